Background: an optimization exercise with open tools, aiming at small area, a short achievable clock period and few clock cycles per item. Do not read the settings as production practice. At most, simulation tests tie the RTL to the original design; equivalence was not proved. Runs are listed by start time; runs that overlapped did not see each other's results, and the first one shown may already differ from the original design. Some runs may be left out. An edit can pass the tests and still lose a function that they never use. Function not checked in runs 5, 6, 8, 11 to 14, 17 to 20 and 22: the RTL went through the layout flow alone.

`config.mk`:
```
export PLATFORM = sky130hd
export DESIGN_NAME = mdct_resonator_bank
export DESIGN_NICKNAME = mdct_resonator_bank
export VERILOG_FILES = /design/flow/design.v
export SDC_FILE = /design/flow/constraint.sdc
export NUM_CORES = 4
export LEC_CHECK = 0
export CAP_MARGIN = 20
export CORE_MARGIN = 2
export CORE_UTILIZATION = 40
export SLEW_MARGIN = 20
```
`constraint.sdc`:
```
create_clock -name core_clock -period 13.0 [get_ports {clk_in}]
set_input_delay 2.6000 -clock core_clock [delete_from_list [all_inputs] [get_ports {clk_in}]]
set_output_delay 2.6000 -clock core_clock [all_outputs]
set_load 0.01 [all_outputs]
```
`run.sh`:
```
#!/bin/bash
# synth_recipe.tcl (not shown) runs the flow's synth.tcl, then flattens the netlist and writes it again
# the make line also repeats each setting of config.mk as NAME=value (left out here)
make -C /OpenROAD-flow-scripts/flow DESIGN_CONFIG=/design/flow/config.mk WORK_HOME=/design/flow/orfs CLKGATE_MAP_FILE= SYNTH_SCRIPT=/design/flow/synth_recipe.tcl finish
```
`design.v`:
```
module mdct_resonator_bank #(
    parameter int DW   = 32,
    parameter int CW   = 16,
    parameter int FRAC = 14,
    parameter int NCH  = 4,
    parameter int SAT  = 1,
    parameter int LW   = 16,
    localparam int CHW = (NCH > 1) ? $clog2(NCH) : 1
) (
    input  logic              clk_in,
    input  logic              rst_sys,
    input  logic              start,
    input  logic              abort,
    input  logic [LW-1:0]     frame_len,
    input  logic [NCH*CW-1:0] coef,
    input  logic [DW-1:0]     init_s1,
    input  logic [DW-1:0]     init_s2,
    input  logic              s_valid,
    output logic              s_ready,
    input  logic [DW-1:0]     s_data,
    output logic              m_valid,
    input  logic              m_ready,
    output logic [DW-1:0]     m_data,
    output logic [CHW-1:0]    m_chan,
    output logic              m_last,
    output logic              busy,
    output logic              done
);
    localparam int PW = DW + CW;
    localparam int YW = DW + CW + 2;
    localparam logic signed [YW-1:0] YMAX = {{(YW-DW+1){1'b0}}, {(DW-1){1'b1}}};
    localparam logic signed [YW-1:0] YMIN = {{(YW-DW+1){1'b1}}, {(DW-1){1'b0}}};
    typedef enum logic [1:0] {S_IDLE, S_WAIT, S_CALC, S_DRAIN} state_t;
    state_t state, state_nx;
    logic signed [DW-1:0] s1 [NCH];
    logic signed [DW-1:0] s2 [NCH];
    logic signed [DW-1:0] x_reg;
    logic [LW-1:0]        cnt;
    logic [CHW-1:0]       ch;
    logic                 last_ch;
    logic signed [CW-1:0] c_sel;
    logic signed [DW-1:0] s1_sel;
    logic signed [DW-1:0] s2_sel;
    logic signed [PW-1:0] prod;
    logic signed [PW-1:0] q;
    logic signed [YW-1:0] y_full;
    logic signed [DW-1:0] y_out;
    assign last_ch = (ch == CHW'(NCH - 1));
    always_comb begin
        c_sel  = coef[int'(ch)*CW +: CW];
        s1_sel = s1[ch];
        s2_sel = s2[ch];
        prod   = c_sel * s1_sel;
        q      = prod >>> FRAC;
        y_full = {{(YW-DW){x_reg[DW-1]}}, x_reg}
               + {{(YW-PW){q[PW-1]}}, q}
               - {{(YW-DW){s2_sel[DW-1]}}, s2_sel};
        y_out  = y_full[DW-1:0];
        if (SAT != 0) begin
            if (y_full > YMAX)
                y_out = YMAX[DW-1:0];
            else if (y_full < YMIN)
                y_out = YMIN[DW-1:0];
        end
    end
    always_ff @(posedge clk_in or posedge rst_sys) begin
        if (rst_sys)
            state <= S_IDLE;
        else
            state <= state_nx;
    end
    always_comb begin
        state_nx = state;
        s_ready  = 1'b0;
        m_valid  = 1'b0;
        m_last   = 1'b0;
        m_data   = '0;
        m_chan   = '0;
        busy     = (state != S_IDLE);
        case (state)
            S_IDLE: begin
                if (start)
                    state_nx = (frame_len != '0) ? S_WAIT : S_DRAIN;
            end
            S_WAIT: begin
                s_ready = !abort;
                if (s_valid)
                    state_nx = S_CALC;
            end
            S_CALC: begin
                if (last_ch)
                    state_nx = (cnt == LW'(1)) ? S_DRAIN : S_WAIT;
            end
            S_DRAIN: begin
                m_valid = !abort;
                m_data  = s1[ch];
                m_chan  = ch;
                m_last  = last_ch;
                if (m_ready && last_ch)
                    state_nx = S_IDLE;
            end
            default: state_nx = S_IDLE;
        endcase
        if (abort)
            state_nx = S_IDLE;
    end
    always_ff @(posedge clk_in or posedge rst_sys) begin
        if (rst_sys) begin
            for (int unsigned i = 0; i < NCH; i++) begin
                s1[i] <= '0;
                s2[i] <= '0;
            end
            x_reg <= '0;
            cnt   <= '0;
            ch    <= '0;
            done  <= 1'b0;
        end else begin
            done <= 1'b0;
            if (!abort) begin
                case (state)
                    S_IDLE: begin
                        if (start) begin
                            cnt <= frame_len;
                            ch  <= '0;
                            for (int unsigned i = 0; i < NCH; i++) begin
                                s1[i] <= init_s1;
                                s2[i] <= init_s2;
                            end
                        end
                    end
                    S_WAIT: begin
                        if (s_valid) begin
                            x_reg <= s_data;
                            ch    <= '0;
                        end
                    end
                    S_CALC: begin
                        s1[ch] <= y_out;
                        s2[ch] <= s1_sel;
                        if (last_ch) begin
                            cnt <= cnt - LW'(1);
                            ch  <= '0;
                        end else begin
                            ch <= ch + CHW'(1);
                        end
                    end
                    S_DRAIN: begin
                        if (m_ready) begin
                            if (last_ch) begin
                                done <= 1'b1;
                                ch   <= '0;
                            end else begin
                                ch <= ch + CHW'(1);
                            end
                        end
                    end
                    default: ;
                endcase
            end
        end
    end
endmodule
```
==> impl_metrics.env, run 1 <==
export IMPL_grtUsageTotal_pct=25.8
export IMPL_synth_area_leaders="fa_1, dfrtp_1, nand2_1, inv_1, ha_1"
export IMPL_grt_pass1_vias=29000
export IMPL_post_cts_setup_buffers=0
export IMPL_arrival_ps=12900
export IMPL_cp_slowest_cell="fa_1"
export IMPL_clkSlewWorstSetupHoldPaths_ps=60
export IMPL_grt_max_degree=85
export IMPL_grt_pass1_wl_um=176000
export IMPL_routedWlPerCell_um=21.4
export IMPL_path_max_fanout=20
export IMPL_worst_path_buf_inv=5
export IMPL_die_area_mm2=0.0895
export IMPL_post_synth_top_area_cell="fa_1"
export IMPL_fill_cells=8465
export IMPL_yosysWarnings=3
export IMPL_ys_types=84
export IMPL_critPathTopFamily="adder cells"
export IMPL_synth_flop_cell="dfrtp_1"
export IMPL_ctsResizeCount=0
export IMPL_syn_to_final_growth_pct=16.0
export IMPL_crit_type="in -> reg"
export IMPL_cts_sinks=309
export IMPL_status="timing/DRC/antenna clean"
export IMPL_syn_area_per_cell_um2=8.91
export IMPL_drive_gt1_share_pct=9.73
export IMPL_crit_path_end_kind="flip-flop"
export IMPL_cts_root_buf="clkbuf_16"
export IMPL_drc=0
export IMPL_post_route_util_pct=46.7
export IMPL_numPlacedInstances=5273
export IMPL_start_util_pct=40.3
export IMPL_synthDominantCellAreaShare_pct=29.8
export IMPL_routed_wl_um=114000
export IMPL_hpwl_um=90800
export IMPL_cts_buffers=30
export IMPL_clock_path_buffers=3
export IMPL_finalHoldViolCount=0
export IMPL_min_period_over_period_pct=95.6
export IMPL_hold_buffers=0
export IMPL_drtAntennaViolNets=0
export IMPL_die_h_um=299
export IMPL_rsz0062_at_grt="no"
export IMPL_hold_start="s2[0][26]"
export IMPL_r2r_start="ch[0]"
export IMPL_fin_crit_ps=12430
export IMPL_finalClockSkew_ps=16.9
export IMPL_report_final_slew_viol_count=0
export IMPL_startpoint_type="input pin"
export IMPL_io_pins=221
export IMPL_place_congestion=0.922
export IMPL_worstPathRequired_ps=13470
export IMPL_crit_start="coef[50]"
export IMPL_final_nets=5004
export IMPL_finalSetupViolCount=0
export IMPL_cts_tree="done"
export IMPL_htree_levels=1
export IMPL_worst_path_largest_cell_delay_ps=590
export IMPL_final_cells=5327
export IMPL_final_common_cell="nand2_1"
export IMPL_die_width_um=299
export IMPL_ys_seq_elements=309
export IMPL_final_cell_mix="nand2_1, inv_1, fa_1"
export IMPL_overflow=0
export IMPL_synth_edf_count=0
export IMPL_ys_seq_area_share_pct=22.2
export IMPL_cp_common_cell="fa_1"
export IMPL_core_area_mm2=0.0865
export IMPL_hold_worst_slack_ps=475
export IMPL_port_buffers=220
export IMPL_hold_path_class="reg -> reg"
export IMPL_via_count=28600
export IMPL_num_rows=108
export IMPL_antenna_found_initial=8
export IMPL_slew_headroom_pct=22.6
export IMPL_clk_latency_ps=590
export IMPL_netlist_area_mm2=0.0348
export IMPL_async_flop_share_pct=100
export IMPL_drt_iter0_markers=2443
export IMPL_fmax_ghz=0.0804
export IMPL_via_per_inst=5.37
export IMPL_drt_pass1_iter_count=6
export IMPL_worst_pin_slew_ps=1130
export IMPL_maxCapViolCount=0
export IMPL_synth_cells=3909
## cell families after synthesis
logic type	Yosys count	synth area share [%]
AO/OA/AOI/OAI	675	12.3
XOR/XNOR	74	1.86
adder cells (fa/ha/maj)	672	35.3
buffers and inverters	800	8.70
flip-flops	309	22.2
multiplexers	166	5.36
AND/OR/NAND/NOR	1213	14.2
## through the flow
| step | setup WS (ps) | instance area, µm² | TNS [ps] |
|---|---|---|---|
| 2_1_floorplan | 951 | 34800 | 0 |
| 3_3_place_gp | 47.9 | 39400 | 0 |
| 3_5_place_dp | -70.3 | 39400 | -881 |
| 4_1_cts | 508 | 40400 | 0 |
| 5_1_grt | 39.7 | 40400 | 0 |
| 6_report | 566 | 40400 | 0 |
## cell type report
cell class | count | area (µm²) | area share (%)
sequential | 309 | 7730 | 19.1
timing repair buffer | 403 | 3780 | 9.35
antenna | 1 | 2.50 | 0.00619
multi-input combinational | 2800 | 24200 | 59.8
clock inverter | 4 | 45.0 | 0.111
inverter | 606 | 2280 | 5.65
clock buffer | 49 | 953 | 2.36
tap | 1155 | 1450 | 3.58
## worst paths after layout
check | slack (ps) | depth (start not counted) | endpoint
max reg2reg | 1010 | 40 | s1[3][8]
max in group asynchronous | 9040 | 3 | ch[0]
min reg2reg | 480 | 2 | s2[0][26]
min in group asynchronous | 2500 | 2 | x_reg[19]
max | 570 | 37 | s1[3][8]
min | 480 | 2 | s2[0][26]
## tightest hold or removal path, cell delays in order, from the launching register on
cell     delay (ps)
dfrtp_1         330
nand2_1          50
o21ai_0          60
## layer usage
metal / vias up / share of wire [%] / track usage [%]
met4: 6 / 3.2 / 7.46
met2: 997 / 48 / 42.4
li1: 13000 / - / -
met5: - / 0.036 / 0
met3: 175 / 7.4 / 4.41
met1: 14400 / 42 / 35.0
## cell usage after synthesis (all sizes together), types with 24 or more instances
library cell	instances
a21o	33
nor2	381
dfrtp	309
o21a	24
a21oi	131
buf	32
mux2i	46
o31ai	28
a22oi	35
inv	605
ha	153
nand2	660
a222oi	32
mux2	115
xor2	24
xnor2	50
nor3	27
fa	519
a31oi	34
nand3	41
clkbuf	162
o21ai	271
Testbench counts, summed over its fixed seeds: cycles 22,908, samples 4,452.
Power of run 1 is not shown: default switching activity piles up to over one toggle a cycle in this logic, so the estimate is an artifact.
==> inputs of run 2 (changes only) <==
==> design.v (replaced) <==
module mdct_resonator_bank #(
    parameter int DW   = 32,
    parameter int CW   = 16,
    parameter int FRAC = 14,
    parameter int NCH  = 4,
    parameter int SAT  = 1,
    parameter int LW   = 16,
    localparam int CHW = (NCH > 1) ? $clog2(NCH) : 1
) (
    input  logic              clk_in,
    input  logic              rst_sys,
    input  logic              start,
    input  logic              abort,
    input  logic [LW-1:0]     frame_len,
    input  logic [NCH*CW-1:0] coef,
    input  logic [DW-1:0]     init_s1,
    input  logic [DW-1:0]     init_s2,
    input  logic              s_valid,
    output logic              s_ready,
    input  logic [DW-1:0]     s_data,
    output logic              m_valid,
    input  logic              m_ready,
    output logic [DW-1:0]     m_data,
    output logic [CHW-1:0]    m_chan,
    output logic              m_last,
    output logic              busy,
    output logic              done
);
    localparam logic [2:0] S_IDLE  = 3'd0;
    localparam logic [2:0] S_P0F   = 3'd1;
    localparam logic [2:0] S_P0    = 3'd2;
    localparam logic [2:0] S_WAIT  = 3'd3;
    localparam logic [2:0] S_P1    = 3'd4;
    localparam logic [2:0] S_FLUSH = 3'd5;
    localparam logic [2:0] S_DRAIN = 3'd6;
    logic [2:0]  state, state_nx;
    logic [15:0] cnt;
    logic        lastf;
    logic        zlen;
    logic [1:0]  rix, rix_nx;
    logic        take_s, take_m;
    logic        st_idle, st_p0f, st_p0, st_wait, st_p1, st_flush, st_drain;
    assign st_idle  = (state == S_IDLE);
    assign st_p0f   = (state == S_P0F);
    assign st_p0    = (state == S_P0);
    assign st_wait  = (state == S_WAIT);
    assign st_p1    = (state == S_P1);
    assign st_flush = (state == S_FLUSH);
    assign st_drain = (state == S_DRAIN);
    assign take_s = s_ready & s_valid & ~abort;
    assign take_m = m_valid & m_ready & ~abort;
    logic        adv, ld_y, nxt_b;
    assign adv   = st_p0f | st_p0 | st_p1 | st_flush;
    assign ld_y  = st_p0 | st_p1 | st_flush;
    assign nxt_b = st_p0f | st_p0 | st_wait;
    logic signed [31:0] x_reg;
    always_ff @(posedge clk_in) begin
        if (s_ready)
            x_reg <= s_data;
    end
    logic [31:0] y0, y1, r1_0, r1_1, d1_0, d1_1;
    mrb_lane u_l0 (
        .clk(clk_in), .idle(st_idle), .adv(adv), .ld_y(ld_y), .nxt_b(nxt_b),
        .ca(coef[15:0]), .cb(coef[31:16]), .init_s1(init_s1), .init_s2(init_s2),
        .x(x_reg), .y(y0), .r1(r1_0), .d1(d1_0)
    );
    mrb_lane u_l1 (
        .clk(clk_in), .idle(st_idle), .adv(adv), .ld_y(ld_y), .nxt_b(nxt_b),
        .ca(coef[47:32]), .cb(coef[63:48]), .init_s1(init_s1), .init_s2(init_s2),
        .x(x_reg), .y(y1), .r1(r1_1), .d1(d1_1)
    );
    always_comb begin
        state_nx = state;
        rix_nx   = rix;
        case (state)
            S_IDLE:  if (start) state_nx = (frame_len == 16'd0) ? S_DRAIN : S_P0F;
            S_P0F,
            S_P0:    state_nx = s_valid ? S_P1 : S_WAIT;
            S_WAIT:  if (s_valid) state_nx = S_P1;
            S_P1:    state_nx = lastf ? S_FLUSH : S_P0;
            S_FLUSH: state_nx = S_DRAIN;
            S_DRAIN: if (m_ready && rix == 2'd3) state_nx = S_IDLE;
            default: state_nx = S_IDLE;
        endcase
        if (st_idle || st_p1)
            rix_nx = 2'd0;
        else if (m_ready && (st_flush || st_drain))
            rix_nx = rix + 2'd1;
        if (abort)
            state_nx = S_IDLE;
    end
    always_ff @(posedge clk_in or posedge rst_sys) begin
        if (rst_sys) begin
            state   <= S_IDLE;
            s_ready <= 1'b0;
            m_valid <= 1'b0;
            busy    <= 1'b0;
            done    <= 1'b0;
        end else begin
            state   <= state_nx;
            s_ready <= (state_nx == S_P0F) || (state_nx == S_P0) || (state_nx == S_WAIT);
            m_valid <= (state_nx == S_FLUSH) || (state_nx == S_DRAIN);
            busy    <= (state_nx != S_IDLE);
            done    <= st_drain && take_m && (rix == 2'd3);
        end
    end
    always_ff @(posedge clk_in) begin
        rix    <= rix_nx;
        m_chan <= rix_nx;
        m_last <= (rix_nx == 2'd3);
        if (st_idle) begin
            cnt  <= frame_len;
            zlen <= (frame_len == 16'd0);
        end else if (take_s) begin
            cnt   <= cnt - 16'd1;
            lastf <= (cnt == 16'd1);
        end
    end
    always_ff @(posedge clk_in) begin
        if (st_idle)
            m_data <= init_s1;
        else if (st_p1 || (st_flush && m_ready))
            m_data <= y0;
        else if (st_drain && m_ready) begin
            case (rix)
                2'd0:    m_data <= r1_0;
                2'd1:    m_data <= zlen ? r1_1 : d1_1;
                default: m_data <= r1_1;
            endcase
        end
    end
endmodule
module mrb_lane (
    input  logic        clk,
    input  logic        idle,
    input  logic        adv,
    input  logic        ld_y,
    input  logic        nxt_b,
    input  logic [15:0] ca,
    input  logic [15:0] cb,
    input  logic [31:0] init_s1,
    input  logic [31:0] init_s2,
    input  logic [31:0] x,
    output logic [31:0] y,
    output logic [31:0] r1,
    output logic [31:0] d1
);
    logic [31:0] d2;
    logic [7:0]  one, two, neg;
    logic [33:0] ps, pc, ps_q, pc_q;
    logic        pcin, pcin_q;
    logic [15:0] cn;
    logic [16:0] cx;
    assign cn = nxt_b ? cb : ca;
    assign cx = {cn, 1'b0};
    always_ff @(posedge clk) begin
        for (int j = 0; j < 8; j++) begin
            one[j] <= cx[2*j+1] ^ cx[2*j];
            two[j] <= (cx[2*j+2] & ~cx[2*j+1] & ~cx[2*j]) | (~cx[2*j+2] & cx[2*j+1] & cx[2*j]);
            neg[j] <= cx[2*j+2];
        end
    end
    mrb_csa u_csa (.s1(r1), .s2(d2), .one(one), .two(two), .neg(neg),
                   .ps(ps), .pc(pc), .pcin(pcin));
    always_ff @(posedge clk) begin
        if (adv) begin
            ps_q   <= ps;
            pc_q   <= pc;
            pcin_q <= pcin;
        end
    end
    logic [33:0] xe, s3, c3, yf;
    assign xe = {{2{x[31]}}, x};
    assign s3 = ps_q ^ pc_q ^ xe;
    assign c3 = {(ps_q[32:0] & pc_q[32:0]) | (xe[32:0] & (ps_q[32:0] ^ pc_q[32:0])), pcin_q};
    assign yf = s3 + c3;
    always_comb begin
        if (yf[33:31] == 3'b000 || yf[33:31] == 3'b111)
            y = yf[31:0];
        else
            y = yf[33] ? 32'h80000000 : 32'h7fffffff;
    end
    always_ff @(posedge clk) begin
        if (idle) begin
            r1 <= init_s1;
            d1 <= init_s2;
            d2 <= init_s2;
        end else if (adv) begin
            if (ld_y)
                r1 <= y;
            d1 <= r1;
            d2 <= d1;
        end
    end
endmodule
module mrb_csa (
    input  logic [31:0] s1,
    input  logic [31:0] s2,
    input  logic [7:0]  one,
    input  logic [7:0]  two,
    input  logic [7:0]  neg,
    output logic [33:0] ps,
    output logic [33:0] pc,
    output logic        pcin
);
    logic pp0_0;
    logic pp0_1;
    logic pp0_2;
    logic pp0_3;
    logic pp0_4;
    logic pp0_5;
    logic pp0_6;
    logic pp0_7;
    logic pp0_8;
    logic pp0_9;
    logic pp0_10;
    logic pp0_11;
    logic pp0_12;
    logic pp0_13;
    logic pp0_14;
    logic pp0_15;
    logic pp0_16;
    logic pp0_17;
    logic pp0_18;
    logic pp0_19;
    logic pp0_20;
    logic pp0_21;
    logic pp0_22;
    logic pp0_23;
    logic pp0_24;
    logic pp0_25;
    logic pp0_26;
    logic pp0_27;
    logic pp0_28;
    logic pp0_29;
    logic pp0_30;
    logic pp0_31;
    logic pp0_32;
    logic pps0;
    logic pp1_0;
    logic pp1_1;
    logic pp1_2;
    logic pp1_3;
    logic pp1_4;
    logic pp1_5;
    logic pp1_6;
    logic pp1_7;
    logic pp1_8;
    logic pp1_9;
    logic pp1_10;
    logic pp1_11;
    logic pp1_12;
    logic pp1_13;
    logic pp1_14;
    logic pp1_15;
    logic pp1_16;
    logic pp1_17;
    logic pp1_18;
    logic pp1_19;
    logic pp1_20;
    logic pp1_21;
    logic pp1_22;
    logic pp1_23;
    logic pp1_24;
    logic pp1_25;
    logic pp1_26;
    logic pp1_27;
    logic pp1_28;
    logic pp1_29;
    logic pp1_30;
    logic pp1_31;
    logic pp1_32;
    logic pps1;
    logic pp2_0;
    logic pp2_1;
    logic pp2_2;
    logic pp2_3;
    logic pp2_4;
    logic pp2_5;
    logic pp2_6;
    logic pp2_7;
    logic pp2_8;
    logic pp2_9;
    logic pp2_10;
    logic pp2_11;
    logic pp2_12;
    logic pp2_13;
    logic pp2_14;
    logic pp2_15;
    logic pp2_16;
    logic pp2_17;
    logic pp2_18;
    logic pp2_19;
    logic pp2_20;
    logic pp2_21;
    logic pp2_22;
    logic pp2_23;
    logic pp2_24;
    logic pp2_25;
    logic pp2_26;
    logic pp2_27;
    logic pp2_28;
    logic pp2_29;
    logic pp2_30;
    logic pp2_31;
    logic pp2_32;
    logic pps2;
    logic pp3_0;
    logic pp3_1;
    logic pp3_2;
    logic pp3_3;
    logic pp3_4;
    logic pp3_5;
    logic pp3_6;
    logic pp3_7;
    logic pp3_8;
    logic pp3_9;
    logic pp3_10;
    logic pp3_11;
    logic pp3_12;
    logic pp3_13;
    logic pp3_14;
    logic pp3_15;
    logic pp3_16;
    logic pp3_17;
    logic pp3_18;
    logic pp3_19;
    logic pp3_20;
    logic pp3_21;
    logic pp3_22;
    logic pp3_23;
    logic pp3_24;
    logic pp3_25;
    logic pp3_26;
    logic pp3_27;
    logic pp3_28;
    logic pp3_29;
    logic pp3_30;
    logic pp3_31;
    logic pp3_32;
    logic pps3;
    logic pp4_0;
    logic pp4_1;
    logic pp4_2;
    logic pp4_3;
    logic pp4_4;
    logic pp4_5;
    logic pp4_6;
    logic pp4_7;
    logic pp4_8;
    logic pp4_9;
    logic pp4_10;
    logic pp4_11;
    logic pp4_12;
    logic pp4_13;
    logic pp4_14;
    logic pp4_15;
    logic pp4_16;
    logic pp4_17;
    logic pp4_18;
    logic pp4_19;
    logic pp4_20;
    logic pp4_21;
    logic pp4_22;
    logic pp4_23;
    logic pp4_24;
    logic pp4_25;
    logic pp4_26;
    logic pp4_27;
    logic pp4_28;
    logic pp4_29;
    logic pp4_30;
    logic pp4_31;
    logic pp4_32;
    logic pps4;
    logic pp5_0;
    logic pp5_1;
    logic pp5_2;
    logic pp5_3;
    logic pp5_4;
    logic pp5_5;
    logic pp5_6;
    logic pp5_7;
    logic pp5_8;
    logic pp5_9;
    logic pp5_10;
    logic pp5_11;
    logic pp5_12;
    logic pp5_13;
    logic pp5_14;
    logic pp5_15;
    logic pp5_16;
    logic pp5_17;
    logic pp5_18;
    logic pp5_19;
    logic pp5_20;
    logic pp5_21;
    logic pp5_22;
    logic pp5_23;
    logic pp5_24;
    logic pp5_25;
    logic pp5_26;
    logic pp5_27;
    logic pp5_28;
    logic pp5_29;
    logic pp5_30;
    logic pp5_31;
    logic pp5_32;
    logic pps5;
    logic pp6_0;
    logic pp6_1;
    logic pp6_2;
    logic pp6_3;
    logic pp6_4;
    logic pp6_5;
    logic pp6_6;
    logic pp6_7;
    logic pp6_8;
    logic pp6_9;
    logic pp6_10;
    logic pp6_11;
    logic pp6_12;
    logic pp6_13;
    logic pp6_14;
    logic pp6_15;
    logic pp6_16;
    logic pp6_17;
    logic pp6_18;
    logic pp6_19;
    logic pp6_20;
    logic pp6_21;
    logic pp6_22;
    logic pp6_23;
    logic pp6_24;
    logic pp6_25;
    logic pp6_26;
    logic pp6_27;
    logic pp6_28;
    logic pp6_29;
    logic pp6_30;
    logic pp6_31;
    logic pp6_32;
    logic pps6;
    logic pp7_0;
    logic pp7_1;
    logic pp7_2;
    logic pp7_3;
    logic pp7_4;
    logic pp7_5;
    logic pp7_6;
    logic pp7_7;
    logic pp7_8;
    logic pp7_9;
    logic pp7_10;
    logic pp7_11;
    logic pp7_12;
    logic pp7_13;
    logic pp7_14;
    logic pp7_15;
    logic pp7_16;
    logic pp7_17;
    logic pp7_18;
    logic pp7_19;
    logic pp7_20;
    logic pp7_21;
    logic pp7_22;
    logic pp7_23;
    logic pp7_24;
    logic pp7_25;
    logic pp7_26;
    logic pp7_27;
    logic pp7_28;
    logic pp7_29;
    logic pp7_30;
    logic pp7_31;
    logic pp7_32;
    logic pps7;
    logic fs1;
    logic fc2;
    logic hs3;
    logic hc4;
    logic hs5;
    logic hc6;
    logic hs7;
    logic hc8;
    logic hs9;
    logic hc10;
    logic hs11;
    logic hc12;
    logic hs13;
    logic hc14;
    logic hs15;
    logic hc16;
    logic hs17;
    logic hc18;
    logic hs19;
    logic hc20;
    logic hs21;
    logic hc22;
    logic hs23;
    logic hc24;
    logic hs25;
    logic hc26;
    logic hs27;
    logic hc28;
    logic hs29;
    logic hc30;
    logic hs31;
    logic hc32;
    logic hs33;
    logic hc34;
    logic hs35;
    logic hc36;
    logic hs37;
    logic hc38;
    logic fs39;
    logic fc40;
    logic hs41;
    logic hc42;
    logic hs43;
    logic hc44;
    logic hs45;
    logic hc46;
    logic fs47;
    logic fc48;
    logic hs49;
    logic hc50;
    logic fs51;
    logic fc52;
    logic hs53;
    logic hc54;
    logic fs55;
    logic fc56;
    logic fs57;
    logic fc58;
    logic hs59;
    logic hc60;
    logic fs61;
    logic fc62;
    logic fs63;
    logic fc64;
    logic fs65;
    logic fc66;
    logic fs67;
    logic fc68;
    logic fs69;
    logic fc70;
    logic fs71;
    logic fc72;
    logic fs73;
    logic fc74;
    logic fs75;
    logic fc76;
    logic fs77;
    logic fc78;
    logic fs79;
    logic fc80;
    logic fs81;
    logic fc82;
    logic fs83;
    logic fc84;
    logic fs85;
    logic fc86;
    logic fs87;
    logic fc88;
    logic fs89;
    logic fc90;
    logic fs91;
    logic fc92;
    logic fs93;
    logic fc94;
    logic fs95;
    logic fc96;
    logic fs97;
    logic fc98;
    logic fs99;
    logic fc100;
    logic fs101;
    logic fc102;
    logic fs103;
    logic fc104;
    logic fs105;
    logic fc106;
    logic fs107;
    logic fc108;
    logic fs109;
    logic fc110;
    logic fs111;
    logic fc112;
    logic fs113;
    logic fc114;
    logic fs115;
    logic fc116;
    logic fs117;
    logic fc118;
    logic fs119;
    logic fc120;
    logic fs121;
    logic fc122;
    logic fs123;
    logic fc124;
    logic fs125;
    logic fc126;
    logic fs127;
    logic fc128;
    logic fs129;
    logic fc130;
    logic fs131;
    logic fc132;
    logic fs133;
    logic fc134;
    logic fs135;
    logic fc136;
    logic fs137;
    logic fc138;
    logic fs139;
    logic fc140;
    logic fs141;
    logic fc142;
    logic fs143;
    logic fc144;
    logic fs145;
    logic fc146;
    logic fs147;
    logic fc148;
    logic fs149;
    logic fc150;
    logic fs151;
    logic fc152;
    logic fs153;
    logic fc154;
    logic fs155;
    logic fc156;
    logic fs157;
    logic fc158;
    logic fs159;
    logic fc160;
    logic fs161;
    logic fc162;
    logic fs163;
    logic fc164;
    logic fs165;
    logic fc166;
    logic fs167;
    logic fc168;
    logic fs169;
    logic fc170;
    logic fs171;
    logic fc172;
    logic fs173;
    logic fc174;
    logic fs175;
    logic fc176;
    logic fs177;
    logic fc178;
    logic fs179;
    logic fc180;
    logic fs181;
    logic fc182;
    logic fs183;
    logic fc184;
    logic fs185;
    logic fc186;
    logic fs187;
    logic fc188;
    logic fs189;
    logic fc190;
    logic hs191;
    logic hc192;
    logic fs193;
    logic fc194;
    logic fs195;
    logic fc196;
    logic fs197;
    logic fc198;
    logic hs199;
    logic hc200;
    logic fs201;
    logic fc202;
    logic hs203;
    logic hc204;
    logic hs205;
    logic hc206;
    logic hs207;
    logic hc208;
    logic fs209;
    logic fc210;
    logic hs211;
    logic hc212;
    logic fs213;
    logic fc214;
    logic hs215;
    logic hc216;
    logic fs217;
    logic fc218;
    logic fs219;
    logic fc220;
    logic fs221;
    logic fc222;
    logic fs223;
    logic fc224;
    logic fs225;
    logic fc226;
    logic fs227;
    logic fc228;
    logic fs229;
    logic fc230;
    logic fs231;
    logic fc232;
    logic fs233;
    logic fc234;
    logic fs235;
    logic fc236;
    logic fs237;
    logic fc238;
    logic fs239;
    logic fc240;
    logic fs241;
    logic fc242;
    logic fs243;
    logic fc244;
    logic fs245;
    logic fc246;
    logic fs247;
    logic fc248;
    logic fs249;
    logic fc250;
    logic fs251;
    logic fc252;
    logic fs253;
    logic fc254;
    logic fs255;
    logic fc256;
    logic fs257;
    logic fc258;
    logic fs259;
    logic fc260;
    logic fs261;
    logic fc262;
    logic fs263;
    logic fc264;
    logic fs265;
    logic fc266;
    logic fs267;
    logic fc268;
    logic fs269;
    logic fc270;
    logic fs271;
    logic fc272;
    logic fs273;
    logic fc274;
    logic fs275;
    logic fc276;
    logic fs277;
    logic fc278;
    logic fs279;
    logic fc280;
    logic fs281;
    logic fc282;
    logic fs283;
    logic fc284;
    logic fs285;
    logic fc286;
    logic fs287;
    logic fc288;
    logic fs289;
    logic fc290;
    logic fs291;
    logic fc292;
    logic fs293;
    logic fc294;
    logic fs295;
    logic fc296;
    logic fs297;
    logic fc298;
    logic fs299;
    logic fc300;
    logic fs301;
    logic fc302;
    logic fs303;
    logic fc304;
    logic fs305;
    logic fc306;
    logic fs307;
    logic fc308;
    logic fs309;
    logic fc310;
    logic fs311;
    logic fc312;
    logic fs313;
    logic fc314;
    logic fs315;
    logic fc316;
    logic fs317;
    logic fc318;
    logic fs319;
    logic fc320;
    logic fs321;
    logic fc322;
    logic fs323;
    logic fc324;
    logic fs325;
    logic fc326;
    logic fs327;
    logic fc328;
    logic fs329;
    logic fc330;
    logic fs331;
    logic fc332;
    logic fs333;
    logic fc334;
    logic fs335;
    logic fc336;
    logic fs337;
    logic fc338;
    logic fs339;
    logic fc340;
    logic fs341;
    logic fc342;
    logic fs343;
    logic fc344;
    logic fs345;
    logic fc346;
    logic hs347;
    logic hc348;
    logic fs349;
    logic fc350;
    logic hs351;
    logic hc352;
    logic hs353;
    logic hc354;
    logic hs355;
    logic hc356;
    logic hs357;
    logic hc358;
    logic fs359;
    logic fc360;
    logic fs361;
    logic fc362;
    logic fs363;
    logic fc364;
    logic fs365;
    logic fc366;
    logic fs367;
    logic fc368;
    logic fs369;
    logic fc370;
    logic fs371;
    logic fc372;
    logic fs373;
    logic fc374;
    logic fs375;
    logic fc376;
    logic fs377;
    logic fc378;
    logic fs379;
    logic fc380;
    logic fs381;
    logic fc382;
    logic fs383;
    logic fc384;
    logic fs385;
    logic fc386;
    logic fs387;
    logic fc388;
    logic fs389;
    logic fc390;
    logic fs391;
    logic fc392;
    logic fs393;
    logic fc394;
    logic fs395;
    logic fc396;
    logic fs397;
    logic fc398;
    logic fs399;
    logic fc400;
    logic fs401;
    logic fc402;
    logic fs403;
    logic fc404;
    logic fs405;
    logic fc406;
    logic fs407;
    logic fc408;
    logic fs409;
    logic fc410;
    logic fs411;
    logic fc412;
    logic fs413;
    logic fc414;
    logic fs415;
    logic fc416;
    logic fs417;
    logic fc418;
    logic fs419;
    logic fc420;
    logic fs421;
    logic fc422;
    logic fs423;
    logic fc424;
    logic fs425;
    logic fc426;
    logic fs427;
    logic fc428;
    logic fs429;
    logic fc430;
    logic fs431;
    logic fc432;
    logic fs433;
    logic fc434;
    logic fs435;
    logic fc436;
    logic fs437;
    logic fc438;
    logic hs439;
    logic hc440;
    logic hs441;
    logic hc442;
    logic fs443;
    logic fc444;
    logic fs445;
    logic fc446;
    logic fs447;
    logic fc448;
    logic fs449;
    logic fc450;
    logic fs451;
    logic fc452;
    logic fs453;
    logic fc454;
    logic fs455;
    logic fc456;
    logic fs457;
    logic fc458;
    logic fs459;
    logic fc460;
    logic fs461;
    logic fc462;
    logic fs463;
    logic fc464;
    logic fs465;
    logic fc466;
    logic fs467;
    logic fc468;
    logic fs469;
    logic fc470;
    logic fs471;
    logic fc472;
    logic fs473;
    logic fc474;
    logic fs475;
    logic fc476;
    logic fs477;
    logic fc478;
    logic fs479;
    logic fc480;
    logic fs481;
    logic fc482;
    logic fs483;
    logic fc484;
    logic fs485;
    logic fc486;
    logic fs487;
    logic fc488;
    logic fs489;
    logic fc490;
    logic fs491;
    logic fc492;
    logic fs493;
    logic fc494;
    logic fs495;
    logic fc496;
    logic fs497;
    logic fc498;
    logic fs499;
    logic fc500;
    logic fs501;
    logic fc502;
    logic fs503;
    logic fc504;
    logic fs505;
    logic fc506;
    logic fs507;
    logic fc508;
    logic fs509;
    logic fc510;
    logic fs511;
    logic fc512;
    logic fs513;
    logic fc514;
    logic fs515;
    logic fc516;
    logic fs517;
    logic fc518;
    logic fs519;
    logic fc520;
    logic fs521;
    logic fc522;
    logic fs523;
    logic fc524;
    logic fs525;
    logic fc526;
    logic fs527;
    logic fc528;
    logic [13:0] la, lb;
    logic [13:0] lsum;
    assign pp0_0 = ((one[0] & s1[0])) ^ neg[0];
    assign pp0_1 = ((one[0] & s1[1]) | (two[0] & s1[0])) ^ neg[0];
    assign pp0_2 = ((one[0] & s1[2]) | (two[0] & s1[1])) ^ neg[0];
    assign pp0_3 = ((one[0] & s1[3]) | (two[0] & s1[2])) ^ neg[0];
    assign pp0_4 = ((one[0] & s1[4]) | (two[0] & s1[3])) ^ neg[0];
    assign pp0_5 = ((one[0] & s1[5]) | (two[0] & s1[4])) ^ neg[0];
    assign pp0_6 = ((one[0] & s1[6]) | (two[0] & s1[5])) ^ neg[0];
    assign pp0_7 = ((one[0] & s1[7]) | (two[0] & s1[6])) ^ neg[0];
    assign pp0_8 = ((one[0] & s1[8]) | (two[0] & s1[7])) ^ neg[0];
    assign pp0_9 = ((one[0] & s1[9]) | (two[0] & s1[8])) ^ neg[0];
    assign pp0_10 = ((one[0] & s1[10]) | (two[0] & s1[9])) ^ neg[0];
    assign pp0_11 = ((one[0] & s1[11]) | (two[0] & s1[10])) ^ neg[0];
    assign pp0_12 = ((one[0] & s1[12]) | (two[0] & s1[11])) ^ neg[0];
    assign pp0_13 = ((one[0] & s1[13]) | (two[0] & s1[12])) ^ neg[0];
    assign pp0_14 = ((one[0] & s1[14]) | (two[0] & s1[13])) ^ neg[0];
    assign pp0_15 = ((one[0] & s1[15]) | (two[0] & s1[14])) ^ neg[0];
    assign pp0_16 = ((one[0] & s1[16]) | (two[0] & s1[15])) ^ neg[0];
    assign pp0_17 = ((one[0] & s1[17]) | (two[0] & s1[16])) ^ neg[0];
    assign pp0_18 = ((one[0] & s1[18]) | (two[0] & s1[17])) ^ neg[0];
    assign pp0_19 = ((one[0] & s1[19]) | (two[0] & s1[18])) ^ neg[0];
    assign pp0_20 = ((one[0] & s1[20]) | (two[0] & s1[19])) ^ neg[0];
    assign pp0_21 = ((one[0] & s1[21]) | (two[0] & s1[20])) ^ neg[0];
    assign pp0_22 = ((one[0] & s1[22]) | (two[0] & s1[21])) ^ neg[0];
    assign pp0_23 = ((one[0] & s1[23]) | (two[0] & s1[22])) ^ neg[0];
    assign pp0_24 = ((one[0] & s1[24]) | (two[0] & s1[23])) ^ neg[0];
    assign pp0_25 = ((one[0] & s1[25]) | (two[0] & s1[24])) ^ neg[0];
    assign pp0_26 = ((one[0] & s1[26]) | (two[0] & s1[25])) ^ neg[0];
    assign pp0_27 = ((one[0] & s1[27]) | (two[0] & s1[26])) ^ neg[0];
    assign pp0_28 = ((one[0] & s1[28]) | (two[0] & s1[27])) ^ neg[0];
    assign pp0_29 = ((one[0] & s1[29]) | (two[0] & s1[28])) ^ neg[0];
    assign pp0_30 = ((one[0] & s1[30]) | (two[0] & s1[29])) ^ neg[0];
    assign pp0_31 = ((one[0] & s1[31]) | (two[0] & s1[30])) ^ neg[0];
    assign pp0_32 = ((one[0] & s1[31]) | (two[0] & s1[31])) ^ neg[0];
    assign pps0 = ~((s1[31] & (one[0] | two[0])) ^ neg[0]);
    assign pp1_0 = ((one[1] & s1[0])) ^ neg[1];
    assign pp1_1 = ((one[1] & s1[1]) | (two[1] & s1[0])) ^ neg[1];
    assign pp1_2 = ((one[1] & s1[2]) | (two[1] & s1[1])) ^ neg[1];
    assign pp1_3 = ((one[1] & s1[3]) | (two[1] & s1[2])) ^ neg[1];
    assign pp1_4 = ((one[1] & s1[4]) | (two[1] & s1[3])) ^ neg[1];
    assign pp1_5 = ((one[1] & s1[5]) | (two[1] & s1[4])) ^ neg[1];
    assign pp1_6 = ((one[1] & s1[6]) | (two[1] & s1[5])) ^ neg[1];
    assign pp1_7 = ((one[1] & s1[7]) | (two[1] & s1[6])) ^ neg[1];
    assign pp1_8 = ((one[1] & s1[8]) | (two[1] & s1[7])) ^ neg[1];
    assign pp1_9 = ((one[1] & s1[9]) | (two[1] & s1[8])) ^ neg[1];
    assign pp1_10 = ((one[1] & s1[10]) | (two[1] & s1[9])) ^ neg[1];
    assign pp1_11 = ((one[1] & s1[11]) | (two[1] & s1[10])) ^ neg[1];
    assign pp1_12 = ((one[1] & s1[12]) | (two[1] & s1[11])) ^ neg[1];
    assign pp1_13 = ((one[1] & s1[13]) | (two[1] & s1[12])) ^ neg[1];
    assign pp1_14 = ((one[1] & s1[14]) | (two[1] & s1[13])) ^ neg[1];
    assign pp1_15 = ((one[1] & s1[15]) | (two[1] & s1[14])) ^ neg[1];
    assign pp1_16 = ((one[1] & s1[16]) | (two[1] & s1[15])) ^ neg[1];
    assign pp1_17 = ((one[1] & s1[17]) | (two[1] & s1[16])) ^ neg[1];
    assign pp1_18 = ((one[1] & s1[18]) | (two[1] & s1[17])) ^ neg[1];
    assign pp1_19 = ((one[1] & s1[19]) | (two[1] & s1[18])) ^ neg[1];
    assign pp1_20 = ((one[1] & s1[20]) | (two[1] & s1[19])) ^ neg[1];
    assign pp1_21 = ((one[1] & s1[21]) | (two[1] & s1[20])) ^ neg[1];
    assign pp1_22 = ((one[1] & s1[22]) | (two[1] & s1[21])) ^ neg[1];
    assign pp1_23 = ((one[1] & s1[23]) | (two[1] & s1[22])) ^ neg[1];
    assign pp1_24 = ((one[1] & s1[24]) | (two[1] & s1[23])) ^ neg[1];
    assign pp1_25 = ((one[1] & s1[25]) | (two[1] & s1[24])) ^ neg[1];
    assign pp1_26 = ((one[1] & s1[26]) | (two[1] & s1[25])) ^ neg[1];
    assign pp1_27 = ((one[1] & s1[27]) | (two[1] & s1[26])) ^ neg[1];
    assign pp1_28 = ((one[1] & s1[28]) | (two[1] & s1[27])) ^ neg[1];
    assign pp1_29 = ((one[1] & s1[29]) | (two[1] & s1[28])) ^ neg[1];
    assign pp1_30 = ((one[1] & s1[30]) | (two[1] & s1[29])) ^ neg[1];
    assign pp1_31 = ((one[1] & s1[31]) | (two[1] & s1[30])) ^ neg[1];
    assign pp1_32 = ((one[1] & s1[31]) | (two[1] & s1[31])) ^ neg[1];
    assign pps1 = ~((s1[31] & (one[1] | two[1])) ^ neg[1]);
    assign pp2_0 = ((one[2] & s1[0])) ^ neg[2];
    assign pp2_1 = ((one[2] & s1[1]) | (two[2] & s1[0])) ^ neg[2];
    assign pp2_2 = ((one[2] & s1[2]) | (two[2] & s1[1])) ^ neg[2];
    assign pp2_3 = ((one[2] & s1[3]) | (two[2] & s1[2])) ^ neg[2];
    assign pp2_4 = ((one[2] & s1[4]) | (two[2] & s1[3])) ^ neg[2];
    assign pp2_5 = ((one[2] & s1[5]) | (two[2] & s1[4])) ^ neg[2];
    assign pp2_6 = ((one[2] & s1[6]) | (two[2] & s1[5])) ^ neg[2];
    assign pp2_7 = ((one[2] & s1[7]) | (two[2] & s1[6])) ^ neg[2];
    assign pp2_8 = ((one[2] & s1[8]) | (two[2] & s1[7])) ^ neg[2];
    assign pp2_9 = ((one[2] & s1[9]) | (two[2] & s1[8])) ^ neg[2];
    assign pp2_10 = ((one[2] & s1[10]) | (two[2] & s1[9])) ^ neg[2];
    assign pp2_11 = ((one[2] & s1[11]) | (two[2] & s1[10])) ^ neg[2];
    assign pp2_12 = ((one[2] & s1[12]) | (two[2] & s1[11])) ^ neg[2];
    assign pp2_13 = ((one[2] & s1[13]) | (two[2] & s1[12])) ^ neg[2];
    assign pp2_14 = ((one[2] & s1[14]) | (two[2] & s1[13])) ^ neg[2];
    assign pp2_15 = ((one[2] & s1[15]) | (two[2] & s1[14])) ^ neg[2];
    assign pp2_16 = ((one[2] & s1[16]) | (two[2] & s1[15])) ^ neg[2];
    assign pp2_17 = ((one[2] & s1[17]) | (two[2] & s1[16])) ^ neg[2];
    assign pp2_18 = ((one[2] & s1[18]) | (two[2] & s1[17])) ^ neg[2];
    assign pp2_19 = ((one[2] & s1[19]) | (two[2] & s1[18])) ^ neg[2];
    assign pp2_20 = ((one[2] & s1[20]) | (two[2] & s1[19])) ^ neg[2];
    assign pp2_21 = ((one[2] & s1[21]) | (two[2] & s1[20])) ^ neg[2];
    assign pp2_22 = ((one[2] & s1[22]) | (two[2] & s1[21])) ^ neg[2];
    assign pp2_23 = ((one[2] & s1[23]) | (two[2] & s1[22])) ^ neg[2];
    assign pp2_24 = ((one[2] & s1[24]) | (two[2] & s1[23])) ^ neg[2];
    assign pp2_25 = ((one[2] & s1[25]) | (two[2] & s1[24])) ^ neg[2];
    assign pp2_26 = ((one[2] & s1[26]) | (two[2] & s1[25])) ^ neg[2];
    assign pp2_27 = ((one[2] & s1[27]) | (two[2] & s1[26])) ^ neg[2];
    assign pp2_28 = ((one[2] & s1[28]) | (two[2] & s1[27])) ^ neg[2];
    assign pp2_29 = ((one[2] & s1[29]) | (two[2] & s1[28])) ^ neg[2];
    assign pp2_30 = ((one[2] & s1[30]) | (two[2] & s1[29])) ^ neg[2];
    assign pp2_31 = ((one[2] & s1[31]) | (two[2] & s1[30])) ^ neg[2];
    assign pp2_32 = ((one[2] & s1[31]) | (two[2] & s1[31])) ^ neg[2];
    assign pps2 = ~((s1[31] & (one[2] | two[2])) ^ neg[2]);
    assign pp3_0 = ((one[3] & s1[0])) ^ neg[3];
    assign pp3_1 = ((one[3] & s1[1]) | (two[3] & s1[0])) ^ neg[3];
    assign pp3_2 = ((one[3] & s1[2]) | (two[3] & s1[1])) ^ neg[3];
    assign pp3_3 = ((one[3] & s1[3]) | (two[3] & s1[2])) ^ neg[3];
    assign pp3_4 = ((one[3] & s1[4]) | (two[3] & s1[3])) ^ neg[3];
    assign pp3_5 = ((one[3] & s1[5]) | (two[3] & s1[4])) ^ neg[3];
    assign pp3_6 = ((one[3] & s1[6]) | (two[3] & s1[5])) ^ neg[3];
    assign pp3_7 = ((one[3] & s1[7]) | (two[3] & s1[6])) ^ neg[3];
    assign pp3_8 = ((one[3] & s1[8]) | (two[3] & s1[7])) ^ neg[3];
    assign pp3_9 = ((one[3] & s1[9]) | (two[3] & s1[8])) ^ neg[3];
    assign pp3_10 = ((one[3] & s1[10]) | (two[3] & s1[9])) ^ neg[3];
    assign pp3_11 = ((one[3] & s1[11]) | (two[3] & s1[10])) ^ neg[3];
    assign pp3_12 = ((one[3] & s1[12]) | (two[3] & s1[11])) ^ neg[3];
    assign pp3_13 = ((one[3] & s1[13]) | (two[3] & s1[12])) ^ neg[3];
    assign pp3_14 = ((one[3] & s1[14]) | (two[3] & s1[13])) ^ neg[3];
    assign pp3_15 = ((one[3] & s1[15]) | (two[3] & s1[14])) ^ neg[3];
    assign pp3_16 = ((one[3] & s1[16]) | (two[3] & s1[15])) ^ neg[3];
    assign pp3_17 = ((one[3] & s1[17]) | (two[3] & s1[16])) ^ neg[3];
    assign pp3_18 = ((one[3] & s1[18]) | (two[3] & s1[17])) ^ neg[3];
    assign pp3_19 = ((one[3] & s1[19]) | (two[3] & s1[18])) ^ neg[3];
    assign pp3_20 = ((one[3] & s1[20]) | (two[3] & s1[19])) ^ neg[3];
    assign pp3_21 = ((one[3] & s1[21]) | (two[3] & s1[20])) ^ neg[3];
    assign pp3_22 = ((one[3] & s1[22]) | (two[3] & s1[21])) ^ neg[3];
    assign pp3_23 = ((one[3] & s1[23]) | (two[3] & s1[22])) ^ neg[3];
    assign pp3_24 = ((one[3] & s1[24]) | (two[3] & s1[23])) ^ neg[3];
    assign pp3_25 = ((one[3] & s1[25]) | (two[3] & s1[24])) ^ neg[3];
    assign pp3_26 = ((one[3] & s1[26]) | (two[3] & s1[25])) ^ neg[3];
    assign pp3_27 = ((one[3] & s1[27]) | (two[3] & s1[26])) ^ neg[3];
    assign pp3_28 = ((one[3] & s1[28]) | (two[3] & s1[27])) ^ neg[3];
    assign pp3_29 = ((one[3] & s1[29]) | (two[3] & s1[28])) ^ neg[3];
    assign pp3_30 = ((one[3] & s1[30]) | (two[3] & s1[29])) ^ neg[3];
    assign pp3_31 = ((one[3] & s1[31]) | (two[3] & s1[30])) ^ neg[3];
    assign pp3_32 = ((one[3] & s1[31]) | (two[3] & s1[31])) ^ neg[3];
    assign pps3 = ~((s1[31] & (one[3] | two[3])) ^ neg[3]);
    assign pp4_0 = ((one[4] & s1[0])) ^ neg[4];
    assign pp4_1 = ((one[4] & s1[1]) | (two[4] & s1[0])) ^ neg[4];
    assign pp4_2 = ((one[4] & s1[2]) | (two[4] & s1[1])) ^ neg[4];
    assign pp4_3 = ((one[4] & s1[3]) | (two[4] & s1[2])) ^ neg[4];
    assign pp4_4 = ((one[4] & s1[4]) | (two[4] & s1[3])) ^ neg[4];
    assign pp4_5 = ((one[4] & s1[5]) | (two[4] & s1[4])) ^ neg[4];
    assign pp4_6 = ((one[4] & s1[6]) | (two[4] & s1[5])) ^ neg[4];
    assign pp4_7 = ((one[4] & s1[7]) | (two[4] & s1[6])) ^ neg[4];
    assign pp4_8 = ((one[4] & s1[8]) | (two[4] & s1[7])) ^ neg[4];
    assign pp4_9 = ((one[4] & s1[9]) | (two[4] & s1[8])) ^ neg[4];
    assign pp4_10 = ((one[4] & s1[10]) | (two[4] & s1[9])) ^ neg[4];
    assign pp4_11 = ((one[4] & s1[11]) | (two[4] & s1[10])) ^ neg[4];
    assign pp4_12 = ((one[4] & s1[12]) | (two[4] & s1[11])) ^ neg[4];
    assign pp4_13 = ((one[4] & s1[13]) | (two[4] & s1[12])) ^ neg[4];
    assign pp4_14 = ((one[4] & s1[14]) | (two[4] & s1[13])) ^ neg[4];
    assign pp4_15 = ((one[4] & s1[15]) | (two[4] & s1[14])) ^ neg[4];
    assign pp4_16 = ((one[4] & s1[16]) | (two[4] & s1[15])) ^ neg[4];
    assign pp4_17 = ((one[4] & s1[17]) | (two[4] & s1[16])) ^ neg[4];
    assign pp4_18 = ((one[4] & s1[18]) | (two[4] & s1[17])) ^ neg[4];
    assign pp4_19 = ((one[4] & s1[19]) | (two[4] & s1[18])) ^ neg[4];
    assign pp4_20 = ((one[4] & s1[20]) | (two[4] & s1[19])) ^ neg[4];
    assign pp4_21 = ((one[4] & s1[21]) | (two[4] & s1[20])) ^ neg[4];
    assign pp4_22 = ((one[4] & s1[22]) | (two[4] & s1[21])) ^ neg[4];
    assign pp4_23 = ((one[4] & s1[23]) | (two[4] & s1[22])) ^ neg[4];
    assign pp4_24 = ((one[4] & s1[24]) | (two[4] & s1[23])) ^ neg[4];
    assign pp4_25 = ((one[4] & s1[25]) | (two[4] & s1[24])) ^ neg[4];
    assign pp4_26 = ((one[4] & s1[26]) | (two[4] & s1[25])) ^ neg[4];
    assign pp4_27 = ((one[4] & s1[27]) | (two[4] & s1[26])) ^ neg[4];
    assign pp4_28 = ((one[4] & s1[28]) | (two[4] & s1[27])) ^ neg[4];
    assign pp4_29 = ((one[4] & s1[29]) | (two[4] & s1[28])) ^ neg[4];
    assign pp4_30 = ((one[4] & s1[30]) | (two[4] & s1[29])) ^ neg[4];
    assign pp4_31 = ((one[4] & s1[31]) | (two[4] & s1[30])) ^ neg[4];
    assign pp4_32 = ((one[4] & s1[31]) | (two[4] & s1[31])) ^ neg[4];
    assign pps4 = ~((s1[31] & (one[4] | two[4])) ^ neg[4]);
    assign pp5_0 = ((one[5] & s1[0])) ^ neg[5];
    assign pp5_1 = ((one[5] & s1[1]) | (two[5] & s1[0])) ^ neg[5];
    assign pp5_2 = ((one[5] & s1[2]) | (two[5] & s1[1])) ^ neg[5];
    assign pp5_3 = ((one[5] & s1[3]) | (two[5] & s1[2])) ^ neg[5];
    assign pp5_4 = ((one[5] & s1[4]) | (two[5] & s1[3])) ^ neg[5];
    assign pp5_5 = ((one[5] & s1[5]) | (two[5] & s1[4])) ^ neg[5];
    assign pp5_6 = ((one[5] & s1[6]) | (two[5] & s1[5])) ^ neg[5];
    assign pp5_7 = ((one[5] & s1[7]) | (two[5] & s1[6])) ^ neg[5];
    assign pp5_8 = ((one[5] & s1[8]) | (two[5] & s1[7])) ^ neg[5];
    assign pp5_9 = ((one[5] & s1[9]) | (two[5] & s1[8])) ^ neg[5];
    assign pp5_10 = ((one[5] & s1[10]) | (two[5] & s1[9])) ^ neg[5];
    assign pp5_11 = ((one[5] & s1[11]) | (two[5] & s1[10])) ^ neg[5];
    assign pp5_12 = ((one[5] & s1[12]) | (two[5] & s1[11])) ^ neg[5];
    assign pp5_13 = ((one[5] & s1[13]) | (two[5] & s1[12])) ^ neg[5];
    assign pp5_14 = ((one[5] & s1[14]) | (two[5] & s1[13])) ^ neg[5];
    assign pp5_15 = ((one[5] & s1[15]) | (two[5] & s1[14])) ^ neg[5];
    assign pp5_16 = ((one[5] & s1[16]) | (two[5] & s1[15])) ^ neg[5];
    assign pp5_17 = ((one[5] & s1[17]) | (two[5] & s1[16])) ^ neg[5];
    assign pp5_18 = ((one[5] & s1[18]) | (two[5] & s1[17])) ^ neg[5];
    assign pp5_19 = ((one[5] & s1[19]) | (two[5] & s1[18])) ^ neg[5];
    assign pp5_20 = ((one[5] & s1[20]) | (two[5] & s1[19])) ^ neg[5];
    assign pp5_21 = ((one[5] & s1[21]) | (two[5] & s1[20])) ^ neg[5];
    assign pp5_22 = ((one[5] & s1[22]) | (two[5] & s1[21])) ^ neg[5];
    assign pp5_23 = ((one[5] & s1[23]) | (two[5] & s1[22])) ^ neg[5];
    assign pp5_24 = ((one[5] & s1[24]) | (two[5] & s1[23])) ^ neg[5];
    assign pp5_25 = ((one[5] & s1[25]) | (two[5] & s1[24])) ^ neg[5];
    assign pp5_26 = ((one[5] & s1[26]) | (two[5] & s1[25])) ^ neg[5];
    assign pp5_27 = ((one[5] & s1[27]) | (two[5] & s1[26])) ^ neg[5];
    assign pp5_28 = ((one[5] & s1[28]) | (two[5] & s1[27])) ^ neg[5];
    assign pp5_29 = ((one[5] & s1[29]) | (two[5] & s1[28])) ^ neg[5];
    assign pp5_30 = ((one[5] & s1[30]) | (two[5] & s1[29])) ^ neg[5];
    assign pp5_31 = ((one[5] & s1[31]) | (two[5] & s1[30])) ^ neg[5];
    assign pp5_32 = ((one[5] & s1[31]) | (two[5] & s1[31])) ^ neg[5];
    assign pps5 = ~((s1[31] & (one[5] | two[5])) ^ neg[5]);
    assign pp6_0 = ((one[6] & s1[0])) ^ neg[6];
    assign pp6_1 = ((one[6] & s1[1]) | (two[6] & s1[0])) ^ neg[6];
    assign pp6_2 = ((one[6] & s1[2]) | (two[6] & s1[1])) ^ neg[6];
    assign pp6_3 = ((one[6] & s1[3]) | (two[6] & s1[2])) ^ neg[6];
    assign pp6_4 = ((one[6] & s1[4]) | (two[6] & s1[3])) ^ neg[6];
    assign pp6_5 = ((one[6] & s1[5]) | (two[6] & s1[4])) ^ neg[6];
    assign pp6_6 = ((one[6] & s1[6]) | (two[6] & s1[5])) ^ neg[6];
    assign pp6_7 = ((one[6] & s1[7]) | (two[6] & s1[6])) ^ neg[6];
    assign pp6_8 = ((one[6] & s1[8]) | (two[6] & s1[7])) ^ neg[6];
    assign pp6_9 = ((one[6] & s1[9]) | (two[6] & s1[8])) ^ neg[6];
    assign pp6_10 = ((one[6] & s1[10]) | (two[6] & s1[9])) ^ neg[6];
    assign pp6_11 = ((one[6] & s1[11]) | (two[6] & s1[10])) ^ neg[6];
    assign pp6_12 = ((one[6] & s1[12]) | (two[6] & s1[11])) ^ neg[6];
    assign pp6_13 = ((one[6] & s1[13]) | (two[6] & s1[12])) ^ neg[6];
    assign pp6_14 = ((one[6] & s1[14]) | (two[6] & s1[13])) ^ neg[6];
    assign pp6_15 = ((one[6] & s1[15]) | (two[6] & s1[14])) ^ neg[6];
    assign pp6_16 = ((one[6] & s1[16]) | (two[6] & s1[15])) ^ neg[6];
    assign pp6_17 = ((one[6] & s1[17]) | (two[6] & s1[16])) ^ neg[6];
    assign pp6_18 = ((one[6] & s1[18]) | (two[6] & s1[17])) ^ neg[6];
    assign pp6_19 = ((one[6] & s1[19]) | (two[6] & s1[18])) ^ neg[6];
    assign pp6_20 = ((one[6] & s1[20]) | (two[6] & s1[19])) ^ neg[6];
    assign pp6_21 = ((one[6] & s1[21]) | (two[6] & s1[20])) ^ neg[6];
    assign pp6_22 = ((one[6] & s1[22]) | (two[6] & s1[21])) ^ neg[6];
    assign pp6_23 = ((one[6] & s1[23]) | (two[6] & s1[22])) ^ neg[6];
    assign pp6_24 = ((one[6] & s1[24]) | (two[6] & s1[23])) ^ neg[6];
    assign pp6_25 = ((one[6] & s1[25]) | (two[6] & s1[24])) ^ neg[6];
    assign pp6_26 = ((one[6] & s1[26]) | (two[6] & s1[25])) ^ neg[6];
    assign pp6_27 = ((one[6] & s1[27]) | (two[6] & s1[26])) ^ neg[6];
    assign pp6_28 = ((one[6] & s1[28]) | (two[6] & s1[27])) ^ neg[6];
    assign pp6_29 = ((one[6] & s1[29]) | (two[6] & s1[28])) ^ neg[6];
    assign pp6_30 = ((one[6] & s1[30]) | (two[6] & s1[29])) ^ neg[6];
    assign pp6_31 = ((one[6] & s1[31]) | (two[6] & s1[30])) ^ neg[6];
    assign pp6_32 = ((one[6] & s1[31]) | (two[6] & s1[31])) ^ neg[6];
    assign pps6 = ~((s1[31] & (one[6] | two[6])) ^ neg[6]);
    assign pp7_0 = ((one[7] & s1[0])) ^ neg[7];
    assign pp7_1 = ((one[7] & s1[1]) | (two[7] & s1[0])) ^ neg[7];
    assign pp7_2 = ((one[7] & s1[2]) | (two[7] & s1[1])) ^ neg[7];
    assign pp7_3 = ((one[7] & s1[3]) | (two[7] & s1[2])) ^ neg[7];
    assign pp7_4 = ((one[7] & s1[4]) | (two[7] & s1[3])) ^ neg[7];
    assign pp7_5 = ((one[7] & s1[5]) | (two[7] & s1[4])) ^ neg[7];
    assign pp7_6 = ((one[7] & s1[6]) | (two[7] & s1[5])) ^ neg[7];
    assign pp7_7 = ((one[7] & s1[7]) | (two[7] & s1[6])) ^ neg[7];
    assign pp7_8 = ((one[7] & s1[8]) | (two[7] & s1[7])) ^ neg[7];
    assign pp7_9 = ((one[7] & s1[9]) | (two[7] & s1[8])) ^ neg[7];
    assign pp7_10 = ((one[7] & s1[10]) | (two[7] & s1[9])) ^ neg[7];
    assign pp7_11 = ((one[7] & s1[11]) | (two[7] & s1[10])) ^ neg[7];
    assign pp7_12 = ((one[7] & s1[12]) | (two[7] & s1[11])) ^ neg[7];
    assign pp7_13 = ((one[7] & s1[13]) | (two[7] & s1[12])) ^ neg[7];
    assign pp7_14 = ((one[7] & s1[14]) | (two[7] & s1[13])) ^ neg[7];
    assign pp7_15 = ((one[7] & s1[15]) | (two[7] & s1[14])) ^ neg[7];
    assign pp7_16 = ((one[7] & s1[16]) | (two[7] & s1[15])) ^ neg[7];
    assign pp7_17 = ((one[7] & s1[17]) | (two[7] & s1[16])) ^ neg[7];
    assign pp7_18 = ((one[7] & s1[18]) | (two[7] & s1[17])) ^ neg[7];
    assign pp7_19 = ((one[7] & s1[19]) | (two[7] & s1[18])) ^ neg[7];
    assign pp7_20 = ((one[7] & s1[20]) | (two[7] & s1[19])) ^ neg[7];
    assign pp7_21 = ((one[7] & s1[21]) | (two[7] & s1[20])) ^ neg[7];
    assign pp7_22 = ((one[7] & s1[22]) | (two[7] & s1[21])) ^ neg[7];
    assign pp7_23 = ((one[7] & s1[23]) | (two[7] & s1[22])) ^ neg[7];
    assign pp7_24 = ((one[7] & s1[24]) | (two[7] & s1[23])) ^ neg[7];
    assign pp7_25 = ((one[7] & s1[25]) | (two[7] & s1[24])) ^ neg[7];
    assign pp7_26 = ((one[7] & s1[26]) | (two[7] & s1[25])) ^ neg[7];
    assign pp7_27 = ((one[7] & s1[27]) | (two[7] & s1[26])) ^ neg[7];
    assign pp7_28 = ((one[7] & s1[28]) | (two[7] & s1[27])) ^ neg[7];
    assign pp7_29 = ((one[7] & s1[29]) | (two[7] & s1[28])) ^ neg[7];
    assign pp7_30 = ((one[7] & s1[30]) | (two[7] & s1[29])) ^ neg[7];
    assign pp7_31 = ((one[7] & s1[31]) | (two[7] & s1[30])) ^ neg[7];
    assign pp7_32 = ((one[7] & s1[31]) | (two[7] & s1[31])) ^ neg[7];
    assign pps7 = ~((s1[31] & (one[7] | two[7])) ^ neg[7]);
    assign fs1 = neg[7] ^ ~s2[0] ^ 1'b1;
    assign fc2 = (neg[7] & ~s2[0]) | (1'b1 & (neg[7] ^ ~s2[0]));
    assign hs3 = ~s2[1] ^ pp0_15;
    assign hc4 = ~s2[1] & pp0_15;
    assign hs5 = ~s2[2] ^ pp0_16;
    assign hc6 = ~s2[2] & pp0_16;
    assign hs7 = ~s2[3] ^ pp0_17;
    assign hc8 = ~s2[3] & pp0_17;
    assign hs9 = ~s2[4] ^ pp0_18;
    assign hc10 = ~s2[4] & pp0_18;
    assign hs11 = ~s2[5] ^ pp0_19;
    assign hc12 = ~s2[5] & pp0_19;
    assign hs13 = ~s2[6] ^ pp0_20;
    assign hc14 = ~s2[6] & pp0_20;
    assign hs15 = ~s2[7] ^ pp0_21;
    assign hc16 = ~s2[7] & pp0_21;
    assign hs17 = ~s2[8] ^ pp0_22;
    assign hc18 = ~s2[8] & pp0_22;
    assign hs19 = ~s2[9] ^ pp0_23;
    assign hc20 = ~s2[9] & pp0_23;
    assign hs21 = ~s2[10] ^ pp0_24;
    assign hc22 = ~s2[10] & pp0_24;
    assign hs23 = ~s2[11] ^ pp0_25;
    assign hc24 = ~s2[11] & pp0_25;
    assign hs25 = ~s2[12] ^ pp0_26;
    assign hc26 = ~s2[12] & pp0_26;
    assign hs27 = ~s2[13] ^ pp0_27;
    assign hc28 = ~s2[13] & pp0_27;
    assign hs29 = ~s2[14] ^ pp0_28;
    assign hc30 = ~s2[14] & pp0_28;
    assign hs31 = ~s2[15] ^ pp0_29;
    assign hc32 = ~s2[15] & pp0_29;
    assign hs33 = ~s2[16] ^ pp0_30;
    assign hc34 = ~s2[16] & pp0_30;
    assign hs35 = ~s2[17] ^ pp0_31;
    assign hc36 = ~s2[17] & pp0_31;
    assign hs37 = ~s2[18] ^ pp0_32;
    assign hc38 = ~s2[18] & pp0_32;
    assign fs39 = ~s2[19] ^ 1'b1 ^ pps0;
    assign fc40 = (~s2[19] & 1'b1) | (pps0 & (~s2[19] ^ 1'b1));
    assign hs41 = ~s2[20] ^ 1'b1;
    assign hc42 = ~s2[20] & 1'b1;
    assign hs43 = neg[5] ^ pp0_10;
    assign hc44 = neg[5] & pp0_10;
    assign hs45 = pp0_11 ^ pp1_9;
    assign hc46 = pp0_11 & pp1_9;
    assign fs47 = neg[6] ^ pp0_12 ^ pp1_10;
    assign fc48 = (neg[6] & pp0_12) | (pp1_10 & (neg[6] ^ pp0_12));
    assign hs49 = pp2_8 ^ pp3_6;
    assign hc50 = pp2_8 & pp3_6;
    assign fs51 = pp0_13 ^ pp1_11 ^ pp2_9;
    assign fc52 = (pp0_13 & pp1_11) | (pp2_9 & (pp0_13 ^ pp1_11));
    assign hs53 = pp3_7 ^ pp4_5;
    assign hc54 = pp3_7 & pp4_5;
    assign fs55 = fs1 ^ pp0_14 ^ pp1_12;
    assign fc56 = (fs1 & pp0_14) | (pp1_12 & (fs1 ^ pp0_14));
    assign fs57 = pp2_10 ^ pp3_8 ^ pp4_6;
    assign fc58 = (pp2_10 & pp3_8) | (pp4_6 & (pp2_10 ^ pp3_8));
    assign hs59 = pp5_4 ^ pp6_2;
    assign hc60 = pp5_4 & pp6_2;
    assign fs61 = fc2 ^ pp1_13 ^ pp2_11;
    assign fc62 = (fc2 & pp1_13) | (pp2_11 & (fc2 ^ pp1_13));
    assign fs63 = pp3_9 ^ pp4_7 ^ pp5_5;
    assign fc64 = (pp3_9 & pp4_7) | (pp5_5 & (pp3_9 ^ pp4_7));
    assign fs65 = pp6_3 ^ pp7_1 ^ hs3;
    assign fc66 = (pp6_3 & pp7_1) | (hs3 & (pp6_3 ^ pp7_1));
    assign fs67 = pp1_14 ^ pp2_12 ^ pp3_10;
    assign fc68 = (pp1_14 & pp2_12) | (pp3_10 & (pp1_14 ^ pp2_12));
    assign fs69 = pp4_8 ^ pp5_6 ^ pp6_4;
    assign fc70 = (pp4_8 & pp5_6) | (pp6_4 & (pp4_8 ^ pp5_6));
    assign fs71 = pp7_2 ^ hc4 ^ hs5;
    assign fc72 = (pp7_2 & hc4) | (hs5 & (pp7_2 ^ hc4));
    assign fs73 = pp1_15 ^ pp2_13 ^ pp3_11;
    assign fc74 = (pp1_15 & pp2_13) | (pp3_11 & (pp1_15 ^ pp2_13));
    assign fs75 = pp4_9 ^ pp5_7 ^ pp6_5;
    assign fc76 = (pp4_9 & pp5_7) | (pp6_5 & (pp4_9 ^ pp5_7));
    assign fs77 = pp7_3 ^ hc6 ^ hs7;
    assign fc78 = (pp7_3 & hc6) | (hs7 & (pp7_3 ^ hc6));
    assign fs79 = pp1_16 ^ pp2_14 ^ pp3_12;
    assign fc80 = (pp1_16 & pp2_14) | (pp3_12 & (pp1_16 ^ pp2_14));
    assign fs81 = pp4_10 ^ pp5_8 ^ pp6_6;
    assign fc82 = (pp4_10 & pp5_8) | (pp6_6 & (pp4_10 ^ pp5_8));
    assign fs83 = pp7_4 ^ hc8 ^ hs9;
    assign fc84 = (pp7_4 & hc8) | (hs9 & (pp7_4 ^ hc8));
    assign fs85 = pp1_17 ^ pp2_15 ^ pp3_13;
    assign fc86 = (pp1_17 & pp2_15) | (pp3_13 & (pp1_17 ^ pp2_15));
    assign fs87 = pp4_11 ^ pp5_9 ^ pp6_7;
    assign fc88 = (pp4_11 & pp5_9) | (pp6_7 & (pp4_11 ^ pp5_9));
    assign fs89 = pp7_5 ^ hc10 ^ hs11;
    assign fc90 = (pp7_5 & hc10) | (hs11 & (pp7_5 ^ hc10));
    assign fs91 = pp1_18 ^ pp2_16 ^ pp3_14;
    assign fc92 = (pp1_18 & pp2_16) | (pp3_14 & (pp1_18 ^ pp2_16));
    assign fs93 = pp4_12 ^ pp5_10 ^ pp6_8;
    assign fc94 = (pp4_12 & pp5_10) | (pp6_8 & (pp4_12 ^ pp5_10));
    assign fs95 = pp7_6 ^ hc12 ^ hs13;
    assign fc96 = (pp7_6 & hc12) | (hs13 & (pp7_6 ^ hc12));
    assign fs97 = pp1_19 ^ pp2_17 ^ pp3_15;
    assign fc98 = (pp1_19 & pp2_17) | (pp3_15 & (pp1_19 ^ pp2_17));
    assign fs99 = pp4_13 ^ pp5_11 ^ pp6_9;
    assign fc100 = (pp4_13 & pp5_11) | (pp6_9 & (pp4_13 ^ pp5_11));
    assign fs101 = pp7_7 ^ hc14 ^ hs15;
    assign fc102 = (pp7_7 & hc14) | (hs15 & (pp7_7 ^ hc14));
    assign fs103 = pp1_20 ^ pp2_18 ^ pp3_16;
    assign fc104 = (pp1_20 & pp2_18) | (pp3_16 & (pp1_20 ^ pp2_18));
    assign fs105 = pp4_14 ^ pp5_12 ^ pp6_10;
    assign fc106 = (pp4_14 & pp5_12) | (pp6_10 & (pp4_14 ^ pp5_12));
    assign fs107 = pp7_8 ^ hc16 ^ hs17;
    assign fc108 = (pp7_8 & hc16) | (hs17 & (pp7_8 ^ hc16));
    assign fs109 = pp1_21 ^ pp2_19 ^ pp3_17;
    assign fc110 = (pp1_21 & pp2_19) | (pp3_17 & (pp1_21 ^ pp2_19));
    assign fs111 = pp4_15 ^ pp5_13 ^ pp6_11;
    assign fc112 = (pp4_15 & pp5_13) | (pp6_11 & (pp4_15 ^ pp5_13));
    assign fs113 = pp7_9 ^ hc18 ^ hs19;
    assign fc114 = (pp7_9 & hc18) | (hs19 & (pp7_9 ^ hc18));
    assign fs115 = pp1_22 ^ pp2_20 ^ pp3_18;
    assign fc116 = (pp1_22 & pp2_20) | (pp3_18 & (pp1_22 ^ pp2_20));
    assign fs117 = pp4_16 ^ pp5_14 ^ pp6_12;
    assign fc118 = (pp4_16 & pp5_14) | (pp6_12 & (pp4_16 ^ pp5_14));
    assign fs119 = pp7_10 ^ hc20 ^ hs21;
    assign fc120 = (pp7_10 & hc20) | (hs21 & (pp7_10 ^ hc20));
    assign fs121 = pp1_23 ^ pp2_21 ^ pp3_19;
    assign fc122 = (pp1_23 & pp2_21) | (pp3_19 & (pp1_23 ^ pp2_21));
    assign fs123 = pp4_17 ^ pp5_15 ^ pp6_13;
    assign fc124 = (pp4_17 & pp5_15) | (pp6_13 & (pp4_17 ^ pp5_15));
    assign fs125 = pp7_11 ^ hc22 ^ hs23;
    assign fc126 = (pp7_11 & hc22) | (hs23 & (pp7_11 ^ hc22));
    assign fs127 = pp1_24 ^ pp2_22 ^ pp3_20;
    assign fc128 = (pp1_24 & pp2_22) | (pp3_20 & (pp1_24 ^ pp2_22));
    assign fs129 = pp4_18 ^ pp5_16 ^ pp6_14;
    assign fc130 = (pp4_18 & pp5_16) | (pp6_14 & (pp4_18 ^ pp5_16));
    assign fs131 = pp7_12 ^ hc24 ^ hs25;
    assign fc132 = (pp7_12 & hc24) | (hs25 & (pp7_12 ^ hc24));
    assign fs133 = pp1_25 ^ pp2_23 ^ pp3_21;
    assign fc134 = (pp1_25 & pp2_23) | (pp3_21 & (pp1_25 ^ pp2_23));
    assign fs135 = pp4_19 ^ pp5_17 ^ pp6_15;
    assign fc136 = (pp4_19 & pp5_17) | (pp6_15 & (pp4_19 ^ pp5_17));
    assign fs137 = pp7_13 ^ hc26 ^ hs27;
    assign fc138 = (pp7_13 & hc26) | (hs27 & (pp7_13 ^ hc26));
    assign fs139 = pp1_26 ^ pp2_24 ^ pp3_22;
    assign fc140 = (pp1_26 & pp2_24) | (pp3_22 & (pp1_26 ^ pp2_24));
    assign fs141 = pp4_20 ^ pp5_18 ^ pp6_16;
    assign fc142 = (pp4_20 & pp5_18) | (pp6_16 & (pp4_20 ^ pp5_18));
    assign fs143 = pp7_14 ^ hc28 ^ hs29;
    assign fc144 = (pp7_14 & hc28) | (hs29 & (pp7_14 ^ hc28));
    assign fs145 = pp1_27 ^ pp2_25 ^ pp3_23;
    assign fc146 = (pp1_27 & pp2_25) | (pp3_23 & (pp1_27 ^ pp2_25));
    assign fs147 = pp4_21 ^ pp5_19 ^ pp6_17;
    assign fc148 = (pp4_21 & pp5_19) | (pp6_17 & (pp4_21 ^ pp5_19));
    assign fs149 = pp7_15 ^ hc30 ^ hs31;
    assign fc150 = (pp7_15 & hc30) | (hs31 & (pp7_15 ^ hc30));
    assign fs151 = pp1_28 ^ pp2_26 ^ pp3_24;
    assign fc152 = (pp1_28 & pp2_26) | (pp3_24 & (pp1_28 ^ pp2_26));
    assign fs153 = pp4_22 ^ pp5_20 ^ pp6_18;
    assign fc154 = (pp4_22 & pp5_20) | (pp6_18 & (pp4_22 ^ pp5_20));
    assign fs155 = pp7_16 ^ hc32 ^ hs33;
    assign fc156 = (pp7_16 & hc32) | (hs33 & (pp7_16 ^ hc32));
    assign fs157 = pp1_29 ^ pp2_27 ^ pp3_25;
    assign fc158 = (pp1_29 & pp2_27) | (pp3_25 & (pp1_29 ^ pp2_27));
    assign fs159 = pp4_23 ^ pp5_21 ^ pp6_19;
    assign fc160 = (pp4_23 & pp5_21) | (pp6_19 & (pp4_23 ^ pp5_21));
    assign fs161 = pp7_17 ^ hc34 ^ hs35;
    assign fc162 = (pp7_17 & hc34) | (hs35 & (pp7_17 ^ hc34));
    assign fs163 = pp1_30 ^ pp2_28 ^ pp3_26;
    assign fc164 = (pp1_30 & pp2_28) | (pp3_26 & (pp1_30 ^ pp2_28));
    assign fs165 = pp4_24 ^ pp5_22 ^ pp6_20;
    assign fc166 = (pp4_24 & pp5_22) | (pp6_20 & (pp4_24 ^ pp5_22));
    assign fs167 = pp7_18 ^ hc36 ^ hs37;
    assign fc168 = (pp7_18 & hc36) | (hs37 & (pp7_18 ^ hc36));
    assign fs169 = pp1_31 ^ pp2_29 ^ pp3_27;
    assign fc170 = (pp1_31 & pp2_29) | (pp3_27 & (pp1_31 ^ pp2_29));
    assign fs171 = pp4_25 ^ pp5_23 ^ pp6_21;
    assign fc172 = (pp4_25 & pp5_23) | (pp6_21 & (pp4_25 ^ pp5_23));
    assign fs173 = pp7_19 ^ hc38 ^ fs39;
    assign fc174 = (pp7_19 & hc38) | (fs39 & (pp7_19 ^ hc38));
    assign fs175 = hs41 ^ pp1_32 ^ pp2_30;
    assign fc176 = (hs41 & pp1_32) | (pp2_30 & (hs41 ^ pp1_32));
    assign fs177 = pp3_28 ^ pp4_26 ^ pp5_24;
    assign fc178 = (pp3_28 & pp4_26) | (pp5_24 & (pp3_28 ^ pp4_26));
    assign fs179 = pp6_22 ^ pp7_20 ^ fc40;
    assign fc180 = (pp6_22 & pp7_20) | (fc40 & (pp6_22 ^ pp7_20));
    assign fs181 = ~s2[21] ^ hc42 ^ pps1;
    assign fc182 = (~s2[21] & hc42) | (pps1 & (~s2[21] ^ hc42));
    assign fs183 = pp2_31 ^ pp3_29 ^ pp4_27;
    assign fc184 = (pp2_31 & pp3_29) | (pp4_27 & (pp2_31 ^ pp3_29));
    assign fs185 = pp5_25 ^ pp6_23 ^ pp7_21;
    assign fc186 = (pp5_25 & pp6_23) | (pp7_21 & (pp5_25 ^ pp6_23));
    assign fs187 = ~s2[22] ^ 1'b1 ^ pp2_32;
    assign fc188 = (~s2[22] & 1'b1) | (pp2_32 & (~s2[22] ^ 1'b1));
    assign fs189 = pp3_30 ^ pp4_28 ^ pp5_26;
    assign fc190 = (pp3_30 & pp4_28) | (pp5_26 & (pp3_30 ^ pp4_28));
    assign hs191 = pp6_24 ^ pp7_22;
    assign hc192 = pp6_24 & pp7_22;
    assign fs193 = ~s2[23] ^ pps2 ^ pp3_31;
    assign fc194 = (~s2[23] & pps2) | (pp3_31 & (~s2[23] ^ pps2));
    assign fs195 = pp4_29 ^ pp5_27 ^ pp6_25;
    assign fc196 = (pp4_29 & pp5_27) | (pp6_25 & (pp4_29 ^ pp5_27));
    assign fs197 = ~s2[24] ^ 1'b1 ^ pp3_32;
    assign fc198 = (~s2[24] & 1'b1) | (pp3_32 & (~s2[24] ^ 1'b1));
    assign hs199 = pp4_30 ^ pp5_28;
    assign hc200 = pp4_30 & pp5_28;
    assign fs201 = ~s2[25] ^ pps3 ^ pp4_31;
    assign fc202 = (~s2[25] & pps3) | (pp4_31 & (~s2[25] ^ pps3));
    assign hs203 = ~s2[26] ^ 1'b1;
    assign hc204 = ~s2[26] & 1'b1;
    assign hs205 = neg[3] ^ pp0_6;
    assign hc206 = neg[3] & pp0_6;
    assign hs207 = pp0_7 ^ pp1_5;
    assign hc208 = pp0_7 & pp1_5;
    assign fs209 = neg[4] ^ pp0_8 ^ pp1_6;
    assign fc210 = (neg[4] & pp0_8) | (pp1_6 & (neg[4] ^ pp0_8));
    assign hs211 = pp2_4 ^ pp3_2;
    assign hc212 = pp2_4 & pp3_2;
    assign fs213 = pp0_9 ^ pp1_7 ^ pp2_5;
    assign fc214 = (pp0_9 & pp1_7) | (pp2_5 & (pp0_9 ^ pp1_7));
    assign hs215 = pp3_3 ^ pp4_1;
    assign hc216 = pp3_3 & pp4_1;
    assign fs217 = pp1_8 ^ pp2_6 ^ pp3_4;
    assign fc218 = (pp1_8 & pp2_6) | (pp3_4 & (pp1_8 ^ pp2_6));
    assign fs219 = pp4_2 ^ pp5_0 ^ hs43;
    assign fc220 = (pp4_2 & pp5_0) | (hs43 & (pp4_2 ^ pp5_0));
    assign fs221 = pp2_7 ^ pp3_5 ^ pp4_3;
    assign fc222 = (pp2_7 & pp3_5) | (pp4_3 & (pp2_7 ^ pp3_5));
    assign fs223 = pp5_1 ^ hc44 ^ hs45;
    assign fc224 = (pp5_1 & hc44) | (hs45 & (pp5_1 ^ hc44));
    assign fs225 = pp4_4 ^ pp5_2 ^ pp6_0;
    assign fc226 = (pp4_4 & pp5_2) | (pp6_0 & (pp4_4 ^ pp5_2));
    assign fs227 = hc46 ^ fs47 ^ hs49;
    assign fc228 = (hc46 & fs47) | (hs49 & (hc46 ^ fs47));
    assign fs229 = pp5_3 ^ pp6_1 ^ fc48;
    assign fc230 = (pp5_3 & pp6_1) | (fc48 & (pp5_3 ^ pp6_1));
    assign fs231 = hc50 ^ fs51 ^ hs53;
    assign fc232 = (hc50 & fs51) | (hs53 & (hc50 ^ fs51));
    assign fs233 = pp7_0 ^ fc52 ^ hc54;
    assign fc234 = (pp7_0 & fc52) | (hc54 & (pp7_0 ^ fc52));
    assign fs235 = fs55 ^ fs57 ^ hs59;
    assign fc236 = (fs55 & fs57) | (hs59 & (fs55 ^ fs57));
    assign fs237 = fc56 ^ fc58 ^ hc60;
    assign fc238 = (fc56 & fc58) | (hc60 & (fc56 ^ fc58));
    assign fs239 = fs61 ^ fs63 ^ fs65;
    assign fc240 = (fs61 & fs63) | (fs65 & (fs61 ^ fs63));
    assign fs241 = fc62 ^ fc64 ^ fs67;
    assign fc242 = (fc62 & fc64) | (fs67 & (fc62 ^ fc64));
    assign fs243 = fs69 ^ fc66 ^ fs71;
    assign fc244 = (fs69 & fc66) | (fs71 & (fs69 ^ fc66));
    assign fs245 = fc68 ^ fc70 ^ fs73;
    assign fc246 = (fc68 & fc70) | (fs73 & (fc68 ^ fc70));
    assign fs247 = fs75 ^ fc72 ^ fs77;
    assign fc248 = (fs75 & fc72) | (fs77 & (fs75 ^ fc72));
    assign fs249 = fc74 ^ fc76 ^ fs79;
    assign fc250 = (fc74 & fc76) | (fs79 & (fc74 ^ fc76));
    assign fs251 = fs81 ^ fc78 ^ fs83;
    assign fc252 = (fs81 & fc78) | (fs83 & (fs81 ^ fc78));
    assign fs253 = fc80 ^ fc82 ^ fs85;
    assign fc254 = (fc80 & fc82) | (fs85 & (fc80 ^ fc82));
    assign fs255 = fs87 ^ fc84 ^ fs89;
    assign fc256 = (fs87 & fc84) | (fs89 & (fs87 ^ fc84));
    assign fs257 = fc86 ^ fc88 ^ fs91;
    assign fc258 = (fc86 & fc88) | (fs91 & (fc86 ^ fc88));
    assign fs259 = fs93 ^ fc90 ^ fs95;
    assign fc260 = (fs93 & fc90) | (fs95 & (fs93 ^ fc90));
    assign fs261 = fc92 ^ fc94 ^ fs97;
    assign fc262 = (fc92 & fc94) | (fs97 & (fc92 ^ fc94));
    assign fs263 = fs99 ^ fc96 ^ fs101;
    assign fc264 = (fs99 & fc96) | (fs101 & (fs99 ^ fc96));
    assign fs265 = fc98 ^ fc100 ^ fs103;
    assign fc266 = (fc98 & fc100) | (fs103 & (fc98 ^ fc100));
    assign fs267 = fs105 ^ fc102 ^ fs107;
    assign fc268 = (fs105 & fc102) | (fs107 & (fs105 ^ fc102));
    assign fs269 = fc104 ^ fc106 ^ fs109;
    assign fc270 = (fc104 & fc106) | (fs109 & (fc104 ^ fc106));
    assign fs271 = fs111 ^ fc108 ^ fs113;
    assign fc272 = (fs111 & fc108) | (fs113 & (fs111 ^ fc108));
    assign fs273 = fc110 ^ fc112 ^ fs115;
    assign fc274 = (fc110 & fc112) | (fs115 & (fc110 ^ fc112));
    assign fs275 = fs117 ^ fc114 ^ fs119;
    assign fc276 = (fs117 & fc114) | (fs119 & (fs117 ^ fc114));
    assign fs277 = fc116 ^ fc118 ^ fs121;
    assign fc278 = (fc116 & fc118) | (fs121 & (fc116 ^ fc118));
    assign fs279 = fs123 ^ fc120 ^ fs125;
    assign fc280 = (fs123 & fc120) | (fs125 & (fs123 ^ fc120));
    assign fs281 = fc122 ^ fc124 ^ fs127;
    assign fc282 = (fc122 & fc124) | (fs127 & (fc122 ^ fc124));
    assign fs283 = fs129 ^ fc126 ^ fs131;
    assign fc284 = (fs129 & fc126) | (fs131 & (fs129 ^ fc126));
    assign fs285 = fc128 ^ fc130 ^ fs133;
    assign fc286 = (fc128 & fc130) | (fs133 & (fc128 ^ fc130));
    assign fs287 = fs135 ^ fc132 ^ fs137;
    assign fc288 = (fs135 & fc132) | (fs137 & (fs135 ^ fc132));
    assign fs289 = fc134 ^ fc136 ^ fs139;
    assign fc290 = (fc134 & fc136) | (fs139 & (fc134 ^ fc136));
    assign fs291 = fs141 ^ fc138 ^ fs143;
    assign fc292 = (fs141 & fc138) | (fs143 & (fs141 ^ fc138));
    assign fs293 = fc140 ^ fc142 ^ fs145;
    assign fc294 = (fc140 & fc142) | (fs145 & (fc140 ^ fc142));
    assign fs295 = fs147 ^ fc144 ^ fs149;
    assign fc296 = (fs147 & fc144) | (fs149 & (fs147 ^ fc144));
    assign fs297 = fc146 ^ fc148 ^ fs151;
    assign fc298 = (fc146 & fc148) | (fs151 & (fc146 ^ fc148));
    assign fs299 = fs153 ^ fc150 ^ fs155;
    assign fc300 = (fs153 & fc150) | (fs155 & (fs153 ^ fc150));
    assign fs301 = fc152 ^ fc154 ^ fs157;
    assign fc302 = (fc152 & fc154) | (fs157 & (fc152 ^ fc154));
    assign fs303 = fs159 ^ fc156 ^ fs161;
    assign fc304 = (fs159 & fc156) | (fs161 & (fs159 ^ fc156));
    assign fs305 = fc158 ^ fc160 ^ fs163;
    assign fc306 = (fc158 & fc160) | (fs163 & (fc158 ^ fc160));
    assign fs307 = fs165 ^ fc162 ^ fs167;
    assign fc308 = (fs165 & fc162) | (fs167 & (fs165 ^ fc162));
    assign fs309 = fc164 ^ fc166 ^ fs169;
    assign fc310 = (fc164 & fc166) | (fs169 & (fc164 ^ fc166));
    assign fs311 = fs171 ^ fc168 ^ fs173;
    assign fc312 = (fs171 & fc168) | (fs173 & (fs171 ^ fc168));
    assign fs313 = fc170 ^ fc172 ^ fs175;
    assign fc314 = (fc170 & fc172) | (fs175 & (fc170 ^ fc172));
    assign fs315 = fs177 ^ fc174 ^ fs179;
    assign fc316 = (fs177 & fc174) | (fs179 & (fs177 ^ fc174));
    assign fs317 = fc176 ^ fc178 ^ fs181;
    assign fc318 = (fc176 & fc178) | (fs181 & (fc176 ^ fc178));
    assign fs319 = fs183 ^ fs185 ^ fc180;
    assign fc320 = (fs183 & fs185) | (fc180 & (fs183 ^ fs185));
    assign fs321 = fc182 ^ fc184 ^ fc186;
    assign fc322 = (fc182 & fc184) | (fc186 & (fc182 ^ fc184));
    assign fs323 = fs187 ^ fs189 ^ hs191;
    assign fc324 = (fs187 & fs189) | (hs191 & (fs187 ^ fs189));
    assign fs325 = pp7_23 ^ fc188 ^ fc190;
    assign fc326 = (pp7_23 & fc188) | (fc190 & (pp7_23 ^ fc188));
    assign fs327 = hc192 ^ fs193 ^ fs195;
    assign fc328 = (hc192 & fs193) | (fs195 & (hc192 ^ fs193));
    assign fs329 = pp6_26 ^ pp7_24 ^ fc194;
    assign fc330 = (pp6_26 & pp7_24) | (fc194 & (pp6_26 ^ pp7_24));
    assign fs331 = fc196 ^ fs197 ^ hs199;
    assign fc332 = (fc196 & fs197) | (hs199 & (fc196 ^ fs197));
    assign fs333 = pp5_29 ^ pp6_27 ^ pp7_25;
    assign fc334 = (pp5_29 & pp6_27) | (pp7_25 & (pp5_29 ^ pp6_27));
    assign fs335 = fc198 ^ hc200 ^ fs201;
    assign fc336 = (fc198 & hc200) | (fs201 & (fc198 ^ hc200));
    assign fs337 = hs203 ^ pp4_32 ^ pp5_30;
    assign fc338 = (hs203 & pp4_32) | (pp5_30 & (hs203 ^ pp4_32));
    assign fs339 = pp6_28 ^ pp7_26 ^ fc202;
    assign fc340 = (pp6_28 & pp7_26) | (fc202 & (pp6_28 ^ pp7_26));
    assign fs341 = ~s2[27] ^ hc204 ^ pps4;
    assign fc342 = (~s2[27] & hc204) | (pps4 & (~s2[27] ^ hc204));
    assign fs343 = pp5_31 ^ pp6_29 ^ pp7_27;
    assign fc344 = (pp5_31 & pp6_29) | (pp7_27 & (pp5_31 ^ pp6_29));
    assign fs345 = ~s2[28] ^ 1'b1 ^ pp5_32;
    assign fc346 = (~s2[28] & 1'b1) | (pp5_32 & (~s2[28] ^ 1'b1));
    assign hs347 = pp6_30 ^ pp7_28;
    assign hc348 = pp6_30 & pp7_28;
    assign fs349 = ~s2[29] ^ pps5 ^ pp6_31;
    assign fc350 = (~s2[29] & pps5) | (pp6_31 & (~s2[29] ^ pps5));
    assign hs351 = ~s2[30] ^ 1'b1;
    assign hc352 = ~s2[30] & 1'b1;
    assign hs353 = s2[31] ^ 1'b1;
    assign hc354 = s2[31] & 1'b1;
    assign hs355 = neg[2] ^ pp0_4;
    assign hc356 = neg[2] & pp0_4;
    assign hs357 = pp0_5 ^ pp1_3;
    assign hc358 = pp0_5 & pp1_3;
    assign fs359 = pp1_4 ^ pp2_2 ^ pp3_0;
    assign fc360 = (pp1_4 & pp2_2) | (pp3_0 & (pp1_4 ^ pp2_2));
    assign fs361 = pp2_3 ^ pp3_1 ^ hc206;
    assign fc362 = (pp2_3 & pp3_1) | (hc206 & (pp2_3 ^ pp3_1));
    assign fs363 = pp4_0 ^ hc208 ^ fs209;
    assign fc364 = (pp4_0 & hc208) | (fs209 & (pp4_0 ^ hc208));
    assign fs365 = fc210 ^ hc212 ^ fs213;
    assign fc366 = (fc210 & hc212) | (fs213 & (fc210 ^ hc212));
    assign fs367 = fc214 ^ hc216 ^ fs217;
    assign fc368 = (fc214 & hc216) | (fs217 & (fc214 ^ hc216));
    assign fs369 = fc218 ^ fs221 ^ fc220;
    assign fc370 = (fc218 & fs221) | (fc220 & (fc218 ^ fs221));
    assign fs371 = fc222 ^ fs225 ^ fc224;
    assign fc372 = (fc222 & fs225) | (fc224 & (fc222 ^ fs225));
    assign fs373 = fc226 ^ fc228 ^ fs229;
    assign fc374 = (fc226 & fc228) | (fs229 & (fc226 ^ fc228));
    assign fs375 = fc230 ^ fc232 ^ fs233;
    assign fc376 = (fc230 & fc232) | (fs233 & (fc230 ^ fc232));
    assign fs377 = fc234 ^ fc236 ^ fs237;
    assign fc378 = (fc234 & fc236) | (fs237 & (fc234 ^ fc236));
    assign fs379 = fc238 ^ fs241 ^ fc240;
    assign fc380 = (fc238 & fs241) | (fc240 & (fc238 ^ fs241));
    assign fs381 = fc242 ^ fs245 ^ fc244;
    assign fc382 = (fc242 & fs245) | (fc244 & (fc242 ^ fs245));
    assign fs383 = fc246 ^ fs249 ^ fc248;
    assign fc384 = (fc246 & fs249) | (fc248 & (fc246 ^ fs249));
    assign fs385 = fc250 ^ fs253 ^ fc252;
    assign fc386 = (fc250 & fs253) | (fc252 & (fc250 ^ fs253));
    assign fs387 = fc254 ^ fs257 ^ fc256;
    assign fc388 = (fc254 & fs257) | (fc256 & (fc254 ^ fs257));
    assign fs389 = fc258 ^ fs261 ^ fc260;
    assign fc390 = (fc258 & fs261) | (fc260 & (fc258 ^ fs261));
    assign fs391 = fc262 ^ fs265 ^ fc264;
    assign fc392 = (fc262 & fs265) | (fc264 & (fc262 ^ fs265));
    assign fs393 = fc266 ^ fs269 ^ fc268;
    assign fc394 = (fc266 & fs269) | (fc268 & (fc266 ^ fs269));
    assign fs395 = fc270 ^ fs273 ^ fc272;
    assign fc396 = (fc270 & fs273) | (fc272 & (fc270 ^ fs273));
    assign fs397 = fc274 ^ fs277 ^ fc276;
    assign fc398 = (fc274 & fs277) | (fc276 & (fc274 ^ fs277));
    assign fs399 = fc278 ^ fs281 ^ fc280;
    assign fc400 = (fc278 & fs281) | (fc280 & (fc278 ^ fs281));
    assign fs401 = fc282 ^ fs285 ^ fc284;
    assign fc402 = (fc282 & fs285) | (fc284 & (fc282 ^ fs285));
    assign fs403 = fc286 ^ fs289 ^ fc288;
    assign fc404 = (fc286 & fs289) | (fc288 & (fc286 ^ fs289));
    assign fs405 = fc290 ^ fs293 ^ fc292;
    assign fc406 = (fc290 & fs293) | (fc292 & (fc290 ^ fs293));
    assign fs407 = fc294 ^ fs297 ^ fc296;
    assign fc408 = (fc294 & fs297) | (fc296 & (fc294 ^ fs297));
    assign fs409 = fc298 ^ fs301 ^ fc300;
    assign fc410 = (fc298 & fs301) | (fc300 & (fc298 ^ fs301));
    assign fs411 = fc302 ^ fs305 ^ fc304;
    assign fc412 = (fc302 & fs305) | (fc304 & (fc302 ^ fs305));
    assign fs413 = fc306 ^ fs309 ^ fc308;
    assign fc414 = (fc306 & fs309) | (fc308 & (fc306 ^ fs309));
    assign fs415 = fc310 ^ fs313 ^ fc312;
    assign fc416 = (fc310 & fs313) | (fc312 & (fc310 ^ fs313));
    assign fs417 = fc314 ^ fs317 ^ fc316;
    assign fc418 = (fc314 & fs317) | (fc316 & (fc314 ^ fs317));
    assign fs419 = fc318 ^ fs321 ^ fs323;
    assign fc420 = (fc318 & fs321) | (fs323 & (fc318 ^ fs321));
    assign fs421 = fc322 ^ fc324 ^ fs325;
    assign fc422 = (fc322 & fc324) | (fs325 & (fc322 ^ fc324));
    assign fs423 = fc326 ^ fc328 ^ fs329;
    assign fc424 = (fc326 & fc328) | (fs329 & (fc326 ^ fc328));
    assign fs425 = fs333 ^ fc330 ^ fc332;
    assign fc426 = (fs333 & fc330) | (fc332 & (fs333 ^ fc330));
    assign fs427 = fc334 ^ fs337 ^ fc336;
    assign fc428 = (fc334 & fs337) | (fc336 & (fc334 ^ fs337));
    assign fs429 = fc338 ^ fs341 ^ fs343;
    assign fc430 = (fc338 & fs341) | (fs343 & (fc338 ^ fs341));
    assign fs431 = fc342 ^ fc344 ^ fs345;
    assign fc432 = (fc342 & fc344) | (fs345 & (fc342 ^ fc344));
    assign fs433 = pp7_29 ^ fc346 ^ hc348;
    assign fc434 = (pp7_29 & fc346) | (hc348 & (pp7_29 ^ fc346));
    assign fs435 = hs351 ^ pp6_32 ^ pp7_30;
    assign fc436 = (hs351 & pp6_32) | (pp7_30 & (hs351 ^ pp6_32));
    assign fs437 = hc352 ^ hs353 ^ pps6;
    assign fc438 = (hc352 & hs353) | (pps6 & (hc352 ^ hs353));
    assign hs439 = neg[1] ^ pp0_2;
    assign hc440 = neg[1] & pp0_2;
    assign hs441 = pp0_3 ^ pp1_1;
    assign hc442 = pp0_3 & pp1_1;
    assign fs443 = pp1_2 ^ pp2_0 ^ hs355;
    assign fc444 = (pp1_2 & pp2_0) | (hs355 & (pp1_2 ^ pp2_0));
    assign fs445 = pp2_1 ^ hc356 ^ hs357;
    assign fc446 = (pp2_1 & hc356) | (hs357 & (pp2_1 ^ hc356));
    assign fs447 = hc358 ^ fs359 ^ hs205;
    assign fc448 = (hc358 & fs359) | (hs205 & (hc358 ^ fs359));
    assign fs449 = fc360 ^ hs207 ^ fs361;
    assign fc450 = (fc360 & hs207) | (fs361 & (fc360 ^ hs207));
    assign fs451 = hs211 ^ fc362 ^ fs363;
    assign fc452 = (hs211 & fc362) | (fs363 & (hs211 ^ fc362));
    assign fs453 = hs215 ^ fc364 ^ fs365;
    assign fc454 = (hs215 & fc364) | (fs365 & (hs215 ^ fc364));
    assign fs455 = fc366 ^ fs367 ^ fs219;
    assign fc456 = (fc366 & fs367) | (fs219 & (fc366 ^ fs367));
    assign fs457 = fc368 ^ fs223 ^ fs369;
    assign fc458 = (fc368 & fs223) | (fs369 & (fc368 ^ fs223));
    assign fs459 = fs227 ^ fc370 ^ fs371;
    assign fc460 = (fs227 & fc370) | (fs371 & (fs227 ^ fc370));
    assign fs461 = fs231 ^ fc372 ^ fs373;
    assign fc462 = (fs231 & fc372) | (fs373 & (fs231 ^ fc372));
    assign fs463 = fs235 ^ fc374 ^ fs375;
    assign fc464 = (fs235 & fc374) | (fs375 & (fs235 ^ fc374));
    assign fs465 = fc376 ^ fs377 ^ fs239;
    assign fc466 = (fc376 & fs377) | (fs239 & (fc376 ^ fs377));
    assign fs467 = fc378 ^ fs243 ^ fs379;
    assign fc468 = (fc378 & fs243) | (fs379 & (fc378 ^ fs243));
    assign fs469 = fs247 ^ fc380 ^ fs381;
    assign fc470 = (fs247 & fc380) | (fs381 & (fs247 ^ fc380));
    assign fs471 = fs251 ^ fc382 ^ fs383;
    assign fc472 = (fs251 & fc382) | (fs383 & (fs251 ^ fc382));
    assign fs473 = fs255 ^ fc384 ^ fs385;
    assign fc474 = (fs255 & fc384) | (fs385 & (fs255 ^ fc384));
    assign fs475 = fs259 ^ fc386 ^ fs387;
    assign fc476 = (fs259 & fc386) | (fs387 & (fs259 ^ fc386));
    assign fs477 = fs263 ^ fc388 ^ fs389;
    assign fc478 = (fs263 & fc388) | (fs389 & (fs263 ^ fc388));
    assign fs479 = fs267 ^ fc390 ^ fs391;
    assign fc480 = (fs267 & fc390) | (fs391 & (fs267 ^ fc390));
    assign fs481 = fs271 ^ fc392 ^ fs393;
    assign fc482 = (fs271 & fc392) | (fs393 & (fs271 ^ fc392));
    assign fs483 = fs275 ^ fc394 ^ fs395;
    assign fc484 = (fs275 & fc394) | (fs395 & (fs275 ^ fc394));
    assign fs485 = fs279 ^ fc396 ^ fs397;
    assign fc486 = (fs279 & fc396) | (fs397 & (fs279 ^ fc396));
    assign fs487 = fs283 ^ fc398 ^ fs399;
    assign fc488 = (fs283 & fc398) | (fs399 & (fs283 ^ fc398));
    assign fs489 = fs287 ^ fc400 ^ fs401;
    assign fc490 = (fs287 & fc400) | (fs401 & (fs287 ^ fc400));
    assign fs491 = fs291 ^ fc402 ^ fs403;
    assign fc492 = (fs291 & fc402) | (fs403 & (fs291 ^ fc402));
    assign fs493 = fs295 ^ fc404 ^ fs405;
    assign fc494 = (fs295 & fc404) | (fs405 & (fs295 ^ fc404));
    assign fs495 = fs299 ^ fc406 ^ fs407;
    assign fc496 = (fs299 & fc406) | (fs407 & (fs299 ^ fc406));
    assign fs497 = fs303 ^ fc408 ^ fs409;
    assign fc498 = (fs303 & fc408) | (fs409 & (fs303 ^ fc408));
    assign fs499 = fs307 ^ fc410 ^ fs411;
    assign fc500 = (fs307 & fc410) | (fs411 & (fs307 ^ fc410));
    assign fs501 = fs311 ^ fc412 ^ fs413;
    assign fc502 = (fs311 & fc412) | (fs413 & (fs311 ^ fc412));
    assign fs503 = fs315 ^ fc414 ^ fs415;
    assign fc504 = (fs315 & fc414) | (fs415 & (fs315 ^ fc414));
    assign fs505 = fs319 ^ fc416 ^ fs417;
    assign fc506 = (fs319 & fc416) | (fs417 & (fs319 ^ fc416));
    assign fs507 = fs419 ^ fc320 ^ fc418;
    assign fc508 = (fs419 & fc320) | (fc418 & (fs419 ^ fc320));
    assign fs509 = fs327 ^ fc420 ^ fs421;
    assign fc510 = (fs327 & fc420) | (fs421 & (fs327 ^ fc420));
    assign fs511 = fs331 ^ fc422 ^ fs423;
    assign fc512 = (fs331 & fc422) | (fs423 & (fs331 ^ fc422));
    assign fs513 = fs335 ^ fc424 ^ fs425;
    assign fc514 = (fs335 & fc424) | (fs425 & (fs335 ^ fc424));
    assign fs515 = fs339 ^ fc426 ^ fs427;
    assign fc516 = (fs339 & fc426) | (fs427 & (fs339 ^ fc426));
    assign fs517 = fs429 ^ fc340 ^ fc428;
    assign fc518 = (fs429 & fc340) | (fc428 & (fs429 ^ fc340));
    assign fs519 = hs347 ^ fc430 ^ fs431;
    assign fc520 = (hs347 & fc430) | (fs431 & (hs347 ^ fc430));
    assign fs521 = fs349 ^ fc432 ^ fs433;
    assign fc522 = (fs349 & fc432) | (fs433 & (fs349 ^ fc432));
    assign fs523 = fs435 ^ fc350 ^ fc434;
    assign fc524 = (fs435 & fc350) | (fc434 & (fs435 ^ fc350));
    assign fs525 = pp7_31 ^ fc436 ^ fs437;
    assign fc526 = (pp7_31 & fc436) | (fs437 & (pp7_31 ^ fc436));
    assign fs527 = hc354 ^ pp7_32 ^ fc438;
    assign fc528 = (hc354 & pp7_32) | (fc438 & (hc354 ^ pp7_32));
    assign la = {fc460, fc458, fc456, fc454, fc452, fc450, fc448, fc446, fc444, hc442, hc440, hs439, pp0_1, neg[0]};
    assign lb = {fs461, fs459, fs457, fs455, fs453, fs451, fs449, fs447, fs445, fs443, hs441, pp1_0, 1'b0, pp0_0};
    assign {pcin, lsum} = {1'b0, la} + {1'b0, lb};
    assign ps = {fc528, fc526, fc524, fc522, fc520, fc518, fc516, fc514, fc512, fc510, fc508, fc506, fc504, fc502, fc500, fc498, fc496, fc494, fc492, fc490, fc488, fc486, fc484, fc482, fc480, fc478, fc476, fc474, fc472, fc470, fc468, fc466, fc464, fc462};
    assign pc = {pps7, fs527, fs525, fs523, fs521, fs519, fs517, fs515, fs513, fs511, fs509, fs507, fs505, fs503, fs501, fs499, fs497, fs495, fs493, fs491, fs489, fs487, fs485, fs483, fs481, fs479, fs477, fs475, fs473, fs471, fs469, fs467, fs465, fs463};
endmodule
==> impl_metrics.env, run 2 <==
export IMPL_antenna_found_initial=4
export IMPL_post_place_ws_ps=7870
export IMPL_yosysWarnings=2
export IMPL_core_area_mm2=0.112
export IMPL_synthDominantCellAreaShare_pct=27.5
export IMPL_cp_slowest_cell="and3_1"
export IMPL_clk_latency_ps=680
export IMPL_diodes=0
export IMPL_setup_tns_ps=0
export IMPL_clock_path_buffers=3
export IMPL_overflow=0
export IMPL_worst_path_largest_cell_delay_ps=1040
export IMPL_cp_cell_sequence="fa_1 -> ha_1 -> fa_1 -> a211oi_1 -> o21a_1 -> a211o_1 -> a21boi_2 -> o211ai_1 -> a211oi_1 -> o31ai_1 -> and3_1 -> a221o_1"
export IMPL_finalClockSkew_ps=39.4
export IMPL_grt_pass1_vias=33900
export IMPL_die_area_mm2=0.115
export IMPL_ys_seq_elements=470
export IMPL_synth_edf_count=412
export IMPL_grtUsageTotal_pct=24.7
export IMPL_ys_types=88
export IMPL_place_congestion=0.922
export IMPL_crit_type="reg -> reg"
export IMPL_finalHoldViolCount=0
export IMPL_min_delay_worst_endpoint="u_l0.d2[7]"
export IMPL_clkSlewWorstSetupHoldPaths_ps=60
export IMPL_status="timing/DRC/antenna clean"
export IMPL_yosysMostFrequentCell="fa_1"
export IMPL_final_cell_mix="fa_1, a22oi_1, nand2_1"
export IMPL_rrSetupSlack_ps=7690
export IMPL_num_rows=123
export IMPL_drive_gt1_share_pct=5.99
export IMPL_syn_to_final_growth_pct=11.5
export IMPL_final_nets=5193
export IMPL_startpoint_type="flip-flop"
export IMPL_drc=0
export IMPL_cts_root_buf="clkbuf_16"
export IMPL_grt_max_degree=87
export IMPL_cts_sinks=470
export IMPL_routedWlPerCell_um=24.3
export IMPL_io_pins=221
export IMPL_ctsResizeCount=0
export IMPL_post_cts_setup_buffers=0
export IMPL_htree_levels=2
export IMPL_final_cells=5873
export IMPL_worstPathRequired_ps=13510
export IMPL_drt_iter0_markers=3751
export IMPL_rsz0062_at_grt="no"
export IMPL_hold_start="u_l0.d1[7]"
export IMPL_min_path_cells=2
export IMPL_synth_area_leaders="edfxtp_1, fa_1, a22oi_1, xor2_1, xnor2_1"
export IMPL_hold_buffers=0
export IMPL_drtAntennaViolNets=0
export IMPL_final_common_cell="fa_1"
export IMPL_arrival_ps=5830
export IMPL_post_synth_top_area_cell="edfxtp_1"
export IMPL_finalSetupViolCount=0
export IMPL_crit_start="x_reg[0]"
export IMPL_via_per_inst=5.70
export IMPL_multi_input_area_mm2=0.0283
export IMPL_fin_crit_ps=5310
export IMPL_netlist_area_mm2=0.0450
export IMPL_crit_path_end_kind="flip-flop"
export IMPL_fmax_ghz=0.188
export IMPL_ys_seq_area_share_pct=30.2
export IMPL_syn_area_per_cell_um2=10.4
export IMPL_report_final_slew_viol_count=0
export IMPL_die_width_um=339
export IMPL_async_flop_share_pct=1.49
export IMPL_hpwl_um=105000
export IMPL_min_period_over_period_pct=40.9
export IMPL_start_util_pct=40.1
export IMPL_port_buffers=220
export IMPL_slew_headroom_pct=23.8
export IMPL_numPlacedInstances=5770
export IMPL_worst_path_buf_inv=0
export IMPL_synth_cells=4325
export IMPL_grt_pass1_wl_um=217000
export IMPL_cts_buffers=56
export IMPL_r2r_start="x_reg[0]"
export IMPL_drt_pass1_iter_count=6
export IMPL_routed_wl_um=143000
export IMPL_die_h_um=339
export IMPL_regArea_mm2=0.0136
export IMPL_reg2regPathDepth=12
export IMPL_via_count=33500
export IMPL_synth_flop_cell="edfxtp_1"
export IMPL_hold_worst_slack_ps=515
export IMPL_ys_top_cells_by_count="fa_1, a22oi_1, nand2_1"
export IMPL_maxCapViolCount=0
export IMPL_setup_ws_ps=7690
export IMPL_critPathTopFamily="compound AO/OA/AOI/OAI gates"
export IMPL_fill_cells=10700
export IMPL_cts_tree="done"
export IMPL_regToRegEndpoint="u_l1.r1[29]"
export IMPL_hold_path_class="reg -> reg"
export IMPL_path_max_fanout=28
export IMPL_worst_pin_slew_ps=1140
==> run 2: cell count changes in the layout (fill, tap and decap cells not counted), moves of 229 or more <==
cell	previous run	this run
a22oi_1	35	497
nor2_1	381	79
xnor2_1	49	278
xor2_1	24	343
dfrtp_1	307	6
edfxtp_1	0	412
==> run 2: cells by family (layout without fill, tap and decap cells) <==
family          count (synthesis)  count (layout)  share of synthesized area [%]
flops                         470             470                           30.2
buf+inv                       830             878                           7.11
simple gates                  706             706                           6.57
xor+xnor                      623             623                           12.2
compound gates                983             983                           15.8
mux                            30              30                          0.668
fa+ha+maj                     683             683                           27.5
==> run 2: how the worst max path moves through the flow <==
stage          slack [ps]  depth (start not counted)      endpoint
2_1_floorplan        2430                          4  u_l0.pc_q[0]
3_3_place_gp         7880                          9    m_data[30]
3_5_place_dp         7870                          9    m_data[30]
4_1_cts              7800                         12   u_l1.r1[29]
5_1_grt              7550                         12   u_l1.r1[29]
6_report             7690                         12   u_l1.r1[29]
==> run 2: final cells by class <==
class	count	share of cell area, %
timing repair buffer	331	6.05
clock inverter	35	0.566
inverter	444	3.33
tap	1500	3.74
multi-input combinational	3025	56.3
sequential	470	27.1
clock buffer	68	2.88
==> run 2: tightest hold or removal path, cell delays in order (launching register included) <==
cell and delay (ps):
edfxtp_1 320, nand2_1 40, nand2_1 50
==> run 2: per-layer routing <==
layer,wire (µm),vias up,global-route usage [%]
li1,-,14700,-
met1,61700,16900,35.7
met2,64000,1625,37.6
met3,12600,196,4.56
met4,4110,6,7.50
met5,34,-,0
==> run 2: through the flow <==
stage	cell area [µm²]	util, %
global placement	48400	43.2
finish	50200	44.8
floorplan	45000	-
detailed placement	48400	43.2
CTS	50200	44.8
global route	50200	44.8
Testbench counts for the RTL of run 2, summed over its fixed seeds: cycles 9,552, samples 4,452.
Power of run 2 is left out for the same reason.
==> inputs of run 3 (changes only) <==
==> flow/run.sh (new file) <==
#!/bin/bash
set -euo pipefail
MARGIN=$(cat flow/margin.txt)
bash standard.sh SETUP_SLACK_MARGIN=$MARGIN finish > standard.log 2>&1
==> flow/margin.txt (new file) <==
9.0
==> standard.sh (new file) <==
#!/bin/bash
# synth_recipe.tcl (not shown) runs the flow's synth.tcl, then flattens the netlist and writes it again
# the make line also repeats each setting of config.mk as NAME=value (left out here)
make -C /OpenROAD-flow-scripts/flow DESIGN_CONFIG=/design/flow/config.mk WORK_HOME=/design/flow/orfs CLKGATE_MAP_FILE= SYNTH_SCRIPT=/design/flow/synth_recipe.tcl "${@:-finish}"
--- a/config.mk
+++ b/config.mk
@@ -5,6 +5,7 @@
 export SDC_FILE = /design/flow/constraint.sdc
 export NUM_CORES = 4
 export LEC_CHECK = 0
+export ABC_CLOCK_PERIOD_IN_PS = 4000
 export CAP_MARGIN = 20
 export CORE_MARGIN = 2
 export CORE_UTILIZATION = 40
removed: run.sh
==> impl_metrics.env, run 3 <==
export IMPL_synth_comb_area_leader="adder cells"
export IMPL_finalSetupViolCount=0
export IMPL_overflow=0
export IMPL_status="timing/DRC/antenna clean"
export IMPL_synth_compound_area_share_pct=15.8
export IMPL_drt_iter0_markers=3876
export IMPL_via_per_inst=5.76
export IMPL_regToRegEndpoint="u_l1.r1[26]"
export IMPL_synthMuxAreaShare_pct=0.668
export IMPL_maxCapViolCount=0
export IMPL_clock_path_buffers=3
export IMPL_endpoint="u_l1.r1[26]"
export IMPL_grt_pass1_wl_um=222000
export IMPL_finalHoldViolCount=0
export IMPL_ys_top_cells_by_count="fa_1, a22oi_1, nand2_1"
export IMPL_post_place_ws_ps=7730
export IMPL_clk_latency_ps=670
export IMPL_synthAdderAreaFrac_pct=27.5
export IMPL_die_area_mm2=0.115
export IMPL_crit_start="x_reg[0]"
export IMPL_ys_seq_elements=470
export IMPL_grt_pass1_vias=34200
export IMPL_ys_seq_area_share_pct=30.2
export IMPL_port_buffers=220
export IMPL_crit_path_end_kind="flip-flop"
export IMPL_report_final_slew_viol_count=0
export IMPL_place_congestion=0.961
export IMPL_drtAntennaViolNets=0
export IMPL_via_count=34400
export IMPL_drive_gt1_share_pct=11.5
export IMPL_synth_edf_count=412
export IMPL_cts_buffers=58
export IMPL_yosys_area_share_simple_pct=6.57
export IMPL_routed_wl_um=149000
export IMPL_slew_headroom_pct=25.7
export IMPL_yosysMostFrequentCell="fa_1"
export IMPL_syn_to_final_growth_pct=16.1
export IMPL_fin_crit_ps=4150
export IMPL_start_util_pct=40.1
export IMPL_post_synth_top_area_cell="edfxtp_1"
export IMPL_drt_pass1_iter_count=6
export IMPL_rsz0062_at_grt="yes"
export IMPL_hpwl_um=105000
export IMPL_antenna_found_initial=7
export IMPL_min_period_over_period_pct=31.9
export IMPL_io_pins=221
export IMPL_synthDominantCellAreaShare_pct=27.5
export IMPL_finalClockSkew_ps=36.1
export IMPL_arrival_ps=4540
export IMPL_startpoint_type="flip-flop"
export IMPL_synth_flop_cell="edfxtp_1"
export IMPL_fmax_ghz=0.241
export IMPL_grt_max_degree=71
export IMPL_synth_cells=4325
export IMPL_htree_levels=2
export IMPL_path_max_fanout=7
export IMPL_worst_pin_slew_ps=1110
export IMPL_drc=0
export IMPL_rrSetupSlack_ps=8850
export IMPL_cts_sinks=470
export IMPL_r2r_start="x_reg[0]"
export IMPL_crit_type="reg -> reg"
export IMPL_diodes=0
export IMPL_hold_path_class="reg -> reg"
export IMPL_num_rows=123
export IMPL_cts_root_buf="clkbuf_16"
export IMPL_setup_ws_ps=8850
export IMPL_core_area_mm2=0.112
export IMPL_ys_types=88
export IMPL_synth_area_leaders="edfxtp_1, fa_1, a22oi_1, xor2_1, xnor2_1"
export IMPL_netlist_area_mm2=0.0450
export IMPL_yosysWarnings=2
export IMPL_die_width_um=339
export IMPL_reg2regPathDepth=17
export IMPL_setup_tns_ps=0
export IMPL_worstPathRequired_ps=13390
export IMPL_die_h_um=339
export IMPL_grtUsageTotal_pct=25.4
export IMPL_routedWlPerCell_um=24.9
export IMPL_syn_area_per_cell_um2=10.4
export IMPL_final_nets=5286
export IMPL_final_common_cell="fa_1"
export IMPL_cts_tree="done"
export IMPL_clkSlewWorstSetupHoldPaths_ps=60
export IMPL_synth_xor_area_share_pct=12.2
export IMPL_async_flop_share_pct=1.49
export IMPL_final_cell_mix="fa_1, a22oi_1, nand2_1"
-- run 3: cell counts after synthesis --
Identical to the previous run, type by type.
-- run 3: routing by layer --
| metal | wire (µm) | vias up | share of wire (%) | track usage [%] |
|---|---|---|---|---|
| li1 | - | 14900 | - | - |
| met1 | 62400 | 17400 | 42 | 36.7 |
| met2 | 66300 | 1822 | 45 | 38.9 |
| met3 | 15000 | 245 | 10 | 4.59 |
| met4 | 4760 | 6 | 3.2 | 7.56 |
| met5 | 41 | - | 0.028 | 0 |
-- run 3: final cells by class --
class,instances,area (µm²)
multi-input cells,3032,29200
well taps,1500,1880
inverters,444,1670
clock buffers,71,1520
repair buffers,415,4020
flip-flops and latches,470,13600
clock inverters,32,298
fillers,10400,59800
-- run 3: worst min path at each step --
stage | from | to | slack [ps] | cells after the start
after global routing | u_l0.d1[28] | u_l0.d2[28] | 520 | 2
after global placement | u_l0.d1[7] | u_l0.d2[7] | 500 | 2
final | rix[0] | rix[0] | 510 | 1
after floorplan | u_l0.d1[0] | u_l0.d2[0] | 490 | 2
after CTS | rix[0] | rix[0] | 510 | 1
after detailed placement | u_l0.d1[6] | u_l0.d2[6] | 500 | 2
-- run 3: timing repair --
item,CTS,global route
cloned,6,5
gates resized for setup,191,186
endpoints found under the setup margin,134,113
setup buffers,44,36
pin swaps,23,59
hold buffers,0,0
-- run 3: cell families (layout without fill, tap and decap cells) --
| logic type | count (synthesis) | in the layout |
|---|---|---|
| compound gates | 983 | 987 |
| buf+inv | 830 | 962 |
| simple gates | 706 | 709 |
| fa+ha+maj | 683 | 683 |
| xor+xnor | 623 | 623 |
| flops | 470 | 470 |
| mux | 30 | 30 |
-- run 3: metrics by stage --
stage,utilization (%),instances,hold slack (ps),area [µm²]
floorplan,-,4325,492,45000
global placement,43.2,5770,496,48400
detailed placement,43.2,5770,503,48400
CTS,45.5,5923,509,51000
global route,46.6,5964,523,52200
finish,46.6,5964,509,52200
-- run 3: critical path, stage by stage, from the launching register on --
cell	delay [ps]
edfxtp_1	420
buf_6	140
fa_1	490
ha_2	190
fa_2	210
a211oi_2	70
o21a_1	200
a211o_1	390
a21boi_2	210
o211ai_1	100
buf_4	180
buf_6	120
a211oi_4	210
buf_4	160
nor4_4	40
buf_6	150
o21a_4	270
a311o_1	320
Power of run 3 is left out for the same reason.
==> inputs of run 4 (changes only) <==
==> flow/margin.txt (replaced) <==
8.3
==> impl_metrics.env, run 4 <==
export IMPL_status="timing/DRC/antenna clean"
export IMPL_cts_tree="done"
export IMPL_slew_headroom_pct=25.6
export IMPL_ys_top_cells_by_count="fa_1, a22oi_1, nand2_1"
export IMPL_drt_iter0_markers=3505
export IMPL_drc=0
export IMPL_yosysMostFrequentCell="fa_1"
export IMPL_hold_start="u_l0.d1[2]"
export IMPL_finalSetupViolCount=0
export IMPL_antenna_found_initial=2
export IMPL_start_util_pct=40.1
export IMPL_crit_start="s_ready"
export IMPL_fill_cells=10700
export IMPL_regArea_mm2=0.0136
export IMPL_synth_flop_cell="edfxtp_1"
export IMPL_die_width_um=339
export IMPL_die_h_um=339
export IMPL_min_period_over_period_pct=34.9
export IMPL_ys_seq_elements=470
export IMPL_arrival_ps=1940
export IMPL_grt_pass1_wl_um=218000
export IMPL_final_common_cell="fa_1"
export IMPL_via_per_inst=5.73
export IMPL_maxCapViolCount=0
export IMPL_io_pins=221
export IMPL_hpwl_um=104000
export IMPL_cts_sinks=470
export IMPL_synth_edf_count=412
export IMPL_worst_pin_slew_ps=1120
export IMPL_grt_pass1_vias=33900
export IMPL_synthDominantCellAreaShare_pct=27.5
export IMPL_startpoint_type="flip-flop"
export IMPL_r2r_start="x_reg[0]"
export IMPL_syn_area_per_cell_um2=10.4
export IMPL_rsz0062_at_grt="no"
export IMPL_drt_pass1_iter_count=6
export IMPL_diodes=0
export IMPL_synth_area_leaders="edfxtp_1, fa_1, a22oi_1, xor2_1, xnor2_1"
export IMPL_routedWlPerCell_um=24.5
export IMPL_setup_tns_ps=0
export IMPL_cts_buffers=56
export IMPL_ys_types=88
export IMPL_report_final_slew_viol_count=0
export IMPL_path_max_fanout=12
export IMPL_place_congestion=0.931
export IMPL_final_nets=5193
export IMPL_overflow=0
export IMPL_grt_max_degree=145
export IMPL_netlist_area_mm2=0.0450
export IMPL_hold_path_class="reg -> reg"
export IMPL_cts_root_buf="clkbuf_16"
export IMPL_final_cell_mix="fa_1, a22oi_1, nand2_1"
export IMPL_drtAntennaViolNets=0
export IMPL_clock_path_buffers=3
export IMPL_finalHoldViolCount=0
export IMPL_reg2regPathDepth=15
export IMPL_routed_wl_um=144000
export IMPL_via_count=33700
export IMPL_fin_crit_ps=4540
export IMPL_port_buffers=220
export IMPL_htree_levels=2
export IMPL_num_rows=123
export IMPL_rrSetupSlack_ps=8480
export IMPL_drive_gt1_share_pct=6.26
export IMPL_syn_to_final_growth_pct=12.1
export IMPL_min_path_cells=2
export IMPL_hold_buffers=0
export IMPL_synth_cells=4325
export IMPL_core_area_mm2=0.112
export IMPL_async_flop_share_pct=1.49
export IMPL_grtUsageTotal_pct=24.8
export IMPL_multi_input_area_mm2=0.0283
export IMPL_yosysWarnings=2
export IMPL_clkSlewWorstSetupHoldPaths_ps=70
export IMPL_ys_seq_area_share_pct=30.2
export IMPL_fmax_ghz=0.220
export IMPL_worstPathRequired_ps=10400
export IMPL_die_area_mm2=0.115
export IMPL_finalClockSkew_ps=42.4
export IMPL_clk_latency_ps=680
export IMPL_post_synth_top_area_cell="edfxtp_1"
export IMPL_crit_type="reg -> out"
export IMPL_crit_path_end_kind="output port"
[run 4: cell counts after synthesis]
Identical to the previous run, type by type.
[run 4: per-stage QoR]
stage | worst slack [ps] | cells | cell area [µm²] | hold WS [ps] | utilization [%]
6_report | 8460 | 5876 | 50400 | 512 | 45.0
5_1_grt | 8310 | 5876 | 50400 | 534 | 45.0
4_1_cts | 8330 | 5871 | 50300 | 516 | 44.9
3_5_place_dp | 7850 | 5765 | 48400 | 503 | 43.2
3_3_place_gp | 7860 | 5765 | 48400 | 497 | 43.2
2_1_floorplan | 7760 | 4325 | 45000 | 492 | -
[run 4: logic make-up after synthesis]
logic type               Yosys count  synth area share (%)
adder cells (fa/ha/maj)          683                  27.5
AND/OR/NAND/NOR                  706                  6.57
AO/OA/AOI/OAI                    983                  15.8
flip-flops                       470                  30.2
buffers and inverters            830                  7.11
XOR/XNOR                         623                  12.2
multiplexers                      30                 0.668
[run 4: layer usage]
metal | vias to the layer above | track usage, % | routed length (µm)
li1 | 14700 | - | -
met4 | 0 | 7.61 | 4520
met1 | 17200 | 35.9 | 62200
met2 | 1573 | 38.1 | 64500
met3 | 197 | 4.16 | 12700
met5 | - | 0 | 0
[run 4: layout make-up]
class                      instances  area share (%)
inverter                         444            3.31
sequential                       470            27.0
timing repair buffer             330            6.09
tap                             1500            3.72
clock inverter                    44           0.973
clock buffer                      62            2.83
multi-input combinational       3026            56.1
[run 4: worst max-delay path, cell delays in order, from the launching register on]
cell	delay, ps
dfrtp_2	340
buf_4	310
clkdlybuf4s50_1	630
[run 4: final timing paths]
kind | end
setup / recovery | s_ready
hold / removal | u_l0.d2[2]
setup reg to reg | u_l0.r1[22]
hold reg to reg | u_l0.d2[2]
max in group asynchronous | s_ready
min in group asynchronous | done
[run 4: timing repair]
action | CTS | global route
gates resized for setup | 3 | 3
setup endpoints to repair | 28 | 70
pin swaps | 0 | 3
cloned | 0 | 1
setup buffers | 0 | 4
Power of run 4 is left out for the same reason.
==> run 5: too many edits to list; what changed since run 4 <==
design.v: 1813 -> 1583 lines; modules unchanged: 1
  mrb_lane: edited, 63 -> 67 lines
  mrb_fa: new, 10 lines
  mrb_ha: new, 9 lines
  mrb_csa: edited, 1618 -> 1365 lines, shown in part
==> module mrb_lane, changes in run 5 <==
@@ -38,9 +38,13 @@
         end
     end
     logic [33:0] xe, s3, c3, yf;
+    logic        c3x;
     assign xe = {{2{x[31]}}, x};
-    assign s3 = ps_q ^ pc_q ^ xe;
-    assign c3 = {(ps_q[32:0] & pc_q[32:0]) | (xe[32:0] & (ps_q[32:0] ^ pc_q[32:0])), pcin_q};
+    for (genvar i = 0; i < 33; i++) begin : g_s2fa
+        mrb_fa u_fa (.a(ps_q[i]), .b(pc_q[i]), .c(xe[i]), .s(s3[i]), .co(c3[i+1]));
+    end
+    mrb_fa u_fa33 (.a(ps_q[33]), .b(pc_q[33]), .c(xe[33]), .s(s3[33]), .co(c3x));
+    assign c3[0] = pcin_q;
     assign yf = s3 + c3;
     always_comb begin
         if (yf[33:31] == 3'b000 || yf[33:31] == 3'b111)
==> module mrb_fa as of run 5 <==
module mrb_fa (
    input  logic a,
    input  logic b,
    input  logic c,
    output logic s,
    output logic co
);
    assign s  = a ^ b ^ c;
    assign co = (a & b) | (c & (a ^ b));
endmodule
==> module mrb_ha as of run 5 <==
module mrb_ha (
    input  logic a,
    input  logic b,
    output logic s,
    output logic co
);
    assign s  = a ^ b;
    assign co = a & b;
endmodule
==> module mrb_csa as of run 5, first 97 of 1365 lines <==
module mrb_csa (
    input  logic [31:0] s1,
    input  logic [31:0] s2,
    input  logic [7:0]  one,
    input  logic [7:0]  two,
    input  logic [7:0]  neg,
    output logic [33:0] ps,
    output logic [33:0] pc,
    output logic        pcin
);
    logic [31:0] ns2;
    assign ns2 = ~s2;
    logic pp0_0;
    logic pp0_1;
    logic pp0_2;
    logic pp0_3;
    logic pp0_4;
    logic pp0_5;
    logic pp0_6;
    logic pp0_7;
    logic pp0_8;
    logic pp0_9;
    logic pp0_10;
    logic pp0_11;
    logic pp0_12;
    logic pp0_13;
    logic pp0_14;
    logic pp0_15;
    logic pp0_16;
    logic pp0_17;
    logic pp0_18;
    logic pp0_19;
    logic pp0_20;
    logic pp0_21;
    logic pp0_22;
    logic pp0_23;
    logic pp0_24;
    logic pp0_25;
    logic pp0_26;
    logic pp0_27;
    logic pp0_28;
    logic pp0_29;
    logic pp0_30;
    logic pp0_31;
    logic pp0_32;
    logic pps0;
    logic pp1_0;
    logic pp1_1;
    logic pp1_2;
    logic pp1_3;
    logic pp1_4;
    logic pp1_5;
    logic pp1_6;
    logic pp1_7;
    logic pp1_8;
    logic pp1_9;
    logic pp1_10;
    logic pp1_11;
    logic pp1_12;
    logic pp1_13;
    logic pp1_14;
    logic pp1_15;
    logic pp1_16;
    logic pp1_17;
    logic pp1_18;
    logic pp1_19;
    logic pp1_20;
    logic pp1_21;
    logic pp1_22;
    logic pp1_23;
    logic pp1_24;
    logic pp1_25;
    logic pp1_26;
    logic pp1_27;
    logic pp1_28;
    logic pp1_29;
    logic pp1_30;
    logic pp1_31;
    logic pp1_32;
    logic pps1;
    logic pp2_0;
    logic pp2_1;
    logic pp2_2;
    logic pp2_3;
    logic pp2_4;
    logic pp2_5;
    logic pp2_6;
    logic pp2_7;
    logic pp2_8;
    logic pp2_9;
    logic pp2_10;
    logic pp2_11;
    logic pp2_12;
    logic pp2_13;
    logic pp2_14;
    logic pp2_15;
    logic pp2_16;
removed: flow/margin.txt
==> flow/run.sh (replaced) <==
#!/bin/bash
set -euo pipefail
source flow/params.sh
bash standard.sh SETUP_SLACK_MARGIN=$MARGIN "BUFFER_PORTS_ARGS=-buffer_cell $PORTBUF" finish > standard.log 2>&1
==> flow/params.sh (new file) <==
MARGIN=9.4
PORTBUF=sky130_fd_sc_hd__buf_2
--- a/config.mk
+++ b/config.mk
@@ -8,5 +8,5 @@
 export ABC_CLOCK_PERIOD_IN_PS = 4000
 export CAP_MARGIN = 20
 export CORE_MARGIN = 2
-export CORE_UTILIZATION = 40
+export CORE_UTILIZATION = 60
 export SLEW_MARGIN = 20
==> impl_metrics.env, run 5 <==
export IMPL_slew_headroom_pct=18.5
export IMPL_finalClockSkew_ps=37.9
export IMPL_finalSetupViolCount=0
export IMPL_crit_type="reg -> reg"
export IMPL_status="timing/DRC/antenna clean"
export IMPL_htree_levels=2
export IMPL_path_max_fanout=6
export IMPL_regToRegEndpoint="m_data[6]"
export IMPL_fmax_ghz=0.244
export IMPL_yosys_area_share_simple_pct=6.67
export IMPL_rrSetupSlack_ps=8900
export IMPL_worst_path_largest_cell_delay_ps=570
export IMPL_min_delay_worst_endpoint="u_l0.d2[29]"
export IMPL_syn_area_per_cell_um2=10.3
export IMPL_yosysMostFrequentCell="fa_1"
export IMPL_crit_path_end_kind="flip-flop"
export IMPL_report_final_slew_viol_count=0
export IMPL_grt_pass1_vias=35500
export IMPL_r2r_start="u_l0.ps_q[0]"
export IMPL_worstPathRequired_ps=13370
export IMPL_via_per_inst=6.39
export IMPL_cp_cell_sequence="fa_1 -> ha_2 -> inv_2 -> fa_2 -> nor2b_4 -> o31ai_4 -> a31o_4 -> a2111oi_4 -> o41ai_4 -> and3_4 -> o31a_4 -> buf_6 -> nor2_4 -> clkbuf_16 -> a21oi_1"
export IMPL_maxCapViolCount=0
export IMPL_routed_wl_um=147000
export IMPL_synth_edf_count=412
export IMPL_routedWlPerCell_um=26.5
export IMPL_post_synth_top_area_cell="edfxtp_1"
export IMPL_hold_start="u_l0.d1[29]"
export IMPL_synthAdderAreaFrac_pct=27.7
export IMPL_grtUsageTotal_pct=38.2
export IMPL_startpoint_type="flip-flop"
export IMPL_synthDominantCellAreaShare_pct=27.7
export IMPL_ys_seq_elements=470
export IMPL_critPathTopFamily="compound AO/OA/AOI/OAI gates"
export IMPL_final_common_cell="fa_1"
export IMPL_clkSlewWorstSetupHoldPaths_ps=60
export IMPL_synth_compound_area_share_pct=15.4
export IMPL_diodes=0
export IMPL_final_nets=5385
export IMPL_cts_buffers=55
export IMPL_io_pins=221
export IMPL_ys_seq_area_share_pct=30.4
export IMPL_worst_pin_slew_ps=1220
export IMPL_min_period_over_period_pct=31.5
export IMPL_drive_gt1_share_pct=18.0
export IMPL_synth_comb_area_leader="adder cells"
export IMPL_rsz0062_at_grt="yes"
export IMPL_cts_root_buf="clkbuf_16"
export IMPL_num_rows=99
export IMPL_cts_sinks=470
export IMPL_drt_iter0_markers=4342
export IMPL_clock_path_buffers=3
export IMPL_synth_cells=4313
export IMPL_die_h_um=277
export IMPL_synthMuxAreaShare_pct=0.628
export IMPL_ys_top_cells_by_count="fa_1, a22oi_1, nand2_1"
export IMPL_grt_max_degree=129
export IMPL_drc=0
export IMPL_cp_slowest_cell="fa_1"
export IMPL_netlist_area_mm2=0.0446
export IMPL_ys_types=73
export IMPL_synth_area_leaders="edfxtp_1, fa_1, a22oi_1, xor2_1, xnor2_1"
export IMPL_worst_path_buf_inv=3
export IMPL_die_width_um=277
export IMPL_antenna_found_initial=0
export IMPL_start_util_pct=60.8
export IMPL_grt_pass1_wl_um=221000
export IMPL_fin_crit_ps=4100
export IMPL_min_path_cells=2
export IMPL_clk_latency_ps=650
export IMPL_synth_xor_area_share_pct=12.0
export IMPL_hpwl_um=98200
export IMPL_hold_buffers=0
export IMPL_place_congestion=0.979
export IMPL_synth_flop_cell="edfxtp_1"
export IMPL_arrival_ps=4470
export IMPL_hold_path_class="reg -> reg"
export IMPL_die_area_mm2=0.0766
export IMPL_async_flop_share_pct=1.49
export IMPL_via_count=35300
export IMPL_drtAntennaViolNets=0
export IMPL_final_cell_mix="fa_1, a22oi_1, inv_1"
export IMPL_cts_tree="done"
export IMPL_overflow=0
export IMPL_drt_pass1_iter_count=7
export IMPL_reg2regPathDepth=15
export IMPL_syn_to_final_growth_pct=16.2
export IMPL_finalHoldViolCount=0
export IMPL_yosysWarnings=2
export IMPL_core_area_mm2=0.0733
export IMPL_port_buffers=220
export IMPL_setup_tns_ps=0
-- run 5: worst register-to-register path, stage by stage (launching register included) --
cell	delay (ps)
edfxtp_1	410
fa_1	570
ha_2	190
inv_2	40
fa_2	370
nor2b_4	150
o31ai_4	80
a31o_4	280
a2111oi_4	440
o41ai_4	140
and3_4	230
o31a_4	330
buf_6	150
nor2_4	170
clkbuf_16	210
a21oi_1	70
-- run 5: how the worst max path moves through the flow --
stage                      start      endpoint  depth (start not counted)
detailed placement      x_reg[1]   u_l1.r1[12]                         11
global route        u_l0.ps_q[0]    m_data[11]                         15
floorplan               state[0]  u_l0.pc_q[0]                          3
CTS                 u_l0.ps_q[0]    m_data[10]                         15
global placement        x_reg[1]   u_l1.r1[15]                         11
finish              u_l0.ps_q[0]     m_data[6]                         15
-- run 5: cells by family (layout without fill, tap and decap cells) --
| kind of cell | after synthesis | in the layout |
|---|---|---|
| AOI/OAI and AO/OA | 969 | 981 |
| buffers and inverters | 844 | 1079 |
| and+or+nand+nor | 708 | 710 |
| adders and majority gates | 683 | 683 |
| xor gates and xnor gates | 611 | 612 |
| DFF | 470 | 470 |
| muxes | 28 | 28 |
-- run 5: what timing repair did --
item | CTS | global route
gates cloned | 20 | 1
endpoints found under the setup margin | 366 | 372
resized for setup | 237 | 99
pin swaps | 46 | 28
setup buffers | 154 | 31
-- run 5: area by class of cell --
| cell class | count | area, µm² |
|---|---|---|
| Multi-Input combinational cell | 3014 | 29200 |
| Timing Repair Buffer | 510 | 4330 |
| Fill cell | 5501 | 21500 |
| Tap cell | 959 | 1200 |
| Clock buffer | 67 | 1420 |
| Clock inverter | 33 | 302 |
| Sequential cell | 470 | 13600 |
| Inverter | 469 | 1770 |
-- run 5: stage by stage --
stage / cell area, µm² / util [%] / std cells / worst slack (ps) / hold slack [ps]
3_5_place_dp: 46500 / 63.4 / 5216 / 8170 / 506
4_1_cts: 51100 / 69.7 / 5490 / 9010 / 521
6_report: 51800 / 70.7 / 5522 / 8900 / 521
3_3_place_gp: 46500 / 63.4 / 5216 / 8300 / 496
5_1_grt: 51800 / 70.7 / 5522 / 8840 / 543
2_1_floorplan: 45000 / - / 4313 / 5990 / 492
-- run 5: per-layer routing --
layer / part of all wire, % / vias to the layer above / track usage, %
li1: - / 15100 / -
met1: 39 / 17600 / 53.0
met2: 45 / 2189 / 58.3
met3: 12 / 347 / 9.25
met4: 4.7 / 2 / 15.3
met5: 0.012 / - / 0
Power of run 5 is left out for the same reason.
==> inputs of run 6 (changes only) <==
--- a/design.v
+++ b/design.v
@@ -119,15 +119,17 @@
     always_ff @(posedge clk_in) begin
         if (st_idle)
             m_data <= init_s1;
-        else if (st_p1 || (st_flush && m_ready))
-            m_data <= y0;
-        else if (st_drain && m_ready) begin
-            case (rix)
-                2'd0:    m_data <= r1_0;
-                2'd1:    m_data <= zlen ? r1_1 : d1_1;
+        else if (st_drain) begin
+            case (rix_nx)
+                2'd0:    m_data <= zlen ? r1_0 : d1_0;
+                2'd1:    m_data <= r1_0;
+                2'd2:    m_data <= zlen ? r1_1 : d1_1;
                 default: m_data <= r1_1;
             endcase
-        end
+        end else if (st_flush && !m_ready)
+            m_data <= r1_0;
+        else
+            m_data <= y0;
     end
 endmodule
 module mrb_lane (
@@ -146,7 +148,7 @@
     output logic [31:0] d1
 );
     logic [31:0] d2;
-    logic [7:0]  one, two, neg;
+    logic [7:0]  one, two, neg, one_n, two_n, neg_n;
     logic [33:0] ps, pc, ps_q, pc_q;
     logic        pcin, pcin_q;
     logic [15:0] cn;
@@ -158,9 +160,12 @@
             one[j] <= cx[2*j+1] ^ cx[2*j];
             two[j] <= (cx[2*j+2] & ~cx[2*j+1] & ~cx[2*j]) | (~cx[2*j+2] & cx[2*j+1] & cx[2*j]);
             neg[j] <= cx[2*j+2];
+            one_n[j] <= ~(cx[2*j+1] ^ cx[2*j]);
+            two_n[j] <= ~((cx[2*j+2] & ~cx[2*j+1] & ~cx[2*j]) | (~cx[2*j+2] & cx[2*j+1] & cx[2*j]));
+            neg_n[j] <= ~cx[2*j+2];
         end
     end
-    mrb_csa u_csa (.s1(r1), .s2(d2), .one(one), .two(two), .neg(neg),
+    mrb_csa u_csa (.s1(r1), .s2(d2), .one(one), .two(two), .neg(neg), .one_n(one_n), .two_n(two_n), .neg_n(neg_n),
                    .ps(ps), .pc(pc), .pcin(pcin));
     always_ff @(posedge clk) begin
         if (adv) begin
@@ -222,6 +227,9 @@
     input  logic [7:0]  one,
     input  logic [7:0]  two,
     input  logic [7:0]  neg,
+    input  logic [7:0]  one_n,
+    input  logic [7:0]  two_n,
+    input  logic [7:0]  neg_n,
     output logic [33:0] ps,
     output logic [33:0] pc,
     output logic        pcin
@@ -1047,23 +1055,23 @@
     assign pp0_14 = ((one[0] & s1[14]) | (two[0] & s1[13])) ^ neg[0];
     assign pp0_15 = ((one[0] & s1[15]) | (two[0] & s1[14])) ^ neg[0];
     assign pp0_16 = ((one[0] & s1[16]) | (two[0] & s1[15])) ^ neg[0];
-    assign pp0_17 = ((one[0] & s1[17]) | (two[0] & s1[16])) ^ neg[0];
-    assign pp0_18 = ((one[0] & s1[18]) | (two[0] & s1[17])) ^ neg[0];
-    assign pp0_19 = ((one[0] & s1[19]) | (two[0] & s1[18])) ^ neg[0];
-    assign pp0_20 = ((one[0] & s1[20]) | (two[0] & s1[19])) ^ neg[0];
-    assign pp0_21 = ((one[0] & s1[21]) | (two[0] & s1[20])) ^ neg[0];
-    assign pp0_22 = ((one[0] & s1[22]) | (two[0] & s1[21])) ^ neg[0];
-    assign pp0_23 = ((one[0] & s1[23]) | (two[0] & s1[22])) ^ neg[0];
-    assign pp0_24 = ((one[0] & s1[24]) | (two[0] & s1[23])) ^ neg[0];
-    assign pp0_25 = ((one[0] & s1[25]) | (two[0] & s1[24])) ^ neg[0];
-    assign pp0_26 = ((one[0] & s1[26]) | (two[0] & s1[25])) ^ neg[0];
-    assign pp0_27 = ((one[0] & s1[27]) | (two[0] & s1[26])) ^ neg[0];
-    assign pp0_28 = ((one[0] & s1[28]) | (two[0] & s1[27])) ^ neg[0];
-    assign pp0_29 = ((one[0] & s1[29]) | (two[0] & s1[28])) ^ neg[0];
-    assign pp0_30 = ((one[0] & s1[30]) | (two[0] & s1[29])) ^ neg[0];
-    assign pp0_31 = ((one[0] & s1[31]) | (two[0] & s1[30])) ^ neg[0];
-    assign pp0_32 = ((one[0] & s1[31]) | (two[0] & s1[31])) ^ neg[0];
-    assign pps0 = ~((s1[31] & (one[0] | two[0])) ^ neg[0]);
+    assign pp0_17 = ~(((~one_n[0] & s1[17]) | (~two_n[0] & s1[16])) ^ neg_n[0]);
+    assign pp0_18 = ~(((~one_n[0] & s1[18]) | (~two_n[0] & s1[17])) ^ neg_n[0]);
+    assign pp0_19 = ~(((~one_n[0] & s1[19]) | (~two_n[0] & s1[18])) ^ neg_n[0]);
+    assign pp0_20 = ~(((~one_n[0] & s1[20]) | (~two_n[0] & s1[19])) ^ neg_n[0]);
+    assign pp0_21 = ~(((~one_n[0] & s1[21]) | (~two_n[0] & s1[20])) ^ neg_n[0]);
+    assign pp0_22 = ~(((~one_n[0] & s1[22]) | (~two_n[0] & s1[21])) ^ neg_n[0]);
+    assign pp0_23 = ~(((~one_n[0] & s1[23]) | (~two_n[0] & s1[22])) ^ neg_n[0]);
+    assign pp0_24 = ~(((~one_n[0] & s1[24]) | (~two_n[0] & s1[23])) ^ neg_n[0]);
+    assign pp0_25 = ~(((~one_n[0] & s1[25]) | (~two_n[0] & s1[24])) ^ neg_n[0]);
+    assign pp0_26 = ~(((~one_n[0] & s1[26]) | (~two_n[0] & s1[25])) ^ neg_n[0]);
+    assign pp0_27 = ~(((~one_n[0] & s1[27]) | (~two_n[0] & s1[26])) ^ neg_n[0]);
+    assign pp0_28 = ~(((~one_n[0] & s1[28]) | (~two_n[0] & s1[27])) ^ neg_n[0]);
+    assign pp0_29 = ~(((~one_n[0] & s1[29]) | (~two_n[0] & s1[28])) ^ neg_n[0]);
+    assign pp0_30 = ~(((~one_n[0] & s1[30]) | (~two_n[0] & s1[29])) ^ neg_n[0]);
+    assign pp0_31 = ~(((~one_n[0] & s1[31]) | (~two_n[0] & s1[30])) ^ neg_n[0]);
+    assign pp0_32 = ~(((~one_n[0] & s1[31]) | (~two_n[0] & s1[31])) ^ neg_n[0]);
+    assign pps0 = (s1[31] & ~(one_n[0] & two_n[0])) ^ neg_n[0];
     assign pp1_0 = ((one[1] & s1[0])) ^ neg[1];
     assign pp1_1 = ((one[1] & s1[1]) | (two[1] & s1[0])) ^ neg[1];
     assign pp1_2 = ((one[1] & s1[2]) | (two[1] & s1[1])) ^ neg[1];
@@ -1081,23 +1089,23 @@
     assign pp1_14 = ((one[1] & s1[14]) | (two[1] & s1[13])) ^ neg[1];
     assign pp1_15 = ((one[1] & s1[15]) | (two[1] & s1[14])) ^ neg[1];
     assign pp1_16 = ((one[1] & s1[16]) | (two[1] & s1[15])) ^ neg[1];
-    assign pp1_17 = ((one[1] & s1[17]) | (two[1] & s1[16])) ^ neg[1];
-    assign pp1_18 = ((one[1] & s1[18]) | (two[1] & s1[17])) ^ neg[1];
-    assign pp1_19 = ((one[1] & s1[19]) | (two[1] & s1[18])) ^ neg[1];
-    assign pp1_20 = ((one[1] & s1[20]) | (two[1] & s1[19])) ^ neg[1];
-    assign pp1_21 = ((one[1] & s1[21]) | (two[1] & s1[20])) ^ neg[1];
-    assign pp1_22 = ((one[1] & s1[22]) | (two[1] & s1[21])) ^ neg[1];
-    assign pp1_23 = ((one[1] & s1[23]) | (two[1] & s1[22])) ^ neg[1];
-    assign pp1_24 = ((one[1] & s1[24]) | (two[1] & s1[23])) ^ neg[1];
-    assign pp1_25 = ((one[1] & s1[25]) | (two[1] & s1[24])) ^ neg[1];
-    assign pp1_26 = ((one[1] & s1[26]) | (two[1] & s1[25])) ^ neg[1];
-    assign pp1_27 = ((one[1] & s1[27]) | (two[1] & s1[26])) ^ neg[1];
-    assign pp1_28 = ((one[1] & s1[28]) | (two[1] & s1[27])) ^ neg[1];
-    assign pp1_29 = ((one[1] & s1[29]) | (two[1] & s1[28])) ^ neg[1];
-    assign pp1_30 = ((one[1] & s1[30]) | (two[1] & s1[29])) ^ neg[1];
-    assign pp1_31 = ((one[1] & s1[31]) | (two[1] & s1[30])) ^ neg[1];
-    assign pp1_32 = ((one[1] & s1[31]) | (two[1] & s1[31])) ^ neg[1];
-    assign pps1 = ~((s1[31] & (one[1] | two[1])) ^ neg[1]);
+    assign pp1_17 = ~(((~one_n[1] & s1[17]) | (~two_n[1] & s1[16])) ^ neg_n[1]);
+    assign pp1_18 = ~(((~one_n[1] & s1[18]) | (~two_n[1] & s1[17])) ^ neg_n[1]);
+    assign pp1_19 = ~(((~one_n[1] & s1[19]) | (~two_n[1] & s1[18])) ^ neg_n[1]);
+    assign pp1_20 = ~(((~one_n[1] & s1[20]) | (~two_n[1] & s1[19])) ^ neg_n[1]);
+    assign pp1_21 = ~(((~one_n[1] & s1[21]) | (~two_n[1] & s1[20])) ^ neg_n[1]);
+    assign pp1_22 = ~(((~one_n[1] & s1[22]) | (~two_n[1] & s1[21])) ^ neg_n[1]);
+    assign pp1_23 = ~(((~one_n[1] & s1[23]) | (~two_n[1] & s1[22])) ^ neg_n[1]);
+    assign pp1_24 = ~(((~one_n[1] & s1[24]) | (~two_n[1] & s1[23])) ^ neg_n[1]);
+    assign pp1_25 = ~(((~one_n[1] & s1[25]) | (~two_n[1] & s1[24])) ^ neg_n[1]);
+    assign pp1_26 = ~(((~one_n[1] & s1[26]) | (~two_n[1] & s1[25])) ^ neg_n[1]);
+    assign pp1_27 = ~(((~one_n[1] & s1[27]) | (~two_n[1] & s1[26])) ^ neg_n[1]);
+    assign pp1_28 = ~(((~one_n[1] & s1[28]) | (~two_n[1] & s1[27])) ^ neg_n[1]);
+    assign pp1_29 = ~(((~one_n[1] & s1[29]) | (~two_n[1] & s1[28])) ^ neg_n[1]);
+    assign pp1_30 = ~(((~one_n[1] & s1[30]) | (~two_n[1] & s1[29])) ^ neg_n[1]);
+    assign pp1_31 = ~(((~one_n[1] & s1[31]) | (~two_n[1] & s1[30])) ^ neg_n[1]);
+    assign pp1_32 = ~(((~one_n[1] & s1[31]) | (~two_n[1] & s1[31])) ^ neg_n[1]);
+    assign pps1 = (s1[31] & ~(one_n[1] & two_n[1])) ^ neg_n[1];
     assign pp2_0 = ((one[2] & s1[0])) ^ neg[2];
     assign pp2_1 = ((one[2] & s1[1]) | (two[2] & s1[0])) ^ neg[2];
     assign pp2_2 = ((one[2] & s1[2]) | (two[2] & s1[1])) ^ neg[2];
@@ -1115,23 +1123,23 @@
     assign pp2_14 = ((one[2] & s1[14]) | (two[2] & s1[13])) ^ neg[2];
     assign pp2_15 = ((one[2] & s1[15]) | (two[2] & s1[14])) ^ neg[2];
     assign pp2_16 = ((one[2] & s1[16]) | (two[2] & s1[15])) ^ neg[2];
-    assign pp2_17 = ((one[2] & s1[17]) | (two[2] & s1[16])) ^ neg[2];
-    assign pp2_18 = ((one[2] & s1[18]) | (two[2] & s1[17])) ^ neg[2];
-    assign pp2_19 = ((one[2] & s1[19]) | (two[2] & s1[18])) ^ neg[2];
-    assign pp2_20 = ((one[2] & s1[20]) | (two[2] & s1[19])) ^ neg[2];
-    assign pp2_21 = ((one[2] & s1[21]) | (two[2] & s1[20])) ^ neg[2];
-    assign pp2_22 = ((one[2] & s1[22]) | (two[2] & s1[21])) ^ neg[2];
-    assign pp2_23 = ((one[2] & s1[23]) | (two[2] & s1[22])) ^ neg[2];
-    assign pp2_24 = ((one[2] & s1[24]) | (two[2] & s1[23])) ^ neg[2];
-    assign pp2_25 = ((one[2] & s1[25]) | (two[2] & s1[24])) ^ neg[2];
-    assign pp2_26 = ((one[2] & s1[26]) | (two[2] & s1[25])) ^ neg[2];
-    assign pp2_27 = ((one[2] & s1[27]) | (two[2] & s1[26])) ^ neg[2];
-    assign pp2_28 = ((one[2] & s1[28]) | (two[2] & s1[27])) ^ neg[2];
-    assign pp2_29 = ((one[2] & s1[29]) | (two[2] & s1[28])) ^ neg[2];
-    assign pp2_30 = ((one[2] & s1[30]) | (two[2] & s1[29])) ^ neg[2];
-    assign pp2_31 = ((one[2] & s1[31]) | (two[2] & s1[30])) ^ neg[2];
-    assign pp2_32 = ((one[2] & s1[31]) | (two[2] & s1[31])) ^ neg[2];
-    assign pps2 = ~((s1[31] & (one[2] | two[2])) ^ neg[2]);
+    assign pp2_17 = ~(((~one_n[2] & s1[17]) | (~two_n[2] & s1[16])) ^ neg_n[2]);
+    assign pp2_18 = ~(((~one_n[2] & s1[18]) | (~two_n[2] & s1[17])) ^ neg_n[2]);
+    assign pp2_19 = ~(((~one_n[2] & s1[19]) | (~two_n[2] & s1[18])) ^ neg_n[2]);
+    assign pp2_20 = ~(((~one_n[2] & s1[20]) | (~two_n[2] & s1[19])) ^ neg_n[2]);
+    assign pp2_21 = ~(((~one_n[2] & s1[21]) | (~two_n[2] & s1[20])) ^ neg_n[2]);
+    assign pp2_22 = ~(((~one_n[2] & s1[22]) | (~two_n[2] & s1[21])) ^ neg_n[2]);
+    assign pp2_23 = ~(((~one_n[2] & s1[23]) | (~two_n[2] & s1[22])) ^ neg_n[2]);
+    assign pp2_24 = ~(((~one_n[2] & s1[24]) | (~two_n[2] & s1[23])) ^ neg_n[2]);
+    assign pp2_25 = ~(((~one_n[2] & s1[25]) | (~two_n[2] & s1[24])) ^ neg_n[2]);
+    assign pp2_26 = ~(((~one_n[2] & s1[26]) | (~two_n[2] & s1[25])) ^ neg_n[2]);
+    assign pp2_27 = ~(((~one_n[2] & s1[27]) | (~two_n[2] & s1[26])) ^ neg_n[2]);
+    assign pp2_28 = ~(((~one_n[2] & s1[28]) | (~two_n[2] & s1[27])) ^ neg_n[2]);
+    assign pp2_29 = ~(((~one_n[2] & s1[29]) | (~two_n[2] & s1[28])) ^ neg_n[2]);
+    assign pp2_30 = ~(((~one_n[2] & s1[30]) | (~two_n[2] & s1[29])) ^ neg_n[2]);
+    assign pp2_31 = ~(((~one_n[2] & s1[31]) | (~two_n[2] & s1[30])) ^ neg_n[2]);
+    assign pp2_32 = ~(((~one_n[2] & s1[31]) | (~two_n[2] & s1[31])) ^ neg_n[2]);
+    assign pps2 = (s1[31] & ~(one_n[2] & two_n[2])) ^ neg_n[2];
     assign pp3_0 = ((one[3] & s1[0])) ^ neg[3];
     assign pp3_1 = ((one[3] & s1[1]) | (two[3] & s1[0])) ^ neg[3];
     assign pp3_2 = ((one[3] & s1[2]) | (two[3] & s1[1])) ^ neg[3];
@@ -1149,23 +1157,23 @@
     assign pp3_14 = ((one[3] & s1[14]) | (two[3] & s1[13])) ^ neg[3];
     assign pp3_15 = ((one[3] & s1[15]) | (two[3] & s1[14])) ^ neg[3];
     assign pp3_16 = ((one[3] & s1[16]) | (two[3] & s1[15])) ^ neg[3];
-    assign pp3_17 = ((one[3] & s1[17]) | (two[3] & s1[16])) ^ neg[3];
-    assign pp3_18 = ((one[3] & s1[18]) | (two[3] & s1[17])) ^ neg[3];
-    assign pp3_19 = ((one[3] & s1[19]) | (two[3] & s1[18])) ^ neg[3];
-    assign pp3_20 = ((one[3] & s1[20]) | (two[3] & s1[19])) ^ neg[3];
-    assign pp3_21 = ((one[3] & s1[21]) | (two[3] & s1[20])) ^ neg[3];
-    assign pp3_22 = ((one[3] & s1[22]) | (two[3] & s1[21])) ^ neg[3];
-    assign pp3_23 = ((one[3] & s1[23]) | (two[3] & s1[22])) ^ neg[3];
-    assign pp3_24 = ((one[3] & s1[24]) | (two[3] & s1[23])) ^ neg[3];
-    assign pp3_25 = ((one[3] & s1[25]) | (two[3] & s1[24])) ^ neg[3];
-    assign pp3_26 = ((one[3] & s1[26]) | (two[3] & s1[25])) ^ neg[3];
-    assign pp3_27 = ((one[3] & s1[27]) | (two[3] & s1[26])) ^ neg[3];
-    assign pp3_28 = ((one[3] & s1[28]) | (two[3] & s1[27])) ^ neg[3];
-    assign pp3_29 = ((one[3] & s1[29]) | (two[3] & s1[28])) ^ neg[3];
-    assign pp3_30 = ((one[3] & s1[30]) | (two[3] & s1[29])) ^ neg[3];
-    assign pp3_31 = ((one[3] & s1[31]) | (two[3] & s1[30])) ^ neg[3];
-    assign pp3_32 = ((one[3] & s1[31]) | (two[3] & s1[31])) ^ neg[3];
-    assign pps3 = ~((s1[31] & (one[3] | two[3])) ^ neg[3]);
+    assign pp3_17 = ~(((~one_n[3] & s1[17]) | (~two_n[3] & s1[16])) ^ neg_n[3]);
+    assign pp3_18 = ~(((~one_n[3] & s1[18]) | (~two_n[3] & s1[17])) ^ neg_n[3]);
+    assign pp3_19 = ~(((~one_n[3] & s1[19]) | (~two_n[3] & s1[18])) ^ neg_n[3]);
+    assign pp3_20 = ~(((~one_n[3] & s1[20]) | (~two_n[3] & s1[19])) ^ neg_n[3]);
+    assign pp3_21 = ~(((~one_n[3] & s1[21]) | (~two_n[3] & s1[20])) ^ neg_n[3]);
+    assign pp3_22 = ~(((~one_n[3] & s1[22]) | (~two_n[3] & s1[21])) ^ neg_n[3]);
+    assign pp3_23 = ~(((~one_n[3] & s1[23]) | (~two_n[3] & s1[22])) ^ neg_n[3]);
+    assign pp3_24 = ~(((~one_n[3] & s1[24]) | (~two_n[3] & s1[23])) ^ neg_n[3]);
+    assign pp3_25 = ~(((~one_n[3] & s1[25]) | (~two_n[3] & s1[24])) ^ neg_n[3]);
+    assign pp3_26 = ~(((~one_n[3] & s1[26]) | (~two_n[3] & s1[25])) ^ neg_n[3]);
+    assign pp3_27 = ~(((~one_n[3] & s1[27]) | (~two_n[3] & s1[26])) ^ neg_n[3]);
+    assign pp3_28 = ~(((~one_n[3] & s1[28]) | (~two_n[3] & s1[27])) ^ neg_n[3]);
+    assign pp3_29 = ~(((~one_n[3] & s1[29]) | (~two_n[3] & s1[28])) ^ neg_n[3]);
+    assign pp3_30 = ~(((~one_n[3] & s1[30]) | (~two_n[3] & s1[29])) ^ neg_n[3]);
+    assign pp3_31 = ~(((~one_n[3] & s1[31]) | (~two_n[3] & s1[30])) ^ neg_n[3]);
+    assign pp3_32 = ~(((~one_n[3] & s1[31]) | (~two_n[3] & s1[31])) ^ neg_n[3]);
+    assign pps3 = (s1[31] & ~(one_n[3] & two_n[3])) ^ neg_n[3];
     assign pp4_0 = ((one[4] & s1[0])) ^ neg[4];
     assign pp4_1 = ((one[4] & s1[1]) | (two[4] & s1[0])) ^ neg[4];
     assign pp4_2 = ((one[4] & s1[2]) | (two[4] & s1[1])) ^ neg[4];
@@ -1183,23 +1191,23 @@
     assign pp4_14 = ((one[4] & s1[14]) | (two[4] & s1[13])) ^ neg[4];
     assign pp4_15 = ((one[4] & s1[15]) | (two[4] & s1[14])) ^ neg[4];
     assign pp4_16 = ((one[4] & s1[16]) | (two[4] & s1[15])) ^ neg[4];
-    assign pp4_17 = ((one[4] & s1[17]) | (two[4] & s1[16])) ^ neg[4];
-    assign pp4_18 = ((one[4] & s1[18]) | (two[4] & s1[17])) ^ neg[4];
-    assign pp4_19 = ((one[4] & s1[19]) | (two[4] & s1[18])) ^ neg[4];
-    assign pp4_20 = ((one[4] & s1[20]) | (two[4] & s1[19])) ^ neg[4];
-    assign pp4_21 = ((one[4] & s1[21]) | (two[4] & s1[20])) ^ neg[4];
-    assign pp4_22 = ((one[4] & s1[22]) | (two[4] & s1[21])) ^ neg[4];
-    assign pp4_23 = ((one[4] & s1[23]) | (two[4] & s1[22])) ^ neg[4];
-    assign pp4_24 = ((one[4] & s1[24]) | (two[4] & s1[23])) ^ neg[4];
-    assign pp4_25 = ((one[4] & s1[25]) | (two[4] & s1[24])) ^ neg[4];
-    assign pp4_26 = ((one[4] & s1[26]) | (two[4] & s1[25])) ^ neg[4];
-    assign pp4_27 = ((one[4] & s1[27]) | (two[4] & s1[26])) ^ neg[4];
-    assign pp4_28 = ((one[4] & s1[28]) | (two[4] & s1[27])) ^ neg[4];
-    assign pp4_29 = ((one[4] & s1[29]) | (two[4] & s1[28])) ^ neg[4];
-    assign pp4_30 = ((one[4] & s1[30]) | (two[4] & s1[29])) ^ neg[4];
-    assign pp4_31 = ((one[4] & s1[31]) | (two[4] & s1[30])) ^ neg[4];
-    assign pp4_32 = ((one[4] & s1[31]) | (two[4] & s1[31])) ^ neg[4];
-    assign pps4 = ~((s1[31] & (one[4] | two[4])) ^ neg[4]);
+    assign pp4_17 = ~(((~one_n[4] & s1[17]) | (~two_n[4] & s1[16])) ^ neg_n[4]);
+    assign pp4_18 = ~(((~one_n[4] & s1[18]) | (~two_n[4] & s1[17])) ^ neg_n[4]);
+    assign pp4_19 = ~(((~one_n[4] & s1[19]) | (~two_n[4] & s1[18])) ^ neg_n[4]);
+    assign pp4_20 = ~(((~one_n[4] & s1[20]) | (~two_n[4] & s1[19])) ^ neg_n[4]);
+    assign pp4_21 = ~(((~one_n[4] & s1[21]) | (~two_n[4] & s1[20])) ^ neg_n[4]);
+    assign pp4_22 = ~(((~one_n[4] & s1[22]) | (~two_n[4] & s1[21])) ^ neg_n[4]);
+    assign pp4_23 = ~(((~one_n[4] & s1[23]) | (~two_n[4] & s1[22])) ^ neg_n[4]);
+    assign pp4_24 = ~(((~one_n[4] & s1[24]) | (~two_n[4] & s1[23])) ^ neg_n[4]);
+    assign pp4_25 = ~(((~one_n[4] & s1[25]) | (~two_n[4] & s1[24])) ^ neg_n[4]);
+    assign pp4_26 = ~(((~one_n[4] & s1[26]) | (~two_n[4] & s1[25])) ^ neg_n[4]);
+    assign pp4_27 = ~(((~one_n[4] & s1[27]) | (~two_n[4] & s1[26])) ^ neg_n[4]);
+    assign pp4_28 = ~(((~one_n[4] & s1[28]) | (~two_n[4] & s1[27])) ^ neg_n[4]);
+    assign pp4_29 = ~(((~one_n[4] & s1[29]) | (~two_n[4] & s1[28])) ^ neg_n[4]);
+    assign pp4_30 = ~(((~one_n[4] & s1[30]) | (~two_n[4] & s1[29])) ^ neg_n[4]);
+    assign pp4_31 = ~(((~one_n[4] & s1[31]) | (~two_n[4] & s1[30])) ^ neg_n[4]);
+    assign pp4_32 = ~(((~one_n[4] & s1[31]) | (~two_n[4] & s1[31])) ^ neg_n[4]);
+    assign pps4 = (s1[31] & ~(one_n[4] & two_n[4])) ^ neg_n[4];
     assign pp5_0 = ((one[5] & s1[0])) ^ neg[5];
     assign pp5_1 = ((one[5] & s1[1]) | (two[5] & s1[0])) ^ neg[5];
     assign pp5_2 = ((one[5] & s1[2]) | (two[5] & s1[1])) ^ neg[5];
@@ -1217,23 +1225,23 @@
     assign pp5_14 = ((one[5] & s1[14]) | (two[5] & s1[13])) ^ neg[5];
     assign pp5_15 = ((one[5] & s1[15]) | (two[5] & s1[14])) ^ neg[5];
     assign pp5_16 = ((one[5] & s1[16]) | (two[5] & s1[15])) ^ neg[5];
-    assign pp5_17 = ((one[5] & s1[17]) | (two[5] & s1[16])) ^ neg[5];
-    assign pp5_18 = ((one[5] & s1[18]) | (two[5] & s1[17])) ^ neg[5];
-    assign pp5_19 = ((one[5] & s1[19]) | (two[5] & s1[18])) ^ neg[5];
-    assign pp5_20 = ((one[5] & s1[20]) | (two[5] & s1[19])) ^ neg[5];
-    assign pp5_21 = ((one[5] & s1[21]) | (two[5] & s1[20])) ^ neg[5];
-    assign pp5_22 = ((one[5] & s1[22]) | (two[5] & s1[21])) ^ neg[5];
-    assign pp5_23 = ((one[5] & s1[23]) | (two[5] & s1[22])) ^ neg[5];
-    assign pp5_24 = ((one[5] & s1[24]) | (two[5] & s1[23])) ^ neg[5];
-    assign pp5_25 = ((one[5] & s1[25]) | (two[5] & s1[24])) ^ neg[5];
-    assign pp5_26 = ((one[5] & s1[26]) | (two[5] & s1[25])) ^ neg[5];
-    assign pp5_27 = ((one[5] & s1[27]) | (two[5] & s1[26])) ^ neg[5];
-    assign pp5_28 = ((one[5] & s1[28]) | (two[5] & s1[27])) ^ neg[5];
-    assign pp5_29 = ((one[5] & s1[29]) | (two[5] & s1[28])) ^ neg[5];
-    assign pp5_30 = ((one[5] & s1[30]) | (two[5] & s1[29])) ^ neg[5];
-    assign pp5_31 = ((one[5] & s1[31]) | (two[5] & s1[30])) ^ neg[5];
-    assign pp5_32 = ((one[5] & s1[31]) | (two[5] & s1[31])) ^ neg[5];
-    assign pps5 = ~((s1[31] & (one[5] | two[5])) ^ neg[5]);
+    assign pp5_17 = ~(((~one_n[5] & s1[17]) | (~two_n[5] & s1[16])) ^ neg_n[5]);
+    assign pp5_18 = ~(((~one_n[5] & s1[18]) | (~two_n[5] & s1[17])) ^ neg_n[5]);
+    assign pp5_19 = ~(((~one_n[5] & s1[19]) | (~two_n[5] & s1[18])) ^ neg_n[5]);
+    assign pp5_20 = ~(((~one_n[5] & s1[20]) | (~two_n[5] & s1[19])) ^ neg_n[5]);
+    assign pp5_21 = ~(((~one_n[5] & s1[21]) | (~two_n[5] & s1[20])) ^ neg_n[5]);
+    assign pp5_22 = ~(((~one_n[5] & s1[22]) | (~two_n[5] & s1[21])) ^ neg_n[5]);
+    assign pp5_23 = ~(((~one_n[5] & s1[23]) | (~two_n[5] & s1[22])) ^ neg_n[5]);
+    assign pp5_24 = ~(((~one_n[5] & s1[24]) | (~two_n[5] & s1[23])) ^ neg_n[5]);
+    assign pp5_25 = ~(((~one_n[5] & s1[25]) | (~two_n[5] & s1[24])) ^ neg_n[5]);
+    assign pp5_26 = ~(((~one_n[5] & s1[26]) | (~two_n[5] & s1[25])) ^ neg_n[5]);
+    assign pp5_27 = ~(((~one_n[5] & s1[27]) | (~two_n[5] & s1[26])) ^ neg_n[5]);
+    assign pp5_28 = ~(((~one_n[5] & s1[28]) | (~two_n[5] & s1[27])) ^ neg_n[5]);
+    assign pp5_29 = ~(((~one_n[5] & s1[29]) | (~two_n[5] & s1[28])) ^ neg_n[5]);
+    assign pp5_30 = ~(((~one_n[5] & s1[30]) | (~two_n[5] & s1[29])) ^ neg_n[5]);
+    assign pp5_31 = ~(((~one_n[5] & s1[31]) | (~two_n[5] & s1[30])) ^ neg_n[5]);
+    assign pp5_32 = ~(((~one_n[5] & s1[31]) | (~two_n[5] & s1[31])) ^ neg_n[5]);
+    assign pps5 = (s1[31] & ~(one_n[5] & two_n[5])) ^ neg_n[5];
     assign pp6_0 = ((one[6] & s1[0])) ^ neg[6];
     assign pp6_1 = ((one[6] & s1[1]) | (two[6] & s1[0])) ^ neg[6];
     assign pp6_2 = ((one[6] & s1[2]) | (two[6] & s1[1])) ^ neg[6];
@@ -1251,23 +1259,23 @@
     assign pp6_14 = ((one[6] & s1[14]) | (two[6] & s1[13])) ^ neg[6];
     assign pp6_15 = ((one[6] & s1[15]) | (two[6] & s1[14])) ^ neg[6];
     assign pp6_16 = ((one[6] & s1[16]) | (two[6] & s1[15])) ^ neg[6];
-    assign pp6_17 = ((one[6] & s1[17]) | (two[6] & s1[16])) ^ neg[6];
-    assign pp6_18 = ((one[6] & s1[18]) | (two[6] & s1[17])) ^ neg[6];
-    assign pp6_19 = ((one[6] & s1[19]) | (two[6] & s1[18])) ^ neg[6];
-    assign pp6_20 = ((one[6] & s1[20]) | (two[6] & s1[19])) ^ neg[6];
-    assign pp6_21 = ((one[6] & s1[21]) | (two[6] & s1[20])) ^ neg[6];
-    assign pp6_22 = ((one[6] & s1[22]) | (two[6] & s1[21])) ^ neg[6];
-    assign pp6_23 = ((one[6] & s1[23]) | (two[6] & s1[22])) ^ neg[6];
-    assign pp6_24 = ((one[6] & s1[24]) | (two[6] & s1[23])) ^ neg[6];
-    assign pp6_25 = ((one[6] & s1[25]) | (two[6] & s1[24])) ^ neg[6];
-    assign pp6_26 = ((one[6] & s1[26]) | (two[6] & s1[25])) ^ neg[6];
-    assign pp6_27 = ((one[6] & s1[27]) | (two[6] & s1[26])) ^ neg[6];
-    assign pp6_28 = ((one[6] & s1[28]) | (two[6] & s1[27])) ^ neg[6];
-    assign pp6_29 = ((one[6] & s1[29]) | (two[6] & s1[28])) ^ neg[6];
-    assign pp6_30 = ((one[6] & s1[30]) | (two[6] & s1[29])) ^ neg[6];
-    assign pp6_31 = ((one[6] & s1[31]) | (two[6] & s1[30])) ^ neg[6];
-    assign pp6_32 = ((one[6] & s1[31]) | (two[6] & s1[31])) ^ neg[6];
-    assign pps6 = ~((s1[31] & (one[6] | two[6])) ^ neg[6]);
+    assign pp6_17 = ~(((~one_n[6] & s1[17]) | (~two_n[6] & s1[16])) ^ neg_n[6]);
+    assign pp6_18 = ~(((~one_n[6] & s1[18]) | (~two_n[6] & s1[17])) ^ neg_n[6]);
+    assign pp6_19 = ~(((~one_n[6] & s1[19]) | (~two_n[6] & s1[18])) ^ neg_n[6]);
+    assign pp6_20 = ~(((~one_n[6] & s1[20]) | (~two_n[6] & s1[19])) ^ neg_n[6]);
+    assign pp6_21 = ~(((~one_n[6] & s1[21]) | (~two_n[6] & s1[20])) ^ neg_n[6]);
+    assign pp6_22 = ~(((~one_n[6] & s1[22]) | (~two_n[6] & s1[21])) ^ neg_n[6]);
+    assign pp6_23 = ~(((~one_n[6] & s1[23]) | (~two_n[6] & s1[22])) ^ neg_n[6]);
+    assign pp6_24 = ~(((~one_n[6] & s1[24]) | (~two_n[6] & s1[23])) ^ neg_n[6]);
+    assign pp6_25 = ~(((~one_n[6] & s1[25]) | (~two_n[6] & s1[24])) ^ neg_n[6]);
+    assign pp6_26 = ~(((~one_n[6] & s1[26]) | (~two_n[6] & s1[25])) ^ neg_n[6]);
+    assign pp6_27 = ~(((~one_n[6] & s1[27]) | (~two_n[6] & s1[26])) ^ neg_n[6]);
+    assign pp6_28 = ~(((~one_n[6] & s1[28]) | (~two_n[6] & s1[27])) ^ neg_n[6]);
+    assign pp6_29 = ~(((~one_n[6] & s1[29]) | (~two_n[6] & s1[28])) ^ neg_n[6]);
+    assign pp6_30 = ~(((~one_n[6] & s1[30]) | (~two_n[6] & s1[29])) ^ neg_n[6]);
+    assign pp6_31 = ~(((~one_n[6] & s1[31]) | (~two_n[6] & s1[30])) ^ neg_n[6]);
+    assign pp6_32 = ~(((~one_n[6] & s1[31]) | (~two_n[6] & s1[31])) ^ neg_n[6]);
+    assign pps6 = (s1[31] & ~(one_n[6] & two_n[6])) ^ neg_n[6];
     assign pp7_0 = ((one[7] & s1[0])) ^ neg[7];
     assign pp7_1 = ((one[7] & s1[1]) | (two[7] & s1[0])) ^ neg[7];
     assign pp7_2 = ((one[7] & s1[2]) | (two[7] & s1[1])) ^ neg[7];
@@ -1285,23 +1293,23 @@
     assign pp7_14 = ((one[7] & s1[14]) | (two[7] & s1[13])) ^ neg[7];
     assign pp7_15 = ((one[7] & s1[15]) | (two[7] & s1[14])) ^ neg[7];
     assign pp7_16 = ((one[7] & s1[16]) | (two[7] & s1[15])) ^ neg[7];
-    assign pp7_17 = ((one[7] & s1[17]) | (two[7] & s1[16])) ^ neg[7];
-    assign pp7_18 = ((one[7] & s1[18]) | (two[7] & s1[17])) ^ neg[7];
-    assign pp7_19 = ((one[7] & s1[19]) | (two[7] & s1[18])) ^ neg[7];
-    assign pp7_20 = ((one[7] & s1[20]) | (two[7] & s1[19])) ^ neg[7];
-    assign pp7_21 = ((one[7] & s1[21]) | (two[7] & s1[20])) ^ neg[7];
-    assign pp7_22 = ((one[7] & s1[22]) | (two[7] & s1[21])) ^ neg[7];
-    assign pp7_23 = ((one[7] & s1[23]) | (two[7] & s1[22])) ^ neg[7];
-    assign pp7_24 = ((one[7] & s1[24]) | (two[7] & s1[23])) ^ neg[7];
-    assign pp7_25 = ((one[7] & s1[25]) | (two[7] & s1[24])) ^ neg[7];
-    assign pp7_26 = ((one[7] & s1[26]) | (two[7] & s1[25])) ^ neg[7];
-    assign pp7_27 = ((one[7] & s1[27]) | (two[7] & s1[26])) ^ neg[7];
-    assign pp7_28 = ((one[7] & s1[28]) | (two[7] & s1[27])) ^ neg[7];
-    assign pp7_29 = ((one[7] & s1[29]) | (two[7] & s1[28])) ^ neg[7];
-    assign pp7_30 = ((one[7] & s1[30]) | (two[7] & s1[29])) ^ neg[7];
-    assign pp7_31 = ((one[7] & s1[31]) | (two[7] & s1[30])) ^ neg[7];
-    assign pp7_32 = ((one[7] & s1[31]) | (two[7] & s1[31])) ^ neg[7];
-    assign pps7 = ~((s1[31] & (one[7] | two[7])) ^ neg[7]);
+    assign pp7_17 = ~(((~one_n[7] & s1[17]) | (~two_n[7] & s1[16])) ^ neg_n[7]);
+    assign pp7_18 = ~(((~one_n[7] & s1[18]) | (~two_n[7] & s1[17])) ^ neg_n[7]);
+    assign pp7_19 = ~(((~one_n[7] & s1[19]) | (~two_n[7] & s1[18])) ^ neg_n[7]);
+    assign pp7_20 = ~(((~one_n[7] & s1[20]) | (~two_n[7] & s1[19])) ^ neg_n[7]);
+    assign pp7_21 = ~(((~one_n[7] & s1[21]) | (~two_n[7] & s1[20])) ^ neg_n[7]);
+    assign pp7_22 = ~(((~one_n[7] & s1[22]) | (~two_n[7] & s1[21])) ^ neg_n[7]);
+    assign pp7_23 = ~(((~one_n[7] & s1[23]) | (~two_n[7] & s1[22])) ^ neg_n[7]);
+    assign pp7_24 = ~(((~one_n[7] & s1[24]) | (~two_n[7] & s1[23])) ^ neg_n[7]);
+    assign pp7_25 = ~(((~one_n[7] & s1[25]) | (~two_n[7] & s1[24])) ^ neg_n[7]);
+    assign pp7_26 = ~(((~one_n[7] & s1[26]) | (~two_n[7] & s1[25])) ^ neg_n[7]);
+    assign pp7_27 = ~(((~one_n[7] & s1[27]) | (~two_n[7] & s1[26])) ^ neg_n[7]);
+    assign pp7_28 = ~(((~one_n[7] & s1[28]) | (~two_n[7] & s1[27])) ^ neg_n[7]);
+    assign pp7_29 = ~(((~one_n[7] & s1[29]) | (~two_n[7] & s1[28])) ^ neg_n[7]);
+    assign pp7_30 = ~(((~one_n[7] & s1[30]) | (~two_n[7] & s1[29])) ^ neg_n[7]);
+    assign pp7_31 = ~(((~one_n[7] & s1[31]) | (~two_n[7] & s1[30])) ^ neg_n[7]);
+    assign pp7_32 = ~(((~one_n[7] & s1[31]) | (~two_n[7] & s1[31])) ^ neg_n[7]);
+    assign pps7 = (s1[31] & ~(one_n[7] & two_n[7])) ^ neg_n[7];
     assign fs1 = ~(ns2[0] ^ neg[7]);
     assign fc2 = ns2[0] | neg[7];
     mrb_ha u_hs3 (.a(ns2[1]), .b(pp0_15), .s(hs3), .co(hc4));
==> impl_metrics.env, run 6 <==
export IMPL_die_h_um=281
export IMPL_finalHoldViolCount=0
export IMPL_drt_pass1_iter_count=6
export IMPL_synth_flop_cell="edfxtp_1"
export IMPL_synthDominantCellAreaShare_pct=24.8
export IMPL_final_cell_mix="inv_1, fa_1, nand2_1"
export IMPL_routed_wl_um=153000
export IMPL_status="timing/DRC/antenna clean"
export IMPL_fmax_ghz=0.238
export IMPL_die_width_um=281
export IMPL_fin_crit_ps=4210
export IMPL_synth_xor_area_share_pct=12.0
export IMPL_drc=0
export IMPL_syn_to_final_growth_pct=18.4
export IMPL_path_max_fanout=6
export IMPL_drtAntennaViolNets=0
export IMPL_clock_path_buffers=3
export IMPL_num_rows=101
export IMPL_maxCapViolCount=0
export IMPL_rrSetupSlack_ps=8790
export IMPL_start_util_pct=60.6
export IMPL_synthMuxAreaShare_pct=0.764
export IMPL_crit_type="reg -> reg"
export IMPL_syn_area_per_cell_um2=10.1
export IMPL_yosysMostFrequentCell="inv_1"
export IMPL_report_final_slew_viol_count=0
export IMPL_ys_top_cells_by_count="inv_1, fa_1, nand2_1"
export IMPL_async_flop_share_pct=1.35
export IMPL_synth_cells=4573
export IMPL_synth_edf_count=380
export IMPL_numPlacedInstances=5510
export IMPL_port_buffers=220
export IMPL_worst_pin_slew_ps=1100
export IMPL_final_nets=5622
export IMPL_yosysWarnings=2
export IMPL_post_synth_top_area_cell="edfxtp_1"
export IMPL_setup_ws_ps=8790
export IMPL_synth_comb_area_leader="adder cells"
export IMPL_worstPathRequired_ps=13500
export IMPL_io_pins=221
export IMPL_cp_slowest_cell="o41a_1"
export IMPL_clkSlewWorstSetupHoldPaths_ps=60
export IMPL_cts_tree="done"
export IMPL_worst_path_largest_cell_delay_ps=520
export IMPL_netlist_area_mm2=0.0460
export IMPL_crit_path_end_kind="flip-flop"
export IMPL_synth_compound_area_share_pct=15.2
export IMPL_grtUsageTotal_pct=38.7
export IMPL_cts_sinks=518
export IMPL_finalClockSkew_ps=39.1
export IMPL_hpwl_um=103000
export IMPL_fill_cells=5564
export IMPL_final_common_cell="inv_1"
export IMPL_cts_root_buf="clkbuf_16"
export IMPL_yosys_area_share_simple_pct=6.59
export IMPL_synth_area_leaders="edfxtp_1, fa_1, xnor2_1, dfxtp_1, ha_1"
export IMPL_startpoint_type="flip-flop"
export IMPL_critPathTopFamily="compound AO/OA/AOI/OAI gates"
export IMPL_setup_tns_ps=0
export IMPL_rsz0062_at_grt="yes"
export IMPL_synthAdderAreaFrac_pct=26.8
export IMPL_routedWlPerCell_um=26.1
export IMPL_final_area_mm2=0.0545
export IMPL_die_area_mm2=0.0789
export IMPL_clk_latency_ps=680
export IMPL_antenna_found_initial=12
export IMPL_post_place_ws_ps=7990
export IMPL_arrival_ps=4710
export IMPL_dpl_cell_area_mm2=0.0476
export IMPL_core_area_mm2=0.0759
export IMPL_grt_max_degree=71
export IMPL_drt_iter0_markers=4669
export IMPL_ys_types=81
export IMPL_overflow=0
export IMPL_ys_seq_area_share_pct=30.9
export IMPL_regArea_mm2=0.0144
export IMPL_ys_seq_elements=518
export IMPL_via_count=36900
export IMPL_multi_input_area_mm2=0.0302
export IMPL_finalSetupViolCount=0
export IMPL_grt_pass1_wl_um=228000
export IMPL_cp_cell_sequence="buf_6 -> fa_2 -> ha_4 -> fa_2 -> a21o_1 -> a31oi_4 -> o22ai_4 -> o41a_1 -> nand3_2 -> a21o_1 -> nand3_2 -> a211oi_4 -> buf_4 -> buf_8 -> nor2_4 -> buf_12 -> a21oi_1"
export IMPL_grt_pass1_vias=36800
export IMPL_final_cells=5846
export IMPL_htree_levels=2
export IMPL_cts_buffers=58
export IMPL_hold_path_class="reg -> reg"
export IMPL_min_period_over_period_pct=32.3
export IMPL_slew_headroom_pct=26.5
export IMPL_via_per_inst=6.31
export IMPL_worst_path_buf_inv=4
export IMPL_drive_gt1_share_pct=21.8
export IMPL_place_congestion=1.01
[run 6: timing repair]
action / 4_1_cts / 5_1_grt
cloned: 24 / 4
setup buffers: 150 / 41
setup endpoints to repair: 237 / 290
hold buffers: 0 / 0
pin swaps: 145 / 99
resized for setup: 486 / 199
[run 6: path summary, 6_finish.rpt]
check | to | from | cells past startpoint
min reg2reg | m_data[29] | u_l0.r1[29] | 2
max in group asynchronous | state[2] | rst_sys | 2
max | u_l1.r1[1] | x_reg[0] | 17
min | m_data[29] | u_l0.r1[29] | 2
max reg2reg | u_l1.r1[1] | x_reg[0] | 17
min in group asynchronous | m_valid | rst_sys | 2
[run 6: cell families after synthesis]
family          Yosys count
compound gates         1049
xor+xnor                629
fa+ha+maj               681
buf+inv                 934
flops                   518
mux                      35
simple gates            727
[run 6: per-layer routing]
layer	vias to the layer above	GRT usage [%]	part of all wire [%]	routed length, µm
li1	15800	-	-	-
met1	18300	52.5	38	57900
met2	2355	58.6	45	68100
met3	397	10.5	12	18800
met4	14	16.7	5.0	7570
met5	-	0	0.054	83
[run 6: through the flow]
stage | hold WS [ps] | utilization [%]
floorplan | 484 | -
CTS | 524 | 70.2
global route | 573 | 71.7
finish | 530 | 71.7
detailed placement | 513 | 62.7
global placement | 497 | 62.7
[run 6: final cells by class]
cell class / count / share of cell area (%)
inverter: 557 / 4.01
antenna: 7 / 0.0321
tap: 1030 / 2.37
clock inverter: 34 / 0.783
clock buffer: 76 / 3.04
multi-input combinational: 3128 / 55.4
timing repair buffer: 496 / 7.98
sequential: 518 / 26.4
[run 6: worst register-to-register path, stage by stage, from the launching register on]
cell and delay, ps:
edfxtp_1 410, buf_6 140, fa_2 470, ha_4 190, fa_2 340, a21o_1 230, a31oi_4 230, o22ai_4 130
o41a_1 520, nand3_2 170, a21o_1 170, nand3_2 130, a211oi_4 260, buf_4 160, buf_8 140, nor2_4 60
buf_12 170, a21oi_1 130
Power of run 6 is left out for the same reason.
==> run 7: too many edits to list; what changed since run 6 <==
design.v: 1591 -> 1683 lines; modules unchanged: 2
  mdct_resonator_bank: edited, 134 -> 138 lines, not shown
  mrb_lane: edited, 70 -> 63 lines
  mrb_csa: edited, 1368 -> 1463 lines, shown in part
==> module mrb_lane, changes in run 7 <==
@@ -31,7 +31,7 @@
             neg_n[j] <= ~cx[2*j+2];
         end
     end
-    mrb_csa u_csa (.s1(r1), .s2(d2), .one(one), .two(two), .neg(neg), .one_n(one_n), .two_n(two_n), .neg_n(neg_n),
+    mrb_csa u_csa (.s1(r1), .s2(d2), .x(x), .one(one), .two(two), .neg(neg), .one_n(one_n), .two_n(two_n), .neg_n(neg_n),
                    .ps(ps), .pc(pc), .pcin(pcin));
     always_ff @(posedge clk) begin
         if (adv) begin
@@ -40,15 +40,8 @@
             pcin_q <= pcin;
         end
     end
-    logic [33:0] xe, s3, c3, yf;
-    logic        c3x;
-    assign xe = {{2{x[31]}}, x};
-    for (genvar i = 0; i < 33; i++) begin : g_s2fa
-        mrb_fa u_fa (.a(ps_q[i]), .b(pc_q[i]), .c(xe[i]), .s(s3[i]), .co(c3[i+1]));
-    end
-    mrb_fa u_fa33 (.a(ps_q[33]), .b(pc_q[33]), .c(xe[33]), .s(s3[33]), .co(c3x));
-    assign c3[0] = pcin_q;
-    assign yf = s3 + c3;
+    logic [33:0] yf;
+    assign yf = ps_q + pc_q + {33'd0, pcin_q};
     always_comb begin
         if (yf[33:31] == 3'b000 || yf[33:31] == 3'b111)
             y = yf[31:0];
==> module mrb_csa, changes in run 7, first 100 of 1015 lines <==
@@ -1,6 +1,7 @@
 module mrb_csa (
     input  logic [31:0] s1,
     input  logic [31:0] s2,
+    input  logic [31:0] x,
     input  logic [7:0]  one,
     input  logic [7:0]  two,
     input  logic [7:0]  neg,
@@ -13,6 +14,8 @@
 );
     logic [31:0] ns2;
     assign ns2 = ~s2;
+    logic nx31;
+    assign nx31 = ~x[31];
     logic pp0_0;
     logic pp0_1;
     logic pp0_2;
@@ -289,108 +292,108 @@
     logic fc2;
     logic hs3;
     logic hc4;
-    logic hs5;
-    logic hc6;
+    logic fs5;
+    logic fc6;
     logic hs7;
     logic hc8;
-    logic hs9;
-    logic hc10;
+    logic fs9;
+    logic fc10;
     logic hs11;
     logic hc12;
-    logic hs13;
-    logic hc14;
+    logic fs13;
+    logic fc14;
     logic hs15;
     logic hc16;
-    logic hs17;
-    logic hc18;
+    logic fs17;
+    logic fc18;
     logic hs19;
     logic hc20;
-    logic hs21;
-    logic hc22;
+    logic fs21;
+    logic fc22;
     logic hs23;
     logic hc24;
-    logic hs25;
-    logic hc26;
+    logic fs25;
+    logic fc26;
     logic hs27;
     logic hc28;
-    logic hs29;
-    logic hc30;
+    logic fs29;
+    logic fc30;
     logic hs31;
     logic hc32;
-    logic hs33;
-    logic hc34;
+    logic fs33;
+    logic fc34;
     logic hs35;
     logic hc36;
-    logic hs37;
-    logic hc38;
-    logic fs39;
-    logic fc40;
-    logic hs41;
-    logic hc42;
+    logic fs37;
+    logic fc38;
+    logic hs39;
+    logic hc40;
+    logic fs41;
+    logic fc42;
     logic hs43;
     logic hc44;
-    logic hs45;
-    logic hc46;
-    logic fs47;
-    logic fc48;
-    logic hs49;
-    logic hc50;
-    logic fs51;
-    logic fc52;
-    logic hs53;
-    logic hc54;
-    logic fs55;
-    logic fc56;
+    logic fs45;
+    logic fc46;
+    logic hs47;
+    logic hc48;
+    logic fs49;
==> impl_metrics.env, run 7 <==
export IMPL_ys_top_cells_by_count="inv_1, fa_1, xnor2_1"
export IMPL_drive_gt1_share_pct=25.7
export IMPL_final_cells=6178
export IMPL_arrival_ps=4280
export IMPL_drc=0
export IMPL_yosysMostFrequentCell="inv_1"
export IMPL_worstPathRequired_ps=13370
export IMPL_fmax_ghz=0.256
export IMPL_async_flop_share_pct=1.35
export IMPL_drt_iter0_markers=4986
export IMPL_grtUsageTotal_pct=37.5
export IMPL_hold_start="lastf"
export IMPL_ys_types=83
export IMPL_hpwl_um=103000
export IMPL_worst_path_largest_cell_delay_ps=670
export IMPL_final_common_cell="inv_1"
export IMPL_cp_slowest_cell="a2111oi_2"
export IMPL_clock_path_buffers=3
export IMPL_r2r_start="u_l0.pc_q[11]"
export IMPL_synthDominantCellAreaShare_pct=24.2
export IMPL_finalClockSkew_ps=35.0
export IMPL_finalHoldViolCount=0
export IMPL_grt_pass1_vias=37900
export IMPL_min_delay_worst_endpoint="lastf"
export IMPL_worst_pin_slew_ps=1060
export IMPL_synth_cells=4778
export IMPL_post_synth_top_area_cell="edfxtp_1"
export IMPL_routed_wl_um=158000
export IMPL_crit_type="reg -> reg"
export IMPL_yosysWarnings=2
export IMPL_status="timing/DRC/antenna clean"
export IMPL_hold_path_class="reg -> reg"
export IMPL_die_width_um=284
export IMPL_grt_pass1_wl_um=229000
export IMPL_path_max_fanout=5
export IMPL_syn_to_final_growth_pct=21.8
export IMPL_setup_tns_ps=0
export IMPL_overflow=0
export IMPL_fin_crit_ps=3910
export IMPL_cts_buffers=61
export IMPL_reg2regPathDepth=14
export IMPL_finalSetupViolCount=0
export IMPL_via_per_inst=6.29
export IMPL_numPlacedInstances=5723
export IMPL_start_util_pct=60.6
export IMPL_antenna_found_initial=6
export IMPL_place_congestion=0.977
export IMPL_cts_tree="done"
export IMPL_cp_cell_sequence="ha_1 -> a21oi_1 -> o21ai_1 -> a2111oi_2 -> a21o_1 -> nand2_2 -> a311oi_4 -> buf_4 -> a221oi_4 -> buf_12 -> buf_12 -> nor2_4 -> clkbuf_16 -> a21oi_2"
export IMPL_rsz0062_at_grt="yes"
export IMPL_routedWlPerCell_um=25.6
export IMPL_synth_flop_cell="edfxtp_1"
export IMPL_die_area_mm2=0.0807
export IMPL_drt_pass1_iter_count=7
export IMPL_rrSetupSlack_ps=9090
export IMPL_min_period_over_period_pct=30.0
export IMPL_die_h_um=284
export IMPL_hold_worst_slack_ps=524
export IMPL_startpoint_type="flip-flop"
export IMPL_core_area_mm2=0.0776
export IMPL_synth_edf_count=379
export IMPL_io_pins=221
export IMPL_num_rows=102
export IMPL_cts_sinks=518
export IMPL_final_cell_mix="inv_1, fa_1, nand2_1"
export IMPL_clk_latency_ps=670
export IMPL_grt_max_degree=78
export IMPL_cts_root_buf="clkbuf_16"
export IMPL_slew_headroom_pct=29.0
export IMPL_ys_seq_area_share_pct=30.2
export IMPL_port_buffers=220
export IMPL_synth_area_leaders="edfxtp_1, fa_1, xnor2_1, inv_1, dfxtp_1"
export IMPL_report_final_slew_viol_count=0
export IMPL_syn_area_per_cell_um2=9.85
export IMPL_maxCapViolCount=0
export IMPL_fill_cells=5652
export IMPL_cp_common_cell="buf_12"
export IMPL_regToRegEndpoint="u_l0.r1[25]"
export IMPL_ys_seq_elements=518
export IMPL_drtAntennaViolNets=0
export IMPL_final_nets=5946
export IMPL_crit_path_end_kind="flip-flop"
export IMPL_clkSlewWorstSetupHoldPaths_ps=70
export IMPL_min_path_cells=2
export IMPL_hold_buffers=0
export IMPL_netlist_area_mm2=0.0471
export IMPL_htree_levels=2
export IMPL_via_count=38900
==> run 7: cell types whose count changed after synthesis, sizes merged, moves of 23 or more <==
cell	previous run	this run
a21oi	142	119
inv	525	725
mux2i	34	69
nand2	482	408
nand3	20	60
nor2	126	103
o211ai	10	34
xnor2	436	412
==> run 7: worst max path at each step <==
| stage | depth (start not counted) | to | slack [ps] | start |
|---|---|---|---|---|
| finish | 14 | u_l0.r1[25] | 9090 | u_l0.pc_q[11] |
| global route | 14 | u_l0.r1[19] | 9030 | u_l0.pc_q[9] |
| CTS | 1 | s_ready | 9130 | s_ready |
| detailed placement | 10 | m_data[13] | 7530 | m_ready |
| global placement | 10 | m_data[13] | 7600 | m_ready |
| floorplan | 4 | u_l0.pc_q[0] | 7800 | state[2] |
==> run 7: metal layers <==
metal  up-vias  global-route usage [%]  share of wire [%]
met4         6                    17.6                5.4
met2      2652                    57.5                 45
met3       448                    9.64                 13
li1      16700                       -                  -
met5         -                       0              0.026
met1     19100                    50.1                 37
==> run 7: what timing repair did <==
item | CTS | global route
setup buffers | 197 | 113
pin swaps | 69 | 258
endpoints found under the hold margin | 0 | 0
gates cloned | 12 | 15
setup endpoints to repair | 244 | 273
resized for setup | 329 | 520
==> run 7: metrics by stage <==
stage	area, µm²	setup WS [ps]	utilization (%)
global placement	48700	7600	62.7
finish	57300	9090	73.9
global route	57300	9030	73.9
floorplan	47300	7800	-
CTS	53900	9130	69.5
detailed placement	48700	7530	62.7
==> run 7: cell families (layout without fill, tap and decap cells) <==
group                      after synthesis  after routing  share of synthesized area (%)
buffers and inverters                 1142           1497                           9.17
AOI/OAI and AO/OA                     1061           1061                           15.2
DFF                                    518            518                           30.2
adders and majority gates              681            681                           26.2
other                                    0              2                              0
muxes                                   73             73                           1.56
xor gates and xnor gates               605            605                           11.3
and+or+nand+nor                        698            701                           6.43
==> run 7: cell type report <==
class	count	area, µm²	share of cell area [%]
antenna	2	5.00	0.00873
clock buffer	90	1800	3.15
clock inverter	26	259	0.452
inverter	755	3030	5.28
multi-input combinational	3121	30800	53.7
sequential	518	14400	25.1
tap	1040	1300	2.27
timing repair buffer	625	5750	10.0
timing repair inverter	1	8.76	0.0153
==> run 7: critical path, delay by kind of cell, from the launching register on <==
family / cells / cell delay (ps)
fa+ha+maj: 1 / 410
flops: 1 / 370
simple gates: 2 / 350
buf+inv: 4 / 690
compound gates: 7 / 1790
Testbench counts for the RTL of run 7, summed over its fixed seeds: cycles 9,680, samples 4,452.
Power of run 7 is left out for the same reason.
==> inputs of run 8 (changes only) <==
==> design.v: back to that of run 5 <==
==> flow/run.sh (replaced) <==
#!/bin/bash
# Own layout flow: the standard flow (standard.sh) with two changes.
# 1. After the standard synthesis (unchanged), fapol.py removes the inverters
#    that adder extraction left between full-adder cells, by choosing which
#    full adders compute on complemented signals (a full adder is self-dual).
#    Registers and ports are untouched; the logic function is the same.
# 2. repair_timing is asked for a larger setup margin, so that the layout is
#    timed tighter than the 13 ns constraint demands, and the ports get plain
#    buffers. The SDC is not changed.
set -euo pipefail
source flow/params.sh
R=$PWD/orfs/results/sky130hd/mdct_resonator_bank/base
bash standard.sh synth > synth.log 2>&1
cp $R/1_2_yosys.v $R/1_2_yosys.std.v
python3 flow/fapol.py $R/1_2_yosys.std.v $R/1_2_yosys.fapol.v > fapol.log 2>&1
cp $R/1_2_yosys.fapol.v $R/1_2_yosys.v
rm -f $R/1_synth.odb $R/1_synth.sdc
bash standard.sh SETUP_SLACK_MARGIN=$MARGIN "BUFFER_PORTS_ARGS=-buffer_cell $PORTBUF" finish > standard.log 2>&1
==> flow/fapol.py (new file) <==
#!/usr/bin/env python3
"""Inverter clean-up around full adders in a flat gate-level netlist.

Yosys's adder extraction leaves inverters between full-adder cells (a full
adder is extracted with inverted inputs or outputs depending on how the
preceding mapping happened to build it). A full adder is self-dual:
FA(~a, ~b, ~c) = (~s, ~co), so each full adder may instead compute on
complemented inputs and deliver complemented outputs. This script chooses,
by local search, which full adders to complement so that as few signals as
possible need an inverter, then rewires the netlist: each signal gets at
most one inverter, XOR/XNOR loads absorb a polarity change by swapping
XOR2 <-> XNOR2, and the old inverters are removed. Registers, ports and all
other cells are left as they are; the logic function is unchanged.

usage: fapol.py in.v out.v
"""
import re
import sys

OUTPINS = {"X", "Y", "Q", "Q_N", "SUM", "COUT", "HI", "LO"}
INV_RE = re.compile(r"^sky130_fd_sc_hd__(inv|clkinv)_\d+$")
FA_RE = re.compile(r"^sky130_fd_sc_hd__fa_\d+$")
XOR_SWAP = {}
for n in ("1", "2", "4"):
    XOR_SWAP["sky130_fd_sc_hd__xor2_" + n] = "sky130_fd_sc_hd__xnor2_" + n
    XOR_SWAP["sky130_fd_sc_hd__xnor2_" + n] = "sky130_fd_sc_hd__xor2_" + n

src = open(sys.argv[1]).read()
blk_re = re.compile(r"^  (sky130_fd_sc_hd__\w+) (\S+)(\s+)\(\n(.*?)\n  \);\n", re.M | re.S)
pin_re = re.compile(r"^    \.(\w+)\((.*)\),?$", re.M)

insts = []
for m in blk_re.finditer(src):
    pins = pin_re.findall(m.group(4))
    insts.append({"type": m.group(1), "name": m.group(2) + m.group(3), "pins": [list(p) for p in pins],
                  "span": (m.start(), m.end())})

ncells = len(re.findall(r"^  sky130_fd_sc_hd__\w+ ", src, re.M))
assert ncells == len(insts), (ncells, len(insts))

def key(net):
    return net.strip()

driver = {}
loads = {}
for i, ins in enumerate(insts):
    for k, (p, n) in enumerate(ins["pins"]):
        n = key(n)
        if p in OUTPINS:
            driver[n] = (i, k)
        else:
            loads.setdefault(n, []).append((i, k))

# nets that are module ports: never re-polarised, and never stripped
hdr = src[:insts[0]["span"][0]] if insts else src
portnames = set()
for m in re.finditer(r"^\s*(input|output|inout)\s+(\[\d+:\d+\]\s+)?(\S+);", hdr, re.M):
    portnames.add(m.group(3))

def is_port(n):
    return n.split("[")[0] in portnames

def is_inv(i):
    return INV_RE.match(insts[i]["type"]) is not None

def root_of(n):
    par = 0
    seen = 0
    while n in driver and is_inv(driver[n][0]) and seen < 16:
        i, _ = driver[n]
        a = [key(x) for p, x in insts[i]["pins"] if p == "A"][0]
        n = a
        par ^= 1
        seen += 1
    return n, par

# consumers of each root: (inst, pinidx, parity, kind)  kind: fa / xor / fixed
cons = {}
frozen = set()
inv_insts = set()
for i, ins in enumerate(insts):
    if is_inv(i):
        inv_insts.add(i)
        continue
    for k, (p, n) in enumerate(ins["pins"]):
        if p in OUTPINS:
            continue
        n = key(n)
        r, par = root_of(n)
        if FA_RE.match(ins["type"]) and p in ("A", "B", "CIN"):
            kind = "fa"
        elif ins["type"] in XOR_SWAP and p in ("A", "B"):
            kind = "xor"
        else:
            kind = "fixed"
        cons.setdefault(r, []).append((i, k, par, kind))
# inverter outputs that are ports are fixed consumers we cannot rewire: freeze
for i in inv_insts:
    y = [key(x) for p, x in insts[i]["pins"] if p == "Y"][0]
    if is_port(y):
        r, _ = root_of(y)
        frozen.add(r)

fa_list = [i for i, ins in enumerate(insts) if FA_RE.match(ins["type"])]
flip = {i: 0 for i in fa_list}
root_fa = {}   # root net -> fa driving it
for i in fa_list:
    for p, n in insts[i]["pins"]:
        if p in ("SUM", "COUT"):
            root_fa[key(n)] = i

def q(r):
    i = root_fa.get(r)
    return flip[i] if i is not None else 0

def cost(r):
    if r not in cons:
        return 0
    qr = q(r)
    for (i, k, par, kind) in cons[r]:
        if kind == "xor":
            continue
        need = par ^ (flip[i] if kind == "fa" else 0)
        if need != qr:
            return 1
    return 0

def touched(f):
    rs = set()
    for p, n in insts[f]["pins"]:
        n = key(n)
        if p in ("SUM", "COUT"):
            rs.add(n)
        elif p in ("A", "B", "CIN"):
            rs.add(root_of(n)[0])
    return rs

def can_flip(f):
    for p, n in insts[f]["pins"]:
        if p in ("SUM", "COUT") and (key(n) in frozen or is_port(key(n))):
            return False
        if p in ("A", "B", "CIN") and root_of(key(n))[0] in frozen:
            return False
    return True

touch = {f: touched(f) for f in fa_list}
before = sum(cost(r) for r in cons)
for it in range(50):
    changed = 0
    for f in fa_list:
        if not can_flip(f):
            continue
        rs = touch[f]
        c0 = sum(cost(r) for r in rs)
        flip[f] ^= 1
        c1 = sum(cost(r) for r in rs)
        if c1 < c0:
            changed += 1
        else:
            flip[f] ^= 1
    if not changed:
        break
after = sum(cost(r) for r in cons)

# rewrite
newinv = {}
extra = []
wires = []
def inv_net(r, rnet_text):
    if r not in newinv:
        k = len(newinv)
        nn = "fapol_n%d" % k
        newinv[r] = nn
        wires.append("  wire %s;\n" % nn)
        extra.append("  sky130_fd_sc_hd__inv_1 fapol_i%d (\n    .A(%s),\n    .Y(%s)\n  );\n" % (k, rnet_text, nn))
    return newinv[r]

# original text of each root net (keep escaped-name spacing)
rtext = {}
for i, ins in enumerate(insts):
    for p, n in ins["pins"]:
        rtext.setdefault(key(n), n)

xor_mis = {}
for r, lst in cons.items():
    if r in frozen:
        continue
    qr = q(r)
    for (i, k, par, kind) in lst:
        p = insts[i]["pins"][k][0]
        if kind == "xor":
            if par != qr:
                xor_mis[i] = xor_mis.get(i, 0) ^ 1
            insts[i]["pins"][k][1] = rtext[r]
            continue
        need = par ^ (flip[i] if kind == "fa" else 0)
        if need == qr:
            insts[i]["pins"][k][1] = rtext[r]
        else:
            insts[i]["pins"][k][1] = inv_net(r, rtext[r])
for i, m in xor_mis.items():
    if m:
        t = insts[i]["type"]
        insts[i]["type"] = XOR_SWAP[t]
        # xor2 drives X, xnor2 drives Y
        for pn in insts[i]["pins"]:
            if pn[0] in ("X", "Y"):
                pn[0] = "Y" if "xnor2" in XOR_SWAP[t] else "X"

# old inverters: drop those whose output no longer has a load
used = set()
for i, ins in enumerate(insts):
    if i in inv_insts:
        continue
    for p, n in ins["pins"]:
        if p not in OUTPINS:
            used.add(key(n))
changed_inv = True
drop = set()
while changed_inv:
    changed_inv = False
    used2 = set(used)
    for i in inv_insts - drop:
        a = [key(x) for p, x in insts[i]["pins"] if p == "A"][0]
        used2.add(a)
    for i in inv_insts - drop:
        y = [key(x) for p, x in insts[i]["pins"] if p == "Y"][0]
        if y not in used2 and not is_port(y):
            drop.add(i)
            changed_inv = True

out = []
pos = 0
for i, ins in enumerate(insts):
    s, e = ins["span"]
    out.append(src[pos:s])
    pos = e
    if i in drop:
        continue
    body = ",\n".join("    .%s(%s)" % (p, n) for p, n in ins["pins"])
    out.append("  %s %s(\n%s\n  );\n" % (ins["type"], ins["name"], body))
tail = src[pos:]
j = tail.rindex("endmodule")
out.append(tail[:j] + "".join(extra) + tail[j:])
text = "".join(out)
# declare new wires right after the module header
h = text.index(");\n") + 3
text = text[:h] + "".join(wires) + text[h:]
open(sys.argv[2], "w").write(text)
sys.stderr.write("fapol: %d full adders, %d flipped, signals needing an inverter %d -> %d, "
                 "inverters removed %d, added %d\n"
                 % (len(fa_list), sum(flip.values()), before, after, len(drop), len(newinv)))
==> flow/params.sh (replaced) <==
MARGIN=9.0
PORTBUF=sky130_fd_sc_hd__buf_2
--- a/config.mk
+++ b/config.mk
@@ -5,7 +5,6 @@
 export SDC_FILE = /design/flow/constraint.sdc
 export NUM_CORES = 4
 export LEC_CHECK = 0
-export ABC_CLOCK_PERIOD_IN_PS = 4000
 export CAP_MARGIN = 20
 export CORE_MARGIN = 2
 export CORE_UTILIZATION = 60
==> impl_metrics.env, run 8 <==
export IMPL_start_util_pct=60.5
export IMPL_slew_headroom_pct=26.0
export IMPL_clock_path_buffers=3
export IMPL_maxCapViolCount=0
export IMPL_setup_tns_ps=0
export IMPL_rsz0062_at_grt="yes"
export IMPL_final_nets=5126
export IMPL_final_area_mm2=0.0494
export IMPL_min_period_over_period_pct=31.9
export IMPL_num_rows=99
export IMPL_final_cells=5268
export IMPL_die_width_um=275
export IMPL_clk_latency_ps=640
export IMPL_drt_iter0_markers=4132
export IMPL_rrSetupSlack_ps=8850
export IMPL_cts_sinks=470
export IMPL_finalHoldViolCount=0
export IMPL_clkSlewWorstSetupHoldPaths_ps=60
export IMPL_hpwl_um=95400
export IMPL_hold_worst_slack_ps=520
export IMPL_cp_slowest_cell="fa_1"
export IMPL_fmax_ghz=0.241
export IMPL_crit_start="x_reg[0]"
export IMPL_status="timing/DRC/antenna clean"
export IMPL_dpl_cell_area_mm2=0.0457
export IMPL_cts_buffers=56
export IMPL_grt_max_degree=129
export IMPL_final_cell_mix="fa_1, a22oi_1, nand2_1"
export IMPL_path_max_fanout=5
export IMPL_routed_wl_um=138000
export IMPL_drt_pass1_iter_count=6
export IMPL_reg2regPathDepth=14
export IMPL_finalClockSkew_ps=35.3
export IMPL_yosysWarnings=2
export IMPL_report_final_slew_viol_count=0
export IMPL_crit_type="reg -> reg"
export IMPL_grtUsageTotal_pct=36.2
export IMPL_fill_cells=5674
export IMPL_synth_cells=4164
export IMPL_arrival_ps=4500
export IMPL_crit_path_end_kind="flip-flop"
export IMPL_worstPathRequired_ps=13350
export IMPL_io_pins=221
export IMPL_grt_pass1_vias=33400
export IMPL_worst_path_largest_cell_delay_ps=500
export IMPL_via_count=33700
export IMPL_endpoint="m_data[8]"
export IMPL_numPlacedInstances=5059
export IMPL_netlist_area_mm2=0.0441
export IMPL_htree_levels=2
export IMPL_place_congestion=0.961
export IMPL_finalSetupViolCount=0
export IMPL_antenna_found_initial=5
export IMPL_die_area_mm2=0.0756
export IMPL_r2r_start="x_reg[0]"
export IMPL_worst_pin_slew_ps=1110
export IMPL_grt_pass1_wl_um=205000
export IMPL_cp_cell_sequence="fa_1 -> ha_2 -> fa_2 -> inv_2 -> nor2b_4 -> o31ai_4 -> a31o_4 -> a2111oi_4 -> o41ai_4 -> a21oi_2 -> o31a_4 -> nor2_4 -> clkbuf_16 -> a221oi_2"
export IMPL_core_area_mm2=0.0728
export IMPL_overflow=0
export IMPL_cts_root_buf="clkbuf_16"
export IMPL_hold_buffers=0
export IMPL_syn_area_per_cell_um2=10.6
export IMPL_final_common_cell="fa_1"
export IMPL_startpoint_type="flip-flop"
export IMPL_drtAntennaViolNets=0
export IMPL_via_per_inst=6.40
export IMPL_drive_gt1_share_pct=15.3
export IMPL_fin_crit_ps=4150
export IMPL_drc=0
export IMPL_hold_path_class="reg -> reg"
export IMPL_syn_to_final_growth_pct=12.1
export IMPL_regToRegEndpoint="m_data[8]"
export IMPL_cts_tree="done"
export IMPL_die_h_um=275
export IMPL_port_buffers=220
export IMPL_routedWlPerCell_um=26.2
[run 8: worst max-delay path, delay by kind of cell (launching register included)]
family,cells,cell delay [ps]
simple gates,2,320
compound gates,7,1650
flops,1,470
buf+inv,2,330
fa+ha+maj,3,1100
[run 8: metal layers]
layer / vias to the layer above / part of all wire, % / GRT usage, %
met3: 257 / 12 / 8.61
met4: 10 / 3.2 / 10.9
met1: 16900 / 39 / 51.0
met5: - / 0.036 / 0
li1: 14600 / - / -
met2: 1892 / 46 / 56.0
[run 8: worst min-delay path by stage]
stage | startpoint | to | cells past startpoint
floorplan | u_l0.d1[0] | u_l0.d2[0] | 2
global placement | u_l0.d1[4] | u_l0.d2[4] | 2
detailed placement | u_l0.d1[21] | u_l0.d2[21] | 2
CTS | u_l0.d1[1] | u_l0.d2[1] | 2
global route | u_l0.d1[22] | u_l0.d2[22] | 2
finish | u_l0.d1[31] | u_l0.d2[31] | 2
[run 8: area by class of cell]
type / instances / area, µm² / area share (%)
inverters: 320 / 1210 / 2.45
clock inverters: 39 / 349 / 0.707
flip-flops and latches: 470 / 13600 / 27.5
multi-input cells: 3010 / 28800 / 58.3
clock buffers: 65 / 1450 / 2.93
diodes: 2 / 5.00 / 0.0101
repair buffers: 403 / 2810 / 5.70
well taps: 959 / 1200 / 2.43
[run 8: repair_timing]
item | in CTS | in global routing
pin swaps | 21 | 42
endpoints found under the setup margin | 96 | 313
setup buffers | 48 | 41
cloned | 8 | 6
hold endpoints to repair | 0 | 0
resized for setup | 60 | 138
[run 8: stage by stage]
stage / worst slack (ps) / util (%)
2_1_floorplan: 5990 / -
3_3_place_gp: 8060 / 62.7
3_5_place_dp: 7980 / 62.7
4_1_cts: 8940 / 66.3
5_1_grt: 8780 / 67.8
6_report: 8850 / 67.8
Power of run 8 is left out for the same reason.
==> inputs of run 9 (changes only) <==
==> design.v: back to that of run 7 <==
==> impl_metrics.env, run 9 <==
export IMPL_status="timing/DRC/antenna clean"
export IMPL_rsz0062_at_grt="no"
export IMPL_startpoint_type="flip-flop"
export IMPL_core_area_mm2=0.0747
export IMPL_drt_pass1_iter_count=6
export IMPL_io_pins=221
export IMPL_cts_sinks=518
export IMPL_clock_path_buffers=3
export IMPL_path_max_fanout=1
export IMPL_synth_cells=4364
export IMPL_drive_gt1_share_pct=14.2
export IMPL_setup_ws_ps=9030
export IMPL_drc=0
export IMPL_crit_path_end_kind="output port"
export IMPL_port_buffers=220
export IMPL_drt_iter0_markers=4921
export IMPL_die_width_um=279
export IMPL_via_per_inst=6.51
export IMPL_overflow=0
export IMPL_diodes=0
export IMPL_finalHoldViolCount=0
export IMPL_worst_path_largest_cell_delay_ps=510
export IMPL_fmax_ghz=0.252
export IMPL_post_place_ws_ps=7480
export IMPL_cp_slowest_cell="dfxtp_1"
export IMPL_yosysWarnings=2
export IMPL_maxCapViolCount=0
export IMPL_cp_cell_sequence="buf_2"
export IMPL_num_rows=100
export IMPL_clkSlewWorstSetupHoldPaths_ps=60
export IMPL_cts_tree="done"
export IMPL_cts_root_buf="clkbuf_16"
export IMPL_start_util_pct=60.9
export IMPL_hold_buffers=0
export IMPL_hpwl_um=102000
export IMPL_final_cells=5476
export IMPL_htree_levels=2
export IMPL_grt_pass1_wl_um=219000
export IMPL_die_area_mm2=0.0780
export IMPL_final_nets=5320
export IMPL_netlist_area_mm2=0.0455
export IMPL_min_period_over_period_pct=30.5
export IMPL_final_cell_mix="fa_1, nand2_1, xnor2_1"
export IMPL_hold_path_class="reg -> reg"
export IMPL_die_h_um=279
export IMPL_antenna_found_initial=3
export IMPL_grt_max_degree=82
export IMPL_via_count=35700
export IMPL_worstPathRequired_ps=10400
export IMPL_place_congestion=0.944
export IMPL_grtUsageTotal_pct=37.3
export IMPL_drtAntennaViolNets=0
export IMPL_cts_buffers=59
export IMPL_fill_cells=5925
export IMPL_routedWlPerCell_um=26.7
export IMPL_fin_crit_ps=3970
export IMPL_grt_pass1_vias=35300
export IMPL_final_common_cell="fa_1"
export IMPL_finalSetupViolCount=0
export IMPL_crit_type="reg -> out"
export IMPL_worst_path_buf_inv=1
export IMPL_syn_to_final_growth_pct=11.1
export IMPL_routed_wl_um=146000
export IMPL_syn_area_per_cell_um2=10.4
export IMPL_numPlacedInstances=5228
export IMPL_finalClockSkew_ps=38.2
export IMPL_setup_tns_ps=0
export IMPL_report_final_slew_viol_count=0
export IMPL_clk_latency_ps=660
export IMPL_worst_pin_slew_ps=1140
export IMPL_slew_headroom_pct=23.7
export IMPL_arrival_ps=1370
export IMPL_critPathTopFamily="flip-flops"
## run 9: cell type report
class / instances / area, µm² / share of cell area (%)
clock inverter: 37 / 344 / 0.681
tap: 969 / 1210 / 2.40
clock buffer: 74 / 1620 / 3.21
sequential: 518 / 14200 / 28.2
inverter: 341 / 1400 / 2.77
multi-input combinational: 3121 / 28800 / 57.0
timing repair buffer: 416 / 2910 / 5.76
## run 9: timing repair
item                                    in CTS  in global routing
pin swaps                                    6                  9
endpoints found under the setup margin     181                134
setup buffers                               48                 81
gates resized for setup                     64                 40
cloned                                       4                  4
## run 9: worst paths after layout
check	from	to	slack, ps	cells past startpoint
hold / removal	lastf	lastf	520	2
hold reg to reg	lastf	lastf	520	2
setup reg to reg	u_l1.r1[16]	u_l1.pc_q[6]	9040	9
setup / recovery	m_data[13]	m_data[13]	9030	1
min in group asynchronous	rst_sys	s_ready	1850	2
max in group asynchronous	rst_sys	s_ready	10930	2
## run 9: routing by layer
metal	vias up	global-route usage, %	share of wire (%)
met5	-	0	0.018
met4	4	16.3	4.8
met3	333	8.08	12
met2	2215	56.8	45
met1	17800	51.8	38
li1	15400	-	-
## run 9: through the flow
step,util [%],cell area (µm²),hold slack [ps]
final,67.7,50600,516
after global routing,67.7,50600,544
after CTS,66.4,49600,513
after detailed placement,62.8,46900,501
after global placement,62.8,46900,506
after floorplan,-,45600,453
## run 9: worst register-to-register path, delay by kind of cell (launching register included)
family / cells / cell delay [ps]
flip-flops: 1 / 740
adder cells (fa/ha/maj): 5 / 2130
AO/OA/AOI/OAI: 1 / 160
buffers and inverters: 2 / 460
XOR/XNOR: 1 / 180
Testbench counts for the RTL of run 9, summed over its fixed seeds: cycles 9,680, samples 4,452.
Power of run 9 is left out for the same reason.
==> inputs of run 10 (changes only) <==
--- a/flow/fapol.py
+++ b/flow/fapol.py
@@ -102,11 +102,16 @@
         frozen.add(r)
 
 fa_list = [i for i, ins in enumerate(insts) if FA_RE.match(ins["type"])]
-flip = {i: 0 for i in fa_list}
-root_fa = {}   # root net -> fa driving it
+xd_list = [i for i, ins in enumerate(insts) if ins["type"] in XOR_SWAP]
+flip = {i: 0 for i in fa_list + xd_list}
+root_fa = {}   # root net -> flippable cell driving it
 for i in fa_list:
     for p, n in insts[i]["pins"]:
         if p in ("SUM", "COUT"):
+            root_fa[key(n)] = i
+for i in xd_list:
+    for p, n in insts[i]["pins"]:
+        if p in ("X", "Y"):
             root_fa[key(n)] = i
 
 def q(r):
@@ -127,39 +132,61 @@
 
 def touched(f):
     rs = set()
+    isfa = FA_RE.match(insts[f]["type"]) is not None
     for p, n in insts[f]["pins"]:
         n = key(n)
-        if p in ("SUM", "COUT"):
+        if p in OUTPINS:
             rs.add(n)
-        elif p in ("A", "B", "CIN"):
+        elif isfa and p in ("A", "B", "CIN"):
             rs.add(root_of(n)[0])
     return rs
 
 def can_flip(f):
+    isfa = FA_RE.match(insts[f]["type"]) is not None
     for p, n in insts[f]["pins"]:
-        if p in ("SUM", "COUT") and (key(n) in frozen or is_port(key(n))):
+        if p in OUTPINS and (key(n) in frozen or is_port(key(n))):
             return False
-        if p in ("A", "B", "CIN") and root_of(key(n))[0] in frozen:
+        if isfa and p in ("A", "B", "CIN") and root_of(key(n))[0] in frozen:
             return False
     return True
 
-touch = {f: touched(f) for f in fa_list}
+import random
+rng = random.Random(1)
+nodes = [f for f in fa_list + xd_list if can_flip(f)]
+touch = {f: touched(f) for f in nodes}
 before = sum(cost(r) for r in cons)
-for it in range(50):
-    changed = 0
-    for f in fa_list:
-        if not can_flip(f):
-            continue
-        rs = touch[f]
-        c0 = sum(cost(r) for r in rs)
+
+def greedy():
+    for it in range(100):
+        changed = 0
+        order = nodes[:]
+        rng.shuffle(order)
+        for f in order:
+            rs = touch[f]
+            c0 = sum(cost(r) for r in rs)
+            flip[f] ^= 1
+            c1 = sum(cost(r) for r in rs)
+            if c1 < c0 or (c1 == c0 and rng.random() < 0.3):
+                changed += c1 < c0
+            else:
+                flip[f] ^= 1
+        if not changed:
+            break
+
+greedy()
+best = sum(cost(r) for r in cons)
+best_flip = dict(flip)
+for rnd in range(300):
+    for f in rng.sample(nodes, max(1, len(nodes) // 50)):
         flip[f] ^= 1
-        c1 = sum(cost(r) for r in rs)
-        if c1 < c0:
-            changed += 1
-        else:
-            flip[f] ^= 1
-    if not changed:
-        break
+    greedy()
+    c = sum(cost(r) for r in cons)
+    if c <= best:
+        best = c
+        best_flip = dict(flip)
+    else:
+        flip.update(best_flip)
+flip.update(best_flip)
 after = sum(cost(r) for r in cons)
 
 # rewrite
@@ -182,6 +209,9 @@
         rtext.setdefault(key(n), n)
 
 xor_mis = {}
+for i in xd_list:
+    if flip[i]:
+        xor_mis[i] = 1
 for r, lst in cons.items():
     if r in frozen:
         continue
==> flow/params.sh (replaced) <==
MARGIN=9.0
PORTBUF=sky130_fd_sc_hd__buf_1
--- a/config.mk
+++ b/config.mk
@@ -7,5 +7,6 @@
 export LEC_CHECK = 0
 export CAP_MARGIN = 20
 export CORE_MARGIN = 2
-export CORE_UTILIZATION = 60
+export CORE_UTILIZATION = 70
+export CTS_BUF_LIST = sky130_fd_sc_hd__clkbuf_4 sky130_fd_sc_hd__clkbuf_8
 export SLEW_MARGIN = 20
==> impl_metrics.env, run 10 <==
export IMPL_path_max_fanout=1
export IMPL_worst_path_largest_cell_delay_ps=480
export IMPL_arrival_ps=1390
export IMPL_yosysWarnings=2
export IMPL_status="timing/DRC/antenna clean"
export IMPL_syn_area_per_cell_um2=10.6
export IMPL_start_util_pct=71.1
export IMPL_slew_headroom_pct=24.2
export IMPL_drt_pass1_iter_count=10
export IMPL_wl_met3_um=19200
export IMPL_routedWlPerCell_um=26.7
export IMPL_synth_cells=4227
export IMPL_drtAntennaViolNets=0
export IMPL_final_area_mm2=0.0496
export IMPL_cts_root_buf="clkbuf_8"
export IMPL_drt_iter0_markers=5728
export IMPL_maxCapViolCount=0
export IMPL_finalHoldViolCount=0
export IMPL_die_area_mm2=0.0663
export IMPL_syn_to_final_growth_pct=10.3
export IMPL_numPlacedInstances=4958
export IMPL_cts_tree="done"
export IMPL_crit_path_end_kind="output port"
export IMPL_final_common_cell="xnor2_1"
export IMPL_startpoint_type="flip-flop"
export IMPL_drive_gt1_share_pct=11.0
export IMPL_die_width_um=258
export IMPL_clk_latency_ps=730
export IMPL_grt_pass1_vias=35600
export IMPL_finalSetupViolCount=0
export IMPL_htree_levels=3
export IMPL_die_h_um=258
export IMPL_core_area_mm2=0.0633
export IMPL_final_cells=5277
export IMPL_rsz0062_at_grt="yes"
export IMPL_io_pins=221
export IMPL_critPathTopFamily="flip-flops"
export IMPL_cts_sinks=518
export IMPL_dpl_cell_area_mm2=0.0459
export IMPL_routed_wl_um=141000
export IMPL_hold_buffers=0
export IMPL_finalClockSkew_ps=43.4
export IMPL_fmax_ghz=0.250
export IMPL_worst_path_buf_inv=1
export IMPL_clock_path_buffers=3
export IMPL_antenna_found_initial=8
export IMPL_crit_type="reg -> out"
export IMPL_clkSlewWorstSetupHoldPaths_ps=60
export IMPL_via_per_inst=6.88
export IMPL_cts_buffers=91
export IMPL_cp_cell_sequence="buf_1"
export IMPL_hold_worst_slack_ps=521
export IMPL_grtUsageTotal_pct=42.1
export IMPL_top_layer_used="met5"
export IMPL_port_buffers=220
export IMPL_hpwl_um=97300
export IMPL_place_congestion=0.967
export IMPL_met1_length_um=50300
export IMPL_num_rows=92
export IMPL_grt_pass1_wl_um=211000
export IMPL_netlist_area_mm2=0.0450
export IMPL_report_final_slew_viol_count=0
export IMPL_drc=0
export IMPL_setup_tns_ps=0
export IMPL_min_period_over_period_pct=30.7
export IMPL_hold_path_class="reg -> reg"
export IMPL_cp_slowest_cell="dfxtp_1"
export IMPL_overflow=0
export IMPL_fin_crit_ps=3990
export IMPL_worst_pin_slew_ps=1140
export IMPL_final_nets=5214
export IMPL_wl_met2_um=63100
export IMPL_final_cell_mix="xnor2_1, fa_1, nand2_1"
export IMPL_via_count=36300
export IMPL_worstPathRequired_ps=10400
export IMPL_grt_max_degree=84
-- run 10: final cells by class --
| class | instances | area [µm²] |
|---|---|---|
| multi-input combinational | 3119 | 28800 |
| sequential | 518 | 14200 |
| fill | 4224 | 13700 |
| timing repair buffer | 417 | 2630 |
| clock buffer | 127 | 1610 |
| tap | 846 | 1060 |
| inverter | 204 | 890 |
| clock inverter | 43 | 384 |
| antenna | 3 | 7.51 |
-- run 10: final timing paths --
| kind | start | to | slack, ps | cells past startpoint |
|---|---|---|---|---|
| setup / recovery | m_data[17] | m_data[17] | 9010 | 1 |
| hold / removal | lastf | lastf | 520 | 2 |
| setup reg to reg | u_l1.r1[28] | u_l1.pc_q[15] | 9020 | 8 |
| hold reg to reg | lastf | lastf | 520 | 2 |
| max in group asynchronous | rst_sys | s_ready | 10970 | 2 |
| min in group asynchronous | rst_sys | state[2] | 1780 | 2 |
-- run 10: metal layers --
layer  track usage, %  vias up
met3             10.9      538
met2             63.6     2838
met1             57.0    17700
li1                 -    15200
met4             21.1       10
met5                0        -
-- run 10: timing repair --
item                                    4_1_cts  5_1_grt
setup buffers                                48       92
endpoints found under the setup margin      169      154
gates cloned                                  2        4
pin swaps                                     5        8
gates resized for setup                      60       44
-- run 10: metrics by stage --
step	worst slack, ps	util (%)
6_report	9010	78.3
5_1_grt	8930	78.3
4_1_cts	9000	76.7
3_5_place_dp	7470	72.5
3_3_place_gp	7620	72.5
2_1_floorplan	7800	-
-- run 10: tightest hold or removal path, stage by stage, from the launching register on --
cell and delay [ps]:
dfxtp_1 330, nand2_1 60, o21ai_1 70
Power of run 10 is left out for the same reason.
==> inputs of run 11 (changes only) <==
--- a/design.v
+++ b/design.v
@@ -52,23 +52,39 @@
     assign st_waitf = (state == S_WAITF);
     assign take_s = s_ready & s_valid & ~abort;
     assign take_m = m_valid & m_ready & ~abort;
-    logic        adv, ld_y, nxt_b;
-    assign adv   = st_p0f | st_p0 | st_p1 | st_flush;
-    assign ld_y  = st_p0 | st_p1 | st_flush;
-    assign nxt_b = st_p0f | st_p0;
+    logic        adv, ld_y, nxt_b, idle_q, flush_q, drain_q, xen;
+    always_ff @(posedge clk_in or posedge rst_sys) begin
+        if (rst_sys) begin
+            adv     <= 1'b0;
+            ld_y    <= 1'b0;
+            nxt_b   <= 1'b0;
+            idle_q  <= 1'b1;
+            flush_q <= 1'b0;
+            drain_q <= 1'b0;
+        end else begin
+            adv     <= (state_nx == S_P0F) || (state_nx == S_P0) || (state_nx == S_P1) || (state_nx == S_FLUSH);
+            ld_y    <= (state_nx == S_P0) || (state_nx == S_P1) || (state_nx == S_FLUSH);
+            nxt_b   <= (state_nx == S_P0F) || (state_nx == S_P0);
+            idle_q  <= (state_nx == S_IDLE);
+            flush_q <= (state_nx == S_FLUSH);
+            drain_q <= (state_nx == S_DRAIN);
+        end
+    end
+    always_ff @(posedge clk_in)
+        xen <= (state_nx == S_WAITF) || (state_nx == S_WAIT) || ((state_nx == S_P1) && !lastf_nx);
     logic signed [31:0] x_reg;
     always_ff @(posedge clk_in) begin
-        if (s_ready)
+        if (xen)
             x_reg <= s_data;
     end
     logic [31:0] y0, y1, r1_0, r1_1, d1_0, d1_1;
     mrb_lane u_l0 (
-        .clk(clk_in), .idle(st_idle), .adv(adv), .ld_y(ld_y), .nxt_b(nxt_b),
+        .clk(clk_in), .rst(rst_sys), .idle(idle_q), .adv(adv), .ld_y(ld_y), .nxt_b(nxt_b),
         .ca(coef[15:0]), .cb(coef[31:16]), .init_s1(init_s1), .init_s2(init_s2),
         .x(x_reg), .y(y0), .r1(r1_0), .d1(d1_0)
     );
     mrb_lane u_l1 (
-        .clk(clk_in), .idle(st_idle), .adv(adv), .ld_y(ld_y), .nxt_b(nxt_b),
+        .clk(clk_in), .rst(rst_sys), .idle(idle_q), .adv(adv), .ld_y(ld_y), .nxt_b(nxt_b),
         .ca(coef[47:32]), .cb(coef[63:48]), .init_s1(init_s1), .init_s2(init_s2),
         .x(x_reg), .y(y1), .r1(r1_1), .d1(d1_1)
     );
@@ -113,7 +129,7 @@
         m_chan <= rix_nx;
         m_last <= (rix_nx == 2'd3);
         lastf <= lastf_nx;
-        if (st_idle) begin
+        if (idle_q) begin
             cnt  <= frame_len;
             zlen <= (frame_len == 16'd0);
         end else if (take_s) begin
@@ -121,16 +137,16 @@
         end
     end
     always_ff @(posedge clk_in) begin
-        if (st_idle)
+        if (idle_q)
             m_data <= init_s1;
-        else if (st_drain) begin
+        else if (drain_q) begin
             case (rix_nx)
                 2'd0:    m_data <= zlen ? r1_0 : d1_0;
                 2'd1:    m_data <= r1_0;
                 2'd2:    m_data <= zlen ? r1_1 : d1_1;
                 default: m_data <= r1_1;
             endcase
-        end else if (st_flush && !m_ready)
+        end else if (flush_q && !m_ready)
             m_data <= r1_0;
         else
             m_data <= y0;
@@ -138,6 +154,7 @@
 endmodule
 module mrb_lane (
     input  logic        clk,
+    input  logic        rst,
     input  logic        idle,
     input  logic        adv,
     input  logic        ld_y,
@@ -151,25 +168,36 @@
     output logic [31:0] r1,
     output logic [31:0] d1
 );
-    logic [31:0] d2;
-    logic [7:0]  one, two, neg, one_n, two_n, neg_n;
+    logic [31:0] nd2;    
+    logic [7:0]  one, two, neg;
     logic [33:0] ps, pc, ps_q, pc_q;
     logic        pcin, pcin_q;
     logic [15:0] cn;
     logic [16:0] cx;
     assign cn = nxt_b ? cb : ca;
     assign cx = {cn, 1'b0};
+    logic [7:0] one_d, two_d, neg_d;
     always_ff @(posedge clk) begin
         for (int j = 0; j < 8; j++) begin
             one[j] <= cx[2*j+1] ^ cx[2*j];
             two[j] <= (cx[2*j+2] & ~cx[2*j+1] & ~cx[2*j]) | (~cx[2*j+2] & cx[2*j+1] & cx[2*j]);
             neg[j] <= cx[2*j+2];
-            one_n[j] <= ~(cx[2*j+1] ^ cx[2*j]);
-            two_n[j] <= ~((cx[2*j+2] & ~cx[2*j+1] & ~cx[2*j]) | (~cx[2*j+2] & cx[2*j+1] & cx[2*j]));
-            neg_n[j] <= ~cx[2*j+2];
         end
     end
-    mrb_csa u_csa (.s1(r1), .s2(d2), .x(x), .one(one), .two(two), .neg(neg), .one_n(one_n), .two_n(two_n), .neg_n(neg_n),
+    always_ff @(posedge clk or posedge rst) begin
+        if (rst) begin
+            one_d <= '0;
+            two_d <= '0;
+            neg_d <= '0;
+        end else begin
+            for (int j = 0; j < 8; j++) begin
+                one_d[j] <= cx[2*j+1] ^ cx[2*j];
+                two_d[j] <= (cx[2*j+2] & ~cx[2*j+1] & ~cx[2*j]) | (~cx[2*j+2] & cx[2*j+1] & cx[2*j]);
+                neg_d[j] <= cx[2*j+2];
+            end
+        end
+    end
+    mrb_csa u_csa (.s1(r1), .ns2(nd2), .x(x), .one(one), .two(two), .neg(neg), .one_d(one_d), .two_d(two_d), .neg_d(neg_d),
                    .ps(ps), .pc(pc), .pcin(pcin));
     always_ff @(posedge clk) begin
         if (adv) begin
@@ -178,24 +206,50 @@
             pcin_q <= pcin;
         end
     end
-    logic [33:0] yf;
-    assign yf = ps_q + pc_q + {33'd0, pcin_q};
+    logic [33:0] p, g, c, yf;
+    logic [33:0] gp [0:6];
+    logic [33:0] pp [0:6];
+    assign p = ps_q ^ pc_q;
+    assign g = ps_q & pc_q;
+    assign gp[0] = {g[33:1], g[0] | (p[0] & pcin_q)};
+    assign pp[0] = p;
+    for (genvar k = 0; k < 6; k++) begin : g_ks
+        for (genvar i = 0; i < 34; i++) begin : g_b
+            if (i >= (1 << k)) begin : g_m
+                assign gp[k+1][i] = gp[k][i] | (pp[k][i] & gp[k][i - (1 << k)]);
+                assign pp[k+1][i] = pp[k][i] & pp[k][i - (1 << k)];
+            end else begin : g_t
+                assign gp[k+1][i] = gp[k][i];
+                assign pp[k+1][i] = pp[k][i];
+            end
+        end
+    end
+    assign c  = {gp[6][32:0], pcin_q};
+    assign yf = p ^ c;
+    logic [2:0] t0, t1;
+    logic       ov0, ov1, ovf, sgn;
+    assign t0  = {p[33] ^ (g[32] | (p[32] & g[31])), p[32] ^ g[31], p[31]};
+    assign t1  = {p[33] ^ (g[32] | (p[32] & (g[31] | p[31]))), p[32] ^ (g[31] | p[31]), ~p[31]};
+    assign ov0 = (t0 != 3'b000) && (t0 != 3'b111);
+    assign ov1 = (t1 != 3'b000) && (t1 != 3'b111);
+    assign ovf = c[31] ? ov1 : ov0;
+    assign sgn = c[31] ? t1[2] : t0[2];
     always_comb begin
-        if (yf[33:31] == 3'b000 || yf[33:31] == 3'b111)
+        if (!ovf)
             y = yf[31:0];
         else
-            y = yf[33] ? 32'h80000000 : 32'h7fffffff;
+            y = sgn ? 32'h80000000 : 32'h7fffffff;
     end
     always_ff @(posedge clk) begin
         if (idle) begin
             r1 <= init_s1;
             d1 <= init_s2;
-            d2 <= init_s2;
+            nd2 <= ~init_s2;
         end else if (adv) begin
             if (ld_y)
                 r1 <= y;
             d1 <= r1;
-            d2 <= d1;
+            nd2 <= ~d1;
         end
     end
 endmodule
@@ -220,20 +274,20 @@
 endmodule
 module mrb_csa (
     input  logic [31:0] s1,
-    input  logic [31:0] s2,
+    input  logic [31:0] ns2,
     input  logic [31:0] x,
     input  logic [7:0]  one,
     input  logic [7:0]  two,
     input  logic [7:0]  neg,
-    input  logic [7:0]  one_n,
-    input  logic [7:0]  two_n,
-    input  logic [7:0]  neg_n,
+    input  logic [7:0]  one_d,
+    input  logic [7:0]  two_d,
+    input  logic [7:0]  neg_d,
     output logic [33:0] ps,
     output logic [33:0] pc,
     output logic        pcin
 );
-    logic [31:0] ns2;
-    assign ns2 = ~s2;
+    logic nx2s;
+    assign nx2s = ~ns2[31];
     logic nx31;
     assign nx31 = ~x[31];
     logic pp0_0;
@@ -1117,23 +1171,23 @@
     assign pp0_14 = ((one[0] & s1[14]) | (two[0] & s1[13])) ^ neg[0];
     assign pp0_15 = ((one[0] & s1[15]) | (two[0] & s1[14])) ^ neg[0];
     assign pp0_16 = ((one[0] & s1[16]) | (two[0] & s1[15])) ^ neg[0];
-    assign pp0_17 = ~(((~one_n[0] & s1[17]) | (~two_n[0] & s1[16])) ^ neg_n[0]);
-    assign pp0_18 = ~(((~one_n[0] & s1[18]) | (~two_n[0] & s1[17])) ^ neg_n[0]);
-    assign pp0_19 = ~(((~one_n[0] & s1[19]) | (~two_n[0] & s1[18])) ^ neg_n[0]);
-    assign pp0_20 = ~(((~one_n[0] & s1[20]) | (~two_n[0] & s1[19])) ^ neg_n[0]);
-    assign pp0_21 = ~(((~one_n[0] & s1[21]) | (~two_n[0] & s1[20])) ^ neg_n[0]);
-    assign pp0_22 = ~(((~one_n[0] & s1[22]) | (~two_n[0] & s1[21])) ^ neg_n[0]);
-    assign pp0_23 = ~(((~one_n[0] & s1[23]) | (~two_n[0] & s1[22])) ^ neg_n[0]);
-    assign pp0_24 = ~(((~one_n[0] & s1[24]) | (~two_n[0] & s1[23])) ^ neg_n[0]);
-    assign pp0_25 = ~(((~one_n[0] & s1[25]) | (~two_n[0] & s1[24])) ^ neg_n[0]);
-    assign pp0_26 = ~(((~one_n[0] & s1[26]) | (~two_n[0] & s1[25])) ^ neg_n[0]);
-    assign pp0_27 = ~(((~one_n[0] & s1[27]) | (~two_n[0] & s1[26])) ^ neg_n[0]);
-    assign pp0_28 = ~(((~one_n[0] & s1[28]) | (~two_n[0] & s1[27])) ^ neg_n[0]);
-    assign pp0_29 = ~(((~one_n[0] & s1[29]) | (~two_n[0] & s1[28])) ^ neg_n[0]);
-    assign pp0_30 = ~(((~one_n[0] & s1[30]) | (~two_n[0] & s1[29])) ^ neg_n[0]);
-    assign pp0_31 = ~(((~one_n[0] & s1[31]) | (~two_n[0] & s1[30])) ^ neg_n[0]);
-    assign pp0_32 = ~(((~one_n[0] & s1[31]) | (~two_n[0] & s1[31])) ^ neg_n[0]);
-    assign pps0 = (s1[31] & ~(one_n[0] & two_n[0])) ^ neg_n[0];
+    assign pp0_17 = ((one_d[0] & s1[17]) | (two_d[0] & s1[16])) ^ neg_d[0];
+    assign pp0_18 = ((one_d[0] & s1[18]) | (two_d[0] & s1[17])) ^ neg_d[0];
+    assign pp0_19 = ((one_d[0] & s1[19]) | (two_d[0] & s1[18])) ^ neg_d[0];
+    assign pp0_20 = ((one_d[0] & s1[20]) | (two_d[0] & s1[19])) ^ neg_d[0];
+    assign pp0_21 = ((one_d[0] & s1[21]) | (two_d[0] & s1[20])) ^ neg_d[0];
+    assign pp0_22 = ((one_d[0] & s1[22]) | (two_d[0] & s1[21])) ^ neg_d[0];
+    assign pp0_23 = ((one_d[0] & s1[23]) | (two_d[0] & s1[22])) ^ neg_d[0];
+    assign pp0_24 = ((one_d[0] & s1[24]) | (two_d[0] & s1[23])) ^ neg_d[0];
+    assign pp0_25 = ((one_d[0] & s1[25]) | (two_d[0] & s1[24])) ^ neg_d[0];
+    assign pp0_26 = ((one_d[0] & s1[26]) | (two_d[0] & s1[25])) ^ neg_d[0];
+    assign pp0_27 = ((one_d[0] & s1[27]) | (two_d[0] & s1[26])) ^ neg_d[0];
+    assign pp0_28 = ((one_d[0] & s1[28]) | (two_d[0] & s1[27])) ^ neg_d[0];
+    assign pp0_29 = ((one_d[0] & s1[29]) | (two_d[0] & s1[28])) ^ neg_d[0];
+    assign pp0_30 = ((one_d[0] & s1[30]) | (two_d[0] & s1[29])) ^ neg_d[0];
+    assign pp0_31 = ((one_d[0] & s1[31]) | (two_d[0] & s1[30])) ^ neg_d[0];
+    assign pp0_32 = ((one_d[0] & s1[31]) | (two_d[0] & s1[31])) ^ neg_d[0];
+    assign pps0 = ~((s1[31] & (one_d[0] | two_d[0])) ^ neg_d[0]);
     assign pp1_0 = ((one[1] & s1[0])) ^ neg[1];
     assign pp1_1 = ((one[1] & s1[1]) | (two[1] & s1[0])) ^ neg[1];
     assign pp1_2 = ((one[1] & s1[2]) | (two[1] & s1[1])) ^ neg[1];
@@ -1151,23 +1205,23 @@
     assign pp1_14 = ((one[1] & s1[14]) | (two[1] & s1[13])) ^ neg[1];
     assign pp1_15 = ((one[1] & s1[15]) | (two[1] & s1[14])) ^ neg[1];
     assign pp1_16 = ((one[1] & s1[16]) | (two[1] & s1[15])) ^ neg[1];
-    assign pp1_17 = ~(((~one_n[1] & s1[17]) | (~two_n[1] & s1[16])) ^ neg_n[1]);
-    assign pp1_18 = ~(((~one_n[1] & s1[18]) | (~two_n[1] & s1[17])) ^ neg_n[1]);
-    assign pp1_19 = ~(((~one_n[1] & s1[19]) | (~two_n[1] & s1[18])) ^ neg_n[1]);
-    assign pp1_20 = ~(((~one_n[1] & s1[20]) | (~two_n[1] & s1[19])) ^ neg_n[1]);
-    assign pp1_21 = ~(((~one_n[1] & s1[21]) | (~two_n[1] & s1[20])) ^ neg_n[1]);
-    assign pp1_22 = ~(((~one_n[1] & s1[22]) | (~two_n[1] & s1[21])) ^ neg_n[1]);
-    assign pp1_23 = ~(((~one_n[1] & s1[23]) | (~two_n[1] & s1[22])) ^ neg_n[1]);
-    assign pp1_24 = ~(((~one_n[1] & s1[24]) | (~two_n[1] & s1[23])) ^ neg_n[1]);
-    assign pp1_25 = ~(((~one_n[1] & s1[25]) | (~two_n[1] & s1[24])) ^ neg_n[1]);
-    assign pp1_26 = ~(((~one_n[1] & s1[26]) | (~two_n[1] & s1[25])) ^ neg_n[1]);
-    assign pp1_27 = ~(((~one_n[1] & s1[27]) | (~two_n[1] & s1[26])) ^ neg_n[1]);
-    assign pp1_28 = ~(((~one_n[1] & s1[28]) | (~two_n[1] & s1[27])) ^ neg_n[1]);
-    assign pp1_29 = ~(((~one_n[1] & s1[29]) | (~two_n[1] & s1[28])) ^ neg_n[1]);
-    assign pp1_30 = ~(((~one_n[1] & s1[30]) | (~two_n[1] & s1[29])) ^ neg_n[1]);
-    assign pp1_31 = ~(((~one_n[1] & s1[31]) | (~two_n[1] & s1[30])) ^ neg_n[1]);
-    assign pp1_32 = ~(((~one_n[1] & s1[31]) | (~two_n[1] & s1[31])) ^ neg_n[1]);
-    assign pps1 = (s1[31] & ~(one_n[1] & two_n[1])) ^ neg_n[1];
+    assign pp1_17 = ((one_d[1] & s1[17]) | (two_d[1] & s1[16])) ^ neg_d[1];
+    assign pp1_18 = ((one_d[1] & s1[18]) | (two_d[1] & s1[17])) ^ neg_d[1];
+    assign pp1_19 = ((one_d[1] & s1[19]) | (two_d[1] & s1[18])) ^ neg_d[1];
+    assign pp1_20 = ((one_d[1] & s1[20]) | (two_d[1] & s1[19])) ^ neg_d[1];
+    assign pp1_21 = ((one_d[1] & s1[21]) | (two_d[1] & s1[20])) ^ neg_d[1];
+    assign pp1_22 = ((one_d[1] & s1[22]) | (two_d[1] & s1[21])) ^ neg_d[1];
+    assign pp1_23 = ((one_d[1] & s1[23]) | (two_d[1] & s1[22])) ^ neg_d[1];
+    assign pp1_24 = ((one_d[1] & s1[24]) | (two_d[1] & s1[23])) ^ neg_d[1];
+    assign pp1_25 = ((one_d[1] & s1[25]) | (two_d[1] & s1[24])) ^ neg_d[1];
+    assign pp1_26 = ((one_d[1] & s1[26]) | (two_d[1] & s1[25])) ^ neg_d[1];
+    assign pp1_27 = ((one_d[1] & s1[27]) | (two_d[1] & s1[26])) ^ neg_d[1];
+    assign pp1_28 = ((one_d[1] & s1[28]) | (two_d[1] & s1[27])) ^ neg_d[1];
+    assign pp1_29 = ((one_d[1] & s1[29]) | (two_d[1] & s1[28])) ^ neg_d[1];
+    assign pp1_30 = ((one_d[1] & s1[30]) | (two_d[1] & s1[29])) ^ neg_d[1];
+    assign pp1_31 = ((one_d[1] & s1[31]) | (two_d[1] & s1[30])) ^ neg_d[1];
+    assign pp1_32 = ((one_d[1] & s1[31]) | (two_d[1] & s1[31])) ^ neg_d[1];
+    assign pps1 = ~((s1[31] & (one_d[1] | two_d[1])) ^ neg_d[1]);
     assign pp2_0 = ((one[2] & s1[0])) ^ neg[2];
     assign pp2_1 = ((one[2] & s1[1]) | (two[2] & s1[0])) ^ neg[2];
     assign pp2_2 = ((one[2] & s1[2]) | (two[2] & s1[1])) ^ neg[2];
@@ -1185,23 +1239,23 @@
     assign pp2_14 = ((one[2] & s1[14]) | (two[2] & s1[13])) ^ neg[2];
     assign pp2_15 = ((one[2] & s1[15]) | (two[2] & s1[14])) ^ neg[2];
     assign pp2_16 = ((one[2] & s1[16]) | (two[2] & s1[15])) ^ neg[2];
-    assign pp2_17 = ~(((~one_n[2] & s1[17]) | (~two_n[2] & s1[16])) ^ neg_n[2]);
-    assign pp2_18 = ~(((~one_n[2] & s1[18]) | (~two_n[2] & s1[17])) ^ neg_n[2]);
-    assign pp2_19 = ~(((~one_n[2] & s1[19]) | (~two_n[2] & s1[18])) ^ neg_n[2]);
-    assign pp2_20 = ~(((~one_n[2] & s1[20]) | (~two_n[2] & s1[19])) ^ neg_n[2]);
-    assign pp2_21 = ~(((~one_n[2] & s1[21]) | (~two_n[2] & s1[20])) ^ neg_n[2]);
-    assign pp2_22 = ~(((~one_n[2] & s1[22]) | (~two_n[2] & s1[21])) ^ neg_n[2]);
-    assign pp2_23 = ~(((~one_n[2] & s1[23]) | (~two_n[2] & s1[22])) ^ neg_n[2]);
-    assign pp2_24 = ~(((~one_n[2] & s1[24]) | (~two_n[2] & s1[23])) ^ neg_n[2]);
-    assign pp2_25 = ~(((~one_n[2] & s1[25]) | (~two_n[2] & s1[24])) ^ neg_n[2]);
-    assign pp2_26 = ~(((~one_n[2] & s1[26]) | (~two_n[2] & s1[25])) ^ neg_n[2]);
-    assign pp2_27 = ~(((~one_n[2] & s1[27]) | (~two_n[2] & s1[26])) ^ neg_n[2]);
-    assign pp2_28 = ~(((~one_n[2] & s1[28]) | (~two_n[2] & s1[27])) ^ neg_n[2]);
-    assign pp2_29 = ~(((~one_n[2] & s1[29]) | (~two_n[2] & s1[28])) ^ neg_n[2]);
-    assign pp2_30 = ~(((~one_n[2] & s1[30]) | (~two_n[2] & s1[29])) ^ neg_n[2]);
-    assign pp2_31 = ~(((~one_n[2] & s1[31]) | (~two_n[2] & s1[30])) ^ neg_n[2]);
-    assign pp2_32 = ~(((~one_n[2] & s1[31]) | (~two_n[2] & s1[31])) ^ neg_n[2]);
-    assign pps2 = (s1[31] & ~(one_n[2] & two_n[2])) ^ neg_n[2];
+    assign pp2_17 = ((one_d[2] & s1[17]) | (two_d[2] & s1[16])) ^ neg_d[2];
+    assign pp2_18 = ((one_d[2] & s1[18]) | (two_d[2] & s1[17])) ^ neg_d[2];
+    assign pp2_19 = ((one_d[2] & s1[19]) | (two_d[2] & s1[18])) ^ neg_d[2];
+    assign pp2_20 = ((one_d[2] & s1[20]) | (two_d[2] & s1[19])) ^ neg_d[2];
+    assign pp2_21 = ((one_d[2] & s1[21]) | (two_d[2] & s1[20])) ^ neg_d[2];
+    assign pp2_22 = ((one_d[2] & s1[22]) | (two_d[2] & s1[21])) ^ neg_d[2];
+    assign pp2_23 = ((one_d[2] & s1[23]) | (two_d[2] & s1[22])) ^ neg_d[2];
+    assign pp2_24 = ((one_d[2] & s1[24]) | (two_d[2] & s1[23])) ^ neg_d[2];
+    assign pp2_25 = ((one_d[2] & s1[25]) | (two_d[2] & s1[24])) ^ neg_d[2];
+    assign pp2_26 = ((one_d[2] & s1[26]) | (two_d[2] & s1[25])) ^ neg_d[2];
+    assign pp2_27 = ((one_d[2] & s1[27]) | (two_d[2] & s1[26])) ^ neg_d[2];
+    assign pp2_28 = ((one_d[2] & s1[28]) | (two_d[2] & s1[27])) ^ neg_d[2];
+    assign pp2_29 = ((one_d[2] & s1[29]) | (two_d[2] & s1[28])) ^ neg_d[2];
+    assign pp2_30 = ((one_d[2] & s1[30]) | (two_d[2] & s1[29])) ^ neg_d[2];
+    assign pp2_31 = ((one_d[2] & s1[31]) | (two_d[2] & s1[30])) ^ neg_d[2];
+    assign pp2_32 = ((one_d[2] & s1[31]) | (two_d[2] & s1[31])) ^ neg_d[2];
+    assign pps2 = ~((s1[31] & (one_d[2] | two_d[2])) ^ neg_d[2]);
     assign pp3_0 = ((one[3] & s1[0])) ^ neg[3];
     assign pp3_1 = ((one[3] & s1[1]) | (two[3] & s1[0])) ^ neg[3];
     assign pp3_2 = ((one[3] & s1[2]) | (two[3] & s1[1])) ^ neg[3];
@@ -1219,23 +1273,23 @@
     assign pp3_14 = ((one[3] & s1[14]) | (two[3] & s1[13])) ^ neg[3];
     assign pp3_15 = ((one[3] & s1[15]) | (two[3] & s1[14])) ^ neg[3];
     assign pp3_16 = ((one[3] & s1[16]) | (two[3] & s1[15])) ^ neg[3];
-    assign pp3_17 = ~(((~one_n[3] & s1[17]) | (~two_n[3] & s1[16])) ^ neg_n[3]);
-    assign pp3_18 = ~(((~one_n[3] & s1[18]) | (~two_n[3] & s1[17])) ^ neg_n[3]);
-    assign pp3_19 = ~(((~one_n[3] & s1[19]) | (~two_n[3] & s1[18])) ^ neg_n[3]);
-    assign pp3_20 = ~(((~one_n[3] & s1[20]) | (~two_n[3] & s1[19])) ^ neg_n[3]);
-    assign pp3_21 = ~(((~one_n[3] & s1[21]) | (~two_n[3] & s1[20])) ^ neg_n[3]);
-    assign pp3_22 = ~(((~one_n[3] & s1[22]) | (~two_n[3] & s1[21])) ^ neg_n[3]);
-    assign pp3_23 = ~(((~one_n[3] & s1[23]) | (~two_n[3] & s1[22])) ^ neg_n[3]);
-    assign pp3_24 = ~(((~one_n[3] & s1[24]) | (~two_n[3] & s1[23])) ^ neg_n[3]);
-    assign pp3_25 = ~(((~one_n[3] & s1[25]) | (~two_n[3] & s1[24])) ^ neg_n[3]);
-    assign pp3_26 = ~(((~one_n[3] & s1[26]) | (~two_n[3] & s1[25])) ^ neg_n[3]);
-    assign pp3_27 = ~(((~one_n[3] & s1[27]) | (~two_n[3] & s1[26])) ^ neg_n[3]);
-    assign pp3_28 = ~(((~one_n[3] & s1[28]) | (~two_n[3] & s1[27])) ^ neg_n[3]);
-    assign pp3_29 = ~(((~one_n[3] & s1[29]) | (~two_n[3] & s1[28])) ^ neg_n[3]);
-    assign pp3_30 = ~(((~one_n[3] & s1[30]) | (~two_n[3] & s1[29])) ^ neg_n[3]);
-    assign pp3_31 = ~(((~one_n[3] & s1[31]) | (~two_n[3] & s1[30])) ^ neg_n[3]);
-    assign pp3_32 = ~(((~one_n[3] & s1[31]) | (~two_n[3] & s1[31])) ^ neg_n[3]);
-    assign pps3 = (s1[31] & ~(one_n[3] & two_n[3])) ^ neg_n[3];
+    assign pp3_17 = ((one_d[3] & s1[17]) | (two_d[3] & s1[16])) ^ neg_d[3];
+    assign pp3_18 = ((one_d[3] & s1[18]) | (two_d[3] & s1[17])) ^ neg_d[3];
+    assign pp3_19 = ((one_d[3] & s1[19]) | (two_d[3] & s1[18])) ^ neg_d[3];
+    assign pp3_20 = ((one_d[3] & s1[20]) | (two_d[3] & s1[19])) ^ neg_d[3];
+    assign pp3_21 = ((one_d[3] & s1[21]) | (two_d[3] & s1[20])) ^ neg_d[3];
+    assign pp3_22 = ((one_d[3] & s1[22]) | (two_d[3] & s1[21])) ^ neg_d[3];
+    assign pp3_23 = ((one_d[3] & s1[23]) | (two_d[3] & s1[22])) ^ neg_d[3];
+    assign pp3_24 = ((one_d[3] & s1[24]) | (two_d[3] & s1[23])) ^ neg_d[3];
+    assign pp3_25 = ((one_d[3] & s1[25]) | (two_d[3] & s1[24])) ^ neg_d[3];
+    assign pp3_26 = ((one_d[3] & s1[26]) | (two_d[3] & s1[25])) ^ neg_d[3];
+    assign pp3_27 = ((one_d[3] & s1[27]) | (two_d[3] & s1[26])) ^ neg_d[3];
+    assign pp3_28 = ((one_d[3] & s1[28]) | (two_d[3] & s1[27])) ^ neg_d[3];
+    assign pp3_29 = ((one_d[3] & s1[29]) | (two_d[3] & s1[28])) ^ neg_d[3];
+    assign pp3_30 = ((one_d[3] & s1[30]) | (two_d[3] & s1[29])) ^ neg_d[3];
+    assign pp3_31 = ((one_d[3] & s1[31]) | (two_d[3] & s1[30])) ^ neg_d[3];
+    assign pp3_32 = ((one_d[3] & s1[31]) | (two_d[3] & s1[31])) ^ neg_d[3];
+    assign pps3 = ~((s1[31] & (one_d[3] | two_d[3])) ^ neg_d[3]);
     assign pp4_0 = ((one[4] & s1[0])) ^ neg[4];
     assign pp4_1 = ((one[4] & s1[1]) | (two[4] & s1[0])) ^ neg[4];
     assign pp4_2 = ((one[4] & s1[2]) | (two[4] & s1[1])) ^ neg[4];
@@ -1253,23 +1307,23 @@
     assign pp4_14 = ((one[4] & s1[14]) | (two[4] & s1[13])) ^ neg[4];
     assign pp4_15 = ((one[4] & s1[15]) | (two[4] & s1[14])) ^ neg[4];
     assign pp4_16 = ((one[4] & s1[16]) | (two[4] & s1[15])) ^ neg[4];
-    assign pp4_17 = ~(((~one_n[4] & s1[17]) | (~two_n[4] & s1[16])) ^ neg_n[4]);
-    assign pp4_18 = ~(((~one_n[4] & s1[18]) | (~two_n[4] & s1[17])) ^ neg_n[4]);
-    assign pp4_19 = ~(((~one_n[4] & s1[19]) | (~two_n[4] & s1[18])) ^ neg_n[4]);
-    assign pp4_20 = ~(((~one_n[4] & s1[20]) | (~two_n[4] & s1[19])) ^ neg_n[4]);
-    assign pp4_21 = ~(((~one_n[4] & s1[21]) | (~two_n[4] & s1[20])) ^ neg_n[4]);
-    assign pp4_22 = ~(((~one_n[4] & s1[22]) | (~two_n[4] & s1[21])) ^ neg_n[4]);
-    assign pp4_23 = ~(((~one_n[4] & s1[23]) | (~two_n[4] & s1[22])) ^ neg_n[4]);
-    assign pp4_24 = ~(((~one_n[4] & s1[24]) | (~two_n[4] & s1[23])) ^ neg_n[4]);
-    assign pp4_25 = ~(((~one_n[4] & s1[25]) | (~two_n[4] & s1[24])) ^ neg_n[4]);
-    assign pp4_26 = ~(((~one_n[4] & s1[26]) | (~two_n[4] & s1[25])) ^ neg_n[4]);
-    assign pp4_27 = ~(((~one_n[4] & s1[27]) | (~two_n[4] & s1[26])) ^ neg_n[4]);
-    assign pp4_28 = ~(((~one_n[4] & s1[28]) | (~two_n[4] & s1[27])) ^ neg_n[4]);
-    assign pp4_29 = ~(((~one_n[4] & s1[29]) | (~two_n[4] & s1[28])) ^ neg_n[4]);
-    assign pp4_30 = ~(((~one_n[4] & s1[30]) | (~two_n[4] & s1[29])) ^ neg_n[4]);
-    assign pp4_31 = ~(((~one_n[4] & s1[31]) | (~two_n[4] & s1[30])) ^ neg_n[4]);
-    assign pp4_32 = ~(((~one_n[4] & s1[31]) | (~two_n[4] & s1[31])) ^ neg_n[4]);
-    assign pps4 = (s1[31] & ~(one_n[4] & two_n[4])) ^ neg_n[4];
+    assign pp4_17 = ((one_d[4] & s1[17]) | (two_d[4] & s1[16])) ^ neg_d[4];
+    assign pp4_18 = ((one_d[4] & s1[18]) | (two_d[4] & s1[17])) ^ neg_d[4];
+    assign pp4_19 = ((one_d[4] & s1[19]) | (two_d[4] & s1[18])) ^ neg_d[4];
+    assign pp4_20 = ((one_d[4] & s1[20]) | (two_d[4] & s1[19])) ^ neg_d[4];
+    assign pp4_21 = ((one_d[4] & s1[21]) | (two_d[4] & s1[20])) ^ neg_d[4];
+    assign pp4_22 = ((one_d[4] & s1[22]) | (two_d[4] & s1[21])) ^ neg_d[4];
+    assign pp4_23 = ((one_d[4] & s1[23]) | (two_d[4] & s1[22])) ^ neg_d[4];
+    assign pp4_24 = ((one_d[4] & s1[24]) | (two_d[4] & s1[23])) ^ neg_d[4];
+    assign pp4_25 = ((one_d[4] & s1[25]) | (two_d[4] & s1[24])) ^ neg_d[4];
+    assign pp4_26 = ((one_d[4] & s1[26]) | (two_d[4] & s1[25])) ^ neg_d[4];
+    assign pp4_27 = ((one_d[4] & s1[27]) | (two_d[4] & s1[26])) ^ neg_d[4];
+    assign pp4_28 = ((one_d[4] & s1[28]) | (two_d[4] & s1[27])) ^ neg_d[4];
+    assign pp4_29 = ((one_d[4] & s1[29]) | (two_d[4] & s1[28])) ^ neg_d[4];
+    assign pp4_30 = ((one_d[4] & s1[30]) | (two_d[4] & s1[29])) ^ neg_d[4];
+    assign pp4_31 = ((one_d[4] & s1[31]) | (two_d[4] & s1[30])) ^ neg_d[4];
+    assign pp4_32 = ((one_d[4] & s1[31]) | (two_d[4] & s1[31])) ^ neg_d[4];
+    assign pps4 = ~((s1[31] & (one_d[4] | two_d[4])) ^ neg_d[4]);
     assign pp5_0 = ((one[5] & s1[0])) ^ neg[5];
     assign pp5_1 = ((one[5] & s1[1]) | (two[5] & s1[0])) ^ neg[5];
     assign pp5_2 = ((one[5] & s1[2]) | (two[5] & s1[1])) ^ neg[5];
@@ -1287,23 +1341,23 @@
     assign pp5_14 = ((one[5] & s1[14]) | (two[5] & s1[13])) ^ neg[5];
     assign pp5_15 = ((one[5] & s1[15]) | (two[5] & s1[14])) ^ neg[5];
     assign pp5_16 = ((one[5] & s1[16]) | (two[5] & s1[15])) ^ neg[5];
-    assign pp5_17 = ~(((~one_n[5] & s1[17]) | (~two_n[5] & s1[16])) ^ neg_n[5]);
-    assign pp5_18 = ~(((~one_n[5] & s1[18]) | (~two_n[5] & s1[17])) ^ neg_n[5]);
-    assign pp5_19 = ~(((~one_n[5] & s1[19]) | (~two_n[5] & s1[18])) ^ neg_n[5]);
-    assign pp5_20 = ~(((~one_n[5] & s1[20]) | (~two_n[5] & s1[19])) ^ neg_n[5]);
-    assign pp5_21 = ~(((~one_n[5] & s1[21]) | (~two_n[5] & s1[20])) ^ neg_n[5]);
-    assign pp5_22 = ~(((~one_n[5] & s1[22]) | (~two_n[5] & s1[21])) ^ neg_n[5]);
-    assign pp5_23 = ~(((~one_n[5] & s1[23]) | (~two_n[5] & s1[22])) ^ neg_n[5]);
-    assign pp5_24 = ~(((~one_n[5] & s1[24]) | (~two_n[5] & s1[23])) ^ neg_n[5]);
-    assign pp5_25 = ~(((~one_n[5] & s1[25]) | (~two_n[5] & s1[24])) ^ neg_n[5]);
-    assign pp5_26 = ~(((~one_n[5] & s1[26]) | (~two_n[5] & s1[25])) ^ neg_n[5]);
-    assign pp5_27 = ~(((~one_n[5] & s1[27]) | (~two_n[5] & s1[26])) ^ neg_n[5]);
-    assign pp5_28 = ~(((~one_n[5] & s1[28]) | (~two_n[5] & s1[27])) ^ neg_n[5]);
-    assign pp5_29 = ~(((~one_n[5] & s1[29]) | (~two_n[5] & s1[28])) ^ neg_n[5]);
-    assign pp5_30 = ~(((~one_n[5] & s1[30]) | (~two_n[5] & s1[29])) ^ neg_n[5]);
-    assign pp5_31 = ~(((~one_n[5] & s1[31]) | (~two_n[5] & s1[30])) ^ neg_n[5]);
-    assign pp5_32 = ~(((~one_n[5] & s1[31]) | (~two_n[5] & s1[31])) ^ neg_n[5]);
-    assign pps5 = (s1[31] & ~(one_n[5] & two_n[5])) ^ neg_n[5];
+    assign pp5_17 = ((one_d[5] & s1[17]) | (two_d[5] & s1[16])) ^ neg_d[5];
+    assign pp5_18 = ((one_d[5] & s1[18]) | (two_d[5] & s1[17])) ^ neg_d[5];
+    assign pp5_19 = ((one_d[5] & s1[19]) | (two_d[5] & s1[18])) ^ neg_d[5];
+    assign pp5_20 = ((one_d[5] & s1[20]) | (two_d[5] & s1[19])) ^ neg_d[5];
+    assign pp5_21 = ((one_d[5] & s1[21]) | (two_d[5] & s1[20])) ^ neg_d[5];
+    assign pp5_22 = ((one_d[5] & s1[22]) | (two_d[5] & s1[21])) ^ neg_d[5];
+    assign pp5_23 = ((one_d[5] & s1[23]) | (two_d[5] & s1[22])) ^ neg_d[5];
+    assign pp5_24 = ((one_d[5] & s1[24]) | (two_d[5] & s1[23])) ^ neg_d[5];
+    assign pp5_25 = ((one_d[5] & s1[25]) | (two_d[5] & s1[24])) ^ neg_d[5];
+    assign pp5_26 = ((one_d[5] & s1[26]) | (two_d[5] & s1[25])) ^ neg_d[5];
+    assign pp5_27 = ((one_d[5] & s1[27]) | (two_d[5] & s1[26])) ^ neg_d[5];
+    assign pp5_28 = ((one_d[5] & s1[28]) | (two_d[5] & s1[27])) ^ neg_d[5];
+    assign pp5_29 = ((one_d[5] & s1[29]) | (two_d[5] & s1[28])) ^ neg_d[5];
+    assign pp5_30 = ((one_d[5] & s1[30]) | (two_d[5] & s1[29])) ^ neg_d[5];
+    assign pp5_31 = ((one_d[5] & s1[31]) | (two_d[5] & s1[30])) ^ neg_d[5];
+    assign pp5_32 = ((one_d[5] & s1[31]) | (two_d[5] & s1[31])) ^ neg_d[5];
+    assign pps5 = ~((s1[31] & (one_d[5] | two_d[5])) ^ neg_d[5]);
     assign pp6_0 = ((one[6] & s1[0])) ^ neg[6];
     assign pp6_1 = ((one[6] & s1[1]) | (two[6] & s1[0])) ^ neg[6];
     assign pp6_2 = ((one[6] & s1[2]) | (two[6] & s1[1])) ^ neg[6];
@@ -1321,23 +1375,23 @@
     assign pp6_14 = ((one[6] & s1[14]) | (two[6] & s1[13])) ^ neg[6];
     assign pp6_15 = ((one[6] & s1[15]) | (two[6] & s1[14])) ^ neg[6];
     assign pp6_16 = ((one[6] & s1[16]) | (two[6] & s1[15])) ^ neg[6];
-    assign pp6_17 = ~(((~one_n[6] & s1[17]) | (~two_n[6] & s1[16])) ^ neg_n[6]);
-    assign pp6_18 = ~(((~one_n[6] & s1[18]) | (~two_n[6] & s1[17])) ^ neg_n[6]);
-    assign pp6_19 = ~(((~one_n[6] & s1[19]) | (~two_n[6] & s1[18])) ^ neg_n[6]);
-    assign pp6_20 = ~(((~one_n[6] & s1[20]) | (~two_n[6] & s1[19])) ^ neg_n[6]);
-    assign pp6_21 = ~(((~one_n[6] & s1[21]) | (~two_n[6] & s1[20])) ^ neg_n[6]);
-    assign pp6_22 = ~(((~one_n[6] & s1[22]) | (~two_n[6] & s1[21])) ^ neg_n[6]);
-    assign pp6_23 = ~(((~one_n[6] & s1[23]) | (~two_n[6] & s1[22])) ^ neg_n[6]);
-    assign pp6_24 = ~(((~one_n[6] & s1[24]) | (~two_n[6] & s1[23])) ^ neg_n[6]);
-    assign pp6_25 = ~(((~one_n[6] & s1[25]) | (~two_n[6] & s1[24])) ^ neg_n[6]);
-    assign pp6_26 = ~(((~one_n[6] & s1[26]) | (~two_n[6] & s1[25])) ^ neg_n[6]);
-    assign pp6_27 = ~(((~one_n[6] & s1[27]) | (~two_n[6] & s1[26])) ^ neg_n[6]);
-    assign pp6_28 = ~(((~one_n[6] & s1[28]) | (~two_n[6] & s1[27])) ^ neg_n[6]);
-    assign pp6_29 = ~(((~one_n[6] & s1[29]) | (~two_n[6] & s1[28])) ^ neg_n[6]);
-    assign pp6_30 = ~(((~one_n[6] & s1[30]) | (~two_n[6] & s1[29])) ^ neg_n[6]);
-    assign pp6_31 = ~(((~one_n[6] & s1[31]) | (~two_n[6] & s1[30])) ^ neg_n[6]);
-    assign pp6_32 = ~(((~one_n[6] & s1[31]) | (~two_n[6] & s1[31])) ^ neg_n[6]);
-    assign pps6 = (s1[31] & ~(one_n[6] & two_n[6])) ^ neg_n[6];
+    assign pp6_17 = ((one_d[6] & s1[17]) | (two_d[6] & s1[16])) ^ neg_d[6];
+    assign pp6_18 = ((one_d[6] & s1[18]) | (two_d[6] & s1[17])) ^ neg_d[6];
+    assign pp6_19 = ((one_d[6] & s1[19]) | (two_d[6] & s1[18])) ^ neg_d[6];
+    assign pp6_20 = ((one_d[6] & s1[20]) | (two_d[6] & s1[19])) ^ neg_d[6];
+    assign pp6_21 = ((one_d[6] & s1[21]) | (two_d[6] & s1[20])) ^ neg_d[6];
+    assign pp6_22 = ((one_d[6] & s1[22]) | (two_d[6] & s1[21])) ^ neg_d[6];
+    assign pp6_23 = ((one_d[6] & s1[23]) | (two_d[6] & s1[22])) ^ neg_d[6];
+    assign pp6_24 = ((one_d[6] & s1[24]) | (two_d[6] & s1[23])) ^ neg_d[6];
+    assign pp6_25 = ((one_d[6] & s1[25]) | (two_d[6] & s1[24])) ^ neg_d[6];
+    assign pp6_26 = ((one_d[6] & s1[26]) | (two_d[6] & s1[25])) ^ neg_d[6];
+    assign pp6_27 = ((one_d[6] & s1[27]) | (two_d[6] & s1[26])) ^ neg_d[6];
+    assign pp6_28 = ((one_d[6] & s1[28]) | (two_d[6] & s1[27])) ^ neg_d[6];
+    assign pp6_29 = ((one_d[6] & s1[29]) | (two_d[6] & s1[28])) ^ neg_d[6];
+    assign pp6_30 = ((one_d[6] & s1[30]) | (two_d[6] & s1[29])) ^ neg_d[6];
+    assign pp6_31 = ((one_d[6] & s1[31]) | (two_d[6] & s1[30])) ^ neg_d[6];
+    assign pp6_32 = ((one_d[6] & s1[31]) | (two_d[6] & s1[31])) ^ neg_d[6];
+    assign pps6 = ~((s1[31] & (one_d[6] | two_d[6])) ^ neg_d[6]);
     assign pp7_0 = ((one[7] & s1[0])) ^ neg[7];
     assign pp7_1 = ((one[7] & s1[1]) | (two[7] & s1[0])) ^ neg[7];
     assign pp7_2 = ((one[7] & s1[2]) | (two[7] & s1[1])) ^ neg[7];
@@ -1355,23 +1409,23 @@
     assign pp7_14 = ((one[7] & s1[14]) | (two[7] & s1[13])) ^ neg[7];
     assign pp7_15 = ((one[7] & s1[15]) | (two[7] & s1[14])) ^ neg[7];
     assign pp7_16 = ((one[7] & s1[16]) | (two[7] & s1[15])) ^ neg[7];
-    assign pp7_17 = ~(((~one_n[7] & s1[17]) | (~two_n[7] & s1[16])) ^ neg_n[7]);
-    assign pp7_18 = ~(((~one_n[7] & s1[18]) | (~two_n[7] & s1[17])) ^ neg_n[7]);
-    assign pp7_19 = ~(((~one_n[7] & s1[19]) | (~two_n[7] & s1[18])) ^ neg_n[7]);
-    assign pp7_20 = ~(((~one_n[7] & s1[20]) | (~two_n[7] & s1[19])) ^ neg_n[7]);
-    assign pp7_21 = ~(((~one_n[7] & s1[21]) | (~two_n[7] & s1[20])) ^ neg_n[7]);
-    assign pp7_22 = ~(((~one_n[7] & s1[22]) | (~two_n[7] & s1[21])) ^ neg_n[7]);
-    assign pp7_23 = ~(((~one_n[7] & s1[23]) | (~two_n[7] & s1[22])) ^ neg_n[7]);
-    assign pp7_24 = ~(((~one_n[7] & s1[24]) | (~two_n[7] & s1[23])) ^ neg_n[7]);
-    assign pp7_25 = ~(((~one_n[7] & s1[25]) | (~two_n[7] & s1[24])) ^ neg_n[7]);
-    assign pp7_26 = ~(((~one_n[7] & s1[26]) | (~two_n[7] & s1[25])) ^ neg_n[7]);
-    assign pp7_27 = ~(((~one_n[7] & s1[27]) | (~two_n[7] & s1[26])) ^ neg_n[7]);
-    assign pp7_28 = ~(((~one_n[7] & s1[28]) | (~two_n[7] & s1[27])) ^ neg_n[7]);
-    assign pp7_29 = ~(((~one_n[7] & s1[29]) | (~two_n[7] & s1[28])) ^ neg_n[7]);
-    assign pp7_30 = ~(((~one_n[7] & s1[30]) | (~two_n[7] & s1[29])) ^ neg_n[7]);
-    assign pp7_31 = ~(((~one_n[7] & s1[31]) | (~two_n[7] & s1[30])) ^ neg_n[7]);
-    assign pp7_32 = ~(((~one_n[7] & s1[31]) | (~two_n[7] & s1[31])) ^ neg_n[7]);
-    assign pps7 = (s1[31] & ~(one_n[7] & two_n[7])) ^ neg_n[7];
+    assign pp7_17 = ((one_d[7] & s1[17]) | (two_d[7] & s1[16])) ^ neg_d[7];
+    assign pp7_18 = ((one_d[7] & s1[18]) | (two_d[7] & s1[17])) ^ neg_d[7];
+    assign pp7_19 = ((one_d[7] & s1[19]) | (two_d[7] & s1[18])) ^ neg_d[7];
+    assign pp7_20 = ((one_d[7] & s1[20]) | (two_d[7] & s1[19])) ^ neg_d[7];
+    assign pp7_21 = ((one_d[7] & s1[21]) | (two_d[7] & s1[20])) ^ neg_d[7];
+    assign pp7_22 = ((one_d[7] & s1[22]) | (two_d[7] & s1[21])) ^ neg_d[7];
+    assign pp7_23 = ((one_d[7] & s1[23]) | (two_d[7] & s1[22])) ^ neg_d[7];
+    assign pp7_24 = ((one_d[7] & s1[24]) | (two_d[7] & s1[23])) ^ neg_d[7];
+    assign pp7_25 = ((one_d[7] & s1[25]) | (two_d[7] & s1[24])) ^ neg_d[7];
+    assign pp7_26 = ((one_d[7] & s1[26]) | (two_d[7] & s1[25])) ^ neg_d[7];
+    assign pp7_27 = ((one_d[7] & s1[27]) | (two_d[7] & s1[26])) ^ neg_d[7];
+    assign pp7_28 = ((one_d[7] & s1[28]) | (two_d[7] & s1[27])) ^ neg_d[7];
+    assign pp7_29 = ((one_d[7] & s1[29]) | (two_d[7] & s1[28])) ^ neg_d[7];
+    assign pp7_30 = ((one_d[7] & s1[30]) | (two_d[7] & s1[29])) ^ neg_d[7];
+    assign pp7_31 = ((one_d[7] & s1[31]) | (two_d[7] & s1[30])) ^ neg_d[7];
+    assign pp7_32 = ((one_d[7] & s1[31]) | (two_d[7] & s1[31])) ^ neg_d[7];
+    assign pps7 = ~((s1[31] & (one_d[7] | two_d[7])) ^ neg_d[7]);
     assign fs1 = ~(ns2[0] ^ x[0]);
     assign fc2 = ns2[0] | x[0];
     mrb_ha u_hs3 (.a(neg[7]), .b(pp0_14), .s(hs3), .co(hc4));
@@ -1587,7 +1641,7 @@
     assign fs411 = ~(ns2[30] ^ x[30]);
     assign fc412 = ns2[30] | x[30];
     mrb_ha u_hs413 (.a(pp6_32), .b(pp7_30), .s(hs413), .co(hc414));
-    mrb_fa u_fs415 (.a(s2[31]), .b(nx31), .c(pps6), .s(fs415), .co(fc416));
+    mrb_fa u_fs415 (.a(nx2s), .b(nx31), .c(pps6), .s(fs415), .co(fc416));
     mrb_ha u_hs417 (.a(neg[2]), .b(pp0_4), .s(hs417), .co(hc418));
     mrb_ha u_hs419 (.a(pp0_5), .b(pp1_3), .s(hs419), .co(hc420));
     mrb_fa u_fs421 (.a(pp1_4), .b(pp2_2), .c(pp3_0), .s(fs421), .co(fc422));
==> flow/params.sh (replaced) <==
MARGIN=9.0
PORTBUF=sky130_fd_sc_hd__buf_2
--- a/config.mk
+++ b/config.mk
@@ -7,6 +7,5 @@
 export LEC_CHECK = 0
 export CAP_MARGIN = 20
 export CORE_MARGIN = 2
-export CORE_UTILIZATION = 70
-export CTS_BUF_LIST = sky130_fd_sc_hd__clkbuf_4 sky130_fd_sc_hd__clkbuf_8
+export CORE_UTILIZATION = 60
 export SLEW_MARGIN = 20
==> impl_metrics.env, run 11 <==
export IMPL_grt_max_degree=78
export IMPL_cts_buffers=57
export IMPL_grt_pass1_vias=33700
export IMPL_crit_start="u_l0.one[0]"
export IMPL_hpwl_um=103000
export IMPL_via_count=33400
export IMPL_reg2regPathDepth=11
export IMPL_routedWlPerCell_um=27.8
export IMPL_worstPathRequired_ps=13380
export IMPL_cp_common_cell="fa_1"
export IMPL_io_pins=221
export IMPL_hold_buffers=0
export IMPL_status="timing/DRC/antenna clean"
export IMPL_finalHoldViolCount=0
export IMPL_die_width_um=278
export IMPL_fin_crit_ps=4010
export IMPL_drtAntennaViolNets=0
export IMPL_clk_latency_ps=650
export IMPL_crit_type="reg -> reg"
export IMPL_dpl_cell_area_mm2=0.0465
export IMPL_start_util_pct=60.4
export IMPL_rrSetupSlack_ps=8990
export IMPL_final_cell_mix="xnor2_1, fa_1, a22oi_1"
export IMPL_routed_wl_um=140000
export IMPL_hold_path_class="reg -> reg"
export IMPL_slew_headroom_pct=22.3
export IMPL_drc=0
export IMPL_syn_to_final_growth_pct=10.2
export IMPL_fmax_ghz=0.249
export IMPL_port_buffers=220
export IMPL_cp_slowest_cell="dfxtp_1"
export IMPL_crit_path_end_kind="flip-flop"
export IMPL_worst_path_buf_inv=0
export IMPL_via_per_inst=6.65
export IMPL_final_area_mm2=0.0495
export IMPL_diodes=0
export IMPL_syn_area_per_cell_um2=11.4
export IMPL_rsz0062_at_grt="yes"
export IMPL_finalClockSkew_ps=33.9
export IMPL_crit_cells=11
export IMPL_arrival_ps=4390
export IMPL_final_common_cell="xnor2_1"
export IMPL_fill_cells=5683
export IMPL_drt_pass1_iter_count=6
export IMPL_startpoint_type="flip-flop"
export IMPL_post_route_util_pct=66.6
export IMPL_netlist_area_mm2=0.0449
export IMPL_drive_gt1_share_pct=14.2
export IMPL_yosysWarnings=4
export IMPL_num_rows=100
export IMPL_synth_cells=3956
export IMPL_core_area_mm2=0.0743
export IMPL_clkSlewWorstSetupHoldPaths_ps=70
export IMPL_drt_iter0_markers=3965
export IMPL_cts_root_buf="clkbuf_16"
export IMPL_clock_path_buffers=3
export IMPL_die_h_um=278
export IMPL_die_area_mm2=0.0771
export IMPL_worst_path_largest_cell_delay_ps=720
export IMPL_endpoint="u_l0.pcin_q"
export IMPL_path_max_fanout=17
export IMPL_antenna_found_initial=2
export IMPL_maxCapViolCount=0
export IMPL_cts_tree="done"
export IMPL_overflow=0
export IMPL_cp_cell_sequence="a22oi_1 -> xnor2_1 -> ha_1 -> fa_1 -> fa_1 -> fa_1 -> ha_1 -> a21o_1 -> a21o_1 -> a21oi_1 -> o21ai_0"
export IMPL_r2r_start="u_l0.one[0]"
export IMPL_cts_sinks=525
export IMPL_worst_pin_slew_ps=1160
export IMPL_regToRegEndpoint="u_l0.pcin_q"
export IMPL_critPathTopFamily="adder cells"
export IMPL_min_period_over_period_pct=30.9
export IMPL_report_final_slew_viol_count=0
export IMPL_grt_pass1_wl_um=210000
export IMPL_finalSetupViolCount=0
export IMPL_place_congestion=0.922
export IMPL_grtUsageTotal_pct=36.1
export IMPL_htree_levels=2
export IMPL_setup_tns_ps=0
export IMPL_final_nets=4873
run 11: changes by cell type in the layout (fill, tap and decap cells not counted), moves of 46 or more:
cell	previous run	this run
o22ai_1	261	30
a21boi_0	3	64
buf_2	0	219
clkbuf_16	4	69
o21ai_0	107	186
nand2_1	408	147
a22oi_1	256	494
buf_4	172	118
clkbuf_8	105	3
buf_1	218	0
dfrtp_1	6	52
run 11: tightest hold or removal path, delay by kind of cell, from the launching register on:
kind / cells / cell delay, ps
flops: 1 / 390
simple gates: 2 / 140
run 11: repair_timing:
| item | in CTS | in global routing |
|---|---|---|
| setup endpoints to repair | 59 | 85 |
| pin swaps | 2 | 3 |
| gates cloned | 3 | 2 |
| setup buffers | 24 | 36 |
| gates resized for setup | 18 | 25 |
run 11: worst min path at each step:
stage	from	end	depth (start not counted)
after floorplan	lastf	lastf	2
after global placement	m_valid	done	2
after detailed placement	m_valid	done	2
after CTS	u_l0.d1[13]	u_l0.nd2[13]	1
after global routing	xen	x_reg[21]	0
final	m_valid	done	2
run 11: final cells by class:
| class | count | area, µm² | area share (%) |
|---|---|---|---|
| clock buffer | 73 | 1730 | 3.50 |
| clock inverter | 35 | 344 | 0.696 |
| inverter | 179 | 678 | 1.37 |
| multi-input combinational | 2886 | 28500 | 57.5 |
| sequential | 525 | 14600 | 29.6 |
| tap | 969 | 1210 | 2.45 |
| timing repair buffer | 357 | 2400 | 4.86 |
run 11: through the flow:
stage	setup WS (ps)	cells	hold slack (ps)
after detailed placement	7890	4851	562
after global placement	7930	4851	542
final	8990	5024	564
after floorplan	8820	3956	484
after CTS	9000	4986	569
after global routing	8820	5024	588
run 11: metal layers:
metal	routed length, µm	track usage (%)	vias up
met4	3910	9.79	0
met2	62500	54.9	2080
met3	17000	8.72	241
met1	56300	52.1	17000
li1	-	-	14200
met5	0	0	-
Power of run 11 is left out for the same reason.
==> inputs of run 12 (changes only) <==
--- a/design.v
+++ b/design.v
@@ -1171,23 +1171,23 @@
     assign pp0_14 = ((one[0] & s1[14]) | (two[0] & s1[13])) ^ neg[0];
     assign pp0_15 = ((one[0] & s1[15]) | (two[0] & s1[14])) ^ neg[0];
     assign pp0_16 = ((one[0] & s1[16]) | (two[0] & s1[15])) ^ neg[0];
-    assign pp0_17 = ((one_d[0] & s1[17]) | (two_d[0] & s1[16])) ^ neg_d[0];
-    assign pp0_18 = ((one_d[0] & s1[18]) | (two_d[0] & s1[17])) ^ neg_d[0];
-    assign pp0_19 = ((one_d[0] & s1[19]) | (two_d[0] & s1[18])) ^ neg_d[0];
-    assign pp0_20 = ((one_d[0] & s1[20]) | (two_d[0] & s1[19])) ^ neg_d[0];
-    assign pp0_21 = ((one_d[0] & s1[21]) | (two_d[0] & s1[20])) ^ neg_d[0];
-    assign pp0_22 = ((one_d[0] & s1[22]) | (two_d[0] & s1[21])) ^ neg_d[0];
-    assign pp0_23 = ((one_d[0] & s1[23]) | (two_d[0] & s1[22])) ^ neg_d[0];
-    assign pp0_24 = ((one_d[0] & s1[24]) | (two_d[0] & s1[23])) ^ neg_d[0];
-    assign pp0_25 = ((one_d[0] & s1[25]) | (two_d[0] & s1[24])) ^ neg_d[0];
-    assign pp0_26 = ((one_d[0] & s1[26]) | (two_d[0] & s1[25])) ^ neg_d[0];
-    assign pp0_27 = ((one_d[0] & s1[27]) | (two_d[0] & s1[26])) ^ neg_d[0];
-    assign pp0_28 = ((one_d[0] & s1[28]) | (two_d[0] & s1[27])) ^ neg_d[0];
-    assign pp0_29 = ((one_d[0] & s1[29]) | (two_d[0] & s1[28])) ^ neg_d[0];
-    assign pp0_30 = ((one_d[0] & s1[30]) | (two_d[0] & s1[29])) ^ neg_d[0];
-    assign pp0_31 = ((one_d[0] & s1[31]) | (two_d[0] & s1[30])) ^ neg_d[0];
-    assign pp0_32 = ((one_d[0] & s1[31]) | (two_d[0] & s1[31])) ^ neg_d[0];
-    assign pps0 = ~((s1[31] & (one_d[0] | two_d[0])) ^ neg_d[0]);
+    assign pp0_17 = ((one[0] & s1[17]) | (two[0] & s1[16])) ^ neg[0];
+    assign pp0_18 = ((one[0] & s1[18]) | (two[0] & s1[17])) ^ neg[0];
+    assign pp0_19 = ((one[0] & s1[19]) | (two[0] & s1[18])) ^ neg[0];
+    assign pp0_20 = ((one[0] & s1[20]) | (two[0] & s1[19])) ^ neg[0];
+    assign pp0_21 = ((one[0] & s1[21]) | (two[0] & s1[20])) ^ neg[0];
+    assign pp0_22 = ((one[0] & s1[22]) | (two[0] & s1[21])) ^ neg[0];
+    assign pp0_23 = ((one[0] & s1[23]) | (two[0] & s1[22])) ^ neg[0];
+    assign pp0_24 = ((one[0] & s1[24]) | (two[0] & s1[23])) ^ neg[0];
+    assign pp0_25 = ((one[0] & s1[25]) | (two[0] & s1[24])) ^ neg[0];
+    assign pp0_26 = ((one[0] & s1[26]) | (two[0] & s1[25])) ^ neg[0];
+    assign pp0_27 = ((one[0] & s1[27]) | (two[0] & s1[26])) ^ neg[0];
+    assign pp0_28 = ((one[0] & s1[28]) | (two[0] & s1[27])) ^ neg[0];
+    assign pp0_29 = ((one[0] & s1[29]) | (two[0] & s1[28])) ^ neg[0];
+    assign pp0_30 = ((one[0] & s1[30]) | (two[0] & s1[29])) ^ neg[0];
+    assign pp0_31 = ((one[0] & s1[31]) | (two[0] & s1[30])) ^ neg[0];
+    assign pp0_32 = ((one[0] & s1[31]) | (two[0] & s1[31])) ^ neg[0];
+    assign pps0 = ~((s1[31] & (one[0] | two[0])) ^ neg[0]);
     assign pp1_0 = ((one[1] & s1[0])) ^ neg[1];
     assign pp1_1 = ((one[1] & s1[1]) | (two[1] & s1[0])) ^ neg[1];
     assign pp1_2 = ((one[1] & s1[2]) | (two[1] & s1[1])) ^ neg[1];
@@ -1205,23 +1205,23 @@
     assign pp1_14 = ((one[1] & s1[14]) | (two[1] & s1[13])) ^ neg[1];
     assign pp1_15 = ((one[1] & s1[15]) | (two[1] & s1[14])) ^ neg[1];
     assign pp1_16 = ((one[1] & s1[16]) | (two[1] & s1[15])) ^ neg[1];
-    assign pp1_17 = ((one_d[1] & s1[17]) | (two_d[1] & s1[16])) ^ neg_d[1];
-    assign pp1_18 = ((one_d[1] & s1[18]) | (two_d[1] & s1[17])) ^ neg_d[1];
-    assign pp1_19 = ((one_d[1] & s1[19]) | (two_d[1] & s1[18])) ^ neg_d[1];
-    assign pp1_20 = ((one_d[1] & s1[20]) | (two_d[1] & s1[19])) ^ neg_d[1];
-    assign pp1_21 = ((one_d[1] & s1[21]) | (two_d[1] & s1[20])) ^ neg_d[1];
-    assign pp1_22 = ((one_d[1] & s1[22]) | (two_d[1] & s1[21])) ^ neg_d[1];
-    assign pp1_23 = ((one_d[1] & s1[23]) | (two_d[1] & s1[22])) ^ neg_d[1];
-    assign pp1_24 = ((one_d[1] & s1[24]) | (two_d[1] & s1[23])) ^ neg_d[1];
-    assign pp1_25 = ((one_d[1] & s1[25]) | (two_d[1] & s1[24])) ^ neg_d[1];
-    assign pp1_26 = ((one_d[1] & s1[26]) | (two_d[1] & s1[25])) ^ neg_d[1];
-    assign pp1_27 = ((one_d[1] & s1[27]) | (two_d[1] & s1[26])) ^ neg_d[1];
-    assign pp1_28 = ((one_d[1] & s1[28]) | (two_d[1] & s1[27])) ^ neg_d[1];
-    assign pp1_29 = ((one_d[1] & s1[29]) | (two_d[1] & s1[28])) ^ neg_d[1];
-    assign pp1_30 = ((one_d[1] & s1[30]) | (two_d[1] & s1[29])) ^ neg_d[1];
-    assign pp1_31 = ((one_d[1] & s1[31]) | (two_d[1] & s1[30])) ^ neg_d[1];
-    assign pp1_32 = ((one_d[1] & s1[31]) | (two_d[1] & s1[31])) ^ neg_d[1];
-    assign pps1 = ~((s1[31] & (one_d[1] | two_d[1])) ^ neg_d[1]);
+    assign pp1_17 = ((one[1] & s1[17]) | (two[1] & s1[16])) ^ neg[1];
+    assign pp1_18 = ((one[1] & s1[18]) | (two[1] & s1[17])) ^ neg[1];
+    assign pp1_19 = ((one[1] & s1[19]) | (two[1] & s1[18])) ^ neg[1];
+    assign pp1_20 = ((one[1] & s1[20]) | (two[1] & s1[19])) ^ neg[1];
+    assign pp1_21 = ((one[1] & s1[21]) | (two[1] & s1[20])) ^ neg[1];
+    assign pp1_22 = ((one[1] & s1[22]) | (two[1] & s1[21])) ^ neg[1];
+    assign pp1_23 = ((one[1] & s1[23]) | (two[1] & s1[22])) ^ neg[1];
+    assign pp1_24 = ((one[1] & s1[24]) | (two[1] & s1[23])) ^ neg[1];
+    assign pp1_25 = ((one[1] & s1[25]) | (two[1] & s1[24])) ^ neg[1];
+    assign pp1_26 = ((one[1] & s1[26]) | (two[1] & s1[25])) ^ neg[1];
+    assign pp1_27 = ((one[1] & s1[27]) | (two[1] & s1[26])) ^ neg[1];
+    assign pp1_28 = ((one[1] & s1[28]) | (two[1] & s1[27])) ^ neg[1];
+    assign pp1_29 = ((one[1] & s1[29]) | (two[1] & s1[28])) ^ neg[1];
+    assign pp1_30 = ((one[1] & s1[30]) | (two[1] & s1[29])) ^ neg[1];
+    assign pp1_31 = ((one[1] & s1[31]) | (two[1] & s1[30])) ^ neg[1];
+    assign pp1_32 = ((one[1] & s1[31]) | (two[1] & s1[31])) ^ neg[1];
+    assign pps1 = ~((s1[31] & (one[1] | two[1])) ^ neg[1]);
     assign pp2_0 = ((one[2] & s1[0])) ^ neg[2];
     assign pp2_1 = ((one[2] & s1[1]) | (two[2] & s1[0])) ^ neg[2];
     assign pp2_2 = ((one[2] & s1[2]) | (two[2] & s1[1])) ^ neg[2];
@@ -1239,23 +1239,23 @@
     assign pp2_14 = ((one[2] & s1[14]) | (two[2] & s1[13])) ^ neg[2];
     assign pp2_15 = ((one[2] & s1[15]) | (two[2] & s1[14])) ^ neg[2];
     assign pp2_16 = ((one[2] & s1[16]) | (two[2] & s1[15])) ^ neg[2];
-    assign pp2_17 = ((one_d[2] & s1[17]) | (two_d[2] & s1[16])) ^ neg_d[2];
-    assign pp2_18 = ((one_d[2] & s1[18]) | (two_d[2] & s1[17])) ^ neg_d[2];
-    assign pp2_19 = ((one_d[2] & s1[19]) | (two_d[2] & s1[18])) ^ neg_d[2];
-    assign pp2_20 = ((one_d[2] & s1[20]) | (two_d[2] & s1[19])) ^ neg_d[2];
-    assign pp2_21 = ((one_d[2] & s1[21]) | (two_d[2] & s1[20])) ^ neg_d[2];
-    assign pp2_22 = ((one_d[2] & s1[22]) | (two_d[2] & s1[21])) ^ neg_d[2];
-    assign pp2_23 = ((one_d[2] & s1[23]) | (two_d[2] & s1[22])) ^ neg_d[2];
-    assign pp2_24 = ((one_d[2] & s1[24]) | (two_d[2] & s1[23])) ^ neg_d[2];
-    assign pp2_25 = ((one_d[2] & s1[25]) | (two_d[2] & s1[24])) ^ neg_d[2];
-    assign pp2_26 = ((one_d[2] & s1[26]) | (two_d[2] & s1[25])) ^ neg_d[2];
-    assign pp2_27 = ((one_d[2] & s1[27]) | (two_d[2] & s1[26])) ^ neg_d[2];
-    assign pp2_28 = ((one_d[2] & s1[28]) | (two_d[2] & s1[27])) ^ neg_d[2];
-    assign pp2_29 = ((one_d[2] & s1[29]) | (two_d[2] & s1[28])) ^ neg_d[2];
-    assign pp2_30 = ((one_d[2] & s1[30]) | (two_d[2] & s1[29])) ^ neg_d[2];
-    assign pp2_31 = ((one_d[2] & s1[31]) | (two_d[2] & s1[30])) ^ neg_d[2];
-    assign pp2_32 = ((one_d[2] & s1[31]) | (two_d[2] & s1[31])) ^ neg_d[2];
-    assign pps2 = ~((s1[31] & (one_d[2] | two_d[2])) ^ neg_d[2]);
+    assign pp2_17 = ((one[2] & s1[17]) | (two[2] & s1[16])) ^ neg[2];
+    assign pp2_18 = ((one[2] & s1[18]) | (two[2] & s1[17])) ^ neg[2];
+    assign pp2_19 = ((one[2] & s1[19]) | (two[2] & s1[18])) ^ neg[2];
+    assign pp2_20 = ((one[2] & s1[20]) | (two[2] & s1[19])) ^ neg[2];
+    assign pp2_21 = ((one[2] & s1[21]) | (two[2] & s1[20])) ^ neg[2];
+    assign pp2_22 = ((one[2] & s1[22]) | (two[2] & s1[21])) ^ neg[2];
+    assign pp2_23 = ((one[2] & s1[23]) | (two[2] & s1[22])) ^ neg[2];
+    assign pp2_24 = ((one[2] & s1[24]) | (two[2] & s1[23])) ^ neg[2];
+    assign pp2_25 = ((one[2] & s1[25]) | (two[2] & s1[24])) ^ neg[2];
+    assign pp2_26 = ((one[2] & s1[26]) | (two[2] & s1[25])) ^ neg[2];
+    assign pp2_27 = ((one[2] & s1[27]) | (two[2] & s1[26])) ^ neg[2];
+    assign pp2_28 = ((one[2] & s1[28]) | (two[2] & s1[27])) ^ neg[2];
+    assign pp2_29 = ((one[2] & s1[29]) | (two[2] & s1[28])) ^ neg[2];
+    assign pp2_30 = ((one[2] & s1[30]) | (two[2] & s1[29])) ^ neg[2];
+    assign pp2_31 = ((one[2] & s1[31]) | (two[2] & s1[30])) ^ neg[2];
+    assign pp2_32 = ((one[2] & s1[31]) | (two[2] & s1[31])) ^ neg[2];
+    assign pps2 = ~((s1[31] & (one[2] | two[2])) ^ neg[2]);
     assign pp3_0 = ((one[3] & s1[0])) ^ neg[3];
     assign pp3_1 = ((one[3] & s1[1]) | (two[3] & s1[0])) ^ neg[3];
     assign pp3_2 = ((one[3] & s1[2]) | (two[3] & s1[1])) ^ neg[3];
@@ -1273,23 +1273,23 @@
     assign pp3_14 = ((one[3] & s1[14]) | (two[3] & s1[13])) ^ neg[3];
     assign pp3_15 = ((one[3] & s1[15]) | (two[3] & s1[14])) ^ neg[3];
     assign pp3_16 = ((one[3] & s1[16]) | (two[3] & s1[15])) ^ neg[3];
-    assign pp3_17 = ((one_d[3] & s1[17]) | (two_d[3] & s1[16])) ^ neg_d[3];
-    assign pp3_18 = ((one_d[3] & s1[18]) | (two_d[3] & s1[17])) ^ neg_d[3];
-    assign pp3_19 = ((one_d[3] & s1[19]) | (two_d[3] & s1[18])) ^ neg_d[3];
-    assign pp3_20 = ((one_d[3] & s1[20]) | (two_d[3] & s1[19])) ^ neg_d[3];
-    assign pp3_21 = ((one_d[3] & s1[21]) | (two_d[3] & s1[20])) ^ neg_d[3];
-    assign pp3_22 = ((one_d[3] & s1[22]) | (two_d[3] & s1[21])) ^ neg_d[3];
-    assign pp3_23 = ((one_d[3] & s1[23]) | (two_d[3] & s1[22])) ^ neg_d[3];
-    assign pp3_24 = ((one_d[3] & s1[24]) | (two_d[3] & s1[23])) ^ neg_d[3];
-    assign pp3_25 = ((one_d[3] & s1[25]) | (two_d[3] & s1[24])) ^ neg_d[3];
-    assign pp3_26 = ((one_d[3] & s1[26]) | (two_d[3] & s1[25])) ^ neg_d[3];
-    assign pp3_27 = ((one_d[3] & s1[27]) | (two_d[3] & s1[26])) ^ neg_d[3];
-    assign pp3_28 = ((one_d[3] & s1[28]) | (two_d[3] & s1[27])) ^ neg_d[3];
-    assign pp3_29 = ((one_d[3] & s1[29]) | (two_d[3] & s1[28])) ^ neg_d[3];
-    assign pp3_30 = ((one_d[3] & s1[30]) | (two_d[3] & s1[29])) ^ neg_d[3];
-    assign pp3_31 = ((one_d[3] & s1[31]) | (two_d[3] & s1[30])) ^ neg_d[3];
-    assign pp3_32 = ((one_d[3] & s1[31]) | (two_d[3] & s1[31])) ^ neg_d[3];
-    assign pps3 = ~((s1[31] & (one_d[3] | two_d[3])) ^ neg_d[3]);
+    assign pp3_17 = ((one[3] & s1[17]) | (two[3] & s1[16])) ^ neg[3];
+    assign pp3_18 = ((one[3] & s1[18]) | (two[3] & s1[17])) ^ neg[3];
+    assign pp3_19 = ((one[3] & s1[19]) | (two[3] & s1[18])) ^ neg[3];
+    assign pp3_20 = ((one[3] & s1[20]) | (two[3] & s1[19])) ^ neg[3];
+    assign pp3_21 = ((one[3] & s1[21]) | (two[3] & s1[20])) ^ neg[3];
+    assign pp3_22 = ((one[3] & s1[22]) | (two[3] & s1[21])) ^ neg[3];
+    assign pp3_23 = ((one[3] & s1[23]) | (two[3] & s1[22])) ^ neg[3];
+    assign pp3_24 = ((one[3] & s1[24]) | (two[3] & s1[23])) ^ neg[3];
+    assign pp3_25 = ((one[3] & s1[25]) | (two[3] & s1[24])) ^ neg[3];
+    assign pp3_26 = ((one[3] & s1[26]) | (two[3] & s1[25])) ^ neg[3];
+    assign pp3_27 = ((one[3] & s1[27]) | (two[3] & s1[26])) ^ neg[3];
+    assign pp3_28 = ((one[3] & s1[28]) | (two[3] & s1[27])) ^ neg[3];
+    assign pp3_29 = ((one[3] & s1[29]) | (two[3] & s1[28])) ^ neg[3];
+    assign pp3_30 = ((one[3] & s1[30]) | (two[3] & s1[29])) ^ neg[3];
+    assign pp3_31 = ((one[3] & s1[31]) | (two[3] & s1[30])) ^ neg[3];
+    assign pp3_32 = ((one[3] & s1[31]) | (two[3] & s1[31])) ^ neg[3];
+    assign pps3 = ~((s1[31] & (one[3] | two[3])) ^ neg[3]);
     assign pp4_0 = ((one[4] & s1[0])) ^ neg[4];
     assign pp4_1 = ((one[4] & s1[1]) | (two[4] & s1[0])) ^ neg[4];
     assign pp4_2 = ((one[4] & s1[2]) | (two[4] & s1[1])) ^ neg[4];
@@ -1307,23 +1307,23 @@
     assign pp4_14 = ((one[4] & s1[14]) | (two[4] & s1[13])) ^ neg[4];
     assign pp4_15 = ((one[4] & s1[15]) | (two[4] & s1[14])) ^ neg[4];
     assign pp4_16 = ((one[4] & s1[16]) | (two[4] & s1[15])) ^ neg[4];
-    assign pp4_17 = ((one_d[4] & s1[17]) | (two_d[4] & s1[16])) ^ neg_d[4];
-    assign pp4_18 = ((one_d[4] & s1[18]) | (two_d[4] & s1[17])) ^ neg_d[4];
-    assign pp4_19 = ((one_d[4] & s1[19]) | (two_d[4] & s1[18])) ^ neg_d[4];
-    assign pp4_20 = ((one_d[4] & s1[20]) | (two_d[4] & s1[19])) ^ neg_d[4];
-    assign pp4_21 = ((one_d[4] & s1[21]) | (two_d[4] & s1[20])) ^ neg_d[4];
-    assign pp4_22 = ((one_d[4] & s1[22]) | (two_d[4] & s1[21])) ^ neg_d[4];
-    assign pp4_23 = ((one_d[4] & s1[23]) | (two_d[4] & s1[22])) ^ neg_d[4];
-    assign pp4_24 = ((one_d[4] & s1[24]) | (two_d[4] & s1[23])) ^ neg_d[4];
-    assign pp4_25 = ((one_d[4] & s1[25]) | (two_d[4] & s1[24])) ^ neg_d[4];
-    assign pp4_26 = ((one_d[4] & s1[26]) | (two_d[4] & s1[25])) ^ neg_d[4];
-    assign pp4_27 = ((one_d[4] & s1[27]) | (two_d[4] & s1[26])) ^ neg_d[4];
-    assign pp4_28 = ((one_d[4] & s1[28]) | (two_d[4] & s1[27])) ^ neg_d[4];
-    assign pp4_29 = ((one_d[4] & s1[29]) | (two_d[4] & s1[28])) ^ neg_d[4];
-    assign pp4_30 = ((one_d[4] & s1[30]) | (two_d[4] & s1[29])) ^ neg_d[4];
-    assign pp4_31 = ((one_d[4] & s1[31]) | (two_d[4] & s1[30])) ^ neg_d[4];
-    assign pp4_32 = ((one_d[4] & s1[31]) | (two_d[4] & s1[31])) ^ neg_d[4];
-    assign pps4 = ~((s1[31] & (one_d[4] | two_d[4])) ^ neg_d[4]);
+    assign pp4_17 = ((one[4] & s1[17]) | (two[4] & s1[16])) ^ neg[4];
+    assign pp4_18 = ((one[4] & s1[18]) | (two[4] & s1[17])) ^ neg[4];
+    assign pp4_19 = ((one[4] & s1[19]) | (two[4] & s1[18])) ^ neg[4];
+    assign pp4_20 = ((one[4] & s1[20]) | (two[4] & s1[19])) ^ neg[4];
+    assign pp4_21 = ((one[4] & s1[21]) | (two[4] & s1[20])) ^ neg[4];
+    assign pp4_22 = ((one[4] & s1[22]) | (two[4] & s1[21])) ^ neg[4];
+    assign pp4_23 = ((one[4] & s1[23]) | (two[4] & s1[22])) ^ neg[4];
+    assign pp4_24 = ((one[4] & s1[24]) | (two[4] & s1[23])) ^ neg[4];
+    assign pp4_25 = ((one[4] & s1[25]) | (two[4] & s1[24])) ^ neg[4];
+    assign pp4_26 = ((one[4] & s1[26]) | (two[4] & s1[25])) ^ neg[4];
+    assign pp4_27 = ((one[4] & s1[27]) | (two[4] & s1[26])) ^ neg[4];
+    assign pp4_28 = ((one[4] & s1[28]) | (two[4] & s1[27])) ^ neg[4];
+    assign pp4_29 = ((one[4] & s1[29]) | (two[4] & s1[28])) ^ neg[4];
+    assign pp4_30 = ((one[4] & s1[30]) | (two[4] & s1[29])) ^ neg[4];
+    assign pp4_31 = ((one[4] & s1[31]) | (two[4] & s1[30])) ^ neg[4];
+    assign pp4_32 = ((one[4] & s1[31]) | (two[4] & s1[31])) ^ neg[4];
+    assign pps4 = ~((s1[31] & (one[4] | two[4])) ^ neg[4]);
     assign pp5_0 = ((one[5] & s1[0])) ^ neg[5];
     assign pp5_1 = ((one[5] & s1[1]) | (two[5] & s1[0])) ^ neg[5];
     assign pp5_2 = ((one[5] & s1[2]) | (two[5] & s1[1])) ^ neg[5];
@@ -1341,23 +1341,23 @@
     assign pp5_14 = ((one[5] & s1[14]) | (two[5] & s1[13])) ^ neg[5];
     assign pp5_15 = ((one[5] & s1[15]) | (two[5] & s1[14])) ^ neg[5];
     assign pp5_16 = ((one[5] & s1[16]) | (two[5] & s1[15])) ^ neg[5];
-    assign pp5_17 = ((one_d[5] & s1[17]) | (two_d[5] & s1[16])) ^ neg_d[5];
-    assign pp5_18 = ((one_d[5] & s1[18]) | (two_d[5] & s1[17])) ^ neg_d[5];
-    assign pp5_19 = ((one_d[5] & s1[19]) | (two_d[5] & s1[18])) ^ neg_d[5];
-    assign pp5_20 = ((one_d[5] & s1[20]) | (two_d[5] & s1[19])) ^ neg_d[5];
-    assign pp5_21 = ((one_d[5] & s1[21]) | (two_d[5] & s1[20])) ^ neg_d[5];
-    assign pp5_22 = ((one_d[5] & s1[22]) | (two_d[5] & s1[21])) ^ neg_d[5];
-    assign pp5_23 = ((one_d[5] & s1[23]) | (two_d[5] & s1[22])) ^ neg_d[5];
-    assign pp5_24 = ((one_d[5] & s1[24]) | (two_d[5] & s1[23])) ^ neg_d[5];
-    assign pp5_25 = ((one_d[5] & s1[25]) | (two_d[5] & s1[24])) ^ neg_d[5];
-    assign pp5_26 = ((one_d[5] & s1[26]) | (two_d[5] & s1[25])) ^ neg_d[5];
-    assign pp5_27 = ((one_d[5] & s1[27]) | (two_d[5] & s1[26])) ^ neg_d[5];
-    assign pp5_28 = ((one_d[5] & s1[28]) | (two_d[5] & s1[27])) ^ neg_d[5];
-    assign pp5_29 = ((one_d[5] & s1[29]) | (two_d[5] & s1[28])) ^ neg_d[5];
-    assign pp5_30 = ((one_d[5] & s1[30]) | (two_d[5] & s1[29])) ^ neg_d[5];
-    assign pp5_31 = ((one_d[5] & s1[31]) | (two_d[5] & s1[30])) ^ neg_d[5];
-    assign pp5_32 = ((one_d[5] & s1[31]) | (two_d[5] & s1[31])) ^ neg_d[5];
-    assign pps5 = ~((s1[31] & (one_d[5] | two_d[5])) ^ neg_d[5]);
+    assign pp5_17 = ((one[5] & s1[17]) | (two[5] & s1[16])) ^ neg[5];
+    assign pp5_18 = ((one[5] & s1[18]) | (two[5] & s1[17])) ^ neg[5];
+    assign pp5_19 = ((one[5] & s1[19]) | (two[5] & s1[18])) ^ neg[5];
+    assign pp5_20 = ((one[5] & s1[20]) | (two[5] & s1[19])) ^ neg[5];
+    assign pp5_21 = ((one[5] & s1[21]) | (two[5] & s1[20])) ^ neg[5];
+    assign pp5_22 = ((one[5] & s1[22]) | (two[5] & s1[21])) ^ neg[5];
+    assign pp5_23 = ((one[5] & s1[23]) | (two[5] & s1[22])) ^ neg[5];
+    assign pp5_24 = ((one[5] & s1[24]) | (two[5] & s1[23])) ^ neg[5];
+    assign pp5_25 = ((one[5] & s1[25]) | (two[5] & s1[24])) ^ neg[5];
+    assign pp5_26 = ((one[5] & s1[26]) | (two[5] & s1[25])) ^ neg[5];
+    assign pp5_27 = ((one[5] & s1[27]) | (two[5] & s1[26])) ^ neg[5];
+    assign pp5_28 = ((one[5] & s1[28]) | (two[5] & s1[27])) ^ neg[5];
+    assign pp5_29 = ((one[5] & s1[29]) | (two[5] & s1[28])) ^ neg[5];
+    assign pp5_30 = ((one[5] & s1[30]) | (two[5] & s1[29])) ^ neg[5];
+    assign pp5_31 = ((one[5] & s1[31]) | (two[5] & s1[30])) ^ neg[5];
+    assign pp5_32 = ((one[5] & s1[31]) | (two[5] & s1[31])) ^ neg[5];
+    assign pps5 = ~((s1[31] & (one[5] | two[5])) ^ neg[5]);
     assign pp6_0 = ((one[6] & s1[0])) ^ neg[6];
     assign pp6_1 = ((one[6] & s1[1]) | (two[6] & s1[0])) ^ neg[6];
     assign pp6_2 = ((one[6] & s1[2]) | (two[6] & s1[1])) ^ neg[6];
@@ -1375,23 +1375,23 @@
     assign pp6_14 = ((one[6] & s1[14]) | (two[6] & s1[13])) ^ neg[6];
     assign pp6_15 = ((one[6] & s1[15]) | (two[6] & s1[14])) ^ neg[6];
     assign pp6_16 = ((one[6] & s1[16]) | (two[6] & s1[15])) ^ neg[6];
-    assign pp6_17 = ((one_d[6] & s1[17]) | (two_d[6] & s1[16])) ^ neg_d[6];
-    assign pp6_18 = ((one_d[6] & s1[18]) | (two_d[6] & s1[17])) ^ neg_d[6];
-    assign pp6_19 = ((one_d[6] & s1[19]) | (two_d[6] & s1[18])) ^ neg_d[6];
-    assign pp6_20 = ((one_d[6] & s1[20]) | (two_d[6] & s1[19])) ^ neg_d[6];
-    assign pp6_21 = ((one_d[6] & s1[21]) | (two_d[6] & s1[20])) ^ neg_d[6];
-    assign pp6_22 = ((one_d[6] & s1[22]) | (two_d[6] & s1[21])) ^ neg_d[6];
-    assign pp6_23 = ((one_d[6] & s1[23]) | (two_d[6] & s1[22])) ^ neg_d[6];
-    assign pp6_24 = ((one_d[6] & s1[24]) | (two_d[6] & s1[23])) ^ neg_d[6];
-    assign pp6_25 = ((one_d[6] & s1[25]) | (two_d[6] & s1[24])) ^ neg_d[6];
-    assign pp6_26 = ((one_d[6] & s1[26]) | (two_d[6] & s1[25])) ^ neg_d[6];
-    assign pp6_27 = ((one_d[6] & s1[27]) | (two_d[6] & s1[26])) ^ neg_d[6];
-    assign pp6_28 = ((one_d[6] & s1[28]) | (two_d[6] & s1[27])) ^ neg_d[6];
-    assign pp6_29 = ((one_d[6] & s1[29]) | (two_d[6] & s1[28])) ^ neg_d[6];
-    assign pp6_30 = ((one_d[6] & s1[30]) | (two_d[6] & s1[29])) ^ neg_d[6];
-    assign pp6_31 = ((one_d[6] & s1[31]) | (two_d[6] & s1[30])) ^ neg_d[6];
-    assign pp6_32 = ((one_d[6] & s1[31]) | (two_d[6] & s1[31])) ^ neg_d[6];
-    assign pps6 = ~((s1[31] & (one_d[6] | two_d[6])) ^ neg_d[6]);
+    assign pp6_17 = ((one[6] & s1[17]) | (two[6] & s1[16])) ^ neg[6];
+    assign pp6_18 = ((one[6] & s1[18]) | (two[6] & s1[17])) ^ neg[6];
+    assign pp6_19 = ((one[6] & s1[19]) | (two[6] & s1[18])) ^ neg[6];
+    assign pp6_20 = ((one[6] & s1[20]) | (two[6] & s1[19])) ^ neg[6];
+    assign pp6_21 = ((one[6] & s1[21]) | (two[6] & s1[20])) ^ neg[6];
+    assign pp6_22 = ((one[6] & s1[22]) | (two[6] & s1[21])) ^ neg[6];
+    assign pp6_23 = ((one[6] & s1[23]) | (two[6] & s1[22])) ^ neg[6];
+    assign pp6_24 = ((one[6] & s1[24]) | (two[6] & s1[23])) ^ neg[6];
+    assign pp6_25 = ((one[6] & s1[25]) | (two[6] & s1[24])) ^ neg[6];
+    assign pp6_26 = ((one[6] & s1[26]) | (two[6] & s1[25])) ^ neg[6];
+    assign pp6_27 = ((one[6] & s1[27]) | (two[6] & s1[26])) ^ neg[6];
+    assign pp6_28 = ((one[6] & s1[28]) | (two[6] & s1[27])) ^ neg[6];
+    assign pp6_29 = ((one[6] & s1[29]) | (two[6] & s1[28])) ^ neg[6];
+    assign pp6_30 = ((one[6] & s1[30]) | (two[6] & s1[29])) ^ neg[6];
+    assign pp6_31 = ((one[6] & s1[31]) | (two[6] & s1[30])) ^ neg[6];
+    assign pp6_32 = ((one[6] & s1[31]) | (two[6] & s1[31])) ^ neg[6];
+    assign pps6 = ~((s1[31] & (one[6] | two[6])) ^ neg[6]);
     assign pp7_0 = ((one[7] & s1[0])) ^ neg[7];
     assign pp7_1 = ((one[7] & s1[1]) | (two[7] & s1[0])) ^ neg[7];
     assign pp7_2 = ((one[7] & s1[2]) | (two[7] & s1[1])) ^ neg[7];
@@ -1409,23 +1409,23 @@
     assign pp7_14 = ((one[7] & s1[14]) | (two[7] & s1[13])) ^ neg[7];
     assign pp7_15 = ((one[7] & s1[15]) | (two[7] & s1[14])) ^ neg[7];
     assign pp7_16 = ((one[7] & s1[16]) | (two[7] & s1[15])) ^ neg[7];
-    assign pp7_17 = ((one_d[7] & s1[17]) | (two_d[7] & s1[16])) ^ neg_d[7];
-    assign pp7_18 = ((one_d[7] & s1[18]) | (two_d[7] & s1[17])) ^ neg_d[7];
-    assign pp7_19 = ((one_d[7] & s1[19]) | (two_d[7] & s1[18])) ^ neg_d[7];
-    assign pp7_20 = ((one_d[7] & s1[20]) | (two_d[7] & s1[19])) ^ neg_d[7];
-    assign pp7_21 = ((one_d[7] & s1[21]) | (two_d[7] & s1[20])) ^ neg_d[7];
-    assign pp7_22 = ((one_d[7] & s1[22]) | (two_d[7] & s1[21])) ^ neg_d[7];
-    assign pp7_23 = ((one_d[7] & s1[23]) | (two_d[7] & s1[22])) ^ neg_d[7];
-    assign pp7_24 = ((one_d[7] & s1[24]) | (two_d[7] & s1[23])) ^ neg_d[7];
-    assign pp7_25 = ((one_d[7] & s1[25]) | (two_d[7] & s1[24])) ^ neg_d[7];
-    assign pp7_26 = ((one_d[7] & s1[26]) | (two_d[7] & s1[25])) ^ neg_d[7];
-    assign pp7_27 = ((one_d[7] & s1[27]) | (two_d[7] & s1[26])) ^ neg_d[7];
-    assign pp7_28 = ((one_d[7] & s1[28]) | (two_d[7] & s1[27])) ^ neg_d[7];
-    assign pp7_29 = ((one_d[7] & s1[29]) | (two_d[7] & s1[28])) ^ neg_d[7];
-    assign pp7_30 = ((one_d[7] & s1[30]) | (two_d[7] & s1[29])) ^ neg_d[7];
-    assign pp7_31 = ((one_d[7] & s1[31]) | (two_d[7] & s1[30])) ^ neg_d[7];
-    assign pp7_32 = ((one_d[7] & s1[31]) | (two_d[7] & s1[31])) ^ neg_d[7];
-    assign pps7 = ~((s1[31] & (one_d[7] | two_d[7])) ^ neg_d[7]);
+    assign pp7_17 = ((one[7] & s1[17]) | (two[7] & s1[16])) ^ neg[7];
+    assign pp7_18 = ((one[7] & s1[18]) | (two[7] & s1[17])) ^ neg[7];
+    assign pp7_19 = ((one[7] & s1[19]) | (two[7] & s1[18])) ^ neg[7];
+    assign pp7_20 = ((one[7] & s1[20]) | (two[7] & s1[19])) ^ neg[7];
+    assign pp7_21 = ((one[7] & s1[21]) | (two[7] & s1[20])) ^ neg[7];
+    assign pp7_22 = ((one[7] & s1[22]) | (two[7] & s1[21])) ^ neg[7];
+    assign pp7_23 = ((one[7] & s1[23]) | (two[7] & s1[22])) ^ neg[7];
+    assign pp7_24 = ((one[7] & s1[24]) | (two[7] & s1[23])) ^ neg[7];
+    assign pp7_25 = ((one[7] & s1[25]) | (two[7] & s1[24])) ^ neg[7];
+    assign pp7_26 = ((one[7] & s1[26]) | (two[7] & s1[25])) ^ neg[7];
+    assign pp7_27 = ((one[7] & s1[27]) | (two[7] & s1[26])) ^ neg[7];
+    assign pp7_28 = ((one[7] & s1[28]) | (two[7] & s1[27])) ^ neg[7];
+    assign pp7_29 = ((one[7] & s1[29]) | (two[7] & s1[28])) ^ neg[7];
+    assign pp7_30 = ((one[7] & s1[30]) | (two[7] & s1[29])) ^ neg[7];
+    assign pp7_31 = ((one[7] & s1[31]) | (two[7] & s1[30])) ^ neg[7];
+    assign pp7_32 = ((one[7] & s1[31]) | (two[7] & s1[31])) ^ neg[7];
+    assign pps7 = ~((s1[31] & (one[7] | two[7])) ^ neg[7]);
     assign fs1 = ~(ns2[0] ^ x[0]);
     assign fc2 = ns2[0] | x[0];
     mrb_ha u_hs3 (.a(neg[7]), .b(pp0_14), .s(hs3), .co(hc4));
==> flow/params.sh (replaced) <==
MARGIN=9.0
PORTBUF=sky130_fd_sc_hd__buf_1
--- a/config.mk
+++ b/config.mk
@@ -7,5 +7,6 @@
 export LEC_CHECK = 0
 export CAP_MARGIN = 20
 export CORE_MARGIN = 2
-export CORE_UTILIZATION = 60
+export CORE_UTILIZATION = 70
+export CTS_BUF_LIST = sky130_fd_sc_hd__clkbuf_4 sky130_fd_sc_hd__clkbuf_8
 export SLEW_MARGIN = 20
==> impl_metrics.env, run 12 <==
export IMPL_status="timing/DRC/antenna clean"
export IMPL_drc=0
export IMPL_die_area_mm2=0.0650
export IMPL_final_common_cell="fa_1"
export IMPL_numPlacedInstances=4791
export IMPL_crit_path_end_kind="output port"
export IMPL_port_buffers=220
export IMPL_slew_headroom_pct=22.9
export IMPL_cts_buffers=87
export IMPL_top_layer_used="met5"
export IMPL_routed_wl_um=139000
export IMPL_worst_path_buf_inv=1
export IMPL_finalSetupViolCount=0
export IMPL_finalClockSkew_ps=35.1
export IMPL_fin_crit_ps=3970
export IMPL_place_congestion=0.964
export IMPL_hold_buffers=0
export IMPL_min_period_over_period_pct=30.5
export IMPL_synth_cells=4018
export IMPL_worstPathRequired_ps=10400
export IMPL_min_path_cells=1
export IMPL_drive_gt1_share_pct=12.0
export IMPL_clk_latency_ps=720
export IMPL_met1_length_um=48200
export IMPL_core_area_mm2=0.0626
export IMPL_arrival_ps=1370
export IMPL_crit_cells=1
export IMPL_worst_path_largest_cell_delay_ps=430
export IMPL_final_nets=5032
export IMPL_rsz0062_at_grt="no"
export IMPL_regArea_mm2=0.0134
export IMPL_cts_tree="done"
export IMPL_via_count=35000
export IMPL_fill_cells=4148
export IMPL_grt_pass1_wl_um=206000
export IMPL_drt_pass1_iter_count=9
export IMPL_cp_slowest_cell="dfxtp_1"
export IMPL_setup_tns_ps=0
export IMPL_hold_path_class="reg -> reg"
export IMPL_post_route_util_pct=78.1
export IMPL_finalHoldViolCount=0
export IMPL_drtAntennaViolNets=0
export IMPL_grt_max_degree=86
export IMPL_grt_pass1_vias=35400
export IMPL_die_width_um=255
export IMPL_die_h_um=255
export IMPL_cts_root_buf="clkbuf_8"
export IMPL_crit_type="reg -> out"
export IMPL_cts_sinks=477
export IMPL_num_rows=92
export IMPL_antenna_found_initial=3
export IMPL_clock_path_buffers=3
export IMPL_hpwl_um=94800
export IMPL_htree_levels=3
export IMPL_maxCapViolCount=0
export IMPL_yosysWarnings=4
export IMPL_reg2regPathDepth=11
export IMPL_worst_pin_slew_ps=1160
export IMPL_via_per_inst=6.88
export IMPL_rrSetupSlack_ps=9060
export IMPL_overflow=0
export IMPL_start_util_pct=70.4
export IMPL_clkSlewWorstSetupHoldPaths_ps=60
export IMPL_final_cell_mix="fa_1, xnor2_1, a22oi_1"
export IMPL_final_cells=5088
export IMPL_wl_met2_um=63200
export IMPL_syn_to_final_growth_pct=10.9
export IMPL_fmax_ghz=0.252
export IMPL_io_pins=221
export IMPL_path_max_fanout=1
export IMPL_startpoint_type="flip-flop"
export IMPL_grtUsageTotal_pct=42.5
export IMPL_syn_area_per_cell_um2=11.0
export IMPL_wl_met3_um=18300
export IMPL_routedWlPerCell_um=27.3
export IMPL_multi_input_area_mm2=0.0288
export IMPL_report_final_slew_viol_count=0
export IMPL_cp_cell_sequence="buf_1"
export IMPL_netlist_area_mm2=0.0441
export IMPL_critPathTopFamily="flip-flops"
export IMPL_drt_iter0_markers=4935
run 12: worst paths after layout:
path / to / from
setup / recovery: m_data[18] / m_data[18]
hold / removal: u_l0.nd2[1] / u_l0.d1[1]
setup reg to reg: u_l0.r1[29] / u_l0.pcin_q
hold reg to reg: u_l0.nd2[1] / u_l0.d1[1]
max in group asynchronous: adv / rst_sys
min in group asynchronous: done / rst_sys
run 12: metrics by stage:
stage / worst slack [ps] / instance area (µm²) / hold slack, ps
final: 9030 / 48900 / 573
after CTS: 9000 / 48300 / 566
after global routing: 8950 / 48900 / 588
after floorplan: 8810 / 44300 / 483
after detailed placement: 7990 / 45300 / 542
after global placement: 8080 / 45300 / 552
run 12: layout make-up:
class / instances / area share (%)
antenna: 3 / 0.0154
clock buffer: 140 / 3.53
clock inverter: 23 / 0.430
inverter: 181 / 1.40
multi-input combinational: 2979 / 58.9
sequential: 477 / 27.5
tap: 846 / 2.16
timing repair buffer: 439 / 6.05
run 12: repair_timing:
item,in CTS,in global routing
pin swaps,3,12
gates resized for setup,30,51
setup buffers,91,32
endpoints found under the setup margin,85,78
cloned,2,6
run 12: metal layers:
| metal | GRT usage [%] | vias to the layer above |
|---|---|---|
| met3 | 9.32 | 571 |
| met2 | 65.8 | 2760 |
| met4 | 25.0 | 2 |
| li1 | - | 14500 |
| met1 | 55.6 | 17200 |
| met5 | 0 | - |
Power of run 12 is left out for the same reason.
==> inputs of run 13 (changes only) <==
==> flow/params.sh (replaced) <==
MARGIN=8.6
PORTBUF=sky130_fd_sc_hd__buf_1
==> impl_metrics.env, run 13 <==
export IMPL_maxCapViolCount=0
export IMPL_crit_path_end_kind="flip-flop"
export IMPL_overflow=0
export IMPL_syn_to_final_growth_pct=7.15
export IMPL_via_per_inst=6.87
export IMPL_routed_wl_um=135000
export IMPL_start_util_pct=70.4
export IMPL_rsz0062_at_grt="yes"
export IMPL_cts_sinks=477
export IMPL_numPlacedInstances=4788
export IMPL_grt_max_degree=81
export IMPL_r2r_start="u_l0.pcin_q"
export IMPL_hold_path_class="reg -> reg"
export IMPL_htree_levels=3
export IMPL_final_nets=4909
export IMPL_die_width_um=255
export IMPL_worstPathRequired_ps=13410
export IMPL_crit_start="u_l0.pcin_q"
export IMPL_post_place_ws_ps=7810
export IMPL_netlist_area_mm2=0.0441
export IMPL_cts_buffers=86
export IMPL_final_cells=4963
export IMPL_startpoint_type="flip-flop"
export IMPL_synth_cells=4018
export IMPL_cts_tree="done"
export IMPL_place_congestion=0.996
export IMPL_setup_ws_ps=8720
export IMPL_cts_root_buf="clkbuf_8"
export IMPL_worst_path_largest_cell_delay_ps=550
export IMPL_drt_pass1_iter_count=9
export IMPL_grtUsageTotal_pct=42.0
export IMPL_finalSetupViolCount=0
export IMPL_grt_pass1_wl_um=204000
export IMPL_num_rows=92
export IMPL_setup_tns_ps=0
export IMPL_via_count=34100
export IMPL_grt_pass1_vias=35000
export IMPL_cp_cell_sequence="fa_1 -> a211oi_1 -> o311a_1 -> o21ai_1 -> o2111ai_1 -> nand3_2 -> mux2i_2 -> buf_6 -> inv_1 -> nor2_4 -> a21oi_1"
export IMPL_min_period_over_period_pct=32.9
export IMPL_syn_area_per_cell_um2=11.0
export IMPL_drive_gt1_share_pct=8.31
export IMPL_antenna_found_initial=2
export IMPL_clock_path_buffers=3
export IMPL_fin_crit_ps=4280
export IMPL_finalHoldViolCount=0
export IMPL_yosysWarnings=4
export IMPL_cp_slowest_cell="fa_1"
export IMPL_routedWlPerCell_um=27.1
export IMPL_final_common_cell="fa_1"
export IMPL_crit_type="reg -> reg"
export IMPL_clkSlewWorstSetupHoldPaths_ps=60
export IMPL_clk_latency_ps=720
export IMPL_finalClockSkew_ps=46.0
export IMPL_port_buffers=220
export IMPL_path_max_fanout=28
export IMPL_drt_iter0_markers=4395
export IMPL_status="timing/DRC/antenna clean"
export IMPL_drc=0
export IMPL_hpwl_um=94700
export IMPL_io_pins=221
export IMPL_arrival_ps=4690
export IMPL_die_h_um=255
export IMPL_slew_headroom_pct=25.4
export IMPL_final_cell_mix="fa_1, xnor2_1, a22oi_1"
export IMPL_drtAntennaViolNets=0
export IMPL_report_final_slew_viol_count=0
export IMPL_worst_pin_slew_ps=1120
export IMPL_hold_buffers=0
export IMPL_die_area_mm2=0.0650
export IMPL_fmax_ghz=0.234
export IMPL_hold_start="u_l1.d1[16]"
export IMPL_core_area_mm2=0.0626
==> run 13: changes by cell type in the layout (fill, tap and decap cells not counted), moves of 12 or more <==
cell / change
buf_4: -78
buf_12: -18
buf_6: -16
clkbuf_8: -12
mux2_4: -12
==> run 13: final timing paths <==
path / endpoint / slack (ps) / cells past startpoint
max in group asynchronous: adv / 10700 / 2
min in group asynchronous: s_ready / 1900 / 2
max: u_l0.r1[13] / 8720 / 11
min: u_l1.nd2[16] / 590 / 1
min reg2reg: u_l1.nd2[16] / 590 / 1
max reg2reg: u_l0.r1[13] / 8720 / 11
==> run 13: stage by stage <==
step                hold slack [ps]  cell area [µm²]  util [%]
finish                          592            47200      75.4
global route                    621            47200      75.4
CTS                             574            47100      75.2
detailed placement              571            45200      72.2
global placement                532            45200      72.2
floorplan                       483            44100         -
==> run 13: critical path: cells and delay by family (launching register included) <==
family / cells / cell delay (ps)
mux: 1 / 340
buf+inv: 2 / 530
flops: 1 / 480
compound gates: 5 / 1450
fa+ha+maj: 1 / 550
simple gates: 2 / 620
==> run 13: per-layer routing <==
| layer | share of wire (%) | vias to the layer above | wire length (µm) | global-route usage [%] |
|---|---|---|---|---|
| met5 | 0.0097 | - | 13 | 0 |
| met4 | 6.5 | 2 | 8680 | 24.4 |
| met3 | 12 | 524 | 16800 | 10.3 |
| met2 | 46 | 2541 | 61700 | 64.6 |
| met1 | 35 | 16800 | 47400 | 54.6 |
| li1 | - | 14200 | - | - |
==> run 13: area by class of cell <==
cell class | count | area [µm²]
clock inverters | 30 | 295
diodes | 3 | 7.51
repair buffers | 318 | 1610
well taps | 846 | 1060
flip-flops and latches | 477 | 13400
fillers | 4384 | 15400
multi-input cells | 2978 | 28600
inverters | 181 | 684
clock buffers | 130 | 1580
==> run 13: timing repair <==
action | in CTS | in global routing
resized for setup | 1 | 7
setup endpoints to repair | 19 | 24
setup buffers | 0 | 11
Power of run 13 is left out for the same reason.
==> inputs of run 14 (changes only) <==
==> flow/params.sh (replaced) <==
MARGIN=9.3
PORTBUF=sky130_fd_sc_hd__buf_1
==> impl_metrics.env, run 14 <==
export IMPL_finalSetupViolCount=0
export IMPL_htree_levels=3
export IMPL_port_buffers=220
export IMPL_worstPathRequired_ps=13570
export IMPL_path_max_fanout=8
export IMPL_min_period_over_period_pct=30.7
export IMPL_grt_pass1_vias=36400
export IMPL_rsz0062_at_grt="yes"
export IMPL_routed_wl_um=146000
export IMPL_netlist_area_mm2=0.0441
export IMPL_report_final_slew_viol_count=0
export IMPL_grt_pass1_wl_um=215000
export IMPL_rrSetupSlack_ps=9160
export IMPL_clkSlewWorstSetupHoldPaths_ps=60
export IMPL_crit_start="m_ready"
export IMPL_final_nets=5081
export IMPL_drt_pass1_iter_count=10
export IMPL_drt_iter0_markers=5225
export IMPL_r2r_start="u_l0.r1[12]"
export IMPL_grtUsageTotal_pct=44.5
export IMPL_cts_tree="done"
export IMPL_io_pins=221
export IMPL_wl_met3_um=20500
export IMPL_via_per_inst=6.99
export IMPL_synth_cells=4018
export IMPL_antenna_found_initial=4
export IMPL_via_count=35900
export IMPL_startpoint_type="input pin"
export IMPL_finalHoldViolCount=0
export IMPL_cts_buffers=86
export IMPL_cts_sinks=477
export IMPL_final_common_cell="xnor2_1"
export IMPL_clk_latency_ps=740
export IMPL_setup_tns_ps=0
export IMPL_hold_buffers=0
export IMPL_min_path_cells=1
export IMPL_min_delay_worst_endpoint="u_l1.nd2[2]"
export IMPL_syn_area_per_cell_um2=11.0
export IMPL_final_cell_mix="xnor2_1, fa_1, a22oi_1"
export IMPL_die_area_mm2=0.0650
export IMPL_syn_to_final_growth_pct=14.5
export IMPL_hpwl_um=95400
export IMPL_maxCapViolCount=0
export IMPL_grt_max_degree=97
export IMPL_drive_gt1_share_pct=17.1
export IMPL_die_h_um=255
export IMPL_start_util_pct=70.4
export IMPL_finalClockSkew_ps=60.1
export IMPL_core_area_mm2=0.0626
export IMPL_crit_type="in -> reg"
export IMPL_slew_headroom_pct=23.0
export IMPL_routedWlPerCell_um=28.4
export IMPL_cts_root_buf="clkbuf_8"
export IMPL_regToRegEndpoint="u_l0.pcin_q"
export IMPL_fin_crit_ps=3990
export IMPL_yosysWarnings=4
export IMPL_crit_path_end_kind="flip-flop"
export IMPL_wl_met2_um=65300
export IMPL_clock_path_buffers=3
export IMPL_status="timing/DRC/antenna clean"
export IMPL_drtAntennaViolNets=0
export IMPL_arrival_ps=4560
export IMPL_hold_path_class="reg -> reg"
export IMPL_overflow=0
export IMPL_fmax_ghz=0.251
export IMPL_top_layer_used="met5"
export IMPL_reg2regPathDepth=11
export IMPL_met1_length_um=48300
export IMPL_num_rows=92
export IMPL_hold_start="u_l1.d1[2]"
export IMPL_worst_pin_slew_ps=1160
export IMPL_place_congestion=1.00
export IMPL_die_width_um=255
export IMPL_drc=0
## run 14: cell types whose count changed in the layout (fill, tap and decap cells not counted), moves of 28 or more
| cell | previous run | this run |
|---|---|---|
| buf_4 | 93 | 191 |
| buf_6 | 1 | 58 |
| buf_1 | 220 | 181 |
| dfxtp_1 | 70 | 31 |
| buf_12 | 3 | 41 |
| o21ai_0 | 194 | 165 |
| mux2_4 | 3 | 31 |
## run 14: worst max path at each step
stage / endpoint / slack [ps] / cells past startpoint
floorplan: m_data[10] / 8810 / 10
global placement: m_data[19] / 8070 / 11
detailed placement: m_data[22] / 7970 / 11
CTS: u_l0.pcin_q / 8890 / 10
global route: u_l0.pcin_q / 8990 / 11
finish: m_data[30] / 9010 / 13
## run 14: routing by layer
| layer | global-route usage (%) | vias to the layer above |
|---|---|---|
| met3 | 12.2 | 745 |
| met5 | 0 | - |
| li1 | - | 14600 |
| met1 | 57.2 | 17500 |
| met2 | 67.4 | 3010 |
| met4 | 27.5 | 4 |
## run 14: through the flow
step	instances	area, µm²	hold slack, ps	util (%)	setup slack, ps
after floorplan	4018	44400	487	-	8810
after global placement	4788	45300	577	72.4	8070
after detailed placement	4788	45300	572	72.4	7970
after CTS	5070	49100	589	78.5	8890
after global routing	5134	50500	604	80.6	8990
final	5135	50500	589	80.6	9010
## run 14: cell type report
class                           instances  area, µm²
Inverter                              181        688
Antenna cell                            2       5.00
Sequential cell                       477      13500
Clock inverter                         27        184
Tap cell                              846       1060
Multi-Input combinational cell       2979      29400
Timing Repair Buffer                  489       3950
Fill cell                            3862      12100
Clock buffer                          134       1630
## run 14: timing repair
item                       in CTS  in global routing
gates resized for setup       212                180
setup endpoints to repair     235                225
setup buffers                 112                 60
pin swaps                      40                 80
cloned                          9                  3
## run 14: critical path, stage by stage
cell and delay, ps:
buf_12 110, nand2_8 80, nor2_4 50, xor2_2 200, nor2_4 260, buf_6 140, buf_6 90, buf_12 150
mux2_4 320, nand2_2 70, o21ai_2 60, a221oi_2 280, a21oi_1 130
Power of run 14 is left out for the same reason.
==> inputs of run 15 (changes only) <==
--- a/design.v
+++ b/design.v
@@ -52,7 +52,7 @@
     assign st_waitf = (state == S_WAITF);
     assign take_s = s_ready & s_valid & ~abort;
     assign take_m = m_valid & m_ready & ~abort;
-    logic        adv, ld_y, nxt_b, idle_q, flush_q, drain_q, xen;
+    logic        adv, ld_y, nxt_b, idle_q, flush_q, drain_q, xen, ld_r1, hold_r1;
     always_ff @(posedge clk_in or posedge rst_sys) begin
         if (rst_sys) begin
             adv     <= 1'b0;
@@ -61,7 +61,11 @@
             idle_q  <= 1'b1;
             flush_q <= 1'b0;
             drain_q <= 1'b0;
+            ld_r1   <= 1'b0;
+            hold_r1 <= 1'b0;
         end else begin
+            ld_r1   <= (state_nx == S_P0) || (state_nx == S_P1) || (state_nx == S_FLUSH);
+            hold_r1 <= !((state_nx == S_P0) || (state_nx == S_P1) || (state_nx == S_FLUSH) || (state_nx == S_IDLE));
             adv     <= (state_nx == S_P0F) || (state_nx == S_P0) || (state_nx == S_P1) || (state_nx == S_FLUSH);
             ld_y    <= (state_nx == S_P0) || (state_nx == S_P1) || (state_nx == S_FLUSH);
             nxt_b   <= (state_nx == S_P0F) || (state_nx == S_P0);
@@ -79,12 +83,12 @@
     end
     logic [31:0] y0, y1, r1_0, r1_1, d1_0, d1_1;
     mrb_lane u_l0 (
-        .clk(clk_in), .rst(rst_sys), .idle(idle_q), .adv(adv), .ld_y(ld_y), .nxt_b(nxt_b),
+        .clk(clk_in), .rst(rst_sys), .idle(idle_q), .adv(adv), .ld_y(ld_y), .ld_r1(ld_r1), .hold_r1(hold_r1), .nxt_b(nxt_b),
         .ca(coef[15:0]), .cb(coef[31:16]), .init_s1(init_s1), .init_s2(init_s2),
         .x(x_reg), .y(y0), .r1(r1_0), .d1(d1_0)
     );
     mrb_lane u_l1 (
-        .clk(clk_in), .rst(rst_sys), .idle(idle_q), .adv(adv), .ld_y(ld_y), .nxt_b(nxt_b),
+        .clk(clk_in), .rst(rst_sys), .idle(idle_q), .adv(adv), .ld_y(ld_y), .ld_r1(ld_r1), .hold_r1(hold_r1), .nxt_b(nxt_b),
         .ca(coef[47:32]), .cb(coef[63:48]), .init_s1(init_s1), .init_s2(init_s2),
         .x(x_reg), .y(y1), .r1(r1_1), .d1(d1_1)
     );
@@ -158,6 +162,8 @@
     input  logic        idle,
     input  logic        adv,
     input  logic        ld_y,
+    input  logic        ld_r1,
+    input  logic        hold_r1,
     input  logic        nxt_b,
     input  logic [15:0] ca,
     input  logic [15:0] cb,
@@ -242,16 +248,15 @@
     end
     always_ff @(posedge clk) begin
         if (idle) begin
-            r1 <= init_s1;
             d1 <= init_s2;
             nd2 <= ~init_s2;
         end else if (adv) begin
-            if (ld_y)
-                r1 <= y;
             d1 <= r1;
             nd2 <= ~d1;
         end
     end
+    always_ff @(posedge clk)
+        r1 <= ({32{idle}} & init_s1) | ({32{ld_r1}} & y) | ({32{hold_r1}} & r1);
 endmodule
 module mrb_fa (
     input  logic a,
==> flow/params.sh (replaced) <==
MARGIN=9.0
PORTBUF=sky130_fd_sc_hd__buf_1
==> impl_metrics.env, run 15 <==
export IMPL_netlist_area_mm2=0.0436
export IMPL_drc=0
export IMPL_htree_levels=3
export IMPL_rsz0062_at_grt="yes"
export IMPL_yosysWarnings=4
export IMPL_port_buffers=220
export IMPL_clock_path_buffers=3
export IMPL_arrival_ps=4680
export IMPL_io_pins=221
export IMPL_grt_pass1_vias=35600
export IMPL_cts_buffers=83
export IMPL_reg2regPathDepth=10
export IMPL_min_path_cells=2
export IMPL_place_congestion=1.00
export IMPL_crit_type="in -> reg"
export IMPL_regToRegEndpoint="u_l1.pcin_q"
export IMPL_grt_pass1_wl_um=209000
export IMPL_finalHoldViolCount=0
export IMPL_r2r_start="u_l1.r1[4]"
export IMPL_final_common_cell="a22oi_1"
export IMPL_worstPathRequired_ps=13580
export IMPL_finalSetupViolCount=0
export IMPL_hold_path_class="reg -> reg"
export IMPL_syn_area_per_cell_um2=10.9
export IMPL_num_rows=91
export IMPL_antenna_found_initial=9
export IMPL_drt_pass1_iter_count=10
export IMPL_status="timing/DRC/antenna clean"
export IMPL_via_per_inst=7.04
export IMPL_setup_tns_ps=0
export IMPL_clkSlewWorstSetupHoldPaths_ps=60
export IMPL_min_delay_worst_endpoint="done"
export IMPL_met1_usage_pct=56.8
export IMPL_worst_pin_slew_ps=1220
export IMPL_hold_start="m_valid"
export IMPL_slew_headroom_pct=18.7
export IMPL_rrSetupSlack_ps=9060
export IMPL_die_h_um=254
export IMPL_cts_root_buf="clkbuf_8"
export IMPL_routed_wl_um=137000
export IMPL_grtUsageMet2_pct=66.7
export IMPL_final_nets=4873
export IMPL_start_util_pct=70.8
export IMPL_hpwl_um=96800
export IMPL_finalClockSkew_ps=63.8
export IMPL_path_max_fanout=25
export IMPL_fin_crit_ps=4090
export IMPL_fmax_ghz=0.244
export IMPL_startpoint_type="input pin"
export IMPL_cts_tree="done"
export IMPL_via_count=34600
export IMPL_routedWlPerCell_um=27.9
export IMPL_regArea_mm2=0.0129
export IMPL_maxCapViolCount=0
export IMPL_crit_path_end_kind="flip-flop"
export IMPL_drtAntennaViolNets=0
export IMPL_grtUsageMet3_pct=9.40
export IMPL_core_area_mm2=0.0616
export IMPL_synth_cells=4001
export IMPL_hold_buffers=0
export IMPL_multi_input_area_mm2=0.0288
export IMPL_cts_sinks=478
export IMPL_die_width_um=254
export IMPL_busiest_layer="met2"
export IMPL_fill_cells=4165
export IMPL_min_period_over_period_pct=31.5
export IMPL_drt_iter0_markers=4870
export IMPL_overflow=0
export IMPL_grtUsageTotal_pct=43.3
export IMPL_clk_latency_ps=730
export IMPL_final_cell_mix="a22oi_1, fa_1, xnor2_1"
export IMPL_syn_to_final_growth_pct=7.58
export IMPL_grt_max_degree=88
export IMPL_die_area_mm2=0.0643
export IMPL_drive_gt1_share_pct=9.13
export IMPL_report_final_slew_viol_count=0
[run 15: layer usage]
metal,wire (µm),vias to the layer above
li1,-,14200
met1,47900,17000
met2,62100,2763
met3,17000,631
met4,10000,8
met5,40,-
[run 15: layout make-up]
type                       instances  area share [%]
multi-input combinational       2953            61.5
antenna                            4          0.0213
timing repair buffer             313            3.62
sequential                       478            27.5
tap                              837            2.23
inverter                         177            1.43
clock inverter                    25           0.478
clock buffer                     128            3.25
[run 15: worst max-delay path by stage]
| stage | startpoint | endpoint | slack, ps | cells past startpoint |
|---|---|---|---|---|
| 2_1_floorplan | m_ready | m_data[10] | 8850 | 9 |
| 3_3_place_gp | m_ready | m_data[31] | 7760 | 10 |
| 3_5_place_dp | m_ready | m_data[31] | 7720 | 10 |
| 4_1_cts | u_l1.pcin_q | u_l1.r1[24] | 8980 | 12 |
| 5_1_grt | m_ready | m_data[14] | 8890 | 6 |
| 6_report | m_ready | m_data[14] | 8910 | 6 |
[run 15: critical path: stages]
cell and delay (ps):
clkbuf_4 160, nand2b_1 150, buf_4 240, nor2_1 950, a22oi_1 310, o2111ai_1 240
[run 15: what timing repair did]
action                     CTS  global route
setup endpoints to repair  160           105
gates cloned                 2             1
pin swaps                    1             6
setup buffers                2             5
resized for setup           44            43
[run 15: stage by stage]
step	cells	utilization, %	cell area, µm²	hold slack (ps)	setup slack, ps
2_1_floorplan	4001	-	43800	496	8850
3_3_place_gp	4747	72.6	44700	524	7760
3_5_place_dp	4747	72.6	44700	525	7720
4_1_cts	4904	75.7	46600	539	8980
5_1_grt	4912	76.1	46900	567	8890
6_report	4915	76.1	46900	553	8910
Testbench counts for the RTL of run 15, summed over its fixed seeds: cycles 9,680, samples 4,452.
Power of run 15 is left out for the same reason.
==> inputs of run 16 (changes only) <==
==> flow/params.sh (replaced) <==
MARGIN=9.15
PORTBUF=sky130_fd_sc_hd__buf_1
==> impl_metrics.env, run 16 <==
export IMPL_status="timing/DRC/antenna clean"
export IMPL_min_path_cells=2
export IMPL_fin_crit_ps=3890
export IMPL_worst_pin_slew_ps=1190
export IMPL_grt_max_degree=196
export IMPL_maxCapViolCount=0
export IMPL_htree_levels=3
export IMPL_cts_sinks=478
export IMPL_path_max_fanout=5
export IMPL_drive_gt1_share_pct=12.2
export IMPL_die_area_mm2=0.0643
export IMPL_yosysWarnings=4
export IMPL_hold_path_class="reg -> reg"
export IMPL_rrSetupSlack_ps=9180
export IMPL_regToRegEndpoint="u_l0.pc_q[11]"
export IMPL_via_per_inst=7.08
export IMPL_finalSetupViolCount=0
export IMPL_syn_area_per_cell_um2=10.9
export IMPL_startpoint_type="input pin"
export IMPL_netlist_area_mm2=0.0436
export IMPL_final_nets=4912
export IMPL_worstPathRequired_ps=13550
export IMPL_crit_type="in -> reg"
export IMPL_min_delay_worst_endpoint="u_l1.r1[11]"
export IMPL_grt_pass1_vias=35800
export IMPL_min_period_over_period_pct=29.9
export IMPL_reg2regPathDepth=9
export IMPL_drt_pass1_iter_count=9
export IMPL_start_util_pct=70.8
export IMPL_grt_pass1_wl_um=210000
export IMPL_fill_cells=3953
export IMPL_cts_root_buf="clkbuf_8"
export IMPL_syn_to_final_growth_pct=10.3
export IMPL_post_place_ws_ps=7690
export IMPL_die_width_um=254
export IMPL_report_final_slew_viol_count=0
export IMPL_final_common_cell="fa_1"
export IMPL_multi_input_area_mm2=0.0291
export IMPL_drt_iter0_markers=5370
export IMPL_slew_headroom_pct=20.4
export IMPL_grtUsageTotal_pct=43.6
export IMPL_overflow=0
export IMPL_fmax_ghz=0.257
export IMPL_routedWlPerCell_um=28.4
export IMPL_arrival_ps=4440
export IMPL_place_congestion=1.00
export IMPL_final_cell_mix="fa_1, a22oi_1, xnor2_1"
export IMPL_final_cells=4958
export IMPL_finalHoldViolCount=0
export IMPL_num_rows=91
export IMPL_crit_path_end_kind="flip-flop"
export IMPL_rsz0062_at_grt="yes"
export IMPL_via_count=35100
export IMPL_clk_latency_ps=730
export IMPL_finalClockSkew_ps=62.7
export IMPL_hold_buffers=0
export IMPL_setup_ws_ps=9110
export IMPL_clkSlewWorstSetupHoldPaths_ps=70
export IMPL_cts_buffers=86
export IMPL_cts_tree="done"
export IMPL_antenna_found_initial=9
export IMPL_hold_start="u_l1.r1[11]"
export IMPL_port_buffers=220
export IMPL_synth_cells=4001
export IMPL_drc=0
export IMPL_routed_wl_um=141000
export IMPL_numPlacedInstances=4744
export IMPL_core_area_mm2=0.0616
export IMPL_setup_tns_ps=0
export IMPL_drtAntennaViolNets=0
export IMPL_die_h_um=254
export IMPL_hpwl_um=96200
export IMPL_r2r_start="u_l0.one[0]"
export IMPL_regArea_mm2=0.0130
export IMPL_io_pins=221
export IMPL_clock_path_buffers=3
export IMPL_crit_start="m_ready"
## run 16: critical path: stages
cell and delay [ps]:
buf_6 120, nand2_8 70, a21oi_4 50, o22ai_4 210, nor2_4 80, nor2_4 220
buf_12 150, clkbuf_16 160, mux4_2 510, a22oi_2 150, o2111ai_2 120
## run 16: per-layer routing
layer | vias to the layer above | share of wire [%] | wire length [µm] | track usage (%)
met5 | - | 0.028 | 39 | 0
met4 | 6 | 7.1 | 9990 | 25.3
met3 | 668 | 14 | 19900 | 10.2
met2 | 2986 | 44 | 62600 | 66.1
met1 | 17100 | 34 | 48500 | 57.8
li1 | 14300 | - | - | -
## run 16: cell type report
| cell class | instances | share of cell area (%) |
|---|---|---|
| diodes | 5 | 0.0260 |
| inverters | 177 | 1.42 |
| flip-flops and latches | 478 | 27.0 |
| clock buffers | 133 | 3.31 |
| repair buffers | 347 | 5.12 |
| well taps | 837 | 2.18 |
| multi-input cells | 2955 | 60.5 |
| clock inverters | 26 | 0.489 |
## run 16: timing repair
action,CTS,global route
setup endpoints to repair,211,127
setup buffers,9,23
gates resized for setup,149,126
pin swaps,9,18
hold endpoints to repair,0,0
cloned,6,12
## run 16: worst max path at each step
| stage | end | slack (ps) |
|---|---|---|
| 2_1_floorplan | m_data[10] | 8850 |
| 3_3_place_gp | m_data[31] | 7770 |
| 5_1_grt | u_l0.pc_q[20] | 9070 |
| 6_report | m_data[5] | 9110 |
| 3_5_place_dp | m_data[31] | 7690 |
| 4_1_cts | m_data[31] | 9120 |
## run 16: through the flow
stage          hold slack, ps  area [µm²]  utilization (%)
3_3_place_gp              521       44700             72.6
5_1_grt                   552       48100             78.0
3_5_place_dp              525       44700             72.6
2_1_floorplan             496       43800                -
6_report                  530       48100             78.0
4_1_cts                   538       47100             76.5
Power of run 16 is left out for the same reason.
==> inputs of run 17 (changes only) <==
--- a/design.v
+++ b/design.v
@@ -140,21 +140,24 @@
             cnt  <= cnt - 16'd1;
         end
     end
-    always_ff @(posedge clk_in) begin
+    logic [31:0] md_other;
+    logic        md_y0;
+    always_comb begin
         if (idle_q)
-            m_data <= init_s1;
+            md_other = init_s1;
         else if (drain_q) begin
             case (rix_nx)
-                2'd0:    m_data <= zlen ? r1_0 : d1_0;
-                2'd1:    m_data <= r1_0;
-                2'd2:    m_data <= zlen ? r1_1 : d1_1;
-                default: m_data <= r1_1;
+                2'd0:    md_other = zlen ? r1_0 : d1_0;
+                2'd1:    md_other = r1_0;
+                2'd2:    md_other = zlen ? r1_1 : d1_1;
+                default: md_other = r1_1;
             endcase
-        end else if (flush_q && !m_ready)
-            m_data <= r1_0;
-        else
-            m_data <= y0;
+        end else
+            md_other = r1_0;
     end
+    assign md_y0 = ~idle_q & ~drain_q & ~(flush_q & ~m_ready);
+    always_ff @(posedge clk_in)
+        m_data <= md_y0 ? y0 : md_other;
 endmodule
 module mrb_lane (
     input  logic        clk,
--- a/config.mk
+++ b/config.mk
@@ -8,5 +8,7 @@
 export CAP_MARGIN = 20
 export CORE_MARGIN = 2
 export CORE_UTILIZATION = 70
-export CTS_BUF_LIST = sky130_fd_sc_hd__clkbuf_4 sky130_fd_sc_hd__clkbuf_8
+export CTS_BUF_LIST = sky130_fd_sc_hd__clkbuf_8 sky130_fd_sc_hd__clkbuf_16
+export CTS_CLUSTER_DIAMETER = 80
+export CTS_CLUSTER_SIZE = 20
 export SLEW_MARGIN = 20
==> impl_metrics.env, run 17 <==
export IMPL_io_pins=221
export IMPL_wl_met3_um=22500
export IMPL_grtUsageTotal_pct=46.2
export IMPL_crit_path_end_kind="flip-flop"
export IMPL_final_cells=4964
export IMPL_yosysWarnings=4
export IMPL_drt_pass1_iter_count=7
export IMPL_report_final_slew_viol_count=0
export IMPL_finalSetupViolCount=0
export IMPL_place_congestion=1.00
export IMPL_rsz0062_at_grt="yes"
export IMPL_via_count=36200
export IMPL_path_max_fanout=8
export IMPL_clock_path_buffers=3
export IMPL_start_util_pct=70.3
export IMPL_syn_to_final_growth_pct=8.13
export IMPL_grt_max_degree=89
export IMPL_crit_type="in -> reg"
export IMPL_fill_cells=4224
export IMPL_startpoint_type="input pin"
export IMPL_fin_crit_ps=4000
export IMPL_antenna_found_initial=6
export IMPL_die_width_um=255
export IMPL_port_buffers=220
export IMPL_final_common_cell="a22oi_1"
export IMPL_finalHoldViolCount=0
export IMPL_worstPathRequired_ps=13480
export IMPL_core_area_mm2=0.0627
export IMPL_top_layer_used="met5"
export IMPL_drtAntennaViolNets=0
export IMPL_status="timing/DRC/antenna clean"
export IMPL_worst_pin_slew_ps=1140
export IMPL_overflow=0
export IMPL_min_period_over_period_pct=30.7
export IMPL_clk_latency_ps=600
export IMPL_drc=0
export IMPL_routed_wl_um=152000
export IMPL_finalClockSkew_ps=27.3
export IMPL_slew_headroom_pct=24.0
export IMPL_grt_pass1_vias=36500
export IMPL_setup_tns_ps=0
export IMPL_final_nets=4957
export IMPL_die_area_mm2=0.0650
export IMPL_drt_iter0_markers=5935
export IMPL_syn_area_per_cell_um2=10.8
export IMPL_cts_sinks=478
export IMPL_netlist_area_mm2=0.0441
export IMPL_grt_pass1_wl_um=223000
export IMPL_hpwl_um=104000
export IMPL_drive_gt1_share_pct=8.70
export IMPL_hold_path_class="reg -> reg"
export IMPL_synth_cells=4097
export IMPL_maxCapViolCount=0
export IMPL_num_rows=92
export IMPL_numPlacedInstances=4855
export IMPL_cts_root_buf="clkbuf_16"
export IMPL_met1_length_um=52400
export IMPL_final_cell_mix="a22oi_1, fa_1, xnor2_1"
export IMPL_clkSlewWorstSetupHoldPaths_ps=90
export IMPL_routedWlPerCell_um=30.6
export IMPL_via_per_inst=7.29
export IMPL_hold_buffers=0
export IMPL_cts_tree="done"
export IMPL_arrival_ps=4480
export IMPL_wl_met2_um=64300
export IMPL_htree_levels=2
export IMPL_die_h_um=255
export IMPL_fmax_ghz=0.250
export IMPL_cts_buffers=36
-- run 17: routing by layer --
| layer | global-route usage, % | vias to the layer above |
|---|---|---|
| met1 | 61.7 | 17500 |
| met4 | 31.1 | 8 |
| met3 | 12.1 | 762 |
| met5 | 0.602 | - |
| met2 | 66.6 | 3300 |
| li1 | - | 14600 |
-- run 17: repair_timing --
action	CTS	global route
gates resized for setup	109	94
setup buffers	19	15
pin swaps	31	37
gates cloned	3	6
endpoints found under the setup margin	215	108
-- run 17: stage by stage --
step	utilization [%]	instance area [µm²]	hold slack, ps	setup slack [ps]
5_1_grt	76.0	47700	618	8970
2_1_floorplan	-	44300	496	8770
3_5_place_dp	72.3	45400	582	7210
6_report	76.0	47700	596	9000
3_3_place_gp	72.3	45300	541	7310
4_1_cts	75.1	47100	594	9060
-- run 17: area by class of cell --
cell class | count | area, µm² | share of cell area (%)
Multi-Input combinational cell | 3018 | 29400 | 61.7
Antenna cell | 1 | 2.50 | 0.00525
Clock buffer | 38 | 951 | 1.99
Inverter | 188 | 713 | 1.50
Clock inverter | 27 | 230 | 0.483
Tap cell | 846 | 1060 | 2.22
Sequential cell | 478 | 12900 | 27.1
Timing Repair Buffer | 368 | 2400 | 5.04
-- run 17: critical path, cell delays in order --
cell and delay [ps]:
buf_12 90, nand2_8 60, or3_1 360, o211ai_1 150
buf_6 160, clkinvlp_4 120, buf_12 180, o21ai_4 250
a21oi_1 150, a221oi_2 290, nor2_1 60
-- run 17: final timing paths --
kind | start | cells past startpoint | slack, ps | endpoint
setup / recovery | m_ready | 11 | 9000 | m_data[7]
setup reg to reg | u_l0.r1[20] | 8 | 9130 | u_l0.pc_q[7]
max in group asynchronous | rst_sys | 2 | 10600 | adv
min in group asynchronous | rst_sys | 2 | 2010 | done
hold reg to reg | u_l1.d1[30] | 1 | 600 | u_l1.nd2[30]
hold / removal | u_l1.d1[30] | 1 | 600 | u_l1.nd2[30]
Power of run 17 is left out for the same reason.
==> run 18: too many edits to list; what changed since run 17 <==
design.v: 1745 -> 1575 lines; modules unchanged: 2
  mdct_resonator_bank: edited, 161 -> 154 lines, not shown
  mrb_lane: edited, 102 -> 97 lines
  mrb_csa: edited, 1463 -> 1305 lines, shown in part
==> module mrb_lane as of run 18 <==
module mrb_lane (
    input  logic        clk,
    input  logic        rst,
    input  logic        idle,
    input  logic        adv,
    input  logic        ld_y,
    input  logic        ld_r1,
    input  logic        hold_r1,
    input  logic        nxt_b,
    input  logic [15:0] ca,
    input  logic [15:0] cb,
    input  logic [31:0] init_s1,
    input  logic [31:0] init_s2,
    input  logic [31:0] x,
    output logic [31:0] y,
    output logic [31:0] r1,
    output logic [31:0] d1
);
    logic [31:0] nd2;    
    logic [7:0]  one, two, neg;
    logic [33:0] ps, pc, ps_q, pc_q;
    logic        pcin, pcin_q, pneg_q;
    logic [15:0] cn;
    logic [16:0] cx;
    assign cn = nxt_b ? cb : ca;
    assign cx = {cn, 1'b0};
    always_ff @(posedge clk) begin
        for (int j = 0; j < 8; j++) begin
            one[j] <= cx[2*j+1] ^ cx[2*j];
            two[j] <= (cx[2*j+2] & ~cx[2*j+1] & ~cx[2*j]) | (~cx[2*j+2] & cx[2*j+1] & cx[2*j]);
            neg[j] <= cx[2*j+2];
        end
    end
    mrb_csa u_csa (.s1(r1), .ns2(nd2), .one(one), .two(two), .neg(neg),
                   .ps(ps), .pc(pc), .pcin(pcin));
    always_ff @(posedge clk) begin
        if (adv) begin
            ps_q   <= ps;
            pc_q   <= pc;
            pcin_q <= pcin;
            pneg_q <= neg[7];
        end
    end
    logic [33:0] p, g, c, yf;
    logic [33:0] gp [0:6];
    logic [33:0] pp [0:6];
    logic [33:0] xe, s3, c3;
    logic        c3x;
    assign xe = {{2{x[31]}}, x};
    for (genvar i = 0; i < 33; i++) begin : g_s2fa
        mrb_fa u_fa (.a(ps_q[i]), .b(pc_q[i]), .c(xe[i]), .s(s3[i]), .co(c3[i+1]));
    end
    mrb_fa u_fa33 (.a(ps_q[33]), .b(pc_q[33]), .c(xe[33]), .s(s3[33]), .co(c3x));
    assign c3[0] = pcin_q;
    assign p = s3 ^ c3;
    assign g = s3 & c3;
    assign gp[0] = {g[33:1], g[0] | (p[0] & pneg_q)};
    assign pp[0] = p;
    for (genvar k = 0; k < 6; k++) begin : g_ks
        for (genvar i = 0; i < 34; i++) begin : g_b
            if (i >= (1 << k)) begin : g_m
                assign gp[k+1][i] = gp[k][i] | (pp[k][i] & gp[k][i - (1 << k)]);
                assign pp[k+1][i] = pp[k][i] & pp[k][i - (1 << k)];
            end else begin : g_t
                assign gp[k+1][i] = gp[k][i];
                assign pp[k+1][i] = pp[k][i];
            end
        end
    end
    assign c  = {gp[6][32:0], pneg_q};
    assign yf = p ^ c;
    logic [2:0] t0, t1;
    logic       ov0, ov1, ovf, sgn;
    assign t0  = {p[33] ^ (g[32] | (p[32] & g[31])), p[32] ^ g[31], p[31]};
    assign t1  = {p[33] ^ (g[32] | (p[32] & (g[31] | p[31]))), p[32] ^ (g[31] | p[31]), ~p[31]};
    assign ov0 = (t0 != 3'b000) && (t0 != 3'b111);
    assign ov1 = (t1 != 3'b000) && (t1 != 3'b111);
    assign ovf = c[31] ? ov1 : ov0;
    assign sgn = c[31] ? t1[2] : t0[2];
    always_comb begin
        if (!ovf)
            y = yf[31:0];
        else
            y = sgn ? 32'h80000000 : 32'h7fffffff;
    end
    always_ff @(posedge clk) begin
        if (idle) begin
            d1 <= init_s2;
            nd2 <= ~init_s2;
        end else if (adv) begin
            d1 <= r1;
            nd2 <= ~d1;
        end
    end
    always_ff @(posedge clk)
        r1 <= ({32{idle}} & init_s1) | ({32{ld_r1}} & y) | ({32{hold_r1}} & r1);
endmodule
==> module mrb_csa, changes in run 18, first 95 of 1031 lines <==
@@ -1,21 +1,15 @@
 module mrb_csa (
     input  logic [31:0] s1,
     input  logic [31:0] ns2,
-    input  logic [31:0] x,
     input  logic [7:0]  one,
     input  logic [7:0]  two,
     input  logic [7:0]  neg,
-    input  logic [7:0]  one_d,
-    input  logic [7:0]  two_d,
-    input  logic [7:0]  neg_d,
     output logic [33:0] ps,
     output logic [33:0] pc,
     output logic        pcin
 );
     logic nx2s;
     assign nx2s = ~ns2[31];
-    logic nx31;
-    assign nx31 = ~x[31];
     logic pp0_0;
     logic pp0_1;
     logic pp0_2;
@@ -288,8 +282,9 @@
     logic pp7_31;
     logic pp7_32;
     logic pps7;
-    logic fs1;
-    logic fc2;
+    logic pe0;
+    logic hs1;
+    logic hc2;
     logic hs3;
     logic hc4;
     logic fs5;
@@ -298,102 +293,102 @@
     logic hc8;
     logic fs9;
     logic fc10;
-    logic hs11;
-    logic hc12;
-    logic fs13;
-    logic fc14;
-    logic hs15;
-    logic hc16;
+    logic fs11;
+    logic fc12;
+    logic hs13;
+    logic hc14;
+    logic fs15;
+    logic fc16;
     logic fs17;
     logic fc18;
-    logic hs19;
-    logic hc20;
+    logic fs19;
+    logic fc20;
     logic fs21;
     logic fc22;
-    logic hs23;
-    logic hc24;
+    logic fs23;
+    logic fc24;
     logic fs25;
     logic fc26;
-    logic hs27;
-    logic hc28;
+    logic fs27;
+    logic fc28;
     logic fs29;
     logic fc30;
-    logic hs31;
-    logic hc32;
+    logic fs31;
+    logic fc32;
     logic fs33;
     logic fc34;
-    logic hs35;
-    logic hc36;
+    logic fs35;
+    logic fc36;
     logic fs37;
     logic fc38;
-    logic hs39;
-    logic hc40;
+    logic fs39;
+    logic fc40;
     logic fs41;
     logic fc42;
-    logic hs43;
-    logic hc44;
+    logic fs43;
+    logic fc44;
     logic fs45;
     logic fc46;
-    logic hs47;
--- a/config.mk
+++ b/config.mk
@@ -8,7 +8,5 @@
 export CAP_MARGIN = 20
 export CORE_MARGIN = 2
 export CORE_UTILIZATION = 70
-export CTS_BUF_LIST = sky130_fd_sc_hd__clkbuf_8 sky130_fd_sc_hd__clkbuf_16
-export CTS_CLUSTER_DIAMETER = 80
-export CTS_CLUSTER_SIZE = 20
+export CTS_BUF_LIST = sky130_fd_sc_hd__clkbuf_4 sky130_fd_sc_hd__clkbuf_8
 export SLEW_MARGIN = 20
==> impl_metrics.env, run 18 <==
export IMPL_io_pins=221
export IMPL_start_util_pct=70.4
export IMPL_port_buffers=220
export IMPL_routed_wl_um=142000
export IMPL_fmax_ghz=0.245
export IMPL_finalHoldViolCount=0
export IMPL_drt_iter0_markers=5150
export IMPL_netlist_area_mm2=0.0432
export IMPL_hpwl_um=96000
export IMPL_regArea_mm2=0.0130
export IMPL_syn_to_final_growth_pct=12.3
export IMPL_grt_pass1_vias=35100
export IMPL_rsz0062_at_grt="yes"
export IMPL_hold_buffers=0
export IMPL_worst_pin_slew_ps=1200
export IMPL_setup_tns_ps=0
export IMPL_syn_area_per_cell_um2=10.9
export IMPL_grt_max_degree=203
export IMPL_drt_pass1_iter_count=7
export IMPL_status="timing/DRC/antenna clean"
export IMPL_report_final_slew_viol_count=0
export IMPL_die_h_um=252
export IMPL_multi_input_area_mm2=0.0293
export IMPL_slew_headroom_pct=19.7
export IMPL_cts_root_buf="clkbuf_8"
export IMPL_worst_path_largest_cell_delay_ps=490
export IMPL_critPathTopFamily="compound AO/OA/AOI/OAI gates"
export IMPL_clkSlewWorstSetupHoldPaths_ps=70
export IMPL_post_place_ws_ps=7600
export IMPL_drc=0
export IMPL_worst_path_buf_inv=5
export IMPL_finalSetupViolCount=0
export IMPL_final_cell_mix="a22oi_1, fa_1, xnor2_1"
export IMPL_arrival_ps=4620
export IMPL_crit_start="x_reg[0]"
export IMPL_drtAntennaViolNets=0
export IMPL_die_width_um=252
export IMPL_place_congestion=1.00
export IMPL_min_period_over_period_pct=31.4
export IMPL_startpoint_type="flip-flop"
export IMPL_routedWlPerCell_um=28.9
export IMPL_final_common_cell="a22oi_1"
export IMPL_r2r_start="x_reg[0]"
export IMPL_core_area_mm2=0.0614
export IMPL_crit_type="reg -> reg"
export IMPL_via_per_inst=7.16
export IMPL_synth_cells=3977
export IMPL_clk_latency_ps=690
export IMPL_fill_cells=3835
export IMPL_grt_pass1_wl_um=210000
export IMPL_die_area_mm2=0.0637
export IMPL_final_nets=4888
export IMPL_num_rows=91
export IMPL_cp_cell_sequence="fa_1 -> fa_2 -> inv_2 -> nor2b_2 -> o31a_1 -> o22a_2 -> a211o_1 -> a41oi_2 -> nand2_2 -> buf_6 -> mux2i_4 -> buf_12 -> clkbuf_16 -> buf_4 -> a21oi_4 -> o221ai_2"
export IMPL_via_count=35200
export IMPL_htree_levels=3
export IMPL_worstPathRequired_ps=13540
export IMPL_fin_crit_ps=4080
export IMPL_cp_slowest_cell="fa_1"
export IMPL_maxCapViolCount=0
export IMPL_hold_path_class="reg -> reg"
export IMPL_cts_tree="done"
export IMPL_antenna_found_initial=9
export IMPL_finalClockSkew_ps=35.6
export IMPL_hold_worst_slack_ps=537
export IMPL_yosysWarnings=4
export IMPL_cts_buffers=81
export IMPL_hold_start="u_l0.d1[8]"
export IMPL_drive_gt1_share_pct=14.3
export IMPL_clock_path_buffers=3
export IMPL_crit_path_end_kind="flip-flop"
export IMPL_overflow=0
export IMPL_path_max_fanout=5
export IMPL_cts_sinks=479
export IMPL_grtUsageTotal_pct=43.7
export IMPL_setup_ws_ps=8920
run 18: layout make-up:
| type | count | share of cell area [%] |
|---|---|---|
| Antenna cell | 2 | 0.0103 |
| Clock buffer | 135 | 3.29 |
| Clock inverter | 14 | 0.191 |
| Inverter | 197 | 1.52 |
| Multi-Input combinational cell | 2909 | 60.4 |
| Sequential cell | 479 | 26.7 |
| Tap cell | 790 | 2.04 |
| Timing Repair Buffer | 393 | 5.85 |
run 18: final timing paths:
check	end	slack (ps)	depth (start not counted)
worst max-delay path	m_data[8]	8920	16
worst min-delay path	m_data[8]	540	2
worst max register to register	m_data[8]	8920	16
worst min register to register	m_data[8]	540	2
max in group asynchronous	nxt_b	10750	2
min in group asynchronous	m_valid	1900	2
run 18: tightest hold or removal path: cells and delay by family (launching register included):
family	cells	cell delay [ps]
AOI/OAI and AO/OA	2	170
DFF	1	350
run 18: layer usage:
layer | wire length [µm] | track usage (%)
met5 | 80 | 0
met3 | 20100 | 11.9
met1 | 49800 | 58.4
met4 | 9010 | 22.6
met2 | 63000 | 66.0
run 18: through the flow:
stage | std cells | utilization [%] | cell area [µm²]
detailed placement | 4655 | 72.0 | 44200
finish | 4919 | 79.1 | 48500
global placement | 4655 | 71.9 | 44100
global route | 4918 | 79.0 | 48500
CTS | 4861 | 76.4 | 46900
floorplan | 3977 | - | 43400
run 18: timing repair:
| item | 4_1_cts | 5_1_grt |
|---|---|---|
| endpoints found under the setup margin | 131 | 126 |
| pin swaps | 24 | 89 |
| cloned | 13 | 9 |
| setup buffers | 44 | 47 |
| resized for setup | 142 | 234 |
Power of run 18 is left out for the same reason.
--- run 19: outline of the changes from run 18 ---
design.v: 1575 -> 1749 lines; modules unchanged: 2
  mdct_resonator_bank: edited, 154 -> 165 lines, not shown
  mrb_lane: edited, 97 -> 102 lines
  mrb_csa: edited, 1305 -> 1463 lines, shown in part
==> module mrb_lane as of run 19 <==
module mrb_lane (
    input  logic        clk,
    input  logic        rst,
    input  logic        idle,
    input  logic        adv,
    input  logic        ld_y,
    input  logic        ld_r1,
    input  logic        hold_r1,
    input  logic        nxt_b,
    input  logic [15:0] ca,
    input  logic [15:0] cb,
    input  logic [31:0] init_s1,
    input  logic [31:0] init_s2,
    input  logic [31:0] x,
    output logic [31:0] y,
    output logic [31:0] r1,
    output logic [31:0] d1
);
    logic [31:0] nd2;    
    logic [7:0]  one, two, neg;
    logic [33:0] ps, pc, ps_q, pc_q;
    logic        pcin, pcin_q;
    logic [15:0] cn;
    logic [16:0] cx;
    assign cn = nxt_b ? cb : ca;
    assign cx = {cn, 1'b0};
    logic [7:0] one_d, two_d, neg_d;
    always_ff @(posedge clk) begin
        for (int j = 0; j < 8; j++) begin
            one[j] <= cx[2*j+1] ^ cx[2*j];
            two[j] <= (cx[2*j+2] & ~cx[2*j+1] & ~cx[2*j]) | (~cx[2*j+2] & cx[2*j+1] & cx[2*j]);
            neg[j] <= cx[2*j+2];
        end
    end
    always_ff @(posedge clk or posedge rst) begin
        if (rst) begin
            one_d <= '0;
            two_d <= '0;
            neg_d <= '0;
        end else begin
            for (int j = 0; j < 8; j++) begin
                one_d[j] <= cx[2*j+1] ^ cx[2*j];
                two_d[j] <= (cx[2*j+2] & ~cx[2*j+1] & ~cx[2*j]) | (~cx[2*j+2] & cx[2*j+1] & cx[2*j]);
                neg_d[j] <= cx[2*j+2];
            end
        end
    end
    mrb_csa u_csa (.s1(r1), .ns2(nd2), .x(x), .one(one), .two(two), .neg(neg), .one_d(one_d), .two_d(two_d), .neg_d(neg_d),
                   .ps(ps), .pc(pc), .pcin(pcin));
    always_ff @(posedge clk) begin
        if (adv) begin
            ps_q   <= ps;
            pc_q   <= pc;
            pcin_q <= pcin;
        end
    end
    logic [33:0] p, g, c, yf;
    logic [33:0] gp [0:6];
    logic [33:0] pp [0:6];
    assign p = ps_q ^ pc_q;
    assign g = ps_q & pc_q;
    assign gp[0] = {g[33:1], g[0] | (p[0] & pcin_q)};
    assign pp[0] = p;
    for (genvar k = 0; k < 6; k++) begin : g_ks
        for (genvar i = 0; i < 34; i++) begin : g_b
            if (i >= (1 << k)) begin : g_m
                assign gp[k+1][i] = gp[k][i] | (pp[k][i] & gp[k][i - (1 << k)]);
                assign pp[k+1][i] = pp[k][i] & pp[k][i - (1 << k)];
            end else begin : g_t
                assign gp[k+1][i] = gp[k][i];
                assign pp[k+1][i] = pp[k][i];
            end
        end
    end
    assign c  = {gp[6][32:0], pcin_q};
    assign yf = p ^ c;
    logic [2:0] t0, t1;
    logic       ov0, ov1, ovf, sgn;
    assign t0  = {p[33] ^ (g[32] | (p[32] & g[31])), p[32] ^ g[31], p[31]};
    assign t1  = {p[33] ^ (g[32] | (p[32] & (g[31] | p[31]))), p[32] ^ (g[31] | p[31]), ~p[31]};
    assign ov0 = (t0 != 3'b000) && (t0 != 3'b111);
    assign ov1 = (t1 != 3'b000) && (t1 != 3'b111);
    assign ovf = c[31] ? ov1 : ov0;
    assign sgn = c[31] ? t1[2] : t0[2];
    always_comb begin
        if (!ovf)
            y = yf[31:0];
        else
            y = sgn ? 32'h80000000 : 32'h7fffffff;
    end
    always_ff @(posedge clk) begin
        if (idle) begin
            d1 <= init_s2;
            nd2 <= ~init_s2;
        end else if (adv) begin
            d1 <= r1;
            nd2 <= ~d1;
        end
    end
    always_ff @(posedge clk)
        r1 <= ({32{idle}} & init_s1) | ({32{ld_r1}} & y) | ({32{hold_r1}} & r1);
endmodule
==> module mrb_csa, changes in run 19, first 95 of 1031 lines <==
@@ -1,15 +1,21 @@
 module mrb_csa (
     input  logic [31:0] s1,
     input  logic [31:0] ns2,
+    input  logic [31:0] x,
     input  logic [7:0]  one,
     input  logic [7:0]  two,
     input  logic [7:0]  neg,
+    input  logic [7:0]  one_d,
+    input  logic [7:0]  two_d,
+    input  logic [7:0]  neg_d,
     output logic [33:0] ps,
     output logic [33:0] pc,
     output logic        pcin
 );
     logic nx2s;
     assign nx2s = ~ns2[31];
+    logic nx31;
+    assign nx31 = ~x[31];
     logic pp0_0;
     logic pp0_1;
     logic pp0_2;
@@ -282,9 +288,8 @@
     logic pp7_31;
     logic pp7_32;
     logic pps7;
-    logic pe0;
-    logic hs1;
-    logic hc2;
+    logic fs1;
+    logic fc2;
     logic hs3;
     logic hc4;
     logic fs5;
@@ -293,102 +298,102 @@
     logic hc8;
     logic fs9;
     logic fc10;
-    logic fs11;
-    logic fc12;
-    logic hs13;
-    logic hc14;
-    logic fs15;
-    logic fc16;
+    logic hs11;
+    logic hc12;
+    logic fs13;
+    logic fc14;
+    logic hs15;
+    logic hc16;
     logic fs17;
     logic fc18;
-    logic fs19;
-    logic fc20;
+    logic hs19;
+    logic hc20;
     logic fs21;
     logic fc22;
-    logic fs23;
-    logic fc24;
+    logic hs23;
+    logic hc24;
     logic fs25;
     logic fc26;
-    logic fs27;
-    logic fc28;
+    logic hs27;
+    logic hc28;
     logic fs29;
     logic fc30;
-    logic fs31;
-    logic fc32;
+    logic hs31;
+    logic hc32;
     logic fs33;
     logic fc34;
-    logic fs35;
-    logic fc36;
+    logic hs35;
+    logic hc36;
     logic fs37;
     logic fc38;
-    logic fs39;
-    logic fc40;
+    logic hs39;
+    logic hc40;
     logic fs41;
     logic fc42;
-    logic fs43;
-    logic fc44;
+    logic hs43;
+    logic hc44;
     logic fs45;
     logic fc46;
-    logic fs47;
--- a/config.mk
+++ b/config.mk
@@ -8,5 +8,7 @@
 export CAP_MARGIN = 20
 export CORE_MARGIN = 2
 export CORE_UTILIZATION = 70
-export CTS_BUF_LIST = sky130_fd_sc_hd__clkbuf_4 sky130_fd_sc_hd__clkbuf_8
+export CTS_BUF_LIST = sky130_fd_sc_hd__clkbuf_8 sky130_fd_sc_hd__clkbuf_16
+export CTS_CLUSTER_DIAMETER = 80
+export CTS_CLUSTER_SIZE = 20
 export SLEW_MARGIN = 20
==> impl_metrics.env, run 19 <==
export IMPL_status="timing/DRC/antenna clean"
export IMPL_finalHoldViolCount=0
export IMPL_hold_path_class="reg -> reg"
export IMPL_maxCapViolCount=0
export IMPL_port_buffers=220
export IMPL_cp_slowest_cell="dfxtp_1"
export IMPL_die_area_mm2=0.0671
export IMPL_core_area_mm2=0.0643
export IMPL_crit_type="reg -> out"
export IMPL_rrSetupSlack_ps=9180
export IMPL_num_rows=93
export IMPL_cts_sinks=478
export IMPL_crit_path_end_kind="output port"
export IMPL_fin_crit_ps=3870
export IMPL_htree_levels=2
export IMPL_start_util_pct=70.7
export IMPL_io_pins=221
export IMPL_rsz0062_at_grt="yes"
export IMPL_final_cell_mix="a22oi_1, fa_1, xnor2_1"
export IMPL_grt_max_degree=90
export IMPL_place_congestion=0.999
export IMPL_grt_pass1_wl_um=221000
export IMPL_grt_pass1_vias=36200
export IMPL_crit_cells=1
export IMPL_routedWlPerCell_um=28.7
export IMPL_die_h_um=259
export IMPL_worst_path_largest_cell_delay_ps=480
export IMPL_die_width_um=259
export IMPL_regToRegEndpoint="u_l0.pc_q[17]"
export IMPL_startpoint_type="flip-flop"
export IMPL_min_delay_worst_endpoint="u_l0.nd2[2]"
export IMPL_r2r_start="u_l0.r1[29]"
export IMPL_worstPathRequired_ps=10400
export IMPL_routed_wl_um=150000
export IMPL_via_per_inst=7.17
export IMPL_min_path_cells=1
export IMPL_report_final_slew_viol_count=0
export IMPL_cts_buffers=36
export IMPL_path_max_fanout=1
export IMPL_syn_to_final_growth_pct=7.87
export IMPL_synth_cells=4357
export IMPL_clock_path_buffers=3
export IMPL_drive_gt1_share_pct=7.57
export IMPL_finalSetupViolCount=0
export IMPL_hold_buffers=0
export IMPL_slew_headroom_pct=20.9
export IMPL_reg2regPathDepth=8
export IMPL_critPathTopFamily="flip-flops"
export IMPL_netlist_area_mm2=0.0455
export IMPL_antenna_found_initial=16
export IMPL_yosysWarnings=4
export IMPL_clkSlewWorstSetupHoldPaths_ps=80
export IMPL_hold_start="u_l0.d1[2]"
export IMPL_arrival_ps=1270
export IMPL_drc=0
export IMPL_drt_pass1_iter_count=14
export IMPL_worst_path_buf_inv=1
export IMPL_final_nets=5218
export IMPL_final_common_cell="a22oi_1"
export IMPL_overflow=0
export IMPL_cts_tree="done"
export IMPL_hpwl_um=103000
export IMPL_hold_worst_slack_ps=584
export IMPL_fmax_ghz=0.258
export IMPL_finalClockSkew_ps=24.0
export IMPL_grtUsageTotal_pct=43.5
export IMPL_drtAntennaViolNets=0
export IMPL_via_count=37500
export IMPL_worst_pin_slew_ps=1190
export IMPL_drt_iter0_markers=5785
export IMPL_min_period_over_period_pct=29.8
export IMPL_setup_tns_ps=0
export IMPL_cts_root_buf="clkbuf_16"
export IMPL_cp_cell_sequence="buf_1"
export IMPL_syn_area_per_cell_um2=10.4
export IMPL_clk_latency_ps=600
run 19: cell count changes in the layout (fill, tap and decap cells not counted), moves of 65 or more:
| cell | change |
|---|---|
| a21oi_1 | +118 |
| xor2_1 | -92 |
| clkbuf_8 | -90 |
| xnor2_1 | +87 |
| o21ai_0 | +67 |
| ha_1 | +65 |
run 19: worst max-delay path by stage:
stage,to,start
6_report,m_data[13],m_data[13]
5_1_grt,u_l1.r1[8],u_l1.pcin_q
4_1_cts,u_l0.pcin_q,u_l0.r1[6]
3_5_place_dp,s_ready,m_ready
3_3_place_gp,s_ready,m_ready
2_1_floorplan,adv,frame_len[14]
run 19: area by class of cell:
type	instances	area [µm²]
Multi-Input combinational cell	3248	30600
Fill cell	4485	15300
Timing Repair Buffer	377	2600
Clock buffer	39	965
Tap cell	855	1070
Antenna cell	7	17.5
Clock inverter	23	194
Sequential cell	478	12900
Inverter	206	773
run 19: routing by layer:
metal  wire [µm]  vias up  global-route usage (%)
met3       21100      647                    11.2
met5         146        -                       0
met2       64700     3137                    63.8
met4       11800       24                    28.2
met1       52600    18200                    57.8
li1            -    15500                       -
run 19: what timing repair did:
item	4_1_cts	5_1_grt
setup buffers	2	13
setup endpoints to repair	197	107
resized for setup	61	119
pin swaps	2	17
gates cloned	3	10
run 19: metrics by stage:
step                worst slack (ps)  util (%)  area (µm²)  instances
CTS                             9150      75.0       48300       5203
global route                    9090      76.3       49100       5226
finish                          9130      76.3       49100       5233
floorplan                       9140         -       45600       4357
global placement                8270      72.8       46900       5136
detailed placement              8240      72.8       46900       5136
Power of run 19 is left out for the same reason.
==> inputs of run 20 (changes only) <==
==> flow/params.sh (replaced) <==
MARGIN=9.25
PORTBUF=sky130_fd_sc_hd__buf_1
==> impl_metrics.env, run 20 <==
export IMPL_cp_slowest_cell="fa_1"
export IMPL_via_count=37200
export IMPL_fin_crit_ps=3800
export IMPL_die_h_um=259
export IMPL_crit_type="reg -> reg"
export IMPL_path_max_fanout=16
export IMPL_yosysWarnings=4
export IMPL_drtAntennaViolNets=0
export IMPL_hpwl_um=101000
export IMPL_hold_path_class="reg -> reg"
export IMPL_report_final_slew_viol_count=0
export IMPL_core_area_mm2=0.0643
export IMPL_finalSetupViolCount=0
export IMPL_cts_root_buf="clkbuf_16"
export IMPL_grt_pass1_vias=35700
export IMPL_syn_to_final_growth_pct=9.13
export IMPL_finalHoldViolCount=0
export IMPL_io_pins=221
export IMPL_synth_cells=4357
export IMPL_routedWlPerCell_um=27.9
export IMPL_reg2regPathDepth=9
export IMPL_start_util_pct=70.7
export IMPL_die_width_um=259
export IMPL_grt_pass1_wl_um=216000
export IMPL_place_congestion=0.954
export IMPL_finalClockSkew_ps=28.8
export IMPL_num_rows=93
export IMPL_cts_tree="done"
export IMPL_clkSlewWorstSetupHoldPaths_ps=80
export IMPL_cp_cell_sequence="buf_4 -> bufbuf_16 -> a22oi_2 -> xnor2_1 -> fa_1 -> fa_1 -> fa_1 -> fa_1 -> fa_1"
export IMPL_rrSetupSlack_ps=9200
export IMPL_drive_gt1_share_pct=9.68
export IMPL_fill_cells=4415
export IMPL_worstPathRequired_ps=13320
export IMPL_fmax_ghz=0.263
export IMPL_r2r_start="u_l0.one[0]"
export IMPL_maxCapViolCount=0
export IMPL_htree_levels=2
export IMPL_die_area_mm2=0.0671
export IMPL_drt_iter0_markers=5877
export IMPL_regToRegEndpoint="u_l0.pc_q[6]"
export IMPL_slew_headroom_pct=27.6
export IMPL_final_nets=5226
export IMPL_crit_path_end_kind="flip-flop"
export IMPL_routed_wl_um=146000
export IMPL_setup_tns_ps=0
export IMPL_overflow=0
export IMPL_cts_buffers=36
export IMPL_clock_path_buffers=3
export IMPL_hold_start="u_l1.r1[27]"
export IMPL_startpoint_type="flip-flop"
export IMPL_min_period_over_period_pct=29.2
export IMPL_port_buffers=220
export IMPL_via_per_inst=7.10
export IMPL_worst_pin_slew_ps=1080
export IMPL_drt_pass1_iter_count=10
export IMPL_arrival_ps=4120
export IMPL_post_route_util_pct=77.2
export IMPL_grt_max_degree=178
export IMPL_final_common_cell="a22oi_1"
export IMPL_drc=0
export IMPL_netlist_area_mm2=0.0455
export IMPL_status="timing/DRC/antenna clean"
export IMPL_min_delay_worst_endpoint="u_l1.r1[27]"
export IMPL_min_path_cells=2
export IMPL_cts_sinks=478
export IMPL_antenna_found_initial=13
export IMPL_rsz0062_at_grt="yes"
export IMPL_final_cell_mix="a22oi_1, fa_1, xnor2_1"
export IMPL_cp_common_cell="fa_1"
export IMPL_syn_area_per_cell_um2=10.4
export IMPL_post_place_ws_ps=8410
export IMPL_clk_latency_ps=610
export IMPL_setup_ws_ps=9200
export IMPL_hold_buffers=0
export IMPL_grtUsageTotal_pct=42.3
export IMPL_worst_path_largest_cell_delay_ps=520
run 20: worst max-delay path by stage:
stage | startpoint | endpoint | slack, ps | cells after the start
final | u_l0.one[0] | u_l0.pc_q[6] | 9200 | 9
after global routing | u_l0.one[0] | u_l0.pc_q[6] | 9130 | 9
after CTS | u_l1.pcin_q | u_l1.r1[30] | 9050 | 12
after detailed placement | m_ready | m_data[31] | 8410 | 6
after global placement | m_ready | m_data[31] | 8450 | 6
after floorplan | frame_len[14] | adv | 9160 | 7
run 20: repair_timing:
action | CTS | global route
gates cloned | 5 | 11
pin swaps | 13 | 28
setup buffers | 6 | 18
endpoints found under the setup margin | 157 | 150
resized for setup | 121 | 168
run 20: critical path: cells and delay by family (launching register included):
kind	cells	cell delay [ps]
AO/OA/AOI/OAI	1	230
flip-flops	1	350
XOR/XNOR	1	180
buffers and inverters	2	430
adder cells (fa/ha/maj)	5	2330
run 20: metal layers:
layer	global-route usage [%]	routed length, µm	vias to the layer above	part of all wire (%)
li1	-	-	15500	-
met1	57.5	51500	18000	35
met2	61.7	62700	3059	43
met3	8.86	19800	603	14
met4	28.0	12000	20	8.2
met5	0	129	-	0.088
run 20: per-stage QoR:
step,instances,instance area (µm²),hold slack [ps]
2_1_floorplan,4357,45600,501
6_report,5241,49700,515
3_3_place_gp,5132,46900,480
5_1_grt,5236,49700,577
3_5_place_dp,5132,46900,495
4_1_cts,5207,48600,512
run 20: final cells by class:
class / count / area, µm² / share of cell area [%]
Multi-Input combinational cell: 3248 / 30800 / 62.0
Sequential cell: 478 / 12900 / 26.0
Timing Repair Buffer: 385 / 2890 / 5.82
Tap cell: 855 / 1070 / 2.15
Clock buffer: 39 / 976 / 1.96
Inverter: 206 / 773 / 1.56
Clock inverter: 25 / 225 / 0.453
Antenna cell: 5 / 12.5 / 0.0252
Power of run 20 is left out for the same reason.
==> inputs of run 21 (changes only) <==
--- a/design.v
+++ b/design.v
@@ -140,28 +140,21 @@
             cnt  <= cnt - 16'd1;
         end
     end
-    logic [31:0] src0, src1, src2, src3, md_a, md_b, md_ao, md_bo;
-    assign src0 = zlen ? r1_0 : d1_0;
-    assign src1 = r1_0;
-    assign src2 = zlen ? r1_1 : d1_1;
-    assign src3 = r1_1;
-    always_comb begin
-        case (rix)
-            2'd0:    begin md_bo = src0; md_ao = src1; end
-            2'd1:    begin md_bo = src1; md_ao = src2; end
-            2'd2:    begin md_bo = src2; md_ao = src3; end
-            default: begin md_bo = src3; md_ao = src3; end
-        endcase
-        if (idle_q) begin
-            md_ao = init_s1;
-            md_bo = init_s1;
-        end else if (flush_q)
-            md_bo = r1_0;
+    always_ff @(posedge clk_in) begin
+        if (idle_q)
+            m_data <= init_s1;
+        else if (drain_q) begin
+            case (rix_nx)
+                2'd0:    m_data <= zlen ? r1_0 : d1_0;
+                2'd1:    m_data <= r1_0;
+                2'd2:    m_data <= zlen ? r1_1 : d1_1;
+                default: m_data <= r1_1;
+            endcase
+        end else if (flush_q && !m_ready)
+            m_data <= r1_0;
+        else
+            m_data <= y0;
     end
-    assign md_a = (idle_q | drain_q) ? md_ao : y0;
-    assign md_b = (idle_q | drain_q | flush_q) ? md_bo : y0;
-    always_ff @(posedge clk_in)
-        m_data <= m_ready ? md_a : md_b;
 endmodule
 module mrb_lane (
     input  logic        clk,
--- a/flow/run.sh
+++ b/flow/run.sh
@@ -15,4 +15,4 @@
 python3 flow/fapol.py $R/1_2_yosys.std.v $R/1_2_yosys.fapol.v > fapol.log 2>&1
 cp $R/1_2_yosys.fapol.v $R/1_2_yosys.v
 rm -f $R/1_synth.odb $R/1_synth.sdc
-bash standard.sh SETUP_SLACK_MARGIN=$MARGIN "BUFFER_PORTS_ARGS=-buffer_cell $PORTBUF" finish > standard.log 2>&1
+bash standard.sh SETUP_SLACK_MARGIN=$MARGIN "BUFFER_PORTS_ARGS=-buffer_cell $PORTBUF" $EXTRA finish > standard.log 2>&1
==> flow/params.sh (replaced) <==
MARGIN=9.15
PORTBUF=sky130_fd_sc_hd__buf_1
EXTRA="REMOVE_ABC_BUFFERS=1"
--- a/config.mk
+++ b/config.mk
@@ -8,7 +8,5 @@
 export CAP_MARGIN = 20
 export CORE_MARGIN = 2
 export CORE_UTILIZATION = 70
-export CTS_BUF_LIST = sky130_fd_sc_hd__clkbuf_8 sky130_fd_sc_hd__clkbuf_16
-export CTS_CLUSTER_DIAMETER = 80
-export CTS_CLUSTER_SIZE = 20
+export CTS_BUF_LIST = sky130_fd_sc_hd__clkbuf_4 sky130_fd_sc_hd__clkbuf_8
 export SLEW_MARGIN = 20
==> impl_metrics.env, run 21 <==
export IMPL_status="timing/DRC/antenna clean"
export IMPL_multi_input_area_mm2=0.0290
export IMPL_cts_buffers=84
export IMPL_clkSlewWorstSetupHoldPaths_ps=60
export IMPL_min_path_cells=2
export IMPL_path_max_fanout=4
export IMPL_die_width_um=254
export IMPL_arrival_ps=4650
export IMPL_die_area_mm2=0.0643
export IMPL_reg2regPathDepth=7
export IMPL_cp_common_cell="buf_6"
export IMPL_die_h_um=254
export IMPL_via_per_inst=7.01
export IMPL_setup_tns_ps=0
export IMPL_post_route_util_pct=78.1
export IMPL_hpwl_um=93500
export IMPL_htree_levels=3
export IMPL_regArea_mm2=0.0129
export IMPL_io_pins=221
export IMPL_report_final_slew_viol_count=0
export IMPL_cts_root_buf="clkbuf_8"
export IMPL_cp_cell_sequence="buf_8 -> nand2_4 -> or2_4 -> a21o_1 -> o221ai_2 -> buf_6 -> clkinvlp_4 -> buf_6 -> buf_16 -> o211ai_1 -> nand2_1 -> a221o_1 -> a21oi_1"
export IMPL_crit_type="in -> reg"
export IMPL_final_cell_mix="fa_1, a22oi_1, xnor2_1"
export IMPL_slew_headroom_pct=22.1
export IMPL_cp_slowest_cell="a221o_1"
export IMPL_grtUsageTotal_pct=42.9
export IMPL_clock_path_buffers=3
export IMPL_setup_ws_ps=8970
export IMPL_overflow=0
export IMPL_netlist_area_mm2=0.0436
export IMPL_via_count=34800
export IMPL_cts_sinks=478
export IMPL_post_place_ws_ps=7610
export IMPL_final_nets=4922
export IMPL_startpoint_type="input pin"
export IMPL_drt_pass1_iter_count=8
export IMPL_min_period_over_period_pct=31.0
export IMPL_final_common_cell="fa_1"
export IMPL_worst_path_largest_cell_delay_ps=320
export IMPL_start_util_pct=70.8
export IMPL_drive_gt1_share_pct=12.0
export IMPL_synth_cells=4001
export IMPL_clk_latency_ps=730
export IMPL_syn_to_final_growth_pct=10.3
export IMPL_syn_area_per_cell_um2=10.9
export IMPL_drc=0
export IMPL_finalSetupViolCount=0
export IMPL_maxCapViolCount=0
export IMPL_grt_pass1_vias=35300
export IMPL_num_rows=91
export IMPL_rsz0062_at_grt="yes"
export IMPL_worstPathRequired_ps=13630
export IMPL_port_buffers=220
export IMPL_fmax_ghz=0.248
export IMPL_drt_iter0_markers=4947
export IMPL_routed_wl_um=138000
export IMPL_rrSetupSlack_ps=9110
export IMPL_cts_tree="done"
export IMPL_yosysWarnings=4
export IMPL_hold_path_class="reg -> reg"
export IMPL_core_area_mm2=0.0616
export IMPL_critPathTopFamily="buffers and inverters"
export IMPL_finalHoldViolCount=0
export IMPL_hold_buffers=0
export IMPL_fin_crit_ps=4030
export IMPL_crit_path_end_kind="flip-flop"
export IMPL_finalClockSkew_ps=64.1
export IMPL_fill_cells=3985
export IMPL_place_congestion=0.976
export IMPL_antenna_found_initial=8
export IMPL_worst_path_buf_inv=5
export IMPL_grt_max_degree=213
export IMPL_routedWlPerCell_um=27.8
export IMPL_crit_cells=13
export IMPL_drtAntennaViolNets=0
export IMPL_grt_pass1_wl_um=207000
export IMPL_worst_pin_slew_ps=1170
[run 21: timing repair]
| action | 4_1_cts | 5_1_grt |
|---|---|---|
| resized for setup | 153 | 118 |
| endpoints found under the setup margin | 185 | 122 |
| pin swaps | 12 | 29 |
| setup buffers | 20 | 10 |
| cloned | 10 | 8 |
[run 21: area by class of cell]
cell class                 instances  share of cell area (%)
antenna                            6                  0.0312
clock buffer                     127                    3.31
clock inverter                    30                   0.435
inverter                         177                    1.39
multi-input combinational       2953                    60.3
sequential                       478                    26.9
tap                              837                    2.18
timing repair buffer             359                    5.41
timing repair inverter             2                  0.0312
[run 21: worst register-to-register path, stage by stage (launching register included)]
cell and delay [ps]:
dfxtp_2 760, a22oi_1 220, xnor2_1 190, fa_1 610, fa_1 460, fa_1 410
fa_1 520, fa_1 420
[run 21: layer usage]
metal,up-vias,wire (µm),global-route usage [%]
li1,14300,-,-
met1,17000,47200,56.1
met2,2865,62100,66.3
met3,633,19700,10.4
met4,8,9240,23.8
met5,-,48,0
[run 21: final timing paths]
check                                 to        start
min                          u_l0.r1[18]  u_l0.r1[18]
min in group asynchronous        flush_q      rst_sys
min reg2reg                  u_l0.r1[18]  u_l0.r1[18]
max reg2reg                u_l1.pc_q[15]  u_l1.r1[27]
max in group asynchronous            adv      rst_sys
max                            m_data[1]      m_ready
[run 21: metrics by stage]
stage | cell area (µm²) | std cells | hold WS, ps
6_report | 48100 | 4969 | 539
5_1_grt | 48100 | 4964 | 583
4_1_cts | 47300 | 4945 | 537
3_5_place_dp | 44700 | 4758 | 522
3_3_place_gp | 44700 | 4758 | 513
2_1_floorplan | 42100 | 3607 | 496
Testbench counts for the RTL of run 21, summed over its fixed seeds: cycles 9,680, samples 4,452.
Power of run 21 is left out for the same reason.
--- run 22: outline of the changes from run 21 ---
design.v: 1742 -> 1584 lines; modules unchanged: 2
  mdct_resonator_bank: edited, 158 -> 161 lines, not shown
  mrb_lane: edited, 102 -> 99 lines, not shown
  mrb_csa: edited, 1463 -> 1305 lines, shown in part
==> module mrb_csa, changes in run 22, first 94 of 1037 lines <==
@@ -1,21 +1,15 @@
 module mrb_csa (
     input  logic [31:0] s1,
     input  logic [31:0] ns2,
-    input  logic [31:0] x,
     input  logic [7:0]  one,
     input  logic [7:0]  two,
     input  logic [7:0]  neg,
-    input  logic [7:0]  one_d,
-    input  logic [7:0]  two_d,
-    input  logic [7:0]  neg_d,
-    output logic [33:0] ps,
-    output logic [33:0] pc,
+    output logic [37:0] ps,
+    output logic [37:0] pc,
     output logic        pcin
 );
     logic nx2s;
     assign nx2s = ~ns2[31];
-    logic nx31;
-    assign nx31 = ~x[31];
     logic pp0_0;
     logic pp0_1;
     logic pp0_2;
@@ -288,8 +282,9 @@
     logic pp7_31;
     logic pp7_32;
     logic pps7;
-    logic fs1;
-    logic fc2;
+    logic pe0;
+    logic hs1;
+    logic hc2;
     logic hs3;
     logic hc4;
     logic fs5;
@@ -298,102 +293,102 @@
     logic hc8;
     logic fs9;
     logic fc10;
-    logic hs11;
-    logic hc12;
-    logic fs13;
-    logic fc14;
-    logic hs15;
-    logic hc16;
+    logic fs11;
+    logic fc12;
+    logic hs13;
+    logic hc14;
+    logic fs15;
+    logic fc16;
     logic fs17;
     logic fc18;
-    logic hs19;
-    logic hc20;
+    logic fs19;
+    logic fc20;
     logic fs21;
     logic fc22;
-    logic hs23;
-    logic hc24;
+    logic fs23;
+    logic fc24;
     logic fs25;
     logic fc26;
-    logic hs27;
-    logic hc28;
+    logic fs27;
+    logic fc28;
     logic fs29;
     logic fc30;
-    logic hs31;
-    logic hc32;
+    logic fs31;
+    logic fc32;
     logic fs33;
     logic fc34;
-    logic hs35;
-    logic hc36;
+    logic fs35;
+    logic fc36;
     logic fs37;
     logic fc38;
-    logic hs39;
-    logic hc40;
+    logic fs39;
+    logic fc40;
     logic fs41;
     logic fc42;
-    logic hs43;
-    logic hc44;
+    logic fs43;
+    logic fc44;
--- a/flow/run.sh
+++ b/flow/run.sh
@@ -15,4 +15,4 @@
 python3 flow/fapol.py $R/1_2_yosys.std.v $R/1_2_yosys.fapol.v > fapol.log 2>&1
 cp $R/1_2_yosys.fapol.v $R/1_2_yosys.v
 rm -f $R/1_synth.odb $R/1_synth.sdc
-bash standard.sh SETUP_SLACK_MARGIN=$MARGIN "BUFFER_PORTS_ARGS=-buffer_cell $PORTBUF" $EXTRA finish > standard.log 2>&1
+bash standard.sh SETUP_SLACK_MARGIN=$MARGIN "BUFFER_PORTS_ARGS=-buffer_cell $PORTBUF" finish > standard.log 2>&1
==> flow/params.sh (replaced) <==
MARGIN=9.25
PORTBUF=sky130_fd_sc_hd__buf_1
--- a/config.mk
+++ b/config.mk
@@ -7,6 +7,8 @@
 export LEC_CHECK = 0
 export CAP_MARGIN = 20
 export CORE_MARGIN = 2
-export CORE_UTILIZATION = 70
-export CTS_BUF_LIST = sky130_fd_sc_hd__clkbuf_4 sky130_fd_sc_hd__clkbuf_8
+export CORE_UTILIZATION = 65
+export CTS_BUF_LIST = sky130_fd_sc_hd__clkbuf_8 sky130_fd_sc_hd__clkbuf_16
+export CTS_CLUSTER_DIAMETER = 80
+export CTS_CLUSTER_SIZE = 20
 export SLEW_MARGIN = 20
==> impl_metrics.env, run 22 <==
export IMPL_via_per_inst=7.25
export IMPL_worst_pin_slew_ps=1010
export IMPL_post_place_ws_ps=8240
export IMPL_via_count=37400
export IMPL_hpwl_um=95800
export IMPL_finalSetupViolCount=0
export IMPL_clk_latency_ps=600
export IMPL_min_period_over_period_pct=31.3
export IMPL_crit_path_end_kind="flip-flop"
export IMPL_htree_levels=2
export IMPL_cts_tree="done"
export IMPL_fin_crit_ps=4070
export IMPL_post_route_util_pct=77.8
export IMPL_netlist_area_mm2=0.0445
export IMPL_routedWlPerCell_um=30.5
export IMPL_drt_iter0_markers=5334
export IMPL_io_pins=221
export IMPL_setup_ws_ps=8930
export IMPL_setup_tns_ps=0
export IMPL_syn_to_final_growth_pct=17.9
export IMPL_die_area_mm2=0.0705
export IMPL_crit_type="reg -> reg"
export IMPL_dpl_cell_area_mm2=0.0457
export IMPL_report_final_slew_viol_count=0
export IMPL_grt_pass1_wl_um=225000
export IMPL_arrival_ps=4600
export IMPL_reg2regPathDepth=13
export IMPL_grtUsageTotal_pct=42.2
export IMPL_yosysWarnings=4
export IMPL_drtAntennaViolNets=0
export IMPL_cts_buffers=38
export IMPL_clkSlewWorstSetupHoldPaths_ps=80
export IMPL_num_rows=95
export IMPL_final_nets=5075
export IMPL_min_path_cells=2
export IMPL_port_buffers=220
export IMPL_worst_path_buf_inv=1
export IMPL_path_max_fanout=4
export IMPL_drive_gt1_share_pct=23.0
export IMPL_hold_buffers=0
export IMPL_fill_cells=4176
export IMPL_die_width_um=266
export IMPL_place_congestion=0.962
export IMPL_overflow=0
export IMPL_clock_path_buffers=3
export IMPL_start_util_pct=66.0
export IMPL_syn_area_per_cell_um2=11.1
export IMPL_finalClockSkew_ps=32.5
export IMPL_final_area_mm2=0.0524
export IMPL_routed_wl_um=157000
export IMPL_final_common_cell="xnor2_1"
export IMPL_finalHoldViolCount=0
export IMPL_cp_slowest_cell="fa_1"
export IMPL_grt_pass1_vias=37000
export IMPL_worstPathRequired_ps=13530
export IMPL_drt_pass1_iter_count=7
export IMPL_slew_headroom_pct=32.4
export IMPL_status="timing/DRC/antenna clean"
export IMPL_die_h_um=266
export IMPL_synth_cells=4000
export IMPL_cp_cell_sequence="fa_1 -> ha_4 -> nand4_1 -> buf_4 -> nor4b_2 -> or4_4 -> o21ai_4 -> a21oi_4 -> a31o_4 -> a221o_2 -> mux2i_1 -> xor2_1 -> a22o_1"
export IMPL_grt_max_degree=144
export IMPL_startpoint_type="flip-flop"
export IMPL_core_area_mm2=0.0674
export IMPL_crit_cells=13
export IMPL_cts_root_buf="clkbuf_16"
export IMPL_cts_sinks=497
export IMPL_drc=0
export IMPL_fmax_ghz=0.246
export IMPL_worst_path_largest_cell_delay_ps=590
export IMPL_maxCapViolCount=0
export IMPL_critPathTopFamily="compound AO/OA/AOI/OAI gates"
export IMPL_rsz0062_at_grt="yes"
export IMPL_hold_path_class="reg -> reg"
export IMPL_antenna_found_initial=9
export IMPL_final_cell_mix="xnor2_1, a22oi_1, fa_1"
## run 22: final timing paths
check                            start          end  slack (ps)
hold / removal             u_l1.r1[21]  u_l1.r1[21]         490
min in group asynchronous      rst_sys        nxt_b        1960
hold reg to reg            u_l1.r1[21]  u_l1.r1[21]         490
max in group asynchronous      rst_sys          adv       10710
setup / recovery             x_reg[13]     u_l1.sgq        8930
setup reg to reg             x_reg[13]     u_l1.sgq        8930
## run 22: worst reg2reg max path, cell delays in order (launching register included)
cell      delay (ps)
edfxtp_1         540
fa_1             600
ha_4             230
nand4_1          220
buf_4            160
nor4b_2           50
or4_4            510
o21ai_4          260
a21oi_4          110
a31o_4           270
a221o_2          410
mux2i_1          200
xor2_1           280
a22o_1           170
## run 22: metal layers
layer	track usage, %	up-vias	share of wire, %
li1	-	14900	-
met1	55.3	18500	35
met2	65.1	3190	44
met3	9.25	785	13
met4	24.8	10	7.7
met5	0	-	0.036
## run 22: metrics by stage
step	std cells	hold slack [ps]
2_1_floorplan	4000	406
3_3_place_gp	4783	455
3_5_place_dp	4783	464
4_1_cts	5027	487
5_1_grt	5146	522
6_report	5152	488
## run 22: layout make-up
| cell class | instances | area [µm²] | share of cell area [%] |
|---|---|---|---|
| antenna | 6 | 15.0 | 0.0286 |
| clock buffer | 44 | 1080 | 2.06 |
| clock inverter | 26 | 226 | 0.432 |
| inverter | 134 | 513 | 0.978 |
| multi-input combinational | 3034 | 31900 | 60.9 |
| sequential | 497 | 13500 | 25.7 |
| tap | 873 | 1090 | 2.08 |
| timing repair buffer | 537 | 4140 | 7.90 |
| timing repair inverter | 1 | 7.51 | 0.0143 |
## run 22: what timing repair did
action | in CTS | in global routing
resized for setup | 231 | 373
pin swaps | 52 | 200
setup endpoints to repair | 211 | 143
cloned | 30 | 25
setup buffers | 144 | 94
Power of run 22 is left out for the same reason.
==> inputs of run 23 (changes only) <==
==> design.v: back to that of run 15 <==
==> flow/params.sh (replaced) <==
MARGIN=9.15
PORTBUF=sky130_fd_sc_hd__buf_1
--- a/config.mk
+++ b/config.mk
@@ -7,7 +7,7 @@
 export LEC_CHECK = 0
 export CAP_MARGIN = 20
 export CORE_MARGIN = 2
-export CORE_UTILIZATION = 65
+export CORE_UTILIZATION = 70
 export CTS_BUF_LIST = sky130_fd_sc_hd__clkbuf_8 sky130_fd_sc_hd__clkbuf_16
 export CTS_CLUSTER_DIAMETER = 80
 export CTS_CLUSTER_SIZE = 20
==> impl_metrics.env, run 23 <==
export IMPL_drtAntennaViolNets=0
export IMPL_slew_headroom_pct=19.7
export IMPL_cp_cell_sequence="buf_12 -> nand2_8 -> a21oi_4 -> o22ai_4 -> nor2_4 -> nor2_4 -> buf_12 -> buf_12 -> buf_4 -> mux4_2 -> a22oi_2 -> nand2_1"
export IMPL_post_route_util_pct=76.5
export IMPL_die_width_um=254
export IMPL_grt_pass1_vias=35200
export IMPL_cts_tree="done"
export IMPL_htree_levels=2
export IMPL_syn_to_final_growth_pct=8.12
export IMPL_clk_latency_ps=590
export IMPL_path_max_fanout=5
export IMPL_maxCapViolCount=0
export IMPL_clkSlewWorstSetupHoldPaths_ps=90
export IMPL_grt_pass1_wl_um=208000
export IMPL_core_area_mm2=0.0616
export IMPL_hold_worst_slack_ps=544
export IMPL_startpoint_type="input pin"
export IMPL_via_per_inst=7.14
export IMPL_overflow=0
export IMPL_worst_pin_slew_ps=1200
export IMPL_fin_crit_ps=3930
export IMPL_fill_cells=4092
export IMPL_syn_area_per_cell_um2=10.9
export IMPL_cts_root_buf="clkbuf_16"
export IMPL_worst_path_buf_inv=4
export IMPL_cp_common_cell="buf_12"
export IMPL_crit_path_end_kind="flip-flop"
export IMPL_drt_pass1_iter_count=8
export IMPL_worst_path_largest_cell_delay_ps=490
export IMPL_min_period_over_period_pct=30.2
export IMPL_synth_cells=4001
export IMPL_routed_wl_um=140000
export IMPL_clock_path_buffers=3
export IMPL_antenna_found_initial=8
export IMPL_report_final_slew_viol_count=0
export IMPL_place_congestion=1.00
export IMPL_die_h_um=254
export IMPL_setup_tns_ps=0
export IMPL_drive_gt1_share_pct=8.87
export IMPL_fmax_ghz=0.255
export IMPL_drc=0
export IMPL_setup_ws_ps=9070
export IMPL_final_cell_mix="fa_1, xnor2_1, a22oi_1"
export IMPL_multi_input_area_mm2=0.0291
export IMPL_hpwl_um=96200
export IMPL_post_place_ws_ps=7690
export IMPL_io_pins=221
export IMPL_finalSetupViolCount=0
export IMPL_final_nets=4857
export IMPL_grt_max_degree=196
export IMPL_drt_iter0_markers=4740
export IMPL_crit_type="in -> reg"
export IMPL_final_common_cell="fa_1"
export IMPL_hold_path_class="reg -> reg"
export IMPL_finalHoldViolCount=0
export IMPL_yosysWarnings=4
export IMPL_rsz0062_at_grt="yes"
export IMPL_finalClockSkew_ps=28.2
export IMPL_arrival_ps=4390
export IMPL_cts_buffers=34
export IMPL_cts_sinks=478
export IMPL_start_util_pct=70.8
export IMPL_worstPathRequired_ps=13470
export IMPL_regArea_mm2=0.0129
export IMPL_via_count=34600
export IMPL_status="timing/DRC/antenna clean"
export IMPL_port_buffers=220
export IMPL_netlist_area_mm2=0.0436
export IMPL_cp_slowest_cell="mux4_2"
export IMPL_die_area_mm2=0.0643
export IMPL_grtUsageTotal_pct=43.2
export IMPL_num_rows=91
export IMPL_routedWlPerCell_um=28.8
export IMPL_critPathTopFamily="buffers and inverters"
run 23: path summary, 6_finish.rpt:
path / startpoint / to / slack, ps / cells past startpoint
min in group asynchronous: rst_sys / state[1] / 2000 / 2
min reg2reg: m_valid / done / 540 / 2
max in group asynchronous: rst_sys / adv / 10630 / 2
max reg2reg: u_l0.r1[28] / u_l0.pc_q[15] / 9170 / 7
min: m_valid / done / 540 / 2
max: m_ready / m_data[25] / 9070 / 12
run 23: area by class of cell:
| class | instances | area share, % |
|---|---|---|
| multi-input combinational | 2955 | 61.7 |
| sequential | 478 | 27.4 |
| timing repair buffer | 344 | 4.91 |
| tap | 837 | 2.22 |
| clock buffer | 37 | 1.92 |
| inverter | 177 | 1.43 |
| clock inverter | 23 | 0.369 |
| antenna | 2 | 0.0106 |
run 23: what timing repair did:
action	4_1_cts	5_1_grt
endpoints found under the setup margin	184	121
pin swaps	13	30
cloned	5	14
setup buffers	16	12
hold buffers	0	0
gates resized for setup	101	101
run 23: worst reg2reg max path, delay by kind of cell, from the launching register on:
family | cells | cell delay [ps]
flip-flops | 1 | 760
XOR/XNOR | 1 | 190
adder cells (fa/ha/maj) | 5 | 2370
AO/OA/AOI/OAI | 1 | 240
run 23: routing by layer:
layer / track usage [%] / share of wire [%]
met1: 58.0 / 34
met5: 0 / 0.13
met3: 8.75 / 14
met4: 25.0 / 6.9
met2: 65.7 / 45
run 23: metrics by stage:
stage	instances	area [µm²]
4_1_cts	4825	46400
6_report	4853	47100
5_1_grt	4851	47100
2_1_floorplan	4001	43800
3_3_place_gp	4744	44700
3_5_place_dp	4744	44700
Testbench counts for the RTL of run 23, summed over its fixed seeds: cycles 9,680, samples 4,452.
Power of run 23 is left out for the same reason.
==> inputs of run 24 (changes only) <==
==> flow/params.sh (replaced) <==
MARGIN=9.25
PORTBUF=sky130_fd_sc_hd__buf_1
==> impl_metrics.env, run 24 <==
export IMPL_finalSetupViolCount=0
export IMPL_clkSlewWorstSetupHoldPaths_ps=90
export IMPL_rsz0062_at_grt="yes"
export IMPL_final_nets=4878
export IMPL_drt_iter0_markers=5200
export IMPL_drive_gt1_share_pct=11.5
export IMPL_via_count=35000
export IMPL_grt_pass1_vias=35700
export IMPL_slew_headroom_pct=25.4
export IMPL_grt_pass1_wl_um=213000
export IMPL_report_final_slew_viol_count=0
export IMPL_cts_tree="done"
export IMPL_cp_slowest_cell="mux4_2"
export IMPL_netlist_area_mm2=0.0436
export IMPL_maxCapViolCount=0
export IMPL_fmax_ghz=0.252
export IMPL_antenna_found_initial=5
export IMPL_min_period_over_period_pct=30.5
export IMPL_via_per_inst=7.19
export IMPL_path_max_fanout=5
export IMPL_die_area_mm2=0.0643
export IMPL_synth_cells=4001
export IMPL_crit_type="in -> reg"
export IMPL_syn_area_per_cell_um2=10.9
export IMPL_final_cell_mix="fa_1, xnor2_1, a22oi_1"
export IMPL_routedWlPerCell_um=29.3
export IMPL_routed_wl_um=143000
export IMPL_start_util_pct=70.8
export IMPL_htree_levels=1
export IMPL_port_buffers=220
export IMPL_finalClockSkew_ps=30.6
export IMPL_num_rows=91
export IMPL_clock_path_buffers=3
export IMPL_worstPathRequired_ps=13530
export IMPL_hold_worst_slack_ps=565
export IMPL_setup_ws_ps=9030
export IMPL_fin_crit_ps=3970
export IMPL_clk_latency_ps=640
export IMPL_hpwl_um=97600
export IMPL_post_place_ws_ps=7640
export IMPL_cp_cell_sequence="buf_12 -> nand2_8 -> a21oi_4 -> o22ai_4 -> nor2_4 -> nor2_4 -> buf_6 -> buf_12 -> mux4_2 -> nand2_1 -> o21ai_1 -> mux2_2"
export IMPL_die_h_um=254
export IMPL_cts_root_buf="clkbuf_16"
export IMPL_grt_max_degree=230
export IMPL_final_common_cell="fa_1"
export IMPL_hold_path_class="reg -> reg"
export IMPL_drtAntennaViolNets=0
export IMPL_cts_buffers=31
export IMPL_yosysWarnings=4
export IMPL_crit_path_end_kind="flip-flop"
export IMPL_core_area_mm2=0.0616
export IMPL_io_pins=221
export IMPL_drc=0
export IMPL_worst_path_largest_cell_delay_ps=500
export IMPL_startpoint_type="input pin"
export IMPL_die_width_um=254
export IMPL_arrival_ps=4490
export IMPL_drt_pass1_iter_count=12
export IMPL_setup_tns_ps=0
export IMPL_finalHoldViolCount=0
export IMPL_overflow=0
export IMPL_worst_pin_slew_ps=1120
export IMPL_status="timing/DRC/antenna clean"
export IMPL_syn_to_final_growth_pct=9.77
export IMPL_place_congestion=0.991
export IMPL_cts_sinks=478
export IMPL_grtUsageTotal_pct=44.3
[run 24: critical path: cells and delay by family]
family / cells / cell delay, ps
buffers and inverters: 3 / 370
multiplexers: 2 / 770
AO/OA/AOI/OAI: 3 / 360
AND/OR/NAND/NOR: 4 / 380
[run 24: per-stage QoR]
stage	cell area (µm²)	instances	utilization [%]
after detailed placement	44800	4749	72.7
after floorplan	43800	4001	-
after CTS	47200	4858	76.6
final	47800	4876	77.7
after global placement	44800	4749	72.7
after global routing	47800	4873	77.7
[run 24: layer usage]
layer  track usage, %  wire length [µm]  part of all wire [%]  vias up
met5                0                36                 0.025        -
met4             25.2             10500                   7.3        6
met3             10.0             19000                    13      702
met2             68.4             64600                    45     2864
met1             58.2             48600                    34    17300
li1                 -                 -                     -    14200
[run 24: path summary, 6_finish.rpt]
| kind | from | to | slack [ps] | cells after the start |
|---|---|---|---|---|
| worst max-delay path | m_ready | m_data[31] | 9030 | 12 |
| worst min-delay path | u_l1.r1[21] | u_l1.r1[21] | 560 | 2 |
| worst max register to register | u_l0.one[1] | u_l0.pcin_q | 9250 | 13 |
| worst min register to register | u_l1.r1[21] | u_l1.r1[21] | 560 | 2 |
| max in group asynchronous | rst_sys | adv | 10680 | 2 |
| min in group asynchronous | rst_sys | busy | 1950 | 2 |
[run 24: area by class of cell]
class                   count  area (µm²)
clock buffers              32         790
inverters                 177         684
clock inverters            26         189
flip-flops and latches    478       13000
diodes                      3        7.51
well taps                 837        1050
fillers                  3990       13800
repair buffers            369        2860
multi-input cells        2954       29200
[run 24: repair_timing]
item | CTS | global route
pin swaps | 38 | 45
gates resized for setup | 238 | 136
cloned | 17 | 2
setup buffers | 34 | 13
endpoints found under the setup margin | 221 | 162
hold buffers | 0 | 0
Power of run 24 is left out for the same reason.
==> inputs of run 25 (changes only) <==
==> flow/params.sh (replaced) <==
MARGIN=9.3
PORTBUF=sky130_fd_sc_hd__buf_1
--- a/config.mk
+++ b/config.mk
@@ -12,3 +12,4 @@
 export CTS_CLUSTER_DIAMETER = 80
 export CTS_CLUSTER_SIZE = 20
 export SLEW_MARGIN = 20
+export TNS_END_PERCENT = 50
==> impl_metrics.env, run 25 <==
export IMPL_drc=0
export IMPL_final_nets=4890
export IMPL_grtUsageTotal_pct=43.9
export IMPL_drtAntennaViolNets=0
export IMPL_cts_root_buf="clkbuf_16"
export IMPL_hold_buffers=0
export IMPL_yosysWarnings=4
export IMPL_netlist_area_mm2=0.0436
export IMPL_critPathTopFamily="compound AO/OA/AOI/OAI gates"
export IMPL_path_max_fanout=5
export IMPL_drt_iter0_markers=5369
export IMPL_slew_headroom_pct=21.8
export IMPL_cp_slowest_cell="a211oi_2"
export IMPL_crit_path_end_kind="flip-flop"
export IMPL_routedWlPerCell_um=29.3
export IMPL_setup_tns_ps=0
export IMPL_crit_type="in -> reg"
export IMPL_fmax_ghz=0.249
export IMPL_finalSetupViolCount=0
export IMPL_setup_ws_ps=8990
export IMPL_clkSlewWorstSetupHoldPaths_ps=90
export IMPL_startpoint_type="input pin"
export IMPL_core_area_mm2=0.0616
export IMPL_syn_to_final_growth_pct=10.3
export IMPL_synth_cells=4001
export IMPL_final_cell_mix="fa_1, xnor2_1, a22oi_1"
export IMPL_htree_levels=2
export IMPL_worstPathRequired_ps=13420
export IMPL_final_common_cell="fa_1"
export IMPL_clk_latency_ps=600
export IMPL_routed_wl_um=143000
export IMPL_die_h_um=254
export IMPL_place_congestion=0.999
export IMPL_grt_max_degree=103
export IMPL_maxCapViolCount=0
export IMPL_finalHoldViolCount=0
export IMPL_port_buffers=220
export IMPL_worst_path_buf_inv=5
export IMPL_arrival_ps=4430
export IMPL_report_final_slew_viol_count=0
export IMPL_cts_buffers=34
export IMPL_cts_sinks=478
export IMPL_drt_pass1_iter_count=7
export IMPL_grt_pass1_vias=35500
export IMPL_status="timing/DRC/antenna clean"
export IMPL_worst_path_largest_cell_delay_ps=220
export IMPL_finalClockSkew_ps=52.2
export IMPL_start_util_pct=70.8
export IMPL_min_period_over_period_pct=30.9
export IMPL_syn_area_per_cell_um2=10.9
export IMPL_rsz0062_at_grt="yes"
export IMPL_hold_worst_slack_ps=579
export IMPL_via_count=35100
export IMPL_drive_gt1_share_pct=10.6
export IMPL_die_area_mm2=0.0643
export IMPL_cp_cell_sequence="buf_8 -> nand2_4 -> a21oi_4 -> o22ai_4 -> nor2_4 -> nor2_4 -> buf_12 -> buf_8 -> buf_12 -> buf_16 -> a211oi_2 -> a31oi_1 -> a21oi_1 -> o2111ai_1"
export IMPL_post_place_ws_ps=7790
export IMPL_num_rows=91
export IMPL_antenna_found_initial=10
export IMPL_hold_path_class="reg -> reg"
export IMPL_worst_pin_slew_ps=1170
export IMPL_fin_crit_ps=4010
export IMPL_io_pins=221
export IMPL_grt_pass1_wl_um=211000
export IMPL_die_width_um=254
export IMPL_via_per_inst=7.17
export IMPL_hpwl_um=96300
export IMPL_cts_tree="done"
export IMPL_overflow=0
export IMPL_clock_path_buffers=3
==> run 25: area by class of cell <==
cell class,instances,area [µm²]
diodes,5,12.5
clock buffers,36,901
clock inverters,24,196
fillers,3963,13500
inverters,177,672
multi-input cells,2956,29300
flip-flops and latches,478,13000
well taps,837,1050
repair buffers,376,3000
==> run 25: worst reg2reg max path, stage by stage (launching register included) <==
cell      delay (ps)
edfxtp_1         380
ha_1             410
and3_1           280
and4_1           300
o311ai_4         160
a211oi_2         450
a311oi_2         240
nand2_2          180
mux2i_4          390
nand2b_1         480
o221ai_1         320
nand2_1          130
==> run 25: per-layer routing <==
metal / vias to the layer above / part of all wire, % / GRT usage, %
met3: 674 / 14 / 11.1
met1: 17200 / 34 / 56.5
li1: 14200 / - / -
met4: 10 / 7.4 / 25.3
met2: 2974 / 45 / 67.9
met5: - / 0.065 / 0.386
==> run 25: final timing paths <==
kind | start | to | slack, ps | depth (start not counted)
worst max register to register | u_l0.pc_q[14] | m_data[26] | 9230 | 11
min in group asynchronous | rst_sys | busy | 2000 | 2
worst max-delay path | m_ready | m_data[6] | 8990 | 14
worst min-delay path | u_l1.r1[18] | u_l1.r1[18] | 580 | 2
max in group asynchronous | rst_sys | adv | 10580 | 2
worst min register to register | u_l1.r1[18] | u_l1.r1[18] | 580 | 2
==> run 25: per-stage QoR <==
step / cells / util [%] / instance area (µm²)
2_1_floorplan: 4001 / - / 43600
3_3_place_gp: 4755 / 72.5 / 44700
3_5_place_dp: 4755 / 72.5 / 44700
4_1_cts: 4852 / 76.3 / 47000
5_1_grt: 4884 / 78.1 / 48100
6_report: 4889 / 78.1 / 48100
==> run 25: timing repair <==
action                                  CTS  global route
setup buffers                            21            24
pin swaps                                62            45
endpoints found under the setup margin  228           199
cloned                                   16             8
resized for setup                       172           178
Power of run 25 is left out for the same reason.
==> inputs of run 26 (changes only) <==
==> flow/params.sh (replaced) <==
MARGIN=9.15
PORTBUF=sky130_fd_sc_hd__buf_1
==> impl_metrics.env, run 26 <==
export IMPL_io_pins=221
export IMPL_final_cells=4864
export IMPL_slew_headroom_pct=23.5
export IMPL_overflow=0
export IMPL_routedWlPerCell_um=28.6
export IMPL_hpwl_um=96300
export IMPL_min_path_cells=2
export IMPL_drt_pass1_iter_count=7
export IMPL_fmax_ghz=0.251
export IMPL_arrival_ps=4520
export IMPL_place_congestion=0.999
export IMPL_htree_levels=2
export IMPL_die_width_um=254
export IMPL_yosysWarnings=4
export IMPL_setup_tns_ps=0
export IMPL_port_buffers=220
export IMPL_met1_usage_pct=55.4
export IMPL_clock_path_buffers=3
export IMPL_cts_buffers=34
export IMPL_min_delay_worst_endpoint="u_l1.r1[18]"
export IMPL_regToRegEndpoint="m_data[23]"
export IMPL_cts_tree="done"
export IMPL_rrSetupSlack_ps=9080
export IMPL_synth_cells=4001
export IMPL_drtAntennaViolNets=0
export IMPL_via_count=34500
export IMPL_grt_pass1_wl_um=207000
export IMPL_worstPathRequired_ps=13540
export IMPL_grtUsageMet3_pct=10.2
export IMPL_cts_root_buf="clkbuf_16"
export IMPL_r2r_start="u_l0.pcin_q"
export IMPL_path_max_fanout=19
export IMPL_netlist_area_mm2=0.0436
export IMPL_routed_wl_um=139000
export IMPL_startpoint_type="input pin"
export IMPL_die_area_mm2=0.0643
export IMPL_final_cell_mix="fa_1, a22oi_1, xnor2_1"
export IMPL_clkSlewWorstSetupHoldPaths_ps=90
export IMPL_maxCapViolCount=0
export IMPL_grtUsageMet2_pct=67.2
export IMPL_drt_iter0_markers=4942
export IMPL_die_h_um=254
export IMPL_rsz0062_at_grt="yes"
export IMPL_drive_gt1_share_pct=8.80
export IMPL_drc=0
export IMPL_busiest_layer="met2"
export IMPL_status="timing/DRC/antenna clean"
export IMPL_grtUsageTotal_pct=43.0
export IMPL_core_area_mm2=0.0616
export IMPL_hold_start="u_l1.r1[18]"
export IMPL_syn_to_final_growth_pct=8.21
export IMPL_final_nets=4866
export IMPL_worst_pin_slew_ps=1150
export IMPL_num_rows=91
export IMPL_min_period_over_period_pct=30.7
export IMPL_syn_area_per_cell_um2=10.9
export IMPL_grt_pass1_vias=35200
export IMPL_fin_crit_ps=3990
export IMPL_cts_sinks=478
export IMPL_reg2regPathDepth=10
export IMPL_numPlacedInstances=4755
export IMPL_grt_max_degree=103
export IMPL_finalSetupViolCount=0
export IMPL_report_final_slew_viol_count=0
export IMPL_antenna_found_initial=8
export IMPL_finalHoldViolCount=0
export IMPL_hold_path_class="reg -> reg"
export IMPL_finalClockSkew_ps=54.2
export IMPL_clk_latency_ps=600
export IMPL_via_per_inst=7.09
export IMPL_crit_path_end_kind="flip-flop"
export IMPL_final_common_cell="fa_1"
export IMPL_start_util_pct=70.8
export IMPL_crit_type="in -> reg"
## run 26: critical path, cell delays in order
cell and delay [ps]:
buf_8 80, nand2_4 50, a21oi_4 180, o22ai_4 110, nor2_4 180, nor2_4 60, buf_12 160, buf_4 150
clkbuf_16 190, o211ai_1 200, nand2_1 90, a211o_1 300, a21oi_1 140
## run 26: worst max path at each step
stage | endpoint | startpoint | cells past startpoint | slack (ps)
4_1_cts | u_l1.pc_q[15] | u_l1.r1[28] | 7 | 8890
2_1_floorplan | m_data[8] | m_ready | 9 | 8740
5_1_grt | m_data[26] | m_ready | 11 | 8970
3_3_place_gp | m_data[31] | m_ready | 10 | 7900
6_report | m_data[12] | m_ready | 13 | 9010
3_5_place_dp | m_data[31] | m_ready | 10 | 7790
## run 26: final cells by class
class | count | area [µm²]
repair buffers | 353 | 2360
fillers | 4113 | 14400
flip-flops and latches | 478 | 12900
multi-input cells | 2955 | 29100
clock inverters | 24 | 196
diodes | 4 | 10.0
well taps | 837 | 1050
inverters | 177 | 672
clock buffers | 36 | 901
## run 26: repair_timing
item                       4_1_cts  5_1_grt
setup buffers                   13       17
pin swaps                       14       28
resized for setup               75      128
hold buffers                     0        0
cloned                           6        9
setup endpoints to repair      180      160
## run 26: per-layer routing
| metal | wire length [µm] | up-vias |
|---|---|---|
| li1 | - | 14100 |
| met1 | 47500 | 16900 |
| met2 | 63000 | 2812 |
| met3 | 18900 | 590 |
| met4 | 9840 | 10 |
| met5 | 90 | - |
## run 26: stage by stage
step,utilization (%),setup slack [ps],cell area (µm²),hold slack (ps)
global route,76.6,8970,47200,582
detailed placement,72.5,7790,44700,546
floorplan,-,8740,43600,496
finish,76.6,9010,47200,565
CTS,75.2,8890,46300,558
global placement,72.5,7900,44700,526
Power of run 26 is left out for the same reason.
==> inputs of run 27 (changes only) <==
==> flow/params.sh (replaced) <==
MARGIN=9.1
PORTBUF=sky130_fd_sc_hd__buf_1
--- a/config.mk
+++ b/config.mk
@@ -12,4 +12,3 @@
 export CTS_CLUSTER_DIAMETER = 80
 export CTS_CLUSTER_SIZE = 20
 export SLEW_MARGIN = 20
-export TNS_END_PERCENT = 50
==> impl_metrics.env, run 27 <==
export IMPL_status="timing/DRC/antenna clean"
export IMPL_via_count=34700
export IMPL_grt_pass1_vias=35100
export IMPL_io_pins=221
export IMPL_syn_area_per_cell_um2=10.9
export IMPL_drc=0
export IMPL_cts_root_buf="clkbuf_16"
export IMPL_finalHoldViolCount=0
export IMPL_routedWlPerCell_um=28.6
export IMPL_hold_path_class="reg -> reg"
export IMPL_arrival_ps=4530
export IMPL_overflow=0
export IMPL_min_period_over_period_pct=30.7
export IMPL_final_nets=4862
export IMPL_maxCapViolCount=0
export IMPL_min_delay_worst_endpoint="done"
export IMPL_hold_buffers=0
export IMPL_core_area_mm2=0.0616
export IMPL_reg2regPathDepth=9
export IMPL_grt_max_degree=95
export IMPL_cp_cell_sequence="buf_12 -> nand2_8 -> buf_4 -> or2_4 -> a21o_1 -> o221ai_4 -> buf_4 -> nand2_1 -> a21oi_2 -> a221oi_2 -> o21ai_1 -> a211o_1"
export IMPL_cp_common_cell="buf_4"
export IMPL_fin_crit_ps=3990
export IMPL_antenna_found_initial=9
export IMPL_drt_pass1_iter_count=11
export IMPL_cts_tree="done"
export IMPL_place_congestion=0.984
export IMPL_cts_sinks=478
export IMPL_worst_path_buf_inv=3
export IMPL_htree_levels=2
export IMPL_worst_pin_slew_ps=1220
export IMPL_port_buffers=220
export IMPL_drive_gt1_share_pct=8.92
export IMPL_synth_cells=4001
export IMPL_regToRegEndpoint="u_l0.pc_q[20]"
export IMPL_hpwl_um=97000
export IMPL_min_path_cells=2
export IMPL_start_util_pct=70.8
export IMPL_finalClockSkew_ps=38.9
export IMPL_drtAntennaViolNets=0
export IMPL_crit_start="m_ready"
export IMPL_setup_tns_ps=0
export IMPL_final_cell_mix="fa_1, a22oi_1, xnor2_1"
export IMPL_hold_start="m_valid"
export IMPL_crit_path_end_kind="flip-flop"
export IMPL_startpoint_type="input pin"
export IMPL_clkSlewWorstSetupHoldPaths_ps=90
export IMPL_finalSetupViolCount=0
export IMPL_via_per_inst=7.14
export IMPL_r2r_start="u_l0.two[0]"
export IMPL_syn_to_final_growth_pct=8.12
export IMPL_die_area_mm2=0.0643
export IMPL_yosysWarnings=4
export IMPL_die_h_um=254
export IMPL_worstPathRequired_ps=13540
export IMPL_rrSetupSlack_ps=9130
export IMPL_report_final_slew_viol_count=0
export IMPL_rsz0062_at_grt="yes"
export IMPL_clock_path_buffers=3
export IMPL_grtUsageTotal_pct=43.3
export IMPL_die_width_um=254
export IMPL_clk_latency_ps=600
export IMPL_num_rows=91
export IMPL_critPathTopFamily="compound AO/OA/AOI/OAI gates"
export IMPL_netlist_area_mm2=0.0436
export IMPL_path_max_fanout=12
export IMPL_slew_headroom_pct=18.7
export IMPL_worst_path_largest_cell_delay_ps=320
export IMPL_drt_iter0_markers=5231
export IMPL_final_common_cell="fa_1"
export IMPL_fmax_ghz=0.251
export IMPL_crit_type="in -> reg"
export IMPL_cts_buffers=36
export IMPL_grt_pass1_wl_um=208000
export IMPL_cp_slowest_cell="buf_4"
export IMPL_routed_wl_um=139000
run 27: cell count changes in the layout (fill, tap and decap cells not counted), sizes merged:
cell,change
clkbuf,-4
clkinv,+3
diode,-2
and2,-1
buf,+1
bufbuf,+1
inv,+1
nor2b,-1
run 27: stage by stage:
stage,utilization [%],instance area [µm²],hold slack (ps),instances,setup slack (ps)
floorplan,-,43800,496,4001,8850
global placement,72.6,44800,517,4751,7430
detailed placement,72.6,44800,531,4751,7390
CTS,75.4,46500,545,4834,9060
global route,76.5,47100,593,4860,8940
finish,76.5,47100,545,4862,9010
run 27: tightest hold or removal path, cell delays in order, from the launching register on:
cell and delay, ps:
dfrtp_1 390, nand3_1 80, nor3_1 50
run 27: layout make-up:
class                   instances  area, µm²
multi-input cells            2953      29100
well taps                     837       1050
clock buffers                  38        951
fillers                      4089      14500
diodes                          2       5.00
inverters                     177        672
clock inverters                28        259
flip-flops and latches        478      12900
repair buffers                349       2180
run 27: worst max path at each step:
stage / to / slack (ps) / cells after the start
finish: m_data[28] / 9010 / 12
global route: m_data[24] / 8940 / 12
CTS: m_data[12] / 9060 / 13
detailed placement: m_data[31] / 7390 / 9
global placement: m_data[31] / 7430 / 9
floorplan: m_data[10] / 8850 / 9
run 27: metal layers:
layer / vias up / part of all wire, % / GRT usage [%]
li1: 14200 / - / -
met1: 17100 / 35 / 57.5
met2: 2882 / 45 / 66.4
met3: 600 / 13 / 9.83
met4: 14 / 6.7 / 23.7
met5: - / 0.063 / 0
run 27: timing repair:
action	4_1_cts	5_1_grt
hold endpoints to repair	0	0
setup buffers	9	23
pin swaps	10	48
resized for setup	70	94
endpoints found under the setup margin	175	112
cloned	8	3
Power of run 27 is left out for the same reason.
==> inputs of run 28 (changes only) <==
==> flow/params.sh (replaced) <==
MARGIN=9.15
PORTBUF=sky130_fd_sc_hd__buf_1
--- a/config.mk
+++ b/config.mk
@@ -7,7 +7,7 @@
 export LEC_CHECK = 0
 export CAP_MARGIN = 20
 export CORE_MARGIN = 2
-export CORE_UTILIZATION = 70
+export CORE_UTILIZATION = 75
 export CTS_BUF_LIST = sky130_fd_sc_hd__clkbuf_8 sky130_fd_sc_hd__clkbuf_16
 export CTS_CLUSTER_DIAMETER = 80
 export CTS_CLUSTER_SIZE = 20
==> impl_metrics.env, run 28 <==
export IMPL_status="timing/DRC/antenna clean"
export IMPL_num_rows=88
export IMPL_reg2regPathDepth=7
export IMPL_drt_pass1_iter_count=9
export IMPL_cts_root_buf="clkbuf_16"
export IMPL_final_area_mm2=0.0474
export IMPL_grt_pass1_wl_um=207000
export IMPL_port_buffers=220
export IMPL_post_place_ws_ps=7330
export IMPL_via_per_inst=7.29
export IMPL_finalHoldViolCount=0
export IMPL_die_width_um=245
export IMPL_grtUsageTotal_pct=45.5
export IMPL_startpoint_type="input pin"
export IMPL_arrival_ps=4500
export IMPL_routed_wl_um=140000
export IMPL_fin_crit_ps=4010
export IMPL_crit_start="m_ready"
export IMPL_cts_tree="done"
export IMPL_hold_path_class="reg -> reg"
export IMPL_start_util_pct=75.7
export IMPL_finalSetupViolCount=0
export IMPL_cts_buffers=35
export IMPL_via_count=35000
export IMPL_synth_cells=4001
export IMPL_finalClockSkew_ps=36.5
export IMPL_fill_cells=3272
export IMPL_clk_latency_ps=610
export IMPL_numPlacedInstances=4677
export IMPL_hpwl_um=96000
export IMPL_overflow=0
export IMPL_syn_area_per_cell_um2=10.9
export IMPL_worst_pin_slew_ps=1080
export IMPL_min_period_over_period_pct=30.9
export IMPL_crit_path_end_kind="flip-flop"
export IMPL_grt_pass1_vias=35700
export IMPL_cts_sinks=478
export IMPL_netlist_area_mm2=0.0436
export IMPL_final_cell_mix="a22oi_1, fa_1, xnor2_1"
export IMPL_final_nets=4874
export IMPL_drtAntennaViolNets=0
export IMPL_die_h_um=245
export IMPL_antenna_found_initial=9
export IMPL_maxCapViolCount=0
export IMPL_core_area_mm2=0.0576
export IMPL_drc=0
export IMPL_clock_path_buffers=3
export IMPL_io_pins=221
export IMPL_fmax_ghz=0.249
export IMPL_worstPathRequired_ps=13490
export IMPL_place_congestion=1.01
export IMPL_final_cells=4804
export IMPL_routedWlPerCell_um=29.0
export IMPL_drt_iter0_markers=5507
export IMPL_regToRegEndpoint="u_l0.pc_q[14]"
export IMPL_r2r_start="u_l0.r1[26]"
export IMPL_path_max_fanout=6
export IMPL_dpl_cell_area_mm2=0.0446
export IMPL_die_area_mm2=0.0601
export IMPL_grt_max_degree=92
export IMPL_rsz0062_at_grt="yes"
export IMPL_endpoint="m_data[31]"
export IMPL_drive_gt1_share_pct=9.40
export IMPL_htree_levels=2
export IMPL_yosysWarnings=4
export IMPL_setup_tns_ps=0
export IMPL_crit_type="in -> reg"
export IMPL_setup_ws_ps=8990
export IMPL_slew_headroom_pct=27.9
export IMPL_rrSetupSlack_ps=9110
export IMPL_report_final_slew_viol_count=0
export IMPL_syn_to_final_growth_pct=8.73
export IMPL_clkSlewWorstSetupHoldPaths_ps=90
-- run 28: routing by layer --
metal / GRT usage (%) / wire length, µm / vias to the layer above
met1: 59.0 / 46100 / 17000
met4: 27.0 / 11100 / 8
li1: - / - / 14200
met3: 11.3 / 19900 / 769
met2: 69.9 / 62300 / 3070
met5: 0 / 48 / -
-- run 28: how the worst min path moves through the flow --
stage	from	endpoint	cells after the start
6_report	u_l1.r1[15]	u_l1.r1[15]	2
3_5_place_dp	u_l1.r1[15]	u_l1.r1[15]	2
2_1_floorplan	lastf	lastf	2
4_1_cts	u_l1.r1[15]	u_l1.r1[15]	2
5_1_grt	u_l1.r1[15]	u_l1.r1[15]	2
3_3_place_gp	u_l1.r1[15]	u_l1.r1[15]	2
-- run 28: layout make-up --
type / count / area (µm²) / share of cell area [%]
inverters: 177 / 672 / 1.42
multi-input cells: 2954 / 29100 / 61.4
repair buffers: 361 / 2550 / 5.38
clock buffers: 39 / 953 / 2.01
clock inverters: 25 / 220 / 0.465
well taps: 765 / 957 / 2.02
flip-flops and latches: 478 / 12900 / 27.3
diodes: 5 / 12.5 / 0.0264
-- run 28: repair_timing --
item | 4_1_cts | 5_1_grt
pin swaps | 14 | 50
gates resized for setup | 83 | 133
hold buffers | 0 | 0
cloned | 5 | 14
endpoints found under the setup margin | 178 | 127
setup buffers | 10 | 29
-- run 28: stage by stage --
stage          hold slack (ps)  util (%)
6_report                   542      82.3
2_1_floorplan              496         -
3_5_place_dp               523      77.5
3_3_place_gp               504      77.5
5_1_grt                    566      82.3
4_1_cts                    538      80.3
-- run 28: worst max-delay path, cell delays in order --
cell and delay (ps):
buf_12 110, nand2_8 70, a21oi_4 40, o22ai_2 220, nor2_2 90, nor2_4 110
buf_12 160, buf_12 150, mux4_2 520, nand2_2 80, o21ai_1 70, mux2_4 280
Power of run 28 is left out for the same reason.
==> inputs of run 29 (changes only) <==
--- a/config.mk
+++ b/config.mk
@@ -7,7 +7,7 @@
 export LEC_CHECK = 0
 export CAP_MARGIN = 20
 export CORE_MARGIN = 2
-export CORE_UTILIZATION = 75
+export CORE_UTILIZATION = 65
 export CTS_BUF_LIST = sky130_fd_sc_hd__clkbuf_8 sky130_fd_sc_hd__clkbuf_16
 export CTS_CLUSTER_DIAMETER = 80
 export CTS_CLUSTER_SIZE = 20
==> impl_metrics.env, run 29 <==
export IMPL_hold_start="u_l1.r1[11]"
export IMPL_finalSetupViolCount=0
export IMPL_regArea_mm2=0.0129
export IMPL_maxCapViolCount=0
export IMPL_drt_iter0_markers=4611
export IMPL_worst_pin_slew_ps=1130
export IMPL_clock_path_buffers=3
export IMPL_hold_buffers=0
export IMPL_clkSlewWorstSetupHoldPaths_ps=90
export IMPL_drtAntennaViolNets=0
export IMPL_min_period_over_period_pct=30.8
export IMPL_synth_cells=4001
export IMPL_core_area_mm2=0.0661
export IMPL_status="timing/DRC/antenna clean"
export IMPL_via_count=34200
export IMPL_place_congestion=0.964
export IMPL_die_width_um=263
export IMPL_critPathTopFamily="compound AO/OA/AOI/OAI gates"
export IMPL_via_per_inst=7.00
export IMPL_grt_max_degree=87
export IMPL_report_final_slew_viol_count=0
export IMPL_reg2regPathDepth=9
export IMPL_final_cell_mix="fa_1, a22oi_1, xnor2_1"
export IMPL_cts_root_buf="clkbuf_16"
export IMPL_hold_path_class="reg -> reg"
export IMPL_htree_levels=2
export IMPL_grtUsageTotal_pct=39.8
export IMPL_die_area_mm2=0.0691
export IMPL_rrSetupSlack_ps=9150
export IMPL_fin_crit_ps=4000
export IMPL_drt_pass1_iter_count=9
export IMPL_regToRegEndpoint="u_l1.pc_q[20]"
export IMPL_finalHoldViolCount=0
export IMPL_cts_sinks=478
export IMPL_start_util_pct=65.9
export IMPL_grt_pass1_vias=34900
export IMPL_worst_path_buf_inv=5
export IMPL_overflow=0
export IMPL_min_path_cells=2
export IMPL_rsz0062_at_grt="yes"
export IMPL_netlist_area_mm2=0.0436
export IMPL_worst_path_largest_cell_delay_ps=230
export IMPL_routedWlPerCell_um=28.5
export IMPL_clk_latency_ps=600
export IMPL_drc=0
export IMPL_startpoint_type="input pin"
export IMPL_slew_headroom_pct=24.4
export IMPL_crit_path_end_kind="flip-flop"
export IMPL_finalClockSkew_ps=41.1
export IMPL_routed_wl_um=139000
export IMPL_fmax_ghz=0.250
export IMPL_drive_gt1_share_pct=8.94
export IMPL_cp_slowest_cell="a211o_1"
export IMPL_num_rows=94
export IMPL_r2r_start="u_l1.r1[31]"
export IMPL_antenna_found_initial=11
export IMPL_arrival_ps=4500
export IMPL_hpwl_um=97400
export IMPL_syn_area_per_cell_um2=10.9
export IMPL_yosysWarnings=4
export IMPL_port_buffers=220
export IMPL_worstPathRequired_ps=13500
export IMPL_grt_pass1_wl_um=209000
export IMPL_path_max_fanout=5
export IMPL_multi_input_area_mm2=0.0291
export IMPL_cp_common_cell="buf_12"
export IMPL_fill_cells=4764
export IMPL_cts_tree="done"
export IMPL_final_nets=4859
export IMPL_setup_tns_ps=0
export IMPL_cp_cell_sequence="buf_12 -> nand2_8 -> a21oi_4 -> o22ai_4 -> nor2_4 -> nor2_4 -> buf_12 -> buf_12 -> buf_12 -> buf_16 -> nand2_1 -> a21oi_1 -> a221oi_1 -> o21ai_1 -> a211o_1"
export IMPL_min_delay_worst_endpoint="u_l1.r1[11]"
export IMPL_crit_type="in -> reg"
export IMPL_cts_buffers=34
export IMPL_final_common_cell="fa_1"
export IMPL_syn_to_final_growth_pct=8.51
export IMPL_die_h_um=263
export IMPL_io_pins=221
## run 29: worst register-to-register path: stages, from the launching register on
cell	delay, ps
dfxtp_2	460
buf_6	220
o21ai_0	180
xor2_1	200
buf_4	170
fa_1	590
fa_1	450
fa_1	390
fa_1	500
fa_1	420
## run 29: timing repair
item	in CTS	in global routing
pin swaps	21	47
endpoints found under the setup margin	184	127
setup buffers	12	13
gates resized for setup	96	122
cloned	11	5
## run 29: cell type report
| type | instances | share of cell area, % |
|---|---|---|
| sequential | 478 | 27.3 |
| tap | 864 | 2.29 |
| clock buffer | 35 | 1.83 |
| clock inverter | 26 | 0.495 |
| timing repair buffer | 347 | 5.07 |
| multi-input combinational | 2954 | 61.5 |
| inverter | 177 | 1.42 |
| antenna | 6 | 0.0317 |
## run 29: worst max path at each step
| stage | startpoint | to | slack (ps) | cells past startpoint |
|---|---|---|---|---|
| finish | m_ready | m_data[28] | 9000 | 15 |
| detailed placement | m_ready | m_data[31] | 7300 | 9 |
| floorplan | m_ready | m_data[10] | 8850 | 9 |
| global placement | m_ready | m_data[31] | 7390 | 9 |
| CTS | u_l0.r1[31] | u_l0.pc_q[20] | 8980 | 9 |
| global route | m_ready | m_data[1] | 8920 | 13 |
## run 29: per-stage QoR
stage	hold WS (ps)	cell area, µm²	setup slack, ps	cells	utilization [%]
after floorplan	496	43800	8850	4001	-
after global placement	510	44800	7390	4779	67.8
after detailed placement	524	44800	7300	4779	67.8
after CTS	536	46600	8980	4863	70.5
after global routing	580	47300	8920	4881	71.5
final	540	47300	9000	4887	71.6
## run 29: per-layer routing
metal	GRT usage, %	up-vias	wire length (µm)
met1	53.2	17100	50400
li1	-	14100	-
met3	7.81	494	16900
met5	0	-	44
met4	18.1	8	7940
met2	63.3	2527	63800
Power of run 29 is left out for the same reason.

==> re-timing with driven ports <==
How much do the figures lean on ideal ports? The routed layouts below were timed once more, with nothing changed but the port constraints. Step 1, drivers: a clkbuf_16 drives clk_in and a buf_2 each remaining input, both assumed. Step 2 moves the port delays by t, midway between the first and last clock arrival at a register: inputs arrive t later, outputs are due t later. That takes back most of the time a late clock gives input paths. Three values: ideal, step 1, step 2; two values: the first two.
run	t (ns)	slack for setup (ns)	worst register clock-pin slew, ns
run 1	0.631	0.566 / 0.589 / -0.042	0.07 / 0.07
run 2	0.724	7.687 / 7.687 / 7.687	0.06 / 0.06
run 3	0.724	8.854 / 8.854 / 8.289	0.07 / 0.07
run 4	0.728	8.463 / 8.392 / 7.803	0.07 / 0.07
run 5	0.703	8.901 / 8.901 / 8.606	0.07 / 0.07
run 6	0.724	8.795 / 8.795 / 8.248	0.07 / 0.07
run 7	0.732	9.094 / 9.085 / 8.542	0.07 / 0.07
run 8	0.690	8.855 / 8.855 / 8.420	0.07 / 0.07
run 9	0.710	9.030 / 8.960 / 8.441	0.07 / 0.07
run 10	0.782	9.006 / 8.937 / 8.356	0.07 / 0.07
run 11	0.705	8.988 / 8.973 / 8.414	0.07 / 0.07
run 12	0.768	9.031 / 8.965 / 8.344	0.07 / 0.07
run 13	0.767	8.718 / 8.718 / 8.038	0.09 / 0.09
run 14	0.776	9.012 / 9.027 / 8.251	0.09 / 0.09
run 15	0.765	8.908 / 8.954 / 8.189	0.08 / 0.08
run 16	0.770	9.107 / 9.066 / 8.370	0.07 / 0.07
run 17	0.655	9.004 / 8.985 / 8.359	0.09 / 0.09
run 18	0.736	8.917 / 8.917 / 8.251	0.08 / 0.08
run 19	0.662	9.130 / 9.059 / 8.651	0.09 / 0.09
run 20	0.658	9.204 / 9.172 / 8.687	0.09 / 0.09
run 21	0.770	8.972 / 8.985 / 8.216	0.07 / 0.07
run 22	0.657	8.933 / 8.933 / 8.459	0.10 / 0.10
run 23	0.640	9.071 / 9.092 / 8.452	0.09 / 0.09
run 24	0.698	9.035 / 9.043 / 8.345	0.09 / 0.09
run 25	0.655	8.988 / 9.011 / 8.356	0.09 / 0.09
run 26	0.643	9.014 / 9.026 / 8.383	0.09 / 0.09
run 27	0.645	9.009 / 9.008 / 8.364	0.09 / 0.09
run 28	0.649	8.988 / 8.999 / 8.349	0.09 / 0.09
run 29	0.651	9.001 / 9.008 / 8.357	0.09 / 0.09
Met with ideal ports but missed after step 2: setup timing in run 1. The setup slack of run 14, which loses most, moves by +0.015 ns with the drivers and by -0.761 ns with both steps.
